Background: an optimization exercise with open tools, aiming at small area, a short achievable clock period and few clock cycles per item. Do not read the settings as production practice.
At most, simulation tests tie the RTL to the original design; equivalence was not proved.
Runs are listed by start time; runs that overlapped did not see each other's results, and the first one shown may already differ from the original design.
Not every run is shown, and edits may drop behaviour that the tests do not exercise.
Only the layout flow was run in runs 3 to 7, 13 to 21, 25, 27 to 29, 32 to 37, 45 to 48, 51, 52, 55, 56, 59 and 60; the RTL was not checked for function there.

==> flow/design.v <==
package gbp_pkg;
	localparam int ACC_W = 34;
	localparam int SCALE_W = 10;
	localparam int MAG_W = ACC_W + SCALE_W;
	localparam longint unsigned ACC_CAP_L = 64'h3_FFFF_FFFF;
	localparam logic [ACC_W-1:0] ACC_CAP = ACC_W'(ACC_CAP_L);
	localparam logic [ACC_W-1:0] ACC_ADD_MAX = ACC_W'((ACC_CAP_L - 64'd9) / 64'd10);
	localparam logic [13:0] INT_FIELD_MAX = 14'd16383;
	localparam logic [MAG_W-1:0] AXIS_POS_MAX = MAG_W'(64'h7FFF_FFFF);
	localparam logic [MAG_W-1:0] AXIS_NEG_LIM = MAG_W'(64'h8000_0000);
	localparam logic [31:0] AXIS_POS_SAT = 32'h7FFF_FFFF;
	localparam logic [31:0] AXIS_NEG_SAT = 32'h8000_0000;
	localparam logic [7:0] TERM_RESET = 8'd13;
	localparam logic [7:0] CH_SPACE = 8'h20;
	localparam logic [7:0] CH_MINUS = 8'h2D;
	localparam logic [7:0] CH_POINT = 8'h2E;
	localparam logic [7:0] CH_0 = 8'h30;
	localparam logic [7:0] CH_9 = 8'h39;
	localparam logic [7:0] CH_A = 8'h41;
	localparam logic [7:0] CH_F = 8'h46;
	localparam logic [7:0] CH_G = 8'h47;
	localparam logic [7:0] CH_L = 8'h4C;
	localparam logic [7:0] CH_M = 8'h4D;
	localparam logic [7:0] CH_N = 8'h4E;
	localparam logic [7:0] CH_U = 8'h55;
	localparam logic [7:0] CH_V = 8'h56;
	localparam logic [7:0] CH_W = 8'h57;
	localparam logic [1:0] CL_NONE = 2'd0;
	localparam logic [1:0] CL_G = 2'd1;
	localparam logic [1:0] CL_M = 2'd2;
	localparam int QUEUE_DEPTH = 4;
	localparam int QPTR_W = $clog2(QUEUE_DEPTH);
	localparam int QCNT_W = $clog2(QUEUE_DEPTH + 1);
	typedef logic [3:0] kind_t;
	localparam kind_t K_NONE = 4'd0;
	localparam kind_t K_N    = 4'd1;
	localparam kind_t K_G    = 4'd2;
	localparam kind_t K_M    = 4'd3;
	localparam kind_t K_F    = 4'd4;
	localparam kind_t K_L    = 4'd5;
	localparam kind_t K_W    = 4'd6;
	localparam kind_t K_U    = 4'd7;
	localparam kind_t K_V    = 4'd8;
	localparam kind_t K_A    = 4'd9;
	typedef struct packed {
		kind_t            kind;
		logic [ACC_W-1:0] acc;
		logic             neg;
		logic [1:0]       fd;
		logic             emit;
	} word_ev_t;
	localparam int WORD_EV_W = 4 + ACC_W + 1 + 2 + 1;
	typedef struct packed {
		logic [13:0]        block_number;
		logic [1:0]         code_letter;
		logic [6:0]         code_number;
		logic [13:0]        feed_value;
		logic [13:0]        repeat_count;
		logic signed [31:0] x_milli;
		logic signed [31:0] y_milli;
		logic signed [31:0] z_milli;
		logic signed [31:0] a_milli;
	} block_t;
	localparam block_t BLOCK_CLEAR = {
		14'd0,      
		CL_NONE,    
		7'd0,       
		14'd0,      
		14'd1,      
		32'sd0,     
		32'sd0,     
		32'sd0,     
		32'sd0      
	};
	function automatic kind_t kind_of(input logic [7:0] c);
		kind_t k;
		unique case (c)
			CH_N: k = K_N;
			CH_G: k = K_G;
			CH_M: k = K_M;
			CH_F: k = K_F;
			CH_L: k = K_L;
			CH_W: k = K_W;
			CH_U: k = K_U;
			CH_V: k = K_V;
			CH_A: k = K_A;
			default: k = K_NONE;
		endcase
		kind_of = k;
	endfunction
	function automatic logic is_axis(input kind_t k);
		is_axis = (k == K_W) || (k == K_U) || (k == K_V) || (k == K_A);
	endfunction
	function automatic logic [SCALE_W-1:0] pow10_of(input logic [1:0] fd);
		logic [SCALE_W-1:0] s;
		case (fd)
			2'd0: s = SCALE_W'(1000);
			2'd1: s = SCALE_W'(100);
			2'd2: s = SCALE_W'(10);
			default: s = SCALE_W'(1);
		endcase
		pow10_of = s;
	endfunction
endpackage
module gbp_fifo (
	input  logic              clk,
	input  logic              arst_n,
	input  logic              push,
	input  gbp_pkg::word_ev_t push_ev,
	output logic              full,
	input  logic              pop,
	output logic              rd_valid,
	output gbp_pkg::word_ev_t rd_ev
);
	logic [gbp_pkg::WORD_EV_W-1:0] mem_q [0:gbp_pkg::QUEUE_DEPTH-1];
	logic [gbp_pkg::QPTR_W-1:0] wr_ptr_q, rd_ptr_q;
	logic [gbp_pkg::QCNT_W-1:0] count_q;
	assign full = (count_q == gbp_pkg::QCNT_W'(gbp_pkg::QUEUE_DEPTH));
	assign rd_valid = (count_q != '0);
	assign rd_ev = mem_q[rd_ptr_q];
	always_ff @(posedge clk) begin
		if (push) mem_q[wr_ptr_q] <= push_ev;
	end
	always_ff @(posedge clk or negedge arst_n) begin
		if (!arst_n) begin
			wr_ptr_q <= '0;
			rd_ptr_q <= '0;
			count_q <= '0;
		end else begin
			if (push) wr_ptr_q <= gbp_pkg::QPTR_W'((32'(wr_ptr_q) + 1) % gbp_pkg::QUEUE_DEPTH);
			if (pop) rd_ptr_q <= gbp_pkg::QPTR_W'((32'(rd_ptr_q) + 1) % gbp_pkg::QUEUE_DEPTH);
			case ({push, pop})
				2'b10: count_q <= count_q + gbp_pkg::QCNT_W'(1);
				2'b01: count_q <= count_q - gbp_pkg::QCNT_W'(1);
				default: ;
			endcase
		end
	end
endmodule
module gbp_front #(
	parameter int AXIS_WORD_CHARS = 15,
	parameter int INT_WORD_DIGITS = 4
) (
	input  logic              clk,
	input  logic              arst_n,
	input  logic              cfg_we,
	input  logic [7:0]        cfg_wdata,
	input  logic              char_valid,
	input  logic [7:0]        char_in,
	output logic              char_ready,
	output logic              push,
	output gbp_pkg::word_ev_t push_ev,
	input  logic              full
);
	localparam int MAX_LIM = (AXIS_WORD_CHARS > INT_WORD_DIGITS) ? AXIS_WORD_CHARS
		: INT_WORD_DIGITS;
	localparam int CNT_W = $clog2(MAX_LIM + 1);
	localparam logic [CNT_W-1:0] LIM_AXIS = CNT_W'(AXIS_WORD_CHARS);
	localparam logic [CNT_W-1:0] LIM_INT = CNT_W'(INT_WORD_DIGITS);
	localparam logic [CNT_W-1:0] LIM_CODE = CNT_W'(2);
	logic [7:0]       term_q;
	gbp_pkg::kind_t            kind_q;
	gbp_pkg::kind_t            kind_d;
	logic [CNT_W-1:0] count_q, count_d;
	logic [gbp_pkg::ACC_W-1:0] acc_q, acc_d;
	logic             neg_q, neg_d;
	logic             point_q, point_d;
	logic [1:0]       fd_q, fd_d;
	logic             started_q, started_d;
	logic             ended_q, ended_d;
	logic [7:0]       c;
	logic             take;
	logic             is_term;
	logic             digit;
	logic [gbp_pkg::ACC_W-1:0] acc_add;
	logic             early;
	logic [CNT_W-1:0] limit;
	logic [CNT_W-1:0] count_inc;
	logic [gbp_pkg::ACC_W-1:0] f_acc;
	logic             f_neg, f_point, f_started, f_ended;
	logic [1:0]       f_fd;
	assign c = char_in;
	assign char_ready = !full;
	assign take = char_valid && char_ready;
	assign is_term = (c == term_q);
	assign digit = (c >= gbp_pkg::CH_0) && (c <= gbp_pkg::CH_9);
	assign count_inc = count_q + CNT_W'(1);
	assign acc_add = (acc_q > gbp_pkg::ACC_ADD_MAX) ? gbp_pkg::ACC_CAP
		: (acc_q << 3) + (acc_q << 1) + gbp_pkg::ACC_W'(c[3:0]);
	always_comb begin
		case (kind_q)
			gbp_pkg::K_F: early = (c == gbp_pkg::CH_SPACE) || (c == gbp_pkg::CH_N) || (c == gbp_pkg::CH_L);
			gbp_pkg::K_L: early = (c == gbp_pkg::CH_SPACE) || (c == gbp_pkg::CH_N) || (c == gbp_pkg::CH_F);
			gbp_pkg::K_W, gbp_pkg::K_U, gbp_pkg::K_V, gbp_pkg::K_A: early = (c == gbp_pkg::CH_SPACE) || (c == gbp_pkg::CH_N);
			default: early = 1'b0;
		endcase
	end
	always_comb begin
		case (kind_q)
			gbp_pkg::K_G, gbp_pkg::K_M: limit = LIM_CODE;
			gbp_pkg::K_W, gbp_pkg::K_U, gbp_pkg::K_V, gbp_pkg::K_A: limit = LIM_AXIS;
			default: limit = LIM_INT;
		endcase
	end
	always_comb begin
		f_acc = acc_q;
		f_neg = neg_q;
		f_point = point_q;
		f_fd = fd_q;
		f_started = started_q;
		f_ended = ended_q;
		unique case (kind_q)
			gbp_pkg::K_N, gbp_pkg::K_G, gbp_pkg::K_M: begin
				if (!ended_q && !((c == gbp_pkg::CH_SPACE) && !started_q)) begin
					if (digit) begin
						f_started = 1'b1;
						f_acc = acc_add;
					end else begin
						f_ended = 1'b1;
					end
				end
			end
			gbp_pkg::K_F, gbp_pkg::K_L: begin
				if (digit) f_acc = acc_add;
			end
			gbp_pkg::K_W, gbp_pkg::K_U, gbp_pkg::K_V, gbp_pkg::K_A: begin
				if (!ended_q) begin
					if (c == gbp_pkg::CH_MINUS) begin
						if (started_q) begin
							f_ended = 1'b1;
						end else begin
							f_started = 1'b1;
							f_neg = 1'b1;
						end
					end else if (c == gbp_pkg::CH_POINT) begin
						if (point_q) begin
							f_ended = 1'b1;
						end else begin
							f_point = 1'b1;
							f_started = 1'b1;
						end
					end else if (digit) begin
						f_started = 1'b1;
						if (!point_q) begin
							f_acc = acc_add;
						end else if (fd_q != 2'd3) begin
							f_acc = acc_add;
							f_fd = fd_q + 2'd1;
						end
					end
				end
			end
			default: ;
		endcase
	end
	always_comb begin
		logic clr;
		clr = 1'b0;
		kind_d = kind_q;
		count_d = count_q;
		acc_d = acc_q;
		neg_d = neg_q;
		point_d = point_q;
		fd_d = fd_q;
		started_d = started_q;
		ended_d = ended_q;
		push = 1'b0;
		push_ev.kind = kind_q;
		push_ev.acc = acc_q;
		push_ev.neg = neg_q;
		push_ev.fd = fd_q;
		push_ev.emit = 1'b0;
		if (take) begin
			if (is_term) begin
				push = 1'b1;
				push_ev.emit = 1'b1;
				clr = 1'b1;
			end else if ((kind_q != gbp_pkg::K_NONE) && !early) begin
				if (count_inc >= limit) begin
					push = 1'b1;
					push_ev.acc = f_acc;
					push_ev.neg = f_neg;
					push_ev.fd = f_fd;
					clr = 1'b1;
				end else begin
					count_d = count_inc;
					acc_d = f_acc;
					neg_d = f_neg;
					point_d = f_point;
					fd_d = f_fd;
					started_d = f_started;
					ended_d = f_ended;
				end
			end else begin
				push = (kind_q != gbp_pkg::K_NONE);
				clr = 1'b1;
			end
		end
		if (clr) begin
			kind_d = gbp_pkg::K_NONE;
			count_d = '0;
			acc_d = '0;
			neg_d = 1'b0;
			point_d = 1'b0;
			fd_d = 2'd0;
			started_d = 1'b0;
			ended_d = 1'b0;
		end
		if (take && !is_term && !((kind_q != gbp_pkg::K_NONE) && !early)) begin
			kind_d = gbp_pkg::kind_of(c);
		end
	end
	always_ff @(posedge clk or negedge arst_n) begin
		if (!arst_n) begin
			term_q <= gbp_pkg::TERM_RESET;
			kind_q <= gbp_pkg::K_NONE;
			count_q <= '0;
			acc_q <= '0;
			neg_q <= 1'b0;
			point_q <= 1'b0;
			fd_q <= 2'd0;
			started_q <= 1'b0;
			ended_q <= 1'b0;
		end else begin
			if (cfg_we) term_q <= cfg_wdata;
			kind_q <= kind_d;
			count_q <= count_d;
			acc_q <= acc_d;
			neg_q <= neg_d;
			point_q <= point_d;
			fd_q <= fd_d;
			started_q <= started_d;
			ended_q <= ended_d;
		end
	end
endmodule
module gbp_back (
	input  logic              clk,
	input  logic              arst_n,
	input  logic              q_valid,
	input  gbp_pkg::word_ev_t q_ev,
	output logic              q_pop,
	output logic              block_valid,
	output gbp_pkg::block_t   block_data,
	input  logic              block_ready
);
	logic               valid_s1;
	gbp_pkg::kind_t              kind_s1;
	logic               neg_s1;
	logic               emit_s1;
	logic [gbp_pkg::MAG_W-1:0]   mag_s1;
	gbp_pkg::block_t             fields_q;
	gbp_pkg::block_t             out_q;
	logic               out_valid_q;
	logic [gbp_pkg::SCALE_W-1:0] scale;
	logic [gbp_pkg::MAG_W-1:0]   prod;
	logic               apply;
	logic [13:0]        int_sat;
	logic [31:0]        axis_val;
	gbp_pkg::block_t             merged;
	assign scale = gbp_pkg::is_axis(q_ev.kind) ? gbp_pkg::pow10_of(q_ev.fd) : gbp_pkg::SCALE_W'(1);
	assign prod = gbp_pkg::MAG_W'(q_ev.acc) * gbp_pkg::MAG_W'(scale);
	assign apply = valid_s1 && (!emit_s1 || !out_valid_q || block_ready);
	assign q_pop = q_valid && (!valid_s1 || apply);
	assign int_sat = (mag_s1 > gbp_pkg::MAG_W'(gbp_pkg::INT_FIELD_MAX)) ? gbp_pkg::INT_FIELD_MAX : mag_s1[13:0];
	always_comb begin
		if (neg_s1) begin
			axis_val = (mag_s1 >= gbp_pkg::AXIS_NEG_LIM) ? gbp_pkg::AXIS_NEG_SAT : (32'd0 - mag_s1[31:0]);
		end else begin
			axis_val = (mag_s1 > gbp_pkg::AXIS_POS_MAX) ? gbp_pkg::AXIS_POS_SAT : mag_s1[31:0];
		end
	end
	always_comb begin
		merged = fields_q;
		unique case (kind_s1)
			gbp_pkg::K_N: merged.block_number = int_sat;
			gbp_pkg::K_G: begin
				merged.code_letter = gbp_pkg::CL_G;
				merged.code_number = int_sat[6:0];
			end
			gbp_pkg::K_M: begin
				merged.code_letter = gbp_pkg::CL_M;
				merged.code_number = int_sat[6:0];
			end
			gbp_pkg::K_F: merged.feed_value = int_sat;
			gbp_pkg::K_L: merged.repeat_count = int_sat;
			gbp_pkg::K_W: merged.x_milli = axis_val;
			gbp_pkg::K_U: merged.y_milli = axis_val;
			gbp_pkg::K_V: merged.z_milli = axis_val;
			gbp_pkg::K_A: merged.a_milli = axis_val;
			default: ;
		endcase
	end
	always_ff @(posedge clk) begin
		if (q_pop) begin
			kind_s1 <= q_ev.kind;
			neg_s1 <= q_ev.neg;
			emit_s1 <= q_ev.emit;
			mag_s1 <= prod;
		end
		if (apply && emit_s1) out_q <= merged;
	end
	always_ff @(posedge clk or negedge arst_n) begin
		if (!arst_n) begin
			valid_s1 <= 1'b0;
			out_valid_q <= 1'b0;
			fields_q <= gbp_pkg::BLOCK_CLEAR;
		end else begin
			if (q_pop) begin
				valid_s1 <= 1'b1;
			end else if (apply) begin
				valid_s1 <= 1'b0;
			end
			if (apply && emit_s1) begin
				out_valid_q <= 1'b1;
			end else if (block_ready) begin
				out_valid_q <= 1'b0;
			end
			if (apply) fields_q <= emit_s1 ? gbp_pkg::BLOCK_CLEAR : merged;
		end
	end
	assign block_valid = out_valid_q;
	assign block_data = out_q;
endmodule
module gcode_block_parser_top #(
	parameter int AXIS_WORD_CHARS = 15,
	parameter int INT_WORD_DIGITS = 4
) (
	input  logic        clk,
	input  logic        arst_n,
	input  logic        cfg_we,
	input  logic [7:0]  cfg_wdata,
	input  logic        char_valid,
	input  logic [7:0]  char_in,
	output logic        char_ready,
	output logic        block_valid,
	input  logic        block_ready,
	output logic [13:0] block_number,
	output logic [1:0]  code_letter,
	output logic [6:0]  code_number,
	output logic [13:0] feed_value,
	output logic [13:0] repeat_count,
	output logic [31:0] x_milli,
	output logic [31:0] y_milli,
	output logic [31:0] z_milli,
	output logic [31:0] a_milli
);
	gbp_pkg::block_t   block_data;
	assign block_number = block_data.block_number;
	assign code_letter  = block_data.code_letter;
	assign code_number  = block_data.code_number;
	assign feed_value   = block_data.feed_value;
	assign repeat_count = block_data.repeat_count;
	assign x_milli      = block_data.x_milli;
	assign y_milli      = block_data.y_milli;
	assign z_milli      = block_data.z_milli;
	assign a_milli      = block_data.a_milli;
	logic     push;
	gbp_pkg::word_ev_t push_ev;
	logic     full;
	logic     rd_valid;
	gbp_pkg::word_ev_t rd_ev;
	logic     pop;
	gbp_front #(
		.AXIS_WORD_CHARS (AXIS_WORD_CHARS),
		.INT_WORD_DIGITS (INT_WORD_DIGITS)
	) u_front (
		.clk       (clk),
		.arst_n    (arst_n),
		.cfg_we    (cfg_we),
		.cfg_wdata (cfg_wdata),
		.char_valid(char_valid),
		.char_in   (char_in),
		.char_ready(char_ready),
		.push      (push),
		.push_ev   (push_ev),
		.full      (full)
	);
	gbp_fifo u_fifo (
		.clk      (clk),
		.arst_n   (arst_n),
		.push     (push),
		.push_ev  (push_ev),
		.full     (full),
		.pop      (pop),
		.rd_valid (rd_valid),
		.rd_ev    (rd_ev)
	);
	gbp_back u_back (
		.clk      (clk),
		.arst_n   (arst_n),
		.q_valid  (rd_valid),
		.q_ev     (rd_ev),
		.q_pop    (pop),
		.block_valid(block_valid),
		.block_data (block_data),
		.block_ready(block_ready)
	);
endmodule
==> flow/run.sh <==
#!/bin/bash
# synth_recipe.tcl (not shown) runs the flow's synth.tcl, then flattens the netlist and writes it again
# the make line also repeats each setting of config.mk as NAME=value (left out here)
make -C /OpenROAD-flow-scripts/flow DESIGN_CONFIG=/design/flow/config.mk WORK_HOME=/design/flow/orfs CLKGATE_MAP_FILE= SYNTH_SCRIPT=/design/flow/synth_recipe.tcl finish
==> flow/config.mk <==
export PLATFORM = sky130hd
export DESIGN_NAME = gcode_block_parser_top
export DESIGN_NICKNAME = gcode_block_parser_top
export VERILOG_FILES = /design/flow/design.v
export SDC_FILE = /design/flow/constraint.sdc
export NUM_CORES = 4
export LEC_CHECK = 0
export CAP_MARGIN = 20
export CORE_MARGIN = 2
export CORE_UTILIZATION = 40
export SLEW_MARGIN = 20
==> flow/constraint.sdc <==
create_clock -name core_clock -period 8.0 [get_ports {clk}]
set_input_delay 1.6000 -clock core_clock [delete_from_list [all_inputs] [get_ports {clk}]]
set_output_delay 1.6000 -clock core_clock [all_outputs]
set_load 0.01 [all_outputs]
==> notes.md, run 1 <==
The flow ran to the end and the layout has no timing, DRC or antenna violations. The insertion delay of the later-clocked pin in the worst-skew pair is just over 0.6 ns. In the finished design, the share of the clock period the worst path needs comes to 95.4%. The area of the die is 98100 um2. The maximum achievable frequency came out at 131 MHz.

The actual transition at the worst max-transition pin is 1.11 ns. After filler insertion, the fill cell instance count of the layout stands at 8641. The worst hold slack is 0.480 ns. The initial core utilization is 40.3%. The worst slack at placement came out at around 0.15 ns.

The proportion of synthesized chip area in sequential cells is around 47%. For the worst setup path, the data arrival time is 8.01 ns. The flip-flop and latch count after synthesis is 641. When the netlist entered floorplanning its net count stood at 3927. For this design, the slowest cell found on the critical path is mux4_2. The total buffers and inverters traversed by the critical path came out at 6. The count of flip-flops with a built-in enable after synthesis came out at 397. The synthesized netlist devotes 2.91% of its cell area to XOR and XNOR gates. Among all flip-flop cells after synthesis, the most frequent one is edfxtp_1.

The final total negative setup slack came out at 0 ns. Once placement finished, the instance area stood at 41600 um2. After synthesis, the share of flip-flops with an asynchronous set or reset is a little under two fifths.

The congestion estimate from routability-driven global placement came to 0.850. In this run the vertical extent of the chip is approximately 310 um. The area of the mapped netlist is 38300 um2. The initial DRC count came out at around 2.2k. STA classifies the critical path endpoint as a register. The longest individual stage delay on the worst path is 0.66 ns. The total track usage came out at a little under a fifth. The number of cells on the critical path is 25. The max-slew violation count was 0. In this run the core area contains 113 standard-cell rows. The number of buffers inserted during clock tree synthesis is around 70. In the final layout, flip-flops and latches occupy roughly 18000 um2.

The clock tree skew after final layout is 0.0260 ns. The portion of synthesized area spent on multiplexers is between 2 and 3%. The area share of the leading cell type in the synthesized netlist came out at just over 30%. The kind of cell with the highest combined delay along the critical path is adder cells. The fraction of layout cells with a size suffix above 1 came out at 7.19%. After clock tree synthesis, the flow added hold-fix buffers numbering 0. For this run the aggregate overflow at the end of global routing stands at 0. Once layout is done, the placed cells without fillers occupy 43900 um2.

The beginning of the worst register-to-register path is u_fifo.rd_ptr_q[0]. The clock tree from TritonCTS is built. The post-layout minimum cycle time is 7.63 ns. Of the total synthesized cell area, the portion taken by full adders, half adders and majority gates is 16.7%.

The end point of the most critical hold path is u_back.fields_q[56]. Setup violations remaining at the end of the flow were counted as 0. Setup repair after global routing left no endpoint under its margin. The startpoint identified for the worst hold timing path is u_back.fields_q[56]. The total wire length came out at 91800 um. The footprint of the multi-input gates came out at 18700 um2. The I/O pin count is 202.

Dividing the detail-routed wire length by the instance count gives about 18 um. The biggest area contributor in the post-synthesis netlist is edfxtp_1. The post-synthesis average cell area is 10.9 um2. Clock tree synthesis selected as its root buffer the cell clkbuf_16.

The number of H-tree levels is 3. The number of clock sinks came out at 641. The number of iterations in the first detailed-routing pass is 5.

The critical path required time is approximately 8.4 ns. The depth of the worst hold-timing path is 2. By area, the combinational part of the netlist is dominated by adder cells.

The worst register-to-register path ends at u_back.mag_s1[40]. In the post-route analysis, the smallest setup slack over all paths is 0.370 ns. In this run the standard cell core region covers 94900 um2. Yosys attributes the largest share of cell area to edfxtp_1 31%, dfrtp_1 16%, fa_1 11%. By instance count, the cell type seen most on the critical path is fa_1. The longest clock path from root to sink contains 3 buffers. Of all nets on the critical path, the largest fanout is 16. The worst setup path is of the register to register kind. The worst hold-check path type is register to register.

The cell count of the worst reg-to-reg path came out at 25. STA classifies the critical path startpoint as a register. For this run, the number of Yosys warnings is 3. The post-detailed-placement half-perimeter wirelength is 65700 um.

The final count of hold timing violations is 0. The tool flagged a number of max-cap violations equal to 0. Across all register-to-register paths, the minimum setup slack is around 0.37 ns.

The count of nets left with antenna violations after detail routing came out at 0. The count of input and output buffers is 201. The largest net degree at the start of global routing came out at 147. In the final design database the tool counted between 4k and 5k nets. Summing the areas of all compound-gate instances in the mapped netlist gives 14.4% of the synthesized area. The overall via count from detail_route came out at 26.6k. The unique cell type count in the Yosys netlist is 74. Relative to the synthesized area, the layout overhead comes to 14.8%. The count of mapped cells out of synthesis came out at 3516. Summing the areas of all and, or, nand and nor instances in the mapped netlist gives between 10% and 20% of the synthesized area. The horizontal extent of the die came out at 313 um. Headroom to the max-slew limit came out at 25.8%. In the routed layout, each cell is associated on average with a via count of 5.35.

0 antenna diodes ended up in the layout. The clock transition at the registers of the reported paths came out at approximately 0.06 ns. The via count of the first global-routing pass came out at 26.2k. The first global-routing pass estimated about 150000 um of wire.

In the routed design, unresolved DRC markers number 0. The initial antenna violation count is 0.
## cell type report
type,count,area share (%)
clock buffers,88,4.07
clock inverters,36,1.05
inverters,255,2.18
multi-input cells,2435,42.5
flip-flops and latches,641,41.1
well taps,1265,3.60
repair buffers,256,5.58
## how the worst max path moves through the flow
stage | endpoint | startpoint
floorplan | u_back.mag_s1[42] | u_fifo.rd_ptr_q[0]
global placement | u_back.mag_s1[42] | u_fifo.rd_ptr_q[0]
detailed placement | u_back.mag_s1[42] | u_fifo.rd_ptr_q[0]
CTS | u_back.mag_s1[42] | u_fifo.rd_ptr_q[0]
global route | u_back.mag_s1[40] | u_fifo.rd_ptr_q[0]
finish | u_back.mag_s1[40] | u_fifo.rd_ptr_q[0]
## per-stage QoR
stage	std cells	util (%)
5_1_grt	4976	46.3
3_5_place_dp	4851	43.9
4_1_cts	4975	46.3
3_3_place_gp	4851	43.9
6_report	4976	46.3
2_1_floorplan	3516	-
## registers in the layout, summed over array words and instances (netlist names), 2 cells and up
signal           cells
u_back.fields_q    179
u_front.acc_q       34
u_fifo.rd_ptr_q      2
u_back.mag_s1       44
u_front.fd_q         2
u_front.count_q      4
u_fifo.wr_ptr_q      2
u_fifo.count_q       3
u_front.kind_q       4
u_back.kind_s1       4
u_back.out_q       179
u_fifo.mem_q       168
u_front.term_q       8
## cells in the mapped netlist, types with 11 or more instances
master	instances
clkbuf_1	175
mux2_2	17
o31ai_1	31
o21ai_0	360
o221ai_1	35
nor3_1	39
dfrtp_1	240
nand2_1	548
o21bai_1	11
mux4_2	41
edfxtp_1	397
a21boi_0	60
xnor2_1	81
nor2_1	163
xor2_1	46
and2_1	51
or3_1	15
a21o_1	50
inv_1	254
ha_1	188
nor2_2	11
fa_1	202
a211oi_1	11
nor4_1	13
nand3_1	47
nor2b_1	19
a22o_1	88
o21a_1	16
nand4_1	14
a31oi_1	26
a21oi_1	128
and3_1	22
## tightest hold or removal path: cells and delay by family (launching register included)
| family | cells | cell delay (ns) |
|---|---|---|
| AO/OA/AOI/OAI | 1 | 0.06 |
| AND/OR/NAND/NOR | 1 | 0.05 |
| flip-flops | 1 | 0.34 |
## logic make-up (layout without fill, tap and decap cells)
logic type | after synthesis | count (layout)
AOI/OAI and AO/OA | 872 | 872
xor gates and xnor gates | 127 | 127
adders and majority gates | 390 | 390
buffers and inverters | 440 | 635
DFF | 641 | 641
muxes | 61 | 61
and+or+nand+nor | 985 | 985
## repair_timing
action / in CTS / in global routing
gates resized for setup: 0 / 9
hold endpoints to repair: 0 / 0
setup buffers: 0 / 1
endpoints found under the setup margin: 0 / 10
## placed cells by master, fill, tap and decap left out, types with 60 or more instances in the layout
master / n
clkdlybuf4s50_1: 200
xnor2_1: 81
dfrtp_1: 238
o21ai_0: 358
clkbuf_16: 68
a21oi_1: 126
a21boi_0: 60
nand2_1: 544
inv_1: 254
a22o_1: 88
edfxtp_1: 397
ha_1: 187
nor2_1: 158
fa_1: 202
## routing by layer
layer	up-vias	part of all wire [%]	routed length [um]	global-route usage [%]
li1	12700	-	-	-
met1	13100	48	44200	27.8
met2	720	45	41200	28.7
met3	122	5.0	4560	2.96
met4	0	2.0	1810	4.28
met5	-	0	0	0
Testbench counts, summed over its fixed seeds: cycles 82,165, chars 82,147.
Power of run 1 is not shown: the default activity estimate is doubtful for this run.
==> inputs of run 2 (changes only) <==
==> flow/design.v (replaced) <==
package gbp_pkg;
	localparam logic [7:0] TERM_RESET = 8'd13;
	localparam logic [7:0] CH_SPACE = 8'h20;
	localparam logic [7:0] CH_MINUS = 8'h2D;
	localparam logic [7:0] CH_POINT = 8'h2E;
	localparam logic [7:0] CH_A = 8'h41;
	localparam logic [7:0] CH_F = 8'h46;
	localparam logic [7:0] CH_G = 8'h47;
	localparam logic [7:0] CH_L = 8'h4C;
	localparam logic [7:0] CH_M = 8'h4D;
	localparam logic [7:0] CH_N = 8'h4E;
	localparam logic [7:0] CH_U = 8'h55;
	localparam logic [7:0] CH_V = 8'h56;
	localparam logic [7:0] CH_W = 8'h57;
	typedef logic [3:0] kind_t;
	localparam kind_t K_NONE = 4'd0;
	localparam kind_t K_N    = 4'd1;
	localparam kind_t K_G    = 4'd2;
	localparam kind_t K_M    = 4'd3;
	localparam kind_t K_F    = 4'd4;
	localparam kind_t K_L    = 4'd5;
	localparam kind_t K_W    = 4'd6;
	localparam kind_t K_U    = 4'd7;
	localparam kind_t K_V    = 4'd8;
	localparam kind_t K_A    = 4'd9;
	function automatic kind_t kind_of(input logic [7:0] c);
		kind_t k;
		case (c)
			CH_N: k = K_N;
			CH_G: k = K_G;
			CH_M: k = K_M;
			CH_F: k = K_F;
			CH_L: k = K_L;
			CH_W: k = K_W;
			CH_U: k = K_U;
			CH_V: k = K_V;
			CH_A: k = K_A;
			default: k = K_NONE;
		endcase
		kind_of = k;
	endfunction
endpackage
module gcode_block_parser_top #(
	parameter int AXIS_WORD_CHARS = 15,
	parameter int INT_WORD_DIGITS = 4
) (
	input  logic        clk,
	input  logic        arst_n,
	input  logic        cfg_we,
	input  logic [7:0]  cfg_wdata,
	input  logic        char_valid,
	input  logic [7:0]  char_in,
	output logic        char_ready,
	output logic        block_valid,
	input  logic        block_ready,
	output logic [13:0] block_number,
	output logic [1:0]  code_letter,
	output logic [6:0]  code_number,
	output logic [13:0] feed_value,
	output logic [13:0] repeat_count,
	output logic [31:0] x_milli,
	output logic [31:0] y_milli,
	output logic [31:0] z_milli,
	output logic [31:0] a_milli
);
	localparam int MAX_LIM = (AXIS_WORD_CHARS > INT_WORD_DIGITS) ? AXIS_WORD_CHARS
		: INT_WORD_DIGITS;
	localparam int CNT_W = $clog2(MAX_LIM + 1);
	localparam logic [CNT_W-1:0] LIM_AXIS = CNT_W'(AXIS_WORD_CHARS);
	localparam logic [CNT_W-1:0] LIM_INT = CNT_W'(INT_WORD_DIGITS);
	localparam logic [CNT_W-1:0] LIM_CODE = CNT_W'(2);
	localparam bit INT_SAT = (INT_WORD_DIGITS > 4);
	localparam int AW = 36;
	logic [7:0]       term_q;
	logic             cv_q;       
	logic [7:0]       c_q;        
	logic             ct_q;       
	logic             bv_q;       
	logic             first_q;    
	logic             cr_q;       
	logic             tk_q;       
	gbp_pkg::kind_t            kind_q;
	logic             pw_q;       
	logic [CNT_W-1:0] cnt_q;
	logic             neg_q, pt_q, st_q, en_q, ovf_q;
	logic [1:0]       fd_q;
	logic [AW-1:0]    acc_q;
	logic [13:0]      f_n, f_feed, f_rep;
	logic [1:0]       f_cl;
	logic [6:0]       f_cn;
	logic [31:0]      f_x, f_y, f_z, f_a;
	assign char_ready   = cr_q;
	assign block_valid  = bv_q;
	assign block_number = f_n;
	assign code_letter  = f_cl;
	assign code_number  = f_cn;
	assign feed_value   = f_feed;
	assign repeat_count = f_rep;
	assign x_milli      = f_x;
	assign y_milli      = f_y;
	assign z_milli      = f_z;
	assign a_milli      = f_a;
	logic take, stall, proc;
	logic cv_d, ct_d;
	assign take  = char_valid && cr_q;
	assign stall = cv_q && bv_q && (!first_q || ct_q);
	assign proc  = cv_q && !stall;
	assign cv_d  = stall ? cv_q : take;
	assign ct_d  = stall ? ct_q : (char_in == term_q);
	logic [7:0] c;
	logic       digit, is_sp, is_minus, is_point;
	logic       k_int, k_nl, k_fl, k_axis, early;
	logic [CNT_W-1:0] limit, cnt_inc;
	assign c        = c_q;
	assign digit    = (c[7:4] == 4'h3) && (c[3:0] <= 4'd9);
	assign is_sp    = (c == gbp_pkg::CH_SPACE);
	assign is_minus = (c == gbp_pkg::CH_MINUS);
	assign is_point = (c == gbp_pkg::CH_POINT);
	assign k_nl     = (kind_q == gbp_pkg::K_N) || (kind_q == gbp_pkg::K_G) || (kind_q == gbp_pkg::K_M);
	assign k_fl     = (kind_q == gbp_pkg::K_F) || (kind_q == gbp_pkg::K_L);
	assign k_int    = k_nl || k_fl;
	assign k_axis   = (kind_q == gbp_pkg::K_W) || (kind_q == gbp_pkg::K_U) || (kind_q == gbp_pkg::K_V) || (kind_q == gbp_pkg::K_A);
	assign cnt_inc  = cnt_q + CNT_W'(1);
	always_comb begin
		case (kind_q)
			gbp_pkg::K_F: early = is_sp || (c == gbp_pkg::CH_N) || (c == gbp_pkg::CH_L);
			gbp_pkg::K_L: early = is_sp || (c == gbp_pkg::CH_N) || (c == gbp_pkg::CH_F);
			gbp_pkg::K_W, gbp_pkg::K_U, gbp_pkg::K_V, gbp_pkg::K_A: early = is_sp || (c == gbp_pkg::CH_N);
			default: early = 1'b0;
		endcase
	end
	always_comb begin
		case (kind_q)
			gbp_pkg::K_G, gbp_pkg::K_M: limit = LIM_CODE;
			gbp_pkg::K_W, gbp_pkg::K_U, gbp_pkg::K_V, gbp_pkg::K_A: limit = LIM_AXIS;
			default: limit = LIM_INT;
		endcase
	end
	logic word_open, absorb, open_new, wr;
	assign word_open = (kind_q != gbp_pkg::K_NONE) && !pw_q;
	assign absorb    = proc && !ct_q && word_open && !early;
	assign open_new  = proc && !ct_q && !(word_open && !early);
	assign wr        = pw_q || (proc && (kind_q != gbp_pkg::K_NONE) && (ct_q || early));
	logic add;
	logic n_neg, n_pt, n_st, n_en;
	logic [1:0] n_fd;
	always_comb begin
		add = 1'b0;
		n_neg = neg_q;
		n_pt = pt_q;
		n_st = st_q;
		n_en = en_q;
		n_fd = fd_q;
		if (k_nl) begin
			if (!en_q && !(is_sp && !st_q)) begin
				if (digit) begin
					n_st = 1'b1;
					add = 1'b1;
				end else begin
					n_en = 1'b1;
				end
			end
		end else if (k_fl) begin
			add = digit;
		end else begin
			if (!en_q) begin
				if (is_minus) begin
					if (st_q) n_en = 1'b1;
					else begin
						n_st = 1'b1;
						n_neg = 1'b1;
					end
				end else if (is_point) begin
					if (pt_q) n_en = 1'b1;
					else begin
						n_pt = 1'b1;
						n_st = 1'b1;
					end
				end else if (digit) begin
					n_st = 1'b1;
					if (!pt_q) add = 1'b1;
					else if (fd_q != 2'd3) begin
						add = 1'b1;
						n_fd = fd_q + 2'd1;
					end
				end
			end
		end
	end
	logic [13:0] bw;
	logic        mul10;
	always_comb begin
		logic [1:0] sel;
		sel = !k_axis ? 2'd3 : (!pt_q ? 2'd0 : fd_q + 2'd1);
		case (sel)
			2'd0: bw = 14'(c[3:0]) * 14'd1000;
			2'd1: bw = 14'(c[3:0]) * 14'd100;
			2'd2: bw = 14'(c[3:0]) * 14'd10;
			default: bw = 14'(c[3:0]);
		endcase
	end
	assign mul10 = !k_axis || !pt_q;
	logic [AW-1:0] acc_base, acc_sum, bw_ext;
	logic          acc_oor;
	assign bw_ext   = {{(AW-14){1'b0}}, bw};
	assign acc_base = mul10 ? ((acc_q << 3) + (acc_q << 1)) : acc_q;
	assign acc_sum  = neg_q ? (acc_base - bw_ext) : (acc_base + bw_ext);
	assign acc_oor  = (acc_q[AW-1:31] != '0) && (acc_q[AW-1:31] != '1);
	logic        sat;
	logic [31:0] axis_val;
	logic [13:0] int_val;
	assign sat      = ovf_q || acc_oor;
	assign axis_val = sat ? {neg_q, {31{!neg_q}}} : acc_q[31:0];
	assign int_val  = (INT_SAT && (sat || (acc_q[31:0] > 32'd16383))) ? 14'd16383 : acc_q[13:0];
	logic emit, bv_d, first_d;
	assign emit    = proc && ct_q;
	assign bv_d    = emit || (bv_q && !block_ready);
	assign first_d = emit;
	always_ff @(posedge clk or negedge arst_n) begin
		if (!arst_n) begin
			term_q <= gbp_pkg::TERM_RESET;
			cv_q <= 1'b0;
			bv_q <= 1'b0;
			cr_q <= 1'b1;
			tk_q <= 1'b1;
			kind_q <= gbp_pkg::K_NONE;
			pw_q <= 1'b0;
		end else begin
			if (cfg_we) term_q <= cfg_wdata;
			cv_q <= cv_d;
			bv_q <= bv_d;
			cr_q <= !(bv_d && (!first_d || (cv_d && ct_d)));
			tk_q <= bv_q && block_ready;
			if (absorb) begin
				pw_q <= (cnt_inc >= limit);
			end else if (open_new) begin
				kind_q <= gbp_pkg::kind_of(c);
				pw_q <= 1'b0;
			end else if (emit || pw_q) begin
				kind_q <= gbp_pkg::K_NONE;
				pw_q <= 1'b0;
			end
		end
	end
	always_ff @(posedge clk) begin
		if (!stall) begin
			c_q <= char_in;
		end
		ct_q <= ct_d;
		first_q <= first_d;
		if (absorb) begin
			cnt_q <= cnt_inc;
			neg_q <= n_neg;
			pt_q <= n_pt;
			st_q <= n_st;
			en_q <= n_en;
			fd_q <= n_fd;
			if (add) begin
				acc_q <= acc_sum;
				ovf_q <= ovf_q || acc_oor;
			end
		end else if (open_new) begin
			cnt_q <= '0;
			neg_q <= 1'b0;
			pt_q <= 1'b0;
			st_q <= 1'b0;
			en_q <= 1'b0;
			fd_q <= 2'd0;
			acc_q <= '0;
			ovf_q <= 1'b0;
		end
	end
	always_ff @(posedge clk) begin
		if (wr && (kind_q == gbp_pkg::K_N)) f_n <= int_val;
		else if (tk_q) f_n <= 14'd0;
		if (wr && (kind_q == gbp_pkg::K_G || kind_q == gbp_pkg::K_M)) begin
			f_cl <= (kind_q == gbp_pkg::K_G) ? 2'd1 : 2'd2;
			f_cn <= int_val[6:0];
		end else if (tk_q) begin
			f_cl <= 2'd0;
			f_cn <= 7'd0;
		end
		if (wr && (kind_q == gbp_pkg::K_F)) f_feed <= int_val;
		else if (tk_q) f_feed <= 14'd0;
		if (wr && (kind_q == gbp_pkg::K_L)) f_rep <= int_val;
		else if (tk_q) f_rep <= 14'd1;
		if (wr && (kind_q == gbp_pkg::K_W)) f_x <= axis_val;
		else if (tk_q) f_x <= 32'd0;
		if (wr && (kind_q == gbp_pkg::K_U)) f_y <= axis_val;
		else if (tk_q) f_y <= 32'd0;
		if (wr && (kind_q == gbp_pkg::K_V)) f_z <= axis_val;
		else if (tk_q) f_z <= 32'd0;
		if (wr && (kind_q == gbp_pkg::K_A)) f_a <= axis_val;
		else if (tk_q) f_a <= 32'd0;
	end
endmodule
==> run 2 against run 1 <==
Highest routed layer unchanged. Routed wire length down 58%. Die area down 60%. Global-route usage up 1.1 points. Critical path type unchanged.
==> notes.md, run 2 <==
In this run the worst setup path begins at c_q[2]. Of all cell types, the one taking the most synthesized area is edfxtp_1. The site row count came out at 71 (-37%). The number of gates resized after cts is 0 (unchanged). The critical path arrival is 7.18 ns (-0.83 ns). The via count of the first global-routing pass is 11.4k (-57%). The overall via count from detail_route is 11.5k (-57%). The maximum achievable frequency came out at 145 MHz (+11%). The number of buffers inserted during clock tree synthesis came out at 29 (-57%). In this run the most critical hold path is launched from bv_q. The count of flip-flops with a built-in enable after synthesis came out at 234 (-41%). The post-detailed-placement half-perimeter wirelength came out at 27900 um (-58%). The residual overflow from global routing came out at 0 (unchanged). The total number of nets in the final design came out at 1775 (-56%). The most used flip-flop cell after synthesis is edfxtp_1. The share of synthesized cell area in and, or, nand and nor gates is 16.1% (+4.7 points). The maximum number of buffers from clock root to sink is 3 (unchanged). By area the synthesized netlist is led by edfxtp_1 47%, ha_1 8.9%, nor2_1 5.6%.

The area share of fa/ha/maj cells after synthesis is 10.3% (-6.4 points). The placer congestion estimate is 0.929 (+9.3%). The initial core utilization came out at 40.3% (about the same).

The path with the worst hold slack has its endpoint at cr_q. The maximum fanout along the worst path came out at 11 (-5). The area share of the leading cell type in the synthesized netlist came out at 46.6% (+15 points). Compared with the post-synthesis result, the final layout area differs by 23.1%. The final total negative setup slack is 0 ns (unchanged). The insertion delay of the later-clocked pin in the worst-skew pair is 0.56 ns (-0.06 ns). The path type of the worst setup path is register to register.

The initial antenna violation count is 0 (unchanged). The total wire length is 38700 um (-58%). In this run the worst setup path terminates at acc_q[34]. The final antenna diode count is 0 (unchanged). The worst setup path is captured at a register. The flip-flop count of the largest register after layout is 36. The count of nets left with antenna violations after detail routing is 0 (unchanged). After synthesis, the largest family of logic cells by area is simple AND/OR/NAND/NOR gates.

The proportion of synthesized chip area in sequential cells is 49.7% (+2.6 points). The largest net degree at the start of global routing came out at 42 (-71%). The summed area of non-filler cells in the final layout is 18500 um2 (-58%). The buffer count from post-CTS setup fixing came to 0 (unchanged).

In this run the critical register-to-register path is launched from c_q[2]. The number of iterations in the first detailed-routing pass is 5 (unchanged). The fraction of registers with async set/reset is 6.72% (-31 points).

Setup repair after global routing left no endpoint under its margin. The number of clock sinks came out at 253 (-61%). The hold buffer count at CTS is 0 (unchanged). The I/O pin count is 202 (unchanged). The clock transition at the registers of the reported paths came out at 0.07 ns (about the same). The detailed-route vias per instance is 5.32 (-0.51%). The count of input and output buffers was 201 (unchanged). The final worst setup slack was 1.10 ns (+0.725 ns). The register-to-register setup slack is 1.10 ns (+0.73 ns).

The fraction of layout cells with a size suffix above 1 came out at 5.79% (-1.4 points). The post-synthesis average cell area is 10.4 um2 (-4.3%). The worst setup path is launched from a register. The height of the chip is 198 um (-37%).

The top cell types in the final layout, fill and taps aside, are 234 x edfxtp_1, 222 x nor2_1, 201 x clkdlybuf4s50_1. The post-layout minimum cycle time was 6.90 ns (-0.725 ns). The portion of the clock cycle consumed by the worst path in the final layout is 86.3% (-9.1 points). Counting instances in the post-synthesis netlist gives the leading cell types as 234 x edfxtp_1, 225 x nor2_1, 131 x a21oi_1, 107 x ha_1, 92 x nand2_1. The critical path required time came to 8.28 ns (-0.10 ns).

The area fraction in compound gates after synthesis came to 15.8% (+1.4 points). The worst slack at placement came out at 1.13 ns (+0.985 ns). The share of synthesized area spent on multiplexers came to 0.930% (-2.1 points). The most repeated cell in the gate-level netlist after synthesis is edfxtp_1. The max-slew violation count is 0 (unchanged). The area of the mapped netlist is 15100 um2 (-61%). The run finished with no timing, DRC or antenna violations. The net count of the mapped netlist was 1587 (-60%). The actual transition at the worst max-transition pin came out at 1.08 ns (-0.0355 ns). The number of endpoints failing setup at the final stage came out at 0 (unchanged).
[run 2: cell types whose count changed after synthesis, sizes merged, moves of 123 or more]
| cell | before | now |
|---|---|---|
| nand2 | 548 | 92 |
| o21ai | 361 | 63 |
| dfrtp | 240 | 12 |
| inv | 254 | 46 |
| fa | 202 | 11 |
| edfxtp | 397 | 234 |
| clkbuf | 175 | 52 |
[run 2: layout make-up]
type	instances	area, um2
fill	3403	18900
sequential	253	7500
clock inverter	18	156
tap	511	639
timing repair buffer	214	2110
clock buffer	34	744
multi-input combinational	1091	7220
inverter	47	176
[run 2: worst max-delay path, stage by stage (launching register included)]
cell,delay [ns]
edfxtp_1,0.60
fa_1,0.67
inv_1,0.10
fa_1,0.51
inv_1,0.04
ha_1,0.33
o21ai_0,0.23
o21bai_1,0.09
a21oi_1,0.24
mux2i_1,0.31
nand3_1,0.20
nor3b_4,0.37
ha_1,0.30
a21oi_1,0.18
ha_1,0.32
and4_1,0.24
a221o_1,0.29
a41oi_1,0.45
a311oi_1,0.32
a41o_1,0.34
o31a_1,0.28
nand4b_1,0.11
o311ai_0,0.12
[run 2: metrics by stage]
stage	utilization (%)	instances
after floorplan	-	1448
after global placement	47.2	2116
after detailed placement	47.2	2116
after CTS	49.6	2168
after global routing	49.6	2168
final	49.6	2168
[run 2: cell families after synthesis]
| family | count (synthesis) |
|---|---|
| compound gates | 372 |
| xor+xnor | 75 |
| fa+ha+maj | 118 |
| buf+inv | 104 |
| flops | 253 |
| mux | 13 |
| simple gates | 513 |
[run 2: layer usage]
| metal | share of wire, % | track usage [%] |
|---|---|---|
| met4 | 1.6 | 4.46 |
| met3 | 5.7 | 2.38 |
| met5 | 0 | 0 |
| met2 | 45 | 32.1 |
| met1 | 48 | 28.4 |
Testbench counts for the RTL of run 2, summed over its fixed seeds: cycles 82,158, chars 82,147.
Power of run 2 is not shown: the default activity estimate is doubtful for this run.
==> inputs of run 3 (changes only) <==
--- a/flow/design.v
+++ b/flow/design.v
@@ -189,11 +189,36 @@
 	end
+	logic [1:0]  wsel;
 	logic [13:0] bw;
 	logic        mul10;
+	assign wsel = !k_axis ? 2'd3 : (!pt_q ? 2'd0 : fd_q + 2'd1);
 	always_comb begin
-		logic [1:0] sel;
-		sel = !k_axis ? 2'd3 : (!pt_q ? 2'd0 : fd_q + 2'd1);
-		case (sel)
-			2'd0: bw = 14'(c[3:0]) * 14'd1000;
-			2'd1: bw = 14'(c[3:0]) * 14'd100;
-			2'd2: bw = 14'(c[3:0]) * 14'd10;
+		bw = 14'd0;
+		case ({wsel, c[3:0]})
+			{2'd0, 4'd1}: bw = 14'd1000;
+			{2'd0, 4'd2}: bw = 14'd2000;
+			{2'd0, 4'd3}: bw = 14'd3000;
+			{2'd0, 4'd4}: bw = 14'd4000;
+			{2'd0, 4'd5}: bw = 14'd5000;
+			{2'd0, 4'd6}: bw = 14'd6000;
+			{2'd0, 4'd7}: bw = 14'd7000;
+			{2'd0, 4'd8}: bw = 14'd8000;
+			{2'd0, 4'd9}: bw = 14'd9000;
+			{2'd1, 4'd1}: bw = 14'd100;
+			{2'd1, 4'd2}: bw = 14'd200;
+			{2'd1, 4'd3}: bw = 14'd300;
+			{2'd1, 4'd4}: bw = 14'd400;
+			{2'd1, 4'd5}: bw = 14'd500;
+			{2'd1, 4'd6}: bw = 14'd600;
+			{2'd1, 4'd7}: bw = 14'd700;
+			{2'd1, 4'd8}: bw = 14'd800;
+			{2'd1, 4'd9}: bw = 14'd900;
+			{2'd2, 4'd1}: bw = 14'd10;
+			{2'd2, 4'd2}: bw = 14'd20;
+			{2'd2, 4'd3}: bw = 14'd30;
+			{2'd2, 4'd4}: bw = 14'd40;
+			{2'd2, 4'd5}: bw = 14'd50;
+			{2'd2, 4'd6}: bw = 14'd60;
+			{2'd2, 4'd7}: bw = 14'd70;
+			{2'd2, 4'd8}: bw = 14'd80;
+			{2'd2, 4'd9}: bw = 14'd90;
 			default: bw = 14'(c[3:0]);
@@ -202,7 +227,10 @@
 	assign mul10 = !k_axis || !pt_q;
-	logic [AW-1:0] acc_base, acc_sum, bw_ext;
+	logic [AW-1:0] op1, op2, op3, csa_s, csa_c, acc_sum;
 	logic          acc_oor;
-	assign bw_ext   = {{(AW-14){1'b0}}, bw};
-	assign acc_base = mul10 ? ((acc_q << 3) + (acc_q << 1)) : acc_q;
-	assign acc_sum  = neg_q ? (acc_base - bw_ext) : (acc_base + bw_ext);
+	assign op1 = mul10 ? {acc_q[AW-4:0], 3'b000} : '0;
+	assign op2 = mul10 ? {acc_q[AW-2:0], 1'b0} : acc_q;
+	assign op3 = {{(AW-14){1'b0}}, bw} ^ {AW{neg_q}};
+	assign csa_s = op1 ^ op2 ^ op3;
+	assign csa_c = (op1 & op2) | (op1 & op3) | (op2 & op3);
+	assign acc_sum = csa_s + {csa_c[AW-2:0], neg_q};
 	assign acc_oor  = (acc_q[AW-1:31] != '0) && (acc_q[AW-1:31] != '1);
@@ -272,24 +300,32 @@
 	end
+	logic w_n, w_c, w_f, w_l, w_x, w_y, w_z, w_a;
+	logic h_n, h_c, h_f, h_l, h_x, h_y, h_z, h_a;
+	assign w_n = wr && (kind_q == gbp_pkg::K_N);
+	assign w_c = wr && (kind_q == gbp_pkg::K_G || kind_q == gbp_pkg::K_M);
+	assign w_f = wr && (kind_q == gbp_pkg::K_F);
+	assign w_l = wr && (kind_q == gbp_pkg::K_L);
+	assign w_x = wr && (kind_q == gbp_pkg::K_W);
+	assign w_y = wr && (kind_q == gbp_pkg::K_U);
+	assign w_z = wr && (kind_q == gbp_pkg::K_V);
+	assign w_a = wr && (kind_q == gbp_pkg::K_A);
+	assign h_n = !w_n && !tk_q;
+	assign h_c = !w_c && !tk_q;
+	assign h_f = !w_f && !tk_q;
+	assign h_l = !w_l && !tk_q;
+	assign h_x = !w_x && !tk_q;
+	assign h_y = !w_y && !tk_q;
+	assign h_z = !w_z && !tk_q;
+	assign h_a = !w_a && !tk_q;
+	logic [1:0] cl_val;
+	assign cl_val = (kind_q == gbp_pkg::K_G) ? 2'd1 : 2'd2;
 	always_ff @(posedge clk) begin
-		if (wr && (kind_q == gbp_pkg::K_N)) f_n <= int_val;
-		else if (tk_q) f_n <= 14'd0;
-		if (wr && (kind_q == gbp_pkg::K_G || kind_q == gbp_pkg::K_M)) begin
-			f_cl <= (kind_q == gbp_pkg::K_G) ? 2'd1 : 2'd2;
-			f_cn <= int_val[6:0];
-		end else if (tk_q) begin
-			f_cl <= 2'd0;
-			f_cn <= 7'd0;
-		end
-		if (wr && (kind_q == gbp_pkg::K_F)) f_feed <= int_val;
-		else if (tk_q) f_feed <= 14'd0;
-		if (wr && (kind_q == gbp_pkg::K_L)) f_rep <= int_val;
-		else if (tk_q) f_rep <= 14'd1;
-		if (wr && (kind_q == gbp_pkg::K_W)) f_x <= axis_val;
-		else if (tk_q) f_x <= 32'd0;
-		if (wr && (kind_q == gbp_pkg::K_U)) f_y <= axis_val;
-		else if (tk_q) f_y <= 32'd0;
-		if (wr && (kind_q == gbp_pkg::K_V)) f_z <= axis_val;
-		else if (tk_q) f_z <= 32'd0;
-		if (wr && (kind_q == gbp_pkg::K_A)) f_a <= axis_val;
-		else if (tk_q) f_a <= 32'd0;
+		f_n    <= ({14{w_n}} & int_val) | ({14{h_n}} & f_n);
+		f_cl   <= ({2{w_c}} & cl_val) | ({2{h_c}} & f_cl);
+		f_cn   <= ({7{w_c}} & int_val[6:0]) | ({7{h_c}} & f_cn);
+		f_feed <= ({14{w_f}} & int_val) | ({14{h_f}} & f_feed);
+		f_rep  <= ({14{w_l}} & int_val) | ({14{h_l}} & f_rep) | {13'd0, tk_q && !w_l};
+		f_x    <= ({32{w_x}} & axis_val) | ({32{h_x}} & f_x);
+		f_y    <= ({32{w_y}} & axis_val) | ({32{h_y}} & f_y);
+		f_z    <= ({32{w_z}} & axis_val) | ({32{h_z}} & f_z);
+		f_a    <= ({32{w_a}} & axis_val) | ({32{h_a}} & f_a);
 	end
--- a/flow/config.mk
+++ b/flow/config.mk
@@ -7,2 +7,3 @@
 export LEC_CHECK = 0
+export ABC_CLOCK_PERIOD_IN_PS = 3500
 export CAP_MARGIN = 20
@@ -10,2 +11,3 @@
 export CORE_UTILIZATION = 40
+export SETUP_SLACK_MARGIN = 4.5
 export SLEW_MARGIN = 20
==> run 3 against run 2 <==
Sequential share of layout area is 8.8 points lower. Worst setup slack better by 2.5 ns. Register-to-register slack better by 2.5 ns. Synthesized area is 8.0% lower. Routed wire length rose by 11%. Synthesized cell count up 4.3%. Clock skew fell by 0.0078 ns. Final cell count is 0.42% higher. Utilization rose by 3.0 points. Largest cell class is now multi-input gates.
==> notes.md, run 3 <==
The largest net degree at the start of global routing is 120 (+190%). By instance count, the leading cell after synthesis is o21ai_0. The end point of the most critical hold path is f_cn[5].

The placer congestion estimate came out at 0.881 (-5.1%). The startpoint identified for the worst hold timing path is f_cn[5]. The post-synthesis average cell area was 9.19 um2 (-12%). The detailed-route vias per instance is 5.55 (+4.2%).

In the layout the commonest cells are 201 x clkdlybuf4s50_1, 181 x dfxtp_1, 175 x o21ai_0. Setup repair after global routing could not meet its margin everywhere. The flip-flop count of the largest register after layout was 36 (unchanged).

The net count of the mapped netlist is 1608 (+1.3%). The commonest register cell after synthesis is dfxtp_1. The register-to-register setup slack came to 3.55 ns (+2.45 ns). The height of the chip was 190 um (-4.0%). The fraction of registers with async set/reset came out at 6.72% (unchanged).

The flow ran to the end and the layout has no timing, DRC or antenna violations. The post-detailed-placement half-perimeter wirelength came out at 27900 um (about the same). The total number of nets in the final design came to 1799 (+1.4%). The buffer count from post-CTS setup fixing was 33 (+33).

The via count of the first global-routing pass is 11.2k (-1.5%). The most critical setup path has its startpoint at c_q[1]. The final worst setup slack came to 3.55 ns (+2.45 ns).

The max-slew violation count was 0 (unchanged). The I/O pin count is 202 (unchanged). After synthesis, the cell types taking the most area are dfxtp_1 26%, edfxtp_1 12%, nand3b_1 9.1%. The initial core utilization came to 40.4% (+0.062 points). The critical path required time came out at 8.27 ns (about the same). The area added between synthesis and finish is 30.3%.

The insertion delay of the later-clocked pin in the worst-skew pair is 0.54 ns (-0.02 ns). The element type at the critical path end is a register. The number of iterations in the first detailed-routing pass came out at 5 (unchanged). The total wire length is 43000 um (+11%). The number of gates resized after cts is 42 (+42).

The total buffers and inverters traversed by the critical path came to 1 (-1). The area of the mapped netlist came out at 13900 um2 (-8.0%). The worst setup path is launched from a register.

Ranked by instance count, the synthesized netlist is headed by 185 x o21ai_0, 181 x dfxtp_1, 169 x nand3b_1, 86 x nand2_1, 82 x nor2_1. The actual transition at the worst max-transition pin came to 0.970 ns (-0.108 ns). The beginning of the worst register-to-register path is c_q[1]. The maximum fanout along the worst path is 30 (+19).

The signal on the critical path passes through buf_4 -> nor2_1 -> nor2b_1 -> o21ai_0 -> xnor2_1 -> ha_1 -> ha_1 -> fa_1 -> a21o_1 -> a221o_2 -> a21oi_4 -> o211ai_1 -> a21oi_2 -> xor2_1 -> nor2_1. The path type of the worst setup path is register to register. The final antenna diode count is 0 (unchanged). The critical path arrival was 4.72 ns (-2.46 ns).

The count of input and output buffers was 201 (unchanged). The clock transition at the registers of the reported paths came out at 0.06 ns (about the same). The cell type group with the largest total delay on the critical path is compound AO/OA/AOI/OAI gates. The initial antenna violation count is 0 (unchanged).

The overall via count from detail_route was 12.1k (+4.7%).
## run 3: how the worst max path moves through the flow
stage	to	slack, ns	cells after the start
after floorplan	acc_q[32]	3.79	17
after global placement	acc_q[28]	2.81	16
after detailed placement	acc_q[28]	2.67	16
after CTS	acc_q[28]	3.62	19
after global routing	acc_q[33]	3.39	19
final	acc_q[28]	3.55	15
## run 3: routing by layer
layer	vias to the layer above	global-route usage, %	part of all wire [%]
met2	399	35.7	45
met5	-	0	0
met3	66	2.87	6.8
met1	5858	31.8	46
met4	0	4.00	2.0
li1	5756	-	-
## run 3: area by class of cell
type	count	area (um2)	area share (%)
Multi-Input combinational cell	1078	8030	44.4
Sequential cell	253	5710	31.6
Timing Repair Buffer	258	2500	13.8
Clock buffer	40	840	4.64
Tap cell	455	569	3.15
Inverter	82	310	1.72
Clock inverter	11	111	0.616
## run 3: cell families (layout without fill, tap and decap cells)
kind of cell,count (synthesis),after routing,share of synthesized area [%]
AOI/OAI and AO/OA,450,451,19.0
DFF,253,253,41.1
adders and majority gates,77,77,8.73
xor gates and xnor gates,55,55,3.47
buffers and inverters,185,391,5.87
and+or+nand+nor,476,481,20.7
muxes,14,14,1.09
## run 3: worst register-to-register path, cell delays in order, from the launching register on
cell and delay, ns:
edfxtp_1 0.32, buf_4 0.33, nor2_1 0.18, nor2b_1 0.46, o21ai_0 0.18, xnor2_1 0.16, ha_1 0.29, ha_1 0.24
fa_1 0.48, a21o_1 0.21, a221o_2 0.40, a21oi_4 0.20, o211ai_1 0.22, a21oi_2 0.27, xor2_1 0.19, nor2_1 0.05
## run 3: through the flow
stage | cells | area (um2) | hold WS (ns) | utilization [%]
6_report | 2177 | 18100 | 0.474 | 52.6
5_1_grt | 2177 | 18100 | 0.491 | 52.6
4_1_cts | 2157 | 17700 | 0.476 | 51.4
3_5_place_dp | 2071 | 16300 | 0.466 | 47.3
3_3_place_gp | 2071 | 16300 | 0.456 | 47.3
2_1_floorplan | 1510 | 14100 | 0.464 | -
Power of run 3 is not shown: the default activity estimate is doubtful for this run.
==> inputs of run 4 (changes only) <==
--- a/flow/config.mk
+++ b/flow/config.mk
@@ -7,3 +7,2 @@
 export LEC_CHECK = 0
-export ABC_CLOCK_PERIOD_IN_PS = 3500
 export CAP_MARGIN = 20
@@ -11,3 +10,2 @@
 export CORE_UTILIZATION = 40
-export SETUP_SLACK_MARGIN = 4.5
 export SLEW_MARGIN = 20
==> run 4 against run 3 <==
Still clean on timing, DRC and antenna. Die area unchanged. Global-route usage decreased by 0.86 points. Critical path depth up 1. Sequential cell count did not move. First-iteration DRC count fell by 12%. Largest cell class unchanged.
==> notes.md, run 4 <==
The run finished with no timing, DRC or antenna violations. Across the run, the number of max-cap violations was 0. The I/O pin count is 202 (unchanged). The via count of the first global-routing pass is 11.0k (-1.7%). The initial core utilization came to 40.4% (unchanged). Clock tree synthesis inserted a total of 28 buffers. The met2 track demand over resource in global routing was 33.7% (-1.9 points). The post-synthesis average cell area came to 9.19 um2 (unchanged).

The number of clock buffers in the layout came out at 42 (+5.0%). The post-layout minimum cycle time is ~5.6 ns. The post-detailed-placement half-perimeter wirelength was 28000 um (+0.33%). The global-route wire length before repair came out at 61700 um.

The layout multi-input combinational cell count is 1072 (-0.56%). The met1 layer usage reported by global route came to 31.0% (-0.81 points). In the synthesized netlist, the cells that appear most often are 185 x o21ai_0, 181 x dfxtp_1, 169 x nand3b_1, 86 x nand2_1, 82 x nor2_1. The worst hold slack is 0.471 ns (-0.00294 ns). The area of the mapped netlist was 13900 um2 (unchanged). The area of all sequential standard cells is 5710 um2 (about the same). o21ai_0 is the most common cell in the netlist.

The number of gates resized after cts came out at 0 (-100%). Setup repair after global routing left no endpoint under its margin. Leaving out fill and tap cells, the most frequent cells in the layout are 201 x clkdlybuf4s50_1, 185 x o21ai_0, 181 x dfxtp_1.

The detailed-route vias per instance is 5.43 (-2.0%). The clock tree from TritonCTS is built. The footprint of the multi-input gates is 7370 um2 (-8.2%).

The initial antenna violation count is 0 (unchanged). The largest net degree at the start of global routing was 132 (+10%). The final antenna diode count is 0 (unchanged). The overall via count from detail_route came out at 11.5k (-4.5%). The worst setup path is of the register to register kind. The horizontal extent of the die is 190 um.

The critical path required time is 8.29 ns (+0.02 ns). The tightest min-delay check is of the register to register type. The maximum fanout along the worst path is 23 (-23%). The unique cell type count in the Yosys netlist came out at 80. The critical path arrival is 5.88 ns (+1.16 ns). The total number of nets in the final design is 1744 (-3.1%). The cell class ranked first by area is multi-input gates. The met3 layer usage reported by global route came to 2.47% (-0.40 points).

The actual transition at the worst max-transition pin came out at 1.01 ns (+0.0421 ns). The number of ordinary inverters in the final layout came out at 82 (unchanged). The fraction of cell area in non-clock buffers came out at 12.3% (-1.5 points). The flip-flop count of the largest register after layout came out at 36 (unchanged). Measured against its own limit, the worst slew margin works out to 32.5%. The fraction of registers with async set/reset is 6.72% (unchanged). Traced cell by cell, the critical path runs through and3b_1 -> o21a_1 -> buf_4 -> nand3_1 -> o21a_1 -> o211ai_1 -> xnor2_1 -> fa_1 -> ha_1 -> and3_1 -> a221o_1 -> a21oi_1 -> o211ai_1 -> a21oi_1 -> o21ai_0 -> mux2i_1. Among all flip-flop cells after synthesis, the most frequent one is dfxtp_1. The net count of the mapped netlist came out at 1608 (unchanged). Among all stages on the critical path, the largest delay is contributed by o21a_1. The area added between synthesis and finish is 22.1%.

The placer congestion estimate is 0.878 (-0.40%). The max-slew violation count is 0 (unchanged). The insertion delay of the later-clocked pin in the worst-skew pair is 0.54 ns (about the same).

The clock passes through at most 3 buffers. STA classifies the critical path startpoint as a register. The number of sequential storage elements was 253 (unchanged).

The count of input and output buffers is 201 (unchanged). In the post-synthesis netlist, the biggest area contributors are dfxtp_1 26%, edfxtp_1 12%, nand3b_1 9.1%. The height of the chip is 190 um (unchanged). The number of iterations in the first detailed-routing pass is 5 (unchanged). The fraction of area in multi-input gates was 43.5% (-0.92 points). The clock transition at the registers of the reported paths came out at 0.06 ns (about the same). The layer with the highest usage is met2. The number of well taps is 455 (unchanged). The total wire length was 39100 um (-9.1%). The buffer count from post-CTS setup fixing was 0 (-100%). Sequential elements use 41.1% of the synthesized area. The fraction of area in clock buffers and inverters is 5.32% (+0.057 points). The worst setup path is captured at a register. The count of plain and timing-repair buffers in the layout came out at 209 (-19%). The fraction of area in registers came out at 33.7% (+2.1 points).
[run 4: changes by cell type in the layout (fill, tap and decap cells not counted), sizes merged, moves of 2 or more]
| cell | before | now |
|---|---|---|
| nand3 | 29 | 27 |
| nand4b | 6 | 4 |
| buf | 57 | 8 |
| clkbuf | 40 | 42 |
[run 4: logic make-up after synthesis]
kind of cell             count (synthesis)  synth area share, %
adder cells (fa/ha/maj)                 77                 8.73
multiplexers                            14                 1.09
XOR/XNOR                                55                 3.47
AO/OA/AOI/OAI                          450                 19.0
buffers and inverters                  185                 5.87
AND/OR/NAND/NOR                        476                 20.7
flip-flops                             253                 41.1
[run 4: worst paths after layout]
| path | from | end | slack [ns] | depth (start not counted) |
|---|---|---|---|---|
| worst max-delay path | kind_q[1] | acc_q[32] | 2.40 | 16 |
| worst min-delay path | f_cn[4] | f_cn[4] | 0.47 | 2 |
| worst max register to register | kind_q[1] | acc_q[32] | 2.40 | 16 |
| worst min register to register | f_cn[4] | f_cn[4] | 0.47 | 2 |
| max in group asynchronous | arst_n | kind_q[3] | 5.96 | 1 |
| min in group asynchronous | arst_n | bv_q | 1.53 | 1 |
[run 4: routing by layer]
metal | routed length (um) | part of all wire [%]
met1 | 18900 | 48
met3 | 2160 | 5.5
met2 | 17400 | 44
met5 | 0 | 0
met4 | 620 | 1.6
[run 4: per-stage QoR]
stage	cells	util [%]	setup slack, ns	instance area (um2)
final	2123	49.3	2.40	16900
after global routing	2123	49.3	2.03	16900
after CTS	2122	49.2	2.38	16900
after detailed placement	2070	46.6	2.40	16000
after global placement	2070	46.6	2.45	16000
after floorplan	1510	-	3.38	13900
[run 4: worst max-delay path, delay by kind of cell, from the launching register on]
family,cells,cell delay (ns)
xor gates and xnor gates,1,0.21
AOI/OAI and AO/OA,8,2.45
and+or+nand+nor,3,0.80
buffers and inverters,1,0.38
DFF,1,0.51
adders and majority gates,2,0.82
muxes,1,0.13
Power of run 4 is not shown: the default activity estimate is doubtful for this run.
==> inputs of run 5 (changes only) <==
--- a/flow/design.v
+++ b/flow/design.v
@@ -86,2 +86,4 @@
 	logic [1:0]       fd_q;
+	logic             mul10_q;    
+	logic [1:0]       wsel_q;     
 	logic [AW-1:0]    acc_q;
@@ -192,3 +194,3 @@
 	logic        mul10;
-	assign wsel = !k_axis ? 2'd3 : (!pt_q ? 2'd0 : fd_q + 2'd1);
+	assign wsel = wsel_q;
 	always_comb begin
@@ -226,3 +228,8 @@
 	end
-	assign mul10 = !k_axis || !pt_q;
+	assign mul10 = mul10_q;
+	logic       o_axis;
+	logic [1:0] n_wsel;
+	assign o_axis = (gbp_pkg::kind_of(c) == gbp_pkg::K_W) || (gbp_pkg::kind_of(c) == gbp_pkg::K_U)
+		|| (gbp_pkg::kind_of(c) == gbp_pkg::K_V) || (gbp_pkg::kind_of(c) == gbp_pkg::K_A);
+	assign n_wsel = !k_axis ? 2'd3 : (!n_pt ? 2'd0 : n_fd + 2'd1);
 	logic [AW-1:0] op1, op2, op3, csa_s, csa_c, acc_sum;
@@ -285,2 +292,4 @@
 			fd_q <= n_fd;
+			mul10_q <= !(k_axis && n_pt);
+			wsel_q <= n_wsel;
 			if (add) begin
@@ -296,2 +305,4 @@
 			fd_q <= 2'd0;
+			mul10_q <= 1'b1;
+			wsel_q <= o_axis ? 2'd0 : 2'd3;
 			acc_q <= '0;
--- a/flow/config.mk
+++ b/flow/config.mk
@@ -10,2 +10,3 @@
 export CORE_UTILIZATION = 40
+export SETUP_SLACK_MARGIN = 4.5
 export SLEW_MARGIN = 20
==> run 5 against run 4 <==
Clock-buffer cell count fell by 1. Register-to-register slack improved by 1.3 ns. Still clean. Worst setup slack improved by 1.3 ns.
==> notes.md, run 5 <==
The number of clock buffers in the layout came out at 41 (-2.4%). The cell count of the worst reg-to-reg path came out at 18 (+2). The total buffers and inverters traversed by the critical path was 4 (+3). The fraction of area in clock buffers and inverters is 5.93% (+0.61 points). By area the synthesized netlist is led by dfxtp_1 27%, edfxtp_1 13%, nand3b_1 9.2%. The overall via count from detail_route came out at 11.6k (+0.29%). The routed length on met1 came out at 18600 um (-1.7%). The post-synthesis average cell area is 9.34 um2 (+1.6%). The number of iterations in the first detailed-routing pass is 5 (unchanged).

The register-to-register setup slack came out at 3.70 ns (+1.30 ns). The total wire length is 38800 um (-0.70%). The area added between synthesis and finish is 34.6%. The count of plain and timing-repair buffers in the layout came out at 283 (+35%).

The area of the mapped netlist came out at 13600 um2 (-2.3%). In this run the critical register-to-register path is launched from c_q[2]. The number of sequential storage elements is 256 (+1.2%).

The fraction of area in multi-input gates is 43.1% (-0.42 points). The met3 wire length is 2010 um (-6.9%). The count of input and output buffers came out at 201 (unchanged). The via count of the first global-routing pass came out at 11.0k (-0.40%). The maximum number of buffers from clock root to sink was 3 (unchanged). Among cell families on the critical path, the largest total delay comes from compound AO/OA/AOI/OAI gates. The commonest cells after synthesis are 181 x dfxtp_1, 167 x nand3b_1, 153 x o21ai_0, 82 x nand2_1, 82 x nor2_1. By area, multi-input gates come first.

The maximum fanout along the worst path was 7 (-70%). The footprint of the multi-input gates came out at 7860 um2 (+6.6%). The clock transition at the registers of the reported paths came out at 0.06 ns (about the same).

The post-detailed-placement half-perimeter wirelength was 25900 um (-7.4%). The net count of the mapped netlist came out at 1549 (-3.7%). The initial core utilization came out at 40.5% (+0.17 points). The number of well taps is 448 (-1.5%). The depth of the worst hold-timing path came to 2 (unchanged). The synthesized design contains 256 register bits. The unique cell type count in the Yosys netlist is 68 (-15%). In this run the critical register-to-register path is captured at acc_q[24]. The most repeated cell in the gate-level netlist after synthesis is dfxtp_1. The initial antenna violation count is 0 (unchanged). The global-route wire length before repair came out at 61000 um (-1.1%). TritonCTS built the clock tree.

The total number of nets in the final design came out at 1771 (+1.5%). The final standard cell count with taps included and fillers excluded is 2146 (+1.1%). The layout multi-input combinational cell count is 1052 (-1.9%).

The met2 wirelength from detailed routing is 17300 um (-0.50%). The height of the chip came to 188 um (-1.1%). The area of all sequential standard cells is 5800 um2 (+1.6%). The commonest register cell after synthesis is dfxtp_1. The placer congestion estimate is 0.865 (-1.5%). The worst hold path begins at ct_q. The number of ordinary inverters in the final layout came out at 51 (-38%). The actual transition at the worst max-transition pin is 0.897 ns (-0.115 ns). The flip-flop count of the largest register after layout is 36 (unchanged).

After detailed routing, no signal wire sits above met4. The proportion of synthesized chip area in sequential cells is 42.8% (+1.6 points). The critical path arrival is 4.60 ns (-1.28 ns). Setup repair after global routing could not meet its margin everywhere. The number of buffers inserted during clock tree synthesis came out at 30 (+7.1%). The worst hold path terminates at first_q. The slowest stage of the critical path belongs to the cell fa_1.

The post-layout minimum cycle time came out at 4.30 ns (-1.30 ns). The critical path required time is 8.31 ns (+0.02 ns). The worst setup path is launched from a register. The total instance count after detailed placement is 2022 (-2.3%). In the layout the commonest cells are 201 x clkdlybuf4s50_1, 181 x dfxtp_1, 167 x nand3b_1. The largest net degree at the start of global routing was 114 (-14%). The critical path in this run is classified as register to register. The worst hold-check path type is register to register. The max-capacitance violation count is 0 (unchanged). The flow ran to the end and the layout has no timing, DRC or antenna violations. The max-slew violation count was 0 (unchanged). The element type at the critical path end is a register. The final antenna diode count came out at 0 (unchanged).
==> run 5: cell count changes after synthesis, sizes merged, moves of 6 or more <==
| cell | change |
|---|---|
| a21o | +22 |
| nand3 | -18 |
| o21ai | -14 |
| nand2b | +19 |
| inv | -31 |
| buf | -12 |
| and2 | +9 |
| a21boi | -14 |
| a21oi | +6 |
==> run 5: per-stage QoR <==
stage / worst slack, ns / cell area, um2 / hold slack, ns / util [%]
floorplan: 3.46 / 13800 / 0.441 / -
CTS: 3.83 / 17900 / 0.472 / 53.5
global placement: 3.25 / 16000 / 0.459 / 47.8
global route: 3.57 / 18200 / 0.492 / 54.5
detailed placement: 3.18 / 16000 / 0.463 / 47.8
finish: 3.70 / 18200 / 0.475 / 54.5
==> run 5: repair_timing <==
action,CTS,global route
pin swaps,65,32
gates cloned,0,0
endpoints found under the setup margin,34,84
setup buffers,52,16
gates resized for setup,93,51
==> run 5: logic make-up (layout without fill, tap and decap cells) <==
group	after synthesis	after routing	synth area share [%]
AND/OR/NAND/NOR	472	472	20.3
multiplexers	12	12	0.987
buffers and inverters	144	390	4.81
AO/OA/AOI/OAI	437	437	18.7
flip-flops	256	256	42.8
XOR/XNOR	55	55	3.55
adder cells (fa/ha/maj)	76	76	8.84
==> run 5: how the worst max path moves through the flow <==
stage / from / endpoint / cells past startpoint
2_1_floorplan: neg_q / acc_q[35] / 15
3_3_place_gp: c_q[0] / acc_q[21] / 18
3_5_place_dp: c_q[0] / acc_q[21] / 18
4_1_cts: wsel_q[0] / acc_q[29] / 17
5_1_grt: c_q[2] / acc_q[24] / 18
6_report: c_q[2] / acc_q[24] / 18
==> run 5: per-layer routing <==
layer  up-vias  global-route usage, %
li1       5610                      -
met1      5560                   30.8
met2       333                   33.2
met3        68                   2.40
met4         0                   5.39
met5         -                      0
Power of run 5 is not shown: the default activity estimate is doubtful for this run.
==> inputs of run 6 (changes only) <==
--- a/flow/config.mk
+++ b/flow/config.mk
@@ -10,3 +10,3 @@
 export CORE_UTILIZATION = 40
-export SETUP_SLACK_MARGIN = 4.5
+export SETUP_SLACK_MARGIN = 5
 export SLEW_MARGIN = 20
==> run 6 against run 5 <==
Non-clock buffer count increased by 52. Sequential cell count unchanged. Still clean. Register-to-register slack improved by 0.03 ns. Global-route usage increased by 2.4 points.
==> notes.md, run 6 <==
The flow ran to the end and the layout has no timing, DRC or antenna violations. The post-detailed-placement half-perimeter wirelength is 25900 um (about the same). Sorting the synthesized cells by area gives the leading types as dfxtp_1 27%, edfxtp_1 13%, nand3b_1 9.2%. The area of the mapped netlist came to 13600 um2 (unchanged).

The most frequent cell on the critical path is buf_6. The number of clock sinks is 256. The area of all sequential standard cells came out at 5800 um2 (unchanged). The register with the most flip-flops in the final layout is acc_q.

In this run the critical register-to-register path is launched from wsel_q[0]. The critical path required time is 8.32 ns (about the same). STA classifies the critical path startpoint as a register. The hold buffer count at CTS came out at 0.

The most repeated cell in the gate-level netlist after synthesis is dfxtp_1. The worst setup path is captured at a register. The proportion of synthesized chip area in sequential cells was 42.8% (unchanged). The initial core utilization came out at 40.5% (unchanged). The total number of nets in the final design came to 1828 (+3.2%). By count the netlist is led by 181 x dfxtp_1, 167 x nand3b_1, 153 x o21ai_0, 82 x nand2_1, 82 x nor2_1. The area added between synthesis and finish is 42.8%. The largest net degree at the start of global routing came out at 132 (+16%). The initial antenna violation count came out at 0 (unchanged). The setup path with the least slack is of type register to register. The max-slew violation count came out at 0 (unchanged). The number of iterations in the first detailed-routing pass is 5 (unchanged). The portion of the clock cycle consumed by the worst path in the final layout is 53.3%. The height of the chip came out at 188 um (unchanged). The startpoint of the most critical setup path is wsel_q[0].

The standard cell core area came out at 33400 um2. The clock transition at the registers of the reported paths is 0.06 ns (about the same). The actual transition at the worst max-transition pin is 1.04 ns (+0.145 ns).

The number of buffers inserted during clock tree synthesis is 29 (-3.3%). In the synthesized netlist, the number of instances is roughly 1.5k. The last element of the critical path is acc_q[27]. The footprint of the multi-input gates came to 8190 um2 (+4.2%).

The maximum number of buffers from clock root to sink came out at 3 (unchanged). The total wire length came to 47200 um (+21%). 202 I/O pins were placed.

The unique cell type count in the Yosys netlist is 68 (unchanged). Setup repair after global routing could not meet its margin everywhere. The global-route wire length before repair came to 66700 um (+9.3%). The post-synthesis average cell area came out at 9.34 um2 (unchanged). The area of the die is roughly 35000 um2. The max-capacitance violation count is 0 (unchanged).

In this run the clock root is driven by a clkbuf_16. The number of warnings reported in the yosys synthesis log is 1. The flip-flop count of the largest register after layout came out at 36 (unchanged).

The register-to-register setup slack is 3.74 ns (+0.03 ns). The number of cells on the critical path is 20 (+2). The final antenna diode count came out at 0 (unchanged). The critical path arrival came out at 4.58 ns (-0.02 ns). The cell count of the worst reg-to-reg path came to 20 (+2). The count of input and output buffers came out at 201 (unchanged). Among cell families on the critical path, the largest total delay comes from simple AND/OR/NAND/NOR gates. The flip-flop and latch count after synthesis came out at 256 (unchanged). The maximum fanout along the worst path was 5 (-2). The via count of the first global-routing pass came out at 11.5k (+4.9%). On the critical path, the stage with the largest delay is an instance of edfxtp_1.

The endpoint identified for the worst register-to-register timing path is acc_q[27]. The initialized floorplan defines 67 standard-cell rows. The post-layout minimum cycle time came out at 4.26 ns (-0.0348 ns). The path class of the tightest hold or removal check is register to register. The total buffers and inverters traversed by the critical path came to 3 (-1). The library cells used most frequently in the layout, excluding fill and tap cells, are 181 x dfxtp_1, 181 x dlygate4sd2_1, 167 x nand3b_1. The clock tree from TritonCTS is built. The placer congestion estimate is 0.848 (-2.0%). In this run the remaining antenna-violating nets after routing total 0.

The number of H-tree levels is 1. The commonest register cell after synthesis is dfxtp_1. The overall via count from detail_route is 12.4k (+7.4%). The net count of the mapped netlist came out at 1549 (unchanged). The detailed-route vias per instance came out at 5.64.
run 6: worst min path at each step:
stage | depth (start not counted) | to | start
after floorplan | 2 | first_q | ct_q
after global placement | 2 | first_q | ct_q
after detailed placement | 2 | first_q | ct_q
after CTS | 2 | f_x[2] | f_x[2]
after global routing | 2 | f_feed[4] | f_feed[4]
final | 1 | cr_q | bv_q
run 6: cell type report:
cell class / count / area share, %
clock buffer: 39 / 4.42
multi-input combinational: 1058 / 42.3
tap: 448 / 2.89
clock inverter: 15 / 0.640
timing repair buffer: 335 / 18.8
sequential: 256 / 30.0
inverter: 51 / 1.01
run 6: cell families (layout without fill, tap and decap cells):
logic type,count (synthesis),count (layout),share of synthesized area (%)
fa+ha+maj,76,76,8.84
mux,12,12,0.987
compound gates,437,437,18.7
buf+inv,144,440,4.81
xor+xnor,55,55,3.55
flops,256,256,42.8
simple gates,472,478,20.3
run 6: what timing repair did:
action                                 4_1_cts  5_1_grt
setup endpoints to repair                  438      250
pin swaps                                   59      156
setup buffers                               67       21
endpoints found under the hold margin        0        0
gates resized for setup                    305      225
cloned                                      16       22
run 6: metal layers:
metal  track usage (%)  share of wire [%]
met1              34.3                 45
met2              37.4                 46
met3              2.68                6.1
met4              4.88                2.4
met5                 0                  0
run 6: stage by stage:
step	std cells	util (%)	hold slack, ns	setup WS, ns	instance area [um2]
3_5_place_dp	2022	47.9	0.462	3.23	16000
2_1_floorplan	1452	-	0.441	3.46	13800
5_1_grt	2202	57.9	0.484	3.57	19400
6_report	2202	57.9	0.460	3.74	19400
3_3_place_gp	2022	47.9	0.459	3.32	16000
4_1_cts	2159	54.5	0.470	3.84	18200
Power of run 6 is not shown: the default activity estimate is doubtful for this run.
==> inputs of run 7 (changes only) <==
--- a/flow/config.mk
+++ b/flow/config.mk
@@ -7,2 +7,3 @@
 export LEC_CHECK = 0
+export ABC_AREA = 1
 export CAP_MARGIN = 20
@@ -10,3 +11,3 @@
 export CORE_UTILIZATION = 40
-export SETUP_SLACK_MARGIN = 5
+export SETUP_SLACK_MARGIN = 4.5
 export SLEW_MARGIN = 20
==> run 7 against run 6 <==
Cell area shrank 1.9%. Sequential share of layout area grew 0.56 points. Final cell count grew 14%. Sequential cell count is the same.
==> notes.md, run 7 <==
The flow ran to the end and the layout has no timing, DRC or antenna violations. The met2 wirelength from detailed routing was 19900 um (-9.0%). The cell that appears most often on the critical path is buf_4. The area fraction in compound gates after synthesis came out at 14.4% (-4.3 points). The I/O pin count is 202 (unchanged). The height of the chip came out at 191 um (+1.3%). The area of the die is 36300 um2 (+2.7%). The commonest cells after synthesis are 290 x nand2_1, 227 x nand3_1, 213 x inv_1, 181 x dfxtp_1, 143 x o21ai_1. The total wire length is 44000 um (-6.6%). The critical path arrival is 4.22 ns (-0.36 ns).

In this run the clock root is driven by a clkbuf_16. The startpoint identified for the worst register-to-register timing path is c_q[1]. The net count of the mapped netlist is 1875 (+21%). The number of warnings reported in the yosys synthesis log came out at 1 (unchanged).

The critical path launch point type is a register. The number of clock sinks is 256 (unchanged). The number of H-tree levels came out at 1 (unchanged). The met2 track demand over resource in global routing was 37.9% (+0.48 points). Relative to the synthesized area, the layout overhead comes to 36.4%. Setup repair after global routing could not meet its margin everywhere. The count of mapped cells out of synthesis is 1778 (+22%).

The clock transition at the registers of the reported paths is 0.06 ns (about the same). The critical path is of the register to register type. The largest net degree at the start of global routing came out at 97 (-27%). The number of buffers inserted during clock tree synthesis is 29 (unchanged). The depth of the worst hold-timing path came to 2 (+1). The detailed-route vias per instance came to 5.28 (-6.5%). The initial core utilization came out at 40.4% (-0.098 points).

The portion of the clock cycle consumed by the worst path in the final layout is 47.2% (-6.1 points). The startpoint identified for the worst hold timing path is f_y[27]. The critical path required time is 8.45 ns (+0.13 ns). The detailed router used layers up to and including met4.

The commonest register cell after synthesis is dfxtp_1. The most repeated cell in the gate-level netlist after synthesis is nand2_1. The initial antenna violation count is 0 (unchanged).

The routed length on met1 came out at 20700 um (-3.1%). The share of synthesized cell area in and, or, nand and nor gates came to 23.1% (+2.8 points). The flip-flop and latch count after synthesis came to 256 (unchanged). The met3 wire length is 2550 um (-11%). On the critical path, the stage with the largest delay is an instance of edfxtp_1. The flip-flop count of the largest register after layout is 36 (unchanged). The post-layout minimum cycle time came to 3.77 ns (-0.490 ns). In the post-synthesis netlist, the biggest area contributors are dfxtp_1 26%, edfxtp_1 13%, nand3_1 8.2%.

TritonCTS built the clock tree. The actual transition at the worst max-transition pin is 0.990 ns (-0.0518 ns). The proportion of synthesized chip area in sequential cells was 41.6% (-1.2 points). The share of synthesized area spent on multiplexers came out at 0.718% (-0.27 points). The worst setup path is captured at a register. The hold buffer count at CTS came out at 0 (unchanged). More flip-flops sit in one register than any other, and that register is acc_q. By area, the combinational part of the netlist is dominated by simple AND/OR/NAND/NOR gates.

The placer congestion estimate was 0.901 (+6.3%). The maximum fanout along the worst path is 4 (-1). The path with the worst hold slack has its endpoint at f_y[27]. The path class of the tightest hold or removal check is register to register. The cell count of the worst reg-to-reg path is 28 (+40%). The total number of nets in the final design came to 2130 (+17%). The met3 layer usage reported by global route is 2.39% (-0.28 points). The area share of fa/ha/maj cells after synthesis came to 8.60% (-0.24 points). The site row count is 68 (+1.5%). The standard cell core area came out at 34500 um2 (+3.0%). The register-to-register setup slack came to 4.23 ns (+0.49 ns). The unique cell type count in the Yosys netlist came out at 44 (-35%). The xor/xnor cell area share of the yosys netlist came out at 2.07% (-1.5 points). The max-capacitance violation count is 0 (unchanged). The global-route wire length before repair came out at 68800 um (+3.2%). The layer flagged by global routing as most heavily used is met2. The startpoint of the most critical setup path is c_q[1]. The post-detailed-placement half-perimeter wirelength was 31000 um (+20%).

The overall via count from detail_route is 13.2k (+6.6%). In this run the critical register-to-register path is captured at kind_q[0].
run 7: changes by cell type after synthesis, moves of 20 or more:
cell,delta
nand3_1,+218
nand3b_1,-167
nor2_1,+55
nand2_1,+208
and2_1,-25
inv_1,+162
nand2b_1,-38
o21ai_0,-20
a21o_1,-47
o21ai_1,+65
clkbuf_1,-40
xnor2_1,-22
run 7: timing repair:
action / 4_1_cts / 5_1_grt
setup buffers: 79 / 10
resized for setup: 190 / 64
endpoints found under the setup margin: 34 / 34
pin swaps: 76 / 63
run 7: how the worst max path moves through the flow:
stage	end	slack, ns	cells after the start
2_1_floorplan	acc_q[22]	4.17	15
3_3_place_gp	acc_q[33]	3.66	19
3_5_place_dp	acc_q[33]	3.77	20
4_1_cts	acc_q[33]	4.40	23
5_1_grt	acc_q[22]	4.09	27
6_report	kind_q[0]	4.23	28
run 7: per-stage QoR:
| stage | setup slack, ns | hold WS [ns] | std cells | instance area, um2 | utilization [%] |
|---|---|---|---|---|---|
| finish | 4.23 | 0.477 | 2510 | 19000 | 55.1 |
| global route | 4.09 | 0.490 | 2510 | 19000 | 55.1 |
| CTS | 4.40 | 0.480 | 2500 | 18700 | 54.1 |
| detailed placement | 3.77 | 0.469 | 2368 | 16400 | 47.5 |
| global placement | 3.66 | 0.465 | 2368 | 16400 | 47.5 |
| floorplan | 4.17 | 0.487 | 1778 | 14300 | - |
run 7: cells by family (layout without fill, tap and decap cells):
kind of cell    Yosys count  in the layout
xor+xnor                 33             33
fa+ha+maj                76             76
simple gates            725            725
mux                       9              9
flops                   256            256
compound gates          386            386
buf+inv                 293            570
run 7: area by class of cell:
type	count	area, um2
fillers	3192	15500
multi-input cells	1229	8020
flip-flops and latches	256	5800
repair buffers	296	2800
clock buffers	41	876
inverters	221	838
well taps	455	569
clock inverters	12	95.1
run 7: worst max-delay path: cells and delay by family, from the launching register on:
family,cells,cell delay (ns)
buffers and inverters,22,2.58
AOI/OAI and AO/OA,4,0.47
DFF,1,0.41
and+or+nand+nor,2,0.21
Power of run 7 is not shown: the default activity estimate is doubtful for this run.
==> inputs of run 8 (changes only) <==
--- a/flow/design.v
+++ b/flow/design.v
@@ -77,2 +77,4 @@
 	logic             ct_q;       
+	logic             dg_q;       
+	logic [3:0]       dv_q;       
 	logic             bv_q;       
@@ -111,2 +113,4 @@
 	assign ct_d  = stall ? ct_q : (char_in == term_q);
+	logic dig_in;
+	assign dig_in = (char_in[7:4] == 4'h3) && (char_in[3:0] <= 4'd9);
 	logic [7:0] c;
@@ -116,3 +120,3 @@
 	assign c        = c_q;
-	assign digit    = (c[7:4] == 4'h3) && (c[3:0] <= 4'd9);
+	assign digit    = dg_q;
 	assign is_sp    = (c == gbp_pkg::CH_SPACE);
@@ -197,3 +201,3 @@
 		bw = 14'd0;
-		case ({wsel, c[3:0]})
+		case ({wsel, dv_q})
 			{2'd0, 4'd1}: bw = 14'd1000;
@@ -225,3 +229,3 @@
 			{2'd2, 4'd9}: bw = 14'd90;
-			default: bw = 14'(c[3:0]);
+			default: bw = 14'(dv_q);
 		endcase
@@ -282,2 +286,4 @@
 			c_q <= char_in;
+			dg_q <= dig_in;
+			dv_q <= dig_in ? char_in[3:0] : 4'd0;
 		end
--- a/flow/config.mk
+++ b/flow/config.mk
@@ -7,3 +7,2 @@
 export LEC_CHECK = 0
-export ABC_AREA = 1
 export CAP_MARGIN = 20
==> run 8 against run 7 <==
Still clean. Die area rose by 3.1%. Clock-buffer cell count fell by 3. Via count fell by 14%. First-iteration DRC count fell by 32%. Non-clock buffer count fell by 42. Critical endpoint is now acc_q[12].
==> notes.md, run 8 <==
The I/O pin count was 202 (unchanged). By area the synthesized netlist is led by dfxtp_1 25%, edfxtp_1 13%, mux2i_1 9.9%. The area added between synthesis and finish is 29.7%. The count of mapped cells out of synthesis came to 1462 (-18%). For this run, design rule violations remaining after detail routing come to 0. The largest net degree at the start of global routing came out at 145 (+49%). The register-to-register setup slack is 4.02 ns (-0.21 ns).

The maximum fanout along the worst path came to 5 (+1). The residual overflow from global routing came out at 0. The number of H-tree levels is 1 (unchanged). The commonest register cell after synthesis is dfxtp_1.

The worst register-to-register path begins at dv_q[3]. The initial core utilization came out at 40.5% (+0.070 points). The worst setup path is captured at a register. The cell that appears most often on the critical path is nand2_1. The depth of the worst hold-timing path is 2 (unchanged). The hold buffer count at CTS came to 0 (unchanged). The standard cell core area was 35500 um2 (+3.0%). The flip-flop count of the largest register after layout is 36 (unchanged). The critical path required time is 8.32 ns (-0.13 ns). For the worst-skew pair, the clock arrives at the later sink with an insertion delay of between 0.5 and 0.6 ns. The net count of the mapped netlist is 1559 (-17%).

The final antenna diode count came out at 0. In this run the critical register-to-register path is captured at acc_q[12]. The tree is rooted in a clkbuf_16. The total instance count after detailed placement came out at 2051 (-13%).

The number of clock sinks came out at 261 (+2.0%). The post-synthesis average cell area came out at 9.83 um2. The placer congestion estimate is 0.880 (-2.4%).

The critical path arrival is 4.30 ns (+0.08 ns). The number of buffers inserted during clock tree synthesis is 29 (unchanged). On the critical path, the stage with the largest delay is an instance of fa_1.

The final count of hold timing violations came out at 0. In the layout the commonest cells are 201 x clkdlybuf4s50_1, 181 x dfxtp_1, 151 x nand2b_1. The end point of the most critical hold path is f_y[2]. Setup repair after global routing could not meet its margin everywhere.

The critical path launch point type is a register. The detailed-route vias per instance is 5.29 (+0.18%). The count of nets left with antenna violations after detail routing is 0. The global-route wire length before repair came out at 61700 um (-10%).

The cell count of the worst reg-to-reg path came to 18 (-36%). The unique cell type count in the Yosys netlist came out at 73 (+66%). By instance count, the leading cell after synthesis is dfxtp_1.

The actual transition at the worst max-transition pin came out at 0.884 ns (-0.106 ns). The number of warnings reported in the yosys synthesis log came out at 1 (unchanged). The proportion of synthesized chip area in sequential cells is 41.4% (-0.23 points). More flip-flops sit in one register than any other, and that register is acc_q. The initial antenna violation count came out at 0 (unchanged). The final standard cell count with taps included and fillers excluded was 2146 (-15%). The total buffers and inverters traversed by the critical path is 2 (-91%). The worst setup path is of the register to register kind. The worst hold path belongs to the class register to register.

The clock transition at the registers of the reported paths is 0.06 ns (about the same). The portion of the clock cycle consumed by the worst path in the final layout came out at 49.8% (+2.6 points). In this design, the largest share of critical-path delay is due to compound AO/OA/AOI/OAI gates. The post-layout minimum cycle time came out at 3.98 ns (+0.208 ns). The height of the chip is 194 um (+1.5%). The area of the die came out at 37500 um2 (+3.1%). The flip-flop and latch count after synthesis came out at 261 (+2.0%).

The synthesized design spends more area on one cell type than any other, namely dfxtp_1. The total number of nets in the final design came out at 1759 (-17%). The max-capacitance violation count is 0 (unchanged).

Counting instances in the post-synthesis netlist gives the leading cell types as 181 x dfxtp_1, 152 x nand2b_1, 142 x mux2i_1, 86 x nor2_1. The post-detailed-placement half-perimeter wirelength is 27400 um (-12%). The run finished with no timing, DRC or antenna violations.

The area share of the leading cell type in the synthesized netlist came out at 25.2%. The startpoint identified for the worst hold timing path is f_y[2]. The total wire length is 39500 um (-10%). The overall via count from detail_route came out at 11.3k (-14%). TritonCTS built the clock tree. The site row count is 69 (+1.5%).
-- run 8: worst max-delay path by stage --
stage	slack, ns	cells past startpoint	end	start
final	4.02	18	acc_q[12]	dv_q[3]
after floorplan	3.51	14	acc_q[12]	neg_q
after global routing	3.86	17	acc_q[12]	dv_q[1]
after CTS	4.00	18	acc_q[12]	dv_q[2]
after detailed placement	3.60	15	acc_q[24]	dv_q[3]
after global placement	3.60	15	acc_q[24]	dv_q[3]
-- run 8: cell type report --
cell class              instances  area, um2
well taps                     461        577
multi-input cells            1060       8460
repair buffers                254       2470
inverters                      56        213
clock inverters                16        170
fillers                      3208      16800
clock buffers                  38        811
flip-flops and latches        261       5950
-- run 8: cell families after synthesis --
logic type / Yosys count / share of synthesized area [%]
buf+inv: 141 / 4.14
compound gates: 273 / 11.9
xor+xnor: 59 / 3.60
simple gates: 486 / 18.7
fa+ha+maj: 76 / 8.34
mux: 166 / 11.9
flops: 261 / 41.4
-- run 8: stage by stage --
stage          setup WS, ns  utilization [%]  hold WS, ns  area (um2)
2_1_floorplan          3.51                -        0.489       14500
3_3_place_gp           3.60             47.4        0.457       16800
3_5_place_dp           3.60             47.4        0.462       16800
4_1_cts                4.00             51.2        0.472       18200
5_1_grt                3.86             52.6        0.478       18600
6_report               4.02             52.6        0.469       18600
-- run 8: tightest hold or removal path, delay by kind of cell, from the launching register on --
family / cells / cell delay [ns]
muxes: 1 / 0.05
and+or+nand+nor: 1 / 0.06
DFF: 1 / 0.31
-- run 8: layer usage --
layer	vias up	global-route usage (%)	routed length, um	part of all wire (%)
met4	0	4.30	794	2.0
li1	5490	-	-	-
met3	47	2.18	1560	4.0
met5	-	0	0	0
met2	259	32.7	18000	46
met1	5548	28.8	19100	48
-- run 8: timing repair --
item | CTS | global route
setup buffers | 27 | 14
pin swaps | 17 | 30
resized for setup | 39 | 79
endpoints found under the setup margin | 30 | 52
Testbench counts for the RTL of run 8, summed over its fixed seeds: cycles 82,158, chars 82,147.
Power of run 8 is not shown: the default activity estimate is doubtful for this run.
==> inputs of run 9 (changes only) <==
--- a/flow/config.mk
+++ b/flow/config.mk
@@ -7,2 +7,3 @@
 export LEC_CHECK = 0
+export ABC_AREA = 1
 export CAP_MARGIN = 20
==> run 9 against run 8 <==
Synthesized cell count grew 23%. Sequential cell count is the same. Via count grew 14%. Register-to-register slack gained 0.22 ns. Die area is essentially flat. Worst setup slack gained 0.22 ns. Cell area is essentially flat. Critical path depth grew 4. Hold slack gained 0.0098 ns. First-iteration DRC count grew 29%. Global-route usage grew 1.5 points. Synthesized area is essentially flat. Largest cell class unchanged.
==> notes.md, run 9 <==
The worst hold slack is 0.479 ns (+0.00977 ns). The area of the die is 37500 um2 (about the same). nand2_1 is the most common cell in the netlist. TritonCTS built the clock tree.

The routed length on met1 came out at 20000 um (+4.5%). The proportion of synthesized chip area in sequential cells is 41.4% (about the same). The critical path arrival came to 4.07 ns (-0.23 ns). The actual transition at the worst max-transition pin came out at 0.995 ns (+0.110 ns). The number of clock sinks came out at 261 (unchanged).

The post-detailed-placement half-perimeter wirelength is 30300 um (+11%). Summed over all instances, the cell type with the most area after synthesis is dfxtp_1. The worst hold path belongs to the class register to register. The count of nets left with antenna violations after detail routing is 0 (unchanged). The number of warnings reported in the yosys synthesis log came out at 1 (unchanged).

The I/O pin count came out at 202 (unchanged). The largest net degree at the start of global routing came out at 97 (-33%). The global-route wire length before repair came out at 66500 um (+7.8%).

By area the synthesized netlist is led by dfxtp_1 25%, edfxtp_1 13%, nand3_1 8.5%. The clock tree root driver cell is clkbuf_16. The met3 wire length is 2480 um (+58%). Setup repair after global routing could not meet its margin everywhere. The detailed-route vias per instance was 5.23 (-1.1%). The flip-flop and latch count after synthesis came out at 261 (unchanged).

The total buffers and inverters traversed by the critical path came out at 2 (unchanged). The final count of hold timing violations came to 0 (unchanged). The count of unresolved DRC violations after routing is 0 (unchanged). The filler cell count came out at 3348 (+4.4%). The post-route netlist has 16.7% of its cells at a drive strength greater than 1. The initial antenna violation count came to 0 (unchanged). The number of buffers inserted during clock tree synthesis is 29 (unchanged). The residual overflow from global routing was 0 (unchanged).

The met2 wirelength from detailed routing is 18500 um (+2.6%). The standard cell core area is 35500 um2 (unchanged). Among the stages of the critical path, the cell type that occurs most often is nand2_2. The commonest register cell after synthesis is dfxtp_1. STA classifies the critical path endpoint as a register. The clock transition at the registers of the reported paths came out at 0.06 ns (about the same). In this design, the largest share of critical-path delay is due to simple AND/OR/NAND/NOR gates. The final antenna diode count is 0 (unchanged). The area of the mapped netlist is between 10000 and 15000 um2. The post-layout minimum cycle time came out at 3.76 ns (-0.220 ns). The overall via count from detail_route came out at 12.9k (+14%). The portion of the clock cycle consumed by the worst path in the final layout came out at 47.0% (-2.7 points). The count of mapped cells out of synthesis is 1797 (+23%). The area added between synthesis and finish was 29.9% (about the same).

The height of the chip came out at 194 um (about the same). The run finished with no timing, DRC or antenna violations. The total number of nets in the final design came to 2094 (+19%). The net count of the mapped netlist is 1894 (+21%).

The initial core utilization is 40.5% (about the same). The post-synthesis average cell area came out at 8.00 um2 (-19%). The flip-flop count of the largest register after layout came to 36 (unchanged). The top metal layer carrying routed signals is met4. The cell with the biggest individual delay on the critical path is edfxtp_1.

The maximum fanout along the worst path came out at 5 (unchanged). The max-capacitance violation count was 0 (unchanged). The unique cell type count in the Yosys netlist is 53 (-27%).

The register ranked first by flip-flop count is acc_q. The number of H-tree levels is 1 (unchanged). The area share of the leading cell type in the synthesized netlist is 25.2% (about the same). The critical path required time is 8.30 ns (-0.02 ns). The hold buffer count at CTS is 0 (unchanged). The worst setup path is launched from a register. The insertion delay of the later-clocked pin in the worst-skew pair came out at 0.57 ns (about the same).

In the synthesized netlist, the cells that appear most often are 276 x nand2_1, 243 x nand3_1, 221 x inv_1, 181 x dfxtp_1, 144 x nor2_1. Counting along the longest clock path gives a buffer depth of 3. The total wire length came out at 41800 um (+5.9%). The placer congestion estimate is 0.941 (+6.9%).

By startpoint and endpoint, the worst setup path is classified as register to register. The site row count came out at 69 (unchanged). The top cell types in the final layout, fill and taps aside, are 229 x nand2_1, 228 x nand3_1, 204 x inv_1.
run 9: through the flow:
step           worst slack (ns)  cell area (um2)  cells  utilization (%)
2_1_floorplan              4.18            14700   1797                -
3_3_place_gp               3.78            16800   2393             47.2
3_5_place_dp               3.72            16800   2393             47.2
4_1_cts                    4.39            18300   2468             51.5
5_1_grt                    4.04            18700   2477             52.6
6_report                   4.24            18700   2477             52.6
run 9: layout make-up:
class                   count  area [um2]  area share (%)
clock buffers              42         827            4.43
clock inverters             8        65.1           0.349
inverters                 227         857            4.59
multi-input cells        1237        8040            43.1
flip-flops and latches    261        5950            31.9
well taps                 461         577            3.09
repair buffers            241        2350            12.6
run 9: routing by layer:
layer / vias to the layer above / track usage (%)
li1: 6438 / -
met1: 6089 / 31.5
met2: 364 / 33.9
met3: 56 / 2.32
met4: 0 / 5.57
met5: - / 0
run 9: path summary, 6_finish.rpt:
check,start,endpoint,slack (ns),cells past startpoint
min in group asynchronous,arst_n,term_q[1],1.51,1
max reg2reg,dv_q[3],acc_q[30],4.24,22
min,f_z[24],f_z[24],0.48,2
max in group asynchronous,arst_n,kind_q[1],5.97,1
min reg2reg,f_z[24],f_z[24],0.48,2
max,dv_q[3],acc_q[30],4.24,22
run 9: cell families (layout without fill, tap and decap cells):
group | count (synthesis) | count (layout) | share of synthesized area, %
and+or+nand+nor | 732 | 732 | 23.2
AOI/OAI and AO/OA | 396 | 396 | 15.4
buffers and inverters | 299 | 518 | 9.62
DFF | 261 | 261 | 41.4
adders and majority gates | 76 | 76 | 8.34
xor gates and xnor gates | 27 | 27 | 1.65
muxes | 6 | 6 | 0.470
run 9: what timing repair did:
action,4_1_cts,5_1_grt
pin swaps,52,23
setup buffers,25,9
gates resized for setup,117,59
hold endpoints to repair,0,0
setup endpoints to repair,32,33
Power of run 9 is not shown: the default activity estimate is doubtful for this run.
==> inputs of run 10 (changes only) <==
==> flow/flow/run.sh (new file) <==
#!/bin/bash
set -euo pipefail
bash standard.sh "BUFFER_PORTS_ARGS=-buffer_cell sky130_fd_sc_hd__buf_1" finish > flow_make.log 2>&1
==> flow/standard.sh (new file) <==
#!/bin/bash
# synth_recipe.tcl (not shown) runs the flow's synth.tcl, then flattens the netlist and writes it again
# the make line also repeats each setting of config.mk as NAME=value (left out here)
make -C /OpenROAD-flow-scripts/flow DESIGN_CONFIG=/design/flow/config.mk WORK_HOME=/design/flow/orfs CLKGATE_MAP_FILE= SYNTH_SCRIPT=/design/flow/synth_recipe.tcl "${@:-finish}"
removed: flow/run.sh
==> run 10 against run 9 <==
Cell area shrank 6.5%. Critical path type unchanged. Worst setup slack better by 0.044 ns. Via count increased by 1.1%. Sequential share of layout area rose by 2.2 points.
==> notes.md, run 10 <==
The library cell occupying the most area in the post-synthesis netlist is dfxtp_1. The final worst setup slack came to 4.28 ns (+0.0441 ns). The flip-flop and latch count after synthesis came out at 261 (unchanged). TritonCTS built the clock tree.

The critical path arrival came out at 4.02 ns (-0.05 ns). The insertion delay of the later-clocked pin in the worst-skew pair came to 0.57 ns (about the same). The initial core utilization came out at 40.5% (unchanged).

The standard cell core area is 35500 um2 (unchanged). The total wire length is 41800 um (-0.13%). The share of synthesized area spent on multiplexers came out at 0.470% (unchanged). The area of the die is 37500 um2 (unchanged). The placer congestion estimate came out at 0.922 (-1.9%).

Setup repair after global routing could not meet its margin everywhere. The area fraction in compound gates after synthesis is 15.4% (unchanged). The depth of the worst hold-timing path came out at 2 (unchanged). The maximum fanout along the worst path was 7 (+2). The final antenna diode count came to 0 (unchanged). The fraction of layout cells with a size suffix above 1 is 16.9% (+0.23 points). The final count of hold timing violations is 0 (unchanged). The register-to-register setup slack is 4.28 ns (+0.04 ns). The number of clock sinks is 261 (unchanged). The total buffers and inverters traversed by the critical path came to 4 (+2). The filler cell count came out at 3423 (+2.2%). The unique cell type count in the Yosys netlist came out at 53 (unchanged). The actual transition at the worst max-transition pin is 1.04 ns (+0.0418 ns). The area share of the leading cell type in the synthesized netlist is 25.2% (unchanged). The portion of the clock cycle consumed by the worst path in the final layout came to 46.5% (-0.55 points). The height of the chip came out at 194 um (unchanged).

The library cells used most frequently in the layout, excluding fill and tap cells, are 230 x nand2_1, 220 x nand3_1, 205 x inv_1. The hold buffer count at CTS is 0 (unchanged). The cell with the biggest individual delay on the critical path is edfxtp_1.

The startpoint identified for the worst register-to-register timing path is dv_q[1]. The setup path with the least slack is of type register to register. The cell count of the worst reg-to-reg path is 23 (+4.5%).

The area of the mapped netlist came out at 14400 um2 (unchanged). The end point of the most critical hold path is f_a[17]. The site row count came out at 69 (unchanged). The count of mapped cells out of synthesis came to 1797 (unchanged). The post-layout utilization of the core is 49.2% (-3.4 points).

The overall via count from detail_route is 13.1k (+1.1%). The proportion of synthesized chip area in sequential cells is 41.4% (unchanged). The worst hold path begins at f_a[17].

The residual overflow from global routing is 0 (unchanged). The clock transition at the registers of the reported paths came out at 0.06 ns (about the same). The run finished with no timing, DRC or antenna violations. By count the netlist is led by 276 x nand2_1, 243 x nand3_1, 221 x inv_1, 181 x dfxtp_1, 144 x nor2_1. The number of H-tree levels came out at 1 (unchanged). The area added between synthesis and finish is 21.4%. The net count of the mapped netlist is 1894 (unchanged). More flip-flops sit in one register than any other, and that register is acc_q.

The initial antenna violation count is 0 (unchanged). The post-synthesis average cell area is 8.00 um2 (unchanged). The area share of fa/ha/maj cells after synthesis is 8.34% (unchanged).

The number of buffers inserted during clock tree synthesis came out at 29 (unchanged). The number of gates resized after cts is 110 (-6.0%). The largest net degree at the start of global routing is 102 (+5.2%). The detailed-route vias per instance is 5.27 (+0.74%).

By area the synthesized netlist is led by dfxtp_1 25%, edfxtp_1 13%, nand3_1 8.5%. The worst setup path is captured at a register. The max-capacitance violation count was 0 (unchanged). The most frequent cell on the critical path is nand3_2. The most common cell in the synthesized netlist is nand2_1.

The number of endpoints failing setup at the final stage came out at 0. The xor/xnor cell area share of the yosys netlist came to 1.65% (unchanged). Clock tree synthesis selected as its root buffer the cell clkbuf_16. The maximum number of buffers from clock root to sink came out at 3 (unchanged). The share of synthesized cell area in and, or, nand and nor gates came out at 23.2% (unchanged). The global-route wire length before repair came out at 66700 um (+0.27%). The worst setup path is launched from a register. The critical path required time is 8.30 ns (about the same). The I/O pin count is 202 (unchanged).
## run 10: cell counts after synthesis
Identical to the previous run, type by type.
## run 10: cell type report
| cell class | count | area [um2] | share of cell area, % |
|---|---|---|---|
| clock buffer | 42 | 806 | 4.62 |
| clock inverter | 12 | 123 | 0.703 |
| inverter | 227 | 860 | 4.93 |
| multi-input combinational | 1238 | 8030 | 46.0 |
| sequential | 261 | 5950 | 34.1 |
| tap | 461 | 577 | 3.31 |
| timing repair buffer | 244 | 1110 | 6.36 |
## run 10: routing by layer
metal	vias up	part of all wire [%]	track usage [%]
met5	-	0	0
met4	0	2.0	4.78
met3	71	6.0	2.79
met2	408	45	34.1
met1	6169	47	31.3
li1	6437	-	-
## run 10: worst reg2reg max path, cell delays in order (launching register included)
cell,delay (ns)
edfxtp_1,0.47
inv_2,0.14
nor2_2,0.06
nand2_1,0.12
inv_2,0.06
nand2_2,0.08
inv_1,0.07
nor2_4,0.10
nand3_2,0.09
nor2_4,0.19
buf_6,0.13
nand3_2,0.07
nand2_1,0.07
nand2_1,0.05
nand2_2,0.07
fa_2,0.45
ha_4,0.35
nand3_2,0.09
nand2_2,0.11
nand3_2,0.10
nand2_4,0.10
a21o_1,0.21
a21oi_1,0.09
o21a_1,0.16
## run 10: through the flow
step	area, um2	instances	hold slack, ns
after floorplan	14700	1797	0.468
after global placement	15500	2393	0.465
after detailed placement	15500	2393	0.469
after CTS	17000	2466	0.480
after global routing	17400	2485	0.498
final	17400	2485	0.477
## run 10: worst max-delay path by stage
stage | start | end | slack (ns) | depth (start not counted)
global placement | dv_q[1] | acc_q[25] | 3.92 | 20
detailed placement | dv_q[1] | acc_q[25] | 3.87 | 19
CTS | dv_q[3] | acc_q[31] | 4.39 | 21
global route | dv_q[1] | acc_q[15] | 4.16 | 21
finish | dv_q[1] | acc_q[14] | 4.28 | 23
floorplan | neg_q | acc_q[30] | 4.18 | 15
Power of run 10 is not shown: the default activity estimate is doubtful for this run.
==> inputs of run 11 (changes only) <==
--- a/flow/config.mk
+++ b/flow/config.mk
@@ -11,2 +11,4 @@
 export CORE_UTILIZATION = 40
+export CTS_BUF_LIST = sky130_fd_sc_hd__clkbuf_8
+export CTS_CLUSTER_SIZE = 25
 export SETUP_SLACK_MARGIN = 4.5
==> run 11 against run 10 <==
Global-route usage increased by 0.35 points. Critical path depth decreased by 2. Routed wire length increased by 0.37%. Worst setup slack better by 0.0011 ns. Non-clock buffer count up 2. Fmax barely moved. Clock skew about the same. Sequential share of layout area rose by 0.083 points. Die area did not move. Utilization shrank 0.12 points. Cell area fell by 0.24%.
==> notes.md, run 11 <==
The final count of hold timing violations was 0 (unchanged). The critical path goes through buf_4 -> inv_1 -> a32oi_1 -> nand2_1 -> nor2_1 -> nand2_2 -> xor2_2 -> fa_1 -> inv_2 -> ha_4 -> nand2_2 -> nand2_2 -> inv_1 -> o21bai_1 -> a21oi_1 -> nand2_2 -> nand3_1 -> nand2_1 -> nand2_1 -> nand2_1 -> nor2_1. The global-route wire length before repair came out at 67500 um (+1.2%). The number of buffers inserted during clock tree synthesis is 44 (+52%). The area share of the leading cell type in the synthesized netlist came out at 25.2% (unchanged). The clock tree root driver cell is clkbuf_8. By area the synthesized netlist is led by dfxtp_1 25%, edfxtp_1 13%, nand3_1 8.5%. The post-layout utilization of the core was 49.0% (-0.12 points). The count of mapped cells out of synthesis is 1797 (unchanged). The overall via count from detail_route is 13.2k (+0.73%). The insertion delay of the later-clocked pin in the worst-skew pair is 0.57 ns (about the same). The number of H-tree levels is 2 (+1). Ranked by instance count, the synthesized netlist is headed by 276 x nand2_1, 243 x nand3_1, 221 x inv_1, 181 x dfxtp_1, 144 x nor2_1. The total buffers and inverters traversed by the critical path came to 4 (unchanged). The area of the mapped netlist came out at 14400 um2 (unchanged). The number of endpoints failing setup at the final stage came out at 0 (unchanged).

The critical path arrival came out at 4.03 ns (about the same). The critical path required time came to 8.31 ns (about the same). The register ranked first by flip-flop count is acc_q.

The register-to-register setup slack came out at 4.28 ns (about the same). The portion of the clock cycle consumed by the worst path in the final layout came out at 46.5% (about the same). The worst setup path is launched from a register. The total wire length came out at 41900 um (+0.37%).

nand2_1 is the most common cell in the netlist. The largest net degree at the start of global routing was 102 (unchanged). The initial core utilization came to 40.5% (unchanged). TritonCTS built the clock tree. The area of all sequential standard cells was 5950 um2 (unchanged). The area added between synthesis and finish is 21.1%. The end point of the most critical hold path is f_a[17]. The post-synthesis average cell area is 8.00 um2 (unchanged). In this run the worst setup path begins at dv_q[0]. The depth of the worst hold-timing path was 2 (unchanged).

The cell count of the worst reg-to-reg path came out at 21 (-8.7%). The area of the die was 37500 um2 (unchanged). The max-capacitance violation count came out at 0 (unchanged). The height of the chip is 194 um (unchanged). The startpoint identified for the worst register-to-register timing path is dv_q[0]. The path type of the worst setup path is register to register. The standard cell core area is 35500 um2 (unchanged).

In this design, the largest share of critical-path delay is due to simple AND/OR/NAND/NOR gates. The number of clock sinks is 261 (unchanged). The element type at the critical path end is a register. The filler cell count is 3433 (+0.29%). The flip-flop and latch count after synthesis was 261 (unchanged). The site row count is 69 (unchanged). The detailed-route vias per instance was 5.26 (-0.12%). The clock transition at the registers of the reported paths is 0.06 ns (about the same). Setup repair after global routing could not meet its margin everywhere. Leaving out fill and tap cells, the most frequent cells in the layout are 232 x nand2_1, 223 x nand3_1, 218 x inv_1. The net count of the mapped netlist is 1894 (unchanged). The worst hold slack is 0.477 ns (+0.00000700 ns). The slowest stage of the critical path is the edfxtp_1 cell.

The unique cell type count in the Yosys netlist came to 53 (unchanged). The I/O pin count came out at 202 (unchanged). The count of flip-flops with a built-in enable after synthesis came out at 63.

The placer congestion estimate came out at 0.922 (unchanged). The fraction of layout cells with a size suffix above 1 is 17.3% (+0.36 points). The library cell occupying the most area in the post-synthesis netlist is dfxtp_1.

The maximum fanout along the worst path came to 4 (-3). The maximum number of buffers from clock root to sink came out at 3 (unchanged). The proportion of synthesized chip area in sequential cells is 41.4% (unchanged). The final worst setup slack came to 4.28 ns (+0.00107 ns).

The initial antenna violation count is 0 (unchanged). The count of unresolved DRC violations after routing is 0. The final antenna diode count came to 0 (unchanged). The run finished with no timing, DRC or antenna violations. The residual overflow from global routing came to 0 (unchanged). The footprint of the multi-input gates was 8010 um2 (-0.20%). The HPWL after detailed placement is 29700 um. The actual transition at the worst max-transition pin is 1.06 ns (+0.0278 ns).
## run 11: cell counts after synthesis
No cell type changed its count.
## run 11: worst max path at each step
stage | end | slack [ns] | cells after the start
floorplan | acc_q[30] | 4.18 | 15
global placement | acc_q[25] | 3.92 | 20
detailed placement | acc_q[25] | 3.87 | 19
CTS | acc_q[33] | 4.42 | 20
global route | acc_q[20] | 4.11 | 19
finish | acc_q[24] | 4.28 | 21
## run 11: per-stage QoR
stage	area, um2	instances
finish	17400	2506
detailed placement	15500	2393
global placement	15500	2393
floorplan	14700	1797
global route	17400	2506
CTS	17000	2488
## run 11: logic make-up after synthesis
logic type	Yosys count	share of synthesized area [%]
XOR/XNOR	27	1.65
AO/OA/AOI/OAI	396	15.4
AND/OR/NAND/NOR	732	23.2
flip-flops	261	41.4
buffers and inverters	299	9.62
adder cells (fa/ha/maj)	76	8.34
multiplexers	6	0.470
## run 11: layout make-up
type | count | share of cell area [%]
multi-input combinational | 1237 | 46.0
clock buffer | 51 | 4.03
inverter | 227 | 4.92
tap | 461 | 3.31
sequential | 261 | 34.2
timing repair buffer | 246 | 6.46
clock inverter | 23 | 1.08
## run 11: what timing repair did
item | in CTS | in global routing
setup buffers | 21 | 18
setup endpoints to repair | 32 | 33
resized for setup | 110 | 62
hold buffers | 0 | 0
pin swaps | 34 | 34
## run 11: worst min-delay path, delay by kind of cell (launching register included)
family	cells	cell delay, ns
DFF	1	0.31
and+or+nand+nor	1	0.07
AOI/OAI and AO/OA	1	0.06
## run 11: layer usage
layer	part of all wire (%)	wire, um	vias up	GRT usage [%]
li1	-	-	6471	-
met1	48	20000	6179	31.8
met5	0	0	-	0
met4	2.0	858	0	5.57
met3	6.0	2510	71	3.26
met2	44	18600	459	34.0
Power of run 11 is not shown: the default activity estimate is doubtful for this run.
==> inputs of run 12 (changes only) <==
--- a/flow/config.mk
+++ b/flow/config.mk
@@ -11,4 +11,4 @@
 export CORE_UTILIZATION = 40
-export CTS_BUF_LIST = sky130_fd_sc_hd__clkbuf_8
-export CTS_CLUSTER_SIZE = 25
+export CTS_BUF_LIST = sky130_fd_sc_hd__clkbuf_4
+export CTS_CLUSTER_SIZE = 16
 export SETUP_SLACK_MARGIN = 4.5
==> run 12 against run 11 <==
Hold slack about the same. Via count increased by 1.6%. Clock-buffer cell count up 55. Cell area grew 1.5%. Final cell count increased by 2.2%. Synthesized cell count unchanged. Sequential cell count unchanged. First-iteration DRC count is 2.0% higher. Largest cell class unchanged.
==> notes.md, run 12 <==
The fraction of layout cells with a size suffix above 1 was 21.3% (+4.0 points). After detailed routing, the average wire length per cell comes to 16.6 um. The max-capacitance violation count is 0 (unchanged).

Compared with the post-synthesis result, the final layout area differs by 22.9%. The worst hold slack is 0.477 ns (+0.000218 ns). The number of clock sinks is 261 (unchanged).

The number of H-tree levels is 3 (+1). STA classifies the critical path startpoint as a register. The number of gates resized after cts is 99 (-10%). The critical path required time is 8.48 ns (+0.17 ns). The summed area of non-filler cells in the final layout came out at 17700 um2 (+1.5%). The count of unresolved DRC violations after routing came out at 0 (unchanged). The final count of hold timing violations is 0 (unchanged). The global-route wire length before repair was 68100 um (+0.86%). Setup repair after global routing could not meet its margin everywhere. The initial antenna violation count is 1 (+1). The post-detailed-placement half-perimeter wirelength is 29700 um (unchanged). The maximum fanout along the worst path is 7 (+3).

The overall via count from detail_route came to 13.4k (+1.6%). The maximum number of buffers from clock root to sink is 3 (unchanged). The I/O pin count came out at 202 (unchanged). The register with the most flip-flops in the final layout is acc_q. The most repeated cell in the gate-level netlist after synthesis is nand2_1. The total instance count after detailed placement is 2393 (unchanged).

The area of the die came to 37500 um2 (unchanged). The site row count is 69 (unchanged). The number of endpoints failing setup at the final stage came out at 0 (unchanged). The buffer count from post-CTS setup fixing came to 23 (+9.5%).

The instance area at placement came out at 15500 um2 (unchanged). The net count of the mapped netlist is 1894 (unchanged). The post-synthesis average cell area is 8.00 um2 (unchanged). The cell with the biggest individual delay on the critical path is edfxtp_1.

The critical path goes through nand2_4 -> nor2_4 -> nand2_2 -> nand2_4 -> nor2_4 -> nand3_2 -> nor2_4 -> nand2_4 -> xor2_4 -> fa_1 -> inv_2 -> ha_4 -> nand2_8 -> o21a_1 -> nor2_2 -> nor2_2 -> nand2_2 -> a21oi_2 -> o21a_1. Ranked by total cell area, the synthesized netlist is headed by dfxtp_1 25%, edfxtp_1 13%, nand3_1 8.5%. The unique cell type count in the Yosys netlist is 53 (unchanged). The post-layout utilization of the core came out at 49.8% (+0.73 points). The final standard cell count with taps included and fillers excluded came out at 2561 (+2.2%). The routed length on met1 is 19800 um (-1.1%).

The area share of the leading cell type in the synthesized netlist came to 25.2% (unchanged). The total wire length is 42600 um (+1.6%). The largest net degree at the start of global routing is 102 (unchanged).

The initial core utilization is 40.5% (unchanged). The largest total area in the synthesized netlist belongs to dfxtp_1. The filler cell count came to 3429 (-0.12%). In the layout the commonest cells are 224 x nand2_1, 221 x nand3_1, 200 x buf_1. TritonCTS built the clock tree. The flow ran to the end and the layout has no timing, DRC or antenna violations. Ranked by instance count, the synthesized netlist is headed by 276 x nand2_1, 243 x nand3_1, 221 x inv_1, 181 x dfxtp_1, 144 x nor2_1.

The final worst setup slack is 4.37 ns (+0.0925 ns). The insertion delay of the later-clocked pin in the worst-skew pair is 0.77 ns (+0.20 ns). The actual transition at the worst max-transition pin came to 1.05 ns (-0.0175 ns). The flip-flop and latch count after synthesis is 261 (unchanged). The count of mapped cells out of synthesis was 1797 (unchanged).

The residual overflow from global routing came out at 0 (unchanged). The clock transition at the registers of the reported paths is 0.07 ns (about the same). The worst setup path is captured at a register. The height of the chip came to 194 um (unchanged). The critical path arrival came to 4.10 ns (+0.07 ns). The detailed-route vias per instance came to 5.23 (-0.61%). The area of the mapped netlist is 14400 um2 (unchanged). The hold buffer count at CTS was 0 (unchanged). In this run the top signal layer used is met4. The met3 wire length came to 2920 um (+17%). The total buffers and inverters traversed by the critical path came to 1 (-3). The critical path is of the register to register type. The cell type group with the largest total delay on the critical path is simple AND/OR/NAND/NOR gates. The portion of the clock cycle consumed by the worst path in the final layout came out at 45.3% (-1.2 points). The number of buffers inserted during clock tree synthesis came out at 72 (+64%).

The met2 wirelength from detailed routing came out at 19100 um (+3.1%). The standard cell core area came out at 35500 um2 (unchanged). The placer congestion estimate came out at 0.922 (unchanged).
[run 12: changes by cell type in the layout (fill, tap and decap cells not counted), sizes merged]
cell,before,now
buf,245,248
clkinv,4,13
diode,0,1
clkinvlp,1,2
inv,242,229
clkbuf,52,107
bufinv,3,1
nor2,149,150
[run 12: path summary, 6_finish.rpt]
path	start	end	slack, ns	cells past startpoint
max	dv_q[0]	acc_q[15]	4.37	19
min	f_z[3]	f_z[3]	0.48	2
max reg2reg	dv_q[0]	acc_q[15]	4.37	19
min reg2reg	f_z[3]	f_z[3]	0.48	2
max in group asynchronous	arst_n	tk_q	6.86	1
min in group asynchronous	arst_n	pw_q	0.77	1
[run 12: cells by family after synthesis]
| logic type | synth area share, % |
|---|---|
| compound gates | 15.4 |
| buf+inv | 9.62 |
| fa+ha+maj | 8.34 |
| xor+xnor | 1.65 |
| mux | 0.470 |
| flops | 41.4 |
| simple gates | 23.2 |
[run 12: metal layers]
| layer | global-route usage (%) | vias to the layer above |
|---|---|---|
| met4 | 6.90 | 0 |
| li1 | - | 6568 |
| met3 | 4.50 | 60 |
| met1 | 31.5 | 6300 |
| met2 | 34.2 | 459 |
| met5 | 0 | - |
[run 12: final cells by class]
cell class,instances,area [um2],area share [%]
antenna,1,2.50,0.0142
clock buffer,106,796,4.50
clock inverter,18,113,0.637
inverter,227,860,4.87
multi-input combinational,1238,8220,46.5
sequential,261,5950,33.7
tap,461,577,3.27
timing repair buffer,249,1150,6.53
[run 12: worst register-to-register path, stage by stage, from the launching register on]
cell,delay [ns]
edfxtp_1,0.53
nand2_4,0.18
nor2_4,0.07
nand2_2,0.09
nand2_4,0.07
nor2_4,0.10
nand3_2,0.10
nor2_4,0.21
nand2_4,0.10
xor2_4,0.17
fa_1,0.53
inv_2,0.05
ha_4,0.34
nand2_8,0.09
o21a_1,0.22
nor2_2,0.15
nor2_2,0.06
nand2_2,0.10
a21oi_2,0.06
o21a_1,0.18
Power of run 12 is not shown: the default activity estimate is doubtful for this run.
==> inputs of run 13 (changes only) <==
--- a/flow/design.v
+++ b/flow/design.v
@@ -78,3 +78,3 @@
 	logic             dg_q;       
-	logic [3:0]       dv_q;       
+	logic [14:0]      wt_q;       
 	logic             bv_q;       
@@ -195,9 +195,16 @@
 	end
-	logic [1:0]  wsel;
+	logic       mul10;
+	logic       o_axis;
+	logic [1:0] n_wsel, wsel_d;
+	logic       neg_d;
+	assign mul10 = mul10_q;
+	assign o_axis = (gbp_pkg::kind_of(c) == gbp_pkg::K_W) || (gbp_pkg::kind_of(c) == gbp_pkg::K_U)
+		|| (gbp_pkg::kind_of(c) == gbp_pkg::K_V) || (gbp_pkg::kind_of(c) == gbp_pkg::K_A);
+	assign n_wsel = !k_axis ? 2'd3 : (!n_pt ? 2'd0 : n_fd + 2'd1);
+	assign wsel_d = absorb ? n_wsel : (open_new ? (o_axis ? 2'd0 : 2'd3) : wsel_q);
+	assign neg_d  = absorb ? n_neg : (open_new ? 1'b0 : neg_q);
 	logic [13:0] bw;
-	logic        mul10;
-	assign wsel = wsel_q;
 	always_comb begin
 		bw = 14'd0;
-		case ({wsel, dv_q})
+		case ({wsel_d, char_in[3:0]})
 			{2'd0, 4'd1}: bw = 14'd1000;
@@ -229,11 +236,15 @@
 			{2'd2, 4'd9}: bw = 14'd90;
-			default: bw = 14'(dv_q);
+			{2'd3, 4'd0}: bw = 14'd0;
+			{2'd3, 4'd1}: bw = 14'd1;
+			{2'd3, 4'd2}: bw = 14'd2;
+			{2'd3, 4'd3}: bw = 14'd3;
+			{2'd3, 4'd4}: bw = 14'd4;
+			{2'd3, 4'd5}: bw = 14'd5;
+			{2'd3, 4'd6}: bw = 14'd6;
+			{2'd3, 4'd7}: bw = 14'd7;
+			{2'd3, 4'd8}: bw = 14'd8;
+			{2'd3, 4'd9}: bw = 14'd9;
+			default: bw = 14'd0;
 		endcase
 	end
-	assign mul10 = mul10_q;
-	logic       o_axis;
-	logic [1:0] n_wsel;
-	assign o_axis = (gbp_pkg::kind_of(c) == gbp_pkg::K_W) || (gbp_pkg::kind_of(c) == gbp_pkg::K_U)
-		|| (gbp_pkg::kind_of(c) == gbp_pkg::K_V) || (gbp_pkg::kind_of(c) == gbp_pkg::K_A);
-	assign n_wsel = !k_axis ? 2'd3 : (!n_pt ? 2'd0 : n_fd + 2'd1);
 	logic [AW-1:0] op1, op2, op3, csa_s, csa_c, acc_sum;
@@ -242,6 +253,6 @@
 	assign op2 = mul10 ? {acc_q[AW-2:0], 1'b0} : acc_q;
-	assign op3 = {{(AW-14){1'b0}}, bw} ^ {AW{neg_q}};
+	assign op3 = {{(AW-15){wt_q[14]}}, wt_q};
 	assign csa_s = op1 ^ op2 ^ op3;
 	assign csa_c = (op1 & op2) | (op1 & op3) | (op2 & op3);
-	assign acc_sum = csa_s + {csa_c[AW-2:0], neg_q};
+	assign acc_sum = csa_s + {csa_c[AW-2:0], wt_q[14]};
 	assign acc_oor  = (acc_q[AW-1:31] != '0) && (acc_q[AW-1:31] != '1);
@@ -287,3 +298,3 @@
 			dg_q <= dig_in;
-			dv_q <= dig_in ? char_in[3:0] : 4'd0;
+			wt_q <= {neg_d, bw ^ {14{neg_d}}};
 		end
@@ -299,3 +310,3 @@
 			mul10_q <= !(k_axis && n_pt);
-			wsel_q <= n_wsel;
+			wsel_q <= wsel_d;
 			if (add) begin
@@ -312,3 +323,3 @@
 			mul10_q <= 1'b1;
-			wsel_q <= o_axis ? 2'd0 : 2'd3;
+			wsel_q <= wsel_d;
 			acc_q <= '0;
--- a/flow/config.mk
+++ b/flow/config.mk
@@ -11,5 +11,3 @@
 export CORE_UTILIZATION = 40
-export CTS_BUF_LIST = sky130_fd_sc_hd__clkbuf_4
-export CTS_CLUSTER_SIZE = 16
-export SETUP_SLACK_MARGIN = 4.5
+export SETUP_SLACK_MARGIN = 5
 export SLEW_MARGIN = 20
==> run 13 against run 12 <==
Fmax increased by 7.1%. Global-route usage shrank 0.33 points. Still clean. Register-to-register slack gained 0.24 ns. Highest routed layer unchanged. Sequential cell count is 11 higher. Routed wire length rose by 6.4%. Final cell count down 0.74%.
==> notes.md, run 13 <==
The net count of the mapped netlist is 1899 (+0.26%). The number of H-tree levels was 1 (-2). The global-route wire length before repair is 68000 um (-0.21%). STA classifies the critical path endpoint as a register. The share of synthesized cell area in and, or, nand and nor gates is 19.7% (-3.4 points). The area share of the leading cell type in the synthesized netlist is 25.4% (+0.15 points). The unique cell type count in the Yosys netlist is 52 (-1.9%).

The clock transition at the registers of the reported paths is 0.07 ns (about the same). After synthesis, the most frequently instantiated cells are 281 x o21ai_0, 264 x inv_1, 245 x nand2_1, 230 x nand3_1, 182 x dfxtp_1. The final antenna diode count was 0 (-1). The insertion delay of the later-clocked pin in the worst-skew pair is 0.58 ns (-0.19 ns). The register-to-register setup slack is 4.61 ns (+0.24 ns). The number of well taps came to 461 (unchanged).

The I/O pin count came out at 202 (unchanged). The largest family of logic cells by synthesized area is simple AND/OR/NAND/NOR gates. The fraction of area in clock buffers and inverters came out at 5.01% (-0.13 points). The footprint of the multi-input gates came out at 8210 um2 (about the same).

The area of the mapped netlist came out at 14400 um2 (about the same). The clock tree from TritonCTS is built. The area of the die is 37400 um2 (about the same). The residual overflow from global routing is 0 (unchanged). The layout multi-input combinational cell count came out at 1176 (-5.0%).

The number of buffers inserted during clock tree synthesis came to 29 (-60%). By area the synthesized netlist is led by dfxtp_1 25%, edfxtp_1 15%, o21ai_0 9.8%. The xor/xnor cell area share of the yosys netlist is 1.16% (-0.49 points).

The max-capacitance violation count came out at 0 (unchanged). Among all cell classes, the greatest summed area belongs to multi-input gates. The run finished with no timing, DRC or antenna violations. The portion of the clock cycle consumed by the worst path in the final layout is 42.3% (-3.0 points). The site row count is 69 (unchanged). The actual transition at the worst max-transition pin is 1.11 ns (+0.0604 ns). The library cells used most frequently in the layout, excluding fill and tap cells, are 248 x o21ai_0, 229 x inv_1, 224 x nand3_1. The critical path required time came to 8.41 ns (-0.07 ns). The hold buffer count at CTS came to 0 (unchanged). The flip-flop and latch count after synthesis is 272 (+4.2%). The count of unresolved DRC violations after routing came out at 0 (unchanged). The number of sequential storage elements came out at 272 (+4.2%). The startpoint identified for the worst register-to-register timing path is mul10_q.

The height of the chip was 193 um (about the same). The fraction of cell area in non-clock buffers came to 9.58% (+3.0 points). The met1 layer usage reported by global route came out at 31.8% (+0.24 points). The initial core utilization is 40.5% (about the same). The number of clock buffers in the layout came out at 40 (-62%). Relative to the synthesized area, the layout overhead comes to 31.3%.

The total wire length is 45300 um (+6.4%). The most common cell in the synthesized netlist is o21ai_0. The number of ordinary inverters in the final layout came out at 272 (+20%).

The area of all sequential standard cells was 6270 um2 (+5.4%). The area share of fa/ha/maj cells after synthesis is 8.95% (+0.61 points). The worst hold slack is 0.485 ns (+0.00737 ns). The global routing stage identified its most utilized layer as met2. The largest net degree at the start of global routing came out at 107 (+4.9%). Setup repair after global routing could not meet its margin everywhere.

The buffer count from post-CTS setup fixing came out at 38 (+65%). The number of endpoints failing setup at the final stage came out at 0 (unchanged). The count of mapped cells out of synthesis came out at 1795 (-0.11%). The standard cell core area is 35500 um2 (unchanged).

The filler cell count came out at 3243 (-5.4%). The critical path is of the register to register type. The worst register-to-register path ends at acc_q[20].

The most critical setup path has its endpoint at acc_q[20]. The cell count of the worst reg-to-reg path is 15 (-4). The post-synthesis average cell area was 8.00 um2 (about the same).

The share of synthesized area spent on multiplexers came out at 0.627% (+0.16 points). The met3 layer usage reported by global route came out at 2.88% (-1.6 points). The instance area at placement came out at 15800 um2 (+1.8%). The total track usage is 21.9%. The final count of hold timing violations is 0 (unchanged). The maximum fanout along the worst path is 5 (-2).

The initial antenna violation count is 0 (-1). The overall via count from detail_route is 13.7k (+2.3%).
-- run 13: changes by cell type in the layout (fill, tap and decap cells not counted), moves of 17 or more --
cell,change
o21ai_0,+158
buf_4,+42
o21ai_2,-26
clkbuf_16,+34
nor2_1,-35
clkbuf_4,-106
ha_4,+19
nand2_1,-39
o21a_1,+17
o21ai_1,-133
inv_1,+31
-- run 13: cells by family (layout without fill, tap and decap cells) --
kind of cell | Yosys count | count (layout)
compound gates | 434 | 434
simple gates | 631 | 632
xor+xnor | 19 | 19
flops | 272 | 272
mux | 8 | 8
buf+inv | 348 | 633
fa+ha+maj | 83 | 83
-- run 13: how the worst min path moves through the flow --
| stage | slack [ns] | cells past startpoint | endpoint | from |
|---|---|---|---|---|
| floorplan | 0.46 | 2 | first_q | ct_q |
| global placement | 0.45 | 2 | f_cl[1] | f_cl[1] |
| detailed placement | 0.47 | 2 | f_rep[0] | f_rep[0] |
| CTS | 0.48 | 2 | f_cl[1] | f_cl[1] |
| global route | 0.51 | 2 | f_rep[0] | f_rep[0] |
| finish | 0.48 | 2 | f_a[3] | f_a[3] |
-- run 13: layer usage --
metal	up-vias	routed length [um]	part of all wire, %
met4	0	1420	3.1
met3	110	3010	6.7
met2	498	20600	45
met5	-	0	0
li1	6522	-	-
met1	6569	20300	45
-- run 13: per-stage QoR --
step | std cells | setup WS (ns)
2_1_floorplan | 1795 | 4.81
3_3_place_gp | 2389 | 4.00
3_5_place_dp | 2389 | 3.98
4_1_cts | 2486 | 4.84
5_1_grt | 2542 | 4.56
6_report | 2542 | 4.61
-- run 13: critical path, cell delays in order, from the launching register on --
cell and delay, ns:
edfxtp_1 0.42, buf_6 0.18, clkbuf_16 0.17, o21a_1 0.21, fa_1 0.51, inv_1 0.07
ha_4 0.26, a21o_1 0.24, nor2_1 0.17, nand2_2 0.12, buf_4 0.17, a21oi_2 0.19
inv_1 0.08, a21oi_2 0.17, o21ai_0 0.09, a21oi_1 0.20
Power of run 13 is not shown: the default activity estimate is doubtful for this run.
==> inputs of run 14 (changes only) <==
--- a/flow/config.mk
+++ b/flow/config.mk
@@ -11,3 +11,3 @@
 export CORE_UTILIZATION = 40
-export SETUP_SLACK_MARGIN = 5
+export SETUP_SLACK_MARGIN = 4.5
 export SLEW_MARGIN = 20
==> run 14 against run 13 <==
Fmax rose by 1.1%. Final cell count fell by 3.1%. Synthesized cell count unchanged. Sequential cell count is the same. Utilization fell by 5.2 points. Via count is 7.1% lower. Routed wire length fell by 10%. Non-clock buffer count fell by 81. Cell area decreased by 9.9%. Global-route usage fell by 1.1 points. First-iteration DRC count fell by 3.9%. Hold slack worse by 0.0042 ns. Critical path type unchanged. Critical endpoint is now acc_q[30].
==> notes.md, run 14 <==
The flow ran to the end and the layout has no timing, DRC or antenna violations. The cell that appears most often on the critical path is nand2_1. Setup repair after global routing left no endpoint under its margin. The critical path required time came out at 8.33 ns (-0.08 ns).

The most repeated cell in the gate-level netlist after synthesis is o21ai_0. The post-synthesis average cell area is 8.00 um2 (unchanged). The register-to-register setup slack came out at 4.65 ns (+0.04 ns). The max-capacitance violation count came to 0 (unchanged). The critical path is of the register to register type.

The count of mapped cells out of synthesis came out at 1795 (unchanged). The worst hold slack is 0.480 ns (-0.00421 ns). The worst slack at placement came out at 3.93 ns (-0.0454 ns). The residual overflow from global routing came out at 0 (unchanged).

The net count of the mapped netlist is 1899 (unchanged). The number of endpoints failing setup at the final stage is 0 (unchanged). The xor/xnor cell area share of the yosys netlist is 1.16% (unchanged).

The depth of the worst hold-timing path came out at 2 (unchanged). The clock transition at the registers of the reported paths was 0.06 ns (about the same). The total track usage came out at 20.8% (-1.1 points). The beginning of the worst register-to-register path is mul10_q.

The number of buffers inserted during clock tree synthesis is 30 (+3.4%). The standard cell core area is 35500 um2 (unchanged). The final count of hold timing violations is 0 (unchanged). The height of the chip was 193 um (unchanged). The number of H-tree levels is 1 (unchanged).

The worst register-to-register path ends at acc_q[30]. The total buffers and inverters traversed by the critical path came to 4 (-1). The hold buffer count at CTS came out at 0 (unchanged). On the critical path the largest part of the delay comes from adder cells. The actual transition at the worst max-transition pin came out at 0.949 ns (-0.158 ns). Relative to the synthesized area, the layout overhead comes to 18.4%. The cell with the biggest individual delay on the critical path is fa_1. The initial antenna violation count is 0 (unchanged). The maximum fanout along the worst path is 17 (+12). The share of synthesized area spent on multiplexers was 0.627% (unchanged).

The worst hold path begins at f_cl[1]. The total wire length is 40700 um (-10%). Traced cell by cell, the critical path runs through buf_6 -> buf_16 -> o21a_1 -> fa_1 -> inv_1 -> ha_1 -> nand2_1 -> inv_1 -> a21oi_2 -> nand2_2 -> a21oi_4 -> o21ai_2 -> nand2_1 -> nand2_1 -> nor2_1 -> nor2_1. By area the synthesized netlist is led by dfxtp_1 25%, edfxtp_1 15%, o21ai_0 9.8%.

The overall via count from detail_route is 12.7k (-7.1%). The final worst setup slack is 4.65 ns (+0.0371 ns). The I/O pin count came out at 202 (unchanged). The final antenna diode count is 0 (unchanged). The worst hold path terminates at f_cl[1].

The area of the die is 37400 um2 (unchanged). The clock tree from TritonCTS is built. The portion of the clock cycle consumed by the worst path in the final layout came out at 41.9% (-0.46 points). The longest individual stage delay on the worst path is 0.51 ns (about the same). The site row count is 69 (unchanged).
## run 14: through the flow
stage          std cells  instance area [um2]  utilization [%]
5_1_grt             2463                17000             47.9
2_1_floorplan       1795                14400                -
3_3_place_gp        2390                15400             43.5
4_1_cts             2455                16600             46.9
3_5_place_dp        2390                15400             43.5
6_report            2463                17000             47.9
## run 14: worst max path at each step
stage	startpoint	endpoint	slack [ns]	depth (start not counted)
after floorplan	mul10_q	acc_q[29]	4.55	16
final	mul10_q	acc_q[30]	4.65	16
after global routing	mul10_q	acc_q[28]	4.50	16
after CTS	mul10_q	acc_q[29]	4.49	17
after global placement	ct_q	wt_q[8]	4.03	16
after detailed placement	ct_q	wt_q[8]	3.93	16
## run 14: what timing repair did
action,in CTS,in global routing
cloned,3,1
gates resized for setup,27,72
pin swaps,1,9
hold endpoints to repair,0,0
setup endpoints to repair,37,32
setup buffers,7,7
## run 14: area by class of cell
| cell class | count | area (um2) |
|---|---|---|
| clock inverters | 9 | 55.1 |
| fillers | 3485 | 18500 |
| repair buffers | 227 | 1010 |
| inverters | 271 | 1030 |
| repair inverters | 1 | 5.00 |
| multi-input cells | 1176 | 7120 |
| well taps | 461 | 577 |
| flip-flops and latches | 272 | 6270 |
| clock buffers | 46 | 935 |
## run 14: kinds of logic (layout without fill, tap and decap cells)
| family | Yosys count | in the layout |
|---|---|---|
| AOI/OAI and AO/OA | 434 | 434 |
| xor gates and xnor gates | 19 | 19 |
| adders and majority gates | 83 | 83 |
| buffers and inverters | 348 | 554 |
| DFF | 272 | 272 |
| muxes | 8 | 8 |
| and+or+nand+nor | 631 | 632 |
## run 14: metal layers
metal	wire length [um]	GRT usage (%)	up-vias
met5	0	0	-
met4	548	4.52	0
met3	2510	2.67	40
met2	18100	32.3	348
met1	19600	31.0	5980
li1	-	-	6362
## run 14: worst min-delay path: cells and delay by family (launching register included)
kind	cells	cell delay (ns)
buf+inv	1	0.04
compound gates	1	0.08
flops	1	0.33
Power of run 14 is not shown: the default activity estimate is doubtful for this run.
==> inputs of run 15 (changes only) <==
--- a/flow/design.v
+++ b/flow/design.v
@@ -41,2 +41,17 @@
 	endfunction
+	typedef logic [3:0] cls_t;
+	localparam cls_t C_OTHER = 4'd0;
+	localparam cls_t C_DIGIT = 4'd10;
+	localparam cls_t C_SPACE = 4'd11;
+	localparam cls_t C_MINUS = 4'd12;
+	localparam cls_t C_POINT = 4'd13;
+	function automatic cls_t cls_of(input logic [7:0] c);
+		cls_t k;
+		k = kind_of(c);
+		if ((c[7:4] == 4'h3) && (c[3:0] <= 4'd9)) k = C_DIGIT;
+		else if (c == CH_SPACE) k = C_SPACE;
+		else if (c == CH_MINUS) k = C_MINUS;
+		else if (c == CH_POINT) k = C_POINT;
+		cls_of = k;
+	endfunction
 endpackage
@@ -75,5 +90,4 @@
 	logic             cv_q;       
-	logic [7:0]       c_q;        
+	gbp_pkg::cls_t    cls_q;      
 	logic             ct_q;       
-	logic             dg_q;       
 	logic [14:0]      wt_q;       
@@ -113,13 +127,14 @@
 	assign ct_d  = stall ? ct_q : (char_in == term_q);
-	logic dig_in;
-	assign dig_in = (char_in[7:4] == 4'h3) && (char_in[3:0] <= 4'd9);
-	logic [7:0] c;
-	logic       digit, is_sp, is_minus, is_point;
+	gbp_pkg::kind_t kc;
+	logic       digit, is_sp, is_minus, is_point, is_n, is_l, is_f;
 	logic       k_int, k_nl, k_fl, k_axis, early;
 	logic [CNT_W-1:0] limit, cnt_inc;
-	assign c        = c_q;
-	assign digit    = dg_q;
-	assign is_sp    = (c == gbp_pkg::CH_SPACE);
-	assign is_minus = (c == gbp_pkg::CH_MINUS);
-	assign is_point = (c == gbp_pkg::CH_POINT);
+	assign kc       = (cls_q <= 4'd9) ? cls_q : gbp_pkg::K_NONE;    
+	assign digit    = (cls_q == gbp_pkg::C_DIGIT);
+	assign is_sp    = (cls_q == gbp_pkg::C_SPACE);
+	assign is_minus = (cls_q == gbp_pkg::C_MINUS);
+	assign is_point = (cls_q == gbp_pkg::C_POINT);
+	assign is_n     = (cls_q == gbp_pkg::K_N);
+	assign is_l     = (cls_q == gbp_pkg::K_L);
+	assign is_f     = (cls_q == gbp_pkg::K_F);
 	assign k_nl     = (kind_q == gbp_pkg::K_N) || (kind_q == gbp_pkg::K_G) || (kind_q == gbp_pkg::K_M);
@@ -131,5 +146,5 @@
 		case (kind_q)
-			gbp_pkg::K_F: early = is_sp || (c == gbp_pkg::CH_N) || (c == gbp_pkg::CH_L);
-			gbp_pkg::K_L: early = is_sp || (c == gbp_pkg::CH_N) || (c == gbp_pkg::CH_F);
-			gbp_pkg::K_W, gbp_pkg::K_U, gbp_pkg::K_V, gbp_pkg::K_A: early = is_sp || (c == gbp_pkg::CH_N);
+			gbp_pkg::K_F: early = is_sp || is_n || is_l;
+			gbp_pkg::K_L: early = is_sp || is_n || is_f;
+			gbp_pkg::K_W, gbp_pkg::K_U, gbp_pkg::K_V, gbp_pkg::K_A: early = is_sp || is_n;
 			default: early = 1'b0;
@@ -200,4 +215,4 @@
 	assign mul10 = mul10_q;
-	assign o_axis = (gbp_pkg::kind_of(c) == gbp_pkg::K_W) || (gbp_pkg::kind_of(c) == gbp_pkg::K_U)
-		|| (gbp_pkg::kind_of(c) == gbp_pkg::K_V) || (gbp_pkg::kind_of(c) == gbp_pkg::K_A);
+	assign o_axis = (kc == gbp_pkg::K_W) || (kc == gbp_pkg::K_U) || (kc == gbp_pkg::K_V)
+		|| (kc == gbp_pkg::K_A);
 	assign n_wsel = !k_axis ? 2'd3 : (!n_pt ? 2'd0 : n_fd + 2'd1);
@@ -286,3 +301,3 @@
 			end else if (open_new) begin
-				kind_q <= gbp_pkg::kind_of(c);
+				kind_q <= kc;
 				pw_q <= 1'b0;
@@ -296,4 +311,3 @@
 		if (!stall) begin
-			c_q <= char_in;
-			dg_q <= dig_in;
+			cls_q <= gbp_pkg::cls_of(char_in);
 			wt_q <= {neg_d, bw ^ {14{neg_d}}};
==> run 15 against run 14 <==
Synthesized cell count is 0.89% higher. Final cell count grew 0.41%. Register-to-register slack got worse by 0.09 ns. Critical path depth increased by 1. Hold slack got worse by 0.0029 ns. Sequential share of layout area is 0.21 points lower. Routed wire length is 1.8% higher. Largest cell class unchanged.
==> notes.md, run 15 <==
The final antenna diode count came to 0 (unchanged). Entering global routing, the biggest net connects 81 pins. The number of buffers inserted during clock tree synthesis came to 30 (unchanged). The area of all sequential standard cells came to 6120 um2 (-2.4%).

The flow ran to the end and the layout has no timing, DRC or antenna violations. The initial antenna violation count came out at 0 (unchanged). The total track usage is 21.4% (+0.56 points). The signal on the critical path passes through buf_6 -> buf_12 -> o21a_1 -> fa_1 -> inv_1 -> ha_1 -> nand2_1 -> nor2_1 -> nand2_1 -> o211ai_1 -> a21oi_2 -> o21bai_2 -> nand3_1 -> nand2_1 -> nand2_1 -> nand2_1 -> nor2_1.

The count of mapped cells out of synthesis came out at 1811 (+0.89%). The clock transition at the registers of the reported paths is 0.06 ns (about the same). The critical path required time was 8.32 ns (about the same). The global-route wire length before repair is 63500 um.

The maximum fanout along the worst path is 18 (+1). The fraction of cell area in non-clock buffers came to 6.06% (+0.12 points). The count of unresolved DRC violations after routing is 0. The beginning of the worst register-to-register path is mul10_q. The depth of the worst hold-timing path came to 2 (unchanged). Compared with the post-synthesis result, the final layout area differs by 17.3%. The clock tree from TritonCTS is built. The count of plain and timing-repair buffers in the layout was 225 (-0.88%). The post-synthesis average cell area came to 7.86 um2 (-1.8%). The number of well taps is 461 (unchanged). The filler cell count came out at 3539 (+1.5%).

The area of the die came to 37100 um2 (-0.90%). The xor/xnor cell area share of the yosys netlist is 1.11% (-0.051 points). The path type of the worst setup path is register to register. The worst register-to-register path ends at acc_q[31].

The clock tree skew after final layout is 0.0148 ns. The initial core utilization is 40.3%. The post-layout utilization of the core was 47.3% (-0.64 points).

The fraction of area in registers is 36.6% (-0.21 points). The number of H-tree levels is 1 (unchanged). The number of clock buffers in the layout is 45 (-2.2%).

The height of the chip came to 193 um (-0.45%). On the critical path the largest part of the delay comes from adder cells. The max-capacitance violation count is 0 (unchanged). In the post-synthesis netlist, the biggest area contributors are dfxtp_1 26%, edfxtp_1 14%, o21ai_0 9.8%. The count of nets left with antenna violations after detail routing is 0. The longest individual stage delay on the worst path was 0.51 ns (about the same). The path with the worst hold slack has its endpoint at f_a[6]. The startpoint of the lowest-slack hold path is f_a[6]. The final count of hold timing violations came out at 0 (unchanged). The fraction of area in clock buffers and inverters was 5.89% (+0.071 points). The register-to-register setup slack is 4.56 ns (-0.09 ns). The share of synthesized area spent on multiplexers is 0.475% (-0.15 points). The layout multi-input combinational cell count came out at 1198 (+1.9%). For this run, the number of Yosys warnings is 1.

By instance count, the leading cell after synthesis is o21ai_0. The portion of the clock cycle consumed by the worst path in the final layout is 43.0% (+1.1 points). The hold buffer count at CTS is 0 (unchanged).

The number of sequential storage elements is 267 (-1.8%). The fraction of area in multi-input gates was 41.9% (about the same). The number of ordinary inverters in the final layout came out at 268 (-1.5%). The overall via count from detail_route is 13.0k (+2.0%). The tree is rooted in a clkbuf_16. The total buffers and inverters traversed by the critical path came out at 3 (-1). The net count of the mapped netlist is 1915 (+0.84%). In this run the worst setup path begins at mul10_q. Dividing the detail-routed wire length by the instance count gives 16.8 um. By area, the class that comes first in the final layout consists of multi-input gates. The I/O pin count came to 202 (unchanged). The standard cell core area is 35300 um2 (-0.49%). The count of input and output buffers came out at 201. The most frequent cell on the critical path is nand2_1. The residual overflow from global routing came to 0 (unchanged). The total wire length was 41500 um (+1.8%). The footprint of the multi-input gates came to 6990 um2 (-1.8%). The number of endpoints failing setup at the final stage came out at 0 (unchanged). Setup repair after global routing could not meet its margin everywhere. The library cell occupying the most area in the post-synthesis netlist is dfxtp_1. On the critical path, the stage with the largest delay is an instance of fa_1.
run 15: changes by cell type in the layout (fill, tap and decap cells not counted), moves of 8 or more:
| cell | change |
|---|---|
| nand2_2 | -10 |
| a21oi_1 | +9 |
| nor2_1 | +18 |
| ha_1 | +8 |
| nand2_1 | -10 |
| nand4_1 | +8 |
| nand3_1 | +15 |
run 15: how the worst max path moves through the flow:
stage                endpoint  slack, ns  cells after the start
floorplan           acc_q[26]       4.64                     15
global placement    acc_q[29]       4.26                     16
detailed placement  acc_q[29]       4.20                     16
CTS                 acc_q[29]       4.47                     16
global route        acc_q[25]       4.38                     15
finish              acc_q[31]       4.56                     17
run 15: worst reg2reg max path: stages, from the launching register on:
cell      delay (ns)
edfxtp_1        0.41
buf_6           0.17
buf_12          0.16
o21a_1          0.21
fa_1            0.51
inv_1           0.05
ha_1            0.38
nand2_1         0.13
nor2_1          0.16
nand2_1         0.07
o211ai_1        0.15
a21oi_2         0.15
o21bai_2        0.22
nand3_1         0.10
nand2_1         0.14
nand2_1         0.07
nand2_1         0.06
nor2_1          0.05
run 15: metrics by stage:
| stage | hold WS (ns) | cell area, um2 | worst slack (ns) | std cells |
|---|---|---|---|---|
| 4_1_cts | 0.478 | 16400 | 4.47 | 2462 |
| 5_1_grt | 0.496 | 16700 | 4.38 | 2473 |
| 3_3_place_gp | 0.456 | 15400 | 4.26 | 2408 |
| 6_report | 0.477 | 16700 | 4.56 | 2473 |
| 3_5_place_dp | 0.462 | 15400 | 4.20 | 2408 |
| 2_1_floorplan | 0.490 | 14200 | 4.64 | 1811 |
run 15: layer usage:
metal	vias to the layer above	global-route usage (%)	share of wire [%]
met5	-	0	0
met1	6170	30.4	48
met3	43	3.40	6.5
met4	0	4.40	1.4
li1	6422	-	-
met2	352	34.3	45
run 15: timing repair:
item / CTS / global route
pin swaps: 0 / 10
gates cloned: 0 / 3
gates resized for setup: 6 / 52
setup buffers: 0 / 8
endpoints found under the setup margin: 72 / 35
Power of run 15 is not shown: the default activity estimate is doubtful for this run.
==> inputs of run 16 (changes only) <==
--- a/flow/config.mk
+++ b/flow/config.mk
@@ -11,3 +11,3 @@
 export CORE_UTILIZATION = 40
-export SETUP_SLACK_MARGIN = 4.5
+export SETUP_SLACK_MARGIN = 4.8
 export SLEW_MARGIN = 20
==> run 16 against run 15 <==
Critical path depth shrank 1. Routed wire length increased by 6.5%. Hold slack better by 0.0011 ns. Clock-buffer cell count decreased by 3.
==> notes.md, run 16 <==
The height of the chip came out at 193 um (unchanged). The initial antenna violation count is 0 (unchanged). The max-capacitance violation count is 0 (unchanged). The beginning of the worst register-to-register path is mul10_q. The total track usage came out at 22.0% (+0.63 points). The clock tree skew after final layout is 0.0202 ns (+0.00533 ns). The average wire per standard cell came out at 17.5 um (+4.5%). The largest net degree at the start of global routing is 92 (+14%). The met3 layer usage reported by global route is 3.42% (+0.018 points). The count of mapped cells out of synthesis came out at 1811 (unchanged). At the end of the flow, the number of nets in the layout was about 2.1k.

The startpoint identified for the worst hold timing path is f_a[6]. The final worst setup slack came out at 4.68 ns (+0.121 ns). The footprint of the multi-input gates came out at 7890 um2 (+13%). The initial core utilization is 40.3% (unchanged). Counting flops with an async set or reset pin after synthesis yields a share of 6.37%. By area the synthesized netlist is led by dfxtp_1 26%, edfxtp_1 14%, o21ai_0 9.8%. The total wire length is 44200 um (+6.5%). The highest layer touched by signal routing is met4. o21ai_0 is the most common cell in the netlist.

The flow ran to the end and the layout has no timing, DRC or antenna violations. For the worst setup path, the data arrival time is 3.63 ns. The net count of the mapped netlist is 1915 (unchanged). The number of H-tree levels is 1 (unchanged).

The clock tree root driver cell is clkbuf_16. The final count of hold timing violations is 0 (unchanged). The final antenna diode count came to 0 (unchanged). dfxtp_1 takes more of the synthesized area than any other cell. The worst pin sits at a relative slew slack of 38.9%. The met2 wirelength from detailed routing was 19900 um (+7.5%).

The met3 wire length is 3070 um (+14%). The register-to-register setup slack is 4.68 ns (+0.12 ns). In this run the critical register-to-register path is captured at acc_q[29]. The area share of the leading cell type in the synthesized netlist came out at 25.6%. Setup repair after global routing could not meet its margin everywhere. The residual overflow from global routing came out at 0 (unchanged). The hold buffer count at CTS was 0 (unchanged).

The depth of the worst hold-timing path came to 2 (unchanged). The final total negative setup slack is 0 ns. The critical path required time came out at 8.31 ns (about the same). The count of unresolved DRC violations after routing is 0 (unchanged). The area of the die came out at 37100 um2 (unchanged).

No sink is reached through more buffers than the 3 on the longest clock path. The number of buffers inserted during clock tree synthesis came out at 30 (unchanged). TritonCTS built the clock tree. The standard cell core area is 35300 um2 (unchanged). In this run the core area contains 69 standard-cell rows. The overall via count from detail_route is 13.4k (+3.5%). The filler cell count came out at 3354 (-5.2%). The worst slack at placement is 4.12 ns (-0.0762 ns). The area added between synthesis and finish is 26.8%. The met1 layer usage reported by global route is 31.2% (+0.78 points). For hold timing, the worst endpoint is f_a[6]. The number of warnings reported in the yosys synthesis log is 1 (unchanged).

The I/O pin count came out at 202 (unchanged). The area of all sequential standard cells came out at 6120 um2 (unchanged). The clock transition at the registers of the reported paths is 0.06 ns (about the same). In this run the worst setup path terminates at acc_q[29]. The post-synthesis average cell area is 7.86 um2 (unchanged). The maximum fanout along the worst path came out at 8 (-10). The met2 track demand over resource in global routing is 35.1% (+0.83 points).

The global-route wire length before repair is 65400 um (+3.0%). In this run the worst setup path begins at mul10_q. The layer with the highest usage is met2. The routed length on met1 is 20200 um (+2.4%). The number of endpoints failing setup at the final stage came to 0 (unchanged).

The portion of the clock cycle consumed by the worst path in the final layout came out at 41.5% (-1.5 points). The path type of the worst setup path is register to register. The most used flip-flop cell after synthesis is dfxtp_1. The count of input and output buffers came out at 201 (unchanged). The count of nets left with antenna violations after detail routing came out at 0 (unchanged).
==> run 16: changes by cell type in the layout (fill, tap and decap cells not counted), sizes merged <==
cell      before  now
clkinvlp       1    7
clkinv         6    7
inv          269  267
clkbuf        48   47
buf          222  266
==> run 16: final cells by class <==
| cell class | count | share of cell area [%] |
|---|---|---|
| repair inverters | 2 | 0.0832 |
| flip-flops and latches | 267 | 33.9 |
| repair buffers | 271 | 8.02 |
| clock inverters | 12 | 0.555 |
| multi-input cells | 1198 | 43.7 |
| clock buffers | 42 | 4.87 |
| well taps | 461 | 3.20 |
| inverters | 268 | 5.65 |
==> run 16: cells by family (layout without fill, tap and decap cells) <==
family,Yosys count,in the layout,share of synthesized area [%]
AO/OA/AOI/OAI,443,443,16.9
adder cells (fa/ha/maj),83,83,9.04
flip-flops,267,267,43.0
buffers and inverters,346,595,9.20
multiplexers,6,6,0.475
AND/OR/NAND/NOR,648,648,20.3
XOR/XNOR,18,18,1.11
==> run 16: metrics by stage <==
stage,hold WS (ns),instances,utilization (%),instance area [um2]
5_1_grt,0.509,2521,51.1,18000
3_3_place_gp,0.459,2406,43.8,15500
6_report,0.478,2521,51.1,18000
3_5_place_dp,0.471,2406,43.8,15500
2_1_floorplan,0.490,1811,-,14300
4_1_cts,0.482,2481,48.3,17100
==> run 16: worst max-delay path: stages, from the launching register on <==
cell and delay [ns]:
edfxtp_1 0.49, buf_6 0.19, buf_8 0.15, o21a_1 0.21, fa_1 0.50, inv_1 0.07
ha_4 0.28, a21oi_4 0.17, a21boi_4 0.24, inv_1 0.06, nand2_1 0.08, nand2_1 0.08
a21o_1 0.19, nand4_1 0.15, nand3_1 0.09, nand2_1 0.07, nor2_1 0.04
==> run 16: timing repair <==
action,CTS,global route
pin swaps,27,76
resized for setup,95,162
endpoints found under the setup margin,80,77
gates cloned,3,7
setup buffers,18,33
Power of run 16 is not shown: the default activity estimate is doubtful for this run.
==> inputs of run 17 (changes only) <==
--- a/flow/design.v
+++ b/flow/design.v
@@ -264,6 +264,6 @@
 	end
-	logic [AW-1:0] op1, op2, op3, csa_s, csa_c, acc_sum;
+	logic [AW-1:0] op1, op2, op3, csa_s, csa_c, sum10, sum1, acc_sum;
 	logic          acc_oor;
-	assign op1 = mul10 ? {acc_q[AW-4:0], 3'b000} : '0;
-	assign op2 = mul10 ? {acc_q[AW-2:0], 1'b0} : acc_q;
+	assign op1 = {acc_q[AW-4:0], 3'b000};
+	assign op2 = {acc_q[AW-2:0], 1'b0};
 	assign op3 = {{(AW-15){wt_q[14]}}, wt_q};
@@ -271,3 +271,5 @@
 	assign csa_c = (op1 & op2) | (op1 & op3) | (op2 & op3);
-	assign acc_sum = csa_s + {csa_c[AW-2:0], wt_q[14]};
+	assign sum10 = csa_s + {csa_c[AW-2:0], wt_q[14]};
+	assign sum1  = acc_q + op3 + {{(AW-1){1'b0}}, wt_q[14]};
+	assign acc_sum = mul10 ? sum10 : sum1;
 	assign acc_oor  = (acc_q[AW-1:31] != '0) && (acc_q[AW-1:31] != '1);
--- a/flow/config.mk
+++ b/flow/config.mk
@@ -11,3 +11,3 @@
 export CORE_UTILIZATION = 40
-export SETUP_SLACK_MARGIN = 4.8
+export SETUP_SLACK_MARGIN = 5
 export SLEW_MARGIN = 20
==> run 17 against run 16 <==
Still clean. Register-to-register slack better by 0.34 ns. Non-clock buffer count shrank 9. Routed wire length rose by 23%. First-iteration DRC count rose by 33%. Critical path type unchanged.
==> notes.md, run 17 <==
The worst flop-to-flop path endpoint is acc_q[28]. The worst-case headroom to the max-slew limit came out at 27.2% (-12 points). The flow ran to the end and the layout has no timing, DRC or antenna violations. Among all flip-flop cells after synthesis, the most frequent one is dfxtp_1. The depth of the worst hold-timing path came out at 2 (unchanged).

The I/O pin count is 202 (unchanged). The residual overflow from global routing is 0 (unchanged). For hold timing, the worst endpoint is f_a[0].

The startpoint identified for the worst hold timing path is f_a[0]. The number of warnings reported in the yosys synthesis log came out at 1 (unchanged). The initial core utilization came out at 40.8% (+0.46 points). The clock tree skew after final layout is 0.0141 ns (-0.00606 ns). The horizontal extent of the die came out at a little over 200 um. The number of H-tree levels is 1 (unchanged). The number of endpoints failing setup at the final stage is 0 (unchanged). The area of the die came to 42300 um2 (+14%). The count of input and output buffers is 201 (unchanged).

The startpoint identified for the worst register-to-register timing path is wt_q[14]. The clock transition at the registers of the reported paths came out at 0.06 ns (about the same). The number of buffers inserted during clock tree synthesis is 30 (unchanged). The total wire length came to 54500 um (+23%). In the synthesized netlist, the cells that appear most often are 422 x nand2_1, 306 x nand3_1, 235 x inv_1, 182 x dfxtp_1, 178 x o21ai_1.

The critical path arrival was 3.27 ns (-0.36 ns). The global-route wire length before repair came out at 81000 um (+24%). The height of the chip is 206 um (+6.8%). The hold buffer count at CTS was 0 (unchanged). The average wire per standard cell is 18.3 um (+4.3%). The unique cell type count in the Yosys netlist is 48. The most repeated cell in the gate-level netlist after synthesis is nand2_1. The total number of nets in the final design came out at 2571 (+20%). The max-capacitance violation count came to 0 (unchanged). The area added between synthesis and finish is 22.2%. The post-synthesis average cell area came to 7.35 um2 (-6.5%). The clock tree from TritonCTS is built. The number of clock sinks came out at 267. The total track usage is 24.2% (+2.2 points). The total instance count after detailed placement came out at 2872 (+19%). CTS placed an instance of clkbuf_16 at the clock tree root. The maximum fanout along the worst path is 12 (+4). The count of mapped cells out of synthesis came to 2214 (+22%). Setup repair after global routing could not meet its margin everywhere.

The library cell occupying the most area in the post-synthesis netlist is dfxtp_1. The area share of the leading cell type in the synthesized netlist is 22.4% (-3.2 points). The overall via count from detail_route is 16.2k (+20%). The critical path required time is 8.29 ns (-0.02 ns).

The critical path launch point type is a register. The final total negative setup slack came out at 0 ns (unchanged). The fraction of registers with async set/reset came out at 6.37% (unchanged).

The count of nets left with antenna violations after detail routing came out at 0 (unchanged). The site row count is 73 (+5.8%). The maximum number of buffers from clock root to sink came out at 3 (unchanged).

The standard cell core area was 39900 um2 (+13%). The portion of the clock cycle consumed by the worst path in the final layout came out at 37.3% (-4.2 points). The number of iterations in the first detailed-routing pass is 5. The count of unresolved DRC violations after routing came to 0 (unchanged). The final standard cell count with taps included and fillers excluded came out at 2981 (+18%). The final count of hold timing violations was 0 (unchanged). The initial antenna violation count is 0 (unchanged).

The actual transition at the worst max-transition pin came out at between 1 and 1.5 ns. The path type of the worst setup path is register to register. The net count of the mapped netlist came out at 2352 (+23%). The instance area at placement is 17700 um2 (+14%). The detailed-route vias per instance came out at approximately 5.4. Ranked by total cell area, the synthesized netlist is headed by dfxtp_1 22%, edfxtp_1 13%, nand2_1 9.7%. Counting flops and latches in the post-synthesis netlist gives 267.

The largest net degree at the start of global routing was 109 (+18%). The via count of the first global-routing pass is 14.8k. Yosys mapped a number of flops with a built-in enable equal to just under 70. The summed area of non-filler cells in the final layout came to 19900 um2 (+10%).

The final antenna diode count is 0 (unchanged). The register-to-register setup slack came to 5.02 ns (+0.34 ns).
run 17: logic make-up after synthesis:
logic type / synth area share [%]
AOI/OAI and AO/OA: 16.3
xor gates and xnor gates: 1.13
adders and majority gates: 10.6
buffers and inverters: 7.51
DFF: 37.6
muxes: 0.415
and+or+nand+nor: 26.5
run 17: repair_timing:
action	4_1_cts	5_1_grt
setup buffers	8	41
endpoints found under the setup margin	145	118
gates cloned	0	4
pin swaps	0	34
resized for setup	12	152
run 17: worst max-delay path by stage:
stage	from	depth (start not counted)	slack (ns)	endpoint
floorplan	wt_q[14]	10	4.57	acc_q[26]
global placement	char_in[2]	10	4.47	wt_q[6]
detailed placement	bv_q	13	4.43	wt_q[10]
CTS	acc_q[6]	12	5.00	acc_q[28]
global route	wt_q[14]	13	4.81	acc_q[28]
finish	wt_q[14]	13	5.02	acc_q[28]
run 17: through the flow:
step | utilization [%] | hold slack (ns) | setup WS (ns)
after global placement | 44.3 | 0.456 | 4.47
final | 49.8 | 0.475 | 5.02
after global routing | 49.8 | 0.493 | 4.81
after CTS | 47.1 | 0.477 | 5.00
after floorplan | - | 0.466 | 4.57
after detailed placement | 44.3 | 0.461 | 4.43
run 17: layer usage:
layer  GRT usage [%]  wire (um)  vias up
li1                -          -     7972
met1            35.6      25700     7595
met2            37.4      23200      548
met3            3.17       4060       74
met4            5.55       1510        0
met5               0          0        -
run 17: final cells by class:
type | count | area, um2
Fill cell | 4037 | 20000
Multi-Input combinational cell | 1627 | 9860
Sequential cell | 267 | 6120
Timing Repair Buffer | 262 | 1290
Clock buffer | 48 | 975
Inverter | 245 | 937
Tap cell | 525 | 657
Clock inverter | 7 | 51.3
run 17: worst max-delay path, cell delays in order, from the launching register on:
cell       delay (ns)
edfxtp_1         0.39
buf_4            0.16
clkbuf_16        0.18
fa_1             0.53
ha_4             0.32
nand2_2          0.09
nor2_1           0.12
inv_1            0.09
nor2_1           0.22
nand3_1          0.20
nand2_1          0.10
nand2_1          0.05
nand3_1          0.14
a21oi_1          0.09
Power of run 17 is not shown: the default activity estimate is doubtful for this run.
==> inputs of run 18 (changes only) <==
--- a/flow/config.mk
+++ b/flow/config.mk
@@ -11,3 +11,3 @@
 export CORE_UTILIZATION = 40
-export SETUP_SLACK_MARGIN = 5
+export SETUP_SLACK_MARGIN = 4.5
 export SLEW_MARGIN = 20
==> run 18 against run 17 <==
Still clean. Clock skew is 0.010 ns higher. Routed wire length down 1.6%. First-iteration DRC count up 20%. Non-clock buffer count fell by 50. Global-route usage up 0.27 points. Cell area shrank 7.1%. Register-to-register slack got worse by 0.31 ns. Via count fell by 1.3%. Hold slack hardly changed. Sequential share of layout area rose by 2.3 points. Largest cell class unchanged. Highest routed layer unchanged.
==> notes.md, run 18 <==
The site row count came out at 73 (unchanged). The number of warnings reported in the yosys synthesis log came out at 1 (unchanged). The clock tree skew after final layout came to 0.0244 ns (+0.0103 ns).

The count of nets left with antenna violations after detail routing came out at 0 (unchanged). The cell with the biggest individual delay on the critical path is fa_1. The clock transition at the registers of the reported paths is 0.07 ns (about the same).

The final total negative setup slack came out at 0 ns (unchanged). The library cell occupying the most area in the post-synthesis netlist is dfxtp_1. The unique cell type count in the Yosys netlist came out at 48 (unchanged). The number of H-tree levels came out at 1 (unchanged). The met2 track demand over resource in global routing is 37.3% (-0.096 points). The worst-case headroom to the max-slew limit is 32.5% (+5.3 points).

The post-layout utilization of the core is 46.3% (-3.5 points). The total wire length came out at 53600 um (-1.6%). The commonest cells after synthesis are 422 x nand2_1, 306 x nand3_1, 235 x inv_1, 182 x dfxtp_1, 178 x o21ai_1.

The critical path required time is 8.32 ns (+0.03 ns). The total track usage came out at 24.4% (+0.27 points). The overall via count from detail_route was 16.0k (-1.3%).

The worst hold slack came out at 0.475 ns (+0.0000950 ns). The detailed-route vias per instance is 5.45 (+0.38%). By instance count, the cell type seen most on the critical path is nand2_1. The area of the die is 42300 um2 (unchanged).

The horizontal extent of the die is 206 um (unchanged). The xor/xnor cell area share of the yosys netlist is 1.13% (unchanged). The total instance count after detailed placement was 2872 (unchanged).

The total number of nets in the final design came out at 2519 (-2.0%). The largest net degree at the start of global routing came out at 104 (-4.6%). The count of input and output buffers came out at 201 (unchanged). The number of buffers inserted during clock tree synthesis was 30 (unchanged). The final standard cell count with taps included and fillers excluded came out at 2930 (-1.7%).

The global-route wire length before repair is 81500 um (+0.59%). The number of endpoints failing setup at the final stage came out at 0 (unchanged). Walking the worst path, the cells encountered are buf_12 -> inv_1 -> fa_1 -> inv_1 -> fa_1 -> nand3_1 -> nand2_1 -> nand4_1 -> nand2_1 -> nand2_1 -> nand2_1 -> nand2_1 -> nand2_1 -> nand2_1 -> nand3_1 -> a21oi_1. The longest individual stage delay on the worst path is 0.40 ns (-0.13 ns). The number of iterations in the first detailed-routing pass is 5 (unchanged). The number of clock sinks is 267 (unchanged). The count of flip-flops with a built-in enable after synthesis is 68 (unchanged). The critical path starts at wt_q[14]. The residual overflow from global routing came to 0 (unchanged). The count of mapped cells out of synthesis came out at 2214 (unchanged).

In this run the critical register-to-register path is launched from wt_q[14]. The average wire per standard cell came out at 18.3 um (+0.13%). The maximum number of buffers from clock root to sink was 3 (unchanged). The critical path launch point type is a register.

The most common cell in the synthesized netlist is nand2_1. The count of unresolved DRC violations after routing came out at 0 (unchanged). Ranked by total cell area, the synthesized netlist is headed by dfxtp_1 22%, edfxtp_1 13%, nand2_1 9.7%. The layer with the highest usage is met2. The net count of the mapped netlist is 2352 (unchanged). The I/O pin count is 202 (unchanged).

The maximum fanout along the worst path is 45 (+33). The hold buffer count at CTS came out at 0 (unchanged). The area fraction in compound gates after synthesis is 16.3% (unchanged).

The standard cell core area came to 39900 um2 (unchanged). The post-synthesis average cell area came out at 7.35 um2 (unchanged). The portion of the clock cycle consumed by the worst path in the final layout came to 41.1% (+3.9 points). The height of the chip was 206 um (unchanged). The run finished with no timing, DRC or antenna violations.

The path type of the worst setup path is register to register. The flip-flop and latch count after synthesis came out at 267 (unchanged). The area added between synthesis and finish is 13.5%.

The max-capacitance violation count came to 0 (unchanged). The met1 layer usage reported by global route is 34.5% (-1.1 points). The met3 layer usage reported by global route was 4.05% (+0.89 points).

The critical path arrival came out at 3.61 ns (+0.34 ns). The fraction of registers with async set/reset came out at 6.37% (unchanged). The cell sitting at the root of the clock tree is a clkbuf_16.

The final count of hold timing violations was 0 (unchanged). The share of synthesized cell area in and, or, nand and nor gates was 26.5% (unchanged). The area share of fa/ha/maj cells after synthesis is 10.6% (unchanged).

The initial core utilization is 40.8% (unchanged).
==> run 18: layer usage <==
metal,vias to the layer above,wire length (um)
li1,7878,-
met1,7407,24300
met2,586,23300
met3,102,3970
met4,0,2020
met5,-,0
==> run 18: timing repair <==
item,CTS,global route
resized for setup,2,7
pin swaps,0,0
setup buffers,0,2
setup endpoints to repair,50,21
gates cloned,0,0
==> run 18: final timing paths <==
| path | depth (start not counted) | end | slack, ns |
|---|---|---|---|
| max | 16 | acc_q[24] | 4.71 |
| min | 2 | f_y[29] | 0.47 |
| max reg2reg | 16 | acc_q[24] | 4.71 |
| min reg2reg | 2 | f_y[29] | 0.47 |
| max in group asynchronous | 1 | term_q[2] | 6.71 |
| min in group asynchronous | 1 | term_q[7] | 0.94 |
==> run 18: final cells by class <==
type / count / area (um2)
Multi-Input combinational cell: 1625 / 8960
Tap cell: 525 / 657
Timing Repair Buffer: 212 / 851
Inverter: 245 / 926
Antenna cell: 1 / 2.50
Clock buffer: 48 / 891
Sequential cell: 267 / 6120
Clock inverter: 7 / 70.1
Fill cell: 4117 / 21400
==> run 18: worst max-delay path, delay by kind of cell, from the launching register on <==
kind            cells  cell delay [ns]
simple gates       10             1.25
fa+ha+maj           2             0.71
buf+inv             3             0.58
flops               1             0.37
compound gates      1             0.10
==> run 18: metrics by stage <==
step	worst slack (ns)	cell area [um2]
6_report	4.71	18500
5_1_grt	4.50	18500
4_1_cts	4.62	18400
3_5_place_dp	4.37	17500
3_3_place_gp	4.41	17500
2_1_floorplan	4.53	16300
==> run 18: logic make-up after synthesis <==
| family | after synthesis |
|---|---|
| mux | 6 |
| flops | 267 |
| xor+xnor | 21 |
| simple gates | 976 |
| compound gates | 505 |
| fa+ha+maj | 117 |
| buf+inv | 322 |
Power of run 18 is not shown: the default activity estimate is doubtful for this run.
==> inputs of run 19 (changes only) <==
--- a/flow/design.v
+++ b/flow/design.v
@@ -120,2 +120,19 @@
 	assign a_milli      = f_a;
+	function automatic logic [AW-1:0] add_sk(input logic [AW-1:0] a, input logic [AW-1:0] b);
+		logic [AW-1:0] g, p, x;
+		int j;
+		x = a ^ b;
+		g = a & b;
+		p = x;
+		for (int l = 0; (1 << l) < AW; l++) begin
+			for (int i = 0; i < AW; i++) begin
+				if (((i >> l) & 1) == 1) begin
+					j = ((i >> l) << l) - 1;
+					g[i] = g[i] | (p[i] & g[j]);
+					p[i] = p[i] & p[j];
+				end
+			end
+		end
+		add_sk = x ^ {g[AW-2:0], 1'b0};
+	endfunction
 	logic take, stall, proc;
@@ -264,6 +281,6 @@
 	end
-	logic [AW-1:0] op1, op2, op3, csa_s, csa_c, sum10, sum1, acc_sum;
+	logic [AW-1:0] op1, op2, op3, csa_s, csa_c, acc_sum;
 	logic          acc_oor;
-	assign op1 = {acc_q[AW-4:0], 3'b000};
-	assign op2 = {acc_q[AW-2:0], 1'b0};
+	assign op1 = mul10 ? {acc_q[AW-4:0], 3'b000} : '0;
+	assign op2 = mul10 ? {acc_q[AW-2:0], 1'b0} : acc_q;
 	assign op3 = {{(AW-15){wt_q[14]}}, wt_q};
@@ -271,5 +288,3 @@
 	assign csa_c = (op1 & op2) | (op1 & op3) | (op2 & op3);
-	assign sum10 = csa_s + {csa_c[AW-2:0], wt_q[14]};
-	assign sum1  = acc_q + op3 + {{(AW-1){1'b0}}, wt_q[14]};
-	assign acc_sum = mul10 ? sum10 : sum1;
+	assign acc_sum = add_sk(csa_s, {csa_c[AW-2:0], wt_q[14]});
 	assign acc_oor  = (acc_q[AW-1:31] != '0) && (acc_q[AW-1:31] != '1);
--- a/flow/config.mk
+++ b/flow/config.mk
@@ -11,3 +11,3 @@
 export CORE_UTILIZATION = 40
-export SETUP_SLACK_MARGIN = 4.5
+export SETUP_SLACK_MARGIN = 4.7
 export SLEW_MARGIN = 20
==> run 19 against run 18 <==
Still clean on timing, DRC and antenna. Clock-buffer cell count down 5. Routed wire length decreased by 28%. Sequential share of layout area up 3.5 points. Sequential cell count stayed put. Synthesized area down 16%. Via count is 25% lower. Critical path depth rose by 2. Cell area decreased by 9.7%. Clock skew fell by 0.0032 ns. Die area decreased by 16%.
==> notes.md, run 19 <==
The count of unresolved DRC violations after routing came to 0 (unchanged). The maximum number of buffers from clock root to sink came to 3 (unchanged). The net count of the mapped netlist was 1762 (-25%). The critical path required time came out at 8.30 ns (-0.02 ns). The total instance count after detailed placement came out at 2230 (-22%). The standard cell core area came out at 33600 um2 (-16%). The post-detailed-placement half-perimeter wirelength came out at 26100 um. The filler cell count is 3238 (-21%). The unique cell type count in the Yosys netlist is 49 (+2.1%). The number of H-tree levels is 1 (unchanged). The site row count is 67 (-8.2%). The hold buffer count at CTS was 0 (unchanged). The area of the die came out at 35700 um2 (-16%).

The longest individual stage delay on the worst path is 0.51 ns (+0.11 ns). The worst-case headroom to the max-slew limit came out at 34.8% (+2.3 points). The horizontal extent of the die came to 189 um (-8.2%). The fraction of registers with async set/reset is 6.37% (unchanged). The count of nets left with antenna violations after detail routing is 0 (unchanged). The depth of the worst hold-timing path is 2 (unchanged). The run finished with no timing, DRC or antenna violations. The final standard cell count with taps included and fillers excluded was 2315 (-21%). The area share of fa/ha/maj cells after synthesis came out at 10.1% (-0.52 points). The global-route wire length before repair came to 60900 um (-25%). The post-synthesis average cell area is 8.26 um2 (+12%). The residual overflow from global routing is 0 (unchanged). The number of iterations in the first detailed-routing pass came to 5 (unchanged). The cell with the biggest individual delay on the critical path is fa_1. The worst register-to-register path begins at mul10_q. The worst register-to-register path ends at acc_q[32]. The count of input and output buffers is 201 (unchanged). Yosys attributes the largest share of cell area to dfxtp_1 27%, edfxtp_1 15%, nand3_1 8.8%. The critical path launch point type is a register.

The height of the chip is 189 um (-8.2%). The share of synthesized cell area in and, or, nand and nor gates came out at 21.1% (-5.5 points). The clock tree skew after final layout came out at 0.0212 ns (-0.00319 ns). The critical path is of the register to register type. The total buffers and inverters traversed by the critical path came out at 6 (+3). The largest net degree at the start of global routing is 96 (-7.7%). The register-to-register setup slack came out at 4.61 ns (-0.10 ns). The post-layout utilization of the core came out at 49.7% (+3.4 points). The max-capacitance violation count came out at 0 (unchanged). The total track usage came out at 21.1% (-3.3 points). The critical path goes through buf_6 -> buf_6 -> clkbuf_16 -> o21a_1 -> fa_1 -> inv_1 -> ha_1 -> nand2_1 -> inv_1 -> nand2_2 -> nand2_2 -> nand3_2 -> nand2_4 -> nand2_2 -> nand2_2 -> fa_2 -> inv_2 -> nor2_2. The number of clock sinks is 267 (unchanged). The detailed-route vias per instance is 5.17 (-5.2%). The final antenna diode count is 0 (-1). The final count of hold timing violations came out at 0 (unchanged). The count of flip-flops with a built-in enable after synthesis was 68 (unchanged). The synthesized design spends more area on one cell type than any other, namely dfxtp_1. On the critical path the largest part of the delay comes from adder cells. The critical path arrival is 3.70 ns (+0.09 ns). The average wire per standard cell is 16.7 um (-8.9%).

The cell count of the worst reg-to-reg path is 18 (+2). The flip-flop and latch count after synthesis is 267 (unchanged). The end point of the most critical hold path is f_z[22]. CTS placed an instance of clkbuf_16 at the clock tree root. The portion of the clock cycle consumed by the worst path in the final layout came out at 42.4% (+1.3 points).

The clock transition at the registers of the reported paths was 0.06 ns (about the same). The number of warnings reported in the yosys synthesis log came out at 1 (unchanged). By count the netlist is led by 239 x nand3_1, 234 x nand2_1, 225 x o21ai_0, 223 x inv_1, 182 x dfxtp_1.

The xor/xnor cell area share of the yosys netlist came to 1.28% (+0.15 points). The area fraction in compound gates after synthesis came out at 13.2% (-3.1 points). The count of mapped cells out of synthesis came out at 1654 (-25%).

The initial core utilization is 40.7% (-0.10 points). The final total negative setup slack is 0 ns (unchanged). The most frequent cell on the critical path is nand2_2. The total wire length came out at 38600 um (-28%). Yosys instantiated no cell more often than nand3_1. The number of endpoints failing setup at the final stage is 0 (unchanged). The maximum fanout along the worst path was 13 (-71%). The overall via count from detail_route is 12.0k (-25%).
[run 19: cell count changes after synthesis, moves of 20 or more]
cell and change:
clkbuf_1 -20, nand3_1 -67, o21ai_1 -164, o21ai_0 +95
ha_1 -34, nand2_1 -188, a21oi_1 -87, nor2_1 -74
[run 19: worst max path at each step]
stage	cells past startpoint	to	start
global route	18	acc_q[33]	mul10_q
detailed placement	15	acc_q[32]	wt_q[14]
finish	18	acc_q[32]	mul10_q
global placement	15	acc_q[32]	wt_q[14]
CTS	20	acc_q[32]	mul10_q
floorplan	14	acc_q[33]	wt_q[14]
[run 19: per-stage QoR]
step / hold WS (ns) / instance area, um2 / setup slack [ns]
final: 0.476 / 16700 / 4.61
after global routing: 0.503 / 16700 / 4.50
after CTS: 0.479 / 16300 / 4.66
after detailed placement: 0.469 / 14700 / 3.70
after global placement: 0.464 / 14700 / 3.79
after floorplan: 0.490 / 13700 / 4.34
[run 19: logic make-up (layout without fill, tap and decap cells)]
| family | Yosys count | after routing |
|---|---|---|
| buffers and inverters | 310 | 523 |
| DFF | 267 | 267 |
| muxes | 8 | 8 |
| AOI/OAI and AO/OA | 341 | 341 |
| and+or+nand+nor | 621 | 621 |
| xor gates and xnor gates | 20 | 20 |
| adders and majority gates | 87 | 87 |
[run 19: layout make-up]
type / instances / area [um2] / share of cell area [%]
multi-input cells: 1077 / 6940 / 41.6
flip-flops and latches: 267 / 6120 / 36.6
repair buffers: 239 / 1200 / 7.19
clock buffers: 43 / 881 / 5.28
inverters: 231 / 881 / 5.28
well taps: 448 / 561 / 3.36
clock inverters: 10 / 110 / 0.660
[run 19: per-layer routing]
layer	routed length (um)	track usage (%)
met5	0	0
met4	1030	5.38
met3	2240	2.74
met2	16900	33.7
met1	18400	30.2
[run 19: repair_timing]
item,in CTS,in global routing
setup buffers,17,10
pin swaps,20,30
cloned,4,1
gates resized for setup,78,73
hold endpoints to repair,0,0
endpoints found under the setup margin,107,42
Power of run 19 is not shown: the default activity estimate is doubtful for this run.
==> inputs of run 20 (changes only) <==
--- a/flow/config.mk
+++ b/flow/config.mk
@@ -11,3 +11,3 @@
 export CORE_UTILIZATION = 40
-export SETUP_SLACK_MARGIN = 4.7
+export SETUP_SLACK_MARGIN = 4.5
 export SLEW_MARGIN = 20
==> run 20 against run 19 <==
Still clean on timing, DRC and antenna. Routed wire length is essentially flat. Sequential cell count stayed put. Non-clock buffer count shrank 3. Clock-buffer cell count decreased by 3. Largest cell class unchanged.
==> notes.md, run 20 <==
In this design, the critical path's most frequently occurring cell is nand2_1. The final antenna diode count is 0 (unchanged). In the synthesized netlist, the cells that appear most often are 239 x nand3_1, 234 x nand2_1, 225 x o21ai_0, 223 x inv_1, 182 x dfxtp_1. The instance area at placement came out at 14800 um2 (+0.15%). The portion of the clock cycle consumed by the worst path in the final layout is 43.7% (+1.3 points). The register-to-register setup slack is 4.50 ns (-0.10 ns). The final total negative setup slack came out at 0 ns (unchanged). The fraction of registers with async set/reset is 6.37% (unchanged).

The final count of hold timing violations is 0 (unchanged). The overall via count from detail_route came out at 12.0k (+0.38%). The largest net degree at the start of global routing is 91 (-5.2%). The total track usage came to 20.7% (-0.40 points). The end point of the most critical hold path is f_z[15].

The met2 track demand over resource in global routing is 32.8% (-0.90 points). The number of warnings reported in the yosys synthesis log is 1 (unchanged). The count of flip-flops with a built-in enable after synthesis is 68 (unchanged). The count of unresolved DRC violations after routing came out at 0 (unchanged). Ranked by total cell area, the synthesized netlist is headed by dfxtp_1 27%, edfxtp_1 15%, nand3_1 8.8%. In this run the critical register-to-register path is launched from mul10_q. The share of synthesized cell area in and, or, nand and nor gates is 21.1% (unchanged). On the critical path, the stage with the largest delay is an instance of edfxtp_1. The clock transition at the registers of the reported paths came out at 0.06 ns (about the same). The total instance count after detailed placement came to 2232 (+0.090%). The unique cell type count in the Yosys netlist is 49 (unchanged).

The worst hold slack came out at 0.480 ns (+0.00383 ns). The number of H-tree levels is 1 (unchanged). The summed area of non-filler cells in the final layout came out at 16500 um2 (-1.1%). The xor/xnor cell area share of the yosys netlist is 1.28% (unchanged).

The maximum fanout along the worst path is 6 (-7). The height of the chip came out at 189 um (unchanged). Traced cell by cell, the critical path runs through buf_4 -> buf_12 -> buf_4 -> nand2_1 -> a21boi_4 -> fa_1 -> inv_2 -> ha_4 -> a21o_1 -> nand2_1 -> nand2_1 -> a21oi_2 -> nand2_2 -> a21oi_2 -> nand2_2 -> fa_2 -> xnor2_1 -> nor2_1. The number of endpoints failing setup at the final stage came out at 0 (unchanged).

The cell count of the worst reg-to-reg path came out at 18 (unchanged). The post-synthesis average cell area is 8.26 um2 (unchanged). The flip-flop and latch count after synthesis is 267 (unchanged).

The worst setup path is of the register to register kind. The area fraction in compound gates after synthesis came out at 13.2% (unchanged). The met3 layer usage reported by global route is 2.54% (-0.20 points).

The area of the die is 35700 um2 (unchanged). The global routing stage identified its most utilized layer as met2. The global-route wire length before repair is 60200 um (-1.0%).

The maximum number of buffers from clock root to sink came to 3 (unchanged). The critical path arrival is 3.79 ns (+0.09 ns). The count of mapped cells out of synthesis came out at 1654 (unchanged). The worst slack at placement is 3.69 ns (-0.00415 ns).

The count of input and output buffers came out at 201 (unchanged). The residual overflow from global routing is 0 (unchanged). The final standard cell count with taps included and fillers excluded is 2315 (unchanged). The critical path required time is 8.29 ns (about the same).

The most common library cell in the layout ignoring fill and taps is nand3_1. The post-layout utilization of the core came out at 49.1% (-0.57 points). The longest individual stage delay on the worst path came out at 0.41 ns (-0.10 ns). The final worst setup slack was 4.50 ns (-0.103 ns). Broken down by cell family, the worst path's largest delay share belongs to adder cells. The tree is rooted in a clkbuf_16. The met1 layer usage reported by global route is 29.9% (-0.27 points). The detailed-route vias per instance is 5.19 (+0.38%). The number of clock sinks is 267 (unchanged). The worst-case headroom to the max-slew limit is 28.3% (-6.5 points).

Setup repair after global routing could not meet its margin everywhere. The hold buffer count at CTS is 0 (unchanged). The run finished with no timing, DRC or antenna violations. The filler cell count is 3209 (-0.90%). The horizontal extent of the die came out at 189 um (unchanged).

The biggest area contributor in the post-synthesis netlist is dfxtp_1. The average wire per standard cell came out at 16.7 um (about the same). The post-detailed-placement half-perimeter wirelength is 26000 um (-0.51%). The worst setup path is launched from a register. The most common cell in the synthesized netlist is nand3_1. The initial core utilization is 40.7% (unchanged). The total wire length came out at 38600 um (about the same).
==> run 20: cell counts after synthesis <==
Identical to the previous run, type by type.
==> run 20: logic make-up after synthesis <==
logic type	after synthesis
AOI/OAI and AO/OA	341
xor gates and xnor gates	20
adders and majority gates	87
DFF	267
and+or+nand+nor	621
muxes	8
buffers and inverters	310
==> run 20: timing repair <==
item	in CTS	in global routing
endpoints found under the hold margin	0	0
endpoints found under the setup margin	25	27
pin swaps	3	18
gates cloned	1	3
setup buffers	11	12
gates resized for setup	30	70
==> run 20: worst register-to-register path, delay by kind of cell, from the launching register on <==
kind | cells | cell delay [ns]
adders and majority gates | 3 | 0.95
AOI/OAI and AO/OA | 4 | 0.70
buffers and inverters | 4 | 0.51
and+or+nand+nor | 6 | 0.48
DFF | 1 | 0.41
xor gates and xnor gates | 1 | 0.16
==> run 20: area by class of cell <==
| class | count | area [um2] | area share (%) |
|---|---|---|---|
| clock buffer | 40 | 893 | 5.41 |
| multi-input combinational | 1077 | 6730 | 40.8 |
| timing repair buffer | 236 | 1130 | 6.87 |
| sequential | 267 | 6120 | 37.1 |
| inverter | 231 | 881 | 5.34 |
| tap | 448 | 561 | 3.40 |
| clock inverter | 16 | 183 | 1.11 |
==> run 20: worst max-delay path by stage <==
| stage | startpoint | to | slack (ns) | depth (start not counted) |
|---|---|---|---|---|
| 2_1_floorplan | wt_q[14] | acc_q[33] | 4.34 | 14 |
| 3_3_place_gp | wt_q[14] | acc_q[32] | 3.74 | 15 |
| 3_5_place_dp | wt_q[14] | acc_q[32] | 3.69 | 13 |
| 4_1_cts | mul10_q | acc_q[32] | 4.51 | 19 |
| 5_1_grt | mul10_q | acc_q[33] | 4.33 | 18 |
| 6_report | mul10_q | acc_q[33] | 4.50 | 18 |
==> run 20: routing by layer <==
layer | vias to the layer above | wire length, um
met1 | 5654 | 17900
met3 | 62 | 2480
li1 | 5897 | -
met5 | - | 0
met2 | 395 | 17400
met4 | 0 | 811
Power of run 20 is not shown: the default activity estimate is doubtful for this run.
==> inputs of run 21 (changes only) <==
--- a/flow/design.v
+++ b/flow/design.v
@@ -120,3 +120,4 @@
 	assign a_milli      = f_a;
-	function automatic logic [AW-1:0] add_sk(input logic [AW-1:0] a, input logic [AW-1:0] b);
+	function automatic logic [AW-1:0] add_sk(input logic [AW-1:0] a, input logic [AW-1:0] b,
+		input logic kill);
 		logic [AW-1:0] g, p, x;
@@ -135,3 +136,3 @@
 		end
-		add_sk = x ^ {g[AW-2:0], 1'b0};
+		add_sk = (x & {AW{!kill}}) ^ ({g[AW-2:0], 1'b0} & {AW{!kill}});
 	endfunction
@@ -288,3 +289,3 @@
 	assign csa_c = (op1 & op2) | (op1 & op3) | (op2 & op3);
-	assign acc_sum = add_sk(csa_s, {csa_c[AW-2:0], wt_q[14]});
+	assign acc_sum = add_sk(csa_s, {csa_c[AW-2:0], wt_q[14]}, !absorb);
 	assign acc_oor  = (acc_q[AW-1:31] != '0) && (acc_q[AW-1:31] != '1);
@@ -343,3 +344,2 @@
 			if (add) begin
-				acc_q <= acc_sum;
 				ovf_q <= ovf_q || acc_oor;
@@ -355,5 +355,5 @@
 			wsel_q <= wsel_d;
-			acc_q <= '0;
 			ovf_q <= 1'b0;
 		end
+		if ((absorb && add) || open_new) acc_q <= acc_sum;
 	end
--- a/flow/config.mk
+++ b/flow/config.mk
@@ -11,3 +11,3 @@
 export CORE_UTILIZATION = 40
-export SETUP_SLACK_MARGIN = 4.5
+export SETUP_SLACK_MARGIN = 4.7
 export SLEW_MARGIN = 20
==> run 21 against run 20 <==
Die area fell by 0.56%. Worst setup slack better by 0.19 ns. Clock skew fell by 0.0045 ns. Global-route usage up 0.52 points. Cell area down 0.14%. Synthesized cell count up 2.2%. Synthesized area fell by 0.57%. Critical path depth stayed put. Register-to-register slack improved by 0.19 ns. Via count rose by 1.3%.
==> notes.md, run 21 <==
The run finished with no timing, DRC or antenna violations. The beginning of the worst register-to-register path is mul10_q. The critical path required time is 8.33 ns (+0.04 ns). The number of H-tree levels is 1 (unchanged).

The worst-case headroom to the max-slew limit is 28.3% (-0.038 points). The height of the chip is 188 um (-0.28%). The fraction of registers with async set/reset is 6.37% (unchanged). The unique cell type count in the Yosys netlist is 54 (+10%). The global-route wire length before repair came out at 61100 um (+1.4%). The number of endpoints failing setup at the final stage is 0 (unchanged). The count of mapped cells out of synthesis came to 1691 (+2.2%). Traced cell by cell, the critical path runs through buf_12 -> clkinvlp_4 -> buf_12 -> a21oi_4 -> fa_1 -> inv_2 -> ha_4 -> nand2_4 -> nor4_4 -> nand2_8 -> nand2_8 -> nand2_2 -> nand2_1 -> nand2_1 -> nand2_1 -> nand2_1 -> nand2_1 -> nor2_1. The overall via count from detail_route was 12.2k (+1.3%).

The most common library cell in the layout ignoring fill and taps is o21ai_0. The number of warnings reported in the yosys synthesis log came out at 1 (unchanged). The initial core utilization came out at 40.5% (-0.13 points). The cell count of the worst reg-to-reg path is 18 (unchanged). The path type of the worst setup path is register to register.

The cell sitting at the root of the clock tree is a clkbuf_16. The slowest stage of the critical path is the fa_1 cell. The filler cell count is 3296 (+2.7%). The most repeated cell in the gate-level netlist after synthesis is nand2_1. The count of flip-flops with a built-in enable after synthesis is 68 (unchanged). The kind of cell with the highest combined delay along the critical path is simple AND/OR/NAND/NOR gates. The flip-flop and latch count after synthesis is 267 (unchanged). Tracing the worst setup path back leads to its startpoint at mul10_q. The library cell occupying the most area in the post-synthesis netlist is dfxtp_1.

The count of unresolved DRC violations after routing came out at 0 (unchanged). The clock transition at the registers of the reported paths is 0.06 ns (about the same). The maximum number of buffers from clock root to sink came out at 3 (unchanged). The commonest cells after synthesis are 265 x nand2_1, 257 x o21ai_0, 236 x nand3_1, 223 x inv_1, 182 x dfxtp_1. Setup repair after global routing could not meet its margin everywhere. The total track usage is 21.2% (+0.52 points).

STA classifies the critical path startpoint as a register. The final total negative setup slack was 0 ns (unchanged). The final antenna diode count came out at 0 (unchanged). The register-to-register setup slack came out at 4.69 ns (+0.19 ns). The post-layout minimum cycle time is approximately 3.3 ns. The final count of hold timing violations is 0 (unchanged). For hold timing, the worst endpoint is f_n[10]. Among the stages of the critical path, the cell type that occurs most often is nand2_1. The total wire length was 38700 um (+0.22%).

The number of clock sinks came out at 267 (unchanged). The area of the die is 35500 um2 (-0.56%). The portion of the clock cycle consumed by the worst path in the final layout is 41.4% (-2.3 points). The critical path arrival came out at 3.64 ns (-0.15 ns).

The horizontal extent of the die is 188 um (-0.28%). The count of input and output buffers came out at 201 (unchanged). The maximum fanout along the worst path came out at 8 (+2).
==> run 21: cell types whose count changed after synthesis, sizes merged, moves of 4 or more <==
cell	change
xor2	+5
nand2	+30
xnor2	-14
a21oi	-4
buf	-19
mux2	-4
clkbuf	+17
nand3	-6
nor4	+4
fa	-6
o21ai	+29
==> run 21: metrics by stage <==
step                      setup slack (ns)  std cells  utilization (%)  hold WS [ns]  cell area (um2)
after detailed placement              4.12       2266             44.1         0.469            14800
after floorplan                       4.65       1691                -         0.466            13800
final                                 4.69       2343             49.1         0.479            16500
after CTS                             4.71       2337             47.7         0.480            16000
after global routing                  4.57       2343             49.1         0.499            16500
after global placement                4.11       2266             44.1         0.465            14800
==> run 21: layout make-up <==
cell class	instances	area [um2]	share of cell area, %
Sequential cell	267	6120	37.1
Clock buffer	39	823	5.00
Inverter	233	885	5.37
Timing Repair Buffer	226	1060	6.42
Tap cell	448	561	3.40
Multi-Input combinational cell	1116	6920	42.0
Clock inverter	14	115	0.699
==> run 21: cell families (layout without fill, tap and decap cells) <==
logic type	count (synthesis)	after routing	share of synthesized area, %
compound gates	367	367	14.3
buf+inv	310	512	8.78
simple gates	650	652	21.6
fa+ha+maj	82	82	9.32
xor+xnor	11	11	0.709
mux	4	4	0.331
flops	267	267	45.0
==> run 21: worst max path at each step <==
stage | endpoint | slack, ns | depth (start not counted)
after floorplan | acc_q[35] | 4.65 | 15
after global placement | acc_q[26] | 4.11 | 15
after detailed placement | acc_q[30] | 4.12 | 15
after CTS | acc_q[35] | 4.71 | 16
after global routing | acc_q[18] | 4.57 | 18
final | acc_q[18] | 4.69 | 18
==> run 21: timing repair <==
action                     CTS  global route
hold buffers                 0             0
pin swaps                    4            33
gates resized for setup     23           100
setup buffers               14             4
setup endpoints to repair   69            30
cloned                       4             2
==> run 21: per-layer routing <==
metal	up-vias	GRT usage (%)	part of all wire, %
met5	-	0	0
met1	5716	29.8	46
li1	6004	-	-
met2	378	34.4	45
met3	62	2.89	6.1
met4	0	5.74	2.7
Power of run 21 is not shown: the default activity estimate is doubtful for this run.
==> inputs of run 22 (changes only) <==
--- a/flow/design.v
+++ b/flow/design.v
@@ -103,2 +103,3 @@
 	logic             mul10_q;    
+	logic             frac_q;     
 	logic [1:0]       wsel_q;     
@@ -285,3 +286,3 @@
 	assign op1 = mul10 ? {acc_q[AW-4:0], 3'b000} : '0;
-	assign op2 = mul10 ? {acc_q[AW-2:0], 1'b0} : acc_q;
+	assign op2 = !frac_q ? {acc_q[AW-2:0], 1'b0} : acc_q;
 	assign op3 = {{(AW-15){wt_q[14]}}, wt_q};
@@ -342,2 +343,3 @@
 			mul10_q <= !(k_axis && n_pt);
+			frac_q <= k_axis && n_pt;
 			wsel_q <= wsel_d;
@@ -354,2 +356,3 @@
 			mul10_q <= 1'b1;
+			frac_q <= 1'b0;
 			wsel_q <= wsel_d;
--- a/flow/config.mk
+++ b/flow/config.mk
@@ -11,3 +11,3 @@
 export CORE_UTILIZATION = 40
-export SETUP_SLACK_MARGIN = 4.7
+export SETUP_SLACK_MARGIN = 5
 export SLEW_MARGIN = 20
==> run 22 against run 21 <==
Clock-buffer cell count up 9. Worst setup slack better by 0.084 ns. Non-clock buffer count rose by 28. Largest cell class unchanged. Still clean on timing, DRC and antenna. Fmax up 2.6%. Final cell count rose by 3.1%.
==> notes.md, run 22 <==
The cell count of the worst reg-to-reg path came to 21 (+3). The final count of hold timing violations came out at 0 (unchanged). The total instance count after detailed placement came out at 2314 (+2.1%). The met2 track demand over resource in global routing came out at 33.4% (-0.94 points). The final total negative setup slack was 0 ns (unchanged). The number of clock sinks came to 268 (+0.37%). Sorting the synthesized cells by how often they occur yields 299 x nand2_1, 294 x o21ai_0, 238 x nand3_1, 237 x inv_1, 182 x dfxtp_1. The overall via count from detail_route came out at 12.4k (+2.4%). By area, the combinational part of the netlist is dominated by simple AND/OR/NAND/NOR gates. The height of the chip was 189 um (+0.45%).

Setup repair after global routing could not meet its margin everywhere. The area fraction in compound gates after synthesis came out at 14.2% (-0.050 points). The end point of the most critical hold path is f_a[16]. The share of synthesized area spent on multiplexers came out at 0.328% (-0.0031 points). The final standard cell count with taps included and fillers excluded came out at 2415 (+3.1%).

The run finished with no timing, DRC or antenna violations. The critical path arrival is 3.52 ns (-0.12 ns). The routed length on met1 came out at 18500 um (+3.5%). The number of endpoints failing setup at the final stage came out at 0 (unchanged). The share of synthesized cell area in and, or, nand and nor gates is 21.5% (-0.025 points). Summed over all instances, the cell type with the most area after synthesis is dfxtp_1. The portion of the clock cycle consumed by the worst path in the final layout is 40.3% (-1.0 points). The top metal layer carrying routed signals is met4. The area of the die came out at 35800 um2 (+0.91%). The post-layout minimum cycle time is 3.23 ns (-0.0839 ns). The count of input and output buffers came out at 201 (unchanged).

By startpoint and endpoint, the worst setup path is classified as register to register. The worst register-to-register path begins at frac_q. The met3 layer usage reported by global route is 2.82% (-0.070 points).

The fraction of registers with async set/reset is 6.34% (-0.024 points). The count of mapped cells out of synthesis came out at 1739 (+2.8%). The met1 layer usage reported by global route was 30.3% (+0.52 points). The xor/xnor cell area share of the yosys netlist came to 0.702% (-0.0065 points).

The met3 wire length came to 2510 um (+6.5%). The area share of fa/ha/maj cells after synthesis is 9.23% (-0.086 points). The clock transition at the registers of the reported paths is 0.06 ns (about the same). Leaving out fill and tap cells, the most frequent cell in the layout is o21ai_0. Among all stages on the critical path, the largest delay is contributed by fa_1. The worst-case headroom to the max-slew limit came out at 28.5% (+0.26 points). Clock tree synthesis selected as its root buffer the cell clkbuf_16. The met2 wirelength from detailed routing is 17500 um (+0.55%).

The final antenna diode count is 0 (unchanged). The initial core utilization is 40.8% (+0.27 points). The total track usage is 21.2% (about the same). The count of unresolved DRC violations after routing came out at 0 (unchanged). The flip-flop and latch count after synthesis came out at 268 (+0.37%). The number of H-tree levels is 1 (unchanged). The maximum fanout along the worst path is 5 (-3). The global-route wire length before repair is 61900 um (+1.2%).
[run 22: changes by cell type in the layout (fill, tap and decap cells not counted), moves of 6 or more]
cell	before	now
o21ai_2	4	20
ha_1	33	24
ha_4	16	26
inv_1	213	220
a21oi_1	49	39
o21ai_0	242	262
nand2_4	14	20
buf_4	15	32
o21ai_1	20	9
nor2_1	85	78
nand2_1	224	241
[run 22: cell families after synthesis]
kind of cell | after synthesis
muxes | 4
buffers and inverters | 326
xor gates and xnor gates | 11
DFF | 268
adders and majority gates | 82
AOI/OAI and AO/OA | 376
and+or+nand+nor | 672
[run 22: per-stage QoR]
step | hold WS [ns] | instance area [um2] | util (%) | setup slack [ns]
CTS | 0.487 | 16800 | 50.0 | 4.84
global placement | 0.465 | 14900 | 44.4 | 4.11
global route | 0.502 | 17400 | 51.7 | 4.60
floorplan | 0.466 | 13900 | - | 4.72
detailed placement | 0.471 | 14900 | 44.4 | 3.99
finish | 0.484 | 17400 | 51.7 | 4.77
[run 22: cell type report]
class	instances	area (um2)
multi-input cells	1146	7280
inverters	242	927
repair buffers	254	1370
clock inverters	8	81.3
well taps	448	561
clock buffers	48	1000
fillers	3162	16200
repair inverters	1	5.00
flip-flops and latches	268	6150
[run 22: timing repair]
item | 4_1_cts | 5_1_grt
endpoints found under the setup margin | 166 | 129
gates resized for setup | 133 | 95
hold buffers | 0 | 0
pin swaps | 39 | 51
cloned | 7 | 1
setup buffers | 22 | 15
[run 22: worst max path at each step]
stage	startpoint	end	slack, ns
floorplan	wt_q[14]	acc_q[26]	4.72
finish	frac_q	acc_q[26]	4.77
global route	frac_q	acc_q[28]	4.60
CTS	frac_q	acc_q[35]	4.84
global placement	wt_q[14]	acc_q[26]	4.11
detailed placement	wt_q[14]	acc_q[26]	3.99
[run 22: critical path: cells and delay by family (launching register included)]
family          cells  cell delay (ns)
buf+inv             6             0.59
flops               1             0.50
simple gates       11             0.83
fa+ha+maj           2             0.81
compound gates      2             0.20
Testbench counts for the RTL of run 22, summed over its fixed seeds: cycles 82,158, chars 82,147.
Power of run 22 is not shown: the default activity estimate is doubtful for this run.
==> inputs of run 23 (changes only) <==
--- a/flow/config.mk
+++ b/flow/config.mk
@@ -11,3 +11,3 @@
 export CORE_UTILIZATION = 40
-export SETUP_SLACK_MARGIN = 5
+export SETUP_SLACK_MARGIN = 4.9
 export SLEW_MARGIN = 20
==> run 23 against run 22 <==
Still clean on timing, DRC and antenna. Register-to-register slack better by 0.11 ns. First-iteration DRC count down 1.5%. Final cell count down 0.62%. Routed wire length down 1.6%. Die area unchanged. Via count down 0.39%. Non-clock buffer count down 15. Hold slack about the same. Clock-buffer cell count down 10. Synthesized area unchanged. Clock skew down 0.0041 ns. Worst setup slack better by 0.11 ns. Critical path type unchanged. Critical endpoint is now acc_q[28]. Largest cell class unchanged.
==> notes.md, run 23 <==
The initial core utilization came out at 40.8% (unchanged). The summed area of non-filler cells in the final layout is 17100 um2 (-1.9%). The startpoint identified for the worst register-to-register timing path is frac_q. The largest individual stage delay along the critical path comes from the cell fa_1. The number of clock sinks was 268 (unchanged). The final count of hold timing violations is 0 (unchanged). Setup repair after global routing could not meet its margin everywhere.

The height of the chip is 189 um (unchanged). The clock transition at the registers of the reported paths is 0.06 ns (about the same). The worst-case headroom to the max-slew limit was 31.6% (+3.0 points). The number of H-tree levels is 1 (unchanged). The total track usage is 20.9% (-0.34 points).

The critical path arrival is 3.45 ns (-0.07 ns). The count of unresolved DRC violations after routing came out at 0 (unchanged). The number of iterations in the first detailed-routing pass came out at 5. The flow ran to the end and the layout has no timing, DRC or antenna violations. The global-route wire length before repair is 60700 um (-1.8%). The worst setup path is captured at a register.

The initial antenna violation count came out at 0. The count of input and output buffers is 201 (unchanged). The most frequent cell on the critical path is nand2_4. In this run the worst setup path begins at frac_q. Leaving out fill and tap cells, the most frequent cell in the layout is o21ai_0.

The portion of the clock cycle consumed by the worst path in the final layout came out at 38.9% (-1.4 points). The area of the die came out at 35800 um2 (unchanged). The post-layout minimum cycle time is 3.11 ns (-0.111 ns). The final antenna diode count is 0 (unchanged). The overall via count from detail_route came out at 12.4k (-0.39%). The footprint of the multi-input gates came out at 7170 um2 (-1.6%). By startpoint and endpoint, the worst setup path is classified as register to register. The worst slack at placement came out at 4.08 ns (+0.0843 ns). The number of endpoints failing setup at the final stage is 0 (unchanged). Counting distinct cell types in the post-synthesis netlist gives 46. The cell sitting at the root of the clock tree is a clkbuf_16.

The commonest cells after synthesis are 299 x nand2_1, 294 x o21ai_0, 238 x nand3_1, 237 x inv_1, 182 x dfxtp_1. The count of mapped cells out of synthesis came out at 1739 (unchanged). The count of nets left with antenna violations after detail routing came out at 0. The instance area at placement is 14900 um2 (-0.10%). The post-layout utilization of the core came out at 50.7% (-0.98 points). The maximum fanout along the worst path was 6 (+1). The fraction of registers with async set/reset was 6.34% (unchanged). The final worst setup slack is 4.89 ns (+0.111 ns). The HPWL after detailed placement is 25800 um. The area of all sequential standard cells is 6150 um2 (unchanged).

The final total negative setup slack came out at 0 ns (unchanged). The flip-flop and latch count after synthesis was 268 (unchanged). The filler cell count came out at 3229 (+2.1%). The synthesized design spends more area on one cell type than any other, namely dfxtp_1. From left edge to right edge, the die measures 189 um.
-- run 23: what timing repair did --
item / CTS / global route
cloned: 4 / 3
endpoints found under the hold margin: 0 / 0
pin swaps: 19 / 55
gates resized for setup: 56 / 140
hold buffers: 0 / 0
setup buffers: 20 / 5
endpoints found under the setup margin: 52 / 42
-- run 23: final cells by class --
cell class | instances | share of cell area, %
clock buffers | 38 | 5.13
clock inverters | 18 | 1.07
inverters | 242 | 5.45
multi-input cells | 1146 | 42.0
flip-flops and latches | 268 | 36.1
well taps | 448 | 3.29
repair buffers | 239 | 6.93
repair inverters | 1 | 0.0294
-- run 23: cells by family after synthesis --
family | Yosys count | synth area share [%]
flip-flops | 268 | 44.8
buffers and inverters | 326 | 9.15
XOR/XNOR | 11 | 0.702
AO/OA/AOI/OAI | 376 | 14.2
adder cells (fa/ha/maj) | 82 | 9.23
AND/OR/NAND/NOR | 672 | 21.5
multiplexers | 4 | 0.328
-- run 23: critical path: cells and delay by family (launching register included) --
kind,cells,cell delay (ns)
AOI/OAI and AO/OA,1,0.06
adders and majority gates,2,0.84
buffers and inverters,2,0.37
DFF,1,0.47
and+or+nand+nor,12,1.10
-- run 23: routing by layer --
layer  vias to the layer above  share of wire [%]  global-route usage, %  routed length [um]
li1                       6160                  -                      -                   -
met1                      5780                 47                   29.9               18400
met2                       389                 44                   33.0               17300
met3                        71                6.1                   2.93                2400
met4                         0                2.5                   5.50                 976
met5                         -                  0                      0                   0
-- run 23: through the flow --
step | cells | hold WS, ns
finish | 2400 | 0.484
global placement | 2312 | 0.465
detailed placement | 2312 | 0.472
floorplan | 1739 | 0.466
CTS | 2392 | 0.489
global route | 2400 | 0.508
-- run 23: path summary, 6_finish.rpt --
check / end / slack [ns] / cells after the start
worst max-delay path: acc_q[28] / 4.89 / 17
worst min-delay path: f_a[18] / 0.48 / 2
worst max register to register: acc_q[28] / 4.89 / 17
worst min register to register: f_a[18] / 0.48 / 2
max in group asynchronous: kind_q[0] / 6.22 / 1
min in group asynchronous: term_q[4] / 1.14 / 1
Power of run 23 is not shown: the default activity estimate is doubtful for this run.
==> inputs of run 24 (changes only) <==
--- a/flow/config.mk
+++ b/flow/config.mk
@@ -11,3 +11,3 @@
 export CORE_UTILIZATION = 40
-export SETUP_SLACK_MARGIN = 4.9
+export SETUP_SLACK_MARGIN = 4.7
 export SLEW_MARGIN = 20
==> run 24 against run 23 <==
Non-clock buffer count is 14 lower. Sequential cell count stayed put. Synthesized cell count stayed put. Clock-buffer cell count is 8 higher. Critical path type unchanged. Register-to-register slack worse by 0.02 ns. Hold slack worse by 0.0020 ns. Final cell count is 0.58% lower.
==> notes.md, run 24 <==
The critical path arrival came out at 3.46 ns (about the same). In this run the deepest clock path goes through 3 buffers. The flow ran to the end and the layout has no timing, DRC or antenna violations. The hold buffer count at CTS is 0 (unchanged). The average wire per standard cell came out at 16.2 um. Derived from the worst setup path, the maximum achievable clock frequency is 319 MHz.

Routed signal wires occupy layers up through met4. Counting flops per register, the top entry is acc_q. The final standard cell count with taps included and fillers excluded is 2386 (-0.58%). The number of clock sinks was 268 (unchanged). The cell with the biggest individual delay on the critical path is fa_1. The worst setup path is captured at a register. By count the netlist is led by 299 x nand2_1, 294 x o21ai_0, 238 x nand3_1, 237 x inv_1, 182 x dfxtp_1. The height of the chip is 189 um (unchanged).

The final count of hold timing violations came to 0 (unchanged). The count of flip-flops with a built-in enable after synthesis came out at 69. The residual overflow from global routing came out at 0. The fraction of registers with async set/reset is 6.34% (unchanged). The worst slack at placement came out at 4.00 ns (-0.0778 ns). The area of all sequential standard cells was 6150 um2 (about the same). After floorplanning, the core was sized to cover 33600 um2. The final worst setup slack is 4.86 ns (-0.0210 ns). The count of input and output buffers came out at 201 (unchanged). The footprint of the multi-input gates came out at 6770 um2 (-5.6%).

The most frequent cell on the critical path is nand2_1. Entering global routing, the biggest net connects between 90 and 100 pins. The number of H-tree levels is 1 (unchanged). The unique cell type count in the Yosys netlist was 46 (unchanged). The flip-flop and latch count after synthesis came to 268 (unchanged). The met2 wirelength from detailed routing was 16500 um (-4.4%).

The via count of the first global-routing pass is 11.4k. The worst hold slack came to 0.482 ns (-0.00196 ns). The I/O pin count came out at slightly above 200. The number of warnings reported in the yosys synthesis log came out at 1. The area of the die came out at 35800 um2 (unchanged). The flip-flop count of the largest register after layout came out at 36. The final antenna diode count came to 0 (unchanged). The post-layout minimum cycle time is 3.14 ns (+0.0210 ns). The final total negative setup slack came out at 0 ns (unchanged).

The met3 wire length is 2590 um (+7.9%). The placer congestion estimate is around 0.87. STA classifies the critical path startpoint as a register. The filler cell count came out at 3331 (+3.2%). The worst setup path is of the register to register kind. The maximum fanout along the worst path is 18 (+12). The total track usage is 21.2% (+0.38 points).

The instance area at placement was 14800 um2 (-0.44%). The portion of the clock cycle consumed by the worst path in the final layout came to 39.2% (+0.26 points). The count of nets left with antenna violations after detail routing was 0 (unchanged). The routed length on met1 is 18200 um (-0.58%). The count of mapped cells out of synthesis came out at 1739 (unchanged). The count of unresolved DRC violations after routing is 0 (unchanged).

The library cells used most frequently in the layout, excluding fill and tap cells, are 276 x nand2_1, 264 x o21ai_0, 236 x nand3_1. The global-route wire length before repair was 61500 um (+1.3%). Setup repair after global routing could not meet its margin everywhere. The number of endpoints failing setup at the final stage came out at 0 (unchanged). The overall via count from detail_route is 12.3k (-0.84%).

The horizontal extent of the die is 189 um (unchanged). The largest total area in the synthesized netlist belongs to dfxtp_1. The library cell used most frequently in the layout, excluding fill and tap cells, is nand2_1.

The clock transition at the registers of the reported paths is 0.06 ns (about the same). The total instance count after detailed placement came out at 2314 (+0.087%). The post-layout utilization of the core came out at 48.9% (-1.8 points). The initial antenna violation count is 0 (unchanged). The worst-case headroom to the max-slew limit came out at 29.4% (-2.2 points). The summed area of non-filler cells in the final layout came out at 16400 um2 (-3.5%). The initial core utilization was 40.8% (unchanged). The number of iterations in the first detailed-routing pass came to 5 (unchanged). The post-detailed-placement half-perimeter wirelength is 26500 um (+2.9%). The cell sitting at the root of the clock tree is a clkbuf_16.

The max-capacitance violation count came out at 0.
## run 24: cell counts after synthesis
No cell type changed its count.
## run 24: worst paths after layout
| kind | to | from | slack (ns) | cells after the start |
|---|---|---|---|---|
| worst max-delay path | acc_q[26] | frac_q | 4.86 | 17 |
| worst min register to register | f_x[7] | f_x[7] | 0.48 | 2 |
| min in group asynchronous | term_q[1] | arst_n | 0.97 | 1 |
| worst max register to register | acc_q[26] | frac_q | 4.86 | 17 |
| worst min-delay path | f_x[7] | f_x[7] | 0.48 | 2 |
| max in group asynchronous | tk_q | arst_n | 6.68 | 1 |
## run 24: layer usage
| metal | vias to the layer above | GRT usage (%) |
|---|---|---|
| li1 | 6114 | - |
| met1 | 5720 | 30.6 |
| met2 | 391 | 32.4 |
| met3 | 71 | 3.06 |
| met4 | 0 | 7.57 |
| met5 | - | 0 |
## run 24: worst max-delay path, delay by kind of cell, from the launching register on
kind / cells / cell delay [ns]
compound gates: 1 / 0.10
buf+inv: 2 / 0.33
fa+ha+maj: 2 / 0.85
flops: 1 / 0.47
simple gates: 12 / 1.14
## run 24: logic make-up after synthesis
kind of cell | after synthesis | synth area share (%)
simple gates | 672 | 21.5
compound gates | 376 | 14.2
buf+inv | 326 | 9.15
flops | 268 | 44.8
fa+ha+maj | 82 | 9.23
xor+xnor | 11 | 0.702
mux | 4 | 0.328
## run 24: area by class of cell
cell class                      instances  share of cell area (%)
Tap cell                              448                    3.41
Timing Repair Buffer                  225                    6.18
Sequential cell                       268                    37.4
Inverter                              242                    5.59
Clock inverter                         10                   0.464
Clock buffer                           46                    5.80
Timing Repair inverter                  1                  0.0304
Multi-Input combinational cell       1146                    41.1
## run 24: what timing repair did
item                                    4_1_cts  5_1_grt
cloned                                        3        1
gates resized for setup                      28       78
endpoints found under the setup margin       24       37
pin swaps                                     4       18
setup buffers                                 8        4
Power of run 24 is not shown: the default activity estimate is doubtful for this run.
==> inputs of run 25 (changes only) <==
--- a/flow/design.v
+++ b/flow/design.v
@@ -104,2 +104,4 @@
 	logic             frac_q;     
+	logic             mul10b_q;   
+	logic             fracb_q;
 	logic [1:0]       wsel_q;     
@@ -239,2 +241,8 @@
 	assign neg_d  = absorb ? n_neg : (open_new ? 1'b0 : neg_q);
+	logic       take_c;
+	logic [1:0] wsel_p;
+	logic       neg_p;
+	assign take_c = word_open && !early;
+	assign wsel_p = (cv_q && !ct_q) ? (take_c ? n_wsel : (o_axis ? 2'd0 : 2'd3)) : wsel_q;
+	assign neg_p  = (cv_q && !ct_q) ? (take_c && n_neg) : neg_q;
 	logic [13:0] bw;
@@ -242,3 +250,3 @@
 		bw = 14'd0;
-		case ({wsel_d, char_in[3:0]})
+		case ({wsel_p, char_in[3:0]})
 			{2'd0, 4'd1}: bw = 14'd1000;
@@ -285,4 +293,7 @@
 	logic          acc_oor;
-	assign op1 = mul10 ? {acc_q[AW-4:0], 3'b000} : '0;
-	assign op2 = !frac_q ? {acc_q[AW-2:0], 1'b0} : acc_q;
+	localparam int HB = AW / 2;
+	assign op1[HB-1:0]  = mul10_q ? {acc_q[HB-4:0], 3'b000} : '0;
+	assign op1[AW-1:HB] = mul10b_q ? acc_q[AW-4:HB-3] : '0;
+	assign op2[HB-1:0]  = !frac_q ? {acc_q[HB-2:0], 1'b0} : acc_q[HB-1:0];
+	assign op2[AW-1:HB] = !fracb_q ? acc_q[AW-2:HB-1] : acc_q[AW-1:HB];
 	assign op3 = {{(AW-15){wt_q[14]}}, wt_q};
@@ -331,3 +342,3 @@
 			cls_q <= gbp_pkg::cls_of(char_in);
-			wt_q <= {neg_d, bw ^ {14{neg_d}}};
+			wt_q <= {neg_p, bw ^ {14{neg_p}}};
 		end
@@ -344,2 +355,4 @@
 			frac_q <= k_axis && n_pt;
+			mul10b_q <= !n_pt;
+			fracb_q <= n_pt && !k_int;
 			wsel_q <= wsel_d;
@@ -357,2 +370,4 @@
 			frac_q <= 1'b0;
+			mul10b_q <= 1'b1;
+			fracb_q <= 1'b0;
 			wsel_q <= wsel_d;
==> run 25 against run 24 <==
Non-clock buffer count rose by 19. Clock skew shrank 0.0059 ns. Hold slack worse by 0.0095 ns. Final cell count rose by 0.13%. Cell area rose by 3.5%.
==> notes.md, run 25 <==
The run finished with no timing, DRC or antenna violations. The unique cell type count in the Yosys netlist came out at 56 (+22%). The post-detailed-placement half-perimeter wirelength is 27700 um (+4.4%).

The count of unresolved DRC violations after routing came to 0 (unchanged). The count of mapped cells out of synthesis came to 1713 (-1.5%). The number of clock sinks is 270 (+0.75%).

The area share of the leading cell type in the synthesized netlist is around a quarter. The later pin in the worst-skew pair is clocked with a latency of 0.59 ns. The horizontal extent of the die is 192 um (+1.6%). The register ranked first by flip-flop count is acc_q. The hold buffer count at CTS came out at 0 (unchanged). The via count of the first global-routing pass came out at 11.7k (+2.1%).

Sorting the synthesized cells by how often they occur yields 258 x nand2_1, 231 x inv_1, 227 x nand3_1, 181 x dfxtp_1, 176 x o21ai_0. Setup repair after global routing could not meet its margin everywhere. The count of nets left with antenna violations after detail routing is 0 (unchanged). The worst-case headroom to the max-slew limit came out at 29.3% (-0.13 points).

The end point of the most critical hold path is f_y[10]. The clock transition at the registers of the reported paths came out at 0.06 ns (about the same). Clock tree synthesis selected as its root buffer the cell clkbuf_16. The residual overflow from global routing is 0 (unchanged). The critical path arrival was 3.56 ns (+0.10 ns). The summed area of non-filler cells in the final layout was 17000 um2 (+3.5%). The startpoint of the lowest-slack hold path is f_y[10]. The initial core utilization is 40.8% (about the same). The cell count of the worst reg-to-reg path came out at 16 (-1). The initial antenna violation count is 0 (unchanged). The maximum achievable frequency is 310 MHz (-2.7%). The total buffers and inverters traversed by the critical path is 3 (+1).

The max-capacitance violation count came out at 0 (unchanged). The maximum fanout along the worst path came to 5 (-13). In the layout the commonest cells are 232 x nand2_1, 223 x nand3_1, 222 x inv_1.

The maximum number of buffers from clock root to sink came to 3 (unchanged). The area of the die is 37000 um2 (+3.3%). The depth of the worst hold-timing path is 2 (unchanged).

The final total negative setup slack was 0 ns (unchanged). The longest individual stage delay on the worst path came out at 0.45 ns. The actual transition at the worst max-transition pin is approximately 1.1 ns. The overall via count from detail_route is 12.5k (+1.8%). The cell type group with the largest total delay on the critical path is adder cells. The library cell occupying the most area in the post-synthesis netlist is dfxtp_1. The worst flop-to-flop path endpoint is acc_q[18]. The instance area at placement came out at 15200 um2 (+2.6%). The flip-flop count of the largest register after layout came out at 36 (unchanged). The element type at the critical path end is a register. The number of warnings reported in the yosys synthesis log came out at 1 (unchanged).

The register-to-register setup slack came out at 4.78 ns (-0.09 ns). The placer congestion estimate was 0.879 (+1.2%). The final antenna diode count is 0 (unchanged).

The standard cell core area is 34700 um2 (+3.3%). The portion of the clock cycle consumed by the worst path in the final layout came out at 40.3% (+1.1 points). The path type of the worst setup path is register to register. The count of flip-flops with a built-in enable after synthesis came to 72 (+4.3%). The post-layout utilization of the core is 49.0% (+0.11 points).

The post-layout minimum cycle time was 3.22 ns (+0.0867 ns). The max-slew violation count came out at 0. The height of the chip is 192 um (+1.6%). The global-route wire length before repair came out at 62100 um (+0.84%). The average wire per standard cell came out at 17.1 um (+5.4%). The fraction of registers with async set/reset was 6.30% (-0.047 points). The number of endpoints failing setup at the final stage is 0 (unchanged). The final count of hold timing violations is 0 (unchanged). The total track usage came out at 21.1% (-0.15 points). Among all stages on the critical path, the largest delay is contributed by fa_1. The largest net degree at the start of global routing came to 100 (+7.5%).

The flip-flop and latch count after synthesis is 270 (+0.75%). The count of input and output buffers came to 201 (unchanged). The number of H-tree levels came to 1 (unchanged). The number of iterations in the first detailed-routing pass is 5 (unchanged). The most common library cell in the layout ignoring fill and taps is nand2_1. The I/O pin count came out at 202 (unchanged). The startpoint identified for the worst register-to-register timing path is frac_q.
==> run 25: cell types whose count changed after synthesis, sizes merged, moves of 4 or more <==
cell,previous run,this run
nor2,92,79
xor2,10,4
inv,242,236
nand3,239,243
nand2,300,274
a21oi,52,63
buf,26,56
nand4,12,17
clkbuf,58,27
nor3,20,13
==> run 25: area by class of cell <==
cell class	count	area, um2
Fill cell	3362	17700
Multi-Input combinational cell	1126	7020
Sequential cell	270	6220
Timing Repair Buffer	244	1210
Clock buffer	47	968
Inverter	236	901
Tap cell	455	569
Clock inverter	10	125
Timing Repair inverter	1	5.00
==> run 25: how the worst max path moves through the flow <==
stage	slack (ns)	endpoint	cells past startpoint	start
CTS	4.71	acc_q[26]	17	frac_q
floorplan	4.59	acc_q[35]	14	wt_q[14]
global placement	3.94	acc_q[26]	15	frac_q
finish	4.78	acc_q[18]	16	frac_q
global route	4.57	acc_q[23]	24	frac_q
detailed placement	3.84	acc_q[26]	15	frac_q
==> run 25: repair_timing <==
item	in CTS	in global routing
pin swaps	2	17
resized for setup	11	75
setup buffers	19	14
endpoints found under the setup margin	28	44
gates cloned	1	4
hold endpoints to repair	0	0
==> run 25: per-stage QoR <==
step	setup slack [ns]	instances	hold WS, ns
2_1_floorplan	4.59	1713	0.452
3_3_place_gp	3.94	2293	0.461
3_5_place_dp	3.84	2293	0.468
4_1_cts	4.71	2370	0.477
5_1_grt	4.57	2389	0.487
6_report	4.78	2389	0.473
==> run 25: metal layers <==
| layer | track usage [%] | vias up | routed length [um] |
|---|---|---|---|
| li1 | - | 6172 | - |
| met1 | 29.5 | 5909 | 18800 |
| met2 | 33.8 | 391 | 18300 |
| met3 | 3.54 | 49 | 2920 |
| met4 | 5.40 | 0 | 796 |
| met5 | 0 | - | 0 |
==> run 25: logic make-up after synthesis <==
kind of cell    share of synthesized area, %
simple gates                            21.2
compound gates                          15.7
buf+inv                                 9.47
flops                                   43.9
fa+ha+maj                               8.93
xor+xnor                               0.494
mux                                    0.318
Power of run 25 is not shown: the default activity estimate is doubtful for this run.
==> inputs of run 26 (changes only) <==
--- a/flow/design.v
+++ b/flow/design.v
@@ -104,4 +104,2 @@
 	logic             frac_q;     
-	logic             mul10b_q;   
-	logic             fracb_q;
 	logic [1:0]       wsel_q;     
@@ -241,8 +239,2 @@
 	assign neg_d  = absorb ? n_neg : (open_new ? 1'b0 : neg_q);
-	logic       take_c;
-	logic [1:0] wsel_p;
-	logic       neg_p;
-	assign take_c = word_open && !early;
-	assign wsel_p = (cv_q && !ct_q) ? (take_c ? n_wsel : (o_axis ? 2'd0 : 2'd3)) : wsel_q;
-	assign neg_p  = (cv_q && !ct_q) ? (take_c && n_neg) : neg_q;
 	logic [13:0] bw;
@@ -250,3 +242,3 @@
 		bw = 14'd0;
-		case ({wsel_p, char_in[3:0]})
+		case ({wsel_d, char_in[3:0]})
 			{2'd0, 4'd1}: bw = 14'd1000;
@@ -293,7 +285,4 @@
 	logic          acc_oor;
-	localparam int HB = AW / 2;
-	assign op1[HB-1:0]  = mul10_q ? {acc_q[HB-4:0], 3'b000} : '0;
-	assign op1[AW-1:HB] = mul10b_q ? acc_q[AW-4:HB-3] : '0;
-	assign op2[HB-1:0]  = !frac_q ? {acc_q[HB-2:0], 1'b0} : acc_q[HB-1:0];
-	assign op2[AW-1:HB] = !fracb_q ? acc_q[AW-2:HB-1] : acc_q[AW-1:HB];
+	assign op1 = mul10 ? {acc_q[AW-4:0], 3'b000} : '0;
+	assign op2 = !frac_q ? {acc_q[AW-2:0], 1'b0} : acc_q;
 	assign op3 = {{(AW-15){wt_q[14]}}, wt_q};
@@ -342,3 +331,3 @@
 			cls_q <= gbp_pkg::cls_of(char_in);
-			wt_q <= {neg_p, bw ^ {14{neg_p}}};
+			wt_q <= {neg_d, bw ^ {14{neg_d}}};
 		end
@@ -355,4 +344,2 @@
 			frac_q <= k_axis && n_pt;
-			mul10b_q <= !n_pt;
-			fracb_q <= n_pt && !k_int;
 			wsel_q <= wsel_d;
@@ -370,4 +357,2 @@
 			frac_q <= 1'b0;
-			mul10b_q <= 1'b1;
-			fracb_q <= 1'b0;
 			wsel_q <= wsel_d;
--- a/flow/config.mk
+++ b/flow/config.mk
@@ -11,2 +11,5 @@
 export CORE_UTILIZATION = 40
+export CTS_BUF_LIST = sky130_fd_sc_hd__clkbuf_8
+export CTS_CLUSTER_DIAMETER = 100
+export CTS_CLUSTER_SIZE = 14
 export SETUP_SLACK_MARGIN = 4.7
==> run 26 against run 25 <==
First-iteration DRC count is 8.6% higher. Still clean on timing, DRC and antenna. Clock-buffer cell count is 23 lower. Hold slack better by 0.020 ns. Die area is 3.1% lower. Highest routed layer unchanged. Cell area is 6.5% lower. Critical path depth is 2 higher. Synthesized cell count is 1.5% higher. Critical endpoint is now acc_q[35]. Critical path type unchanged.
==> notes.md, run 26 <==
The run finished with no timing, DRC or antenna violations. The worst hold-check path type is register to register. The count of nets left with antenna violations after detail routing is 0 (unchanged). The total instance count after detailed placement came to 2314 (+0.92%). The met2 track demand over resource in global routing came out at 32.3% (-1.5 points). The layer with the highest usage is met2. The flip-flop count of the largest register after layout came out at 36 (unchanged). The maximum number of buffers from clock root to sink is 3 (unchanged). The met1 layer usage reported by global route came out at 30.9% (+1.3 points). The flip-flop and latch count after synthesis was 268 (-0.74%). The filler cell count is 3372 (+0.30%). The count of unresolved DRC violations after routing is 0 (unchanged). The library cell occupying the most area in the post-synthesis netlist is dfxtp_1. The total track usage came out at 21.0% (-0.14 points).

Dividing the detail-routed via count by the number of cells gives about 5.1. The beginning of the worst register-to-register path is frac_q. The number of endpoints failing setup at the final stage is 0 (unchanged). The met3 layer usage reported by global route is 2.76% (-0.78 points). The fraction of registers with async set/reset came out at 6.34% (+0.047 points). The global-route wire length before repair came out at 60900 um (-1.9%). The height of the chip is 189 um (-1.6%). The horizontal extent of the die came out at 189 um (-1.6%). The initial core utilization is 40.8% (about the same). The number of clock sinks is 268 (-0.74%). The worst-case headroom to the max-slew limit came to 30.2% (+0.92 points). The final antenna diode count was 0 (unchanged). The number of iterations in the first detailed-routing pass came out at 7 (+2).

The critical path arrival came out at 3.57 ns (about the same). The post-detailed-placement half-perimeter wirelength is 26500 um (-4.2%). The final total negative setup slack is 0 ns (unchanged). The initial antenna violation count was 0 (unchanged). The cell count of the worst reg-to-reg path is 18 (+2). The placer congestion estimate was 0.869 (-1.1%). The area share of the leading cell type in the synthesized netlist is 26.6% (+0.99 points). The element type at the critical path end is a register.

The worst hold path terminates at f_x[7]. The maximum fanout along the worst path came out at 18 (+13). The max-slew violation count came out at 0 (unchanged). The worst hold path begins at f_x[7].

In the synthesized netlist, the cells that appear most often are 299 x nand2_1, 294 x o21ai_0, 238 x nand3_1, 237 x inv_1, 182 x dfxtp_1. The depth of the worst hold-timing path came to 2 (unchanged). The unique cell type count in the Yosys netlist is 46 (-18%). The I/O pin count came out at 202 (unchanged).

The longest individual stage delay on the worst path came out at 0.50 ns (+0.05 ns). The standard cell core area came out at 33600 um2 (-3.2%). The average wire per standard cell is 16.2 um (-5.1%).

The portion of the clock cycle consumed by the worst path in the final layout is 40.3% (about the same). The hold buffer count at CTS came out at 0 (unchanged). acc_q holds more flip-flops than any other register. The worst slack at placement is 4.00 ns (+0.160 ns). Leaving out fill and tap cells, the most frequent cells in the layout are 271 x nand2_1, 269 x o21ai_0, 239 x inv_1. The register-to-register setup slack is 4.78 ns (about the same).

The via count of the first global-routing pass came out at 11.3k (-3.6%). The count of mapped cells out of synthesis came to 1739 (+1.5%). The path type of the worst setup path is register to register. The instance area at placement came to 14800 um2 (-2.6%). The insertion delay of the later-clocked pin in the worst-skew pair is 0.59 ns (about the same). The final count of hold timing violations came out at 0 (unchanged). The post-layout utilization of the core is 47.4% (-1.7 points). The endpoint identified for the worst register-to-register timing path is acc_q[35]. The worst hold slack was 0.492 ns (+0.0198 ns). The summed area of non-filler cells in the final layout came out at 15900 um2 (-6.5%). In this run the clock root is driven by a clkbuf_8.

The largest net degree at the start of global routing is 93 (-7.0%). The residual overflow from global routing is 0 (unchanged). The post-layout minimum cycle time is 3.22 ns (+0.000680 ns). The library cell used most frequently in the layout, excluding fill and tap cells, is nand2_1. The count of flip-flops with a built-in enable after synthesis came out at 69 (-4.2%). The maximum achievable frequency was 310 MHz (about the same). The area of the die came out at 35800 um2 (-3.1%). The final standard cell count with taps included and fillers excluded was 2368 (-0.88%).
-- run 26: changes by cell type in the layout (fill, tap and decap cells not counted), sizes merged, moves of 4 or more --
cell and delta:
nor2 +13, nand2 +26, xor2 +6, nor3 +7
a21oi -11, nand4 -6, buf -14, nand3 -4
inv +10, clkbuf -26
-- run 26: repair_timing --
action | in CTS | in global routing
cloned | 3 | 1
endpoints found under the setup margin | 25 | 36
resized for setup | 15 | 100
setup buffers | 5 | 11
pin swaps | 1 | 29
-- run 26: per-layer routing --
metal | routed length, um | vias up
met5 | 0 | -
met1 | 18400 | 5651
met2 | 16600 | 361
li1 | - | 6092
met4 | 937 | 0
met3 | 2470 | 43
-- run 26: cells by family (layout without fill, tap and decap cells) --
kind of cell	Yosys count	in the layout	share of synthesized area (%)
AOI/OAI and AO/OA	376	376	14.2
and+or+nand+nor	672	673	21.5
adders and majority gates	82	82	9.23
buffers and inverters	326	506	9.15
muxes	4	4	0.328
DFF	268	268	44.8
xor gates and xnor gates	11	11	0.702
-- run 26: how the worst max path moves through the flow --
stage,startpoint,cells past startpoint,slack (ns),end
finish,frac_q,18,4.78,acc_q[35]
global route,frac_q,16,4.58,acc_q[35]
CTS,frac_q,16,4.70,acc_q[28]
detailed placement,wt_q[14],15,4.00,acc_q[35]
global placement,wt_q[14],15,4.12,acc_q[26]
floorplan,wt_q[14],15,4.65,acc_q[35]
-- run 26: area by class of cell --
cell class                 count  area, um2  share of cell area, %
multi-input combinational   1146       6860                   43.1
sequential                   268       6150                   38.6
timing repair buffer         229       1050                   6.57
inverter                     242        920                   5.78
tap                          448        561                   3.52
clock buffer                  24        330                   2.07
clock inverter                10       52.6                  0.330
timing repair inverter         1       5.00                 0.0314
-- run 26: critical path, delay by kind of cell (launching register included) --
| family | cells | cell delay [ns] |
|---|---|---|
| DFF | 1 | 0.47 |
| buffers and inverters | 3 | 0.52 |
| and+or+nand+nor | 9 | 0.71 |
| adders and majority gates | 2 | 0.72 |
| AOI/OAI and AO/OA | 4 | 0.57 |
Testbench counts for the RTL of run 26, summed over its fixed seeds: cycles 82,158, chars 82,147.
Power of run 26 is not shown: the default activity estimate is doubtful for this run.
==> inputs of run 27 (changes only) <==
--- a/flow/design.v
+++ b/flow/design.v
@@ -102,3 +102,2 @@
 	logic [1:0]       fd_q;
-	logic             mul10_q;    
 	logic             frac_q;     
@@ -122,3 +121,3 @@
 	function automatic logic [AW-1:0] add_sk(input logic [AW-1:0] a, input logic [AW-1:0] b,
-		input logic kill);
+		input logic cin, input logic kill);
 		logic [AW-1:0] g, p, x;
@@ -127,2 +126,3 @@
 		g = a & b;
+		g[0] = g[0] | (x[0] & cin);
 		p = x;
@@ -137,3 +137,3 @@
 		end
-		add_sk = (x & {AW{!kill}}) ^ ({g[AW-2:0], 1'b0} & {AW{!kill}});
+		add_sk = (x & {AW{!kill}}) ^ ({g[AW-2:0], cin} & {AW{!kill}});
 	endfunction
@@ -229,3 +229,2 @@
 	end
-	logic       mul10;
 	logic       o_axis;
@@ -233,3 +232,2 @@
 	logic       neg_d;
-	assign mul10 = mul10_q;
 	assign o_axis = (kc == gbp_pkg::K_W) || (kc == gbp_pkg::K_U) || (kc == gbp_pkg::K_V)
@@ -283,6 +281,6 @@
 	end
-	logic [AW-1:0] op1, op2, op3, csa_s, csa_c, acc_sum;
+	logic [AW-1:0] op1, op2, op3, csa_s, csa_c, sum10, sum1, acc_sum;
 	logic          acc_oor;
-	assign op1 = mul10 ? {acc_q[AW-4:0], 3'b000} : '0;
-	assign op2 = !frac_q ? {acc_q[AW-2:0], 1'b0} : acc_q;
+	assign op1 = {acc_q[AW-4:0], 3'b000};
+	assign op2 = {acc_q[AW-2:0], 1'b0};
 	assign op3 = {{(AW-15){wt_q[14]}}, wt_q};
@@ -290,3 +288,5 @@
 	assign csa_c = (op1 & op2) | (op1 & op3) | (op2 & op3);
-	assign acc_sum = add_sk(csa_s, {csa_c[AW-2:0], wt_q[14]}, !absorb);
+	assign sum10 = add_sk(csa_s, {csa_c[AW-2:0], 1'b0}, wt_q[14], !absorb);
+	assign sum1  = add_sk(acc_q, op3, wt_q[14], !absorb);
+	assign acc_sum = frac_q ? sum1 : sum10;
 	assign acc_oor  = (acc_q[AW-1:31] != '0) && (acc_q[AW-1:31] != '1);
@@ -342,3 +342,2 @@
 			fd_q <= n_fd;
-			mul10_q <= !(k_axis && n_pt);
 			frac_q <= k_axis && n_pt;
@@ -355,3 +354,2 @@
 			fd_q <= 2'd0;
-			mul10_q <= 1'b1;
 			frac_q <= 1'b0;
==> run 27 against run 26 <==
Synthesized cell count increased by 9.9%. Utilization fell by 2.0 points. Synthesized area rose by 9.8%. Die area grew 9.6%. Clock-buffer cell count shrank 1. Final cell count grew 10%. Hold slack got worse by 0.011 ns. Routed wire length is 12% higher. Critical path depth fell by 5. Cell area is 6.6% higher. Fmax is 2.1% higher. Critical path type unchanged.
==> notes.md, run 27 <==
The run finished with no timing, DRC or antenna violations. The number of iterations in the first detailed-routing pass came out at 5 (-2). The most common library cell in the layout ignoring fill and taps is nand3_1. The maximum fanout along the worst path is 38 (+20). The average wire per standard cell came to 16.5 um (+1.6%). By count the netlist is led by 303 x nand3_1, 300 x nand2_1, 229 x inv_1, 182 x dfxtp_1, 174 x o21ai_1.

The proportion of synthesized chip area in sequential cells came out at between 40% and 50%. The hold buffer count at CTS is 0 (unchanged). The clock tree skew after final layout is 0.0346 ns. The count of mapped cells out of synthesis came to 1912 (+9.9%). The area of the mapped netlist is between 15000 and 20000 um2. The insertion delay of the later-clocked pin in the worst-skew pair is 0.59 ns (about the same). The flip-flop count of the largest register after layout came out at 36 (unchanged).

The maximum achievable frequency is 317 MHz (+2.1%). The detailed-route vias per instance is 5.24 (+2.2%). The global-route wire length before repair came out at 65600 um (+7.7%).

The footprint of the multi-input gates came out at 7890 um2 (+15%). The initial antenna violation count is 0 (unchanged). Ranked by flip-flop count, first place goes to acc_q. STA classifies the critical path endpoint as a register.

The depth of the worst hold-timing path came out at 2 (unchanged). The post-layout utilization of the core was 45.4% (-2.0 points). The post-detailed-placement half-perimeter wirelength came out at 29700 um (+12%). The flip-flop and latch count after synthesis came out at 267 (-0.37%). The via count of the first global-routing pass came to 12.4k (+10%).

The met1 layer usage reported by global route came out at 30.2% (-0.70 points). The cell count of the worst reg-to-reg path is 13 (-5). The worst-case headroom to the max-slew limit was 36.3% (+6.1 points). The total instance count after detailed placement is 2550 (+10%). The fraction of registers with async set/reset came out at 6.37% (+0.024 points). The portion of the clock cycle consumed by the worst path in the final layout came out at 39.5% (-0.82 points). The residual overflow from global routing came to 0 (unchanged). The min-delay analysis places its worst path in the category register to register. The height of the chip came to 198 um (+4.7%). The maximum number of buffers from clock root to sink came out at 3 (unchanged). The final total negative setup slack came out at 0 ns (unchanged).

The met3 layer usage reported by global route is 2.62% (-0.14 points). The count of unresolved DRC violations after routing was 0 (unchanged). The site row count came out at 71. The count of nets left with antenna violations after detail routing is 0 (unchanged). The area of the die is 39200 um2 (+9.6%). The final count of hold timing violations was 0 (unchanged). The count of flip-flops with a built-in enable after synthesis is 68 (-1.4%). The max-slew violation count came out at 0 (unchanged). The layer flagged by global routing as most heavily used is met2. Among all cell types in the netlist, the one instantiated most often is nand3_1. The final antenna diode count is 0 (unchanged).

The filler cell count came out at 3810 (+13%). The critical path is of the register to register type. In this run the clock root is driven by a clkbuf_8. The I/O pin count came to 202 (unchanged).

The standard cell core area came out at 37400 um2 (+11%). The horizontal extent of the die is 198 um (+4.7%). The register-to-register setup slack is 4.84 ns (+0.07 ns). The total track usage was 20.7% (-0.28 points). The clock transition at the registers of the reported paths is 0.09 ns.

The unique cell type count in the Yosys netlist came out at 58 (+26%). The library cell occupying the most area in the post-synthesis netlist is dfxtp_1. The initial core utilization was 40.3% (-0.52 points).

The number of clock sinks came out at 267 (-0.37%). The largest net degree at the start of global routing came to 83 (-11%). The library cells used most frequently in the layout, excluding fill and tap cells, are 297 x nand3_1, 292 x nand2_1, 226 x inv_1. The area share of the leading cell type in the synthesized netlist came out at 24.2% (-2.4 points). The post-layout minimum cycle time was 3.16 ns (-0.0654 ns).

The critical path arrival came to 3.47 ns (-0.10 ns). The placer congestion estimate came out at 0.861 (-0.85%). The met2 track demand over resource in global routing came out at 32.7% (+0.40 points).

The detailed router placed 13.7k vias in this run. The final standard cell count with taps included and fillers excluded came out at 2612 (+10%). The area of all sequential standard cells came out at 6120 um2 (-0.47%). The number of endpoints failing setup at the final stage came to 0 (unchanged).
==> run 27: per-stage QoR <==
stage | cell area [um2] | setup WS (ns) | hold WS (ns)
after floorplan | 15200 | 4.28 | 0.469
after global placement | 16300 | 4.17 | 0.459
after detailed placement | 16300 | 4.02 | 0.468
after CTS | 16700 | 4.63 | 0.484
after global routing | 17000 | 4.57 | 0.495
final | 17000 | 4.84 | 0.482
==> run 27: critical path: stages, from the launching register on <==
cell,delay (ns)
dfrtp_1,0.93
xor2_1,0.20
nand4_1,0.13
nand2_1,0.14
inv_1,0.06
nand2_1,0.09
buf_8,0.29
nor2_1,0.09
nand2_1,0.18
nand2_2,0.21
inv_2,0.18
nand3_1,0.14
o21ai_0,0.18
nand2_1,0.07
==> run 27: worst paths after layout <==
kind,startpoint,end
max,kind_q[0],wt_q[12]
min,f_z[18],f_z[18]
max reg2reg,kind_q[0],wt_q[12]
min reg2reg,f_z[18],f_z[18]
max in group asynchronous,arst_n,kind_q[1]
min in group asynchronous,arst_n,bv_q
==> run 27: per-layer routing <==
metal,vias up,part of all wire (%)
met4,0,2.1
met5,-,0
li1,6893,-
met1,6372,48
met2,366,44
met3,56,6.1
==> run 27: final cells by class <==
| class | count | share of cell area, % |
|---|---|---|
| inverter | 232 | 5.19 |
| clock inverter | 10 | 0.295 |
| sequential | 267 | 36.0 |
| multi-input combinational | 1332 | 46.5 |
| timing repair buffer | 237 | 6.35 |
| tap | 511 | 3.77 |
| clock buffer | 23 | 1.86 |
==> run 27: cell families after synthesis <==
kind of cell,count (synthesis),share of synthesized area [%]
AO/OA/AOI/OAI,429,15.1
XOR/XNOR,19,1.10
adder cells (fa/ha/maj),115,11.1
buffers and inverters,316,8.30
flip-flops,267,40.6
multiplexers,6,0.448
AND/OR/NAND/NOR,760,23.3
==> run 27: what timing repair did <==
action,CTS,global route
resized for setup,8,20
setup endpoints to repair,174,69
setup buffers,3,21
gates cloned,0,3
pin swaps,0,6
Power of run 27 is not shown: the default activity estimate is doubtful for this run.
==> inputs of run 28 (changes only) <==
--- a/flow/design.v
+++ b/flow/design.v
@@ -99,2 +99,4 @@
 	logic             pw_q;       
+	logic             wo_q;       
+	logic             ax_q, nl_q, gm_q, fk_q, lk_q;   
 	logic [CNT_W-1:0] cnt_q;
@@ -158,27 +160,14 @@
 	assign is_f     = (cls_q == gbp_pkg::K_F);
-	assign k_nl     = (kind_q == gbp_pkg::K_N) || (kind_q == gbp_pkg::K_G) || (kind_q == gbp_pkg::K_M);
-	assign k_fl     = (kind_q == gbp_pkg::K_F) || (kind_q == gbp_pkg::K_L);
+	assign k_nl     = nl_q;
+	assign k_fl     = fk_q || lk_q;
 	assign k_int    = k_nl || k_fl;
-	assign k_axis   = (kind_q == gbp_pkg::K_W) || (kind_q == gbp_pkg::K_U) || (kind_q == gbp_pkg::K_V) || (kind_q == gbp_pkg::K_A);
+	assign k_axis   = ax_q;
 	assign cnt_inc  = cnt_q + CNT_W'(1);
-	always_comb begin
-		case (kind_q)
-			gbp_pkg::K_F: early = is_sp || is_n || is_l;
-			gbp_pkg::K_L: early = is_sp || is_n || is_f;
-			gbp_pkg::K_W, gbp_pkg::K_U, gbp_pkg::K_V, gbp_pkg::K_A: early = is_sp || is_n;
-			default: early = 1'b0;
-		endcase
-	end
-	always_comb begin
-		case (kind_q)
-			gbp_pkg::K_G, gbp_pkg::K_M: limit = LIM_CODE;
-			gbp_pkg::K_W, gbp_pkg::K_U, gbp_pkg::K_V, gbp_pkg::K_A: limit = LIM_AXIS;
-			default: limit = LIM_INT;
-		endcase
-	end
+	assign early = ((ax_q || fk_q || lk_q) && (is_sp || is_n)) || (fk_q && is_l) || (lk_q && is_f);
+	assign limit = gm_q ? LIM_CODE : (ax_q ? LIM_AXIS : LIM_INT);
 	logic word_open, absorb, open_new, wr;
-	assign word_open = (kind_q != gbp_pkg::K_NONE) && !pw_q;
+	assign word_open = wo_q;
 	assign absorb    = proc && !ct_q && word_open && !early;
 	assign open_new  = proc && !ct_q && !(word_open && !early);
-	assign wr        = pw_q || (proc && (kind_q != gbp_pkg::K_NONE) && (ct_q || early));
+	assign wr        = pw_q || (proc && wo_q && (ct_q || early));
 	logic add;
@@ -237,2 +226,8 @@
 	assign neg_d  = absorb ? n_neg : (open_new ? 1'b0 : neg_q);
+	logic       take_c;
+	logic [1:0] wsel_p;
+	logic       neg_p;
+	assign take_c = word_open && !early;
+	assign wsel_p = (cv_q && !ct_q) ? (take_c ? n_wsel : (o_axis ? 2'd0 : 2'd3)) : wsel_q;
+	assign neg_p  = (cv_q && !ct_q) ? (take_c && n_neg) : neg_q;
 	logic [13:0] bw;
@@ -240,3 +235,3 @@
 		bw = 14'd0;
-		case ({wsel_d, char_in[3:0]})
+		case ({wsel_p, char_in[3:0]})
 			{2'd0, 4'd1}: bw = 14'd1000;
@@ -311,2 +306,3 @@
 			pw_q <= 1'b0;
+			wo_q <= 1'b0;
 		end else begin
@@ -319,2 +315,3 @@
 				pw_q <= (cnt_inc >= limit);
+				wo_q <= !(cnt_inc >= limit);
 			end else if (open_new) begin
@@ -322,2 +319,3 @@
 				pw_q <= 1'b0;
+				wo_q <= (kc != gbp_pkg::K_NONE);
 			end else if (emit || pw_q) begin
@@ -325,2 +323,3 @@
 				pw_q <= 1'b0;
+				wo_q <= 1'b0;
 			end
@@ -329,5 +328,12 @@
 	always_ff @(posedge clk) begin
+		if (open_new) begin
+			ax_q <= o_axis;
+			nl_q <= (kc == gbp_pkg::K_N) || (kc == gbp_pkg::K_G) || (kc == gbp_pkg::K_M);
+			gm_q <= (kc == gbp_pkg::K_G) || (kc == gbp_pkg::K_M);
+			fk_q <= (kc == gbp_pkg::K_F);
+			lk_q <= (kc == gbp_pkg::K_L);
+		end
 		if (!stall) begin
 			cls_q <= gbp_pkg::cls_of(char_in);
-			wt_q <= {neg_d, bw ^ {14{neg_d}}};
+			wt_q <= {neg_p, bw ^ {14{neg_p}}};
 		end
--- a/flow/config.mk
+++ b/flow/config.mk
@@ -11,6 +11,6 @@
 export CORE_UTILIZATION = 40
-export CTS_BUF_LIST = sky130_fd_sc_hd__clkbuf_8
-export CTS_CLUSTER_DIAMETER = 100
-export CTS_CLUSTER_SIZE = 14
-export SETUP_SLACK_MARGIN = 4.7
+export CTS_BUF_LIST = sky130_fd_sc_hd__clkbuf_16
+export CTS_CLUSTER_DIAMETER = 120
+export CTS_CLUSTER_SIZE = 20
+export SETUP_SLACK_MARGIN = 5
 export SLEW_MARGIN = 20
==> run 28 against run 27 <==
Worst setup slack improved by 0.20 ns. Hold slack improved by 0.0028 ns. Synthesized cell count increased by 3.5%. Critical path type unchanged. Critical endpoint is now acc_q[33]. Via count increased by 2.9%. Still clean on timing, DRC and antenna. First-iteration DRC count decreased by 7.8%. Critical path depth increased by 6.
==> notes.md, run 28 <==
The number of iterations in the first detailed-routing pass is 5 (unchanged). The maximum fanout along the worst path came out at 7 (-82%). The worst-case headroom to the max-slew limit is 29.3% (-7.0 points). The maximum number of buffers from clock root to sink came out at 3 (unchanged). The number of endpoints failing setup at the final stage came to 0 (unchanged).

The global-route wire length before repair is 68600 um (+4.6%). The initial core utilization came to 40.6% (+0.34 points). The met2 wirelength from detailed routing came out at 19600 um (+4.0%). The post-detailed-placement half-perimeter wirelength came out at 30100 um (+1.4%). The final antenna diode count is 0 (unchanged). The count of flip-flops with a built-in enable after synthesis is 74 (+8.8%). The unique cell type count in the Yosys netlist was 51 (-12%). The via count of the first global-routing pass came out at 13.0k (+4.7%). The area of the die came to 39800 um2 (+1.5%). The clock tree skew after final layout was 0.0223 ns (-0.0123 ns). On the critical path, the stage with the largest delay is an instance of fa_1. The fraction of registers with async set/reset came out at 6.59% (+0.23 points). The met3 layer usage reported by global route came out at 2.62% (-0.0070 points). The run finished with no timing, DRC or antenna violations. The final total negative setup slack is 0 ns (unchanged).

By instance count, the leading cell after synthesis is nand2_1. The site row count is 71 (unchanged). The placer congestion estimate came out at 0.866 (+0.57%). The area of the mapped netlist came out at 15300 um2 (+1.6%).

The area share of the leading cell type in the synthesized netlist is 23.7% (-0.50 points). The count of nets left with antenna violations after detail routing was 0 (unchanged). The layer flagged by global routing as most heavily used is met2. The post-layout minimum cycle time came out at 2.96 ns (-0.201 ns). The proportion of synthesized chip area in sequential cells came out at 41.2% (+0.59 points).

The path class of the tightest hold or removal check is register to register. The overall via count from detail_route is 14.1k (+2.9%). The average wire per standard cell is 16.3 um (-0.84%).

The height of the chip came out at 200 um (+0.76%). The setup path with the least slack is of type register to register. Counting instances in the post-synthesis netlist gives the leading cell types as 345 x nand2_1, 295 x nand3_1, 267 x o21ai_0, 233 x inv_1, 181 x dfxtp_1.

The flip-flop and latch count after synthesis is 273 (+2.2%). The insertion delay of the later-clocked pin in the worst-skew pair is 0.51 ns (-0.08 ns). The number of clock sinks was 273 (+2.2%). The total track usage is 21.5% (+0.78 points). The element type at the critical path end is a register. The standard cell core area was 37700 um2 (+0.71%). The library cell occupying the most area in the post-synthesis netlist is dfxtp_1.

The horizontal extent of the die is 200 um (+0.76%). The initial antenna violation count was 0 (unchanged). The total buffers and inverters traversed by the critical path is 5 (+2). Among the stages of the critical path, the cell type that occurs most often is nand2_1.

The met2 track demand over resource in global routing is 35.9% (+3.2 points). Routed signal wires occupy layers up through met4. The final count of hold timing violations came out at 0 (unchanged).
==> run 28: cell type report <==
cell class | count | area, um2
Fill cell | 3800 | 20000
Multi-Input combinational cell | 1388 | 8120
Sequential cell | 273 | 6300
Timing Repair Buffer | 245 | 1190
Inverter | 239 | 913
Tap cell | 511 | 639
Clock buffer | 17 | 425
Clock inverter | 8 | 35.0
==> run 28: cell families after synthesis <==
kind of cell | after synthesis | share of synthesized area (%)
fa+ha+maj | 115 | 11.0
xor+xnor | 11 | 0.630
compound gates | 442 | 15.4
buf+inv | 319 | 8.13
simple gates | 818 | 23.7
flops | 273 | 41.2
==> run 28: final timing paths <==
kind | slack [ns] | startpoint | cells after the start | to
setup / recovery | 5.04 | wt_q[14] | 19 | acc_q[33]
hold / removal | 0.48 | bv_q | 2 | tk_q
setup reg to reg | 5.04 | wt_q[14] | 19 | acc_q[33]
hold reg to reg | 0.48 | bv_q | 2 | tk_q
max in group asynchronous | 6.68 | arst_n | 2 | cr_q
min in group asynchronous | 1.04 | arst_n | 2 | term_q[6]
==> run 28: worst min-delay path, stage by stage, from the launching register on <==
cell and delay [ns]:
dfrtp_1 0.40, nand2_1 0.06, inv_1 0.03
==> run 28: metrics by stage <==
stage | util, % | std cells | worst slack [ns] | area, um2 | hold WS, ns
5_1_grt | 46.8 | 2681 | 4.84 | 17600 | 0.513
3_5_place_dp | 43.9 | 2621 | 4.18 | 16500 | 0.471
4_1_cts | 45.8 | 2663 | 4.99 | 17200 | 0.490
2_1_floorplan | - | 1978 | 4.45 | 15400 | 0.468
3_3_place_gp | 43.9 | 2621 | 4.30 | 16500 | 0.454
6_report | 46.8 | 2681 | 5.04 | 17600 | 0.485
==> run 28: timing repair <==
item	in CTS	in global routing
hold buffers	0	0
setup endpoints to repair	70	37
cloned	3	1
gates resized for setup	18	51
setup buffers	14	17
pin swaps	3	13
Power of run 28 is not shown: the default activity estimate is doubtful for this run.
==> inputs of run 29 (changes only) <==
--- a/flow/config.mk
+++ b/flow/config.mk
@@ -14,3 +14,3 @@
 export CTS_CLUSTER_SIZE = 20
-export SETUP_SLACK_MARGIN = 5
+export SETUP_SLACK_MARGIN = 4.7
 export SLEW_MARGIN = 20
==> run 29 against run 28 <==
Worst setup slack lost 0.16 ns. Routed wire length shrank 2.0%. Critical path depth shrank 2. Global-route usage shrank 0.41 points. Sequential share of layout area grew 0.95 points. Largest cell class unchanged.
==> notes.md, run 29 <==
The area of the die came out at 39800 um2 (unchanged). In this design, the critical path's most frequently occurring cell is nand2_1. By count the netlist is led by 345 x nand2_1, 295 x nand3_1, 267 x o21ai_0, 233 x inv_1, 181 x dfxtp_1.

CTS built an H-tree with a depth of 1. The worst-case headroom to the max-slew limit came out at 29.6% (+0.21 points). The top metal layer carrying routed signals is met4. The instance area at placement was 16500 um2 (unchanged). The final total negative setup slack is 0 ns (unchanged). The number of endpoints failing setup at the final stage came out at 0 (unchanged).

The total track usage came to 21.0% (-0.41 points). The height of the chip came to 200 um (unchanged). The flip-flop and latch count after synthesis is 273 (unchanged).

The number of clock sinks came out at 273 (unchanged). The final count of hold timing violations was 0 (unchanged). The worst register-to-register path ends at acc_q[35]. Counting flops per register, the top entry is acc_q. The routed length on met1 is a little over 20000 um. The count of nets left with antenna violations after detail routing is 0 (unchanged). Setup repair after global routing could not meet its margin everywhere.

The number of nets in the synthesized netlist is 2114. The synthesized design spends more area on one cell type than any other, namely dfxtp_1. The post-detailed-placement half-perimeter wirelength is 30100 um (unchanged).

The global-route wire length before repair came to 67600 um (-1.4%). The met2 wirelength from detailed routing is 19200 um (-2.0%). The initial antenna violation count is 0 (unchanged). The cell count of the worst reg-to-reg path was 17 (-2). The initial core utilization came out at 40.6% (unchanged). The summed area of non-filler cells in the final layout is 17200 um2 (-2.6%). The final standard cell count with taps included and fillers excluded is 2658 (-0.86%). The post-synthesis average cell area came out at 7.74 um2. The clock tree from TritonCTS is built. The clock tree skew after final layout is 0.0212 ns (-0.00105 ns). The total instance count after detailed placement was 2621 (unchanged). The register-to-register setup slack is 4.89 ns (-0.16 ns). The area share of the leading cell type in the synthesized netlist came out at 23.7% (unchanged). The number of iterations in the first detailed-routing pass is 5 (unchanged).

The via count of the first global-routing pass came out at 13.0k (-0.42%). The last element of the critical path is acc_q[35]. By startpoint and endpoint, the worst setup path is classified as register to register. Among all flip-flop cells after synthesis, the most frequent one is dfxtp_1. The run finished with no timing, DRC or antenna violations. Tracing the worst setup path back leads to its startpoint at acc_q[2]. The largest individual stage delay along the critical path comes from the cell fa_1. The proportion of synthesized chip area in sequential cells is 41.2% (unchanged). Among all cell types in the netlist, the one instantiated most often is nand2_1. The post-layout utilization of the core was 45.6% (-1.2 points). The critical path required time is 8.28 ns. The final antenna diode count came out at 0 (unchanged). The post-layout minimum cycle time is 3.11 ns (+0.157 ns).

The area of the mapped netlist came out at 15300 um2 (unchanged). The count of flip-flops with a built-in enable after synthesis is 74 (unchanged). Detailed routing placed a total of 2820 um of wire on met3. The standard cell core area is 37700 um2 (unchanged). The average wire per standard cell was 16.2 um (-1.1%). The unique cell type count in the Yosys netlist came to 51 (unchanged). The overall via count from detail_route is 13.9k (-1.4%). The insertion delay of the later-clocked pin in the worst-skew pair is 0.51 ns (about the same). The horizontal extent of the die came to 200 um (unchanged). The maximum fanout along the worst path came out at 7 (unchanged).

The placer congestion estimate is 0.866 (unchanged). STA classifies the critical path endpoint as a register. The fraction of registers with async set/reset came out at 6.59% (unchanged). The filler cell count is 3833 (+0.87%). The beginning of the worst register-to-register path is acc_q[2]. Entering global routing, the biggest net connects 106 pins. The maximum number of buffers from clock root to sink is 3 (unchanged).

The hold buffer count at CTS came to 0 (unchanged). The library cells used most frequently in the layout, excluding fill and tap cells, are 341 x nand2_1, 293 x nand3_1, 260 x o21ai_0. The maximum achievable frequency is 321 MHz.

The site row count is 71 (unchanged). The worst hold-check path type is register to register.
[run 29: cell counts after synthesis]
No cell type changed its count.
[run 29: cells by family (layout without fill, tap and decap cells)]
group | count (synthesis) | in the layout | share of synthesized area (%)
AOI/OAI and AO/OA | 442 | 442 | 15.4
xor gates and xnor gates | 11 | 11 | 0.630
adders and majority gates | 115 | 115 | 11.0
buffers and inverters | 319 | 487 | 8.13
DFF | 273 | 273 | 41.2
and+or+nand+nor | 818 | 819 | 23.7
[run 29: timing repair]
action	CTS	global route
gates cloned	0	3
pin swaps	0	3
setup buffers	0	9
endpoints found under the hold margin	0	0
resized for setup	4	10
setup endpoints to repair	20	19
[run 29: per-stage QoR]
stage | hold slack (ns) | worst slack [ns]
after detailed placement | 0.471 | 4.18
after CTS | 0.490 | 4.71
final | 0.485 | 4.89
after global placement | 0.454 | 4.30
after global routing | 0.513 | 4.66
after floorplan | 0.468 | 4.45
[run 29: worst min path at each step]
| stage | endpoint | depth (start not counted) | start |
|---|---|---|---|
| 6_report | tk_q | 2 | bv_q |
| 5_1_grt | f_a[2] | 2 | f_a[2] |
| 4_1_cts | tk_q | 2 | bv_q |
| 3_5_place_dp | f_x[20] | 2 | f_x[20] |
| 3_3_place_gp | f_cl[1] | 2 | f_cl[1] |
| 2_1_floorplan | term_q[0] | 2 | term_q[0] |
[run 29: worst max-delay path, delay by kind of cell (launching register included)]
kind	cells	cell delay, ns
buf+inv	2	0.17
simple gates	12	1.23
compound gates	1	0.18
fa+ha+maj	2	0.87
flops	1	0.45
[run 29: routing by layer]
layer	global-route usage [%]	vias up
met3	2.48	49
li1	-	7003
met4	4.50	0
met2	35.0	387
met5	0	-
met1	29.3	6459
[run 29: final cells by class]
class	count	area (um2)	share of cell area, %
sequential	273	6300	36.7
clock inverter	8	35.0	0.204
clock buffer	17	425	2.48
timing repair buffer	223	967	5.63
multi-input combinational	1387	7900	46.0
inverter	239	903	5.26
tap	511	639	3.72
Power of run 29 is not shown: the default activity estimate is doubtful for this run.
==> inputs of run 30 (changes only) <==
==> flow/design.v: back to that of run 22 <==
==> run 30 against run 29 <==
Largest cell class unchanged. Non-clock buffer count up 1. Register-to-register slack worse by 0.05 ns. Highest routed layer unchanged. Die area down 10%. Final cell count down 11%. Utilization up 1.4 points. Still clean.
==> notes.md, run 30 <==
The number of clock sinks came out at 268 (-1.8%). The maximum fanout along the worst path was 10 (+3). The library cell occupying the most area in the post-synthesis netlist is dfxtp_1. The most repeated cell in the gate-level netlist after synthesis is nand2_1. The global-route wire length before repair is 60700 um (-10%). The number of iterations in the first detailed-routing pass was 5 (unchanged). The hold buffer count at CTS is 0 (unchanged). The fraction of registers with async set/reset came to 6.34% (-0.25 points). The initial core utilization is 40.8% (+0.18 points). The worst slack at placement is 4.00 ns (-0.182 ns). The worst hold-check path type is register to register. The count of flip-flops with a built-in enable after synthesis came out at 69 (-6.8%).

The average wire per standard cell came out at 16.1 um (-0.38%). The end point of the most critical hold path is f_y[7]. The overall via count from detail_route is 12.1k (-13%). By count the netlist is led by 299 x nand2_1, 294 x o21ai_0, 238 x nand3_1, 237 x inv_1, 182 x dfxtp_1. The maximum number of buffers from clock root to sink was 3 (unchanged). The site row count is 67 (-5.6%). The buffer count from post-CTS setup fixing came out at 9 (+9). The final worst setup slack came out at 4.83 ns (-0.0516 ns). The flip-flop and latch count after synthesis is 268 (-1.8%). The net count of the mapped netlist is 1842 (-13%). The total buffers and inverters traversed by the critical path came out at 3 (+1).

The maximum achievable frequency is 316 MHz (-1.6%). The critical path required time was 8.25 ns (-0.03 ns). The cell count of the worst reg-to-reg path is 16 (-1). In the layout the commonest cells are 281 x nand2_1, 267 x o21ai_0, 239 x inv_1. The run finished with no timing, DRC or antenna violations. The critical path in this run is classified as register to register. In this run the most critical hold path is launched from f_y[7]. The post-layout minimum cycle time was 3.17 ns (+0.0516 ns).

The filler cell count is 3402 (-11%). The height of the chip came to 189 um (-5.2%). acc_q holds more flip-flops than any other register. The final total negative setup slack came to 0 ns (unchanged). The via count of the first global-routing pass is 11.3k (-13%).

The final antenna diode count is 0 (unchanged). The number of gates resized after cts is 29 (+25). In the synthesized netlist the dominant register cell turns out to be dfxtp_1. The placer congestion estimate is 0.869 (+0.29%). The area of the mapped netlist is 13700 um2 (-10%). The worst hold slack is 0.492 ns (+0.00732 ns). The worst register-to-register path ends at acc_q[21]. The standard cell core area was 33600 um2 (-11%). The clock tree skew after final layout is 0.0374 ns (+0.0161 ns).

The final critical path takes up 39.6% of the cycle. Traced cell by cell, the critical path runs through buf_12 -> buf_12 -> o21ai_1 -> fa_1 -> inv_1 -> ha_2 -> a21oi_2 -> nand2_2 -> a21oi_4 -> nand2_8 -> nand2_1 -> nand2_1 -> nand2_1 -> nand2_1 -> nor2_1 -> nor2_1. The largest net degree at the start of global routing came out at 93 (-12%). The horizontal extent of the die is 189 um (-5.2%). The count of nets left with antenna violations after detail routing came out at 0 (unchanged).

The total track usage is 20.9% (-0.15 points). TritonCTS built the clock tree. The register-to-register setup slack came to 4.83 ns (-0.05 ns). The cell type group with the largest total delay on the critical path is adder cells. Among the stages of the critical path, the cell type that occurs most often is nand2_1.

The area share of the leading cell type in the synthesized netlist is 26.6% (+2.9 points). The area of the die is 35800 um2 (-10%). The initial antenna violation count was 0 (unchanged).

The post-synthesis average cell area came to 7.89 um2 (+2.0%). The insertion delay of the later-clocked pin in the worst-skew pair came out at 0.52 ns (about the same). The element type at the critical path end is a register. Setup repair after global routing could not meet its margin everywhere.

The depth of the worst hold-timing path was 2 (unchanged). The number of endpoints failing setup at the final stage is 0 (unchanged). The cell with the biggest individual delay on the critical path is edfxtp_1.

In this run the critical register-to-register path is launched from frac_q. The post-detailed-placement half-perimeter wirelength was 26500 um (-12%). The proportion of synthesized chip area in sequential cells came out at 44.8% (+3.6 points). The number of H-tree levels is 1 (unchanged). The unique cell type count in the Yosys netlist came to 46 (-9.8%). The final count of hold timing violations came out at 0 (unchanged).
[run 30: cell types whose count changed after synthesis, moves of 13 or more]
cell / change
clkbuf_1: +15
a21oi_1: -62
o21ai_0: +27
ha_1: -33
nand2_1: -46
nand3_1: -57
nor2_1: -19
nand2_2: -13
[run 30: through the flow]
| step | utilization, % | cells | area (um2) |
|---|---|---|---|
| final | 46.9 | 2356 | 15800 |
| after global routing | 46.9 | 2356 | 15800 |
| after CTS | 46.3 | 2353 | 15600 |
| after detailed placement | 44.2 | 2314 | 14800 |
| after global placement | 44.2 | 2314 | 14800 |
| after floorplan | - | 1739 | 13800 |
[run 30: final cells by class]
class / count / area [um2] / area share [%]
Sequential cell: 268 / 6150 / 39.0
Multi-Input combinational cell: 1146 / 6660 / 42.2
Timing Repair Buffer: 224 / 1010 / 6.38
Tap cell: 448 / 561 / 3.55
Inverter: 242 / 920 / 5.83
Clock buffer: 17 / 425 / 2.70
Clock inverter: 10 / 55.1 / 0.349
Timing Repair inverter: 1 / 5.00 / 0.0317
[run 30: how the worst max path moves through the flow]
stage / to / startpoint / cells past startpoint
after floorplan: acc_q[35] / wt_q[14] / 15
after global placement: acc_q[26] / wt_q[14] / 15
after detailed placement: acc_q[35] / wt_q[14] / 15
after CTS: acc_q[26] / frac_q / 20
after global routing: acc_q[21] / frac_q / 17
final: acc_q[21] / frac_q / 16
[run 30: cell families (layout without fill, tap and decap cells)]
logic type | after synthesis | in the layout | synth area share, %
simple gates | 672 | 673 | 21.5
compound gates | 376 | 376 | 14.2
buf+inv | 326 | 494 | 9.15
flops | 268 | 268 | 44.8
fa+ha+maj | 82 | 82 | 9.23
xor+xnor | 11 | 11 | 0.702
mux | 4 | 4 | 0.328
[run 30: per-layer routing]
layer	share of wire, %	GRT usage, %	up-vias
li1	-	-	6063
met1	47	30.6	5598
met2	43	32.2	374
met3	7.1	2.69	44
met4	2.5	5.98	0
met5	0	0	-
Testbench counts for the RTL of run 30, summed over its fixed seeds: cycles 82,158, chars 82,147.
Power of run 30 is not shown: the default activity estimate is doubtful for this run.
==> inputs of run 31 (changes only) <==
--- a/flow/config.mk
+++ b/flow/config.mk
@@ -10,3 +10,3 @@
 export CORE_MARGIN = 2
-export CORE_UTILIZATION = 40
+export CORE_UTILIZATION = 55
 export CTS_BUF_LIST = sky130_fd_sc_hd__clkbuf_16
==> run 31 against run 30 <==
Still clean on timing, DRC and antenna. Clock-buffer cell count is the same. Cell area shrank 0.76%. Final cell count shrank 5.4%. Die area shrank 27%. Synthesized cell count is the same. Synthesized area is the same. Clock skew shrank 0.019 ns. Non-clock buffer count shrank 1. Critical path type unchanged. Critical endpoint is now acc_q[18]. Largest cell class unchanged.
==> notes.md, run 31 <==
The clock tree skew after final layout is 0.0188 ns (-0.0185 ns). The proportion of synthesized chip area in sequential cells is 44.8% (unchanged). The placer congestion estimate came out at 0.894 (+2.9%).

In the synthesized netlist, the cells that appear most often are 299 x nand2_1, 294 x o21ai_0, 238 x nand3_1, 237 x inv_1, 182 x dfxtp_1. The cell count of the worst reg-to-reg path is 17 (+1). The most used flip-flop cell after synthesis is dfxtp_1.

The post-layout utilization of the core came out at 64.2% (+17 points). The number of iterations in the first detailed-routing pass came out at 6 (+1). The net count of the mapped netlist is 1842 (unchanged).

The horizontal extent of the die came to 162 um (-14%). The initial antenna violation count is 0 (unchanged). The via count of the first global-routing pass came out at 10.9k (-3.4%).

The maximum fanout along the worst path came out at 18 (+8). The depth of the worst hold-timing path is 2 (unchanged). The count of flip-flops with a built-in enable after synthesis is 69 (unchanged).

dfxtp_1 takes more of the synthesized area than any other cell. The number of endpoints failing setup at the final stage is 0 (unchanged). The maximum number of buffers from clock root to sink is 3 (unchanged).

The area of the die is 26200 um2 (-27%). The post-layout minimum cycle time is 3.17 ns (+0.000930 ns). The beginning of the worst register-to-register path is frac_q. The path type of the worst setup path is register to register. The worst setup path is captured at a register.

From synthesis to final layout, the design area changed by 14.1%. Setup repair after global routing could not meet its margin everywhere. The number of H-tree levels was 1 (unchanged). The final total negative setup slack is 0 ns (unchanged). The total track usage came out at 27.4% (+6.5 points). The worst hold slack came out at 0.488 ns (-0.00398 ns). The final count of hold timing violations came out at 0 (unchanged). The maximum achievable frequency came out at 316 MHz (about the same). The residual overflow from global routing is 0. The worst slack at placement is 4.07 ns (+0.0728 ns). The final standard cell count with taps included and fillers excluded is 2228 (-5.4%). The global-route wire length before repair is 58500 um (-3.7%).

The initial core utilization came out at 56.2% (+15 points). The insertion delay of the later-clocked pin in the worst-skew pair was 0.50 ns (-0.02 ns). The overall via count from detail_route is 12.3k (+1.5%).

The final worst setup slack is 4.83 ns (-0.000930 ns). The average wire per standard cell is 16.5 um (+2.5%). The fraction of registers with async set/reset is 6.34% (unchanged). The height of the chip came out at 162 um (-14%). The post-detailed-placement half-perimeter wirelength came out at 25800 um (-2.8%). The standard cell core area came to 24400 um2 (-27%).

The count of nets left with antenna violations after detail routing came out at 0 (unchanged). The tightest min-delay check is of the register to register type. The startpoint of the lowest-slack hold path is f_a[13]. The instance area at placement is 14700 um2 (-1.1%).

The register ranked first by flip-flop count is acc_q. Leaving out fill and tap cells, the most frequent cells in the layout are 276 x nand2_1, 265 x o21ai_0, 237 x nand3_1. The flip-flop and latch count after synthesis came out at 268 (unchanged). The path with the worst hold slack has its endpoint at f_a[13].

The final layout contains routed wiring with a total length of about 37000 um. The hold buffer count at CTS was 0 (unchanged). The critical path required time is 8.26 ns (about the same).

The most repeated cell in the gate-level netlist after synthesis is nand2_1. The portion of the clock cycle consumed by the worst path in the final layout came out at 39.6% (about the same). The number of clock sinks came out at 268 (unchanged). The largest net degree at the start of global routing is 109 (+17%). The site row count is 57 (-15%). The register-to-register setup slack is 4.83 ns (about the same). The unique cell type count in the Yosys netlist is 46 (unchanged). The area share of the leading cell type in the synthesized netlist is 26.6% (unchanged).

The clock tree from TritonCTS is built. The critical path arrival came out at 3.43 ns. The post-synthesis average cell area is 7.89 um2 (unchanged). The final antenna diode count is 0 (unchanged). The endpoint identified for the worst register-to-register timing path is acc_q[18]. The area of the mapped netlist came out at 13700 um2 (unchanged). The flow ran to the end and the layout has no timing, DRC or antenna violations. The total instance count after detailed placement is 2188 (-5.4%).
## run 31: layout make-up
type / count / area, um2
fillers: 2266 / 8730
multi-input cells: 1146 / 6700
flip-flops and latches: 268 / 6150
repair buffers: 223 / 1020
inverters: 242 / 920
clock buffers: 17 / 425
well taps: 324 / 405
clock inverters: 7 / 36.3
repair inverters: 1 / 5.00
## run 31: how the worst max path moves through the flow
stage                 to  cells after the start  slack, ns      from
2_1_floorplan  acc_q[35]                     15       4.65  wt_q[14]
3_3_place_gp   acc_q[26]                     15       4.17  wt_q[14]
3_5_place_dp   acc_q[35]                     14       4.07  wt_q[14]
4_1_cts        acc_q[35]                     18       4.69   mul10_q
5_1_grt        acc_q[33]                     15       4.62    frac_q
6_report       acc_q[18]                     17       4.83    frac_q
## run 31: cells by family (layout without fill, tap and decap cells)
kind of cell	after synthesis	after routing	synth area share, %
and+or+nand+nor	672	673	21.5
AOI/OAI and AO/OA	376	376	14.2
buffers and inverters	326	490	9.15
DFF	268	268	44.8
adders and majority gates	82	82	9.23
xor gates and xnor gates	11	11	0.702
muxes	4	4	0.328
## run 31: repair_timing
action,CTS,global route
cloned,1,5
setup buffers,5,5
resized for setup,7,92
pin swaps,0,14
setup endpoints to repair,75,38
## run 31: critical path, stage by stage (launching register included)
cell and delay (ns):
edfxtp_1 0.39, buf_4 0.17, buf_6 0.12, clkbuf_16 0.18, nand2_1 0.06, o21ai_1 0.08, fa_1 0.39, ha_1 0.36
a21oi_1 0.26, o21ai_1 0.13, a21oi_4 0.24, nand2_8 0.11, nand2_1 0.10, nand2_1 0.05, nand2_1 0.08, nand2_1 0.07
nor2_1 0.09, nor2_1 0.05
## run 31: routing by layer
layer  part of all wire (%)  track usage [%]
met1                     48             42.6
met2                     43             40.9
met3                    7.8             3.75
met4                    1.4             5.07
met5                      0                0
Power of run 31 is not shown: the default activity estimate is doubtful for this run.
==> inputs of run 32 (changes only) <==
--- a/flow/design.v
+++ b/flow/design.v
@@ -87,3 +87,5 @@
 	localparam bit INT_SAT = (INT_WORD_DIGITS > 4);
-	localparam int AW = 36;
+	localparam int AW = 33;
+	localparam logic signed [AW-1:0] BIG_P = 214748365;
+	localparam logic signed [AW-1:0] BIG_N = -214748365;
 	logic [7:0]       term_q;
@@ -291,3 +293,5 @@
 	assign acc_sum = add_sk(csa_s, {csa_c[AW-2:0], wt_q[14]}, !absorb);
-	assign acc_oor  = (acc_q[AW-1:31] != '0) && (acc_q[AW-1:31] != '1);
+	assign acc_oor  = (acc_q[AW-1] != acc_q[31]);
+	logic          acc_big;
+	assign acc_big  = !frac_q && (($signed(acc_q) >= BIG_P) || ($signed(acc_q) <= BIG_N));
 	logic        sat;
@@ -346,3 +350,3 @@
 			if (add) begin
-				ovf_q <= ovf_q || acc_oor;
+				ovf_q <= ovf_q || acc_oor || acc_big;
 			end
--- a/flow/config.mk
+++ b/flow/config.mk
@@ -10,3 +10,3 @@
 export CORE_MARGIN = 2
-export CORE_UTILIZATION = 55
+export CORE_UTILIZATION = 40
 export CTS_BUF_LIST = sky130_fd_sc_hd__clkbuf_16
==> run 32 against run 31 <==
Global-route usage down 6.0 points. Critical path depth up 1. Sequential share of layout area down 1.6 points. Utilization down 18 points. Sequential cell count down 3. Routed wire length up 10%. Cell area up 2.8%. Clock-buffer cell count unchanged. Highest routed layer unchanged. Clock skew up 0.023 ns.
==> notes.md, run 32 <==
The cell count of the worst reg-to-reg path is 18 (+1). The insertion delay of the later-clocked pin in the worst-skew pair came out at 0.52 ns (+0.02 ns). Setup repair after global routing could not meet its margin everywhere. The buffer count from post-CTS setup fixing came out at 18 (+13). The hold buffer count at CTS is 0 (unchanged). The depth of the worst hold-timing path is 2 (unchanged).

The post-detailed-placement half-perimeter wirelength is 28300 um (+9.6%). The final count of hold timing violations came out at 0 (unchanged). The critical path arrival is 3.54 ns (+0.11 ns). The worst hold path belongs to the class register to register.

The average wire per standard cell came to 16.4 um (-0.64%). The fraction of registers with async set/reset came out at 6.42% (+0.072 points). The maximum fanout along the worst path came out at 62 (+44). The post-layout minimum cycle time is 3.27 ns (+0.103 ns). The number of iterations in the first detailed-routing pass came out at 6 (unchanged). The placer congestion estimate is 0.918 (+2.7%).

The filler cell count is 3513 (+55%). The setup path with the least slack is of type register to register. The final antenna diode count came out at 0 (unchanged).

The standard cell core area is 34600 um2 (+42%). The maximum achievable frequency is 306 MHz (-3.2%). The count of flip-flops with a built-in enable after synthesis is 66 (-4.3%). The total instance count after detailed placement is 2398 (+9.6%). The residual overflow from global routing came out at 0 (unchanged). The commonest cells after synthesis are 339 x nand2_1, 261 x nand3_1, 242 x o21ai_0, 196 x inv_1, 182 x dfxtp_1. The worst hold slack came out at 0.485 ns (-0.00333 ns). The area of the die is 36800 um2 (+40%). The portion of the clock cycle consumed by the worst path in the final layout is 40.9% (+1.3 points).

The unique cell type count in the Yosys netlist is 57 (+24%). The total wire length is 40500 um (+10%). The startpoint of the lowest-slack hold path is f_z[28]. The most used flip-flop cell after synthesis is dfxtp_1. The register ranked first by flip-flop count is acc_q. The post-synthesis average cell area was 7.72 um2 (-2.1%).

The horizontal extent of the die is 192 um (+18%). The count of nets left with antenna violations after detail routing came out at 0 (unchanged). TritonCTS built the clock tree. The via count of the first global-routing pass came to 11.8k (+8.9%).

The number of gates resized after cts came to 6 (-1). The worst setup path is captured at a register. The area added between synthesis and finish came out at 14.0%. The maximum number of buffers from clock root to sink came out at 3 (unchanged).

The global-route wire length before repair is 63600 um (+8.8%). The total track usage is 21.4% (-6.0 points). The worst slack at placement is 3.92 ns (-0.154 ns).

The post-layout utilization of the core came out at 46.5% (-18 points). The flip-flop and latch count after synthesis came out at 265 (-1.1%). The run finished with no timing, DRC or antenna violations. In the layout the commonest cells are 335 x nand2_1, 260 x nand3_1, 238 x o21ai_0.

The worst register-to-register path ends at acc_q[20]. The clock tree skew after final layout came out at 0.0415 ns (+0.0227 ns). The final standard cell count with taps included and fillers excluded is 2471 (+11%). The instance area at placement is 15100 um2 (+3.0%). The height of the chip is 192 um (+18%). The critical path required time is 8.27 ns (about the same).

The initial antenna violation count came out at 0 (unchanged). In the post-synthesis netlist, the cell with the most instances is nand2_1. The number of clock sinks was 265 (-1.1%). The initial core utilization came out at 40.8% (-15 points). The startpoint identified for the worst register-to-register timing path is frac_q.

The end point of the most critical hold path is f_z[28]. The area of the mapped netlist came out at 14100 um2 (+2.9%). The largest net degree at the start of global routing is 94 (-14%). The final worst setup slack was 4.73 ns (-0.103 ns).

The overall via count from detail_route is 13.1k (+6.6%). The number of endpoints failing setup at the final stage is 0 (unchanged). The register-to-register setup slack was 4.73 ns (-0.10 ns). The site row count came out at 68 (+19%). The net count of the mapped netlist is 1927 (+4.6%).

The final total negative setup slack came to 0 ns (unchanged). The number of H-tree levels came out at 1 (unchanged).
## run 32: logic make-up (layout without fill, tap and decap cells)
group | after synthesis | in the layout | share of synthesized area, %
xor gates and xnor gates | 10 | 10 | 0.620
muxes | 3 | 3 | 0.239
buffers and inverters | 300 | 487 | 8.40
AOI/OAI and AO/OA | 368 | 368 | 13.7
DFF | 265 | 265 | 42.9
and+or+nand+nor | 804 | 805 | 25.7
adders and majority gates | 78 | 78 | 8.45
## run 32: metal layers
| layer | GRT usage, % | routed length [um] | vias up |
|---|---|---|---|
| met5 | 0 | 0 | - |
| met4 | 4.82 | 653 | 0 |
| met3 | 2.70 | 2820 | 43 |
| met2 | 33.6 | 18100 | 439 |
| met1 | 31.3 | 18900 | 6136 |
| li1 | - | - | 6457 |
## run 32: worst max-delay path by stage
| stage | from | end | slack [ns] | cells after the start |
|---|---|---|---|---|
| after floorplan | wt_q[14] | acc_q[25] | 4.69 | 14 |
| after global placement | mul10_q | acc_q[18] | 3.95 | 14 |
| after detailed placement | mul10_q | acc_q[25] | 3.92 | 14 |
| after CTS | acc_q[6] | acc_q[25] | 4.70 | 16 |
| after global routing | frac_q | acc_q[31] | 4.60 | 18 |
| final | frac_q | acc_q[20] | 4.73 | 18 |
## run 32: critical path, cell delays in order (launching register included)
cell and delay (ns):
edfxtp_1 0.42, buf_12 0.21, nand2_1 0.10, o21ai_0 0.10, fa_1 0.49, inv_1 0.04
ha_1 0.30, inv_1 0.07, o21bai_2 0.20, a21oi_2 0.09, o21bai_1 0.24, a21oi_2 0.07
buf_4 0.16, nand2_2 0.18, nand2_1 0.08, nand2_1 0.09, nand2_1 0.05, nand2_1 0.07
nor2_1 0.04
## run 32: area by class of cell
type | instances | area [um2] | share of cell area [%]
clock buffer | 17 | 425 | 2.64
sequential | 265 | 6060 | 37.6
timing repair buffer | 256 | 1200 | 7.45
tap | 455 | 569 | 3.54
inverter | 205 | 793 | 4.93
multi-input combinational | 1264 | 7000 | 43.5
clock inverter | 9 | 51.3 | 0.319
Power of run 32 is not shown: the default activity estimate is doubtful for this run.
==> inputs of run 33 (changes only) <==
--- a/flow/design.v
+++ b/flow/design.v
@@ -88,4 +88,2 @@
 	localparam int AW = 33;
-	localparam logic signed [AW-1:0] BIG_P = 214748365;
-	localparam logic signed [AW-1:0] BIG_N = -214748365;
 	logic [7:0]       term_q;
@@ -295,3 +293,3 @@
 	logic          acc_big;
-	assign acc_big  = !frac_q && (($signed(acc_q) >= BIG_P) || ($signed(acc_q) <= BIG_N));
+	assign acc_big  = !frac_q && (acc_q[30:28] != {3{acc_q[31]}});
 	logic        sat;
==> run 33 against run 32 <==
Utilization increased by 0.32 points. Hold slack got worse by 0.0029 ns. Highest routed layer unchanged. First-iteration DRC count rose by 4.4%. Clock skew is 0.015 ns lower. Synthesized cell count decreased by 7.4%. Die area decreased by 3.3%. Critical path depth down 2.
==> notes.md, run 33 <==
The number of clock sinks is 265 (unchanged). The min-delay analysis places its worst path in the category register to register. The hold buffer count at CTS is 0 (unchanged). The register-to-register setup slack is 4.84 ns (+0.11 ns).

The number of endpoints failing setup at the final stage came out at 0 (unchanged). The placer congestion estimate came out at 0.875 (-4.7%). The unique cell type count in the Yosys netlist came out at 53 (-7.0%). The maximum achievable frequency is 317 MHz (+3.5%). The initial core utilization is 40.7% (-0.10 points). The flip-flop and latch count after synthesis is 265 (unchanged). The final total negative setup slack came out at 0 ns (unchanged). The final antenna diode count came out at 0 (unchanged).

o21ai_0 is the most common cell in the netlist. The net count of the mapped netlist was 1789 (-7.2%). The post-layout minimum cycle time is 3.16 ns (-0.112 ns). The standard cell core area is 33500 um2 (-3.2%).

The last element of the critical path is acc_q[29]. The path type of the worst setup path is register to register. The instance area at placement is 14700 um2 (-3.0%).

The clock tree skew after final layout is 0.0266 ns (-0.0149 ns). The post-detailed-placement half-perimeter wirelength is 26000 um (-8.0%). The horizontal extent of the die is 189 um (-1.7%). The global-route wire length before repair came out at 59700 um (-6.2%). The worst hold slack came out at 0.482 ns (-0.00295 ns). The fraction of registers with async set/reset is 6.42% (unchanged).

The total number of nets in the final design is 1959. The max-slew violation count came out at 0. In the layout the commonest cells are 255 x nand2_1, 253 x nand3_1, 249 x o21ai_0. The area of the die was 35600 um2 (-3.3%).

The insertion delay of the later-clocked pin in the worst-skew pair was 0.50 ns (-0.02 ns). The average wire per standard cell came out at 17.4 um (+5.9%). The count of nets left with antenna violations after detail routing is 0 (unchanged). The final count of hold timing violations is 0 (unchanged). The site row count came out at 67 (-1.5%). The footprint of the multi-input gates came out at 6690 um2 (-4.5%). The area added between synthesis and finish is 15.1%. Setup repair after global routing could not meet its margin everywhere. The count of flip-flops with a built-in enable after synthesis is 66 (unchanged).

The critical path required time came out at 8.26 ns (about the same). The run finished with no timing, DRC or antenna violations. The total wire length is 40200 um (-0.77%). STA classifies the critical path endpoint as a register. The critical path arrival is 3.42 ns (-0.12 ns).

The startpoint of the most critical setup path is frac_q. The cell type group with the largest total delay on the critical path is adder cells. The overall via count from detail_route came out at 12.2k (-6.9%).

The number of cells on the critical path came to 16 (-2). The post-synthesis average cell area came out at 8.06 um2 (+4.4%). More flip-flops sit in one register than any other, and that register is acc_q. The cell count of the worst reg-to-reg path is 16 (-2). The area of all sequential standard cells is 6060 um2 (about the same). The area of the mapped netlist was 13600 um2 (-3.4%). The endpoint identified for the worst register-to-register timing path is acc_q[29]. The maximum number of buffers from clock root to sink is 3 (unchanged).

The filler cell count came out at 3388 (-3.6%). Counting stages on the worst path, the most repeated cell is nand2_1. The largest net degree at the start of global routing is 100 (+6.4%). The number of H-tree levels was 1 (unchanged). The height of the chip is 189 um (-1.7%). The total track usage was 20.4% (-0.95 points).

The cell with the biggest individual delay on the critical path is edfxtp_1. The maximum fanout along the worst path came out at 33 (-47%). The tool flagged a number of max-cap violations equal to 0.

The residual overflow from global routing is 0 (unchanged). The number of iterations in the first detailed-routing pass came out at 5 (-1). For this run, the leading register cell type out of synthesis is dfxtp_1. The portion of the clock cycle consumed by the worst path in the final layout is 39.5% (-1.4 points). The initial antenna violation count was 0 (unchanged). Walking the worst path, the cells encountered are buf_4 -> clkbuf_16 -> nand2_1 -> o21ai_0 -> fa_1 -> ha_1 -> a21o_1 -> a21oi_2 -> nor2_1 -> a211oi_4 -> buf_6 -> nand2_2 -> nand2_1 -> nand2_1 -> nand3_1 -> nand2_1. The total buffers and inverters traversed by the critical path was 3 (-1). The longest individual stage delay on the worst path is 0.44 ns (-0.05 ns).
run 33: stage by stage:
step,instances,setup WS (ns)
detailed placement,2263,4.03
global placement,2263,4.17
finish,2315,4.84
global route,2315,4.65
CTS,2295,4.70
floorplan,1692,4.71
run 33: area by class of cell:
class | instances | share of cell area, %
tap | 448 | 3.57
clock inverter | 7 | 0.247
inverter | 233 | 5.78
multi-input combinational | 1118 | 42.6
timing repair buffer | 227 | 6.47
sequential | 265 | 38.6
clock buffer | 17 | 2.71
run 33: how the worst min path moves through the flow:
| stage | end | slack (ns) | from | depth (start not counted) |
|---|---|---|---|---|
| after floorplan | f_x[29] | 0.50 | f_x[29] | 2 |
| after global placement | f_y[18] | 0.46 | f_y[18] | 2 |
| after detailed placement | f_x[1] | 0.47 | f_x[1] | 2 |
| after CTS | f_x[1] | 0.48 | f_x[1] | 2 |
| after global routing | f_n[10] | 0.51 | f_n[10] | 2 |
| final | f_x[1] | 0.48 | f_x[1] | 2 |
run 33: logic make-up after synthesis:
logic type / synth area share [%]
and+or+nand+nor: 22.8
AOI/OAI and AO/OA: 13.4
buffers and inverters: 9.12
DFF: 44.4
adders and majority gates: 8.57
xor gates and xnor gates: 1.09
muxes: 0.661
run 33: layer usage:
metal	wire length, um	GRT usage (%)	share of wire, %
met1	18800	29.5	47
met2	18100	32.8	45
met3	2610	2.42	6.5
met4	695	4.54	1.7
met5	0	0	0
run 33: what timing repair did:
item,4_1_cts,5_1_grt
gates resized for setup,9,67
setup buffers,8,11
gates cloned,0,8
pin swaps,1,11
endpoints found under the setup margin,27,178
run 33: worst min-delay path, stage by stage (launching register included):
cell and delay (ns):
dfxtp_1 0.32, nand3_1 0.07, o21ai_1 0.05
Power of run 33 is not shown: the default activity estimate is doubtful for this run.
==> inputs of run 34 (changes only) <==
--- a/flow/design.v
+++ b/flow/design.v
@@ -99,2 +99,4 @@
 	logic             pw_q;       
+	logic             wo_q;       
+	logic             ax_q, nl_q, gm_q, fk_q, lk_q;   
 	logic [CNT_W-1:0] cnt_q;
@@ -158,27 +160,14 @@
 	assign is_f     = (cls_q == gbp_pkg::K_F);
-	assign k_nl     = (kind_q == gbp_pkg::K_N) || (kind_q == gbp_pkg::K_G) || (kind_q == gbp_pkg::K_M);
-	assign k_fl     = (kind_q == gbp_pkg::K_F) || (kind_q == gbp_pkg::K_L);
+	assign k_nl     = nl_q;
+	assign k_fl     = fk_q || lk_q;
 	assign k_int    = k_nl || k_fl;
-	assign k_axis   = (kind_q == gbp_pkg::K_W) || (kind_q == gbp_pkg::K_U) || (kind_q == gbp_pkg::K_V) || (kind_q == gbp_pkg::K_A);
+	assign k_axis   = ax_q;
 	assign cnt_inc  = cnt_q + CNT_W'(1);
-	always_comb begin
-		case (kind_q)
-			gbp_pkg::K_F: early = is_sp || is_n || is_l;
-			gbp_pkg::K_L: early = is_sp || is_n || is_f;
-			gbp_pkg::K_W, gbp_pkg::K_U, gbp_pkg::K_V, gbp_pkg::K_A: early = is_sp || is_n;
-			default: early = 1'b0;
-		endcase
-	end
-	always_comb begin
-		case (kind_q)
-			gbp_pkg::K_G, gbp_pkg::K_M: limit = LIM_CODE;
-			gbp_pkg::K_W, gbp_pkg::K_U, gbp_pkg::K_V, gbp_pkg::K_A: limit = LIM_AXIS;
-			default: limit = LIM_INT;
-		endcase
-	end
+	assign early = ((ax_q || fk_q || lk_q) && (is_sp || is_n)) || (fk_q && is_l) || (lk_q && is_f);
+	assign limit = gm_q ? LIM_CODE : (ax_q ? LIM_AXIS : LIM_INT);
 	logic word_open, absorb, open_new, wr;
-	assign word_open = (kind_q != gbp_pkg::K_NONE) && !pw_q;
+	assign word_open = wo_q;
 	assign absorb    = proc && !ct_q && word_open && !early;
 	assign open_new  = proc && !ct_q && !(word_open && !early);
-	assign wr        = pw_q || (proc && (kind_q != gbp_pkg::K_NONE) && (ct_q || early));
+	assign wr        = pw_q || (proc && wo_q && (ct_q || early));
 	logic add;
@@ -239,2 +228,8 @@
 	assign neg_d  = absorb ? n_neg : (open_new ? 1'b0 : neg_q);
+	logic       take_c;
+	logic [1:0] wsel_p;
+	logic       neg_p;
+	assign take_c = word_open && !early;
+	assign wsel_p = (cv_q && !ct_q) ? (take_c ? n_wsel : (o_axis ? 2'd0 : 2'd3)) : wsel_q;
+	assign neg_p  = (cv_q && !ct_q) ? (take_c && n_neg) : neg_q;
 	logic [13:0] bw;
@@ -242,3 +237,3 @@
 		bw = 14'd0;
-		case ({wsel_d, char_in[3:0]})
+		case ({wsel_p, char_in[3:0]})
 			{2'd0, 4'd1}: bw = 14'd1000;
@@ -313,2 +308,3 @@
 			pw_q <= 1'b0;
+			wo_q <= 1'b0;
 		end else begin
@@ -321,2 +317,3 @@
 				pw_q <= (cnt_inc >= limit);
+				wo_q <= !(cnt_inc >= limit);
 			end else if (open_new) begin
@@ -324,2 +321,3 @@
 				pw_q <= 1'b0;
+				wo_q <= (kc != gbp_pkg::K_NONE);
 			end else if (emit || pw_q) begin
@@ -327,2 +325,3 @@
 				pw_q <= 1'b0;
+				wo_q <= 1'b0;
 			end
@@ -331,5 +330,12 @@
 	always_ff @(posedge clk) begin
+		if (open_new) begin
+			ax_q <= o_axis;
+			nl_q <= (kc == gbp_pkg::K_N) || (kc == gbp_pkg::K_G) || (kc == gbp_pkg::K_M);
+			gm_q <= (kc == gbp_pkg::K_G) || (kc == gbp_pkg::K_M);
+			fk_q <= (kc == gbp_pkg::K_F);
+			lk_q <= (kc == gbp_pkg::K_L);
+		end
 		if (!stall) begin
 			cls_q <= gbp_pkg::cls_of(char_in);
-			wt_q <= {neg_d, bw ^ {14{neg_d}}};
+			wt_q <= {neg_p, bw ^ {14{neg_p}}};
 		end
==> run 34 against run 33 <==
Sequential cell count grew 6. Worst setup slack lost 0.048 ns. Clock skew shrank 0.010 ns. First-iteration DRC count shrank 22%. Synthesized cell count grew 0.83%. Critical endpoint is now acc_q[20]. Fmax shrank 1.5%. Register-to-register slack lost 0.05 ns. Sequential share of layout area grew 0.72 points. Hold slack lost 0.0023 ns.
==> notes.md, run 34 <==
The run finished with no timing, DRC or antenna violations. The net count of the mapped netlist is 1803 (+0.78%). The number of gates resized after cts is 7 (-2).

The maximum achievable frequency is 312 MHz (-1.5%). The area of the die is 35700 um2 (+0.33%). The number of endpoints failing setup at the final stage was 0 (unchanged).

The number of iterations in the first detailed-routing pass is 5 (unchanged). The portion of the clock cycle consumed by the worst path in the final layout came out at 40.1% (+0.59 points). Traced cell by cell, the critical path runs through buf_6 -> buf_12 -> nand2_1 -> o21ai_0 -> fa_1 -> inv_1 -> ha_1 -> nand2_1 -> nor2_2 -> a21oi_4 -> o21ai_4 -> buf_6 -> nand2_1 -> nand2_1 -> nand2_1 -> nand2_1 -> nor2_1. The horizontal extent of the die came to 189 um (+0.16%).

The final count of hold timing violations is 0 (unchanged). The standard cell core area is 33600 um2 (+0.25%). The final standard cell count with taps included and fillers excluded is 2338 (+0.99%). The number of H-tree levels is 1 (unchanged). The share of synthesized cell area in and, or, nand and nor gates is 22.2% (-0.55 points). The initial antenna violation count came out at 0 (unchanged). The max-slew violation count is 0 (unchanged). On the critical path, the stage with the largest delay is an instance of fa_1. Among the stages of the critical path, the cell type that occurs most often is nand2_1. The count of flip-flops with a built-in enable after synthesis came to 72 (+9.1%). By instance count, the leading cell after synthesis is nand2_1. The initial core utilization is 40.7% (about the same). In the synthesized netlist the dominant register cell turns out to be dfxtp_1. The maximum fanout along the worst path is 10 (-70%). The worst hold-check path type is register to register. The fraction of registers with async set/reset is 6.64% (+0.23 points). The post-synthesis average cell area was 8.02 um2 (-0.48%). The insertion delay of the later-clocked pin in the worst-skew pair is 0.50 ns (about the same). Setup repair after global routing could not meet its margin everywhere. The area fraction in compound gates after synthesis is 13.9% (+0.49 points).

In the layout the commonest cells are 251 x nand2_1, 233 x nand3_1, 233 x o21ai_0. The critical path required time came out at 8.27 ns (about the same). The largest family of logic cells by synthesized area is simple AND/OR/NAND/NOR gates.

The unique cell type count in the Yosys netlist came out at 50 (-5.7%). The placer congestion estimate is 0.926 (+5.9%). The maximum number of buffers from clock root to sink is 3 (unchanged). The max-capacitance violation count is 0 (unchanged). The clock tree skew after final layout is 0.0163 ns (-0.0103 ns). The largest net degree at the start of global routing is 99 (-1.0%).

The height of the chip came out at 189 um (+0.16%). The count of nets left with antenna violations after detail routing is 0 (unchanged). The post-layout minimum cycle time came out at 3.21 ns (+0.0476 ns). The hold buffer count at CTS is 0 (unchanged). The post-detailed-placement half-perimeter wirelength came out at 26000 um (+0.13%). The final total negative setup slack is 0 ns (unchanged).

The instance area at placement is 14800 um2 (+0.96%). The longest individual stage delay on the worst path came out at 0.53 ns (+0.09 ns). The xor/xnor cell area share of the yosys netlist is 0.896% (-0.20 points). The total number of nets in the final design came to 1982 (+1.2%).
[run 34: cell count changes in the layout (fill, tap and decap cells not counted), moves of 9 or more]
| cell | before | now |
|---|---|---|
| nand3_1 | 253 | 233 |
| buf_4 | 18 | 28 |
| o21ai_1 | 19 | 40 |
| nor2_1 | 71 | 89 |
| inv_2 | 6 | 15 |
| o21ai_0 | 249 | 233 |
[run 34: cell families after synthesis]
kind of cell | count (synthesis)
AO/OA/AOI/OAI | 362
XOR/XNOR | 14
multiplexers | 1
buffers and inverters | 313
adder cells (fa/ha/maj) | 76
AND/OR/NAND/NOR | 669
flip-flops | 271
[run 34: worst paths after layout]
kind                              start         to  slack (ns)  cells past startpoint
worst max-delay path             frac_q  acc_q[20]        4.79                     17
worst min-delay path            f_cl[1]    f_cl[1]        0.48                      2
worst max register to register   frac_q  acc_q[20]        4.79                     17
worst min register to register  f_cl[1]    f_cl[1]        0.48                      2
max in group asynchronous        arst_n  term_q[3]        6.69                      2
min in group asynchronous        arst_n  term_q[4]        1.03                      2
[run 34: per-stage QoR]
stage / hold WS (ns) / util [%]
6_report: 0.479 / 47.2
5_1_grt: 0.501 / 47.2
4_1_cts: 0.485 / 45.8
3_5_place_dp: 0.470 / 44.0
3_3_place_gp: 0.462 / 44.0
2_1_floorplan: 0.468 / -
[run 34: area by class of cell]
type / count / area (um2) / share of cell area [%]
multi-input cells: 1123 / 6590 / 41.5
flip-flops and latches: 271 / 6240 / 39.3
repair buffers: 240 / 1150 / 7.24
inverters: 232 / 877 / 5.53
well taps: 448 / 561 / 3.53
clock buffers: 17 / 425 / 2.68
clock inverters: 7 / 31.3 / 0.197
[run 34: layer usage]
metal	part of all wire, %	GRT usage (%)	vias up
li1	-	-	6041
met1	47	29.0	5625
met2	45	32.4	362
met3	6.6	2.56	42
met4	1.7	3.82	0
met5	0	0	-
[run 34: tightest hold or removal path: stages, from the launching register on]
cell and delay (ns):
dfxtp_1 0.33, nand2_1 0.06, a21oi_1 0.05
Power of run 34 is not shown: the default activity estimate is doubtful for this run.
==> inputs of run 35 (changes only) <==
==> flow/design.v: back to that of run 33 <==
--- a/flow/config.mk
+++ b/flow/config.mk
@@ -14,3 +14,3 @@
 export CTS_CLUSTER_SIZE = 20
-export SETUP_SLACK_MARGIN = 4.7
+export SETUP_SLACK_MARGIN = 4.85
 export SLEW_MARGIN = 20
==> run 35 against run 34 <==
Synthesized cell count fell by 0.82%. Sequential share of layout area fell by 2.4 points. Sequential cell count fell by 6. Critical path depth rose by 2. Register-to-register slack got worse by 0.02 ns. Via count rose by 3.5%. Highest routed layer unchanged. First-iteration DRC count rose by 36%. Still clean on timing, DRC and antenna. Hold slack improved by 0.010 ns. Die area fell by 0.33%. Utilization rose by 1.8 points. Routed wire length rose by 13%.
==> notes.md, run 35 <==
The routed length on met1 came out at 19400 um (+9.8%). The total instance count after detailed placement came out at 2262. The unique cell type count in the Yosys netlist is 53 (+6.0%). The run finished with no timing, DRC or antenna violations. The proportion of synthesized chip area in sequential cells is 44.4%. The met2 wirelength from detailed routing is 18900 um (+12%). Leaving out fill and tap cells, the most frequent cell in the layout is nand3_1.

The largest individual stage delay along the critical path comes from the cell fa_1. Walking the worst path, the cells encountered are buf_6 -> buf_12 -> buf_16 -> nand2_4 -> o21ai_4 -> fa_1 -> inv_2 -> ha_4 -> inv_4 -> nor2_4 -> nand2_2 -> inv_2 -> a211oi_4 -> buf_6 -> nand2_8 -> nand2_4 -> nand2_2 -> nand3_2 -> nand2_1. The fraction of registers with async set/reset came out at 6.42% (-0.23 points). The met3 wire length came out at 2830 um (+15%).

The insertion delay of the later-clocked pin in the worst-skew pair came out at 0.53 ns (+0.03 ns). The total number of nets in the final design is 1981 (-0.050%). The last element of the critical path is acc_q[22]. The max-capacitance violation count came out at 0 (unchanged). The clock tree skew after final layout is 0.0426 ns (+0.0263 ns). In this run the critical register-to-register path is launched from frac_q. The placer congestion estimate was 0.870 (-6.0%). The critical path required time is 8.27 ns (about the same). The initial antenna violation count is 0 (unchanged). The most repeated cell in the gate-level netlist after synthesis is o21ai_0. The longest individual stage delay on the worst path is 0.55 ns (+0.02 ns).

The final total negative setup slack came out at 0 ns (unchanged). The total track usage is 21.3%. The register-to-register setup slack is 4.77 ns (-0.02 ns). The number of clock sinks is 265. The instance area at placement is 14600 um2 (-1.0%). The worst hold slack was 0.490 ns (+0.0104 ns). The number of iterations in the first detailed-routing pass came out at 7 (+2). The post-synthesis average cell area came out at 8.06 um2 (+0.49%). The net count of the mapped netlist is 1789 (-0.78%). The final antenna diode count came out at 0.

The area share of the leading cell type in the synthesized netlist is 26.7%. The worst-case headroom to the max-slew limit came out at between 20% and 30%. The worst flop-to-flop path endpoint is acc_q[22]. Setup repair after global routing could not meet its margin everywhere.

The portion of the clock cycle consumed by the worst path in the final layout is 40.3% (+0.26 points). The final count of hold timing violations is 0 (unchanged). The worst hold-check path type is register to register.

The maximum number of buffers from clock root to sink is 3 (unchanged). In this run the top signal layer used is met4. The area of the die is 35600 um2 (-0.33%).

The largest net degree at the start of global routing is 97 (-2.0%). The maximum fanout along the worst path came out at 8 (-2). The mapped netlist covers 13600 um2.

The initial core utilization was 40.7% (about the same). The synthesized design spends more area on one cell type than any other, namely dfxtp_1. The most critical setup path has its startpoint at frac_q. The I/O pin count is 202.

The number of endpoints failing setup at the final stage was 0 (unchanged). The critical path is of the register to register type. The horizontal extent of the die was 189 um (-0.16%). The number of H-tree levels was 1 (unchanged).

The commonest register cell after synthesis is dfxtp_1. The overall via count from detail_route came out at 12.5k. The height of the chip is 189 um (-0.16%). The final standard cell count with taps included and fillers excluded was 2338 (unchanged). In the final layout, the share of cells above drive strength 1 is 12.9%. The cell count of the worst reg-to-reg path was 19 (+2). Synthesis produced a netlist whose cell count is 1692.

The post-layout minimum cycle time is 3.23 ns (+0.0210 ns). The count of flip-flops with a built-in enable after synthesis came out at 66 (-8.3%). The post-layout utilization of the core came out at 49.0% (+1.8 points). More flip-flops sit in one register than any other, and that register is acc_q.

The max-slew violation count is 0 (unchanged). In the layout the commonest cells are 249 x nand3_1, 236 x o21ai_0, 229 x nand2_1. The post-detailed-placement half-perimeter wirelength is 26200 um (+0.59%). The first global-routing pass estimated 61700 um of wire. The standard cell core area came out at 33500 um2 (-0.25%). The count of nets left with antenna violations after detail routing came out at 0 (unchanged). The maximum achievable frequency is 310 MHz (-0.65%).
## run 35: cell count changes in the layout (fill, tap and decap cells not counted), sizes merged, moves of 3 or more
cell and change:
o21ai -12, nor3 -8, a21oi -7, xor2 -4, edfxtp -6, nor2 -14, nand4 +7, nand3 +27
a31oi -4, buf +5, mux2 +7, nand2 -5, xnor2 +7, clkinvlp +3
## run 35: cell families (layout without fill, tap and decap cells)
logic type	Yosys count	after routing	synth area share, %
AOI/OAI and AO/OA	347	347	13.4
xor gates and xnor gates	17	17	1.09
adders and majority gates	76	76	8.57
buffers and inverters	316	504	9.12
DFF	265	265	44.4
muxes	8	8	0.661
and+or+nand+nor	663	673	22.8
## run 35: layer usage
| layer | track usage (%) | up-vias |
|---|---|---|
| met1 | 30.6 | 5906 |
| li1 | - | 6046 |
| met5 | 0 | - |
| met2 | 33.0 | 464 |
| met4 | 6.85 | 0 |
| met3 | 2.81 | 71 |
## run 35: what timing repair did
action	CTS	global route
endpoints found under the setup margin	64	167
setup buffers	19	17
cloned	6	8
hold buffers	0	0
resized for setup	76	119
pin swaps	12	38
## run 35: area by class of cell
class	instances	area, um2
Clock buffer	17	425
Inverter	233	910
Timing Repair Buffer	246	1260
Clock inverter	8	47.5
Sequential cell	265	6060
Multi-Input combinational cell	1121	7160
Fill cell	3303	17100
Tap cell	448	561
## run 35: critical path: cells and delay by family (launching register included)
family                     cells  cell delay, ns
and+or+nand+nor                8            0.56
DFF                            1            0.45
buffers and inverters          7            0.79
AOI/OAI and AO/OA              2            0.36
adders and majority gates      2            0.80
## run 35: worst min path at each step
stage                  from  slack [ns]  cells after the start      end
detailed placement   f_x[9]        0.47                      2   f_x[9]
CTS                  f_x[1]        0.49                      2   f_x[1]
finish              f_x[23]        0.49                      2  f_x[23]
floorplan           f_x[29]        0.50                      2  f_x[29]
global route         f_a[1]        0.51                      2   f_a[1]
global placement    f_z[18]        0.47                      2  f_z[18]
Power of run 35 is not shown: the default activity estimate is doubtful for this run.
==> inputs of run 36 (changes only) <==
--- a/flow/config.mk
+++ b/flow/config.mk
@@ -14,3 +14,3 @@
 export CTS_CLUSTER_SIZE = 20
-export SETUP_SLACK_MARGIN = 4.85
+export SETUP_SLACK_MARGIN = 5
 export SLEW_MARGIN = 20
==> run 36 against run 35 <==
Via count increased by 1.1%. Still clean on timing, DRC and antenna. Critical path type unchanged. Die area unchanged. Sequential share of layout area down 0.54 points. Global-route usage rose by 0.16 points. Register-to-register slack better by 0.098 ns. Utilization up 0.75 points. Synthesized cell count stayed put. Hold slack worse by 0.0041 ns. Synthesized area unchanged. Cell area is 1.5% higher. Highest routed layer unchanged. Critical path depth down 2.
==> notes.md, run 36 <==
The cell sitting at the root of the clock tree is a clkbuf_16. The filler cell count came out at 3232 (-2.1%). The most repeated cell in the gate-level netlist after synthesis is o21ai_0.

The total number of nets in the final design is 1996 (+0.76%). The portion of the clock cycle consumed by the worst path in the final layout was 39.1% (-1.2 points). The top cell types in the final layout, fill and taps aside, are 251 x nand3_1, 233 x nand2_1, 232 x o21ai_0. The maximum fanout along the worst path came out at 6 (-2). The I/O pin count came out at 202 (unchanged). The residual overflow from global routing is 0. The count of mapped cells out of synthesis came to 1692 (unchanged).

The net count of the mapped netlist is 1789 (unchanged). The horizontal extent of the die is 189 um (unchanged). Among all stages on the critical path, the largest delay is contributed by fa_1. The initial antenna violation count is 1 (+1).

The final total negative setup slack is 0 ns (unchanged). The buffer count from post-CTS setup fixing is 19 (unchanged). The clock tree skew after final layout was 0.0431 ns (+0.000485 ns). The number of endpoints failing setup at the final stage came out at 0 (unchanged). The critical path required time is 8.26 ns (about the same). The clock tree from TritonCTS is built. At the worst endpoint, the arrival time is around 3.4 ns. The post-layout minimum cycle time is 3.13 ns (-0.0976 ns). The post-detailed-placement half-perimeter wirelength was 26000 um (-0.68%). The count of input and output buffers is ~200. The footprint of the multi-input gates came out at 7300 um2 (+1.9%).

The final count of hold timing violations came to 0 (unchanged). The area of all sequential standard cells was 6060 um2 (about the same). The instance area at placement is 14700 um2 (+0.17%). On the critical path the largest part of the delay comes from adder cells. The fraction of registers with async set/reset came out at 6.42% (unchanged).

The global-route wire length before repair was 61700 um (unchanged). The worst setup path is of the register to register kind. The number of clock sinks is 265 (unchanged). The maximum number of buffers from clock root to sink came out at 3 (unchanged). acc_q holds more flip-flops than any other register. The max-slew violation count was 0 (unchanged).

The proportion of synthesized chip area in sequential cells is 44.4% (unchanged). The tightest min-delay check is of the register to register type. The longest individual stage delay on the worst path came out at 0.49 ns (-0.06 ns).

The unique cell type count in the Yosys netlist is 53 (unchanged). The area of the die came out at 35600 um2 (unchanged). The worst-case headroom to the max-slew limit came out at 36.5% (+7.4 points). The post-synthesis average cell area is 8.06 um2 (unchanged).

The total wire length came out at approximately 43000 um. The number of iterations in the first detailed-routing pass came out at 5 (-2). The commonest register cell after synthesis is dfxtp_1. The site row count came out at 67. The largest net degree at the start of global routing is 92 (-5.2%). The library cell used most frequently in the layout, excluding fill and tap cells, is nand3_1. Traced cell by cell, the critical path runs through buf_8 -> clkbuf_16 -> nand2_2 -> o21ai_2 -> fa_1 -> inv_2 -> ha_4 -> a21o_1 -> a21oi_2 -> nor2_2 -> a211oi_4 -> buf_6 -> nand2_8 -> nand2_2 -> nand2_1 -> nand3_1 -> nand2_1.

The run finished with no timing, DRC or antenna violations. The count of flip-flops with a built-in enable after synthesis was 66 (unchanged). The count of nets left with antenna violations after detail routing came out at 0 (unchanged). The total buffers and inverters traversed by the critical path is 4 (-3). The fraction of layout cells with a size suffix above 1 came out at 13.9% (+0.99 points). The number of H-tree levels is 1 (unchanged). The hold buffer count at CTS came to 0 (unchanged). The flip-flop count of the largest register after layout is 33. The placer congestion estimate came out at 0.884 (+1.6%). Of all cell types, the one taking the most synthesized area is dfxtp_1. The insertion delay of the later-clocked pin in the worst-skew pair is 0.53 ns (about the same). Setup repair after global routing could not meet its margin everywhere.

The max-capacitance violation count came out at 0 (unchanged). The standard cell core area is 33500 um2 (unchanged). The area of the mapped netlist is 13600 um2 (unchanged). The overall via count from detail_route is 12.6k (+1.1%). The initial core utilization is 40.7% (unchanged). The total track usage is 21.4% (+0.16 points). The height of the chip was 189 um (unchanged). The maximum achievable frequency came out at 320 MHz (+3.1%).

The number of gates resized after cts came out at 83 (+9.2%).
[run 36: cell types whose count changed in the layout (fill, tap and decap cells not counted), sizes merged]
cell      previous run  this run
buf                241       254
nand3b               9        11
inv                236       237
nand4               29        30
clkinvlp             4         5
diode                0         1
clkbuf              22        21
clkinv               1         0
[run 36: through the flow]
step	std cells	hold WS, ns	setup slack, ns	utilization [%]
6_report	2355	0.486	4.87	49.7
5_1_grt	2354	0.506	4.73	49.7
4_1_cts	2315	0.484	4.86	46.9
3_5_place_dp	2263	0.470	4.13	43.8
3_3_place_gp	2263	0.466	4.19	43.8
2_1_floorplan	1692	0.499	4.75	-
[run 36: final timing paths]
check	startpoint	end	slack, ns	cells past startpoint
worst max-delay path	frac_q	acc_q[21]	4.87	17
worst min-delay path	f_x[29]	f_x[29]	0.49	2
worst max register to register	frac_q	acc_q[21]	4.87	17
worst min register to register	f_x[29]	f_x[29]	0.49	2
max in group asynchronous	arst_n	kind_q[0]	6.14	1
min in group asynchronous	arst_n	bv_q	1.19	1
[run 36: routing by layer]
metal | GRT usage, % | vias up | routed length (um)
met2 | 33.3 | 460 | 19400
li1 | - | 6093 | -
met5 | 0 | - | 0
met1 | 31.3 | 6007 | 19000
met4 | 6.07 | 0 | 1210
met3 | 2.72 | 64 | 3020
[run 36: layout make-up]
type | count | area share (%)
clock buffer | 17 | 2.55
timing repair buffer | 258 | 8.17
clock inverter | 9 | 0.308
tap | 448 | 3.36
multi-input combinational | 1124 | 43.8
inverter | 233 | 5.46
sequential | 265 | 36.4
antenna | 1 | 0.0150
[run 36: worst min-delay path, cell delays in order, from the launching register on]
cell and delay, ns:
dfxtp_1 0.32, nand3_1 0.07, o21ai_1 0.06
[run 36: cells by family (layout without fill, tap and decap cells)]
logic type	count (synthesis)	in the layout	synth area share [%]
buf+inv	316	517	9.12
fa+ha+maj	76	76	8.57
mux	8	8	0.661
simple gates	663	676	22.8
compound gates	347	347	13.4
other cells	0	1	0
xor+xnor	17	17	1.09
flops	265	265	44.4
Power of run 36 is not shown: the default activity estimate is doubtful for this run.
==> inputs of run 37 (changes only) <==
--- a/flow/config.mk
+++ b/flow/config.mk
@@ -7,3 +7,3 @@
 export LEC_CHECK = 0
-export ABC_AREA = 1
+export ABC_AREA = 0
 export CAP_MARGIN = 20
@@ -14,3 +14,3 @@
 export CTS_CLUSTER_SIZE = 20
-export SETUP_SLACK_MARGIN = 5
+export SETUP_SLACK_MARGIN = 4.7
 export SLEW_MARGIN = 20
==> run 37 against run 36 <==
First-iteration DRC count fell by 34%. Utilization down 2.5 points. Global-route usage down 2.2 points. Critical path type unchanged.
==> notes.md, run 37 <==
The I/O pin count is 202 (unchanged). The horizontal extent of the die came to 189 um (about the same). The standard cell core area came out at 33500 um2 (unchanged). The area of all sequential standard cells came to 6060 um2 (about the same). The final count of hold timing violations came out at 0 (unchanged). The initial antenna violation count was 0 (-1). The layout multi-input combinational cell count came out at 968 (-14%).

The post-layout utilization of the core came out at 47.3% (-2.5 points). The commonest register cell after synthesis is dfxtp_1. The unique cell type count in the Yosys netlist came out at 84 (+58%). The number of ordinary inverters in the final layout is 100 (-57%).

The final standard cell count with taps included and fillers excluded is 2049 (-13%). Setup repair after global routing could not meet its margin everywhere. The site row count came out at 67 (unchanged).

The cell type group with the largest total delay on the critical path is compound AO/OA/AOI/OAI gates. The most common library cell in the layout ignoring fill and taps is o21ai_0. The placer congestion estimate came out at 0.829 (-6.3%). The count of input and output buffers is 201 (unchanged). The total track usage is 19.2% (-2.2 points). The slowest stage of the critical path belongs to the cell fa_1. The fraction of area in clock buffers and inverters is 3.03% (+0.17 points). The fraction of area in registers came out at 38.3% (+1.9 points). The net count of the mapped netlist is 1526 (-15%). The fraction of cell area in non-clock buffers is 7.64% (-0.53 points).

The number of endpoints failing setup at the final stage is 0 (unchanged). The global-route wire length before repair is 56200 um (-8.9%). The total buffers and inverters traversed by the critical path came out at 3 (-1).

The number of sequential storage elements came out at 265 (unchanged). The post-layout minimum cycle time came out at 3.84 ns (+0.711 ns). The number of iterations in the first detailed-routing pass was 5 (unchanged). The height of the chip is 189 um (about the same).

The portion of the clock cycle consumed by the worst path in the final layout came out at 48.0% (+8.9 points). The library cell occupying the most area in the post-synthesis netlist is dfxtp_1. The path type of the worst setup path is register to register. The count of mapped cells out of synthesis came out at 1429 (-16%). The post-detailed-placement half-perimeter wirelength came to 24000 um (-7.6%). The overall via count from detail_route was 10.9k (-14%). The most repeated cell in the gate-level netlist after synthesis is o21ai_0. The longest individual stage delay on the worst path is 0.53 ns (+0.04 ns). The critical path arrival came out at 4.11 ns (+0.72 ns). The fraction of area in multi-input gates is 45.1% (+1.3 points). The area of the mapped netlist came to 13700 um2 (about the same).

The insertion delay of the later-clocked pin in the worst-skew pair came out at 0.52 ns (about the same). The footprint of the multi-input gates was 7150 um2 (-2.1%). The count of flip-flops with a built-in enable after synthesis is 66 (unchanged).

The residual overflow from global routing was 0 (unchanged). The clock tree skew after final layout is 0.0380 ns (-0.00507 ns). TritonCTS built the clock tree.

The instance area at placement is 14700 um2 (+0.40%). The total wire length is 35100 um (-18%). The area of the die came out at 35600 um2 (about the same).

The number of clock sinks came out at 265 (unchanged). The run finished with no timing, DRC or antenna violations. The total instance count after detailed placement is 1993 (-12%). The worst slack at placement was 3.52 ns (-0.613 ns). The count of plain and timing-repair buffers in the layout came out at 241 (-6.6%). The total number of nets in the final design came out at 1690 (-15%). The worst hold slack came to 0.482 ns (-0.00393 ns). The max-slew violation count is 0 (unchanged). In this run the worst hold path is classified as register to register. The register ranked first by flip-flop count is acc_q.

By area, multi-input gates come first. The critical path required time came out at 8.27 ns (about the same). The largest net degree at the start of global routing is 129 (+40%). The initial core utilization came out at 40.7% (about the same). The maximum achievable frequency is 260 MHz (-19%).

The number of H-tree levels is 1 (unchanged). The filler cell count is 3214 (-0.56%). The final antenna diode count came out at 0 (-1). The number of well taps came out at 448 (unchanged). The count of nets left with antenna violations after detail routing came to 0 (unchanged).
-- run 37: cell types whose count changed after synthesis, sizes merged, moves of 23 or more --
cell    previous run  this run
nor2              86        63
o21ai            270       215
clkbuf            55        79
nand3            261        13
nand3b             6       180
inv              233       100
nand2            268        72
mux2i              0        28
-- run 37: kinds of logic (layout without fill, tap and decap cells) --
| group | after synthesis | after routing | synth area share (%) |
|---|---|---|---|
| flip-flops | 265 | 265 | 44.4 |
| multiplexers | 38 | 38 | 2.88 |
| XOR/XNOR | 52 | 52 | 3.34 |
| buffers and inverters | 196 | 368 | 5.62 |
| AO/OA/AOI/OAI | 379 | 379 | 16.3 |
| AND/OR/NAND/NOR | 423 | 423 | 19.0 |
| adder cells (fa/ha/maj) | 76 | 76 | 8.56 |
-- run 37: per-layer routing --
| layer | routed length [um] | part of all wire (%) | vias to the layer above | track usage [%] |
|---|---|---|---|---|
| met3 | 1760 | 5.0 | 32 | 2.24 |
| met2 | 16200 | 46 | 274 | 31.3 |
| li1 | - | - | 5373 | - |
| met1 | 16700 | 48 | 5224 | 27.6 |
| met5 | 0 | 0 | - | 0 |
| met4 | 478 | 1.4 | 0 | 3.97 |
-- run 37: timing repair --
item | in CTS | in global routing
setup buffers | 18 | 6
cloned | 4 | 1
gates resized for setup | 43 | 30
hold buffers | 0 | 0
endpoints found under the setup margin | 38 | 42
pin swaps | 9 | 11
-- run 37: final timing paths --
check | start | to | slack [ns] | cells past startpoint
worst max-delay path | frac_q | acc_q[31] | 4.16 | 14
worst min-delay path | f_n[12] | f_n[12] | 0.48 | 2
min in group asynchronous | arst_n | term_q[1] | 1.04 | 1
worst max register to register | frac_q | acc_q[31] | 4.16 | 14
max in group asynchronous | arst_n | pw_q | 6.61 | 1
worst min register to register | f_n[12] | f_n[12] | 0.48 | 2
Power of run 37 is not shown: the default activity estimate is doubtful for this run.
==> inputs of run 38 (changes only) <==
--- a/flow/design.v
+++ b/flow/design.v
@@ -104,2 +104,4 @@
 	logic             frac_q;     
+	logic             mul10b_q;   
+	logic             fracb_q;
 	logic [1:0]       wsel_q;     
@@ -285,4 +287,7 @@
 	logic          acc_oor;
-	assign op1 = mul10 ? {acc_q[AW-4:0], 3'b000} : '0;
-	assign op2 = !frac_q ? {acc_q[AW-2:0], 1'b0} : acc_q;
+	localparam int HB = AW / 2;
+	assign op1[HB-1:0]  = mul10_q ? {acc_q[HB-4:0], 3'b000} : '0;
+	assign op1[AW-1:HB] = mul10b_q ? acc_q[AW-4:HB-3] : '0;
+	assign op2[HB-1:0]  = !frac_q ? {acc_q[HB-2:0], 1'b0} : acc_q[HB-1:0];
+	assign op2[AW-1:HB] = !fracb_q ? acc_q[AW-2:HB-1] : acc_q[AW-1:HB];
 	assign op3 = {{(AW-15){wt_q[14]}}, wt_q};
@@ -346,2 +351,4 @@
 			frac_q <= k_axis && n_pt;
+			mul10b_q <= !n_pt;
+			fracb_q <= n_pt && !k_int;
 			wsel_q <= wsel_d;
@@ -359,2 +366,4 @@
 			frac_q <= 1'b0;
+			mul10b_q <= 1'b1;
+			fracb_q <= 1'b0;
 			wsel_q <= wsel_d;
--- a/flow/config.mk
+++ b/flow/config.mk
@@ -7,3 +7,3 @@
 export LEC_CHECK = 0
-export ABC_AREA = 0
+export ABC_AREA = 1
 export CAP_MARGIN = 20
==> run 38 against run 37 <==
Synthesized cell count increased by 17%. First-iteration DRC count increased by 20%. Critical path type unchanged. Die area decreased by 0.22%. Worst setup slack improved by 0.73 ns. Utilization decreased by 1.2 points. Non-clock buffer count decreased by 18. Register-to-register slack improved by 0.73 ns. Global-route usage increased by 1.1 points. Synthesized area decreased by 0.22%.
==> notes.md, run 38 <==
The flow ran to the end and the layout has no timing, DRC or antenna violations. The total track usage is 20.3% (+1.1 points). Leaving out fill and tap cells, the most frequent cells in the layout are 255 x nand3_1, 250 x nand2_1, 216 x inv_1. The number of clock sinks was 267 (+0.75%). The max-slew violation count came out at 0 (unchanged). The insertion delay of the later-clocked pin in the worst-skew pair is 0.50 ns (-0.02 ns). STA classifies the critical path endpoint as a register. The area of the die is 35500 um2 (-0.22%).

Among all flip-flop cells after synthesis, the most frequent one is dfxtp_1. The portion of the clock cycle consumed by the worst path in the final layout was 38.9% (-9.1 points). The total number of nets in the final design is 1927 (+14%). The final antenna diode count came out at 0 (unchanged). The residual overflow from global routing came out at 0 (unchanged). The total wire length is 36700 um (+4.5%).

The cell type group with the largest total delay on the critical path is adder cells. The height of the chip was 189 um (-0.11%). The largest family of logic cells by synthesized area is simple AND/OR/NAND/NOR gates. The post-layout minimum cycle time was 3.11 ns (-0.729 ns). The filler cell count came out at 3401 (+5.8%). The area share of fa/ha/maj cells after synthesis is 8.58% (+0.019 points). The net count of the mapped netlist came out at 1767 (+16%). The count of input and output buffers is 201 (unchanged). The critical path is of the register to register type.

The overall via count from detail_route came out at 12.0k (+10%). The area of the mapped netlist came out at 13600 um2 (-0.22%). The detailed-route vias per instance came out at 5.27. Setup repair after global routing could not meet its margin everywhere. The number of iterations in the first detailed-routing pass is 6 (+1). The critical path required time is 8.27 ns (about the same). In this run the worst setup path begins at fracb_q. The number of endpoints failing setup at the final stage came to 0 (unchanged). The count of mapped cells out of synthesis came out at 1670 (+17%). The register ranked first by flip-flop count is acc_q. The longest individual stage delay on the worst path is 0.52 ns (about the same). The final count of hold timing violations is 0 (unchanged). The global-route wire length before repair came out at 59500 um (+5.9%). The xor/xnor cell area share of the yosys netlist came out at 1.16% (-2.2 points). The initial antenna violation count is 0 (unchanged). The total buffers and inverters traversed by the critical path is 3 (unchanged). The clock tree skew after final layout came to 0.0174 ns (-0.0206 ns). The post-detailed-placement half-perimeter wirelength is 25500 um (+5.9%). The count of nets left with antenna violations after detail routing came to 0 (unchanged). Along the worst path, the maximum fanout reaches 34.

The horizontal extent of the die is 189 um (-0.11%). The area share of the leading cell type in the synthesized netlist is 26.7%. In this run the worst hold path is classified as register to register. The largest net degree at the start of global routing is 105 (-19%). The site row count came out at 67 (unchanged). In the post-synthesis netlist, the cell with the most instances is nand3_1. The share of synthesized cell area in and, or, nand and nor gates is 22.5% (+3.5 points). TritonCTS built the clock tree. The startpoint identified for the worst hold timing path is f_x[14]. The largest total area in the synthesized netlist belongs to dfxtp_1. The critical path arrival came to 3.38 ns (-0.73 ns). The I/O pin count is 202 (unchanged).

The share of synthesized area spent on multiplexers came out at 0.661% (-2.2 points). The placer congestion estimate was 0.877 (+5.8%). The standard cell core area is 33500 um2 (unchanged). The number of H-tree levels came to 1 (unchanged).

The maximum achievable frequency was 321 MHz (+23%). For this design, the slowest cell found on the critical path is fa_1. The hold buffer count at CTS came out at 0 (unchanged).

Leaving out fill and tap cells, the most frequent cell in the layout is nand3_1. The worst setup path is launched from a register. The initial core utilization came out at 40.6% (-0.090 points). The count of flip-flops with a built-in enable after synthesis came to 68 (+3.0%). The area fraction in compound gates after synthesis came out at 13.5% (-2.8 points). The fraction of layout cells with a size suffix above 1 is ~6.5%.

The startpoint identified for the worst register-to-register timing path is fracb_q. The unique cell type count in the Yosys netlist came out at 51 (-39%). The register-to-register setup slack came out at 4.89 ns (+0.73 ns).
## run 38: through the flow
step	instances	setup WS (ns)	hold slack, ns	util, %	area [um2]
after CTS	2277	4.71	0.483	45.4	15200
final	2283	4.89	0.483	46.0	15400
after detailed placement	2240	3.92	0.470	43.6	14600
after floorplan	1670	4.70	0.497	-	13600
after global placement	2240	4.02	0.455	43.6	14600
after global routing	2283	4.64	0.498	46.0	15400
## run 38: final timing paths
kind                              to  cells past startpoint
max                        acc_q[25]                     17
min                          f_x[14]                      2
max reg2reg                acc_q[25]                     17
min reg2reg                  f_x[14]                      2
max in group asynchronous       cv_q                      1
min in group asynchronous  term_q[4]                      1
## run 38: kinds of logic (layout without fill, tap and decap cells)
kind of cell             after synthesis  after routing
flip-flops                           267            267
AND/OR/NAND/NOR                      646            646
multiplexers                           8              8
adder cells (fa/ha/maj)               76             76
XOR/XNOR                              18             18
buffers and inverters                305            470
AO/OA/AOI/OAI                        350            350
## run 38: cell type report
class                           instances  area (um2)  area share [%]
Clock buffer                           17         425            2.76
Clock inverter                          7        33.8           0.219
Sequential cell                       267        6120            39.6
Multi-Input combinational cell       1098        6460            41.8
Inverter                              223         863            5.59
Tap cell                              448         561            3.63
Timing Repair Buffer                  223         980            6.34
## run 38: what timing repair did
action                     CTS  global route
resized for setup           10            39
hold endpoints to repair     0             0
pin swaps                    1             3
setup buffers               13             5
setup endpoints to repair   74            98
cloned                       0             0
## run 38: routing by layer
metal	vias up	global-route usage (%)	wire length (um)
li1	5937	-	-
met1	5679	28.7	17000
met2	375	33.3	16700
met3	43	2.53	2340
met4	0	4.66	652
met5	-	0	0
Testbench counts for the RTL of run 38, summed over its fixed seeds: cycles 82,158, chars 82,147.
Power of run 38 is not shown: the default activity estimate is doubtful for this run.
==> inputs of run 39 (changes only) <==
--- a/flow/config.mk
+++ b/flow/config.mk
@@ -14,3 +14,3 @@
 export CTS_CLUSTER_SIZE = 20
-export SETUP_SLACK_MARGIN = 4.7
+export SETUP_SLACK_MARGIN = 4.9
 export SLEW_MARGIN = 20
==> run 39 against run 38 <==
Still clean. Final cell count grew 0.96%. Worst setup slack improved by 0.011 ns. Sequential cell count unchanged. Non-clock buffer count rose by 18. Clock skew fell by 0.00054 ns. Largest cell class unchanged.
==> notes.md, run 39 <==
The flow ran to the end and the layout has no timing, DRC or antenna violations. The total track usage is 20.4% (+0.071 points). The total number of nets in the final design came out at 1949 (+1.1%). The footprint of the multi-input gates is 6900 um2 (+6.8%).

The final antenna diode count came out at 0 (unchanged). The critical path required time came out at 8.25 ns (-0.02 ns). The post-layout minimum cycle time came out at 3.10 ns (-0.0112 ns). The final count of hold timing violations is 0 (unchanged).

The most repeated cell in the gate-level netlist after synthesis is nand3_1. The maximum achievable frequency is 323 MHz (+0.36%). The fraction of layout cells with a size suffix above 1 is 11.3% (+4.8 points). The most frequent cell on the critical path is nand2_1. The depth of the worst hold-timing path is 2 (unchanged). The horizontal extent of the die is 189 um (unchanged). The total wire length came out at 37900 um (+3.3%). The number of endpoints failing setup at the final stage came out at 0 (unchanged). TritonCTS created 17 clock buffers.

The worst slack at placement came to 3.98 ns (+0.0619 ns). The residual overflow from global routing came out at 0 (unchanged). The startpoint of the most critical setup path is char_in[0]. The overall via count from detail_route is 12.1k (+0.46%). The max-slew violation count came out at 0 (unchanged). acc_q holds more flip-flops than any other register. The number of H-tree levels came to 1 (unchanged). The count of input and output buffers is 201 (unchanged). The clock tree from TritonCTS is built.

The path type of the worst setup path is primary input to register. The I/O pin count came out at 202 (unchanged). The count of flip-flops with a built-in enable after synthesis is 68 (unchanged). The detailed-route vias per instance is 5.24 (-0.50%).

The cell count of the worst reg-to-reg path came to 13 (-4). The total buffers and inverters traversed by the critical path came out at 2 (-1). The startpoint identified for the worst register-to-register timing path is wt_q[14]. The worst hold slack is 0.480 ns (-0.00265 ns). The number of iterations in the first detailed-routing pass is 5 (-1).

The count of mapped cells out of synthesis came out at 1670 (unchanged). Of all cell types, the one taking the most synthesized area is dfxtp_1. The end point of the most critical hold path is f_x[2]. The final standard cell count with taps included and fillers excluded is 2305 (+0.96%). The post-detailed-placement half-perimeter wirelength is 25500 um (+0.14%). The area of the die is 35500 um2 (unchanged). The filler cell count came to 3328 (-2.1%). Setup repair after global routing could not meet its margin everywhere.

The placer congestion estimate came to 0.854 (-2.7%). The area of all sequential standard cells came to 6120 um2 (unchanged). The area of the mapped netlist came out at 13600 um2 (unchanged). The count of nets left with antenna violations after detail routing was 0 (unchanged). The clock tree skew after final layout came to 0.0168 ns (-0.000536 ns). The area share of the leading cell type in the synthesized netlist is 26.7% (unchanged).

The initial antenna violation count came out at 0 (unchanged). Leaving out fill and tap cells, the most frequent cell in the layout is nand3_1. The initial core utilization came to 40.6% (unchanged). The worst hold path begins at f_x[2]. The height of the chip is 189 um (unchanged). The worst flop-to-flop path endpoint is acc_q[31].

Leaving out fill and tap cells, the most frequent cells in the layout are 246 x nand3_1, 234 x nand2_1, 209 x inv_1. On the critical path, the stage with the largest delay is an instance of o21ai_0. STA classifies the critical path startpoint as a primary input.

The final worst setup slack was 4.90 ns (+0.0112 ns). The path class of the tightest hold or removal check is register to register. The largest net degree at the start of global routing came out at 99 (-5.7%). The global-route wire length before repair was 59500 um (-0.12%). The portion of the clock cycle consumed by the worst path in the final layout came out at 38.7% (-0.14 points). The maximum fanout along the worst path was 7 (-79%).

The hold buffer count at CTS is 0 (unchanged). The register-to-register setup slack came out at 4.92 ns (+0.03 ns). The standard cell core area came out at 33500 um2 (unchanged). The longest individual stage delay on the worst path is 0.42 ns (-0.10 ns). The critical path arrival came out at 3.35 ns (-0.03 ns). The worst setup path is captured at a register. The total instance count after detailed placement was 2239 (-0.045%).
[run 39: cell counts after synthesis]
No cell type changed its count.
[run 39: metal layers]
layer	vias up	routed length, um	GRT usage (%)
li1	5991	-	-
met1	5698	17800	29.4
met2	352	17200	32.9
met3	48	2130	2.33
met4	0	740	4.72
met5	-	0	0
[run 39: final cells by class]
cell class                      count  share of cell area, %
Multi-Input combinational cell   1102                   43.0
Inverter                          223                   5.38
Sequential cell                   267                   38.1
Clock buffer                       18                   2.80
Timing Repair Buffer              241                   7.10
Tap cell                          448                   3.49
Clock inverter                      6                  0.187
[run 39: worst max-delay path by stage]
stage                     cells after the start         to  slack, ns
after global routing                         12    f_x[22]       4.64
after global placement                       12  acc_q[18]       4.06
after detailed placement                     15  acc_q[18]       3.98
final                                        10    wt_q[5]       4.90
after floorplan                              14  acc_q[25]       4.71
after CTS                                    15  acc_q[31]       4.91
[run 39: logic make-up after synthesis]
group,share of synthesized area [%]
and+or+nand+nor,22.5
xor gates and xnor gates,1.16
adders and majority gates,8.58
AOI/OAI and AO/OA,13.5
DFF,44.9
buffers and inverters,8.75
muxes,0.661
[run 39: stage by stage]
stage	util, %	cell area (um2)
finish	47.9	16100
global route	47.9	16100
CTS	46.0	15400
detailed placement	43.7	14600
global placement	43.7	14600
floorplan	-	13700
[run 39: worst register-to-register path, cell delays in order (launching register included)]
cell	delay (ns)
edfxtp_1	0.43
clkinvlp_4	0.15
buf_6	0.14
buf_12	0.14
fa_1	0.54
inv_1	0.05
ha_2	0.39
nand2_1	0.12
nor2_4	0.17
nand2_2	0.18
nor2_2	0.23
nand3_2	0.11
nand4_1	0.10
nand2_1	0.07
[run 39: repair_timing]
item	CTS	global route
pin swaps	4	40
setup endpoints to repair	152	104
gates cloned	2	4
setup buffers	21	14
resized for setup	32	132
Power of run 39 is not shown: the default activity estimate is doubtful for this run.
==> inputs of run 40 (changes only) <==
--- a/flow/config.mk
+++ b/flow/config.mk
@@ -10,3 +10,3 @@
 export CORE_MARGIN = 2
-export CORE_UTILIZATION = 40
+export CORE_UTILIZATION = 65
 export CTS_BUF_LIST = sky130_fd_sc_hd__clkbuf_16
@@ -14,3 +14,3 @@
 export CTS_CLUSTER_SIZE = 20
-export SETUP_SLACK_MARGIN = 4.9
+export SETUP_SLACK_MARGIN = 4.7
 export SLEW_MARGIN = 20
==> run 40 against run 39 <==
Clock skew increased by 0.0045 ns. Synthesized cell count stayed put. Synthesized area is the same. Critical path depth is 7 higher. Sequential share of layout area increased by 2.0 points. Cell area fell by 5.0%. Die area fell by 38%. First-iteration DRC count is 28% higher. Final cell count shrank 8.2%. Fmax down 4.2%. Non-clock buffer count down 10.
==> notes.md, run 40 <==
The flow ran to the end and the layout has no timing, DRC or antenna violations. STA classifies the critical path startpoint as a register. After synthesis, the largest family of logic cells by area is simple AND/OR/NAND/NOR gates. The total number of nets in the final design is 1937 (-0.62%).

The detailed-route vias per instance came to 5.81 (+11%). The count of input and output buffers was 201 (unchanged). Setup repair after global routing could not meet its margin everywhere. The share of synthesized area spent on multiplexers is 0.661% (unchanged). The library cell used most frequently in the layout, excluding fill and tap cells, is nand3_1. The area of the die came out at 22100 um2 (-38%). The critical path required time came out at 8.27 ns (+0.02 ns). The area share of the leading cell type in the synthesized netlist is 26.7% (unchanged). The library cell occupying the most area in the post-synthesis netlist is dfxtp_1. The clock tree skew after final layout is 0.0214 ns (+0.00451 ns).

The global-route wire length before repair came to 56800 um (-4.4%). The area of all sequential standard cells came to 6120 um2 (unchanged). The longest individual stage delay on the worst path is 0.56 ns (+0.14 ns).

The placer congestion estimate is 0.920 (+7.8%). nand3_1 is the most common cell in the netlist. The most frequent cell on the critical path is nand2_1. The area of the mapped netlist was 13600 um2 (unchanged). The number of buffers inserted during clock tree synthesis was 17 (unchanged). Among all stages on the critical path, the largest delay is contributed by fa_1. In the layout the commonest cells are 256 x nand3_1, 249 x nand2_1, 217 x inv_1. The area fraction in compound gates after synthesis is 13.5% (unchanged). The xor/xnor cell area share of the yosys netlist came out at 1.16% (unchanged). The max-capacitance violation count is 0. The number of H-tree levels came out at 1 (unchanged). The count of mapped cells out of synthesis is 1670 (unchanged). The largest net degree at the start of global routing is 94 (-5.1%). The overall via count from detail_route was 12.3k (+1.6%). In this run the worst hold path is classified as register to register. The filler cell count is 1635 (-51%). The total buffers and inverters traversed by the critical path came out at 3 (+1). The critical path arrival is 3.51 ns (+0.16 ns).

The I/O pin count came out at 202 (unchanged). STA classifies the critical path endpoint as a register. The final antenna diode count was 0 (unchanged). The worst slack at placement was 4.01 ns (+0.0315 ns). The total wire length is 36000 um (-4.9%). The count of flip-flops with a built-in enable after synthesis is 68 (unchanged). The max-slew violation count is 0 (unchanged). The count of nets left with antenna violations after detail routing is 0 (unchanged). The fraction of layout cells with a size suffix above 1 was 7.04% (-4.3 points). The final worst setup slack came out at 4.77 ns (-0.135 ns). The maximum achievable frequency is 309 MHz (-4.2%). The actual transition at the worst max-transition pin is 1.02 ns. The total track usage is 31.5% (+11 points). The setup path with the least slack is of type register to register. The initial core utilization was 66.7% (+26 points). The portion of the clock cycle consumed by the worst path in the final layout is 40.4% (+1.7 points). The share of synthesized cell area in and, or, nand and nor gates is 22.5% (unchanged). The final count of hold timing violations is 0 (unchanged).

The residual overflow from global routing is 0 (unchanged). The horizontal extent of the die is 149 um (-21%). From synthesis to final layout, the design area changed by 12.0%. The clock tree from TritonCTS is built. The number of iterations in the first detailed-routing pass is 6 (+1). The footprint of the multi-input gates is 6460 um2 (-6.4%). The initial antenna violation count is 0 (unchanged). The area share of fa/ha/maj cells after synthesis is 8.58% (unchanged). By area the synthesized netlist is led by dfxtp_1 27%, edfxtp_1 15%, nand3_1 9.5%. The post-layout minimum cycle time is 3.23 ns (+0.135 ns). The maximum fanout along the worst path is 9 (+2). The initial DRC count came out at 1199. The standard cell core area is 20400 um2 (-39%).

The height of the chip came to 149 um (-21%). The site row count is 52. Counting flops per register, the top entry is acc_q.

The post-detailed-placement half-perimeter wirelength came out at 24400 um (-4.3%). The number of endpoints failing setup at the final stage is 0 (unchanged).
==> run 40: changes by cell type in the layout (fill, tap and decap cells not counted), sizes merged <==
cell	delta
clkbuf	-1
clkinv	+1
clkinvlp	+1
nand3	-1
buf	-10
nor2	-1
==> run 40: stage by stage <==
| stage | hold WS (ns) | std cells | instance area (um2) | util [%] |
|---|---|---|---|---|
| floorplan | 0.497 | 1670 | 13600 | - |
| global placement | 0.452 | 2061 | 14400 | 70.5 |
| detailed placement | 0.469 | 2061 | 14400 | 70.5 |
| CTS | 0.481 | 2097 | 15000 | 73.4 |
| global route | 0.494 | 2116 | 15300 | 74.7 |
| finish | 0.479 | 2116 | 15300 | 74.7 |
==> run 40: timing repair <==
action,4_1_cts,5_1_grt
gates resized for setup,12,37
pin swaps,1,5
gates cloned,0,3
endpoints found under the setup margin,112,27
setup buffers,11,16
hold buffers,0,0
==> run 40: worst paths after layout <==
path                            cells past startpoint  slack, ns     from   endpoint
worst max-delay path                               17       4.77  fracb_q  acc_q[29]
worst min-delay path                                2       0.48  f_y[16]    f_y[16]
worst max register to register                     17       4.77  fracb_q  acc_q[29]
worst min register to register                      2       0.48  f_y[16]    f_y[16]
max in group asynchronous                           1       6.22   arst_n  term_q[5]
min in group asynchronous                           1       1.20   arst_n  term_q[6]
==> run 40: layout make-up <==
cell class / count / area share (%)
multi-input cells: 1100 / 42.4
clock buffers: 17 / 2.79
clock inverters: 8 / 0.312
flip-flops and latches: 267 / 40.1
repair buffers: 231 / 6.57
well taps: 270 / 2.21
inverters: 223 / 5.65
==> run 40: routing by layer <==
metal  wire [um]  global-route usage, %
met1       15500                   44.7
met4         677                   6.81
met5           0                      0
met3        2990                   3.82
met2       16900                   52.3
Power of run 40 is not shown: the default activity estimate is doubtful for this run.
==> inputs of run 41 (changes only) <==
--- a/flow/config.mk
+++ b/flow/config.mk
@@ -10,3 +10,3 @@
 export CORE_MARGIN = 2
-export CORE_UTILIZATION = 65
+export CORE_UTILIZATION = 40
 export CTS_BUF_LIST = sky130_fd_sc_hd__clkbuf_16
@@ -14,3 +14,3 @@
 export CTS_CLUSTER_SIZE = 20
-export SETUP_SLACK_MARGIN = 4.7
+export SETUP_SLACK_MARGIN = 4.6
 export SLEW_MARGIN = 20
==> run 41 against run 40 <==
Still clean. Fmax increased by 0.92%. Routed wire length increased by 0.57%. Worst setup slack improved by 0.029 ns. Register-to-register slack improved by 0.03 ns. Die area increased by 61%. Non-clock buffer count decreased by 7. Clock-buffer cell count unchanged. Via count decreased by 2.9%. Highest routed layer unchanged.
==> notes.md, run 41 <==
The depth of the worst hold-timing path is 2 (unchanged). The actual transition at the worst max-transition pin is 1.09 ns (+0.0699 ns). The critical path required time is 8.27 ns (about the same). The final count of hold timing violations came to 0 (unchanged).

The area of the mapped netlist is 13600 um2 (unchanged). The final antenna diode count is 0 (unchanged). The area added between synthesis and finish is 13.1%.

The library cell used most frequently in the layout, excluding fill and tap cells, is nand3_1. In the synthesized netlist the dominant register cell turns out to be dfxtp_1. The I/O pin count is 202 (unchanged). The initial core utilization was 40.6% (-26 points). The initial antenna violation count is 0 (unchanged). The residual overflow from global routing is 0 (unchanged). In the layout the commonest cells are 255 x nand3_1, 252 x nand2_1, 218 x inv_1.

The global-route wire length before repair came out at 58100 um (+2.3%). The count of input and output buffers is 201 (unchanged). The area of the die is 35500 um2 (+61%).

The critical path arrival came out at 3.47 ns (-0.04 ns). The fraction of layout cells with a size suffix above 1 came out at 6.31% (-0.73 points). The post-layout minimum cycle time came out at 3.21 ns (-0.0294 ns). The maximum fanout along the worst path came out at 9 (unchanged). The cell count of the worst reg-to-reg path is 15 (-2). The detailed-route vias per instance came out at 5.22 (-10%). The total wire length is 36200 um (+0.57%). The standard cell core area was 33500 um2 (+64%). The portion of the clock cycle consumed by the worst path in the final layout was 40.1% (-0.37 points).

The final total negative setup slack is 0 ns. The register with the most flip-flops in the layout has 33 of them. The max-slew violation count came out at 0 (unchanged). The height of the chip was 189 um (+27%).

The largest net degree at the start of global routing came out at 75 (-20%). The post-detailed-placement half-perimeter wirelength is 25400 um (+3.9%). The count of nets left with antenna violations after detail routing was 0 (unchanged). The flow ran to the end and the layout has no timing, DRC or antenna violations. The total track usage came to 19.9% (-12 points).

The longest individual stage delay on the worst path came out at 0.52 ns (-0.04 ns). The net count of the mapped netlist came out at 1767. The initial DRC count is 813 (-32%). The clock tree skew after final layout is 0.0291 ns (+0.00772 ns). Counting flops per register, the top entry is acc_q.

The number of buffers inserted during clock tree synthesis is 17 (unchanged). The maximum achievable frequency came out at 312 MHz (+0.92%). The most repeated cell in the gate-level netlist after synthesis is nand3_1.

The worst-case headroom to the max-slew limit came out at a little over a quarter. Among the stages of the critical path, the cell type that occurs most often is buf_4. The count of mapped cells out of synthesis is 1670 (unchanged). The site row count came to 67 (+29%). The filler cell count is 3367 (+110%). TritonCTS built the clock tree.

The placer congestion estimate came to 0.861 (-6.5%). The via count of the first global-routing pass came out at ~11k. Setup repair after global routing could not meet its margin everywhere. The overall via count from detail_route came out at 11.9k (-2.9%).

The count of flip-flops with a built-in enable after synthesis is 68 (unchanged). The total number of nets in the final design is 1930 (-0.36%). By area the synthesized netlist is led by dfxtp_1 27%, edfxtp_1 15%, nand3_1 9.5%. The count of unresolved DRC violations after routing came out at 0. The max-capacitance violation count is 0 (unchanged).

The element type at the critical path end is a register. The register-to-register setup slack came out at 4.79 ns (+0.03 ns). The worst hold-check path type is register to register. The number of H-tree levels is 1 (unchanged). The worst setup path is of the register to register kind.

The number of iterations in the first detailed-routing pass is 5 (-1). The worst setup path is launched from a register. The synthesized design spends more area on one cell type than any other, namely dfxtp_1. The horizontal extent of the die came out at 189 um (+27%).

The cell with the biggest individual delay on the critical path is fa_1. The number of endpoints failing setup at the final stage came to 0 (unchanged). In the synthesized netlist the async set-or-reset flop fraction comes to 6.37%. The area share of the leading cell type in the synthesized netlist was 26.7% (unchanged).
==> run 41: cell counts after synthesis <==
No cell type changed its count.
==> run 41: final timing paths <==
path                           from        end
setup / recovery           wt_q[14]  acc_q[24]
hold / removal              f_a[22]    f_a[22]
setup reg to reg           wt_q[14]  acc_q[24]
hold reg to reg             f_a[22]    f_a[22]
max in group asynchronous    arst_n  term_q[1]
min in group asynchronous    arst_n  kind_q[0]
==> run 41: metal layers <==
layer  routed length [um]  vias up  track usage (%)
met5                    0        -                0
met4                  772        0             5.20
met3                 2480       50             2.85
met2                16100      393             31.7
met1                16800     5562             28.5
li1                     -     5922                -
==> run 41: layout make-up <==
class	instances	area, um2	share of cell area (%)
Sequential cell	267	6120	39.7
Inverter	223	858	5.57
Multi-Input combinational cell	1100	6420	41.7
Clock inverter	8	47.5	0.309
Clock buffer	17	425	2.76
Tap cell	448	561	3.64
Timing Repair Buffer	224	972	6.31
==> run 41: metrics by stage <==
step	instances	instance area, um2	utilization, %	hold slack, ns	setup slack [ns]
CTS	2277	15200	45.5	0.482	4.61
global route	2287	15400	45.9	0.497	4.58
floorplan	1670	13600	-	0.497	4.60
finish	2287	15400	45.9	0.482	4.79
detailed placement	2241	14600	43.6	0.459	3.95
global placement	2241	14600	43.6	0.453	4.04
==> run 41: repair_timing <==
action / 4_1_cts / 5_1_grt
hold buffers: 0 / 0
endpoints found under the setup margin: 69 / 96
cloned: 0 / 2
pin swaps: 1 / 2
setup buffers: 11 / 7
gates resized for setup: 9 / 24
==> run 41: cell families after synthesis <==
family / after synthesis / share of synthesized area, %
adders and majority gates: 76 / 8.58
muxes: 8 / 0.661
buffers and inverters: 305 / 8.75
AOI/OAI and AO/OA: 350 / 13.5
and+or+nand+nor: 646 / 22.5
DFF: 267 / 44.9
xor gates and xnor gates: 18 / 1.16
==> run 41: critical path: cells and delay by family (launching register included) <==
family | cells | cell delay, ns
compound gates | 2 | 0.25
fa+ha+maj | 2 | 0.83
buf+inv | 8 | 0.99
flops | 1 | 0.48
simple gates | 3 | 0.40
Power of run 41 is not shown: the default activity estimate is doubtful for this run.
==> inputs of run 42 (changes only) <==
--- a/flow/config.mk
+++ b/flow/config.mk
@@ -8,3 +8,3 @@
 export ABC_AREA = 1
-export CAP_MARGIN = 20
+export CAP_MARGIN = 5
 export CORE_MARGIN = 2
@@ -14,3 +14,4 @@
 export CTS_CLUSTER_SIZE = 20
-export SETUP_SLACK_MARGIN = 4.6
-export SLEW_MARGIN = 20
+export PLACE_DENSITY = 0.75
+export SETUP_SLACK_MARGIN = 4.7
+export SLEW_MARGIN = 5
==> run 42 against run 41 <==
Sequential cell count unchanged. Clock skew decreased by 0.010 ns. Critical path depth unchanged. Sequential share of layout area increased by 0.094 points. Critical endpoint is now acc_q[18]. Clock-buffer cell count increased by 1. Routed wire length decreased by 0.67%. Cell area decreased by 0.24%. Worst setup slack improved by 0.077 ns. Hold slack got worse by 0.00062 ns. Largest cell class unchanged. Synthesized area unchanged. First-iteration DRC count increased by 18%.
==> notes.md, run 42 <==
The worst hold slack came out at 0.481 ns (-0.000617 ns). In the layout the commonest cells are 255 x nand3_1, 250 x nand2_1, 217 x inv_1. The cell count of the worst reg-to-reg path came to 15 (unchanged). The residual overflow from global routing is 0 (unchanged).

The longest individual stage delay on the worst path is 0.48 ns (-0.04 ns). The final antenna diode count came out at 0 (unchanged). The total instance count after detailed placement is 2239 (-0.089%). The flip-flop count of the largest register after layout was 33 (unchanged). The count of nets left with antenna violations after detail routing came out at 0 (unchanged).

The placer congestion estimate is 0.913 (+6.1%). The post-detailed-placement half-perimeter wirelength came out at 25100 um (-1.0%). The flow ran to the end and the layout has no timing, DRC or antenna violations. The area of the die is 35500 um2 (unchanged). acc_q holds more flip-flops than any other register. The standard cell core area came out at 33500 um2 (unchanged). The initial antenna violation count came out at 0 (unchanged). The area share of the leading cell type in the synthesized netlist was 26.7% (unchanged). The total wire length was 36000 um (-0.67%). The final total negative setup slack came out at 0 ns (unchanged). The initial core utilization is 40.6% (unchanged).

The global-route wire length before repair was 58100 um (unchanged). The I/O pin count came out at 202 (unchanged). TritonCTS built the clock tree.

The worst-case headroom to the max-slew limit came to 28.1% (+1.1 points). The library cell used most frequently in the layout, excluding fill and tap cells, is nand3_1. The count of unresolved DRC violations after routing is 0 (unchanged). The commonest register cell after synthesis is dfxtp_1.

The total track usage is 19.7% (-0.19 points). The initial DRC count came out at 958 (+18%). The most repeated cell in the gate-level netlist after synthesis is nand3_1.

Setup repair after global routing could not meet its margin everywhere. The site row count is 67 (unchanged). The maximum achievable frequency came to 320 MHz (+2.5%). The height of the chip is 189 um (unchanged).

The depth of the worst hold-timing path is 2 (unchanged). The element type at the critical path end is a register. The slowest stage of the critical path belongs to the cell fa_1. The final count of hold timing violations is 0 (unchanged). The via count of the first global-routing pass came to 11.5k (+5.5%). Summed over all instances, the cell type with the most area after synthesis is dfxtp_1. The post-layout minimum cycle time was 3.13 ns (-0.0770 ns). The fraction of layout cells with a size suffix above 1 is 6.23% (-0.082 points). The path type of the worst setup path is register to register. The maximum fanout along the worst path is 7 (-2). The path class of the tightest hold or removal check is register to register.

The clock tree skew after final layout is 0.0188 ns (-0.0103 ns). The count of mapped cells out of synthesis came out at 1670 (unchanged). The fraction of registers with async set/reset is 6.37% (unchanged). The max-capacitance violation count is 0 (unchanged).

The final worst setup slack came out at 4.87 ns (+0.0770 ns). The buffer count from post-CTS setup fixing came out at 13 (+2). The number of cells on the critical path was 15 (unchanged). The portion of the clock cycle consumed by the worst path in the final layout is 39.1% (-0.96 points).

The total number of nets in the final design came out at 1923 (-0.36%). The final standard cell count with taps included and fillers excluded came to 2279 (-0.35%). The number of iterations in the first detailed-routing pass came out at 7 (+2). The critical path starts at acc_q[2]. The total buffers and inverters traversed by the critical path was 1 (-7). The area added between synthesis and finish is 12.8%. The number of gates resized after cts came out at 10 (+1). The hold buffer count at CTS is 0 (unchanged). The count of input and output buffers came out at 201 (unchanged). The endpoint identified for the worst register-to-register timing path is acc_q[18]. By area the synthesized netlist is led by dfxtp_1 27%, edfxtp_1 15%, nand3_1 9.5%.

The area of the mapped netlist came to 13600 um2 (unchanged). In this design, the largest share of critical-path delay is due to simple AND/OR/NAND/NOR gates. The critical path launch point type is a register. The number of endpoints failing setup at the final stage is 0 (unchanged). The detailed-route vias per instance was 5.34 (+2.5%).

The register-to-register setup slack is 4.87 ns (+0.08 ns). The most frequent cell on the critical path is nand2_1.
-- run 42: cell counts after synthesis --
Identical to the previous run, type by type.
-- run 42: metrics by stage --
step	util (%)	cell area (um2)
after global placement	43.6	14600
after floorplan	-	13600
after CTS	45.5	15300
after detailed placement	43.6	14600
after global routing	45.8	15400
final	45.8	15400
-- run 42: cell type report --
cell class | instances | area [um2]
clock buffers | 18 | 450
clock inverters | 6 | 30.0
fillers | 3284 | 18200
inverters | 223 | 863
multi-input cells | 1100 | 6450
flip-flops and latches | 267 | 6120
well taps | 448 | 561
repair buffers | 217 | 895
-- run 42: worst reg2reg max path, stage by stage, from the launching register on --
cell and delay [ns]:
edfxtp_1 0.42, inv_1 0.30, o21ai_0 0.18, fa_1 0.48, ha_1 0.32, nand2_1 0.06, nand2_1 0.10, nand2_1 0.11
nand2_2 0.12, nand2_2 0.08, nand2_4 0.11, nand3_4 0.13, nand2_4 0.16, nand2_1 0.10, a21oi_1 0.17, nor2_1 0.06
-- run 42: routing by layer --
layer / up-vias / routed length, um / GRT usage, %
li1: 5918 / - / -
met1: 5724 / 15600 / 26.3
met2: 451 / 16500 / 32.8
met3: 85 / 2540 / 2.25
met4: 0 / 1270 / 8.02
met5: - / 0 / 0
-- run 42: worst min-delay path by stage --
stage          endpoint  slack [ns]  startpoint
2_1_floorplan    f_a[3]        0.50      f_a[3]
3_3_place_gp    f_cl[1]        0.45     f_cl[1]
3_5_place_dp    f_cl[1]        0.46     f_cl[1]
4_1_cts         f_cl[1]        0.48     f_cl[1]
5_1_grt        f_rep[2]        0.50    f_rep[2]
6_report        f_cl[1]        0.48     f_cl[1]
-- run 42: cell families after synthesis --
| logic type | Yosys count | synth area share [%] |
|---|---|---|
| mux | 8 | 0.661 |
| compound gates | 350 | 13.5 |
| flops | 267 | 44.9 |
| fa+ha+maj | 76 | 8.58 |
| simple gates | 646 | 22.5 |
| buf+inv | 305 | 8.75 |
| xor+xnor | 18 | 1.16 |
Power of run 42 is not shown: the default activity estimate is doubtful for this run.
==> inputs of run 43 (changes only) <==
--- a/flow/config.mk
+++ b/flow/config.mk
@@ -8,3 +8,3 @@
 export ABC_AREA = 1
-export CAP_MARGIN = 5
+export CAP_MARGIN = 20
 export CORE_MARGIN = 2
@@ -13,5 +13,4 @@
 export CTS_CLUSTER_DIAMETER = 120
-export CTS_CLUSTER_SIZE = 20
-export PLACE_DENSITY = 0.75
+export CTS_CLUSTER_SIZE = 24
 export SETUP_SLACK_MARGIN = 4.7
-export SLEW_MARGIN = 5
+export SLEW_MARGIN = 20
==> run 43 against run 42 <==
Critical path depth increased by 4. Non-clock buffer count grew 9. Die area stayed put. Clock-buffer cell count is 3 lower. Synthesized area unchanged. Synthesized cell count unchanged. Worst setup slack improved by 0.0039 ns. Hold slack improved by 0.0024 ns. Utilization up 0.18 points. Critical endpoint is now acc_q[32]. Largest cell class unchanged.
==> notes.md, run 43 <==
The run finished with no timing, DRC or antenna violations. The filler cell count is 3405 (+3.7%). The area of the mapped netlist came out at 13600 um2 (unchanged). From synthesis to final layout, the design area changed by 13.3%. Counting flops per register, the top entry is acc_q.

The maximum fanout along the worst path is 9 (+2). Setup repair after global routing could not meet its margin everywhere. The cell with the biggest individual delay on the critical path is fa_1. The library cells used most frequently in the layout, excluding fill and tap cells, are 256 x nand3_1, 250 x nand2_1, 216 x inv_1. Leaving out fill and tap cells, the most frequent cell in the layout is nand3_1.

The critical path launch point type is a register. The number of endpoints failing setup at the final stage came out at 0 (unchanged). The final total negative setup slack was 0 ns (unchanged). The initial core utilization is 40.6% (unchanged). The fraction of layout cells with a size suffix above 1 is 6.64% (+0.41 points). Clock tree synthesis inserted a total of 15 buffers.

The area of the die came to 35500 um2 (unchanged). The standard cell core area was 33500 um2 (unchanged). The clock tree skew after final layout is 0.0248 ns (+0.00602 ns).

The residual overflow from global routing is 0 (unchanged). The instance area at placement came out at 14600 um2 (about the same). The max-slew violation count came out at 0. The largest net degree at the start of global routing came out at 105. The post-detailed-placement half-perimeter wirelength is 25500 um (+1.4%).

The worst hold path belongs to the class register to register. The global-route wire length before repair was 59400 um (+2.2%). The detailed-route vias per instance is 5.25 (-1.7%). Data on the critical path is required at its endpoint by around 8.3 ns. Of all cell types, the one taking the most synthesized area is dfxtp_1.

The final worst setup slack came out at 4.88 ns (+0.00387 ns). The number of iterations in the first detailed-routing pass came out at 6 (-1). The total wire length came to 36900 um (+2.5%). The critical path arrival came out at 3.37 ns. The longest individual stage delay on the worst path was 0.54 ns (+0.06 ns).

The fraction of registers with async set/reset is 6.37% (unchanged). The placer congestion estimate is 0.877 (-4.0%). The portion of the clock cycle consumed by the worst path in the final layout is 39.1% (-0.048 points). OpenSTA, run right after detailed placement, puts the worst setup slack at 3.92 ns. The clock tree from TritonCTS is built.

For this run, the register share of the synthesized area comes to approximately 45%. By startpoint and endpoint, the worst setup path is classified as register to register. Yosys attributes the largest share of cell area to dfxtp_1 27%, edfxtp_1 15%, nand3_1 9.5%. The site row count came out at 67 (unchanged). The count of input and output buffers came to 201 (unchanged). After clock tree synthesis, the clock-pin slew on the worst setup and hold paths is ~0.09 ns. After synthesis, the netlist uses 51 different library cells.

The maximum achievable frequency is 320 MHz (+0.12%). The initial DRC count is 794 (-17%). The most numerous cell type found on the critical path is nand2_1. The summed area of non-filler cells in the final layout came to 15400 um2 (+0.39%).

The total number of nets in the final design came out at 1930 (+0.36%). The total track usage came out at 20.3% (+0.57 points). The post-layout minimum cycle time is 3.12 ns (-0.00387 ns). The worst-case headroom to the max-slew limit came out at 29.4% (+1.3 points). The count of unresolved DRC violations after routing came out at 0 (unchanged). The worst setup path is captured at a register. The final count of hold timing violations is 0 (unchanged).

The flip-flop count of the largest register after layout came out at 33 (unchanged). The horizontal extent of the die came out at 189 um. Yosys instantiated no cell more often than nand3_1.

The via count of the first global-routing pass is 11.3k (-1.8%). The initial antenna violation count is 0 (unchanged). The final antenna diode count came out at 0 (unchanged). The hold buffer count at CTS came out at 0 (unchanged). The count of nets left with antenna violations after detail routing is 0 (unchanged).

The area share of the leading cell type in the synthesized netlist is 26.7% (unchanged). The commonest register cell after synthesis is dfxtp_1. The count of mapped cells out of synthesis came out at 1670 (unchanged). The I/O pin count is 202 (unchanged). The max-capacitance violation count came out at 0 (unchanged). The height of the chip came out at 189 um (unchanged).
## run 43: metal layers
metal,vias up,GRT usage (%),routed length (um)
li1,5939,-,-
met1,5669,28.7,17200
met2,355,33.0,16800
met3,46,2.64,2210
met4,0,5.05,728
met5,-,0,0
## run 43: timing repair
item                                    4_1_cts  5_1_grt
pin swaps                                     1        4
resized for setup                            10       40
endpoints found under the setup margin       74       86
setup buffers                                15        6
cloned                                        0        2
## run 43: area by class of cell
| cell class | count | area, um2 | area share, % |
|---|---|---|---|
| clock buffers | 15 | 375 | 2.43 |
| well taps | 448 | 561 | 3.63 |
| flip-flops and latches | 267 | 6120 | 39.6 |
| repair buffers | 226 | 982 | 6.37 |
| clock inverters | 7 | 46.3 | 0.300 |
| inverters | 223 | 863 | 5.60 |
| multi-input cells | 1100 | 6480 | 42.0 |
## run 43: worst paths after layout
check	start	endpoint	slack (ns)	cells past startpoint
worst max-delay path	wt_q[14]	acc_q[32]	4.88	19
worst min-delay path	f_n[11]	f_n[11]	0.48	2
worst max register to register	wt_q[14]	acc_q[32]	4.88	19
worst min register to register	f_n[11]	f_n[11]	0.48	2
max in group asynchronous	arst_n	term_q[1]	6.23	1
min in group asynchronous	arst_n	term_q[4]	1.20	1
## run 43: kinds of logic after synthesis
logic type	after synthesis	synth area share [%]
flip-flops	267	44.9
buffers and inverters	305	8.75
AO/OA/AOI/OAI	350	13.5
adder cells (fa/ha/maj)	76	8.58
AND/OR/NAND/NOR	646	22.5
multiplexers	8	0.661
XOR/XNOR	18	1.16
## run 43: stage by stage
stage,cells,utilization [%],hold WS (ns)
floorplan,1670,-,0.497
global placement,2240,43.6,0.455
detailed placement,2240,43.6,0.470
CTS,2277,45.4,0.486
global route,2286,46.0,0.500
finish,2286,46.0,0.483
## run 43: critical path: cells and delay by family (launching register included)
family,cells,cell delay (ns)
AO/OA/AOI/OAI,3,0.41
buffers and inverters,5,0.55
AND/OR/NAND/NOR,9,0.64
flip-flops,1,0.44
adder cells (fa/ha/maj),2,0.84
Power of run 43 is not shown: the default activity estimate is doubtful for this run.
==> inputs of run 44 (changes only) <==
--- a/flow/config.mk
+++ b/flow/config.mk
@@ -12,4 +12,4 @@
 export CTS_BUF_LIST = sky130_fd_sc_hd__clkbuf_16
-export CTS_CLUSTER_DIAMETER = 120
-export CTS_CLUSTER_SIZE = 24
+export CTS_CLUSTER_DIAMETER = 100
+export CTS_CLUSTER_SIZE = 16
 export SETUP_SLACK_MARGIN = 4.7
==> run 44 against run 43 <==
Die area unchanged. Fmax down 0.27%. Via count up 0.27%. Sequential share of layout area down 0.29 points. Cell area up 0.75%. Register-to-register slack about the same. Global-route usage up 0.060 points. Final cell count up 0.17%. Synthesized cell count unchanged. Hold slack worse by 0.0027 ns. First-iteration DRC count up 9.6%. Largest cell class unchanged.
==> notes.md, run 44 <==
The critical path required time is 8.28 ns (+0.03 ns). The total number of nets in the final design is 1931 (+0.052%). The proportion of synthesized chip area in sequential cells came out at 44.9% (unchanged). The worst-case headroom to the max-slew limit came out at 30.8% (+1.4 points). The fraction of registers with async set/reset came to 6.37% (unchanged). The startpoint identified for the worst hold timing path is f_x[22]. The endpoint identified for the worst register-to-register timing path is acc_q[25].

The final count of hold timing violations is 0 (unchanged). The final antenna diode count came out at 0 (unchanged). The critical path arrival is 3.41 ns (+0.04 ns).

The initial core utilization came out at 40.6% (unchanged). The area of the mapped netlist came to 13600 um2 (unchanged). The post-detailed-placement half-perimeter wirelength came out at 25500 um (unchanged). The hold buffer count at CTS is 0 (unchanged). The depth of the worst hold-timing path came out at 2 (unchanged). The fraction of area in registers came out at 39.4% (-0.29 points). The I/O pin count is 202 (unchanged). The area added between synthesis and finish is 14.1%. The maximum fanout along the worst path is 34 (+25). Counting stages on the worst path, the most repeated cell is nand2_1.

The count of mapped cells out of synthesis is 1670 (unchanged). The count of plain and timing-repair buffers in the layout came to 224 (-0.88%). The horizontal extent of the die came out at 189 um (unchanged). The area share of the leading cell type in the synthesized netlist is 26.7% (unchanged). The register-to-register setup slack came out at 4.87 ns (about the same). The largest net degree at the start of global routing came to 105 (unchanged). The number of endpoints failing setup at the final stage came out at 0 (unchanged). The residual overflow from global routing was 0 (unchanged). The standard cell core area came out at 33500 um2 (unchanged).

The worst setup path is captured at a register. The number of well taps is 448 (unchanged). The buffer count from post-CTS setup fixing was 14 (-1). Yosys attributes the largest share of cell area to dfxtp_1 27%, edfxtp_1 15%, nand3_1 9.5%.

Among all cell types in the netlist, the one instantiated most often is nand3_1. The number of clock buffers in the layout came out at 21 (+6). The post-layout minimum cycle time is 3.13 ns (+0.00856 ns). The fraction of area in clock buffers and inverters is 3.61% (+0.88 points). In this run the critical register-to-register path is launched from fracb_q. The number of ordinary inverters in the final layout came out at 223 (unchanged). Leaving out fill and tap cells, the most frequent cell in the layout is nand3_1. The portion of the clock cycle consumed by the worst path in the final layout was 39.2% (+0.11 points). The fraction of area in multi-input gates is 41.5% (-0.48 points). The initial DRC count is 870 (+9.6%).

The global-route wire length before repair is 59700 um (+0.54%). The clock tree skew after final layout is 0.0248 ns (-0.0000254 ns). The cell class ranked first by area is multi-input gates. The flip-flop count of the largest register after layout is 33 (unchanged). The run finished with no timing, DRC or antenna violations.

The fraction of cell area in non-clock buffers is 6.33% (-0.039 points). The number of sequential storage elements was 267 (unchanged). The fraction of layout cells with a size suffix above 1 is 6.84% (+0.20 points).

The biggest area contributor in the post-synthesis netlist is dfxtp_1. The site row count is 67 (unchanged). In this run the worst hold path is classified as register to register. Setup repair after global routing could not meet its margin everywhere. The worst setup path is launched from a register. The detailed-route vias per instance came out at 5.26 (about the same). The total wire length is 36800 um (-0.39%). In the layout the commonest cells are 255 x nand3_1, 250 x nand2_1, 219 x inv_1.

The initial antenna violation count came to 0 (unchanged). The clock transition at the registers of the reported paths is 0.09 ns (about the same). The number of buffers inserted during clock tree synthesis is 20 (+5).

The unique cell type count in the Yosys netlist came out at 51 (unchanged). The area of all sequential standard cells came out at 6120 um2 (unchanged). The placer congestion estimate came to 0.877 (unchanged). The final total negative setup slack was 0 ns (unchanged). The filler cell count is 3379 (-0.76%).

The height of the chip is 189 um (unchanged). The total track usage is 20.4% (+0.060 points). The maximum achievable frequency is 319 MHz (-0.27%). The cell count of the worst reg-to-reg path was 17 (-2).
run 44: cell counts after synthesis:
No cell type changed its count.
run 44: routing by layer:
| metal | global-route usage, % | up-vias | wire length [um] |
|---|---|---|---|
| met5 | 0 | - | 0 |
| met4 | 5.08 | 0 | 690 |
| met3 | 2.74 | 46 | 2290 |
| met2 | 33.3 | 372 | 16800 |
| met1 | 28.6 | 5690 | 17000 |
| li1 | - | 5933 | - |
run 44: metrics by stage:
| step | area, um2 | hold slack (ns) | utilization [%] | std cells | worst slack [ns] |
|---|---|---|---|---|---|
| global route | 15500 | 0.496 | 46.4 | 2290 | 4.64 |
| global placement | 14600 | 0.455 | 43.6 | 2240 | 4.02 |
| floorplan | 13600 | 0.497 | - | 1670 | 4.70 |
| CTS | 15300 | 0.482 | 45.8 | 2284 | 4.70 |
| detailed placement | 14600 | 0.470 | 43.6 | 2240 | 3.92 |
| finish | 15500 | 0.481 | 46.4 | 2290 | 4.87 |
run 44: cells by family (layout without fill, tap and decap cells):
kind of cell	count (synthesis)	in the layout	share of synthesized area [%]
and+or+nand+nor	646	646	22.5
AOI/OAI and AO/OA	350	350	13.5
buffers and inverters	305	477	8.75
DFF	267	267	44.9
adders and majority gates	76	76	8.58
xor gates and xnor gates	18	18	1.16
muxes	8	8	0.661
run 44: worst max path at each step:
stage	slack (ns)	depth (start not counted)	start	to
after CTS	4.70	14	frac_q	acc_q[18]
after floorplan	4.70	14	wt_q[14]	acc_q[25]
after global routing	4.64	15	frac_q	acc_q[24]
after global placement	4.02	12	frac_q	acc_q[18]
final	4.87	17	fracb_q	acc_q[25]
after detailed placement	3.92	15	frac_q	acc_q[26]
run 44: worst max-delay path: cells and delay by family, from the launching register on:
kind	cells	cell delay, ns
buf+inv	3	0.44
compound gates	5	0.74
fa+ha+maj	2	0.74
simple gates	7	0.62
flops	1	0.40
Power of run 44 is not shown: the default activity estimate is doubtful for this run.
==> inputs of run 45 (changes only) <==
--- a/flow/design.v
+++ b/flow/design.v
@@ -101,3 +101,2 @@
 	logic             neg_q, pt_q, st_q, en_q, ovf_q;
-	logic [1:0]       fd_q;
 	logic             mul10_q;    
@@ -187,3 +186,3 @@
 	logic n_neg, n_pt, n_st, n_en;
-	logic [1:0] n_fd;
+	logic [1:0] n_ws;     
 	always_comb begin
@@ -194,3 +193,3 @@
 		n_en = en_q;
-		n_fd = fd_q;
+		n_ws = wsel_q;
 		if (k_nl) begin
@@ -219,2 +218,3 @@
 						n_st = 1'b1;
+						n_ws = 2'd1;
 					end
@@ -223,5 +223,5 @@
 					if (!pt_q) add = 1'b1;
-					else if (fd_q != 2'd3) begin
+					else if (wsel_q != 2'd0) begin
 						add = 1'b1;
-						n_fd = fd_q + 2'd1;
+						n_ws = wsel_q + 2'd1;
 					end
@@ -238,3 +238,3 @@
 		|| (kc == gbp_pkg::K_A);
-	assign n_wsel = !k_axis ? 2'd3 : (!n_pt ? 2'd0 : n_fd + 2'd1);
+	assign n_wsel = n_ws;
 	assign wsel_d = absorb ? n_wsel : (open_new ? (o_axis ? 2'd0 : 2'd3) : wsel_q);
@@ -348,3 +348,2 @@
 			en_q <= n_en;
-			fd_q <= n_fd;
 			mul10_q <= !(k_axis && n_pt);
@@ -363,3 +362,2 @@
 			en_q <= 1'b0;
-			fd_q <= 2'd0;
 			mul10_q <= 1'b1;
--- a/flow/config.mk
+++ b/flow/config.mk
@@ -12,4 +12,4 @@
 export CTS_BUF_LIST = sky130_fd_sc_hd__clkbuf_16
-export CTS_CLUSTER_DIAMETER = 100
-export CTS_CLUSTER_SIZE = 16
+export CTS_CLUSTER_DIAMETER = 120
+export CTS_CLUSTER_SIZE = 20
 export SETUP_SLACK_MARGIN = 4.7
==> run 45 against run 44 <==
First-iteration DRC count shrank 5.1%. Die area grew 4.1%. Via count shrank 0.15%. Utilization shrank 0.46 points. Largest cell class unchanged. Highest routed layer unchanged. Clock-buffer cell count shrank 4.
==> notes.md, run 45 <==
The filler cell count came out at 3483 (+3.1%). The total wire length came out at 38000 um (+3.4%). The flow ran to the end and the layout has no timing, DRC or antenna violations. The final total negative setup slack came out at 0 ns (unchanged). The horizontal extent of the die was 192 um (+2.0%). The area of the mapped netlist came out at 14200 um2 (+4.1%). The site row count is 68 (+1.5%). The critical path arrival is 3.39 ns (-0.02 ns). The number of endpoints failing setup at the final stage is 0 (unchanged). The area of all sequential standard cells was 6060 um2 (-0.98%). The maximum fanout along the worst path is 18 (-47%). The fraction of registers with async set/reset is 6.42% (+0.048 points). The placer congestion estimate came out at 0.866 (-1.3%). The instance area at placement is 15100 um2 (+3.5%).

The average wire per standard cell is 16.2 um. In the layout the commonest cells are 278 x nand2_1, 229 x inv_1, 201 x buf_1. The area share of the leading cell type in the synthesized netlist came out at 25.7% (-1.1 points). The height of the chip came to 192 um (+2.0%).

Setup repair after global routing could not meet its margin everywhere. The unique cell type count in the Yosys netlist came out at 52 (+2.0%). The most common cell in the synthesized netlist is nand2_1. The fraction of layout cells with a size suffix above 1 came to 12.5% (+5.6 points).

For this run, the detailed router's first-pass iteration total came to 6. The portion of the clock cycle consumed by the worst path in the final layout came out at 39.3% (+0.14 points). The total number of nets in the final design is 1979 (+2.5%).

Among all flip-flop cells after synthesis, the most frequent one is dfxtp_1. The die covers 37000 um2. After detailed routing, the number of remaining DRC violations is 0.

The maximum achievable frequency came to 318 MHz (-0.36%). The total track usage came to 20.1% (-0.23 points). The worst slack at placement came out at 3.88 ns (-0.0451 ns).

The post-layout minimum cycle time is 3.14 ns (+0.0114 ns). The library cell used most frequently in the layout, excluding fill and tap cells, is nand2_1. The largest net degree at the start of global routing is 101 (-3.8%).

The worst-case headroom to the max-slew limit came out at 29.2% (-1.6 points). The post-detailed-placement half-perimeter wirelength came out at 27000 um (+6.2%). In the post-synthesis netlist, the biggest area contributors are dfxtp_1 26%, edfxtp_1 14%, nand2_1 7.6%. The initial core utilization is 40.9% (+0.24 points).

The final antenna diode count is 0 (unchanged). The proportion of synthesized chip area in sequential cells came to 42.7% (-2.2 points). The actual transition at the worst max-transition pin came out at 1.06 ns. The clock tree skew after final layout is 0.0221 ns (-0.00266 ns). The count of mapped cells out of synthesis is 1711 (+2.5%).

The worst hold slack was 0.473 ns (-0.00745 ns). The path class of the tightest hold or removal check is register to register. The initial DRC count came out at 826 (-5.1%). The area added between synthesis and finish is 12.3%. The final standard cell count with taps included and fillers excluded came out at 2342 (+2.3%). The total buffers and inverters traversed by the critical path was 4 (+1). The cell type group with the largest total delay on the critical path is adder cells. The detailed-route vias per instance is 5.13 (-2.4%). The number of buffers inserted during clock tree synthesis came out at 17 (-15%). The library cell occupying the most area in the post-synthesis netlist is dfxtp_1. The I/O pin count is 202 (unchanged). The standard cell core area is 34700 um2 (+3.5%). The residual overflow from global routing came out at 0 (unchanged). The global-route wire length before repair came out at 59600 um (-0.22%).

The final count of hold timing violations is 0 (unchanged). The clock transition at the registers of the reported paths is 0.09 ns (about the same). STA classifies the critical path endpoint as a register.

The final worst setup slack is 4.86 ns (-0.0114 ns). The total instance count after detailed placement is 2292 (+2.3%). The hold buffer count at CTS came out at 0 (unchanged). The flip-flop count of the largest register after layout came out at 33 (unchanged). The critical path required time was 8.25 ns (-0.03 ns). The summed area of non-filler cells in the final layout is 15900 um2 (+2.5%). The critical path launch point type is a register.

The initial antenna violation count is 0 (unchanged). The max-capacitance violation count came out at 0. In this design, the critical path's most frequently occurring cell is nand2_1. The post-layout utilization of the core came to 45.9% (-0.46 points).
## run 45: changes by cell type in the layout (fill, tap and decap cells not counted), moves of 10 or more
cell     change
o21ai_2     +60
o21ai_0     +26
o21ai_1     -80
nand4_1     -11
nand3_2     +58
inv_1       +10
nor3_1      +19
nand2_1     +28
nand3_1     -81
nor2_1      +27
## run 45: cell type report
class	count	area share (%)
Sequential cell	265	38.0
Clock inverter	9	0.291
Inverter	234	5.59
Clock buffer	17	2.67
Timing Repair Buffer	230	6.37
Tap cell	455	3.57
Multi-Input combinational cell	1132	43.5
## run 45: worst paths after layout
kind / start / to / slack [ns] / cells after the start
worst max-delay path: frac_q / acc_q[24] / 4.86 / 18
worst min-delay path: f_y[15] / f_y[15] / 0.47 / 2
worst max register to register: frac_q / acc_q[24] / 4.86 / 18
worst min register to register: f_y[15] / f_y[15] / 0.47 / 2
max in group asynchronous: arst_n / term_q[6] / 6.19 / 1
min in group asynchronous: arst_n / term_q[7] / 1.23 / 1
## run 45: cells by family (layout without fill, tap and decap cells)
group,Yosys count,after routing,synth area share [%]
xor+xnor,13,13,0.803
compound gates,359,359,14.9
fa+ha+maj,78,78,8.41
simple gates,679,679,23.8
flops,265,265,42.7
buf+inv,314,490,9.14
mux,3,3,0.238
## run 45: what timing repair did
item	4_1_cts	5_1_grt
resized for setup	4	36
setup buffers	18	6
pin swaps	1	2
gates cloned	0	0
setup endpoints to repair	45	43
## run 45: metal layers
layer / up-vias / share of wire, % / track usage [%] / wire length (um)
met2: 330 / 45 / 32.5 / 17100
met3: 27 / 7.2 / 3.22 / 2720
met1: 5625 / 47 / 28.8 / 17800
li1: 6041 / - / - / -
met4: 0 / 1.2 / 3.46 / 440
met5: - / 0 / 0 / 0
Power of run 45 is not shown: the default activity estimate is doubtful for this run.
==> inputs of run 46 (changes only) <==
--- a/flow/design.v
+++ b/flow/design.v
@@ -241,44 +241,25 @@
 	assign neg_d  = absorb ? n_neg : (open_new ? 1'b0 : neg_q);
-	logic [13:0] bw;
+	logic [3:0]  dv;
+	logic [13:0] bw1000, bw;
+	logic [9:0]  bw100;
+	logic [6:0]  bw10;
+	assign dv = char_in[3:0];
 	always_comb begin
-		bw = 14'd0;
-		case ({wsel_d, char_in[3:0]})
-			{2'd0, 4'd1}: bw = 14'd1000;
-			{2'd0, 4'd2}: bw = 14'd2000;
-			{2'd0, 4'd3}: bw = 14'd3000;
-			{2'd0, 4'd4}: bw = 14'd4000;
-			{2'd0, 4'd5}: bw = 14'd5000;
-			{2'd0, 4'd6}: bw = 14'd6000;
-			{2'd0, 4'd7}: bw = 14'd7000;
-			{2'd0, 4'd8}: bw = 14'd8000;
-			{2'd0, 4'd9}: bw = 14'd9000;
-			{2'd1, 4'd1}: bw = 14'd100;
-			{2'd1, 4'd2}: bw = 14'd200;
-			{2'd1, 4'd3}: bw = 14'd300;
-			{2'd1, 4'd4}: bw = 14'd400;
-			{2'd1, 4'd5}: bw = 14'd500;
-			{2'd1, 4'd6}: bw = 14'd600;
-			{2'd1, 4'd7}: bw = 14'd700;
-			{2'd1, 4'd8}: bw = 14'd800;
-			{2'd1, 4'd9}: bw = 14'd900;
-			{2'd2, 4'd1}: bw = 14'd10;
-			{2'd2, 4'd2}: bw = 14'd20;
-			{2'd2, 4'd3}: bw = 14'd30;
-			{2'd2, 4'd4}: bw = 14'd40;
-			{2'd2, 4'd5}: bw = 14'd50;
-			{2'd2, 4'd6}: bw = 14'd60;
-			{2'd2, 4'd7}: bw = 14'd70;
-			{2'd2, 4'd8}: bw = 14'd80;
-			{2'd2, 4'd9}: bw = 14'd90;
-			{2'd3, 4'd0}: bw = 14'd0;
-			{2'd3, 4'd1}: bw = 14'd1;
-			{2'd3, 4'd2}: bw = 14'd2;
-			{2'd3, 4'd3}: bw = 14'd3;
-			{2'd3, 4'd4}: bw = 14'd4;
-			{2'd3, 4'd5}: bw = 14'd5;
-			{2'd3, 4'd6}: bw = 14'd6;
-			{2'd3, 4'd7}: bw = 14'd7;
-			{2'd3, 4'd8}: bw = 14'd8;
-			{2'd3, 4'd9}: bw = 14'd9;
-			default: bw = 14'd0;
+		case (dv)
+			4'd1: begin bw1000 = 14'd1000; bw100 = 10'd100; bw10 = 7'd10; end
+			4'd2: begin bw1000 = 14'd2000; bw100 = 10'd200; bw10 = 7'd20; end
+			4'd3: begin bw1000 = 14'd3000; bw100 = 10'd300; bw10 = 7'd30; end
+			4'd4: begin bw1000 = 14'd4000; bw100 = 10'd400; bw10 = 7'd40; end
+			4'd5: begin bw1000 = 14'd5000; bw100 = 10'd500; bw10 = 7'd50; end
+			4'd6: begin bw1000 = 14'd6000; bw100 = 10'd600; bw10 = 7'd60; end
+			4'd7: begin bw1000 = 14'd7000; bw100 = 10'd700; bw10 = 7'd70; end
+			4'd8: begin bw1000 = 14'd8000; bw100 = 10'd800; bw10 = 7'd80; end
+			4'd9: begin bw1000 = 14'd9000; bw100 = 10'd900; bw10 = 7'd90; end
+			default: begin bw1000 = 14'd0; bw100 = 10'd0; bw10 = 7'd0; end
+		endcase
+		case (wsel_d)
+			2'd0: bw = bw1000;
+			2'd1: bw = {4'd0, bw100};
+			2'd2: bw = {7'd0, bw10};
+			default: bw = {10'd0, dv};
 		endcase
==> run 46 against run 45 <==
Still clean. Worst setup slack lost 0.085 ns. Sequential cell count stayed put. Synthesized area shrank 5.5%. Via count down 1.0%. Die area shrank 5.4%.
==> notes.md, run 46 <==
The area of the mapped netlist came out at 13400 um2 (-5.5%). The fraction of layout cells with a size suffix above 1 came out at 8.33% (-4.1 points). The height of the chip came out at 187 um (-2.8%). The final standard cell count with taps included and fillers excluded came out at 2297 (-1.9%). The hold buffer count at CTS is 0 (unchanged). The final count of hold timing violations is 0 (unchanged). The worst flop-to-flop path endpoint is acc_q[27]. The final total negative setup slack is 0 ns (unchanged). The maximum achievable frequency came to 310 MHz (-2.6%).

The site row count was 67 (-1.5%). The total instance count after detailed placement is 2227 (-2.8%). The placer congestion estimate came out at 0.897 (+3.5%). The summed area of non-filler cells in the final layout was 15600 um2 (-2.3%).

The flip-flop count of the largest register after layout came out at 33 (unchanged). The global-route wire length before repair came out at 59400 um (-0.41%). The beginning of the worst register-to-register path is frac_q.

Relative to the synthesized area, the layout overhead comes to 16.2%. Of all cell types, the one taking the most synthesized area is dfxtp_1. The critical path arrival came out at 3.49 ns (+0.10 ns).

The post-layout utilization of the core came to 46.8% (+0.90 points). In the post-synthesis netlist, the cell with the most instances is nand2_1. The proportion of synthesized chip area in sequential cells came out at 45.2% (+2.5 points). The initial DRC count was 957 (+16%). The register-to-register setup slack is 4.77 ns (-0.08 ns). The number of buffers inserted during clock tree synthesis was 17 (unchanged). The path class of the tightest hold or removal check is register to register. The maximum fanout along the worst path came out at 11 (-7).

The number of endpoints failing setup at the final stage is 0 (unchanged). The horizontal extent of the die is 187 um (-2.8%). The depth of the worst hold-timing path is 2 (unchanged). The number of warnings reported in the yosys synthesis log is 1. The path with the worst hold slack has its endpoint at f_a[20].

The detailed-route vias per instance came to 5.18 (+0.93%). The most used flip-flop cell after synthesis is dfxtp_1. The worst hold path begins at f_a[20]. The initial core utilization came out at 40.3% (-0.61 points). The count of unresolved DRC violations after routing came out at 0 (unchanged). The total wire length is 37300 um (-1.8%). The area share of the leading cell type in the synthesized netlist is 27.2% (+1.5 points).

The actual transition at the worst max-transition pin is 1.05 ns (-0.00814 ns). The I/O pin count came out at 202 (unchanged). The number of iterations in the first detailed-routing pass came out at 6 (unchanged).

The count of mapped cells out of synthesis came out at 1650 (-3.6%). The largest net degree at the start of global routing came out at 102 (+0.99%). The total track usage came out at 20.7% (+0.59 points). The net count of the mapped netlist came out at 1748. The portion of the clock cycle consumed by the worst path in the final layout came out at 40.4% (+1.1 points). Setup repair after global routing could not meet its margin everywhere. The critical path required time was 8.26 ns (about the same).

The cell count of the worst reg-to-reg path is 17 (-1). The standard cell core area is 33300 um2 (-4.1%). The instance area at placement is 14500 um2 (-4.4%).

The average wire per standard cell came out at 16.2 um (about the same). The final antenna diode count is 0 (unchanged). The post-detailed-placement half-perimeter wirelength came out at 25800 um (-4.6%).

The total number of nets in the final design is 1941 (-1.9%). The library cell used most frequently in the layout, excluding fill and tap cells, is nand2_1. Yosys attributes the largest share of cell area to dfxtp_1 27%, edfxtp_1 15%, nand3_1 8.3%. The max-capacitance violation count came to 0 (unchanged). In the layout the commonest cells are 250 x nand2_1, 218 x nand3_1, 212 x inv_1. The clock tree skew after final layout came to 0.0265 ns (+0.00440 ns). The clock transition at the registers of the reported paths came out at 0.09 ns (about the same). The unique cell type count in the Yosys netlist came out at 48 (-7.7%). STA classifies the critical path startpoint as a register. Synthesis inferred between 200 and 300 register bits. The fraction of registers with async set/reset came to 6.42% (unchanged). The worst-case headroom to the max-slew limit is 29.8% (+0.54 points). The flow ran to the end and the layout has no timing, DRC or antenna violations. STA classifies the critical path endpoint as a register. The residual overflow from global routing came out at 0 (unchanged). The post-layout minimum cycle time came out at 3.23 ns (+0.0847 ns).
-- run 46: routing by layer --
layer	routed length, um	GRT usage [%]
met4	833	4.46
met5	0	0
met2	16400	32.4
met3	2540	2.93
met1	17600	30.5
-- run 46: how the worst max path moves through the flow --
stage	start	to
2_1_floorplan	wt_q[14]	acc_q[29]
4_1_cts	acc_q[2]	acc_q[21]
5_1_grt	kind_q[1]	f_y[31]
6_report	frac_q	acc_q[27]
3_5_place_dp	wt_q[14]	acc_q[32]
3_3_place_gp	wt_q[14]	acc_q[32]
-- run 46: cell type report --
type	count	area (um2)
clock buffers	17	425
clock inverters	8	40.0
fillers	3328	17700
inverters	221	850
multi-input cells	1089	6440
flip-flops and latches	265	6060
well taps	448	561
repair buffers	249	1200
-- run 46: per-stage QoR --
stage	hold WS, ns	setup WS, ns
3_5_place_dp	0.469	3.92
6_report	0.480	4.77
3_3_place_gp	0.465	3.97
2_1_floorplan	0.468	4.48
5_1_grt	0.496	4.60
4_1_cts	0.482	4.72
-- run 46: worst max-delay path, cell delays in order (launching register included) --
cell and delay (ns):
edfxtp_1 0.41, buf_4 0.20, buf_4 0.15, o21ai_2 0.14
fa_1 0.46, ha_4 0.25, a21oi_1 0.16, inv_1 0.07
a21oi_1 0.17, nor2_1 0.07, a211oi_2 0.19, buf_4 0.16
o21ai_4 0.09, buf_12 0.15, nand3_1 0.07, nand2_1 0.06
nand3b_1 0.09, nand2_1 0.06
-- run 46: cells by family after synthesis --
logic type,after synthesis,synth area share (%)
AOI/OAI and AO/OA,361,14.2
xor gates and xnor gates,16,1.05
adders and majority gates,77,8.82
buffers and inverters,297,8.57
DFF,265,45.2
muxes,4,0.336
and+or+nand+nor,630,21.9
-- run 46: what timing repair did --
| action | in CTS | in global routing |
|---|---|---|
| resized for setup | 10 | 46 |
| endpoints found under the hold margin | 0 | 0 |
| endpoints found under the setup margin | 46 | 76 |
| setup buffers | 18 | 26 |
| cloned | 1 | 0 |
| pin swaps | 3 | 14 |
Power of run 46 is not shown: the default activity estimate is doubtful for this run.
==> inputs of run 47 (changes only) <==
--- a/flow/config.mk
+++ b/flow/config.mk
@@ -14,3 +14,3 @@
 export CTS_CLUSTER_SIZE = 20
-export SETUP_SLACK_MARGIN = 4.7
+export SETUP_SLACK_MARGIN = 4.9
 export SLEW_MARGIN = 20
==> run 47 against run 46 <==
Still clean on timing, DRC and antenna. Utilization increased by 1.1 points. Global-route usage decreased by 0.24 points. Sequential share of layout area decreased by 0.90 points. Hold slack improved by 0.0015 ns. Cell area increased by 2.4%. Register-to-register slack got worse by 0.06 ns. Synthesized cell count unchanged. Routed wire length increased by 3.5%. Sequential cell count unchanged. Fmax decreased by 1.8%. Critical path depth decreased by 1.
==> notes.md, run 47 <==
The element type at the critical path end is a register. The detailed-route vias per instance came to 5.24 (+1.1%). The final total negative setup slack is 0 ns (unchanged). The longest individual stage delay on the worst path is 0.57 ns (+0.11 ns). The final antenna diode count came out at 0 (unchanged). The critical path arrival was 3.54 ns (+0.05 ns). The fraction of registers with async set/reset is 6.42% (unchanged). By instance count, the leading cell after synthesis is nand2_1. The biggest area contributor in the post-synthesis netlist is dfxtp_1. The area of the mapped netlist is 13400 um2 (unchanged). The total number of nets in the final design was 1938 (-0.15%). The maximum achievable frequency was 304 MHz (-1.8%). The net count of the mapped netlist is 1748 (unchanged). The most critical setup path has its startpoint at frac_q. The worst hold path terminates at f_y[24]. The area added between synthesis and finish is 19.0%. The worst setup path is launched from a register. The total buffers and inverters traversed by the critical path is 3 (-2). After synthesis, the most frequently instantiated cells are 257 x nand2_1, 223 x nand3_1, 212 x inv_1, 199 x o21ai_0, 182 x dfxtp_1. The worst hold slack came out at 0.481 ns (+0.00150 ns). The slowest stage of the critical path belongs to the cell edfxtp_1.

The depth of the worst hold-timing path is 2 (unchanged). The count of unresolved DRC violations after routing was 0 (unchanged). The filler cell count came out at 3306 (-0.66%).

The placer congestion estimate came out at 0.862 (-3.9%). The final count of hold timing violations is 0 (unchanged). The flip-flop count of the largest register after layout came to 33 (unchanged).

The largest family of logic cells by synthesized area is simple AND/OR/NAND/NOR gates. The count of nets left with antenna violations after detail routing is 0. Leaving out fill and tap cells, the most frequent cells in the layout are 228 x nand2_1, 209 x nand3_1, 207 x inv_1.

The critical path required time is 8.26 ns (about the same). The number of cells on the critical path is 16 (-1). Walking the worst path, the cells encountered are buf_6 -> nand2_1 -> o21ai_2 -> fa_1 -> inv_1 -> ha_4 -> nand2_1 -> nor2_4 -> nand2_2 -> o21ai_4 -> buf_12 -> nand3_2 -> nand2_2 -> nand2_1 -> nand2_1 -> nor2_1. The beginning of the worst register-to-register path is frac_q. The average wire per standard cell is 16.8 um (+3.6%).

The clock tree skew after final layout came to 0.0267 ns (+0.000211 ns). The portion of the clock cycle consumed by the worst path in the final layout came out at 41.1% (+0.75 points). The initial core utilization is 40.3% (unchanged). The global-route wire length before repair was 58600 um (-1.2%). The proportion of synthesized chip area in sequential cells came out at 45.2% (unchanged). The actual transition at the worst max-transition pin is 1.08 ns (+0.0216 ns). The flip-flop and latch count after synthesis is 265 (unchanged). The number of buffers inserted during clock tree synthesis is 17 (unchanged). The number of iterations in the first detailed-routing pass was 5 (-1). The area fraction in compound gates after synthesis came out at 14.2% (unchanged).

The run finished with no timing, DRC or antenna violations. The height of the chip is 187 um (unchanged). Counting stages on the worst path, the most repeated cell is nand2_1. The last element of the critical path is acc_q[32]. The residual overflow from global routing is 0 (unchanged). The area share of the leading cell type in the synthesized netlist is 27.2% (unchanged).

The horizontal extent of the die came out at 187 um (unchanged). The maximum fanout along the worst path came to 8 (-3). The area share of fa/ha/maj cells after synthesis is 8.82% (unchanged). The total track usage is 20.5% (-0.24 points). The total wire length is 38600 um (+3.5%). By area the synthesized netlist is led by dfxtp_1 27%, edfxtp_1 15%, nand3_1 8.3%.

The number of endpoints failing setup at the final stage is 0 (unchanged). The share of synthesized cell area in and, or, nand and nor gates came to 21.9% (unchanged). The count of mapped cells out of synthesis is 1650 (unchanged).

Leaving out fill and tap cells, the most frequent cell in the layout is nand2_1. The standard cell core area is 33300 um2 (unchanged). The number of warnings reported in the yosys synthesis log is 1 (unchanged). The largest net degree at the start of global routing was 100 (-2.0%). The clock transition at the registers of the reported paths is 0.09 ns (about the same).

The I/O pin count is 202 (unchanged). Setup repair after global routing could not meet its margin everywhere. The post-layout minimum cycle time is 3.29 ns (+0.0603 ns).

The unique cell type count in the Yosys netlist is 48 (unchanged). The worst register-to-register path ends at acc_q[32]. The post-detailed-placement half-perimeter wirelength is 25900 um (+0.38%).
## run 47: cell counts after synthesis
Identical to the previous run, type by type.
## run 47: through the flow
stage                     std cells  setup slack, ns  utilization, %  instance area, um2
final                          2294             4.71            47.9               15900
after global routing           2294             4.57            47.9               15900
after CTS                      2275             4.87            45.8               15200
after detailed placement       2227             3.93            43.5               14500
after global placement         2227             3.97            43.5               14500
after floorplan                1650             4.48               -               13500
## run 47: cell type report
cell class | instances | area, um2 | area share, %
Multi-Input combinational cell | 1089 | 6800 | 42.6
Timing Repair Buffer | 246 | 1220 | 7.63
Clock buffer | 17 | 425 | 2.67
Clock inverter | 8 | 42.5 | 0.267
Sequential cell | 265 | 6060 | 38.0
Tap cell | 448 | 561 | 3.51
Inverter | 221 | 847 | 5.31
## run 47: metal layers
layer  up-vias  global-route usage (%)  part of all wire [%]
met3        42                    3.06                   7.2
li1       5902                       -                     -
met4         0                    3.79                   1.6
met5         -                       0                     0
met2       416                    32.6                    45
met1      5652                    29.8                    46
## run 47: worst reg2reg max path, stage by stage (launching register included)
cell,delay [ns]
edfxtp_1,0.57
buf_6,0.23
nand2_1,0.10
o21ai_2,0.08
fa_1,0.50
inv_1,0.07
ha_4,0.30
nand2_1,0.11
nor2_4,0.13
nand2_2,0.08
o21ai_4,0.38
buf_12,0.19
nand3_2,0.07
nand2_2,0.09
nand2_1,0.05
nand2_1,0.06
nor2_1,0.04
## run 47: cells by family after synthesis
kind of cell,count (synthesis)
AO/OA/AOI/OAI,361
adder cells (fa/ha/maj),77
XOR/XNOR,16
multiplexers,4
flip-flops,265
buffers and inverters,297
AND/OR/NAND/NOR,630
## run 47: timing repair
item,CTS,global route
hold endpoints to repair,0,0
pin swaps,6,37
setup buffers,23,14
cloned,0,4
setup endpoints to repair,81,68
gates resized for setup,22,132
Power of run 47 is not shown: the default activity estimate is doubtful for this run.
==> inputs of run 48 (changes only) <==
--- a/flow/config.mk
+++ b/flow/config.mk
@@ -14,3 +14,3 @@
 export CTS_CLUSTER_SIZE = 20
-export SETUP_SLACK_MARGIN = 4.9
+export SETUP_SLACK_MARGIN = 4.8
 export SLEW_MARGIN = 20
==> run 48 against run 47 <==
Still clean. Clock skew down 0.0041 ns. Utilization down 0.38 points. Final cell count up 0.26%. Largest cell class unchanged. Sequential cell count unchanged. Global-route usage up 0.41 points. Synthesized area unchanged. Die area unchanged. Sequential share of layout area up 0.29 points.
==> notes.md, run 48 <==
The area of all sequential standard cells is 6060 um2 (about the same). The area share of fa/ha/maj cells after synthesis was 8.82% (unchanged). The share of synthesized cell area in and, or, nand and nor gates is 21.9% (unchanged). The synthesized design spends more area on one cell type than any other, namely dfxtp_1. The global-route wire length before repair came to 59900 um (+2.2%). The critical path arrival came out at 3.44 ns (-0.10 ns). The most common cell in the synthesized netlist is nand2_1. The height of the chip came out at 187 um (unchanged). The actual transition at the worst max-transition pin came out at 1.06 ns (-0.0161 ns). The final antenna diode count came to 0 (unchanged). The count of unresolved DRC violations after routing came to 0 (unchanged). The proportion of synthesized chip area in sequential cells is 45.2% (unchanged). The total number of nets in the final design came out at 1944 (+0.31%). The area of the die is 35000 um2. The total instance count after detailed placement is 2227 (unchanged). Setup repair after global routing could not meet its margin everywhere. The startpoint of the most critical setup path is frac_q.

The footprint of the multi-input gates is 6670 um2 (-1.8%). The worst slack at placement came out at 3.90 ns (-0.0255 ns). The maximum fanout along the worst path is 8 (unchanged). The number of warnings reported in the yosys synthesis log came to 1 (unchanged). The library cells used most frequently in the layout, excluding fill and tap cells, are 237 x nand2_1, 216 x nand3_1, 206 x inv_1. The number of iterations in the first detailed-routing pass came out at 6 (+1). The average wire per standard cell came out at 16.6 um (-1.1%).

The flip-flop and latch count after synthesis came out at 265 (unchanged). The count of mapped cells out of synthesis came out at 1650 (unchanged). The area added between synthesis and finish is 18.1%. The final count of hold timing violations came out at 0 (unchanged). After synthesis, the cell types taking the most area are dfxtp_1 27%, edfxtp_1 15%, nand3_1 8.3%. The area fraction in compound gates after synthesis came out at 14.2% (unchanged). The instance area at placement came out at 14500 um2 (about the same). The detailed-route vias per instance is 5.20 (-0.77%). The filler cell count came out at 3276 (-0.91%).

The final worst setup slack is 4.83 ns (+0.123 ns). The post-detailed-placement half-perimeter wirelength came out at 26000 um (+0.23%). The number of clock sinks is 265. The unique cell type count in the Yosys netlist was 48 (unchanged).

The number of buffers inserted during clock tree synthesis is 17 (unchanged). STA classifies the critical path endpoint as a register. The standard cell core area came out at 33300 um2 (unchanged). The count of nets left with antenna violations after detail routing came out at 0 (unchanged). The net count of the mapped netlist is 1748 (unchanged). The clock transition at the registers of the reported paths was 0.10 ns (about the same). The overall via count from detail_route is between 10k and 15k. After synthesis, the most frequently instantiated cells are 257 x nand2_1, 223 x nand3_1, 212 x inv_1, 199 x o21ai_0, 182 x dfxtp_1.

The worst hold slack is 0.481 ns (-0.000534 ns). The final standard cell count with taps included and fillers excluded was 2300 (+0.26%). Leaving out fill and tap cells, the most frequent cell in the layout is nand2_1. The largest net degree at the start of global routing came to 106 (+6.0%).

The total track usage came out at 20.9% (+0.41 points). The flip-flop count of the largest register after layout is 33 (unchanged). The post-layout utilization of the core came out at 47.5% (-0.38 points). The initial core utilization came out at 40.3% (unchanged). The area of the mapped netlist is 13400 um2 (unchanged). The fraction of registers with async set/reset is 6.42% (unchanged). The area share of the leading cell type in the synthesized netlist is 27.2% (unchanged).

The final total negative setup slack is 0 ns (unchanged). The number of endpoints failing setup at the final stage came to 0 (unchanged). The horizontal extent of the die came out at 187 um (unchanged). The critical path launch point type is a register. The beginning of the worst register-to-register path is frac_q. The residual overflow from global routing came out at 0 (unchanged).

The placer congestion estimate came out at 0.880 (+2.2%). The clock tree skew after final layout came out at 0.0226 ns (-0.00412 ns). The maximum achievable frequency came out at 316 MHz (+3.9%). The critical path required time was 8.28 ns (+0.02 ns). The largest family of logic cells by synthesized area is simple AND/OR/NAND/NOR gates. The run finished with no timing, DRC or antenna violations. The I/O pin count was 202 (unchanged).

The total wire length is 38300 um (-0.86%). The post-layout minimum cycle time is 3.17 ns (-0.123 ns).
## run 48: cell types whose count changed in the layout (fill, tap and decap cells not counted), sizes merged
cell / change
inv: +3
clkbuf: -1
clkinv: -2
nand4: -1
nor2: +1
o21ai: +1
buf: +6
clkinvlp: -1
## run 48: final timing paths
kind | endpoint | slack, ns | cells past startpoint
min in group asynchronous | term_q[1] | 0.96 | 1
hold reg to reg | f_y[2] | 0.48 | 2
setup / recovery | acc_q[27] | 4.83 | 16
setup reg to reg | acc_q[27] | 4.83 | 16
max in group asynchronous | cr_q | 6.51 | 2
hold / removal | f_y[2] | 0.48 | 2
## run 48: cell type report
type	count	share of cell area, %
Clock buffer	17	2.69
Timing Repair Buffer	251	7.74
Inverter	221	5.31
Sequential cell	265	38.3
Clock inverter	8	0.269
Multi-Input combinational cell	1090	42.2
Tap cell	448	3.54
## run 48: cell families after synthesis
group	count (synthesis)
and+or+nand+nor	630
muxes	4
DFF	265
buffers and inverters	297
adders and majority gates	77
xor gates and xnor gates	16
AOI/OAI and AO/OA	361
## run 48: repair_timing
| action | in CTS | in global routing |
|---|---|---|
| endpoints found under the setup margin | 76 | 73 |
| pin swaps | 3 | 43 |
| cloned | 1 | 3 |
| resized for setup | 11 | 112 |
| hold buffers | 0 | 0 |
| setup buffers | 19 | 23 |
## run 48: critical path, stage by stage (launching register included)
cell and delay (ns):
edfxtp_1 0.53, buf_6 0.19, buf_4 0.12, o21ai_2 0.05, fa_1 0.50, inv_2 0.05, ha_4 0.26, nand2_2 0.07
inv_2 0.09, nand2_4 0.06, nor2_4 0.14, nand2_4 0.08, buf_4 0.16, o21ai_4 0.34, nand3_2 0.12, nand4_1 0.09
nand2_1 0.06
## run 48: routing by layer
metal	vias up	GRT usage [%]	part of all wire, %
li1	5915	-	-
met1	5554	30.5	46
met2	423	32.4	44
met3	59	3.13	7.1
met4	0	5.40	2.5
met5	-	0	0
Power of run 48 is not shown: the default activity estimate is doubtful for this run.
==> inputs of run 49 (changes only) <==
==> flow/design.v: back to that of run 38 <==
--- a/flow/config.mk
+++ b/flow/config.mk
@@ -14,3 +14,4 @@
 export CTS_CLUSTER_SIZE = 20
-export SETUP_SLACK_MARGIN = 4.8
+export GPL_ROUTABILITY_DRIVEN = 0
+export SETUP_SLACK_MARGIN = 4.7
 export SLEW_MARGIN = 20
==> run 49 against run 48 <==
Utilization down 1.5 points. Critical path depth up 1. Global-route usage down 0.58 points. Sequential cell count up 2. Clock-buffer cell count unchanged. Critical endpoint is now acc_q[25]. Clock skew down 0.0052 ns. Routed wire length down 4.1%. Fmax up 1.8%. Non-clock buffer count down 28. Worst setup slack better by 0.056 ns. Final cell count down 0.74%.
==> notes.md, run 49 <==
The height of the chip is 189 um (+0.81%). The net count of the mapped netlist is 1767 (+1.1%). The initial DRC count came out at 839. In the layout the commonest cells are 255 x nand3_1, 250 x nand2_1, 216 x inv_1.

The overall via count from detail_route is 12.0k (+0.69%). The area of the die came out at 35500 um2 (+1.6%). The run finished with no timing, DRC or antenna violations.

The site row count is 67. The initial antenna violation count came out at 0. The path class of the tightest hold or removal check is register to register.

The clock tree skew after final layout was 0.0174 ns (-0.00521 ns). Setup repair after global routing could not meet its margin everywhere. The maximum achievable frequency came out at 321 MHz (+1.8%). Counting instances in the post-synthesis netlist gives the leading cell types as 258 x nand3_1, 257 x nand2_1, 216 x inv_1, 182 x dfxtp_1, 177 x o21ai_0. The element type at the critical path end is a register. The count of nets left with antenna violations after detail routing was 0 (unchanged). The maximum fanout along the worst path came out at 34 (+26). The cell with the biggest individual delay on the critical path is fa_1. The horizontal extent of the die came out at 189 um (+0.81%). Yosys instantiated no cell more often than nand3_1. The residual overflow from global routing came out at 0 (unchanged). The number of iterations in the first detailed-routing pass is 6 (unchanged). The via count of the first global-routing pass came out at 11.3k.

The flip-flop count of the largest register after layout came out at 33 (unchanged). The post-detailed-placement half-perimeter wirelength was 25500 um (-1.9%). The signal on the critical path passes through buf_8 -> nand2_1 -> o21ai_1 -> fa_1 -> inv_1 -> ha_4 -> a21oi_4 -> nor2_1 -> nor2_2 -> o21bai_2 -> nand3_1 -> o211ai_1 -> buf_4 -> a21oi_1 -> nand2_1 -> nand3b_1 -> nand2_1. Leaving out fill and tap cells, the most frequent cell in the layout is nand3_1. The final total negative setup slack is 0 ns (unchanged). In this run the tool buffered the top-level ports with 201 buffer cells. The detailed-route vias per instance is 5.27 (+1.4%). The synthesized design spends more area on one cell type than any other, namely dfxtp_1.

The number of clock sinks was 267 (+0.75%). The number of warnings reported in the yosys synthesis log is 1 (unchanged). The critical path arrival is 3.38 ns (-0.06 ns). The count of unresolved DRC violations after routing is 0 (unchanged).

The critical path required time is 8.27 ns (about the same). In the synthesized netlist the dominant register cell turns out to be dfxtp_1. The final antenna diode count is 0 (unchanged). In this run the clock root is driven by a clkbuf_16. STA classifies the critical path startpoint as a register.

The area share of the leading cell type in the synthesized netlist was 26.7% (-0.44 points). The unique cell type count in the Yosys netlist came out at 51 (+6.3%). The total number of nets in the final design is 1927 (-0.87%). The number of buffers inserted during clock tree synthesis is 17 (unchanged). The average wire per standard cell came to 16.1 um (-3.4%). Counting flops per register, the top entry is acc_q.

In the post-synthesis netlist, the biggest area contributors are dfxtp_1 27%, edfxtp_1 15%, nand3_1 9.5%. The most frequent cell on the critical path is nand2_1. The total buffers and inverters traversed by the critical path is 3 (-2).

The fraction of registers with async set/reset is 6.37% (-0.048 points). The global-route wire length before repair was 59500 um (-0.63%). The standard cell core area came out at 33500 um2 (+0.76%). The post-layout minimum cycle time came out at 3.11 ns (-0.0560 ns). From synthesis to final layout, the design area changed by 13.4%. The area of the mapped netlist came out at 13600 um2 (+1.7%).

The longest individual stage delay on the worst path came to 0.52 ns (about the same). The total wire length came out at 36700 um (-4.1%). The I/O pin count came out at 202 (unchanged). The largest net degree at the start of global routing was 105 (-0.94%). The actual transition at the worst max-transition pin came out at 1.05 ns (-0.00684 ns). The clock transition at the registers of the reported paths was 0.09 ns (about the same). The flip-flop and latch count after synthesis is 267 (+0.75%). The number of endpoints failing setup at the final stage came to 0 (unchanged). The count of mapped cells out of synthesis came out at 1670 (+1.2%).

The proportion of synthesized chip area in sequential cells is 44.9% (-0.30 points). TritonCTS built the clock tree. The initial core utilization was 40.6% (+0.36 points). The number of H-tree levels came out at 1. The total track usage came out at 20.3% (-0.58 points).

The final count of hold timing violations came out at 0 (unchanged). The cell type group with the largest total delay on the critical path is adder cells.
==> run 49: what timing repair did <==
action	4_1_cts	5_1_grt
pin swaps	1	3
setup buffers	13	5
hold buffers	0	0
endpoints found under the setup margin	74	98
resized for setup	10	39
cloned	0	0
==> run 49: logic make-up after synthesis <==
family / Yosys count / share of synthesized area (%)
buffers and inverters: 305 / 8.75
AOI/OAI and AO/OA: 350 / 13.5
muxes: 8 / 0.661
adders and majority gates: 76 / 8.58
xor gates and xnor gates: 18 / 1.16
and+or+nand+nor: 646 / 22.5
DFF: 267 / 44.9
==> run 49: final timing paths <==
kind,from,endpoint,slack (ns),cells after the start
setup / recovery,fracb_q,acc_q[25],4.89,17
hold / removal,f_x[14],f_x[14],0.48,2
setup reg to reg,fracb_q,acc_q[25],4.89,17
hold reg to reg,f_x[14],f_x[14],0.48,2
max in group asynchronous,arst_n,cv_q,6.23,1
min in group asynchronous,arst_n,term_q[4],1.21,1
==> run 49: layout make-up <==
type	count	area, um2
Clock buffer	17	425
Clock inverter	7	33.8
Fill cell	3401	18100
Inverter	223	863
Multi-Input combinational cell	1098	6460
Sequential cell	267	6120
Tap cell	448	561
Timing Repair Buffer	223	980
==> run 49: routing by layer <==
metal / global-route usage [%] / part of all wire, % / up-vias
met4: 4.66 / 1.8 / 0
met2: 33.3 / 45 / 375
li1: - / - / 5937
met3: 2.53 / 6.4 / 43
met1: 28.7 / 46 / 5679
met5: 0 / 0 / -
==> run 49: stage by stage <==
stage                     cells  cell area (um2)  setup WS (ns)  hold slack, ns  util [%]
after floorplan            1670            13600           4.70           0.497         -
after global placement     2240            14600           4.02           0.455      43.6
after detailed placement   2240            14600           3.92           0.470      43.6
after CTS                  2277            15200           4.71           0.483      45.4
after global routing       2283            15400           4.64           0.498      46.0
final                      2283            15400           4.89           0.483      46.0
Testbench counts for the RTL of run 49, summed over its fixed seeds: cycles 82,158, chars 82,147.
Power of run 49 is not shown: the default activity estimate is doubtful for this run.
==> inputs of run 50 (changes only) <==
--- a/flow/config.mk
+++ b/flow/config.mk
@@ -14,3 +14,3 @@
 export CTS_CLUSTER_SIZE = 20
-export GPL_ROUTABILITY_DRIVEN = 0
+export PLACE_DENSITY = 0.8
 export SETUP_SLACK_MARGIN = 4.7
==> run 50 against run 49 <==
Register-to-register slack lost 0.21 ns. Worst setup slack worse by 0.21 ns. Critical endpoint is now acc_q[32]. Non-clock buffer count is 9 higher. Sequential share of layout area decreased by 0.42 points. Via count up 3.3%. Largest cell class unchanged. Clock-buffer cell count did not move. Critical path depth fell by 1. Final cell count grew 0.57%. Die area stayed put.
==> notes.md, run 50 <==
The run finished with no timing, DRC or antenna violations. The worst setup path is launched from a register. The number of iterations in the first detailed-routing pass was 6 (unchanged). The worst slack at placement came out at 4.05 ns (+0.125 ns). The cell with the biggest individual delay on the critical path is edfxtp_1. The number of H-tree levels came to 1 (unchanged). The via count of the first global-routing pass came out at 11.6k (+2.6%). The cell sitting at the root of the clock tree is a clkbuf_16. The register ranked first by flip-flop count is acc_q. The final count of hold timing violations came to 0 (unchanged). The total track usage is 19.7% (-0.62 points). The critical path required time came out at 8.27 ns (about the same). The total wire length was 36500 um (-0.59%). nand3_1 is the most common cell in the netlist. The proportion of synthesized chip area in sequential cells is 44.9% (unchanged). The overall via count from detail_route came out at 12.4k (+3.3%). The number of clock sinks came out at 267 (unchanged). The count of input and output buffers came to 201 (unchanged). The largest net degree at the start of global routing came out at 108 (+2.9%). The clock transition at the registers of the reported paths was 0.09 ns (about the same). The height of the chip is 189 um (unchanged). The critical path arrival came out at 3.60 ns (+0.22 ns). The count of mapped cells out of synthesis came out at 1670 (unchanged). The number of buffers inserted during clock tree synthesis came to 17 (unchanged). The post-detailed-placement half-perimeter wirelength is 24900 um (-2.1%). The path class of the tightest hold or removal check is register to register.

The site row count was 67 (unchanged). Sorting the synthesized cells by area gives the leading types as dfxtp_1 27%, edfxtp_1 15%, nand3_1 9.5%. Traced cell by cell, the critical path runs through clkinvlp_4 -> buf_4 -> fa_1 -> inv_1 -> ha_1 -> inv_2 -> nor2_1 -> nor2_2 -> o21bai_4 -> nand3_1 -> o211ai_1 -> buf_4 -> a21oi_2 -> nand2_1 -> nand3b_1 -> nand2_1. The clock tree skew after final layout came out at 0.0373 ns (+0.0200 ns).

The flip-flop and latch count after synthesis is 267 (unchanged). The post-layout minimum cycle time is 3.32 ns (+0.213 ns). The number of endpoints failing setup at the final stage came out at 0 (unchanged). The I/O pin count came out at 202 (unchanged). Counting instances in the post-synthesis netlist gives the leading cell types as 258 x nand3_1, 257 x nand2_1, 216 x inv_1, 182 x dfxtp_1, 177 x o21ai_0. The hold buffer count at CTS came to 0 (unchanged). The maximum fanout along the worst path is 8 (-76%). The initial DRC count is 899 (+7.2%). The average wire per standard cell was 15.9 um (-1.2%).

The initial antenna violation count is 0 (unchanged). The net count of the mapped netlist came out at 1767 (unchanged). The final worst setup slack is 4.68 ns (-0.213 ns). The area of the mapped netlist is 13600 um2 (unchanged).

The detailed-route vias per instance is 5.41 (+2.7%). The count of nets left with antenna violations after detail routing is 0 (unchanged). Leaving out fill and tap cells, the most frequent cell in the layout is nand3_1.

The element type at the critical path end is a register. The fraction of registers with async set/reset is 6.37% (unchanged). The flip-flop count of the largest register after layout was 33 (unchanged).
run 50: area by class of cell:
class                      instances  area [um2]  area share, %
tap                              448         561           3.59
antenna                            1        2.50         0.0160
inverter                         223         867           5.56
timing repair buffer             232        1020           6.57
sequential                       267        6120           39.2
multi-input combinational       1098        6560           42.0
clock buffer                      17         425           2.73
clock inverter                    10        51.3          0.329
run 50: cell families after synthesis:
| group | Yosys count | share of synthesized area, % |
|---|---|---|
| flops | 267 | 44.9 |
| fa+ha+maj | 76 | 8.58 |
| buf+inv | 305 | 8.75 |
| simple gates | 646 | 22.5 |
| mux | 8 | 0.661 |
| xor+xnor | 18 | 1.16 |
| compound gates | 350 | 13.5 |
run 50: per-stage QoR:
step / cells / instance area [um2] / utilization (%)
after floorplan: 1670 / 13600 / -
after global placement: 2238 / 14600 / 43.6
after detailed placement: 2238 / 14600 / 43.6
after CTS: 2283 / 15300 / 45.5
after global routing: 2295 / 15600 / 46.5
final: 2296 / 15600 / 46.5
run 50: worst paths after layout:
path	from	to	cells after the start
worst max-delay path	wt_q[14]	acc_q[32]	16
worst min-delay path	f_cl[1]	f_cl[1]	2
worst max register to register	wt_q[14]	acc_q[32]	16
worst min register to register	f_cl[1]	f_cl[1]	2
max in group asynchronous	arst_n	term_q[1]	1
min in group asynchronous	arst_n	bv_q	1
run 50: metal layers:
metal  GRT usage (%)  up-vias  part of all wire, %
li1                -     5965                    -
met1            25.1     5835                   42
met2            34.0      543                   48
met3            2.81       87                  7.7
met4            7.27        0                  3.0
met5               0        -                    0
run 50: timing repair:
action / in CTS / in global routing
setup buffers: 18 / 10
pin swaps: 1 / 7
resized for setup: 9 / 71
gates cloned: 0 / 2
endpoints found under the setup margin: 72 / 148
hold endpoints to repair: 0 / 0
run 50: worst max-delay path, delay by kind of cell, from the launching register on:
kind	cells	cell delay, ns
simple gates	6	0.55
flops	1	0.52
fa+ha+maj	2	0.80
compound gates	3	0.39
buf+inv	5	0.80
Power of run 50 is not shown: the default activity estimate is doubtful for this run.
==> inputs of run 51 (changes only) <==
--- a/flow/design.v
+++ b/flow/design.v
@@ -99,2 +99,4 @@
 	logic             pw_q;       
+	logic             wo_q;       
+	logic             ax_q, nl_q, gm_q, fk_q, lk_q;   
 	logic [CNT_W-1:0] cnt_q;
@@ -160,27 +162,14 @@
 	assign is_f     = (cls_q == gbp_pkg::K_F);
-	assign k_nl     = (kind_q == gbp_pkg::K_N) || (kind_q == gbp_pkg::K_G) || (kind_q == gbp_pkg::K_M);
-	assign k_fl     = (kind_q == gbp_pkg::K_F) || (kind_q == gbp_pkg::K_L);
+	assign k_nl     = nl_q;
+	assign k_fl     = fk_q || lk_q;
 	assign k_int    = k_nl || k_fl;
-	assign k_axis   = (kind_q == gbp_pkg::K_W) || (kind_q == gbp_pkg::K_U) || (kind_q == gbp_pkg::K_V) || (kind_q == gbp_pkg::K_A);
+	assign k_axis   = ax_q;
 	assign cnt_inc  = cnt_q + CNT_W'(1);
-	always_comb begin
-		case (kind_q)
-			gbp_pkg::K_F: early = is_sp || is_n || is_l;
-			gbp_pkg::K_L: early = is_sp || is_n || is_f;
-			gbp_pkg::K_W, gbp_pkg::K_U, gbp_pkg::K_V, gbp_pkg::K_A: early = is_sp || is_n;
-			default: early = 1'b0;
-		endcase
-	end
-	always_comb begin
-		case (kind_q)
-			gbp_pkg::K_G, gbp_pkg::K_M: limit = LIM_CODE;
-			gbp_pkg::K_W, gbp_pkg::K_U, gbp_pkg::K_V, gbp_pkg::K_A: limit = LIM_AXIS;
-			default: limit = LIM_INT;
-		endcase
-	end
+	assign early = ((ax_q || fk_q || lk_q) && (is_sp || is_n)) || (fk_q && is_l) || (lk_q && is_f);
+	assign limit = gm_q ? LIM_CODE : (ax_q ? LIM_AXIS : LIM_INT);
 	logic word_open, absorb, open_new, wr;
-	assign word_open = (kind_q != gbp_pkg::K_NONE) && !pw_q;
+	assign word_open = wo_q;
 	assign absorb    = proc && !ct_q && word_open && !early;
 	assign open_new  = proc && !ct_q && !(word_open && !early);
-	assign wr        = pw_q || (proc && (kind_q != gbp_pkg::K_NONE) && (ct_q || early));
+	assign wr        = pw_q || (proc && wo_q && (ct_q || early));
 	logic add;
@@ -241,2 +230,8 @@
 	assign neg_d  = absorb ? n_neg : (open_new ? 1'b0 : neg_q);
+	logic       take_c;
+	logic [1:0] wsel_p;
+	logic       neg_p;
+	assign take_c = word_open && !early;
+	assign wsel_p = (cv_q && !ct_q) ? (take_c ? n_wsel : (o_axis ? 2'd0 : 2'd3)) : wsel_q;
+	assign neg_p  = (cv_q && !ct_q) ? (take_c && n_neg) : neg_q;
 	logic [13:0] bw;
@@ -244,3 +239,3 @@
 		bw = 14'd0;
-		case ({wsel_d, char_in[3:0]})
+		case ({wsel_p, char_in[3:0]})
 			{2'd0, 4'd1}: bw = 14'd1000;
@@ -318,2 +313,3 @@
 			pw_q <= 1'b0;
+			wo_q <= 1'b0;
 		end else begin
@@ -326,2 +322,3 @@
 				pw_q <= (cnt_inc >= limit);
+				wo_q <= !(cnt_inc >= limit);
 			end else if (open_new) begin
@@ -329,2 +326,3 @@
 				pw_q <= 1'b0;
+				wo_q <= (kc != gbp_pkg::K_NONE);
 			end else if (emit || pw_q) begin
@@ -332,2 +330,3 @@
 				pw_q <= 1'b0;
+				wo_q <= 1'b0;
 			end
@@ -336,5 +335,12 @@
 	always_ff @(posedge clk) begin
+		if (open_new) begin
+			ax_q <= o_axis;
+			nl_q <= (kc == gbp_pkg::K_N) || (kc == gbp_pkg::K_G) || (kc == gbp_pkg::K_M);
+			gm_q <= (kc == gbp_pkg::K_G) || (kc == gbp_pkg::K_M);
+			fk_q <= (kc == gbp_pkg::K_F);
+			lk_q <= (kc == gbp_pkg::K_L);
+		end
 		if (!stall) begin
 			cls_q <= gbp_pkg::cls_of(char_in);
-			wt_q <= {neg_d, bw ^ {14{neg_d}}};
+			wt_q <= {neg_p, bw ^ {14{neg_p}}};
 		end
--- a/flow/config.mk
+++ b/flow/config.mk
@@ -14,3 +14,2 @@
 export CTS_CLUSTER_SIZE = 20
-export PLACE_DENSITY = 0.8
 export SETUP_SLACK_MARGIN = 4.7
==> run 51 against run 50 <==
Sequential share of layout area increased by 0.50 points. Global-route usage increased by 1.1 points. Register-to-register slack improved by 0.12 ns. Non-clock buffer count increased by 3. Cell area increased by 1.7%. Final cell count increased by 2.1%. Critical path depth increased by 2. Utilization increased by 0.57 points. Die area increased by 0.74%. Clock skew decreased by 0.023 ns.
==> notes.md, run 51 <==
The run finished with no timing, DRC or antenna violations. Grouping stages by cell kind, the critical path spends the most delay in adder cells. The site row count is 67 (unchanged). The post-detailed-placement half-perimeter wirelength is 26100 um (+4.8%). The final antenna diode count is 0 (-1). The number of iterations in the first detailed-routing pass is 7 (+1).

In this run the critical register-to-register path is launched from frac_q. The total instance count after detailed placement is 2291 (+2.4%). The clock transition at the registers of the reported paths is 0.09 ns (about the same). The critical path arrival was 3.48 ns (-0.12 ns). In this run the most critical hold path is launched from bv_q.

The initial DRC count is 960 (+6.8%). The area of all sequential standard cells was 6300 um2 (+3.0%). The largest net degree at the start of global routing is 107 (-0.93%). The flip-flop count of the largest register after layout is 33 (unchanged). The tightest min-delay check is of the register to register type.

The net count of the mapped netlist came out at 1811 (+2.5%). The total buffers and inverters traversed by the critical path came out at 5 (unchanged). The maximum fanout along the worst path is 6 (-2). The number of endpoints failing setup at the final stage is 0 (unchanged). By area the synthesized netlist is led by dfxtp_1 26%, edfxtp_1 16%, o21ai_0 10%. The area share of fa/ha/maj cells after synthesis is 8.51% (-0.065 points).

The total track usage came out at 20.8% (+1.1 points). The area fraction in compound gates after synthesis is 13.7% (+0.26 points). The area of the mapped netlist is 13700 um2 (+0.76%). Counting instances in the post-synthesis netlist gives the leading cell types as 274 x nand2_1, 273 x o21ai_0, 226 x nand3_1, 218 x inv_1, 181 x dfxtp_1. The detailed-route vias per instance is 5.20 (-4.0%). The count of input and output buffers came out at 201 (unchanged). The flip-flop and latch count after synthesis was 273 (+2.2%). The number of clock sinks came out at 273 (+2.2%). The most repeated cell in the gate-level netlist after synthesis is nand2_1. The number of buffers inserted during clock tree synthesis is 17 (unchanged). The critical path goes through buf_6 -> buf_12 -> nand2_1 -> o21ai_4 -> fa_1 -> inv_1 -> ha_4 -> inv_1 -> o21bai_1 -> a31oi_1 -> nand2_2 -> a21oi_4 -> buf_12 -> o21ai_4 -> nand2_1 -> nand2_1 -> nand2_1 -> xor2_1. The count of nets left with antenna violations after detail routing came out at 0 (unchanged). The share of synthesized cell area in and, or, nand and nor gates is 22.4% (-0.12 points). The proportion of synthesized chip area in sequential cells came to 45.9% (+1.0 points).

The largest individual stage delay along the critical path comes from the cell fa_1. The overall via count from detail_route came out at 12.2k (-2.0%). The share of synthesized area spent on multiplexers is 0.0820% (-0.58 points).

The final count of hold timing violations is 0 (unchanged). The I/O pin count is 202 (unchanged). The count of mapped cells out of synthesis is 1714 (+2.6%).

The worst setup path is captured at a register. The initial antenna violation count is 0 (unchanged). The fraction of registers with async set/reset came to 6.59% (+0.23 points). The height of the chip came to 189 um (+0.37%). The footprint of the multi-input gates is 6560 um2 (about the same). Clock tree synthesis selected as its root buffer the cell clkbuf_16. The xor/xnor cell area share of the yosys netlist is 0.766% (-0.39 points).
-- run 51: cell count changes after synthesis, sizes merged, moves of 9 or more --
cell,before,now
nand2,268,287
nand3,264,228
buf,40,23
nor2,63,107
xnor2,12,3
clkbuf,42,58
-- run 51: worst min-delay path: stages, from the launching register on --
cell	delay, ns
dfrtp_1	0.40
nand2_1	0.06
inv_1	0.03
-- run 51: final cells by class --
| type | instances | area share [%] |
|---|---|---|
| Clock buffer | 17 | 2.68 |
| Inverter | 227 | 5.41 |
| Sequential cell | 273 | 39.7 |
| Multi-Input combinational cell | 1136 | 41.3 |
| Clock inverter | 8 | 0.205 |
| Timing Repair Buffer | 235 | 7.15 |
| Tap cell | 448 | 3.53 |
-- run 51: worst paths after layout --
path                             end  slack, ns  depth (start not counted)
max                        acc_q[25]       4.79                         18
min                             tk_q       0.48                          2
max reg2reg                acc_q[25]       4.79                         18
min reg2reg                     tk_q       0.48                          2
max in group asynchronous       tk_q       6.70                          2
min in group asynchronous  term_q[1]       1.03                          2
-- run 51: logic make-up after synthesis --
group                    Yosys count
flip-flops                       273
XOR/XNOR                          12
multiplexers                       1
adder cells (fa/ha/maj)           76
AND/OR/NAND/NOR                  682
AO/OA/AOI/OAI                    362
buffers and inverters            308
-- run 51: metrics by stage --
stage / hold slack [ns] / setup slack (ns) / area [um2]
global placement: 0.465 / 3.95 / 14900
global route: 0.506 / 4.60 / 15900
CTS: 0.490 / 4.68 / 15500
detailed placement: 0.471 / 3.84 / 14900
finish: 0.484 / 4.79 / 15900
floorplan: 0.468 / 4.71 / 13800
-- run 51: what timing repair did --
| action | in CTS | in global routing |
|---|---|---|
| setup buffers | 16 | 7 |
| gates cloned | 1 | 4 |
| gates resized for setup | 4 | 57 |
| hold buffers | 0 | 0 |
| pin swaps | 1 | 12 |
| setup endpoints to repair | 23 | 24 |
-- run 51: routing by layer --
layer,part of all wire [%],GRT usage [%]
met1,46,29.4
met2,44,33.6
met3,6.9,2.69
met4,2.5,5.52
met5,0,0
Power of run 51 is not shown: the default activity estimate is doubtful for this run.
==> inputs of run 52 (changes only) <==
--- a/flow/config.mk
+++ b/flow/config.mk
@@ -14,3 +14,3 @@
 export CTS_CLUSTER_SIZE = 20
-export SETUP_SLACK_MARGIN = 4.7
+export SETUP_SLACK_MARGIN = 4.85
 export SLEW_MARGIN = 20
==> run 52 against run 51 <==
Sequential share of layout area shrank 0.84 points. Routed wire length is essentially flat. Cell area grew 2.2%. Sequential cell count is the same. Synthesized cell count is the same. Non-clock buffer count grew 12. Synthesized area is the same. Clock-buffer cell count is the same. Highest routed layer unchanged. Register-to-register slack gained 0.07 ns. Final cell count grew 0.60%.
==> notes.md, run 52 <==
The final count of hold timing violations is 0 (unchanged). The actual transition at the worst max-transition pin is 0.974 ns. The initial DRC count is 891 (-7.2%). The area of the mapped netlist came out at 13700 um2 (unchanged).

The total instance count after detailed placement was 2291 (unchanged). The count of mapped cells out of synthesis is 1714 (unchanged). The number of buffers inserted during clock tree synthesis was 17 (unchanged). The most common library cell in the layout ignoring fill and taps is o21ai_0. Summed over all instances, the cell type with the most area after synthesis is dfxtp_1. In the final layout, the share of cells above drive strength 1 is between 10% and 20%.

The count of input and output buffers came out at 201 (unchanged). The I/O pin count is 202 (unchanged). The total buffers and inverters traversed by the critical path is 5 (unchanged). After synthesis, the largest area contributor takes up 26.4% of total cell area.

The initial core utilization came out at 40.7%. The final worst setup slack is 4.86 ns (+0.0701 ns). The worst hold slack is 0.489 ns (+0.00429 ns). The total track usage came to 20.6% (-0.19 points).

The count of nets left with antenna violations after detail routing came out at 0 (unchanged). The proportion of synthesized chip area in sequential cells came out at 45.9% (unchanged). The height of the chip is 189 um (unchanged). The number of warnings reported in the yosys synthesis log is 1. The initial antenna violation count came out at 0 (unchanged).

The slowest stage of the critical path is the fa_1 cell. For this run, the post-layout net count is 2000. Setup repair after global routing could not meet its margin everywhere. In this run the horizontal extent of the chip is around 190 um. The critical path is of the register to register type. The insertion delay of the later-clocked pin in the worst-skew pair is around 0.51 ns. The largest net degree at the start of global routing is 96 (-10%). The number of endpoints failing setup at the final stage came out at 0 (unchanged). Ranked by instance count, the synthesized netlist is headed by 274 x nand2_1, 273 x o21ai_0, 226 x nand3_1, 218 x inv_1, 181 x dfxtp_1. The footprint of the multi-input gates is 6850 um2 (+4.3%). The area of all sequential standard cells is 6300 um2 (unchanged). The worst-case headroom to the max-slew limit came out at 35.1%.

The fraction of registers with async set/reset came out at 6.59% (unchanged). The hold buffer count at CTS came out at 0 (unchanged). The run finished with no timing, DRC or antenna violations. The max-slew violation count is 0. The final antenna diode count is 0 (unchanged). The site row count came out at 67 (unchanged).

The standard cell core area came out at about 34000 um2. The clock transition at the registers of the reported paths is 0.08 ns (about the same). The worst setup path is launched from a register. The worst setup path is captured at a register. The register ranked first by flip-flop count is acc_q. The overall via count from detail_route is 12.3k (+0.57%). The critical path required time is 8.25 ns. By area the synthesized netlist is led by dfxtp_1 26%, edfxtp_1 16%, o21ai_0 10%. The flip-flop and latch count after synthesis is 273 (unchanged). CTS placed an instance of clkbuf_16 at the clock tree root. The area added between synthesis and finish is 18.2%.

In this run the worst hold path is classified as register to register. The detailed-route vias per instance is 5.20 (about the same). The number of iterations in the first detailed-routing pass is 5 (-2). The net count of the mapped netlist came to 1811 (unchanged). The maximum fanout along the worst path came out at 6 (unchanged). The first global-routing pass estimated 60200 um of wire. The flip-flop count of the largest register after layout came out at 33 (unchanged). Max-cap violations in this run came to 0. A synthesized cell averages 8.01 um2.

Broken down by cell family, the worst path's largest delay share belongs to adder cells. The most repeated cell in the gate-level netlist after synthesis is nand2_1. The post-detailed-placement half-perimeter wirelength came to 25900 um (-0.95%). The number of clock sinks came out at 273 (unchanged).

In the final timing run, aggregate negative setup slack is 0 ns. The worst slack at placement came out at 3.92 ns (+0.0803 ns). Walking the worst path, the cells encountered are buf_8 -> buf_6 -> nand2_4 -> o21ai_4 -> fa_1 -> inv_2 -> ha_4 -> a21oi_4 -> nor2_1 -> nor2_1 -> inv_1 -> a21oi_4 -> buf_6 -> o21ai_4 -> nand3b_1 -> nand2_1 -> nand3b_1 -> nand2_1. The register-to-register setup slack came out at 4.86 ns (+0.07 ns). The maximum number of buffers from clock root to sink came out at 3. The critical path arrival came out at 3.38 ns (-0.10 ns).
-- run 52: cell counts after synthesis --
Identical to the previous run, type by type.
-- run 52: stage by stage --
step / instance area [um2] / utilization, %
after floorplan: 13800 / -
after global placement: 14900 / 44.2
final: 16200 / 48.1
after detailed placement: 14900 / 44.2
after CTS: 15600 / 46.4
after global routing: 16200 / 48.1
-- run 52: cells by family after synthesis --
group,count (synthesis),share of synthesized area [%]
AO/OA/AOI/OAI,362,13.7
XOR/XNOR,12,0.766
adder cells (fa/ha/maj),76,8.51
buffers and inverters,308,8.64
flip-flops,273,45.9
multiplexers,1,0.0820
AND/OR/NAND/NOR,682,22.4
-- run 52: layout make-up --
| cell class | count | share of cell area (%) |
|---|---|---|
| clock inverter | 9 | 0.224 |
| tap | 448 | 3.46 |
| timing repair buffer | 247 | 7.34 |
| clock buffer | 17 | 2.62 |
| multi-input combinational | 1137 | 42.2 |
| sequential | 273 | 38.9 |
| inverter | 227 | 5.29 |
-- run 52: final timing paths --
check                      startpoint   endpoint  depth (start not counted)
hold / removal                f_cl[1]    f_cl[1]                          2
setup reg to reg               frac_q  acc_q[30]                         18
setup / recovery               frac_q  acc_q[30]                         18
min in group asynchronous      arst_n  term_q[1]                          1
max in group asynchronous      arst_n       tk_q                          1
hold reg to reg               f_cl[1]    f_cl[1]                          2
-- run 52: what timing repair did --
item,CTS,global route
setup buffers,16,21
endpoints found under the setup margin,24,95
gates cloned,2,2
gates resized for setup,17,123
pin swaps,3,41
-- run 52: routing by layer --
metal / global-route usage, % / wire [um]
met3: 2.97 / 2550
met2: 33.0 / 17000
met4: 5.28 / 956
met1: 29.2 / 17700
met5: 0 / 0
-- run 52: tightest hold or removal path, cell delays in order (launching register included) --
cell,delay [ns]
dfxtp_1,0.33
nand2_1,0.06
a21oi_1,0.05
Power of run 52 is not shown: the default activity estimate is doubtful for this run.
==> inputs of run 53 (changes only) <==
==> flow/design.v: back to that of run 38 <==
--- a/flow/config.mk
+++ b/flow/config.mk
@@ -14,3 +14,3 @@
 export CTS_CLUSTER_SIZE = 20
-export SETUP_SLACK_MARGIN = 4.85
+export SETUP_SLACK_MARGIN = 4.8
 export SLEW_MARGIN = 20
==> run 53 against run 52 <==
Register-to-register slack barely moved. Critical endpoint is now acc_q[21]. Sequential cell count fell by 6. Critical path depth fell by 2. Hold slack got worse by 0.010 ns. Global-route usage fell by 0.16 points. Sequential share of layout area fell by 1.0 points. Routed wire length rose by 1.0%. First-iteration DRC count fell by 1.2%.
==> notes.md, run 53 <==
The initial core utilization came out at 40.6% (-0.11 points). The area fraction in compound gates after synthesis is 13.5% (-0.26 points). The total number of nets in the final design is 1956 (-2.2%). The depth of the worst hold-timing path is 2 (unchanged). The overall via count from detail_route came out at 12.2k (-0.45%). The largest total area in the synthesized netlist belongs to dfxtp_1. By area, the combinational part of the netlist is dominated by simple AND/OR/NAND/NOR gates. The fraction of layout cells with a size suffix above 1 was 11.5% (+0.43 points). The total instance count after detailed placement was 2239 (-2.3%). The cell count of the worst reg-to-reg path is 16 (-2).

Clock tree synthesis selected as its root buffer the cell clkbuf_16. The flow ran to the end and the layout has no timing, DRC or antenna violations. The standard cell core area is 33500 um2 (-0.50%). The count of nets left with antenna violations after detail routing was 0 (unchanged). The number of buffers inserted during clock tree synthesis is 17 (unchanged).

The area added between synthesis and finish is 18.7%. The max-capacitance violation count came out at 0 (unchanged). The worst hold-check path type is register to register. For hold timing, the worst endpoint is f_cl[1]. The area of the mapped netlist was 13600 um2 (-0.76%). The final count of hold timing violations is 0 (unchanged). The hold buffer count at CTS is 0 (unchanged). The insertion delay of the later-clocked pin in the worst-skew pair came out at 0.52 ns (about the same). The commonest cells after synthesis are 258 x nand3_1, 257 x nand2_1, 216 x inv_1, 182 x dfxtp_1, 177 x o21ai_0. The number of endpoints failing setup at the final stage is 0 (unchanged).

The met2 track demand over resource in global routing is 33.2% (+0.19 points). The post-detailed-placement half-perimeter wirelength is 25300 um (-2.1%). Ranked by flip-flop count, first place goes to acc_q. The number of warnings reported in the yosys synthesis log is 1 (unchanged). The maximum number of buffers from clock root to sink came out at 3 (unchanged). The worst-case headroom to the max-slew limit came out at 33.2% (-1.9 points). The area share of fa/ha/maj cells after synthesis came out at 8.58% (+0.065 points). The met3 layer usage reported by global route is 2.22% (-0.75 points). The startpoint of the lowest-slack hold path is f_cl[1]. Setup repair after global routing could not meet its margin everywhere. The number of clock sinks came out at 267 (-2.2%).

The flip-flop and latch count after synthesis came out at 267 (-2.2%). The final total negative setup slack came out at 0 ns (unchanged). The met1 layer usage reported by global route is 29.5% (+0.25 points).

The path type of the worst setup path is register to register. The beginning of the worst register-to-register path is frac_q. The flip-flop count of the largest register after layout is 33 (unchanged).

The largest net degree at the start of global routing is 101 (+5.2%). The xor/xnor cell area share of the yosys netlist is 1.16% (+0.39 points). The clock transition at the registers of the reported paths is 0.10 ns (+0.02 ns). The count of input and output buffers is 201 (unchanged).

The maximum fanout along the worst path is 5 (-1). The fraction of registers with async set/reset is 6.37% (-0.23 points). The total track usage came out at 20.4% (-0.16 points).
run 53: cell types whose count changed after synthesis, sizes merged, moves of 7 or more:
cell    previous run  this run
o21ai            279       272
buf               23        40
nor3              19        11
nand3            228       264
nor2             107        63
nand2            287       268
clkbuf            58        42
mux2               1         8
xnor2              3        12
run 53: through the flow:
| stage | setup WS [ns] | utilization [%] | cell area (um2) | hold slack [ns] |
|---|---|---|---|---|
| after global placement | 4.04 | 43.7 | 14600 | 0.455 |
| after CTS | 4.81 | 45.7 | 15300 | 0.482 |
| after detailed placement | 3.99 | 43.7 | 14600 | 0.461 |
| after global routing | 4.71 | 48.2 | 16200 | 0.501 |
| final | 4.86 | 48.2 | 16200 | 0.479 |
| after floorplan | 4.70 | - | 13700 | 0.497 |
run 53: critical path, delay by kind of cell, from the launching register on:
kind,cells,cell delay [ns]
adder cells (fa/ha/maj),2,0.75
buffers and inverters,4,0.59
AO/OA/AOI/OAI,4,0.55
flip-flops,1,0.55
AND/OR/NAND/NOR,6,0.43
run 53: per-layer routing:
layer  vias to the layer above  part of all wire (%)  wire length (um)
li1                       6000                     -                 -
met1                      5768                    46             17900
met2                       384                    46             17800
met3                        47                   5.6              2160
met4                         0                   1.8               686
met5                         -                     0                 0
run 53: layout make-up:
cell class              count  area (um2)
inverters                 223         866
well taps                 448         561
fillers                  3277       17400
clock inverters             8        47.5
flip-flops and latches    267        6120
clock buffers              17         425
repair buffers            248        1210
multi-input cells        1102        6940
run 53: worst max path at each step:
stage / start / endpoint / cells past startpoint
6_report: frac_q / acc_q[21] / 16
5_1_grt: wt_q[14] / acc_q[30] / 12
4_1_cts: ct_q / wt_q[10] / 11
3_5_place_dp: wt_q[14] / acc_q[27] / 14
3_3_place_gp: frac_q / acc_q[18] / 12
2_1_floorplan: wt_q[14] / acc_q[25] / 14
run 53: repair_timing:
item,in CTS,in global routing
setup endpoints to repair,146,89
gates resized for setup,17,148
setup buffers,20,21
gates cloned,1,6
pin swaps,3,29
Testbench counts for the RTL of run 53, summed over its fixed seeds: cycles 82,158, chars 82,147.
Power of run 53 is not shown: the default activity estimate is doubtful for this run.
==> inputs of run 54 (changes only) <==
--- a/flow/config.mk
+++ b/flow/config.mk
@@ -14,3 +14,3 @@
 export CTS_CLUSTER_SIZE = 20
-export SETUP_SLACK_MARGIN = 4.8
+export SETUP_SLACK_MARGIN = 4.75
 export SLEW_MARGIN = 20
==> run 54 against run 53 <==
Hold slack better by 0.00092 ns. Clock-buffer cell count unchanged. Fmax down 0.70%. Die area unchanged. Routed wire length down 2.4%. Synthesized cell count unchanged. Critical path type unchanged.
==> notes.md, run 54 <==
Measured along the y axis, the die boundary spans 189 um. The summed area of non-filler cells in the final layout is 15800 um2 (-2.4%). The depth of the worst hold-timing path came to 2 (unchanged). The longest individual stage delay on the worst path came out at 0.49 ns. The tree is rooted in a clkbuf_16. The max-slew violation count is 0. The post-detailed-placement half-perimeter wirelength is 25500 um (+0.78%). The maximum fanout along the worst path is 5 (unchanged). The overall via count from detail_route is 12.1k (-0.99%). TritonCTS built the clock tree.

The count of flip-flops with a built-in enable after synthesis is 68. More flip-flops sit in one register than any other, and that register is acc_q. The cell count of the worst reg-to-reg path is 18 (+2).

The flip-flop and latch count after synthesis came out at 267 (unchanged). The area added between synthesis and finish came out at 15.9%. The most repeated cell in the gate-level netlist after synthesis is nand3_1. The number of nets handed over by synthesis was 1767. The total number of nets in the final design came out at 1950 (-0.31%). The area of the die came out at 35500 um2. The signal on the critical path passes through buf_6 -> buf_12 -> nand2_2 -> o21ai_2 -> fa_1 -> inv_2 -> ha_4 -> a21oi_4 -> nor2_2 -> nor2_2 -> o21bai_2 -> nand3_1 -> o211ai_1 -> buf_4 -> a21oi_2 -> nand2_1 -> nand3b_1 -> nand2_1. The count of nets left with antenna violations after detail routing came out at 0 (unchanged). The flow ran to the end and the layout has no timing, DRC or antenna violations.

The portion of the clock cycle consumed by the worst path in the final layout came out at 39.5%. The number of warnings reported in the yosys synthesis log came to 1 (unchanged). The worst register-to-register path has a setup slack of 4.84 ns. The number of H-tree levels is 1. The number of clock sinks is 267 (unchanged). The final total negative setup slack came out at 0 ns (unchanged). The standard cell core area is 33500 um2 (unchanged). The total track usage is 20.2% (-0.21 points). The congestion estimate from routability-driven global placement came to between 0.8 and 0.9. The post-synthesis average cell area came out at 8.16 um2. The worst-case headroom to the max-slew limit was 27.1% (-6.1 points). Counting I/O delays and the setup requirement, the final critical path takes roughly 3.2 ns.

The met3 layer usage reported by global route came out at 2.59% (+0.37 points). The unique cell type count in the Yosys netlist is 51. Setup repair after global routing could not meet its margin everywhere. The fraction of registers with async set/reset came out at 6.37% (unchanged). The maximum achievable frequency is 317 MHz. The max-capacitance violation count is 0 (unchanged).

In the synthesized netlist, the cells that appear most often are 258 x nand3_1, 257 x nand2_1, 216 x inv_1, 182 x dfxtp_1, 177 x o21ai_0. The insertion delay of the later-clocked pin in the worst-skew pair came out at 0.51 ns (about the same). The filler cell count came out at 3323 (+1.4%). The met2 track demand over resource in global routing was 33.6% (+0.37 points).

The total wire length came out at 37600 um. The library cell occupying the most area in the post-synthesis netlist is dfxtp_1. The largest net degree at the start of global routing is 93 (-7.9%). For the final database, setup skew stands at ~0.027 ns. The area of the mapped netlist is 13600 um2 (unchanged). The proportion of synthesized chip area in sequential cells is between 40% and 50%. The fraction of layout cells with a size suffix above 1 is 8.93% (-2.6 points). The hold buffer count at CTS came to 0 (unchanged). The count of unresolved DRC violations after routing came out at 0.

The clock transition at the registers of the reported paths is 0.08 ns (-0.02 ns). The number of buffers inserted during clock tree synthesis came to 17 (unchanged). The initial DRC count came out at about 960.

The number of endpoints failing setup at the final stage is 0 (unchanged). The initial core utilization came to 40.6% (unchanged). The global-route wire length before repair came out at 59100 um. The met1 layer usage reported by global route came to 28.2% (-1.3 points). The site row count came out at 67. The most common library cell in the layout ignoring fill and taps is nand3_1. The worst hold path belongs to the class register to register. The instance area at placement came to 14600 um2 (about the same).

The maximum number of buffers from clock root to sink came out at 3 (unchanged). The flip-flop count of the largest register after layout is 33 (unchanged). The footprint of the multi-input gates came out at 6580 um2 (-5.1%). The count of input and output buffers is 201 (unchanged).

The critical path is of the register to register type. The area of all sequential standard cells is 6120 um2 (about the same). The final count of hold timing violations is 0 (unchanged).
## run 54: cell counts after synthesis
Identical to the previous run, type by type.
## run 54: timing repair
action | in CTS | in global routing
hold endpoints to repair | 0 | 0
cloned | 1 | 5
setup endpoints to repair | 85 | 62
pin swaps | 3 | 19
setup buffers | 16 | 19
resized for setup | 15 | 69
## run 54: metrics by stage
step	hold WS [ns]	utilization, %	worst slack, ns	cells
6_report	0.480	47.1	4.84	2306
5_1_grt	0.499	47.1	4.62	2306
4_1_cts	0.483	45.6	4.75	2281
3_5_place_dp	0.464	43.6	3.97	2240
3_3_place_gp	0.454	43.6	4.07	2240
2_1_floorplan	0.497	-	4.70	1670
## run 54: critical path, delay by kind of cell (launching register included)
| family | cells | cell delay, ns |
|---|---|---|
| buf+inv | 4 | 0.54 |
| flops | 1 | 0.42 |
| simple gates | 7 | 0.56 |
| compound gates | 5 | 0.64 |
| fa+ha+maj | 2 | 0.74 |
## run 54: logic make-up after synthesis
kind of cell	share of synthesized area, %
compound gates	13.5
xor+xnor	1.16
fa+ha+maj	8.58
buf+inv	8.75
flops	44.9
mux	0.661
simple gates	22.5
## run 54: metal layers
metal  routed length, um  up-vias
li1                    -     5983
met1               17300     5634
met2               17100      413
met3                2460       48
met4                 758        0
met5                   0        -
## run 54: area by class of cell
class	instances	share of cell area [%]
tap	448	3.55
multi-input combinational	1100	41.7
clock inverter	7	0.246
clock buffer	17	2.70
timing repair buffer	244	7.53
sequential	267	38.8
inverter	223	5.49
## run 54: path summary, 6_finish.rpt
check                           startpoint   endpoint
max in group asynchronous           arst_n       pw_q
worst max register to register     fracb_q  acc_q[32]
worst min-delay path                f_x[1]     f_x[1]
worst max-delay path               fracb_q  acc_q[32]
min in group asynchronous           arst_n  term_q[1]
worst min register to register      f_x[1]     f_x[1]
Power of run 54 is not shown: the default activity estimate is doubtful for this run.
==> inputs of run 55 (changes only) <==
--- a/flow/design.v
+++ b/flow/design.v
@@ -92,3 +92,3 @@
 	logic             ct_q;       
-	logic [14:0]      wt_q;       
+	logic [13:0]      wt_q;       
 	logic             bv_q;       
@@ -231,3 +231,2 @@
 	end
-	logic       mul10;
 	logic       o_axis;
@@ -235,3 +234,2 @@
 	logic       neg_d;
-	assign mul10 = mul10_q;
 	assign o_axis = (kc == gbp_pkg::K_W) || (kc == gbp_pkg::K_U) || (kc == gbp_pkg::K_V)
@@ -292,6 +290,6 @@
 	assign op2[AW-1:HB] = !fracb_q ? acc_q[AW-2:HB-1] : acc_q[AW-1:HB];
-	assign op3 = {{(AW-15){wt_q[14]}}, wt_q};
+	assign op3 = {{(AW-14){neg_q}}, wt_q};
 	assign csa_s = op1 ^ op2 ^ op3;
 	assign csa_c = (op1 & op2) | (op1 & op3) | (op2 & op3);
-	assign acc_sum = add_sk(csa_s, {csa_c[AW-2:0], wt_q[14]}, !absorb);
+	assign acc_sum = add_sk(csa_s, {csa_c[AW-2:0], neg_q}, !absorb);
 	assign acc_oor  = (acc_q[AW-1] != acc_q[31]);
@@ -338,3 +336,3 @@
 			cls_q <= gbp_pkg::cls_of(char_in);
-			wt_q <= {neg_d, bw ^ {14{neg_d}}};
+			wt_q <= bw ^ {14{neg_d}};
 		end
--- a/flow/config.mk
+++ b/flow/config.mk
@@ -14,3 +14,3 @@
 export CTS_CLUSTER_SIZE = 20
-export SETUP_SLACK_MARGIN = 4.75
+export SETUP_SLACK_MARGIN = 4.7
 export SLEW_MARGIN = 20
==> run 55 against run 54 <==
Still clean. Synthesized cell count increased by 2.0%. Hold slack got worse by 0.0062 ns. Critical endpoint is now acc_q[31]. Sequential cell count fell by 1. Cell area down 2.7%.
==> notes.md, run 55 <==
The flow ran to the end and the layout has no timing, DRC or antenna violations. The maximum achievable frequency is 309 MHz (-2.4%). The global-route wire length before repair came out at 58300 um (-1.3%).

The cell family contributing the most delay on the critical path is adder cells. The portion of the clock cycle consumed by the worst path in the final layout is 40.4% (+0.97 points). From left edge to right edge, the die measures 188 um. In this run the critical register-to-register path is launched from fracb_q. The final worst setup slack came to 4.77 ns (-0.0773 ns). The unique cell type count in the Yosys netlist came to 47 (-7.8%). The total buffers and inverters traversed by the critical path came out at 3 (-1). The count of unresolved DRC violations after routing was 0 (unchanged).

The site row count came out at 67 (unchanged). The post-detailed-placement half-perimeter wirelength is 25700 um (+0.84%). The cell count of the worst reg-to-reg path is 17 (-1). By count the netlist is led by 278 x o21ai_0, 276 x nand2_1, 245 x nand3_1, 231 x inv_1, 182 x dfxtp_1. The top metal layer carrying routed signals is met4.

The height of the chip came out at 188 um (-0.14%). The flip-flop count of the largest register after layout came to 33 (unchanged). The number of buffers inserted during clock tree synthesis is 17 (unchanged). The number of H-tree levels is 1 (unchanged). The buffer count from post-CTS setup fixing is 13 (-3).

The largest net degree at the start of global routing is 105 (+13%). The total number of nets in the final design came out at 1966 (+0.82%). The maximum fanout along the worst path came to 9 (+4). The tightest min-delay check is of the register to register type. The fraction of layout cells with a size suffix above 1 is 5.82% (-3.1 points). The post-layout minimum cycle time came out at 3.23 ns (+0.0773 ns).

The initial core utilization came out at 40.6% (about the same). The clock tree root driver cell is clkbuf_16. The worst hold slack is 0.473 ns (-0.00617 ns). The met2 wirelength from detailed routing came to 16100 um (-6.0%).

The flip-flop and latch count after synthesis came out at 266 (-0.37%). STA classifies the critical path endpoint as a register. The number of warnings reported in the yosys synthesis log came to 1 (unchanged). The count of input and output buffers came to 201 (unchanged).

The standard cell core area was 33400 um2 (-0.25%). The worst flop-to-flop path endpoint is acc_q[31]. The number of endpoints failing setup at the final stage came out at 0 (unchanged). The count of flip-flops with a built-in enable after synthesis came out at 67 (-1.5%). The count of nets left with antenna violations after detail routing came to 0 (unchanged). The worst slack at placement was 4.10 ns (+0.137 ns).

The final count of hold timing violations came out at 0 (unchanged). Setup repair after global routing could not meet its margin everywhere. The fraction of registers with async set/reset is 6.39% (+0.024 points). The register-to-register setup slack came out at 4.77 ns (-0.08 ns).

The end point of the most critical hold path is f_cl[1]. The max-slew violation count is 0 (unchanged). The total track usage is 19.9% (-0.28 points). The area added between synthesis and finish came out at 13.1%. The placer congestion estimate is 0.870 (-1.6%). The overall via count from detail_route is 12.0k (-0.25%). The hold buffer count at CTS came out at 0 (unchanged).

The clock tree skew after final layout is 0.0299 ns (+0.00257 ns). The area of the die came out at 35400 um2 (-0.29%). The critical path in this run is classified as register to register. The met3 wire length came to 2020 um (-18%). The net count of the mapped netlist came to 1801 (+1.9%). Traced cell by cell, the critical path runs through buf_4 -> nand2_1 -> o21ai_0 -> fa_1 -> inv_1 -> ha_1 -> a21oi_2 -> nor2_1 -> nor2_2 -> o21bai_1 -> nand2_1 -> nand3b_1 -> buf_4 -> a21oi_1 -> nand2_1 -> nand3_1 -> nand2_1. The most repeated cell in the gate-level netlist after synthesis is o21ai_0.

The initial DRC count came out at 909 (-5.5%). The number of gates resized after cts came out at 4 (-11). The final total negative setup slack is 0 ns (unchanged). The depth of the worst hold-timing path came to 2 (unchanged).

The proportion of synthesized chip area in sequential cells is 44.8% (-0.089 points). The area of the mapped netlist is 13600 um2 (-0.29%). The total wire length is 36500 um (-3.1%). The insertion delay of the later-clocked pin in the worst-skew pair is 0.52 ns (about the same).

Ranked by flip-flop count, first place goes to acc_q. The routed length on met1 came to 17600 um (+1.6%). The clock tree from TritonCTS is built. The max-capacitance violation count is 0 (unchanged).
-- run 55: changes by cell type after synthesis, sizes merged, moves of 11 or more --
cell / previous run / this run
nand2: 268 / 280
nor2: 63 / 80
xnor2: 12 / 1
inv: 222 / 237
nand3: 264 / 251
-- run 55: tightest hold or removal path, cell delays in order, from the launching register on --
cell and delay, ns:
dfxtp_1 0.33, a31oi_1 0.08, inv_1 0.04
-- run 55: worst max path at each step --
stage / startpoint / endpoint / cells past startpoint
4_1_cts: frac_q / acc_q[18] / 14
2_1_floorplan: neg_q / acc_q[25] / 14
3_5_place_dp: neg_q / acc_q[27] / 14
3_3_place_gp: neg_q / acc_q[32] / 14
6_report: fracb_q / acc_q[31] / 17
5_1_grt: fracb_q / acc_q[25] / 17
-- run 55: final cells by class --
cell class / instances / area, um2 / area share (%)
clock buffers: 17 / 425 / 2.77
repair buffers: 227 / 982 / 6.40
multi-input cells: 1120 / 6350 / 41.4
well taps: 448 / 561 / 3.65
flip-flops and latches: 266 / 6090 / 39.6
clock inverters: 7 / 43.8 / 0.285
inverters: 237 / 903 / 5.88
-- run 55: logic make-up (layout without fill, tap and decap cells) --
family	after synthesis	after routing	share of synthesized area (%)
AO/OA/AOI/OAI	356	356	13.7
XOR/XNOR	11	11	0.709
flip-flops	266	266	44.8
multiplexers	4	4	0.332
buffers and inverters	318	488	9.19
adder cells (fa/ha/maj)	76	76	8.61
AND/OR/NAND/NOR	673	673	22.6
-- run 55: metal layers --
| layer | vias up | global-route usage, % |
|---|---|---|
| met4 | 0 | 5.30 |
| met5 | - | 0 |
| met3 | 44 | 2.18 |
| met1 | 5599 | 29.0 |
| met2 | 380 | 31.5 |
| li1 | 6025 | - |
-- run 55: per-stage QoR --
step / area, um2 / util [%] / instances
3_5_place_dp: 14600 / 43.7 / 2279
2_1_floorplan: 13600 / - / 1704
5_1_grt: 15400 / 45.9 / 2322
6_report: 15400 / 45.9 / 2322
3_3_place_gp: 14600 / 43.7 / 2279
4_1_cts: 15200 / 45.4 / 2316
Power of run 55 is not shown: the default activity estimate is doubtful for this run.
==> inputs of run 56 (changes only) <==
--- a/flow/design.v
+++ b/flow/design.v
@@ -239,44 +239,25 @@
 	assign neg_d  = absorb ? n_neg : (open_new ? 1'b0 : neg_q);
-	logic [13:0] bw;
+	logic [3:0]  dv;
+	logic [13:0] bw1000, bw;
+	logic [9:0]  bw100;
+	logic [6:0]  bw10;
+	assign dv = char_in[3:0];
 	always_comb begin
-		bw = 14'd0;
-		case ({wsel_d, char_in[3:0]})
-			{2'd0, 4'd1}: bw = 14'd1000;
-			{2'd0, 4'd2}: bw = 14'd2000;
-			{2'd0, 4'd3}: bw = 14'd3000;
-			{2'd0, 4'd4}: bw = 14'd4000;
-			{2'd0, 4'd5}: bw = 14'd5000;
-			{2'd0, 4'd6}: bw = 14'd6000;
-			{2'd0, 4'd7}: bw = 14'd7000;
-			{2'd0, 4'd8}: bw = 14'd8000;
-			{2'd0, 4'd9}: bw = 14'd9000;
-			{2'd1, 4'd1}: bw = 14'd100;
-			{2'd1, 4'd2}: bw = 14'd200;
-			{2'd1, 4'd3}: bw = 14'd300;
-			{2'd1, 4'd4}: bw = 14'd400;
-			{2'd1, 4'd5}: bw = 14'd500;
-			{2'd1, 4'd6}: bw = 14'd600;
-			{2'd1, 4'd7}: bw = 14'd700;
-			{2'd1, 4'd8}: bw = 14'd800;
-			{2'd1, 4'd9}: bw = 14'd900;
-			{2'd2, 4'd1}: bw = 14'd10;
-			{2'd2, 4'd2}: bw = 14'd20;
-			{2'd2, 4'd3}: bw = 14'd30;
-			{2'd2, 4'd4}: bw = 14'd40;
-			{2'd2, 4'd5}: bw = 14'd50;
-			{2'd2, 4'd6}: bw = 14'd60;
-			{2'd2, 4'd7}: bw = 14'd70;
-			{2'd2, 4'd8}: bw = 14'd80;
-			{2'd2, 4'd9}: bw = 14'd90;
-			{2'd3, 4'd0}: bw = 14'd0;
-			{2'd3, 4'd1}: bw = 14'd1;
-			{2'd3, 4'd2}: bw = 14'd2;
-			{2'd3, 4'd3}: bw = 14'd3;
-			{2'd3, 4'd4}: bw = 14'd4;
-			{2'd3, 4'd5}: bw = 14'd5;
-			{2'd3, 4'd6}: bw = 14'd6;
-			{2'd3, 4'd7}: bw = 14'd7;
-			{2'd3, 4'd8}: bw = 14'd8;
-			{2'd3, 4'd9}: bw = 14'd9;
-			default: bw = 14'd0;
+		case (dv)
+			4'd1: begin bw1000 = 14'd1000; bw100 = 10'd100; bw10 = 7'd10; end
+			4'd2: begin bw1000 = 14'd2000; bw100 = 10'd200; bw10 = 7'd20; end
+			4'd3: begin bw1000 = 14'd3000; bw100 = 10'd300; bw10 = 7'd30; end
+			4'd4: begin bw1000 = 14'd4000; bw100 = 10'd400; bw10 = 7'd40; end
+			4'd5: begin bw1000 = 14'd5000; bw100 = 10'd500; bw10 = 7'd50; end
+			4'd6: begin bw1000 = 14'd6000; bw100 = 10'd600; bw10 = 7'd60; end
+			4'd7: begin bw1000 = 14'd7000; bw100 = 10'd700; bw10 = 7'd70; end
+			4'd8: begin bw1000 = 14'd8000; bw100 = 10'd800; bw10 = 7'd80; end
+			4'd9: begin bw1000 = 14'd9000; bw100 = 10'd900; bw10 = 7'd90; end
+			default: begin bw1000 = 14'd0; bw100 = 10'd0; bw10 = 7'd0; end
+		endcase
+		case (wsel_d)
+			2'd0: bw = bw1000;
+			2'd1: bw = {4'd0, bw100};
+			2'd2: bw = {7'd0, bw10};
+			default: bw = {10'd0, dv};
 		endcase
==> run 56 against run 55 <==
Via count fell by 0.53%. Non-clock buffer count rose by 10. First-iteration DRC count rose by 8.9%. Clock-buffer cell count did not move. Still clean. Synthesized area fell by 0.59%. Largest cell class unchanged.
==> notes.md, run 56 <==
The run finished with no timing, DRC or antenna violations. The register-to-register setup slack is 4.81 ns (+0.05 ns). The max-slew violation count came out at 0 (unchanged). The worst setup path is of the register to register kind.

The cell count of the worst reg-to-reg path came to 15 (-2). The number of warnings reported in the yosys synthesis log came out at 1 (unchanged). The final worst setup slack came out at 4.81 ns (+0.0472 ns). The final total negative setup slack came out at 0 ns (unchanged). The total wire length is 38800 um (+6.4%). The standard cell core area was 33400 um2 (-0.25%). The portion of the clock cycle consumed by the worst path in the final layout came out at 39.8% (-0.59 points). The horizontal extent of the die came out at 188 um (-0.29%). Setup repair after global routing could not meet its margin everywhere. Leaving out fill and tap cells, the most frequent cell in the layout is o21ai_0. At the worst endpoint, the required time is 8.26 ns. The final count of hold timing violations came out at 0 (unchanged). The count of unresolved DRC violations after routing is 0 (unchanged).

The largest net degree at the start of global routing came out at 91 (-13%). The total instance count after detailed placement is 2230 (-2.2%). The proportion of synthesized chip area in sequential cells came out at 45.1% (+0.27 points). The maximum fanout along the worst path is 10 (+1). The fraction of registers with async set/reset is 6.39% (unchanged). The placer congestion estimate is 0.880 (+1.1%).

The post-layout minimum cycle time came out at 3.19 ns (-0.0472 ns). The I/O pin count came out at roughly 200. The global-route wire length before repair was 60300 um (+3.4%). The total number of nets in the final design came out at 1931 (-1.8%). The most critical setup path has its startpoint at frac_q. The flip-flop and latch count after synthesis came out at 266 (unchanged). The number of endpoints failing setup at the final stage is 0 (unchanged). The count of flip-flops with a built-in enable after synthesis is 67 (unchanged). Ranked by flip-flop count, first place goes to acc_q. The initial core utilization came to 40.5% (-0.14 points). The number of buffers inserted during clock tree synthesis came out at 17 (unchanged). The flip-flop count of the largest register after layout came out at 33 (unchanged). The clock tree skew after final layout came out at 0.0346 ns (+0.00474 ns).

The total track usage came out at 20.9% (+0.99 points). Counting instances in the post-synthesis netlist gives the leading cell types as 269 x o21ai_0, 250 x nand2_1, 214 x inv_1, 212 x nand3_1, 182 x dfxtp_1. The total buffers and inverters traversed by the critical path was 5 (+2). The height of the chip came to 188 um (-0.29%). The area growth from synthesis to layout is 16.1%. The depth of the worst hold-timing path came out at 2 (unchanged). The final standard cell count with taps included and fillers excluded came to 2289 (-1.4%). By instance count, the leading cell after synthesis is o21ai_0. The area of the die came out at 35200 um2 (-0.58%). The area of the mapped netlist is 13500 um2 (-0.59%). The net count of the mapped netlist was 1747 (-3.0%). The unique cell type count in the Yosys netlist came out at 54 (+15%). The endpoint identified for the worst register-to-register timing path is acc_q[16]. The max-capacitance violation count came out at 0 (unchanged). In this run the most critical hold path is launched from f_cn[3]. The tightest min-delay check is of the register to register type. The hold buffer count at CTS is 0 (unchanged). The clock tree from TritonCTS is built. The insertion delay of the later-clocked pin in the worst-skew pair is 0.52 ns (about the same). The footprint of the multi-input gates came to 6610 um2 (+4.1%). The maximum achievable frequency came out at 314 MHz (+1.5%). Traced cell by cell, the critical path runs through buf_4 -> o21ai_0 -> fa_1 -> inv_1 -> ha_4 -> a21oi_2 -> o21ai_2 -> inv_1 -> nor2_2 -> a211oi_4 -> buf_6 -> nand2_8 -> buf_4 -> o21ai_0 -> a21oi_1. The area of all sequential standard cells is 6090 um2 (about the same). STA classifies the critical path endpoint as a register. Broken down by cell family, the worst path's largest delay share belongs to compound AO/OA/AOI/OAI gates. The post-detailed-placement half-perimeter wirelength is 26900 um (+4.4%).

The end point of the most critical hold path is f_cn[3]. The root buffer cell chosen for the clock tree is clkbuf_16. The worst register-to-register path begins at frac_q. The overall via count from detail_route came out at 12.0k (-0.53%).

The site row count came out at 67 (unchanged). The fraction of layout cells with a size suffix above 1 is 9.61% (+3.8 points). The worst slack at placement is 3.85 ns (-0.257 ns). The initial DRC count came to 990 (+8.9%). The count of nets left with antenna violations after detail routing is 0 (unchanged).
run 56: stage by stage:
stage | utilization [%] | area (um2) | hold WS (ns)
floorplan | - | 13500 | 0.464
global placement | 43.5 | 14500 | 0.445
detailed placement | 43.5 | 14500 | 0.449
CTS | 45.4 | 15200 | 0.471
global route | 47.0 | 15700 | 0.510
finish | 47.0 | 15700 | 0.464
run 56: cell type report:
class                   instances  share of cell area, %
clock buffers                  17                   2.71
clock inverters                 8                  0.271
inverters                     222                   5.46
multi-input cells            1091                   42.2
flip-flops and latches        266                   38.8
well taps                     448                   3.58
repair buffers                237                   6.95
run 56: cells by family (layout without fill, tap and decap cells):
family	Yosys count	count (layout)	synth area share (%)
xor+xnor	20	20	1.30
mux	6	6	0.500
flops	266	266	45.1
compound gates	354	355	13.7
fa+ha+maj	75	75	8.56
simple gates	634	635	22.2
buf+inv	296	484	8.66
run 56: worst max-delay path by stage:
| stage | slack (ns) | depth (start not counted) | end |
|---|---|---|---|
| 6_report | 4.81 | 15 | acc_q[16] |
| 5_1_grt | 4.63 | 16 | acc_q[25] |
| 4_1_cts | 4.70 | 21 | acc_q[18] |
| 3_5_place_dp | 3.85 | 13 | acc_q[29] |
| 3_3_place_gp | 3.93 | 13 | acc_q[29] |
| 2_1_floorplan | 4.73 | 13 | acc_q[31] |
run 56: tightest hold or removal path: cells and delay by family (launching register included):
family	cells	cell delay [ns]
and+or+nand+nor	1	0.05
AOI/OAI and AO/OA	1	0.05
DFF	1	0.34
run 56: per-layer routing:
metal / wire (um) / up-vias / global-route usage (%)
met5: 0 / - / 0
li1: - / 5882 / -
met4: 674 / 0 / 4.00
met3: 2290 / 44 / 2.53
met1: 18500 / 5695 / 30.9
met2: 17400 / 363 / 33.0
run 56: timing repair:
action | 4_1_cts | 5_1_grt
gates resized for setup | 18 | 72
pin swaps | 0 | 9
setup endpoints to repair | 68 | 42
gates cloned | 0 | 3
setup buffers | 13 | 17
Power of run 56 is not shown: the default activity estimate is doubtful for this run.
==> inputs of run 57 (changes only) <==
==> flow/design.v: back to that of run 38 <==
--- a/flow/config.mk
+++ b/flow/config.mk
@@ -8,2 +8,3 @@
 export ABC_AREA = 1
+export ABC_CLOCK_PERIOD_IN_PS = 2500
 export CAP_MARGIN = 20
==> run 57 against run 56 <==
Still clean. Synthesized cell count grew 1.2%. Register-to-register slack gained 0.08 ns. First-iteration DRC count shrank 15%. Global-route usage shrank 0.59 points. Cell area shrank 1.5%. Critical path type unchanged. Highest routed layer unchanged.
==> notes.md, run 57 <==
The post-layout minimum cycle time is 3.11 ns (-0.0769 ns). The commonest register cell after synthesis is dfxtp_1. The post-detailed-placement half-perimeter wirelength came out at 25500 um (-5.3%).

The number of buffers inserted during clock tree synthesis is 17 (unchanged). The horizontal extent of the die is 189 um (+0.43%). The count of nets left with antenna violations after detail routing came out at 0 (unchanged).

The depth of the worst hold-timing path came out at 2 (unchanged). The number of warnings reported in the yosys synthesis log came to 1 (unchanged). The total track usage is 20.3% (-0.59 points). The site row count came out at 67 (unchanged). The final total negative setup slack came out at 0 ns (unchanged).

The routed length on met1 is 17000 um (-8.1%). The clock tree skew after final layout came out at 0.0174 ns (-0.0172 ns). The maximum fanout along the worst path is 34 (+24). The path with the worst hold slack has its endpoint at f_x[14]. Ranked by flip-flop count, first place goes to acc_q.

The register-to-register setup slack came to 4.89 ns (+0.08 ns). The cell count of the worst reg-to-reg path came to 17 (+2). The last element of the critical path is acc_q[25].

The area of the die is 35500 um2 (+0.87%). The max-capacitance violation count came out at 0 (unchanged). The max-slew violation count came to 0 (unchanged). The met2 wirelength from detailed routing came out at 16700 um (-3.8%).

The largest net degree at the start of global routing was 105 (+15%). The I/O pin count was 202 (unchanged). The worst flop-to-flop path endpoint is acc_q[25]. The initial DRC count is 839 (-15%). The met3 wire length is 2340 um (+1.8%). The standard cell core area is 33500 um2 (+0.50%). The number of clock sinks is 267. The run finished with no timing, DRC or antenna violations.

The final count of hold timing violations is 0 (unchanged). The global-route wire length before repair is 59500 um (-1.3%). The critical path required time came out at 8.27 ns (about the same). The worst hold-check path type is register to register. The area added between synthesis and finish is 13.4%.

The insertion delay of the later-clocked pin in the worst-skew pair is 0.50 ns (-0.02 ns). The flip-flop and latch count after synthesis is 267 (+0.38%). The clock tree root driver cell is clkbuf_16. The hold buffer count at CTS came out at 0 (unchanged).

The startpoint identified for the worst hold timing path is f_x[14]. The unique cell type count in the Yosys netlist is 51 (-5.6%). The critical path in this run is classified as register to register.

TritonCTS built the clock tree. Clock-pin slew was measured on the worst setup and hold paths at 0.09 ns. The via count of the first global-routing pass came out at 11.3k.

The proportion of synthesized chip area in sequential cells came out at 44.9% (-0.18 points). The total number of nets in the final design is 1927 (-0.21%). The number of endpoints failing setup at the final stage is 0 (unchanged). The placer congestion estimate came out at 0.877 (-0.32%).

The most common library cell in the layout ignoring fill and taps is nand3_1. The final standard cell count with taps included and fillers excluded is 2283 (-0.26%). The maximum achievable frequency is 321 MHz (+2.5%). The initial core utilization came out at 40.6% (+0.16 points). The portion of the clock cycle consumed by the worst path in the final layout came to 38.9% (-0.96 points). The total wire length came out at 36700 um (-5.5%).

The net count of the mapped netlist is 1767 (+1.1%). The fraction of registers with async set/reset is 6.37% (-0.024 points). The flip-flop count of the largest register after layout came out at 33 (unchanged). The fraction of layout cells with a size suffix above 1 is 6.49% (-3.1 points). Setup repair after global routing could not meet its margin everywhere.

STA classifies the critical path endpoint as a register. In the post-synthesis netlist, the cell with the most instances is nand3_1. Ranked by instance count, the synthesized netlist is headed by 258 x nand3_1, 257 x nand2_1, 216 x inv_1, 182 x dfxtp_1, 177 x o21ai_0. The total instance count after detailed placement came out at 2240 (+0.45%).

The area of the mapped netlist came out at 13600 um2 (+0.89%). The number of iterations in the first detailed-routing pass came out at 6. Tracing the worst setup path back leads to its startpoint at fracb_q. The overall via count from detail_route was 12.0k (+0.42%). The height of the chip is 189 um (+0.43%). Routed signal wires occupy layers up through met4.
==> run 57: critical path, cell delays in order (launching register included) <==
cell and delay, ns:
edfxtp_1 0.40, buf_8 0.19, nand2_1 0.08, o21ai_1 0.08, fa_1 0.52, inv_1 0.06, ha_4 0.24, a21oi_4 0.18
nor2_1 0.07, nor2_2 0.16, o21bai_2 0.13, nand3_1 0.09, o211ai_1 0.09, buf_4 0.20, a21oi_1 0.20, nand2_1 0.08
nand3b_1 0.08, nand2_1 0.05
==> run 57: repair_timing <==
action                     CTS  global route
cloned                       0             0
pin swaps                    1             3
setup buffers               13             5
setup endpoints to repair   74            98
resized for setup           10            39
==> run 57: logic make-up (layout without fill, tap and decap cells) <==
family | after synthesis | after routing | share of synthesized area [%]
xor+xnor | 18 | 18 | 1.16
compound gates | 350 | 350 | 13.5
simple gates | 646 | 646 | 22.5
buf+inv | 305 | 470 | 8.75
fa+ha+maj | 76 | 76 | 8.58
mux | 8 | 8 | 0.661
flops | 267 | 267 | 44.9
==> run 57: final cells by class <==
cell class,instances,area (um2)
timing repair buffer,223,980
clock inverter,7,33.8
fill,3401,18100
tap,448,561
inverter,223,863
clock buffer,17,425
multi-input combinational,1098,6460
sequential,267,6120
==> run 57: layer usage <==
| layer | track usage [%] | up-vias |
|---|---|---|
| li1 | - | 5937 |
| met1 | 28.7 | 5679 |
| met3 | 2.53 | 43 |
| met4 | 4.66 | 0 |
| met5 | 0 | - |
| met2 | 33.3 | 375 |
==> run 57: metrics by stage <==
stage / cell area [um2] / hold WS, ns / utilization [%] / setup slack, ns
2_1_floorplan: 13600 / 0.497 / - / 4.70
3_3_place_gp: 14600 / 0.455 / 43.6 / 4.02
3_5_place_dp: 14600 / 0.470 / 43.6 / 3.92
4_1_cts: 15200 / 0.483 / 45.4 / 4.71
5_1_grt: 15400 / 0.498 / 46.0 / 4.64
6_report: 15400 / 0.483 / 46.0 / 4.89
Testbench counts for the RTL of run 57, summed over its fixed seeds: cycles 82,158, chars 82,147.
Power of run 57 is not shown: the default activity estimate is doubtful for this run.
==> inputs of run 58 (changes only) <==
--- a/flow/config.mk
+++ b/flow/config.mk
@@ -8,3 +8,3 @@
 export ABC_AREA = 1
-export ABC_CLOCK_PERIOD_IN_PS = 2500
+export ABC_CLOCK_PERIOD_IN_PS = 3000
 export CAP_MARGIN = 20
==> run 58 against run 57 <==
Final cell count is the same. Clock-buffer cell count is the same. Still clean on timing, DRC and antenna. Critical endpoint unchanged. Hold slack is the same. Register-to-register slack is essentially flat. Highest routed layer unchanged.
==> notes.md, run 58 <==
The most used flip-flop cell after synthesis is dfxtp_1. The via count of the first global-routing pass is 11.3k (unchanged). The overall via count from detail_route is 12.0k (unchanged).

The final count of hold timing violations came out at 0 (unchanged). The run finished with no timing, DRC or antenna violations. The proportion of synthesized chip area in sequential cells came out at 44.9% (unchanged). The height of the chip is 189 um (unchanged).

The share of synthesized area spent on multiplexers came to 0.661% (unchanged). The final total negative setup slack is 0 ns (unchanged). The library cells used most frequently in the layout, excluding fill and tap cells, are 255 x nand3_1, 250 x nand2_1, 216 x inv_1. The area share of the leading cell type in the synthesized netlist came out at 26.7%.

The area added between synthesis and finish came out at 13.4% (unchanged). The post-layout minimum cycle time is 3.11 ns (unchanged). The standard cell core area came out at 33500 um2 (unchanged). The insertion delay of the later-clocked pin in the worst-skew pair was 0.50 ns (about the same).

The worst flop-to-flop path endpoint is acc_q[25]. The post-detailed-placement half-perimeter wirelength came out at 25500 um (unchanged). Of all cell types, the one taking the most synthesized area is dfxtp_1. The critical path arrival is 3.38 ns. The flip-flop and latch count after synthesis is 267 (unchanged).

The largest net degree at the start of global routing was 105 (unchanged). The number of clock sinks came out at 267 (unchanged). The cell count of the worst reg-to-reg path came out at 17 (unchanged). The total number of nets in the final design came out at 1927 (unchanged). The portion of the clock cycle consumed by the worst path in the final layout came out at 38.9% (unchanged). The tree is rooted in a clkbuf_16.

The I/O pin count came to 202 (unchanged). The maximum fanout along the worst path is 34 (unchanged). Setup repair after global routing could not meet its margin everywhere. The clock tree skew after final layout came out at 0.0174 ns (unchanged).

The max-slew violation count came out at 0 (unchanged). The initial DRC count is 839 (unchanged). The share of synthesized cell area in and, or, nand and nor gates is 22.5% (unchanged).

STA classifies the critical path endpoint as a register. The worst hold-check path type is register to register. The post-layout utilization of the core is 46.0% (unchanged). The most critical setup path has its endpoint at acc_q[25]. The fraction of layout cells with a size suffix above 1 is 6.49% (unchanged). The area of the die came out at 35500 um2 (unchanged). The clock tree from TritonCTS is built.

By area, the combinational part of the netlist is dominated by simple AND/OR/NAND/NOR gates. The total instance count after detailed placement is 2240 (unchanged). The area fraction in compound gates after synthesis is 13.5% (unchanged). The filler cell count came out at 3401 (unchanged). By instance count, the leading cell after synthesis is nand3_1. The number of buffers inserted during clock tree synthesis is 17 (unchanged). The initial core utilization is 40.6% (unchanged). The clock transition at the registers of the reported paths came out at 0.09 ns (about the same).

The hold buffer count at CTS was 0 (unchanged). The worst setup path is launched from a register. The max-capacitance violation count is 0 (unchanged). The area of the mapped netlist is 13600 um2 (unchanged).

The number of endpoints failing setup at the final stage came out at 0 (unchanged). The unique cell type count in the Yosys netlist came out at 51 (unchanged). The total track usage came out at 20.3% (unchanged). The critical path starts at fracb_q. The final standard cell count with taps included and fillers excluded came out at 2283 (unchanged). The xor/xnor cell area share of the yosys netlist was 1.16% (unchanged). The total wire length is 36700 um (unchanged). The global-route wire length before repair came out at 59500 um (unchanged).

The placer congestion estimate came to 0.877 (unchanged). The flip-flop count of the largest register after layout was 33 (unchanged). The critical path required time came to 8.27 ns (about the same). The maximum achievable frequency is 321 MHz (unchanged). The net count of the mapped netlist came to 1767 (unchanged). The library cell used most frequently in the layout, excluding fill and tap cells, is nand3_1. The number of warnings reported in the yosys synthesis log was 1 (unchanged). By count the netlist is led by 258 x nand3_1, 257 x nand2_1, 216 x inv_1, 182 x dfxtp_1, 177 x o21ai_0.

The critical path is of the register to register type. The site row count was 67 (unchanged). The horizontal extent of the die came out at 189 um (unchanged).
[run 58: through the flow]
step | hold slack [ns] | setup slack, ns | area [um2]
5_1_grt | 0.498 | 4.64 | 15400
4_1_cts | 0.483 | 4.71 | 15200
3_5_place_dp | 0.470 | 3.92 | 14600
3_3_place_gp | 0.455 | 4.02 | 14600
2_1_floorplan | 0.497 | 4.70 | 13600
6_report | 0.483 | 4.89 | 15400
[run 58: worst min-delay path by stage]
| stage | from | to | slack [ns] | cells after the start |
|---|---|---|---|---|
| 3_3_place_gp | f_rep[0] | f_rep[0] | 0.45 | 2 |
| 6_report | f_x[14] | f_x[14] | 0.48 | 2 |
| 2_1_floorplan | f_a[3] | f_a[3] | 0.50 | 2 |
| 4_1_cts | f_x[0] | f_x[0] | 0.48 | 2 |
| 3_5_place_dp | f_x[0] | f_x[0] | 0.47 | 2 |
| 5_1_grt | f_x[26] | f_x[26] | 0.50 | 2 |
[run 58: layer usage]
layer  global-route usage [%]  vias up  part of all wire [%]
li1                         -     5937                     -
met1                     28.7     5679                    46
met2                     33.3      375                    45
met3                     2.53       43                   6.4
met4                     4.66        0                   1.8
met5                        0        -                     0
[run 58: worst max-delay path, stage by stage (launching register included)]
cell      delay, ns
edfxtp_1       0.40
buf_8          0.19
nand2_1        0.08
o21ai_1        0.08
fa_1           0.52
inv_1          0.06
ha_4           0.24
a21oi_4        0.18
nor2_1         0.07
nor2_2         0.16
o21bai_2       0.13
nand3_1        0.09
o211ai_1       0.09
buf_4          0.20
a21oi_1        0.20
nand2_1        0.08
nand3b_1       0.08
nand2_1        0.05
[run 58: cell type report]
cell class	instances	area (um2)	share of cell area, %
tap	448	561	3.63
timing repair buffer	223	980	6.34
sequential	267	6120	39.6
clock inverter	7	33.8	0.219
clock buffer	17	425	2.76
multi-input combinational	1098	6460	41.8
inverter	223	863	5.59
[run 58: repair_timing]
item                       4_1_cts  5_1_grt
resized for setup               10       39
hold endpoints to repair         0        0
pin swaps                        1        3
setup endpoints to repair       74       98
setup buffers                   13        5
Power of run 58 is not shown: the default activity estimate is doubtful for this run.
==> inputs of run 59 (changes only) <==
--- a/flow/design.v
+++ b/flow/design.v
@@ -349,6 +349,2 @@
 			fd_q <= n_fd;
-			mul10_q <= !(k_axis && n_pt);
-			frac_q <= k_axis && n_pt;
-			mul10b_q <= !n_pt;
-			fracb_q <= n_pt && !k_int;
 			wsel_q <= wsel_d;
@@ -364,6 +360,2 @@
 			fd_q <= 2'd0;
-			mul10_q <= 1'b1;
-			frac_q <= 1'b0;
-			mul10b_q <= 1'b1;
-			fracb_q <= 1'b0;
 			wsel_q <= wsel_d;
@@ -372,2 +364,6 @@
 		if ((absorb && add) || open_new) acc_q <= acc_sum;
+		mul10_q  <= (absorb && !(k_axis && n_pt)) || open_new || (!absorb && !open_new && mul10_q);
+		frac_q   <= (absorb && k_axis && n_pt) || (!absorb && !open_new && frac_q);
+		mul10b_q <= (absorb && !n_pt) || open_new || (!absorb && !open_new && mul10b_q);
+		fracb_q  <= (absorb && n_pt && !k_int) || (!absorb && !open_new && fracb_q);
 	end
--- a/flow/config.mk
+++ b/flow/config.mk
@@ -8,3 +8,2 @@
 export ABC_AREA = 1
-export ABC_CLOCK_PERIOD_IN_PS = 3000
 export CAP_MARGIN = 20
==> run 59 against run 58 <==
Still clean. Clock skew is 0.0070 ns higher. Global-route usage is 0.18 points higher. Die area is 2.0% higher. Sequential cell count stayed put. Routed wire length is 3.2% higher. Clock-buffer cell count stayed put. Fmax hardly changed. Critical path depth is 2 lower. Final cell count is 3.7% higher. Cell area is 0.66% higher. Sequential share of layout area is 0.46 points lower. Non-clock buffer count is 6 lower. Critical endpoint is now acc_q[31].
==> notes.md, run 59 <==
The total wire length is 37900 um (+3.2%). The initial DRC count is 951 (+13%). The max-capacitance violation count came out at 0 (unchanged). Setup repair after global routing could not meet its margin everywhere. The flip-flop and latch count after synthesis came to 267 (unchanged). The run finished with no timing, DRC or antenna violations.

For this run, the leading register cell type out of synthesis is dfxtp_1. The post-layout minimum cycle time came out at 3.11 ns (-0.000180 ns). The post-detailed-placement half-perimeter wirelength was 27300 um (+7.3%). The unique cell type count in the Yosys netlist is 55 (+7.8%). The insertion delay of the later-clocked pin in the worst-skew pair came out at 0.51 ns (about the same). The met3 wire length came out at 2500 um (+6.9%). The post-layout utilization of the core was 45.2% (-0.83 points).

After synthesis, the largest family of logic cells by area is simple AND/OR/NAND/NOR gates. The maximum fanout along the worst path was 35 (+2.9%). The total track usage came out at 20.5% (+0.18 points).

In this run the top signal layer used is met4. The fraction of layout cells with a size suffix above 1 is 6.22% (-0.26 points). The worst hold slack is 0.458 ns (-0.0242 ns). The layer with the highest usage is met2.

The most repeated cell in the gate-level netlist after synthesis is nand2_1. The worst slack at placement came to 4.04 ns (+0.121 ns). In this run the worst setup path begins at fracb_q. The share of synthesized cell area in and, or, nand and nor gates came out at 23.1% (+0.58 points).

The met3 layer usage reported by global route came out at 3.00% (+0.47 points). The cell count of the worst reg-to-reg path came out at 15 (-2). The I/O pin count came to 202 (unchanged). The total number of nets in the final design came out at 2002 (+3.9%). The met1 layer usage reported by global route is 29.8% (+1.1 points). The height of the chip came out at 190 um (+1.0%).

The number of clock sinks was 267 (unchanged). The xor/xnor cell area share of the yosys netlist came out at 0.756% (-0.40 points). Summed over all instances, the cell type with the most area after synthesis is dfxtp_1.

The most common library cell in the layout ignoring fill and taps is nand2_1. The clock tree skew after final layout came out at 0.0243 ns (+0.00697 ns). The most critical setup path has its endpoint at acc_q[31]. The clock transition at the registers of the reported paths is 0.10 ns (about the same). STA classifies the critical path endpoint as a register. The overall via count from detail_route is 12.2k (+1.3%).

The placer congestion estimate came out at 0.896 (+2.2%). The worst flop-to-flop path endpoint is acc_q[31]. The proportion of synthesized chip area in sequential cells came out at 43.7% (-1.2 points). The critical path required time was 8.25 ns (-0.02 ns).

The final total negative setup slack came out at 0 ns (unchanged). The initial core utilization came out at 40.4% (-0.18 points). The final worst setup slack was 4.89 ns (+0.000180 ns). The horizontal extent of the die is 190 um (+1.0%). The summed area of non-filler cells in the final layout came to 15500 um2 (+0.66%).

The standard cell core area is 34400 um2 (+2.5%). The share of synthesized area spent on multiplexers was 0.162% (-0.50 points). The instance area at placement came out at 14900 um2 (+1.6%). The global-route wire length before repair is 60100 um (+1.0%).

By count the netlist is led by 308 x nand2_1, 262 x inv_1, 218 x nand3_1, 198 x o21ai_0, 186 x dfxtp_1. The max-slew violation count came out at 0 (unchanged). The site row count is 68 (+1.5%).

The area of the mapped netlist is 13900 um2 (+2.1%). The flip-flop count of the largest register after layout came out at 33 (unchanged). The met2 track demand over resource in global routing came to 32.4% (-0.95 points). The worst setup path is of the register to register kind. The worst hold path belongs to the class register to register. The routed length on met1 is 18000 um (+5.8%).

The final standard cell count with taps included and fillers excluded came to 2367 (+3.7%). The critical path arrival is 3.36 ns (-0.02 ns). The via count of the first global-routing pass came out at 11.2k (-0.94%).

The maximum achievable frequency is 321 MHz (about the same). The area added between synthesis and finish is 11.8%. The total instance count after detailed placement is 2328 (+3.9%). The tree is rooted in a clkbuf_16. The portion of the clock cycle consumed by the worst path in the final layout came to 38.9% (about the same). The critical path launch point type is a register. The area share of the leading cell type in the synthesized netlist came to 26.8% (+0.037 points).
==> run 59: cell count changes in the layout (fill, tap and decap cells not counted), moves of 5 or more <==
cell	before	now
nand2_1	250	304
xnor2_1	12	4
inv_2	6	15
a21oi_1	41	32
inv_1	216	259
nor3_1	8	18
o21ai_1	101	83
o21ai_0	170	197
nand3_1	255	217
nand2_4	5	10
mux2_2	8	2
nor2_1	56	61
==> run 59: worst max-delay path, stage by stage (launching register included) <==
cell	delay (ns)
dfxtp_1	0.37
buf_12	0.18
o21ai_0	0.13
fa_1	0.51
inv_1	0.04
ha_1	0.31
nand2_1	0.11
nand2_1	0.09
a21oi_2	0.21
o21bai_2	0.13
nand2_1	0.12
nand3_4	0.17
a21oi_1	0.23
nand2_1	0.08
nand3b_1	0.08
nand2_1	0.05
==> run 59: what timing repair did <==
action                     in CTS  in global routing
resized for setup               9                 26
setup buffers                   4                  8
setup endpoints to repair      29                 52
==> run 59: worst min-delay path by stage <==
stage                     startpoint  cells past startpoint         to
after floorplan            term_q[2]                      2  term_q[2]
after global placement        f_z[6]                      2     f_z[6]
after detailed placement      f_z[3]                      2     f_z[3]
after CTS                    f_z[24]                      2    f_z[24]
after global routing          f_z[6]                      2     f_z[6]
final                        f_z[24]                      2    f_z[24]
==> run 59: area by class of cell <==
| cell class | instances | area [um2] |
|---|---|---|
| inverters | 273 | 1040 |
| repair buffers | 217 | 900 |
| flip-flops and latches | 267 | 6090 |
| clock buffers | 17 | 425 |
| clock inverters | 9 | 43.8 |
| multi-input cells | 1129 | 6480 |
| well taps | 455 | 569 |
| fillers | 3458 | 18800 |
==> run 59: kinds of logic (layout without fill, tap and decap cells) <==
family,Yosys count,in the layout
AOI/OAI and AO/OA,359,359
xor gates and xnor gates,12,12
adders and majority gates,76,76
buffers and inverters,353,516
DFF,267,267
muxes,2,2
and+or+nand+nor,680,680
Power of run 59 is not shown: the default activity estimate is doubtful for this run.
==> inputs of run 60 (changes only) <==
--- a/flow/config.mk
+++ b/flow/config.mk
@@ -14,3 +14,3 @@
 export CTS_CLUSTER_SIZE = 20
-export SETUP_SLACK_MARGIN = 4.7
+export SETUP_SLACK_MARGIN = 4.85
 export SLEW_MARGIN = 20
==> run 60 against run 59 <==
Routed wire length increased by 0.22%. Cell area increased by 0.98%. Final cell count increased by 0.30%. Hold slack improved by 0.0034 ns. Die area unchanged. Clock skew decreased by 0.0019 ns. Sequential cell count unchanged. Critical path type unchanged.
==> notes.md, run 60 <==
The number of H-tree levels came out at 1. The critical path arrival came out at 3.32 ns (-0.04 ns). The cell with the biggest individual delay on the critical path is dfxtp_2.

dfxtp_1 takes more of the synthesized area than any other cell. Setup repair after global routing could not meet its margin everywhere. The proportion of synthesized chip area in sequential cells came to 43.7% (unchanged).

The worst-case headroom to the max-slew limit is 36.7%. The standard cell core area came out at 34400 um2 (unchanged). The placer congestion estimate came out at 0.887 (-1.0%). The insertion delay of the later-clocked pin in the worst-skew pair is 0.50 ns (about the same). The number of clock sinks came out at 267 (unchanged). The final worst setup slack was 4.93 ns (+0.0439 ns). The clock tree skew after final layout came out at 0.0224 ns (-0.00191 ns). In the synthesized netlist the dominant register cell turns out to be dfxtp_1. The met1 layer usage reported by global route came to 30.1% (+0.31 points).

The horizontal extent of the die came to 190 um (unchanged). The area share of the leading cell type in the synthesized netlist is 26.8% (unchanged). The portion of the clock cycle consumed by the worst path in the final layout came out at 38.3% (-0.55 points). The run finished with no timing, DRC or antenna violations.

The post-synthesis average cell area came out at 7.95 um2. The initial core utilization came to 40.4% (unchanged). The summed area of non-filler cells in the final layout came out at 15700 um2 (+0.98%). The clock transition at the registers of the reported paths is 0.09 ns (about the same).

The initial DRC count came out at 970 (+2.0%). By instance count, the cell type seen most on the critical path is nand2_1. The instance area at placement is 14900 um2 (+0.37%).

The maximum achievable frequency was 326 MHz (+1.4%). The total number of nets in the final design came out at 2008 (+0.30%). The longest individual stage delay on the worst path was 0.59 ns (+0.08 ns).

The total track usage was 20.5% (about the same). The unique cell type count in the Yosys netlist is 55 (unchanged). Sorting the synthesized cells by how often they occur yields 308 x nand2_1, 262 x inv_1, 218 x nand3_1, 198 x o21ai_0, 186 x dfxtp_1. The cell count of the worst reg-to-reg path is 14 (-1). The I/O pin count is 202 (unchanged).

The overall via count from detail_route is 12.3k (+0.60%). The maximum fanout along the worst path came out at 18 (-49%). The end point of the most critical hold path is f_z[5]. Traced cell by cell, the critical path runs through nand2_1 -> fa_1 -> inv_1 -> ha_4 -> nand2_1 -> nand2_1 -> a21oi_2 -> o21bai_2 -> nand2_2 -> nand3_2 -> a21oi_2 -> nand2_1 -> nand3b_1 -> nand2_1. The via count of the first global-routing pass is 11.1k (-0.93%). The site row count is 68 (unchanged).

The total buffers and inverters traversed by the critical path is 1 (-1). The flip-flop and latch count after synthesis is 267 (unchanged). The final total negative setup slack is 0 ns (unchanged). The height of the chip came out at 190 um (unchanged).

In the post-synthesis netlist, the cell with the most instances is nand2_1. The max-capacitance violation count is 0 (unchanged). The hold buffer count at CTS is 0. The kind of cell with the highest combined delay along the critical path is simple AND/OR/NAND/NOR gates. The max-slew violation count came out at 0 (unchanged). The library cell used most frequently in the layout, excluding fill and tap cells, is nand2_1. The count of flip-flops with a built-in enable after synthesis is 64. The global-route wire length before repair is 60000 um (-0.17%). The met3 layer usage reported by global route came out at 2.83% (-0.17 points). After global routing, the most crowded layer is met2.

The worst slack at placement came out at 3.96 ns (-0.0778 ns). The tree is rooted in a clkbuf_16. The path type of the worst setup path is register to register. The depth of the worst hold-timing path came out at 2 (unchanged).

The area of the mapped netlist was 13900 um2 (unchanged). The worst register-to-register path ends at acc_q[32]. In this run the worst hold path is classified as register to register. The startpoint identified for the worst hold timing path is f_z[5]. The initial antenna violation count was 0. The post-layout minimum cycle time is 3.07 ns (-0.0439 ns). STA classifies the critical path endpoint as a register. The flip-flop count of the largest register after layout is 33 (unchanged). The area added between synthesis and finish came out at 12.9%. The post-detailed-placement half-perimeter wirelength is 27100 um (-0.80%). The met2 track demand over resource in global routing is 31.8% (-0.53 points). The critical path launch point type is a register. The total wire length is 37900 um (+0.22%).
## run 60: cell counts after synthesis
No cell type changed its count.
## run 60: how the worst max path moves through the flow
stage,start,end,slack [ns],depth (start not counted)
after floorplan,wt_q[14],acc_q[22],4.86,14
after global placement,frac_q,acc_q[18],3.99,14
after detailed placement,frac_q,acc_q[18],3.96,14
after CTS,acc_q[0],acc_q[18],4.86,17
after global routing,mul10b_q,acc_q[31],4.78,15
final,mul10b_q,acc_q[32],4.93,14
## run 60: what timing repair did
| item | CTS | global route |
|---|---|---|
| resized for setup | 13 | 32 |
| pin swaps | 0 | 6 |
| setup buffers | 5 | 11 |
| setup endpoints to repair | 37 | 195 |
| cloned | 0 | 3 |
## run 60: tightest hold or removal path, stage by stage, from the launching register on
cell and delay, ns:
dfxtp_1 0.32, inv_1 0.05, o21ai_1 0.06
## run 60: logic make-up (layout without fill, tap and decap cells)
group	after synthesis	in the layout	synth area share, %
adders and majority gates	76	76	8.41
and+or+nand+nor	680	683	23.1
AOI/OAI and AO/OA	359	359	13.7
muxes	2	2	0.162
xor gates and xnor gates	12	12	0.756
DFF	267	267	43.7
buffers and inverters	353	520	10.2
## run 60: area by class of cell
cell class / count / area, um2
Clock inverter: 10 / 50.0
Clock buffer: 17 / 425
Tap cell: 455 / 569
Sequential cell: 267 / 6080
Fill cell: 3457 / 18700
Inverter: 273 / 1050
Multi-Input combinational cell: 1132 / 6570
Timing Repair Buffer: 220 / 946
## run 60: per-layer routing
metal | part of all wire (%) | wire length, um
met1 | 48 | 18300
met2 | 44 | 16500
met3 | 6.3 | 2410
met4 | 1.9 | 705
met5 | 0 | 0
## run 60: per-stage QoR
stage / util (%) / hold slack [ns] / cells
finish: 45.7 / 0.462 / 2374
global route: 45.7 / 0.479 / 2374
CTS: 45.0 / 0.461 / 2359
detailed placement: 43.4 / 0.444 / 2327
global placement: 43.4 / 0.444 / 2327
floorplan: - / 0.468 / 1749
Power of run 60 is not shown: the default activity estimate is doubtful for this run.

[port drivers added, routing unchanged]
In the flow no input, the clock included, has a driving cell. The finished layouts below were timed again as built, in two steps.
Step 1, drivers: a clkbuf_16 drives clk and a buf_2 each remaining input, both assumed.
Step 2 times the ports against the registers' clock, not the clock port: input delays grow and output delays shrink by t, the midpoint of the rising clock arrivals with the driver on.
a / b / c = ideal / step 1 / step 2; a / b = the first two.
| run | t (ns) | setup WS [ns] | worst setup path after step 2 | worst data-port slew with drivers (ns) | cell pins on the clock port's net |
|---|---|---|---|---|---|
| run 1 | 0.670 | 0.370 / 0.370 / 0.370 | register to register | 0.06 | 1 |
| run 2 | 0.598 | 1.095 / 1.095 / 1.095 | register to register | 0.04 | 1 |
| run 3 | 0.585 | 3.547 / 3.547 / 3.547 | register to register | 0.03 | 1 |
| run 4 | 0.588 | 2.402 / 2.402 / 2.402 | register to register | 0.04 | 1 |
| run 5 | 0.621 | 3.701 / 3.701 / 3.701 | register to register | 0.03 | 1 |
| run 6 | 0.598 | 3.736 / 3.736 / 3.736 | register to register | 0.03 | 1 |
| run 7 | 0.601 | 4.225 / 4.225 / 4.225 | register to register | 0.04 | 1 |
| run 8 | 0.620 | 4.017 / 4.017 / 4.017 | register to register | 0.03 | 1 |
| run 9 | 0.610 | 4.237 / 4.237 / 4.237 | register to register | 0.05 | 1 |
| run 10 | 0.611 | 4.281 / 4.281 / 4.281 | register to register | 0.04 | 1 |
| run 11 | 0.607 | 4.282 / 4.282 / 4.282 | register to register | 0.04 | 1 |
| run 12 | 0.793 | 4.375 / 4.375 / 4.375 | register to register | 0.04 | 1 |
| run 13 | 0.619 | 4.614 / 4.614 / 4.614 | register to register | 0.03 | 1 |
| run 14 | 0.613 | 4.651 / 4.651 / 4.507 | input to register | 0.03 | 1 |
| run 15 | 0.613 | 4.562 / 4.562 / 4.543 | input to register | 0.03 | 1 |
| run 16 | 0.614 | 4.683 / 4.683 / 4.566 | input to register | 0.03 | 1 |
| run 17 | 0.611 | 5.020 / 5.020 / 4.597 | input to register | 0.04 | 1 |
| run 18 | 0.635 | 4.711 / 4.711 / 4.553 | input to register | 0.05 | 1 |
| run 19 | 0.611 | 4.607 / 4.607 / 4.428 | input to register | 0.03 | 1 |
| run 20 | 0.609 | 4.504 / 4.504 / 4.451 | input to register | 0.03 | 1 |
| run 21 | 0.614 | 4.691 / 4.691 / 4.404 | input to register | 0.03 | 1 |
| run 22 | 0.598 | 4.775 / 4.775 / 4.576 | input to register | 0.04 | 1 |
| run 23 | 0.631 | 4.885 / 4.885 / 4.478 | input to register | 0.04 | 1 |
| run 24 | 0.628 | 4.864 / 4.864 / 4.453 | input to register | 0.03 | 1 |
| run 25 | 0.627 | 4.778 / 4.778 / 4.442 | input to register | 0.03 | 1 |
| run 26 | 0.628 | 4.777 / 4.777 / 4.470 | input to register | 0.03 | 1 |
| run 27 | 0.625 | 4.842 / 4.842 / 4.267 | input to register | 0.04 | 1 |
| run 28 | 0.556 | 5.043 / 5.043 / 4.629 | input to register | 0.04 | 1 |
| run 29 | 0.557 | 4.886 / 4.886 / 4.447 | input to register | 0.04 | 1 |
| run 30 | 0.553 | 4.834 / 4.834 / 4.485 | input to register | 0.03 | 1 |
| run 31 | 0.546 | 4.833 / 4.833 / 4.508 | input to register | 0.03 | 1 |
| run 32 | 0.552 | 4.730 / 4.730 / 4.473 | input to register | 0.03 | 1 |
| run 33 | 0.541 | 4.842 / 4.842 / 4.354 | input to register | 0.03 | 1 |
| run 34 | 0.548 | 4.794 / 4.794 / 4.362 | input to register | 0.03 | 1 |
| run 35 | 0.561 | 4.773 / 4.773 / 4.488 | input to register | 0.03 | 1 |
| run 36 | 0.556 | 4.871 / 4.871 / 4.650 | input to register | 0.03 | 1 |
| run 37 | 0.548 | 4.160 / 4.160 / 4.160 | register to register | 0.03 | 1 |
| run 38 | 0.542 | 4.889 / 4.889 / 4.381 | input to register | 0.03 | 1 |
| run 39 | 0.550 | 4.900 / 4.923 / 4.381 | input to register | 0.03 | 1 |
| run 40 | 0.543 | 4.765 / 4.765 / 4.397 | input to register | 0.03 | 1 |
| run 41 | 0.548 | 4.795 / 4.795 / 4.378 | input to register | 0.03 | 1 |
| run 42 | 0.546 | 4.872 / 4.872 / 4.381 | input to register | 0.04 | 1 |
| run 43 | 0.548 | 4.876 / 4.876 / 4.398 | input to register | 0.03 | 1 |
| run 44 | 0.558 | 4.867 / 4.867 / 4.386 | input to register | 0.03 | 1 |
| run 45 | 0.548 | 4.856 / 4.856 / 4.442 | input to register | 0.03 | 1 |
| run 46 | 0.552 | 4.771 / 4.771 / 4.305 | input to register | 0.03 | 1 |
| run 47 | 0.547 | 4.710 / 4.710 / 4.565 | input to register | 0.03 | 1 |
| run 48 | 0.553 | 4.833 / 4.833 / 4.527 | input to register | 0.03 | 1 |
| run 49 | 0.542 | 4.889 / 4.889 / 4.381 | input to register | 0.03 | 1 |
| run 50 | 0.556 | 4.677 / 4.677 / 4.328 | input to register | 0.04 | 1 |
| run 51 | 0.559 | 4.794 / 4.794 / 4.352 | input to register | 0.03 | 1 |
| run 52 | 0.548 | 4.864 / 4.864 / 4.499 | input to register | 0.03 | 1 |
| run 53 | 0.554 | 4.864 / 4.864 / 4.451 | input to register | 0.03 | 1 |
| run 54 | 0.548 | 4.842 / 4.842 / 4.464 | input to register | 0.04 | 1 |
| run 55 | 0.554 | 4.765 / 4.765 / 4.384 | input to register | 0.03 | 1 |
| run 56 | 0.548 | 4.812 / 4.812 / 4.468 | input to register | 0.05 | 1 |
| run 57 | 0.542 | 4.889 / 4.889 / 4.381 | input to register | 0.03 | 1 |
| run 58 | 0.542 | 4.889 / 4.889 / 4.381 | input to register | 0.03 | 1 |
| run 59 | 0.546 | 4.889 / 4.889 / 4.490 | input to register | 0.04 | 1 |
| run 60 | 0.546 | 4.933 / 4.933 / 4.516 | input to register | 0.04 | 1 |
After both steps setup and hold are still met in every run listed. For run 27, which loses most, drivers alone change the setup slack by 0.000 ns; drivers and shift together by -0.575 ns.
